This is an optimization exercise on Yosys and OpenROAD, whose aim is small area, a short achievable clock period and few clock cycles per item, not a production implementation.
At most, simulation tests tie the RTL to the original design; equivalence was not proved.
The runs stand in the order in which they began. Some may have run side by side, so a run need not build on the results above it, and the first need not be the original design.
Some runs may be left out. An edit can pass the tests and still lose a function that they never use.
Function not checked in runs 2 to 7, 10 to 19, 22, 25, 26, 28 and 29: the RTL went through the layout flow alone.

==> flow/design.v <==
package gdd_pkg;
  localparam int unsigned YEAR_BITS = 16;
  localparam int unsigned MONTH_W   = 4;
  localparam int unsigned DAY_W     = 5;
  localparam int unsigned HOUR_W    = 5;
  localparam int unsigned MIN_W     = 6;
  localparam int unsigned DAYS_W    = 26;
  localparam int unsigned DN_W      = 26;
  localparam int unsigned MOFF_W    = 9;
  localparam logic [HOUR_W-1:0] MAX_HOUR = 5'd23;
  localparam logic [MIN_W-1:0]  MAX_MIN  = 6'd59;
  localparam logic [DAY_W-1:0]  FEB_LEAP_LEN = 5'd29;
  localparam logic [MONTH_W-1:0] MONTH_JAN = 4'd1;
  localparam logic [MONTH_W-1:0] MONTH_FEB = 4'd2;
  localparam logic [MONTH_W-1:0] MONTH_DEC = 4'd12;
  localparam int unsigned RECIP_W     = 13;
  localparam logic [RECIP_W-1:0] RECIP25 = 13'd5243;
  localparam int unsigned RECIP_SHIFT = 17;
  localparam int unsigned Y4_W    = YEAR_BITS - 2;
  localparam int unsigned Y16_W   = YEAR_BITS - 4;
  localparam int unsigned P100_W  = Y4_W + RECIP_W;
  localparam int unsigned P400_W  = Y16_W + RECIP_W;
  localparam int unsigned Q100_W  = P100_W - RECIP_SHIFT;
  localparam int unsigned Q400_W  = P400_W - RECIP_SHIFT;
  localparam logic [DN_W-1:0] DAYS_PER_YEAR = 26'd365;
  localparam logic [DN_W-1:0] DAYS_PER_LEAP_YEAR = 26'd366;
  localparam logic [DN_W-1:0] DN_OFFSET     = 26'd58;
  typedef logic signed [DN_W-1:0] dnum_t;
  typedef struct packed {
    logic  ok;
    logic signed [DN_W-1:0] dn;
  } date_res_t;
  typedef struct packed {
    logic end_later;
    logic start_later;
  } tcmp_t;
endpackage
import gdd_pkg::*;
module gdd_date_unit (
  input  logic                             clk_i,
  input  logic                             en1_i,
  input  logic                             en2_i,
  input  logic [gdd_pkg::YEAR_BITS-1:0]    year_i,
  input  logic [gdd_pkg::MONTH_W-1:0]      month_i,
  input  logic [gdd_pkg::DAY_W-1:0]        day_i,
  input  logic [gdd_pkg::HOUR_W-1:0]       hour_i,
  input  logic [gdd_pkg::MIN_W-1:0]        minute_i,
  output gdd_pkg::date_res_t               res_o
);
  function logic [DAY_W-1:0] month_len(input logic [MONTH_W-1:0] mo);
    unique case (mo)
      4'd1, 4'd3, 4'd5, 4'd7, 4'd8, 4'd10, 4'd12: month_len = 5'd31;
      4'd4, 4'd6, 4'd9, 4'd11:                    month_len = 5'd30;
      4'd2:                                       month_len = 5'd28;
      default:                                    month_len = '0;
    endcase
  endfunction
  function logic [MOFF_W-1:0] month_off(input logic [MONTH_W-1:0] mo);
    unique case (mo)
      4'd3:    month_off = 9'd0;
      4'd4:    month_off = 9'd31;
      4'd5:    month_off = 9'd61;
      4'd6:    month_off = 9'd92;
      4'd7:    month_off = 9'd122;
      4'd8:    month_off = 9'd153;
      4'd9:    month_off = 9'd184;
      4'd10:   month_off = 9'd214;
      4'd11:   month_off = 9'd245;
      4'd12:   month_off = 9'd275;
      4'd1:    month_off = 9'd306;
      4'd2:    month_off = 9'd337;
      default: month_off = '0;
    endcase
  endfunction
  logic                  early;
  logic                  neg;
  logic [YEAR_BITS:0]    y_ext;
  logic [YEAR_BITS-1:0]  yabs;
  logic [P100_W-1:0]     p100;
  logic [P400_W-1:0]     p400;
  logic [P100_W-1:0]     p25yr;
  logic                  time_ok_q, mon_ok_q, feb_q, neg_q;
  logic                  div4_q;
  logic [DAY_W-1:0]      day_q, mlen_q;
  logic [YEAR_BITS-1:0]  yr_q, yabs_q;
  logic [Q100_W-1:0]     q100_q, q25yr_q;
  logic [Q400_W-1:0]     q400_q;
  logic [MOFF_W-1:0]     moff_q;
  assign early = (month_i <= MONTH_FEB);
  assign y_ext = {1'b0, year_i} - (YEAR_BITS+1)'(early);
  assign neg   = (year_i == '0) && early;
  assign yabs  = neg ? '0 : y_ext[YEAR_BITS-1:0];
  assign p100  = P100_W'(yabs[YEAR_BITS-1:2]) * P100_W'(RECIP25);
  assign p400  = P400_W'(yabs[YEAR_BITS-1:4]) * P400_W'(RECIP25);
  assign p25yr = P100_W'(year_i[YEAR_BITS-1:2]) * P100_W'(RECIP25);
  always_ff @(posedge clk_i) begin
    if (en1_i) begin
      time_ok_q <= (hour_i <= MAX_HOUR) && (minute_i <= MAX_MIN);
      mon_ok_q  <= (month_i >= MONTH_JAN) && (month_i <= MONTH_DEC);
      feb_q     <= (month_i == MONTH_FEB);
      neg_q     <= neg;
      div4_q    <= (year_i[1:0] == 2'b00);
      day_q     <= day_i;
      mlen_q    <= month_len(month_i);
      yr_q      <= year_i;
      yabs_q    <= yabs;
      q100_q    <= p100[P100_W-1:RECIP_SHIFT];
      q400_q    <= p400[P400_W-1:RECIP_SHIFT];
      q25yr_q   <= p25yr[P100_W-1:RECIP_SHIFT];
      moff_q    <= month_off(month_i);
    end
  end
  logic             mod100;
  logic             mod400;
  logic             leap;
  logic [DAY_W-1:0] len;
  logic             ok;
  logic [DN_W-1:0]  dn;
  gdd_pkg::date_res_t res_q;
  assign mod100 = div4_q && ((Y4_W'(q25yr_q) * Y4_W'(25)) == yr_q[YEAR_BITS-1:2]);
  assign mod400 = mod100 && (q25yr_q[1:0] == 2'b00);
  assign leap   = div4_q && !(mod100 && !mod400);
  assign len    = (feb_q && leap) ? FEB_LEAP_LEN : mlen_q;
  assign ok     = time_ok_q && mon_ok_q && (day_q != '0) && (day_q <= len);
  assign dn     = DN_W'(yabs_q) * DAYS_PER_YEAR
                + DN_W'(yabs_q[YEAR_BITS-1:2])
                - DN_W'(q100_q)
                + DN_W'(q400_q)
                + DN_W'(day_q)
                + DN_W'(moff_q)
                + DN_OFFSET
                - (neg_q ? DAYS_PER_LEAP_YEAR : '0);
  always_ff @(posedge clk_i) begin
    if (en2_i) begin
      res_q.ok <= ok;
      res_q.dn <= dn;
    end
  end
  assign res_o = res_q;
endmodule
import gdd_pkg::*;
module gdd_diff (
  input  logic                          clk_i,
  input  logic                          en3_i,
  input  logic                          en4_i,
  input  gdd_pkg::date_res_t            end_res_i,
  input  gdd_pkg::date_res_t            start_res_i,
  input  gdd_pkg::tcmp_t                tcmp_i,
  output logic                          valid_res_o,
  output logic signed [gdd_pkg::DAYS_W-1:0] days_o
);
  gdd_pkg::dnum_t diff_q;
  logic  ok_q;
  gdd_pkg::tcmp_t tcmp_q;
  always_ff @(posedge clk_i) begin
    if (en3_i) begin
      diff_q <= end_res_i.dn - start_res_i.dn;
      ok_q   <= end_res_i.ok && start_res_i.ok;
      tcmp_q <= tcmp_i;
    end
  end
  logic                     pos;
  logic                     negd;
  logic signed [DAYS_W-1:0] adj;
  logic                     valid_q;
  logic signed [DAYS_W-1:0] days_q;
  assign pos  = !diff_q[DN_W-1] && (diff_q != '0);
  assign negd = diff_q[DN_W-1];
  always_comb begin
    priority if (pos && tcmp_q.start_later) begin
      adj = DAYS_W'(diff_q - 26'sd1);
    end else if (negd && tcmp_q.end_later) begin
      adj = DAYS_W'(diff_q + 26'sd1);
    end else begin
      adj = DAYS_W'(diff_q);
    end
  end
  always_ff @(posedge clk_i) begin
    if (en4_i) begin
      valid_q <= ok_q;
      days_q  <= ok_q ? adj : '0;
    end
  end
  assign valid_res_o = valid_q;
  assign days_o      = days_q;
endmodule
import gdd_pkg::*;
module gregorian_date_difference_days (
  input  logic        clk_i,
  input  logic        rst_ni,
  input  logic        s_axis_tvalid_i,
  output logic        s_axis_tready_o,
  input  logic [71:0] s_axis_tdata_i,
  output logic        m_axis_tvalid_o,
  input  logic        m_axis_tready_i,
  output logic [31:0] m_axis_tdata_o,
  output logic [0:0]  m_axis_tuser_o
);
  logic [YEAR_BITS-1:0] end_year, start_year;
  logic [MONTH_W-1:0]   end_month, start_month;
  logic [DAY_W-1:0]     end_day, start_day;
  logic [HOUR_W-1:0]    end_hour, start_hour;
  logic [MIN_W-1:0]     end_minute, start_minute;
  assign end_year     = s_axis_tdata_i[15:0];
  assign end_month    = s_axis_tdata_i[19:16];
  assign end_day      = s_axis_tdata_i[24:20];
  assign end_hour     = s_axis_tdata_i[29:25];
  assign end_minute   = s_axis_tdata_i[35:30];
  assign start_year   = s_axis_tdata_i[51:36];
  assign start_month  = s_axis_tdata_i[55:52];
  assign start_day    = s_axis_tdata_i[60:56];
  assign start_hour   = s_axis_tdata_i[65:61];
  assign start_minute = s_axis_tdata_i[71:66];
  logic v1_q, v2_q, v3_q, v4_q;
  logic en1, en2, en3, en4;
  assign en4 = !v4_q || m_axis_tready_i;
  assign en3 = !v3_q || en4;
  assign en2 = !v2_q || en3;
  assign en1 = !v1_q || en2;
  always_ff @(posedge clk_i or negedge rst_ni) begin
    if (!rst_ni) begin
      v1_q <= 1'b0;
      v2_q <= 1'b0;
      v3_q <= 1'b0;
      v4_q <= 1'b0;
    end else begin
      if (en1) v1_q <= s_axis_tvalid_i;
      if (en2) v2_q <= v1_q;
      if (en3) v3_q <= v2_q;
      if (en4) v4_q <= v3_q;
    end
  end
  gdd_pkg::tcmp_t tcmp_d, tcmp1_q, tcmp2_q;
  assign tcmp_d.end_later   = (end_hour > start_hour) ||
                              ((end_hour == start_hour) && (end_minute > start_minute));
  assign tcmp_d.start_later = (start_hour > end_hour) ||
                              ((start_hour == end_hour) && (start_minute > end_minute));
  always_ff @(posedge clk_i) begin
    if (en1) tcmp1_q <= tcmp_d;
    if (en2) tcmp2_q <= tcmp1_q;
  end
  gdd_pkg::date_res_t end_res, start_res;
  gdd_date_unit u_end (
    .clk_i    (clk_i),
    .en1_i    (en1),
    .en2_i    (en2),
    .year_i   (end_year),
    .month_i  (end_month),
    .day_i    (end_day),
    .hour_i   (end_hour),
    .minute_i (end_minute),
    .res_o    (end_res)
  );
  gdd_date_unit u_start (
    .clk_i    (clk_i),
    .en1_i    (en1),
    .en2_i    (en2),
    .year_i   (start_year),
    .month_i  (start_month),
    .day_i    (start_day),
    .hour_i   (start_hour),
    .minute_i (start_minute),
    .res_o    (start_res)
  );
  logic                     valid_res;
  logic signed [DAYS_W-1:0] days;
  gdd_diff u_diff (
    .clk_i       (clk_i),
    .en3_i       (en3),
    .en4_i       (en4),
    .end_res_i   (end_res),
    .start_res_i (start_res),
    .tcmp_i      (tcmp2_q),
    .valid_res_o (valid_res),
    .days_o      (days)
  );
  assign s_axis_tready_o   = en1;
  assign m_axis_tvalid_o   = v4_q;
  assign m_axis_tdata_o    = {{(32-DAYS_W){1'b0}}, days};
  assign m_axis_tuser_o[0] = valid_res;
endmodule
==> flow/run.sh <==
#!/bin/bash
# synth_recipe.tcl (not shown) runs the flow's synth.tcl, then flattens the netlist and writes it again
# the make line also repeats each setting of config.mk as NAME=value (left out here)
make -C /OpenROAD-flow-scripts/flow DESIGN_CONFIG=/design/flow/config.mk WORK_HOME=/design/flow/orfs CLKGATE_MAP_FILE= SYNTH_SCRIPT=/design/flow/synth_recipe.tcl finish
==> flow/config.mk <==
export PLATFORM = sky130hd
export DESIGN_NAME = gregorian_date_difference_days
export DESIGN_NICKNAME = gregorian_date_difference_days
export VERILOG_FILES = /design/flow/design.v
export SDC_FILE = /design/flow/constraint.sdc
export NUM_CORES = 4
export LEC_CHECK = 0
export CAP_MARGIN = 20
export CORE_MARGIN = 2
export CORE_UTILIZATION = 50
export SLEW_MARGIN = 20
==> flow/constraint.sdc <==
create_clock -name core_clock -period 8.5 [get_ports {clk_i}]
set_input_delay 1.7000 -clock core_clock [delete_from_list [all_inputs] [get_ports {clk_i}]]
set_output_delay 1.7000 -clock core_clock [all_outputs]
set_load 0.01 [all_outputs]
==> results.json, run 1 <==
{
  "cts_sinks": 278,
  "fillers": 7653,
  "synth_edf_count": 274,
  "drive_above_1_share": 0.08210,
  "die_w_um": 297.9,
  "maxCapViolCount": 0,
  "fin_nets": 6088,
  "drc": 0,
  "cp-end-kind": "flop",
  "cts_root_buf": "clkbuf_16",
  "fin_tns_setup_ns": 0,
  "ys.flop_type": "edfxtp_1",
  "cp_slowest_cell": "fa_2",
  "slew_viol_final": 0,
  "critical-path-max-stage-delay_ns": 0.60,
  "syn_to_final_growth_pct": 13.07,
  "worstHoldPathCells": 0,
  "worst_clock_skew_ns": 0.02026,
  "use_met3": 0.02326,
  "gr-usage-met2": 0.3509,
  "drt-vias-per-instance": 5.003,
  "initial_core_util": 0.5057,
  "place_congestion": 0.8853,
  "syn_inst": 4199,
  "reg2regPathDepth": 25,
  "place_hpwl_um": 81750,
  "setup_slack_ns": 0.3034,
  "dr.pass1.iters": 5,
  "first_global_vias": 29920,
  "tightest_slew_ns": 0.9738,
  "outcome": "no timing/DRC/antenna violations",
  "yosysWarnings": 3,
  "criticalPathCategory": "in -> reg",
  "h-tree-depth": 2,
  "seq_area_frac_synth": 0.1928,
  "grt_start_max_net_pins": 68,
  "fmax_mhz": 122.0,
  "crit_arrival_ns": 8.49,
  "clk_latency_ns": 0.55,
  "ys_types": 80,
  "hold_viol_final": 0,
  "ys_async_sr_fraction": 0.01439,
  "dieArea_sq_mm": 0.08876,
  "cp.required_ns": 8.79,
  "ys_ff_latch": 278,
  "grt_util_met1": 0.3047,
  "routed_wl_um": 91960,
  "grt-busiest-layer": "met2",
  "num_io_pins": 111,
  "rows": 107,
  "fin_util": 0.5718,
  "wl_per_cell_um": 16.00,
  "cp_max_fo": 3,
  "port_buffers": 104,
  "antenna_found_initial": 4,
  "die_h_um": 297.9,
  "cts_max_path_buffers": 3,
  "ant_nets": 0,
  "first_iter_violations": 1158,
  "cts_tree": "done",
  "hold_class": "reg -> reg",
  "dp_slack_ns": -0.8139,
  "num_vias": 28760,
  "syn_avg_cell_area_sq_um": 10.29,
  "fin_crit_ns": 8.197,
  "crit_top_cell": "buf_4",
  "cts_buffers": 36,
  "grt_pass1_wl_um": 152300,
  "grt_use_total": 0.2144,
  "gr-total-overflow": 0,
  "slew_headroom": 0.3501,
  "syn_area_sq_mm": 0.04320,
  "core_area_sq_mm": 0.08541,
  "clk_pin_slew_ns": 0.06,
  "cp-start-kind": "input pin",
  "period_share": 0.9643,
  "setup_viol": 0
}
## cells in the mapped netlist, types with 16 or more instances
cell | number | area [sq um]
nand3_1 | 54 | 270.3
or2_2 | 23 | 143.9
a21o_1 | 69 | 518.0
a21oi_1 | 143 | 715.7
inv_1 | 1124 | 4219
nand4_1 | 24 | 150.1
o21ai_0 | 82 | 410.4
fa_1 | 527 | 10550
a31oi_1 | 16 | 100.1
and2_1 | 32 | 200.2
o21bai_1 | 18 | 135.1
edfxtp_1 | 274 | 8228
nand2b_1 | 25 | 156.4
and3_1 | 24 | 150.1
xor2_1 | 71 | 621.9
clkbuf_1 | 16 | 60.06
a211oi_1 | 17 | 127.6
nor3_1 | 43 | 215.2
ha_1 | 909 | 11370
nor2b_1 | 33 | 206.5
o21a_1 | 34 | 255.2
nand2_1 | 122 | 457.9
nor2_1 | 126 | 473.0
or3_1 | 16 | 100.1
xnor2_1 | 180 | 1577
## per-stage QoR
step / hold WS (ns) / cells / instance area (sq um)
2_1_floorplan: 0.4003 / 4204 / 43220
3_3_place_gp: 0.4091 / 5677 / 47460
3_5_place_dp: 0.4081 / 5677 / 47460
4_1_cts: 0.4199 / 5743 / 48650
5_1_grt: 0.4367 / 5749 / 48840
6_report: 0.4170 / 5749 / 48840
## what timing repair did
| item | in CTS | in global routing |
|---|---|---|
| resized for setup | 4 | 31 |
| pin swaps | 0 | 14 |
| endpoints found under the setup margin | 5 | 19 |
| hold buffers | 0 | 0 |
| setup buffers | 0 | 5 |
## cell usage in the layout, fill, tap and decap left out, types with 6 or more instances in the layout
master           count
or2_2               23
ha_1               905
o21bai_1            18
a211oi_1            16
o21ai_0             82
nand4_1             24
nor2b_1             32
fa_1               524
xor2_1              71
clkdlybuf4s50_1    100
and2_1              32
xnor2_1            179
edfxtp_1           274
nor3_1              43
o211ai_1            14
o21a_1              34
nand2b_1            25
nor4_1              11
or3_1               16
clkinv_1             9
a21boi_0             7
a31oi_1             15
and3_1              24
o31ai_1             13
a21o_1              69
a311oi_1             6
inv_1             1122
a21oi_1            140
conb_1               6
nand2_1            122
buf_4              254
clkinvlp_4           7
and4_1               6
nor2_1             124
clkbuf_16           37
nand3_1             53
a31o_2               6
o22ai_1              9
## cell type report
| class | count | area, sq um | area share |
|---|---|---|---|
| Tap cell | 1144 | 1431 | 0.02931 |
| Antenna cell | 1 | 2.502 | 0.00005123 |
| Clock inverter | 26 | 242.7 | 0.004970 |
| Sequential cell | 278 | 8328 | 0.1705 |
| Multi-Input combinational cell | 2777 | 30700 | 0.6286 |
| Clock buffer | 40 | 937.1 | 0.01919 |
| Inverter | 1124 | 4223 | 0.08646 |
| Timing Repair Buffer | 359 | 2978 | 0.06097 |
## worst max-delay path, delay by kind of cell
kind | cells | cell delay [ns]
compound gates | 5 | 1.09
xor+xnor | 2 | 0.25
fa+ha+maj | 8 | 3.10
buf+inv | 8 | 1.25
simple gates | 6 | 1.06
## sequential cells by signal (all words and copies together) (netlist names), 5 cells and up
name / cells
u_start.q400_q: 8
u_end.res_q: 27
u_end.q100_q: 10
u_diff.diff_q: 26
u_start.moff_q: 9
u_end.yabs_q: 16
u_start.res_q: 27
u_end.moff_q: 9
u_diff.days_q: 26
u_start.yabs_q: 16
u_end.day_q: 5
u_start.q100_q: 10
u_end.yr_q: 14
u_end.q25yr_q: 10
u_start.day_q: 5
u_start.yr_q: 14
u_start.q25yr_q: 10
u_end.q400_q: 8
## cell families (layout without fill, tap and decap cells)
group	after synthesis	in the layout	share of synthesized area
flops	278	278	0.1928
buf+inv	1149	1549	0.1006
mux	9	9	0.003244
other cells	1	7	0.00008681
simple gates	567	567	0.06705
compound gates	508	508	0.07786
xor+xnor	251	251	0.05089
fa+ha+maj	1436	1436	0.5075
## final timing paths
check / from / slack, ns / endpoint
min: tcmp1_q[1] / 0.42 / tcmp2_q[1]
max in group asynchronous: rst_ni / 6.96 / v1_q
min in group asynchronous: rst_ni / 1.36 / v4_q
max reg2reg: u_start.yabs_q[7] / 0.89 / u_start.res_q[25]
min reg2reg: tcmp1_q[1] / 0.42 / tcmp2_q[1]
max: s_axis_tdata_i[16] / 0.30 / u_end.q400_q[5]
## per-layer routing
layer | vias to the layer above | share of wire
li1 | 14490 | -
met1 | 13830 | 0.49
met2 | 340 | 0.45
met3 | 102 | 0.030
met4 | 0 | 0.027
met5 | - | 0
Testbench counts, summed over its fixed seeds: cycles 12,032, items 12,000.
Power of run 1 is left out: the tool's default activity adds up to more than one toggle a clock period on the data nets, which glitch-free logic cannot reach.
==> run 2, diff against run 1 <==
==> flow/design.v (replaced) <==
package gdd_pkg;
  localparam logic [8:0] FR6  = 9'd122;
  localparam logic [8:0] FR7  = 9'd142;
  localparam logic [8:0] FR12 = 9'd246;
  localparam logic [8:0] FR13 = 9'd266;
  localparam logic [8:0] FR18 = 9'd368;
  localparam logic [8:0] FR19 = 9'd388;
endpackage
module gdd_date_unit (
  input  logic [15:0] year_i,
  input  logic [3:0]  month_i,
  input  logic        okb_i,     
  input  logic        f29_i,     
  output logic        ok_o,
  output logic [7:0]  qz_o,
  output logic [1:0]  g_o,
  output logic [8:0]  cum_o,     
  output logic        lp_o       
);
  logic [11:0] z;
  logic [3:0]  y3;
  logic [16:0] prod;
  logic [8:0]  f;
  assign z  = year_i[15:4];
  assign y3 = year_i[3:0];
  logic pp_1, pp_2, pp_3, pp_4, pp_5, pp_6, pp_7, pp_8, pp_9, pp_10, pp_11, pp_12, pp_13, pp_14, pp_15, pp_16, pp_17, pp_18, pp_19, pp_20, pp_21, pp_22, pp_23, pp_24, pp_25, pp_26, pp_27, pp_28, pp_29, pp_30, pp_31, pp_32, pp_33, pp_34, pp_35, pp_36, pp_37, pp_38, pp_39, pp_40, pp_41, pp_42, pp_43, pp_44, pp_45, pp_46, pp_47, pp_48, pp_49, pp_50;
  gdd_ha u_pp_1 (.a(z[0]), .b(z[2]), .s(pp_1), .co(pp_2));
  gdd_fa u_pp_3 (.a(z[1]), .b(z[3]), .c(z[6]), .s(pp_3), .co(pp_4));
  gdd_fa u_pp_5 (.a(z[2]), .b(z[4]), .c(z[7]), .s(pp_5), .co(pp_6));
  gdd_fa u_pp_7 (.a(z[3]), .b(z[5]), .c(z[8]), .s(pp_7), .co(pp_8));
  gdd_fa u_pp_9 (.a(z[4]), .b(z[6]), .c(z[9]), .s(pp_9), .co(pp_10));
  gdd_fa u_pp_11 (.a(z[5]), .b(z[7]), .c(z[10]), .s(pp_11), .co(pp_12));
  gdd_fa u_pp_13 (.a(z[6]), .b(z[8]), .c(z[11]), .s(pp_13), .co(pp_14));
  gdd_ha u_pp_15 (.a(z[7]), .b(z[9]), .s(pp_15), .co(pp_16));
  gdd_ha u_pp_17 (.a(z[8]), .b(z[10]), .s(pp_17), .co(pp_18));
  gdd_ha u_pp_19 (.a(z[9]), .b(z[11]), .s(pp_19), .co(pp_20));
  gdd_ha u_pp_21 (.a(z[1]), .b(~z[6]), .s(pp_21), .co(pp_22));
  gdd_ha u_pp_23 (.a(z[2]), .b(~z[7]), .s(pp_23), .co(pp_24));
  gdd_fa u_pp_25 (.a(z[0]), .b(z[3]), .c(~z[8]), .s(pp_25), .co(pp_26));
  gdd_fa u_pp_27 (.a(z[1]), .b(z[4]), .c(~z[9]), .s(pp_27), .co(pp_28));
  gdd_fa u_pp_29 (.a(z[5]), .b(~z[10]), .c(pp_1), .s(pp_29), .co(pp_30));
  gdd_fa u_pp_31 (.a(~z[11]), .b(pp_2), .c(pp_3), .s(pp_31), .co(pp_32));
  gdd_fa u_pp_33 (.a(~1'b0), .b(pp_4), .c(pp_5), .s(pp_33), .co(pp_34));
  gdd_fa u_pp_35 (.a(~1'b0), .b(pp_6), .c(pp_7), .s(pp_35), .co(pp_36));
  gdd_fa u_pp_37 (.a(~1'b0), .b(pp_8), .c(pp_9), .s(pp_37), .co(pp_38));
  gdd_fa u_pp_39 (.a(~1'b0), .b(pp_10), .c(pp_11), .s(pp_39), .co(pp_40));
  gdd_fa u_pp_41 (.a(~1'b0), .b(pp_12), .c(pp_13), .s(pp_41), .co(pp_42));
  gdd_fa u_pp_43 (.a(~1'b0), .b(pp_15), .c(pp_14), .s(pp_43), .co(pp_44));
  gdd_fa u_pp_45 (.a(~1'b0), .b(pp_16), .c(pp_17), .s(pp_45), .co(pp_46));
  gdd_fa u_pp_47 (.a(~1'b0), .b(pp_18), .c(pp_19), .s(pp_47), .co(pp_48));
  gdd_fa u_pp_49 (.a(z[10]), .b(~1'b0), .c(pp_20), .s(pp_49), .co(pp_50));
  logic pa_1, pa_2, pa_3, pa_4, pa_5, pa_6, pa_7, pa_8, pa_9, pa_10, pa_11, pa_12, pa_13, pa_14, pa_15, pa_16, pa_17, pa_18, pa_19, pa_20, pa_21, pa_22, pa_23, pa_24, pa_25, pa_26, pa_27, pa_28, pa_29, pa_30, pa_31, pa_32, pa_33, pa_34, pa_35, pa_36, pa_37, pa_38, pa_39, pa_40, pa_41, pa_42, pa_43, pa_44, pa_45, pa_46, pa_47, pa_48, pa_49, pa_50, pa_51, pa_52, pa_53, pa_54, pa_55, pa_56, pa_57, pa_58, pa_59, pa_60, pa_61, pa_62, pa_63, pa_64, pa_65, pa_66, pa_67, pa_68, pa_69, pa_70, pa_71, pa_72, pa_73, pa_74, pa_75, pa_76, pa_77, pa_78, pa_79, pa_80, pa_81, pa_82, pa_83, pa_84, pa_85, pa_86, pa_87, pa_88, pa_89, pa_90, pa_91, pa_92, pa_93, pa_94, pa_95, pa_96, pa_97, pa_98, pa_99, pa_100;
  gdd_ha u_pa_1 (.a(pp_21), .b(~1'b0), .s(pa_1), .co(pa_2));
  gdd_ha u_pa_3 (.a(pp_22), .b(pp_23), .s(pa_3), .co(pa_4));
  gdd_ha u_pa_5 (.a(pp_24), .b(pp_25), .s(pa_5), .co(pa_6));
  gdd_ha u_pa_7 (.a(pp_26), .b(pp_27), .s(pa_7), .co(pa_8));
  gdd_ha u_pa_9 (.a(pp_28), .b(pp_29), .s(pa_9), .co(pa_10));
  gdd_ha u_pa_11 (.a(pp_30), .b(pp_31), .s(pa_11), .co(pa_12));
  gdd_ha u_pa_13 (.a(pp_32), .b(pp_33), .s(pa_13), .co(pa_14));
  gdd_ha u_pa_15 (.a(pp_34), .b(pp_35), .s(pa_15), .co(pa_16));
  gdd_ha u_pa_17 (.a(pp_36), .b(pp_37), .s(pa_17), .co(pa_18));
  gdd_ha u_pa_19 (.a(pp_38), .b(pp_39), .s(pa_19), .co(pa_20));
  gdd_ha u_pa_21 (.a(pp_40), .b(pp_41), .s(pa_21), .co(pa_22));
  gdd_ha u_pa_23 (.a(pp_42), .b(pp_43), .s(pa_23), .co(pa_24));
  gdd_ha u_pa_25 (.a(pp_44), .b(pp_45), .s(pa_25), .co(pa_26));
  gdd_ha u_pa_27 (.a(pp_46), .b(pp_47), .s(pa_27), .co(pa_28));
  gdd_ha u_pa_29 (.a(pp_48), .b(pp_49), .s(pa_29), .co(pa_30));
  gdd_ha u_pa_31 (.a(pp_50), .b(~z[11]), .s(pa_31), .co(pa_32));
  gdd_ha u_pa_33 (.a(z[11]), .b(~1'b0), .s(pa_33), .co(pa_34));
  gdd_g u_pa_35 (.g1(pa_4), .p1(pa_3), .g0(pa_2), .g(pa_35));
  gdd_pg u_pa_36 (.g1(pa_8), .p1(pa_7), .g0(pa_6), .p0(pa_5), .g(pa_36), .p(pa_37));
  gdd_pg u_pa_38 (.g1(pa_12), .p1(pa_11), .g0(pa_10), .p0(pa_9), .g(pa_38), .p(pa_39));
  gdd_pg u_pa_40 (.g1(pa_16), .p1(pa_15), .g0(pa_14), .p0(pa_13), .g(pa_40), .p(pa_41));
  gdd_pg u_pa_42 (.g1(pa_20), .p1(pa_19), .g0(pa_18), .p0(pa_17), .g(pa_42), .p(pa_43));
  gdd_pg u_pa_44 (.g1(pa_24), .p1(pa_23), .g0(pa_22), .p0(pa_21), .g(pa_44), .p(pa_45));
  gdd_pg u_pa_46 (.g1(pa_28), .p1(pa_27), .g0(pa_26), .p0(pa_25), .g(pa_46), .p(pa_47));
  gdd_pg u_pa_48 (.g1(pa_32), .p1(pa_31), .g0(pa_30), .p0(pa_29), .g(pa_48), .p(pa_49));
  gdd_g u_pa_50 (.g1(pa_6), .p1(pa_5), .g0(pa_35), .g(pa_50));
  gdd_g u_pa_51 (.g1(pa_36), .p1(pa_37), .g0(pa_35), .g(pa_51));
  gdd_pg u_pa_52 (.g1(pa_14), .p1(pa_13), .g0(pa_38), .p0(pa_39), .g(pa_52), .p(pa_53));
  gdd_pg u_pa_54 (.g1(pa_40), .p1(pa_41), .g0(pa_38), .p0(pa_39), .g(pa_54), .p(pa_55));
  gdd_pg u_pa_56 (.g1(pa_22), .p1(pa_21), .g0(pa_42), .p0(pa_43), .g(pa_56), .p(pa_57));
  gdd_pg u_pa_58 (.g1(pa_44), .p1(pa_45), .g0(pa_42), .p0(pa_43), .g(pa_58), .p(pa_59));
  gdd_pg u_pa_60 (.g1(pa_30), .p1(pa_29), .g0(pa_46), .p0(pa_47), .g(pa_60), .p(pa_61));
  gdd_pg u_pa_62 (.g1(pa_48), .p1(pa_49), .g0(pa_46), .p0(pa_47), .g(pa_62), .p(pa_63));
  gdd_g u_pa_64 (.g1(pa_10), .p1(pa_9), .g0(pa_51), .g(pa_64));
  gdd_g u_pa_65 (.g1(pa_38), .p1(pa_39), .g0(pa_51), .g(pa_65));
  gdd_g u_pa_66 (.g1(pa_52), .p1(pa_53), .g0(pa_51), .g(pa_66));
  gdd_g u_pa_67 (.g1(pa_54), .p1(pa_55), .g0(pa_51), .g(pa_67));
  gdd_pg u_pa_68 (.g1(pa_26), .p1(pa_25), .g0(pa_58), .p0(pa_59), .g(pa_68), .p(pa_69));
  gdd_pg u_pa_70 (.g1(pa_46), .p1(pa_47), .g0(pa_58), .p0(pa_59), .g(pa_70), .p(pa_71));
  gdd_pg u_pa_72 (.g1(pa_60), .p1(pa_61), .g0(pa_58), .p0(pa_59), .g(pa_72), .p(pa_73));
  gdd_pg u_pa_74 (.g1(pa_62), .p1(pa_63), .g0(pa_58), .p0(pa_59), .g(pa_74), .p(pa_75));
  gdd_g u_pa_76 (.g1(pa_18), .p1(pa_17), .g0(pa_67), .g(pa_76));
  gdd_g u_pa_77 (.g1(pa_42), .p1(pa_43), .g0(pa_67), .g(pa_77));
  gdd_g u_pa_78 (.g1(pa_56), .p1(pa_57), .g0(pa_67), .g(pa_78));
  gdd_g u_pa_79 (.g1(pa_58), .p1(pa_59), .g0(pa_67), .g(pa_79));
  gdd_g u_pa_80 (.g1(pa_68), .p1(pa_69), .g0(pa_67), .g(pa_80));
  gdd_g u_pa_81 (.g1(pa_70), .p1(pa_71), .g0(pa_67), .g(pa_81));
  gdd_g u_pa_82 (.g1(pa_72), .p1(pa_73), .g0(pa_67), .g(pa_82));
  gdd_g u_pa_83 (.g1(pa_74), .p1(pa_75), .g0(pa_67), .g(pa_83));
  gdd_g u_pa_84 (.g1(pa_34), .p1(pa_33), .g0(pa_83), .g(pa_84));
  assign pa_85 = pa_3 ^ pa_2;
  assign pa_86 = pa_5 ^ pa_35;
  assign pa_87 = pa_7 ^ pa_50;
  assign pa_88 = pa_9 ^ pa_51;
  assign pa_89 = pa_11 ^ pa_64;
  assign pa_90 = pa_13 ^ pa_65;
  assign pa_91 = pa_15 ^ pa_66;
  assign pa_92 = pa_17 ^ pa_67;
  assign pa_93 = pa_19 ^ pa_76;
  assign pa_94 = pa_21 ^ pa_77;
  assign pa_95 = pa_23 ^ pa_78;
  assign pa_96 = pa_25 ^ pa_79;
  assign pa_97 = pa_27 ^ pa_80;
  assign pa_98 = pa_29 ^ pa_81;
  assign pa_99 = pa_31 ^ pa_82;
  assign pa_100 = pa_33 ^ pa_83;
  assign prod = {pa_100, pa_99, pa_98, pa_97, pa_96, pa_95, pa_94, pa_93, pa_92, pa_91, pa_90, pa_89, pa_88, pa_87, pa_86, pa_85, pa_1};
  assign qz_o = prod[16:9];
  assign f    = prod[8:0];
  logic r6, r7, r12, r13, r18, r19;
  assign r6  = (f >= gdd_pkg::FR6);
  assign r7  = (f >= gdd_pkg::FR7);
  assign r12 = (f >= gdd_pkg::FR12);
  assign r13 = (f >= gdd_pkg::FR13);
  assign r18 = (f >= gdd_pkg::FR18);
  assign r19 = (f >= gdd_pkg::FR19);
  logic gt100, gt200, gt300, is100, is200, is300, leap;
  assign gt100 = r7  || (r6  && (y3 >= 4'd5));
  assign gt200 = r13 || (r12 && (y3 >= 4'd9));
  assign gt300 = r19 || (r18 && (y3 >= 4'd13));
  assign is100 = r6  && !r7  && (y3 == 4'd4);
  assign is200 = r12 && !r13 && (y3 == 4'd8);
  assign is300 = r18 && !r19 && (y3 == 4'd12);
  assign leap  = (y3[1:0] == 2'b00) && !is100 && !is200 && !is300;
  assign g_o   = {gt200, gt100 ^ gt200 ^ gt300};
  always_comb begin
    unique case (month_i)
      4'd2:    cum_o = 9'd31;
      4'd3:    cum_o = 9'd59;
      4'd4:    cum_o = 9'd90;
      4'd5:    cum_o = 9'd120;
      4'd6:    cum_o = 9'd151;
      4'd7:    cum_o = 9'd181;
      4'd8:    cum_o = 9'd212;
      4'd9:    cum_o = 9'd243;
      4'd10:   cum_o = 9'd273;
      4'd11:   cum_o = 9'd304;
      4'd12:   cum_o = 9'd334;
      default: cum_o = 9'd0;
    endcase
  end
  assign lp_o = leap && (month_i > 4'd2);
  assign ok_o = okb_i || (f29_i && leap);
endmodule
module gdd_diff (
  input  logic [15:0] dy,       
  input  logic        dy16n,    
  input  logic [7:0]  nqz,      
  input  logic        nqz8n,    
  input  logic [1:0]  neg_,     
  input  logic [1:0]  sg,
  input  logic [10:0] du,       
  input  logic        elp,
  input  logic        nslp,     
  output logic [25:0] days_o
);
  logic ds_1, ds_2, ds_3, ds_4, ds_5, ds_6, ds_7, ds_8, ds_9, ds_10, ds_11, ds_12, ds_13, ds_14, ds_15, ds_16, ds_17, ds_18, ds_19, ds_20, ds_21, ds_22, ds_23, ds_24, ds_25, ds_26, ds_27, ds_28, ds_29, ds_30, ds_31, ds_32, ds_33, ds_34, ds_35, ds_36, ds_37, ds_38, ds_39, ds_40, ds_41, ds_42, ds_43, ds_44, ds_45, ds_46, ds_47, ds_48, ds_49, ds_50, ds_51, ds_52, ds_53, ds_54, ds_55, ds_56, ds_57, ds_58, ds_59, ds_60, ds_61, ds_62, ds_63, ds_64, ds_65, ds_66, ds_67, ds_68, ds_69, ds_70, ds_71, ds_72, ds_73, ds_74, ds_75, ds_76, ds_77, ds_78, ds_79, ds_80, ds_81, ds_82, ds_83, ds_84, ds_85, ds_86, ds_87, ds_88, ds_89, ds_90, ds_91, ds_92, ds_93, ds_94, ds_95, ds_96, ds_97, ds_98, ds_99, ds_100, ds_101, ds_102, ds_103, ds_104, ds_105, ds_106, ds_107, ds_108, ds_109, ds_110, ds_111, ds_112, ds_113, ds_114, ds_115, ds_116, ds_117, ds_118, ds_119, ds_120, ds_121, ds_122, ds_123, ds_124, ds_125, ds_126, ds_127, ds_128, ds_129, ds_130, ds_131, ds_132, ds_133, ds_134, ds_135, ds_136, ds_137, ds_138, ds_139, ds_140, ds_141, ds_142, ds_143, ds_144, ds_145, ds_146, ds_147, ds_148, ds_149, ds_150, ds_151, ds_152, ds_153, ds_154, ds_155, ds_156, ds_157, ds_158, ds_159, ds_160, ds_161, ds_162, ds_163, ds_164, ds_165, ds_166, ds_167, ds_168, ds_169, ds_170, ds_171, ds_172, ds_173, ds_174, ds_175, ds_176, ds_177, ds_178, ds_179, ds_180, ds_181, ds_182, ds_183, ds_184, ds_185, ds_186, ds_187, ds_188, ds_189, ds_190, ds_191, ds_192, ds_193, ds_194, ds_195, ds_196, ds_197, ds_198, ds_199, ds_200, ds_201, ds_202, ds_203, ds_204, ds_205, ds_206, ds_207, ds_208, ds_209, ds_210, ds_211, ds_212, ds_213, ds_214, ds_215, ds_216, ds_217, ds_218;
  gdd_fa u_ds_1 (.a(dy[2]), .b(nqz[0]), .c(neg_[0]), .s(ds_1), .co(ds_2));
  gdd_fa u_ds_3 (.a(dy[3]), .b(nqz[1]), .c(nqz[0]), .s(ds_3), .co(ds_4));
  gdd_ha u_ds_5 (.a(neg_[1]), .b(sg[1]), .s(ds_5), .co(ds_6));
  gdd_fa u_ds_7 (.a(dy[4]), .b(nqz[2]), .c(nqz[1]), .s(ds_7), .co(ds_8));
  gdd_ha u_ds_9 (.a(dy[5]), .b(nqz[3]), .s(ds_9), .co(ds_10));
  gdd_fa u_ds_11 (.a(dy[6]), .b(nqz[4]), .c(nqz[3]), .s(ds_11), .co(ds_12));
  gdd_fa u_ds_13 (.a(dy[7]), .b(nqz[5]), .c(nqz[4]), .s(ds_13), .co(ds_14));
  gdd_fa u_ds_15 (.a(dy[8]), .b(nqz[6]), .c(nqz[5]), .s(ds_15), .co(ds_16));
  gdd_fa u_ds_17 (.a(dy[0]), .b(dy[9]), .c(nqz[7]), .s(ds_17), .co(ds_18));
  gdd_ha u_ds_19 (.a(nqz[6]), .b(du[7]), .s(ds_19), .co(ds_20));
  gdd_fa u_ds_21 (.a(dy[0]), .b(dy[1]), .c(dy[10]), .s(ds_21), .co(ds_22));
  gdd_fa u_ds_23 (.a(nqz8n), .b(nqz[7]), .c(du[8]), .s(ds_23), .co(ds_24));
  assign ds_25 = dy[4] ^ dy[7];
  assign ds_26 = dy[4] | dy[7];
  gdd_fa u_ds_27 (.a(dy[1]), .b(dy[2]), .c(dy[11]), .s(ds_27), .co(ds_28));
  gdd_fa u_ds_29 (.a(nqz8n), .b(du[9]), .c(~dy[5]), .s(ds_29), .co(ds_30));
  assign ds_31 = dy[8] ^ dy[9];
  assign ds_32 = dy[8] | dy[9];
  gdd_fa u_ds_33 (.a(dy[2]), .b(dy[3]), .c(dy[12]), .s(ds_33), .co(ds_34));
  gdd_fa u_ds_35 (.a(~du[10]), .b(dy[6]), .c(dy[9]), .s(ds_35), .co(ds_36));
  gdd_fa u_ds_37 (.a(dy[3]), .b(dy[4]), .c(dy[13]), .s(ds_37), .co(ds_38));
  assign ds_39 = dy[7] ^ dy[10];
  assign ds_40 = dy[7] | dy[10];
  gdd_fa u_ds_41 (.a(dy[4]), .b(dy[5]), .c(dy[14]), .s(ds_41), .co(ds_42));
  assign ds_43 = dy[8] ^ dy[11];
  assign ds_44 = dy[8] | dy[11];
  gdd_fa u_ds_45 (.a(dy[5]), .b(dy[6]), .c(dy[15]), .s(ds_45), .co(ds_46));
  assign ds_47 = dy[9] ^ dy[12];
  assign ds_48 = dy[9] | dy[12];
  gdd_fa u_ds_49 (.a(dy[6]), .b(dy[7]), .c(dy16n), .s(ds_49), .co(ds_50));
  gdd_ha u_ds_51 (.a(dy[7]), .b(dy[8]), .s(ds_51), .co(ds_52));
  gdd_fa u_ds_53 (.a(sg[0]), .b(elp), .c(nslp), .s(ds_53), .co(ds_54));
  gdd_fa u_ds_55 (.a(~du[1]), .b(dy[0]), .c(dy[1]), .s(ds_55), .co(ds_56));
  gdd_ha u_ds_57 (.a(ds_5), .b(ds_2), .s(ds_57), .co(ds_58));
  gdd_fa u_ds_59 (.a(~du[2]), .b(dy[1]), .c(dy[2]), .s(ds_59), .co(ds_60));
  gdd_fa u_ds_61 (.a(ds_6), .b(ds_4), .c(ds_7), .s(ds_61), .co(ds_62));
  gdd_fa u_ds_63 (.a(nqz[2]), .b(du[3]), .c(ds_9), .s(ds_63), .co(ds_64));
  gdd_fa u_ds_65 (.a(dy[2]), .b(dy[3]), .c(~ds_8), .s(ds_65), .co(ds_66));
  gdd_fa u_ds_67 (.a(~du[4]), .b(dy[0]), .c(dy[3]), .s(ds_67), .co(ds_68));
  gdd_fa u_ds_69 (.a(~dy[4]), .b(ds_10), .c(ds_11), .s(ds_69), .co(ds_70));
  gdd_fa u_ds_71 (.a(~du[5]), .b(dy[1]), .c(dy[4]), .s(ds_71), .co(ds_72));
  gdd_fa u_ds_73 (.a(~dy[5]), .b(ds_12), .c(ds_13), .s(ds_73), .co(ds_74));
  gdd_fa u_ds_75 (.a(~du[6]), .b(dy[2]), .c(dy[5]), .s(ds_75), .co(ds_76));
  gdd_fa u_ds_77 (.a(~dy[6]), .b(ds_14), .c(ds_15), .s(ds_77), .co(ds_78));
  gdd_fa u_ds_79 (.a(dy[3]), .b(dy[6]), .c(dy[7]), .s(ds_79), .co(ds_80));
  gdd_fa u_ds_81 (.a(ds_19), .b(ds_16), .c(ds_17), .s(ds_81), .co(ds_82));
  gdd_fa u_ds_83 (.a(~dy[8]), .b(ds_20), .c(ds_25), .s(ds_83), .co(ds_84));
  gdd_fa u_ds_85 (.a(ds_18), .b(ds_21), .c(ds_23), .s(ds_85), .co(ds_86));
  gdd_fa u_ds_87 (.a(ds_31), .b(ds_22), .c(ds_24), .s(ds_87), .co(ds_88));
  gdd_fa u_ds_89 (.a(~ds_26), .b(ds_27), .c(ds_29), .s(ds_89), .co(ds_90));
  gdd_fa u_ds_91 (.a(dy[10]), .b(ds_32), .c(~ds_28), .s(ds_91), .co(ds_92));
  gdd_fa u_ds_93 (.a(ds_30), .b(ds_33), .c(~ds_35), .s(ds_93), .co(ds_94));
  assign ds_95 = dy[11] ^ 1'b0 ^ ~ds_39;
  assign ds_96 = (dy[11] & 1'b0) | (dy[11] & ~ds_39) | (1'b0 & ~ds_39);
  gdd_fa u_ds_97 (.a(ds_34), .b(ds_37), .c(~ds_36), .s(ds_97), .co(ds_98));
  assign ds_99 = dy[12] ^ 1'b0 ^ ds_40;
  assign ds_100 = (dy[12] & 1'b0) | (dy[12] & ds_40) | (1'b0 & ds_40);
  gdd_fa u_ds_101 (.a(ds_43), .b(ds_38), .c(ds_41), .s(ds_101), .co(ds_102));
  assign ds_103 = dy[13] ^ 1'b0 ^ ds_44;
  assign ds_104 = (dy[13] & 1'b0) | (dy[13] & ds_44) | (1'b0 & ds_44);
  gdd_fa u_ds_105 (.a(ds_47), .b(ds_42), .c(ds_45), .s(ds_105), .co(ds_106));
  gdd_fa u_ds_107 (.a(dy[10]), .b(dy[13]), .c(dy[14]), .s(ds_107), .co(ds_108));
  gdd_fa u_ds_109 (.a(~ds_48), .b(ds_46), .c(ds_49), .s(ds_109), .co(ds_110));
  gdd_fa u_ds_111 (.a(dy[11]), .b(dy[14]), .c(dy[15]), .s(ds_111), .co(ds_112));
  gdd_fa u_ds_113 (.a(~1'b0), .b(ds_51), .c(ds_50), .s(ds_113), .co(ds_114));
  gdd_fa u_ds_115 (.a(dy[8]), .b(dy[9]), .c(ds_52), .s(ds_115), .co(ds_116));
  gdd_fa u_ds_117 (.a(dy[12]), .b(dy[15]), .c(dy16n), .s(ds_117), .co(ds_118));
  gdd_fa u_ds_119 (.a(dy[9]), .b(dy[10]), .c(~dy[13]), .s(ds_119), .co(ds_120));
  gdd_ha u_ds_121 (.a(dy[10]), .b(dy[11]), .s(ds_121), .co(ds_122));
  gdd_ha u_ds_123 (.a(dy[11]), .b(dy[12]), .s(ds_123), .co(ds_124));
  gdd_ha u_ds_125 (.a(du[0]), .b(~dy[0]), .s(ds_125), .co(ds_126));
  gdd_fa u_ds_127 (.a(ds_54), .b(ds_3), .c(ds_57), .s(ds_127), .co(ds_128));
  gdd_fa u_ds_129 (.a(ds_56), .b(ds_59), .c(~ds_58), .s(ds_129), .co(ds_130));
  gdd_fa u_ds_131 (.a(~ds_60), .b(ds_63), .c(ds_62), .s(ds_131), .co(ds_132));
  gdd_fa u_ds_133 (.a(~ds_67), .b(ds_64), .c(ds_69), .s(ds_133), .co(ds_134));
  gdd_fa u_ds_135 (.a(ds_68), .b(ds_71), .c(~ds_70), .s(ds_135), .co(ds_136));
  gdd_fa u_ds_137 (.a(ds_72), .b(ds_75), .c(~ds_74), .s(ds_137), .co(ds_138));
  gdd_fa u_ds_139 (.a(ds_76), .b(ds_79), .c(~ds_78), .s(ds_139), .co(ds_140));
  gdd_fa u_ds_141 (.a(~ds_80), .b(ds_83), .c(ds_82), .s(ds_141), .co(ds_142));
  gdd_fa u_ds_143 (.a(ds_84), .b(ds_86), .c(ds_87), .s(ds_143), .co(ds_144));
  gdd_fa u_ds_145 (.a(ds_88), .b(ds_90), .c(ds_93), .s(ds_145), .co(ds_146));
  gdd_fa u_ds_147 (.a(~ds_95), .b(ds_94), .c(ds_97), .s(ds_147), .co(ds_148));
  gdd_fa u_ds_149 (.a(ds_96), .b(ds_99), .c(~ds_98), .s(ds_149), .co(ds_150));
  gdd_fa u_ds_151 (.a(ds_100), .b(ds_103), .c(~ds_102), .s(ds_151), .co(ds_152));
  gdd_fa u_ds_153 (.a(ds_107), .b(ds_104), .c(~ds_106), .s(ds_153), .co(ds_154));
  gdd_fa u_ds_155 (.a(ds_108), .b(ds_111), .c(~ds_110), .s(ds_155), .co(ds_156));
  gdd_fa u_ds_157 (.a(ds_112), .b(ds_117), .c(~ds_115), .s(ds_157), .co(ds_158));
  gdd_fa u_ds_159 (.a(dy16n), .b(~ds_119), .c(ds_118), .s(ds_159), .co(ds_160));
  assign ds_161 = dy[14] ^ 1'b0 ^ ~ds_121;
  assign ds_162 = (dy[14] & 1'b0) | (dy[14] & ~ds_121) | (1'b0 & ~ds_121);
  assign ds_163 = dy[15] ^ 1'b0 ^ ~ds_122;
  assign ds_164 = (dy[15] & 1'b0) | (dy[15] & ~ds_122) | (1'b0 & ~ds_122);
  gdd_fa u_ds_165 (.a(dy[12]), .b(dy[13]), .c(ds_124), .s(ds_165), .co(ds_166));
  gdd_ha u_ds_167 (.a(dy[13]), .b(dy[14]), .s(ds_167), .co(ds_168));
  gdd_ha u_ds_169 (.a(dy[14]), .b(dy[15]), .s(ds_169), .co(ds_170));
  gdd_ha u_ds_171 (.a(ds_125), .b(ds_53), .s(ds_171), .co(ds_172));
  gdd_fa u_ds_173 (.a(ds_126), .b(~ds_55), .c(ds_127), .s(ds_173), .co(ds_174));
  gdd_fa u_ds_175 (.a(ds_61), .b(ds_128), .c(~ds_129), .s(ds_175), .co(ds_176));
  gdd_fa u_ds_177 (.a(ds_65), .b(ds_130), .c(~ds_131), .s(ds_177), .co(ds_178));
  gdd_fa u_ds_179 (.a(~ds_66), .b(ds_132), .c(ds_133), .s(ds_179), .co(ds_180));
  gdd_fa u_ds_181 (.a(ds_73), .b(ds_134), .c(~ds_135), .s(ds_181), .co(ds_182));
  gdd_fa u_ds_183 (.a(~ds_77), .b(ds_136), .c(ds_137), .s(ds_183), .co(ds_184));
  gdd_fa u_ds_185 (.a(~ds_81), .b(ds_138), .c(ds_139), .s(ds_185), .co(ds_186));
  gdd_fa u_ds_187 (.a(ds_85), .b(ds_141), .c(~ds_140), .s(ds_187), .co(ds_188));
  gdd_fa u_ds_189 (.a(ds_89), .b(ds_142), .c(ds_143), .s(ds_189), .co(ds_190));
  gdd_fa u_ds_191 (.a(~ds_91), .b(ds_144), .c(ds_145), .s(ds_191), .co(ds_192));
  gdd_fa u_ds_193 (.a(~ds_92), .b(ds_146), .c(ds_147), .s(ds_193), .co(ds_194));
  gdd_fa u_ds_195 (.a(ds_101), .b(ds_148), .c(~ds_149), .s(ds_195), .co(ds_196));
  gdd_fa u_ds_197 (.a(~ds_105), .b(ds_150), .c(ds_151), .s(ds_197), .co(ds_198));
  gdd_fa u_ds_199 (.a(~ds_109), .b(ds_152), .c(ds_153), .s(ds_199), .co(ds_200));
  gdd_fa u_ds_201 (.a(~ds_113), .b(ds_154), .c(ds_155), .s(ds_201), .co(ds_202));
  gdd_fa u_ds_203 (.a(~ds_114), .b(ds_157), .c(ds_156), .s(ds_203), .co(ds_204));
  gdd_fa u_ds_205 (.a(~ds_116), .b(ds_159), .c(ds_158), .s(ds_205), .co(ds_206));
  gdd_fa u_ds_207 (.a(~ds_120), .b(ds_161), .c(ds_160), .s(ds_207), .co(ds_208));
  gdd_fa u_ds_209 (.a(~ds_123), .b(ds_162), .c(ds_163), .s(ds_209), .co(ds_210));
  gdd_fa u_ds_211 (.a(dy16n), .b(~ds_165), .c(ds_164), .s(ds_211), .co(ds_212));
  gdd_fa u_ds_213 (.a(~1'b0), .b(ds_167), .c(ds_166), .s(ds_213), .co(ds_214));
  gdd_fa u_ds_215 (.a(~1'b0), .b(ds_168), .c(ds_169), .s(ds_215), .co(ds_216));
  gdd_fa u_ds_217 (.a(dy[15]), .b(dy16n), .c(ds_170), .s(ds_217), .co(ds_218));
  logic fa_1, fa_2, fa_3, fa_4, fa_5, fa_6, fa_7, fa_8, fa_9, fa_10, fa_11, fa_12, fa_13, fa_14, fa_15, fa_16, fa_17, fa_18, fa_19, fa_20, fa_21, fa_22, fa_23, fa_24, fa_25, fa_26, fa_27, fa_28, fa_29, fa_30, fa_31, fa_32, fa_33, fa_34, fa_35, fa_36, fa_37, fa_38, fa_39, fa_40, fa_41, fa_42, fa_43, fa_44, fa_45, fa_46, fa_47, fa_48, fa_49, fa_50, fa_51, fa_52, fa_53, fa_54, fa_55, fa_56, fa_57, fa_58, fa_59, fa_60, fa_61, fa_62, fa_63, fa_64, fa_65, fa_66, fa_67, fa_68, fa_69, fa_70, fa_71, fa_72, fa_73, fa_74, fa_75, fa_76, fa_77, fa_78, fa_79, fa_80, fa_81, fa_82, fa_83, fa_84, fa_85, fa_86, fa_87, fa_88, fa_89, fa_90, fa_91, fa_92, fa_93, fa_94, fa_95, fa_96, fa_97, fa_98, fa_99, fa_100, fa_101, fa_102, fa_103, fa_104, fa_105, fa_106, fa_107, fa_108, fa_109, fa_110, fa_111, fa_112, fa_113, fa_114, fa_115, fa_116, fa_117, fa_118, fa_119, fa_120, fa_121, fa_122, fa_123, fa_124, fa_125, fa_126, fa_127, fa_128, fa_129, fa_130, fa_131, fa_132, fa_133, fa_134, fa_135, fa_136, fa_137, fa_138, fa_139, fa_140, fa_141, fa_142, fa_143, fa_144, fa_145, fa_146, fa_147, fa_148, fa_149, fa_150, fa_151, fa_152, fa_153, fa_154, fa_155, fa_156, fa_157, fa_158, fa_159, fa_160, fa_161, fa_162, fa_163, fa_164;
  gdd_ha u_fa_1 (.a(ds_171), .b(ds_1), .s(fa_1), .co(fa_2));
  gdd_ha u_fa_3 (.a(ds_172), .b(ds_173), .s(fa_3), .co(fa_4));
  gdd_ha u_fa_5 (.a(ds_174), .b(ds_175), .s(fa_5), .co(fa_6));
  gdd_ha u_fa_7 (.a(ds_176), .b(~ds_177), .s(fa_7), .co(fa_8));
  gdd_ha u_fa_9 (.a(~ds_178), .b(ds_179), .s(fa_9), .co(fa_10));
  gdd_ha u_fa_11 (.a(ds_180), .b(ds_181), .s(fa_11), .co(fa_12));
  gdd_ha u_fa_13 (.a(ds_182), .b(~ds_183), .s(fa_13), .co(fa_14));
  gdd_ha u_fa_15 (.a(~ds_184), .b(~ds_185), .s(fa_15), .co(fa_16));
  gdd_ha u_fa_17 (.a(~ds_186), .b(ds_187), .s(fa_17), .co(fa_18));
  gdd_ha u_fa_19 (.a(ds_188), .b(ds_189), .s(fa_19), .co(fa_20));
  gdd_ha u_fa_21 (.a(ds_190), .b(ds_191), .s(fa_21), .co(fa_22));
  gdd_ha u_fa_23 (.a(ds_192), .b(ds_193), .s(fa_23), .co(fa_24));
  gdd_ha u_fa_25 (.a(ds_194), .b(ds_195), .s(fa_25), .co(fa_26));
  gdd_ha u_fa_27 (.a(ds_196), .b(~ds_197), .s(fa_27), .co(fa_28));
  gdd_ha u_fa_29 (.a(~ds_198), .b(~ds_199), .s(fa_29), .co(fa_30));
  gdd_ha u_fa_31 (.a(~ds_200), .b(~ds_201), .s(fa_31), .co(fa_32));
  gdd_ha u_fa_33 (.a(~ds_202), .b(~ds_203), .s(fa_33), .co(fa_34));
  gdd_ha u_fa_35 (.a(~ds_204), .b(~ds_205), .s(fa_35), .co(fa_36));
  gdd_ha u_fa_37 (.a(~ds_206), .b(~ds_207), .s(fa_37), .co(fa_38));
  gdd_ha u_fa_39 (.a(~ds_208), .b(~ds_209), .s(fa_39), .co(fa_40));
  gdd_ha u_fa_41 (.a(~ds_210), .b(~ds_211), .s(fa_41), .co(fa_42));
  gdd_ha u_fa_43 (.a(~ds_212), .b(ds_213), .s(fa_43), .co(fa_44));
  gdd_ha u_fa_45 (.a(ds_214), .b(ds_215), .s(fa_45), .co(fa_46));
  gdd_ha u_fa_47 (.a(ds_216), .b(ds_217), .s(fa_47), .co(fa_48));
  gdd_ha u_fa_49 (.a(ds_218), .b(dy16n), .s(fa_49), .co(fa_50));
  gdd_g u_fa_51 (.g1(fa_4), .p1(fa_3), .g0(fa_2), .g(fa_51));
  gdd_pg u_fa_52 (.g1(fa_8), .p1(fa_7), .g0(fa_6), .p0(fa_5), .g(fa_52), .p(fa_53));
  gdd_pg u_fa_54 (.g1(fa_12), .p1(fa_11), .g0(fa_10), .p0(fa_9), .g(fa_54), .p(fa_55));
  gdd_pg u_fa_56 (.g1(fa_16), .p1(fa_15), .g0(fa_14), .p0(fa_13), .g(fa_56), .p(fa_57));
  gdd_pg u_fa_58 (.g1(fa_20), .p1(fa_19), .g0(fa_18), .p0(fa_17), .g(fa_58), .p(fa_59));
  gdd_pg u_fa_60 (.g1(fa_24), .p1(fa_23), .g0(fa_22), .p0(fa_21), .g(fa_60), .p(fa_61));
  gdd_pg u_fa_62 (.g1(fa_28), .p1(fa_27), .g0(fa_26), .p0(fa_25), .g(fa_62), .p(fa_63));
  gdd_pg u_fa_64 (.g1(fa_32), .p1(fa_31), .g0(fa_30), .p0(fa_29), .g(fa_64), .p(fa_65));
  gdd_pg u_fa_66 (.g1(fa_36), .p1(fa_35), .g0(fa_34), .p0(fa_33), .g(fa_66), .p(fa_67));
  gdd_pg u_fa_68 (.g1(fa_40), .p1(fa_39), .g0(fa_38), .p0(fa_37), .g(fa_68), .p(fa_69));
  gdd_pg u_fa_70 (.g1(fa_44), .p1(fa_43), .g0(fa_42), .p0(fa_41), .g(fa_70), .p(fa_71));
  gdd_pg u_fa_72 (.g1(fa_48), .p1(fa_47), .g0(fa_46), .p0(fa_45), .g(fa_72), .p(fa_73));
  gdd_pg u_fa_74 (.g1(1'b0), .p1(~1'b0), .g0(fa_50), .p0(fa_49), .g(fa_74), .p(fa_75));
  gdd_g u_fa_76 (.g1(fa_6), .p1(fa_5), .g0(fa_51), .g(fa_76));
  gdd_g u_fa_77 (.g1(fa_52), .p1(fa_53), .g0(fa_51), .g(fa_77));
  gdd_pg u_fa_78 (.g1(fa_14), .p1(fa_13), .g0(fa_54), .p0(fa_55), .g(fa_78), .p(fa_79));
  gdd_pg u_fa_80 (.g1(fa_56), .p1(fa_57), .g0(fa_54), .p0(fa_55), .g(fa_80), .p(fa_81));
  gdd_pg u_fa_82 (.g1(fa_22), .p1(fa_21), .g0(fa_58), .p0(fa_59), .g(fa_82), .p(fa_83));
  gdd_pg u_fa_84 (.g1(fa_60), .p1(fa_61), .g0(fa_58), .p0(fa_59), .g(fa_84), .p(fa_85));
  gdd_pg u_fa_86 (.g1(fa_30), .p1(fa_29), .g0(fa_62), .p0(fa_63), .g(fa_86), .p(fa_87));
  gdd_pg u_fa_88 (.g1(fa_64), .p1(fa_65), .g0(fa_62), .p0(fa_63), .g(fa_88), .p(fa_89));
  gdd_pg u_fa_90 (.g1(fa_38), .p1(fa_37), .g0(fa_66), .p0(fa_67), .g(fa_90), .p(fa_91));
  gdd_pg u_fa_92 (.g1(fa_68), .p1(fa_69), .g0(fa_66), .p0(fa_67), .g(fa_92), .p(fa_93));
  gdd_pg u_fa_94 (.g1(fa_46), .p1(fa_45), .g0(fa_70), .p0(fa_71), .g(fa_94), .p(fa_95));
  gdd_pg u_fa_96 (.g1(fa_72), .p1(fa_73), .g0(fa_70), .p0(fa_71), .g(fa_96), .p(fa_97));
  gdd_g u_fa_98 (.g1(fa_10), .p1(fa_9), .g0(fa_77), .g(fa_98));
  gdd_g u_fa_99 (.g1(fa_54), .p1(fa_55), .g0(fa_77), .g(fa_99));
  gdd_g u_fa_100 (.g1(fa_78), .p1(fa_79), .g0(fa_77), .g(fa_100));
  gdd_g u_fa_101 (.g1(fa_80), .p1(fa_81), .g0(fa_77), .g(fa_101));
  gdd_pg u_fa_102 (.g1(fa_26), .p1(fa_25), .g0(fa_84), .p0(fa_85), .g(fa_102), .p(fa_103));
  gdd_pg u_fa_104 (.g1(fa_62), .p1(fa_63), .g0(fa_84), .p0(fa_85), .g(fa_104), .p(fa_105));
  gdd_pg u_fa_106 (.g1(fa_86), .p1(fa_87), .g0(fa_84), .p0(fa_85), .g(fa_106), .p(fa_107));
  gdd_pg u_fa_108 (.g1(fa_88), .p1(fa_89), .g0(fa_84), .p0(fa_85), .g(fa_108), .p(fa_109));
  gdd_pg u_fa_110 (.g1(fa_42), .p1(fa_41), .g0(fa_92), .p0(fa_93), .g(fa_110), .p(fa_111));
  gdd_pg u_fa_112 (.g1(fa_70), .p1(fa_71), .g0(fa_92), .p0(fa_93), .g(fa_112), .p(fa_113));
  gdd_pg u_fa_114 (.g1(fa_94), .p1(fa_95), .g0(fa_92), .p0(fa_93), .g(fa_114), .p(fa_115));
  gdd_pg u_fa_116 (.g1(fa_96), .p1(fa_97), .g0(fa_92), .p0(fa_93), .g(fa_116), .p(fa_117));
  gdd_g u_fa_118 (.g1(fa_18), .p1(fa_17), .g0(fa_101), .g(fa_118));
  gdd_g u_fa_119 (.g1(fa_58), .p1(fa_59), .g0(fa_101), .g(fa_119));
  gdd_g u_fa_120 (.g1(fa_82), .p1(fa_83), .g0(fa_101), .g(fa_120));
  gdd_g u_fa_121 (.g1(fa_84), .p1(fa_85), .g0(fa_101), .g(fa_121));
  gdd_g u_fa_122 (.g1(fa_102), .p1(fa_103), .g0(fa_101), .g(fa_122));
  gdd_g u_fa_123 (.g1(fa_104), .p1(fa_105), .g0(fa_101), .g(fa_123));
  gdd_g u_fa_124 (.g1(fa_106), .p1(fa_107), .g0(fa_101), .g(fa_124));
  gdd_g u_fa_125 (.g1(fa_108), .p1(fa_109), .g0(fa_101), .g(fa_125));
  gdd_pg u_fa_126 (.g1(fa_50), .p1(fa_49), .g0(fa_116), .p0(fa_117), .g(fa_126), .p(fa_127));
  gdd_pg u_fa_128 (.g1(fa_74), .p1(fa_75), .g0(fa_116), .p0(fa_117), .g(fa_128), .p(fa_129));
  gdd_g u_fa_130 (.g1(fa_34), .p1(fa_33), .g0(fa_125), .g(fa_130));
  gdd_g u_fa_131 (.g1(fa_66), .p1(fa_67), .g0(fa_125), .g(fa_131));
  gdd_g u_fa_132 (.g1(fa_90), .p1(fa_91), .g0(fa_125), .g(fa_132));
  gdd_g u_fa_133 (.g1(fa_92), .p1(fa_93), .g0(fa_125), .g(fa_133));
  gdd_g u_fa_134 (.g1(fa_110), .p1(fa_111), .g0(fa_125), .g(fa_134));
  gdd_g u_fa_135 (.g1(fa_112), .p1(fa_113), .g0(fa_125), .g(fa_135));
  gdd_g u_fa_136 (.g1(fa_114), .p1(fa_115), .g0(fa_125), .g(fa_136));
  gdd_g u_fa_137 (.g1(fa_116), .p1(fa_117), .g0(fa_125), .g(fa_137));
  gdd_g u_fa_138 (.g1(fa_126), .p1(fa_127), .g0(fa_125), .g(fa_138));
  gdd_g u_fa_139 (.g1(fa_128), .p1(fa_129), .g0(fa_125), .g(fa_139));
  assign fa_140 = fa_3 ^ fa_2;
  assign fa_141 = fa_5 ^ fa_51;
  assign fa_142 = fa_7 ^ fa_76;
  assign fa_143 = fa_9 ^ fa_77;
  assign fa_144 = fa_11 ^ fa_98;
  assign fa_145 = fa_13 ^ fa_99;
  assign fa_146 = fa_15 ^ fa_100;
  assign fa_147 = fa_17 ^ fa_101;
  assign fa_148 = fa_19 ^ fa_118;
  assign fa_149 = fa_21 ^ fa_119;
  assign fa_150 = fa_23 ^ fa_120;
  assign fa_151 = fa_25 ^ fa_121;
  assign fa_152 = fa_27 ^ fa_122;
  assign fa_153 = fa_29 ^ fa_123;
  assign fa_154 = fa_31 ^ fa_124;
  assign fa_155 = fa_33 ^ fa_125;
  assign fa_156 = fa_35 ^ fa_130;
  assign fa_157 = fa_37 ^ fa_131;
  assign fa_158 = fa_39 ^ fa_132;
  assign fa_159 = fa_41 ^ fa_133;
  assign fa_160 = fa_43 ^ fa_134;
  assign fa_161 = fa_45 ^ fa_135;
  assign fa_162 = fa_47 ^ fa_136;
  assign fa_163 = fa_49 ^ fa_137;
  assign fa_164 = ~1'b0 ^ fa_138;
  assign days_o = {fa_164, fa_163, fa_162, fa_161, fa_160, fa_159, fa_158, fa_157, fa_156, fa_155, fa_154, fa_153, fa_152, fa_151, fa_150, fa_149, fa_148, fa_147, fa_146, fa_145, fa_144, fa_143, fa_142, fa_141, fa_140, fa_1};
endmodule
module gdd_fa (input logic a, b, c, output logic s, co);
  assign s  = a ^ b ^ c;
  assign co = (a & b) | (a & c) | (b & c);
endmodule
module gdd_ha (input logic a, b, output logic s, co);
  assign s  = a ^ b;
  assign co = a & b;
endmodule
module gdd_pg (input logic g1, p1, g0, p0, output logic g, p);
  assign g = g1 | (p1 & g0);
  assign p = p1 & p0;
endmodule
module gdd_g (input logic g1, p1, g0, output logic g);
  assign g = g1 | (p1 & g0);
endmodule
module gregorian_date_difference_days (
  input  logic        clk_i,
  input  logic        rst_ni,
  input  logic        s_axis_tvalid_i,
  output logic        s_axis_tready_o,
  input  logic [71:0] s_axis_tdata_i,
  output logic        m_axis_tvalid_o,
  input  logic        m_axis_tready_i,
  output logic [31:0] m_axis_tdata_o,
  output logic [0:0]  m_axis_tuser_o
);
  logic [15:0] ey, sy;
  logic [3:0]  em, sm;
  logic [4:0]  ed, sd, eh, sh;
  logic [5:0]  emi, smi;
  assign {smi, sh, sd, sm, sy, emi, eh, ed, em, ey} = s_axis_tdata_i;
  logic en, v1_q, v2_q;
  logic qv0_q, qv1_q, wp_q, rp_q;
  logic push, pop;
  assign en   = !(qv0_q && qv1_q);
  assign push = v2_q && en;
  assign pop  = m_axis_tvalid_o && m_axis_tready_i;
  always_ff @(posedge clk_i or negedge rst_ni) begin
    if (!rst_ni) begin
      v1_q  <= 1'b0;
      v2_q  <= 1'b0;
      qv0_q <= 1'b0;
      qv1_q <= 1'b0;
      wp_q  <= 1'b0;
      rp_q  <= 1'b0;
    end else begin
      if (en) begin
        v1_q <= s_axis_tvalid_i;
        v2_q <= v1_q;
      end
      if (push) wp_q <= !wp_q;
      if (pop)  rp_q <= !rp_q;
      if ((push && !wp_q) || (pop && !rp_q)) qv0_q <= push && !wp_q;
      if ((push && wp_q) || (pop && rp_q))   qv1_q <= push && wp_q;
    end
  end
  function automatic logic [4:0] month_len(input logic [3:0] mo);
    unique case (mo)
      4'd1, 4'd3, 4'd5, 4'd7, 4'd8, 4'd10, 4'd12: month_len = 5'd31;
      4'd4, 4'd6, 4'd9, 4'd11:                    month_len = 5'd30;
      4'd2:                                       month_len = 5'd28;
      default:                                    month_len = 5'd0;
    endcase
  endfunction
  logic [15:0] ey1, sy1;
  logic [3:0]  em1, sm1;
  logic [4:0]  ed1, sd1;
  logic        el1, sl1, tok1, mdgt1, mdlt1, eokb1, sokb1, ef291, sf291;
  always_ff @(posedge clk_i) begin
    if (en) begin
      ey1   <= ey;
      sy1   <= sy;
      em1   <= em;
      sm1   <= sm;
      ed1   <= ed;
      sd1   <= sd;
      el1   <= {eh, emi} > {sh, smi};
      sl1   <= {sh, smi} > {eh, emi};
      tok1  <= (eh <= 5'd23) && (emi <= 6'd59) && (sh <= 5'd23) && (smi <= 6'd59);
      mdgt1 <= {em, ed} > {sm, sd};
      mdlt1 <= {em, ed} < {sm, sd};
      eokb1 <= (ed != 5'd0) && (ed <= month_len(em));
      sokb1 <= (sd != 5'd0) && (sd <= month_len(sm));
      ef291 <= (em == 4'd2) && (ed == 5'd29);
      sf291 <= (sm == 4'd2) && (sd == 5'd29);
    end
  end
  logic       eok, sok, elp, slp;
  logic [7:0] eqz, sqz;
  logic [1:0] eg, sg;
  logic [8:0] ecum, scum;
  gdd_date_unit u_end (
    .year_i(ey1), .month_i(em1), .okb_i(eokb1), .f29_i(ef291),
    .ok_o(eok), .qz_o(eqz), .g_o(eg), .cum_o(ecum), .lp_o(elp)
  );
  gdd_date_unit u_start (
    .year_i(sy1), .month_i(sm1), .okb_i(sokb1), .f29_i(sf291),
    .ok_o(sok), .qz_o(sqz), .g_o(sg), .cum_o(scum), .lp_o(slp)
  );
  logic [16:0] dy;
  logic [8:0]  dqz;
  logic [10:0] du;
  logic        hq, dz, dec, inc;
  assign dz  = (dy == 17'd0);
  assign hq  = (ey1[1:0] != 2'd0) && ((sy1[1:0] == 2'd0) || (ey1[1:0] < sy1[1:0]));
  assign dec = ((!dy[16] && !dz) || (dz && mdgt1)) && sl1;
  assign inc = (dy[16] || (dz && mdlt1)) && el1;
  logic us_1, us_2, us_3, us_4, us_5, us_6, us_7, us_8, us_9, us_10, us_11, us_12, us_13, us_14, us_15, us_16, us_17, us_18, us_19, us_20, us_21, us_22, us_23, us_24, us_25, us_26, us_27, us_28, us_29, us_30, us_31, us_32, us_33, us_34, us_35, us_36, us_37, us_38, us_39, us_40, us_41, us_42, us_43, us_44, us_45, us_46;
  gdd_fa u_us_1 (.a(ecum[0]), .b(ed1[0]), .c(~scum[0]), .s(us_1), .co(us_2));
  assign us_3 = sd1[0] ^ 1'b0 ^ ~us_1;
  assign us_4 = (sd1[0] & 1'b0) | (sd1[0] & ~us_1) | (1'b0 & ~us_1);
  gdd_fa u_us_5 (.a(ecum[1]), .b(ed1[1]), .c(~scum[1]), .s(us_5), .co(us_6));
  gdd_fa u_us_7 (.a(ecum[2]), .b(ed1[2]), .c(~scum[2]), .s(us_7), .co(us_8));
  gdd_ha u_us_9 (.a(ecum[3]), .b(ed1[3]), .s(us_9), .co(us_10));
  gdd_fa u_us_11 (.a(ecum[4]), .b(ed1[4]), .c(~scum[4]), .s(us_11), .co(us_12));
  gdd_ha u_us_13 (.a(hq), .b(~us_3), .s(us_13), .co(us_14));
  gdd_fa u_us_15 (.a(sd1[1]), .b(us_5), .c(us_2), .s(us_15), .co(us_16));
  gdd_fa u_us_17 (.a(sd1[2]), .b(sd1[1]), .c(~us_6), .s(us_17), .co(us_18));
  gdd_fa u_us_19 (.a(scum[3]), .b(sd1[3]), .c(~us_9), .s(us_19), .co(us_20));
  assign us_21 = sd1[4] ^ 1'b0 ^ ~us_10;
  assign us_22 = (sd1[4] & 1'b0) | (sd1[4] & ~us_10) | (1'b0 & ~us_10);
  assign us_23 = ~ecum[5] ^ scum[5] ^ 1'b0;
  assign us_24 = (~ecum[5] & scum[5]) | (~ecum[5] & 1'b0) | (scum[5] & 1'b0);
  gdd_ha u_us_25 (.a(ecum[6]), .b(~scum[6]), .s(us_25), .co(us_26));
  gdd_ha u_us_27 (.a(ecum[7]), .b(~scum[7]), .s(us_27), .co(us_28));
  gdd_ha u_us_29 (.a(us_13), .b(inc), .s(us_29), .co(us_30));
  gdd_fa u_us_31 (.a(us_15), .b(~us_4), .c(us_14), .s(us_31), .co(us_32));
  gdd_fa u_us_33 (.a(us_7), .b(us_16), .c(~us_17), .s(us_33), .co(us_34));
  gdd_fa u_us_35 (.a(~us_8), .b(us_19), .c(us_18), .s(us_35), .co(us_36));
  gdd_fa u_us_37 (.a(~us_11), .b(us_20), .c(us_21), .s(us_37), .co(us_38));
  gdd_fa u_us_39 (.a(~us_12), .b(us_23), .c(us_22), .s(us_39), .co(us_40));
  assign us_41 = 1'b0 ^ ~us_25 ^ us_24;
  assign us_42 = (1'b0 & ~us_25) | (1'b0 & us_24) | (~us_25 & us_24);
  gdd_fa u_us_43 (.a(~1'b0), .b(us_26), .c(us_27), .s(us_43), .co(us_44));
  gdd_fa u_us_45 (.a(ecum[8]), .b(~scum[8]), .c(us_28), .s(us_45), .co(us_46));
  logic ua_1, ua_2, ua_3, ua_4, ua_5, ua_6, ua_7, ua_8, ua_9, ua_10, ua_11, ua_12, ua_13, ua_14, ua_15, ua_16, ua_17, ua_18, ua_19, ua_20, ua_21, ua_22, ua_23, ua_24, ua_25, ua_26, ua_27, ua_28, ua_29, ua_30, ua_31, ua_32, ua_33, ua_34, ua_35, ua_36, ua_37, ua_38, ua_39, ua_40, ua_41, ua_42, ua_43, ua_44, ua_45, ua_46, ua_47, ua_48, ua_49, ua_50, ua_51, ua_52, ua_53, ua_54;
  gdd_ha u_ua_1 (.a(us_29), .b(~dec), .s(ua_1), .co(ua_2));
  gdd_ha u_ua_3 (.a(us_30), .b(us_31), .s(ua_3), .co(ua_4));
  gdd_ha u_ua_5 (.a(us_32), .b(us_33), .s(ua_5), .co(ua_6));
  gdd_ha u_ua_7 (.a(us_34), .b(~us_35), .s(ua_7), .co(ua_8));
  gdd_ha u_ua_9 (.a(~us_36), .b(~us_37), .s(ua_9), .co(ua_10));
  gdd_ha u_ua_11 (.a(~us_38), .b(~us_39), .s(ua_11), .co(ua_12));
  gdd_ha u_ua_13 (.a(~us_40), .b(~us_41), .s(ua_13), .co(ua_14));
  gdd_ha u_ua_15 (.a(~us_42), .b(us_43), .s(ua_15), .co(ua_16));
  gdd_ha u_ua_17 (.a(us_44), .b(us_45), .s(ua_17), .co(ua_18));
  gdd_ha u_ua_19 (.a(us_46), .b(~1'b0), .s(ua_19), .co(ua_20));
  gdd_g u_ua_21 (.g1(ua_4), .p1(ua_3), .g0(ua_2), .g(ua_21));
  gdd_pg u_ua_22 (.g1(ua_8), .p1(ua_7), .g0(ua_6), .p0(ua_5), .g(ua_22), .p(ua_23));
  gdd_pg u_ua_24 (.g1(ua_12), .p1(ua_11), .g0(ua_10), .p0(ua_9), .g(ua_24), .p(ua_25));
  gdd_pg u_ua_26 (.g1(ua_16), .p1(ua_15), .g0(ua_14), .p0(ua_13), .g(ua_26), .p(ua_27));
  gdd_pg u_ua_28 (.g1(ua_20), .p1(ua_19), .g0(ua_18), .p0(ua_17), .g(ua_28), .p(ua_29));
  gdd_g u_ua_30 (.g1(ua_6), .p1(ua_5), .g0(ua_21), .g(ua_30));
  gdd_g u_ua_31 (.g1(ua_22), .p1(ua_23), .g0(ua_21), .g(ua_31));
  gdd_pg u_ua_32 (.g1(ua_14), .p1(ua_13), .g0(ua_24), .p0(ua_25), .g(ua_32), .p(ua_33));
  gdd_pg u_ua_34 (.g1(ua_26), .p1(ua_27), .g0(ua_24), .p0(ua_25), .g(ua_34), .p(ua_35));
  gdd_pg u_ua_36 (.g1(1'b0), .p1(1'b0), .g0(ua_28), .p0(ua_29), .g(ua_36), .p(ua_37));
  gdd_g u_ua_38 (.g1(ua_10), .p1(ua_9), .g0(ua_31), .g(ua_38));
  gdd_g u_ua_39 (.g1(ua_24), .p1(ua_25), .g0(ua_31), .g(ua_39));
  gdd_g u_ua_40 (.g1(ua_32), .p1(ua_33), .g0(ua_31), .g(ua_40));
  gdd_g u_ua_41 (.g1(ua_34), .p1(ua_35), .g0(ua_31), .g(ua_41));
  gdd_g u_ua_42 (.g1(ua_18), .p1(ua_17), .g0(ua_41), .g(ua_42));
  gdd_g u_ua_43 (.g1(ua_28), .p1(ua_29), .g0(ua_41), .g(ua_43));
  gdd_g u_ua_44 (.g1(ua_36), .p1(ua_37), .g0(ua_41), .g(ua_44));
  assign ua_45 = ua_3 ^ ua_2;
  assign ua_46 = ua_5 ^ ua_21;
  assign ua_47 = ua_7 ^ ua_30;
  assign ua_48 = ua_9 ^ ua_31;
  assign ua_49 = ua_11 ^ ua_38;
  assign ua_50 = ua_13 ^ ua_39;
  assign ua_51 = ua_15 ^ ua_40;
  assign ua_52 = ua_17 ^ ua_41;
  assign ua_53 = ua_19 ^ ua_42;
  assign ua_54 = 1'b0 ^ ua_43;
  logic ya_1, ya_2, ya_3, ya_4, ya_5, ya_6, ya_7, ya_8, ya_9, ya_10, ya_11, ya_12, ya_13, ya_14, ya_15, ya_16, ya_17, ya_18, ya_19, ya_20, ya_21, ya_22, ya_23, ya_24, ya_25, ya_26, ya_27, ya_28, ya_29, ya_30, ya_31, ya_32, ya_33, ya_34, ya_35, ya_36, ya_37, ya_38, ya_39, ya_40, ya_41, ya_42, ya_43, ya_44, ya_45, ya_46, ya_47, ya_48, ya_49, ya_50, ya_51, ya_52, ya_53, ya_54, ya_55, ya_56, ya_57, ya_58, ya_59, ya_60, ya_61, ya_62, ya_63, ya_64, ya_65, ya_66, ya_67, ya_68, ya_69, ya_70, ya_71, ya_72, ya_73, ya_74, ya_75, ya_76, ya_77, ya_78, ya_79, ya_80, ya_81, ya_82, ya_83, ya_84, ya_85, ya_86, ya_87, ya_88, ya_89, ya_90, ya_91, ya_92, ya_93, ya_94, ya_95, ya_96, ya_97, ya_98, ya_99, ya_100;
  gdd_ha u_ya_1 (.a(ey1[0]), .b(~sy1[0]), .s(ya_1), .co(ya_2));
  gdd_ha u_ya_3 (.a(ey1[1]), .b(~sy1[1]), .s(ya_3), .co(ya_4));
  gdd_ha u_ya_5 (.a(ey1[2]), .b(~sy1[2]), .s(ya_5), .co(ya_6));
  gdd_ha u_ya_7 (.a(ey1[3]), .b(~sy1[3]), .s(ya_7), .co(ya_8));
  gdd_ha u_ya_9 (.a(ey1[4]), .b(~sy1[4]), .s(ya_9), .co(ya_10));
  gdd_ha u_ya_11 (.a(ey1[5]), .b(~sy1[5]), .s(ya_11), .co(ya_12));
  gdd_ha u_ya_13 (.a(ey1[6]), .b(~sy1[6]), .s(ya_13), .co(ya_14));
  gdd_ha u_ya_15 (.a(ey1[7]), .b(~sy1[7]), .s(ya_15), .co(ya_16));
  gdd_ha u_ya_17 (.a(ey1[8]), .b(~sy1[8]), .s(ya_17), .co(ya_18));
  gdd_ha u_ya_19 (.a(ey1[9]), .b(~sy1[9]), .s(ya_19), .co(ya_20));
  gdd_ha u_ya_21 (.a(ey1[10]), .b(~sy1[10]), .s(ya_21), .co(ya_22));
  gdd_ha u_ya_23 (.a(ey1[11]), .b(~sy1[11]), .s(ya_23), .co(ya_24));
  gdd_ha u_ya_25 (.a(ey1[12]), .b(~sy1[12]), .s(ya_25), .co(ya_26));
  gdd_ha u_ya_27 (.a(ey1[13]), .b(~sy1[13]), .s(ya_27), .co(ya_28));
  gdd_ha u_ya_29 (.a(ey1[14]), .b(~sy1[14]), .s(ya_29), .co(ya_30));
  gdd_ha u_ya_31 (.a(ey1[15]), .b(~sy1[15]), .s(ya_31), .co(ya_32));
  assign ya_33 = ya_2 | (ya_1 & 1'b1);
  gdd_g u_ya_34 (.g1(ya_4), .p1(ya_3), .g0(ya_33), .g(ya_34));
  gdd_pg u_ya_35 (.g1(ya_8), .p1(ya_7), .g0(ya_6), .p0(ya_5), .g(ya_35), .p(ya_36));
  gdd_pg u_ya_37 (.g1(ya_12), .p1(ya_11), .g0(ya_10), .p0(ya_9), .g(ya_37), .p(ya_38));
  gdd_pg u_ya_39 (.g1(ya_16), .p1(ya_15), .g0(ya_14), .p0(ya_13), .g(ya_39), .p(ya_40));
  gdd_pg u_ya_41 (.g1(ya_20), .p1(ya_19), .g0(ya_18), .p0(ya_17), .g(ya_41), .p(ya_42));
  gdd_pg u_ya_43 (.g1(ya_24), .p1(ya_23), .g0(ya_22), .p0(ya_21), .g(ya_43), .p(ya_44));
  gdd_pg u_ya_45 (.g1(ya_28), .p1(ya_27), .g0(ya_26), .p0(ya_25), .g(ya_45), .p(ya_46));
  gdd_pg u_ya_47 (.g1(ya_32), .p1(ya_31), .g0(ya_30), .p0(ya_29), .g(ya_47), .p(ya_48));
  gdd_g u_ya_49 (.g1(ya_6), .p1(ya_5), .g0(ya_34), .g(ya_49));
  gdd_g u_ya_50 (.g1(ya_35), .p1(ya_36), .g0(ya_34), .g(ya_50));
  gdd_pg u_ya_51 (.g1(ya_14), .p1(ya_13), .g0(ya_37), .p0(ya_38), .g(ya_51), .p(ya_52));
  gdd_pg u_ya_53 (.g1(ya_39), .p1(ya_40), .g0(ya_37), .p0(ya_38), .g(ya_53), .p(ya_54));
  gdd_pg u_ya_55 (.g1(ya_22), .p1(ya_21), .g0(ya_41), .p0(ya_42), .g(ya_55), .p(ya_56));
  gdd_pg u_ya_57 (.g1(ya_43), .p1(ya_44), .g0(ya_41), .p0(ya_42), .g(ya_57), .p(ya_58));
  gdd_pg u_ya_59 (.g1(ya_30), .p1(ya_29), .g0(ya_45), .p0(ya_46), .g(ya_59), .p(ya_60));
  gdd_pg u_ya_61 (.g1(ya_47), .p1(ya_48), .g0(ya_45), .p0(ya_46), .g(ya_61), .p(ya_62));
  gdd_g u_ya_63 (.g1(ya_10), .p1(ya_9), .g0(ya_50), .g(ya_63));
  gdd_g u_ya_64 (.g1(ya_37), .p1(ya_38), .g0(ya_50), .g(ya_64));
  gdd_g u_ya_65 (.g1(ya_51), .p1(ya_52), .g0(ya_50), .g(ya_65));
  gdd_g u_ya_66 (.g1(ya_53), .p1(ya_54), .g0(ya_50), .g(ya_66));
  gdd_pg u_ya_67 (.g1(ya_26), .p1(ya_25), .g0(ya_57), .p0(ya_58), .g(ya_67), .p(ya_68));
  gdd_pg u_ya_69 (.g1(ya_45), .p1(ya_46), .g0(ya_57), .p0(ya_58), .g(ya_69), .p(ya_70));
  gdd_pg u_ya_71 (.g1(ya_59), .p1(ya_60), .g0(ya_57), .p0(ya_58), .g(ya_71), .p(ya_72));
  gdd_pg u_ya_73 (.g1(ya_61), .p1(ya_62), .g0(ya_57), .p0(ya_58), .g(ya_73), .p(ya_74));
  gdd_g u_ya_75 (.g1(ya_18), .p1(ya_17), .g0(ya_66), .g(ya_75));
  gdd_g u_ya_76 (.g1(ya_41), .p1(ya_42), .g0(ya_66), .g(ya_76));
  gdd_g u_ya_77 (.g1(ya_55), .p1(ya_56), .g0(ya_66), .g(ya_77));
  gdd_g u_ya_78 (.g1(ya_57), .p1(ya_58), .g0(ya_66), .g(ya_78));
  gdd_g u_ya_79 (.g1(ya_67), .p1(ya_68), .g0(ya_66), .g(ya_79));
  gdd_g u_ya_80 (.g1(ya_69), .p1(ya_70), .g0(ya_66), .g(ya_80));
  gdd_g u_ya_81 (.g1(ya_71), .p1(ya_72), .g0(ya_66), .g(ya_81));
  gdd_g u_ya_82 (.g1(ya_73), .p1(ya_74), .g0(ya_66), .g(ya_82));
  gdd_g u_ya_83 (.g1(1'b0), .p1(~1'b0), .g0(ya_82), .g(ya_83));
  assign ya_84 = ya_1 ^ 1'b1;
  assign ya_85 = ya_3 ^ ya_33;
  assign ya_86 = ya_5 ^ ya_34;
  assign ya_87 = ya_7 ^ ya_49;
  assign ya_88 = ya_9 ^ ya_50;
  assign ya_89 = ya_11 ^ ya_63;
  assign ya_90 = ya_13 ^ ya_64;
  assign ya_91 = ya_15 ^ ya_65;
  assign ya_92 = ya_17 ^ ya_66;
  assign ya_93 = ya_19 ^ ya_75;
  assign ya_94 = ya_21 ^ ya_76;
  assign ya_95 = ya_23 ^ ya_77;
  assign ya_96 = ya_25 ^ ya_78;
  assign ya_97 = ya_27 ^ ya_79;
  assign ya_98 = ya_29 ^ ya_80;
  assign ya_99 = ya_31 ^ ya_81;
  assign ya_100 = ~1'b0 ^ ya_82;
  logic qa_1, qa_2, qa_3, qa_4, qa_5, qa_6, qa_7, qa_8, qa_9, qa_10, qa_11, qa_12, qa_13, qa_14, qa_15, qa_16, qa_17, qa_18, qa_19, qa_20, qa_21, qa_22, qa_23, qa_24, qa_25, qa_26, qa_27, qa_28, qa_29, qa_30, qa_31, qa_32, qa_33, qa_34, qa_35, qa_36, qa_37, qa_38, qa_39, qa_40, qa_41, qa_42, qa_43, qa_44;
  gdd_ha u_qa_1 (.a(eqz[0]), .b(~sqz[0]), .s(qa_1), .co(qa_2));
  gdd_ha u_qa_3 (.a(eqz[1]), .b(~sqz[1]), .s(qa_3), .co(qa_4));
  gdd_ha u_qa_5 (.a(eqz[2]), .b(~sqz[2]), .s(qa_5), .co(qa_6));
  gdd_ha u_qa_7 (.a(eqz[3]), .b(~sqz[3]), .s(qa_7), .co(qa_8));
  gdd_ha u_qa_9 (.a(eqz[4]), .b(~sqz[4]), .s(qa_9), .co(qa_10));
  gdd_ha u_qa_11 (.a(eqz[5]), .b(~sqz[5]), .s(qa_11), .co(qa_12));
  gdd_ha u_qa_13 (.a(eqz[6]), .b(~sqz[6]), .s(qa_13), .co(qa_14));
  gdd_ha u_qa_15 (.a(eqz[7]), .b(~sqz[7]), .s(qa_15), .co(qa_16));
  assign qa_17 = qa_2 | (qa_1 & 1'b1);
  gdd_g u_qa_18 (.g1(qa_4), .p1(qa_3), .g0(qa_17), .g(qa_18));
  gdd_pg u_qa_19 (.g1(qa_8), .p1(qa_7), .g0(qa_6), .p0(qa_5), .g(qa_19), .p(qa_20));
  gdd_pg u_qa_21 (.g1(qa_12), .p1(qa_11), .g0(qa_10), .p0(qa_9), .g(qa_21), .p(qa_22));
  gdd_pg u_qa_23 (.g1(qa_16), .p1(qa_15), .g0(qa_14), .p0(qa_13), .g(qa_23), .p(qa_24));
  gdd_g u_qa_25 (.g1(qa_6), .p1(qa_5), .g0(qa_18), .g(qa_25));
  gdd_g u_qa_26 (.g1(qa_19), .p1(qa_20), .g0(qa_18), .g(qa_26));
  gdd_pg u_qa_27 (.g1(qa_14), .p1(qa_13), .g0(qa_21), .p0(qa_22), .g(qa_27), .p(qa_28));
  gdd_pg u_qa_29 (.g1(qa_23), .p1(qa_24), .g0(qa_21), .p0(qa_22), .g(qa_29), .p(qa_30));
  gdd_g u_qa_31 (.g1(qa_10), .p1(qa_9), .g0(qa_26), .g(qa_31));
  gdd_g u_qa_32 (.g1(qa_21), .p1(qa_22), .g0(qa_26), .g(qa_32));
  gdd_g u_qa_33 (.g1(qa_27), .p1(qa_28), .g0(qa_26), .g(qa_33));
  gdd_g u_qa_34 (.g1(qa_29), .p1(qa_30), .g0(qa_26), .g(qa_34));
  gdd_g u_qa_35 (.g1(1'b0), .p1(~1'b0), .g0(qa_34), .g(qa_35));
  assign qa_36 = qa_1 ^ 1'b1;
  assign qa_37 = qa_3 ^ qa_17;
  assign qa_38 = qa_5 ^ qa_18;
  assign qa_39 = qa_7 ^ qa_25;
  assign qa_40 = qa_9 ^ qa_26;
  assign qa_41 = qa_11 ^ qa_31;
  assign qa_42 = qa_13 ^ qa_32;
  assign qa_43 = qa_15 ^ qa_33;
  assign qa_44 = ~1'b0 ^ qa_34;
  assign du = {ua_54, ua_53, ua_52, ua_51, ua_50, ua_49, ua_48, ua_47, ua_46, ua_45, ua_1};
  assign dy = {ya_100, ya_99, ya_98, ya_97, ya_96, ya_95, ya_94, ya_93, ya_92, ya_91, ya_90, ya_89, ya_88, ya_87, ya_86, ya_85, ya_84};
  assign dqz = {qa_44, qa_43, qa_42, qa_41, qa_40, qa_39, qa_38, qa_37, qa_36};
  logic [15:0] dy2;
  logic        dy16n2, nqz8n2, elp2, nslp2, ok2;
  logic [7:0]  nqz2;
  logic [1:0]  neg2, sg2;
  logic [10:0] du2;
  always_ff @(posedge clk_i) begin
    if (en) begin
      dy2    <= dy[15:0];
      dy16n2 <= !dy[16];
      nqz2   <= ~dqz[7:0];
      nqz8n2 <= dqz[8];
      neg2   <= ~eg;
      sg2    <= sg;
      du2    <= du;
      elp2   <= elp;
      nslp2  <= !slp;
      ok2    <= eok && sok && tok1;
    end
  end
  logic [25:0] days;
  gdd_diff u_diff (
    .dy(dy2), .dy16n(dy16n2), .nqz(nqz2), .nqz8n(nqz8n2),
    .neg_(neg2), .sg(sg2), .du(du2), .elp(elp2), .nslp(nslp2),
    .days_o(days)
  );
  logic        qok0_q, qok1_q;
  logic [25:0] qd0_q, qd1_q;
  always_ff @(posedge clk_i) begin
    if (push && !wp_q) begin
      qok0_q <= ok2;
      qd0_q  <= days;
    end
    if (push && wp_q) begin
      qok1_q <= ok2;
      qd1_q  <= days;
    end
  end
  assign s_axis_tready_o   = en;
  assign m_axis_tvalid_o   = rp_q ? qv1_q : qv0_q;
  logic        ok_out;
  logic [25:0] d_out;
  assign ok_out            = rp_q ? qok1_q : qok0_q;
  assign d_out             = rp_q ? qd1_q : qd0_q;
  assign m_axis_tdata_o    = {6'd0, ok_out ? d_out : 26'd0};
  assign m_axis_tuser_o[0] = ok_out;
endmodule
--- a/flow/config.mk
+++ b/flow/config.mk
@@ -10,2 +10,4 @@
 export CORE_UTILIZATION = 50
 export SLEW_MARGIN = 20
+export SYNTH_HIERARCHICAL = 1
+export SYNTH_MINIMUM_KEEP_SIZE = 0
==> run 2 against run 1 <==
Compared with the run above: setup slack gained 3.5 ns; die area shrank 63%; synthesized cell count shrank 68%; wire length shrank 68%; maximum frequency grew 74%; sequential share of layout area grew 11 points; global-route usage shrank 2.1 points; hold slack gained 0.040 ns; critical path type is now reg -> reg; critical endpoint is now du2[9].
==> results.json, run 2 <==
{
  "wl_per_cell_um": 15.81,
  "cp.required_ns": 8.69,
  "dp.cells": 1831,
  "drive_above_1_share": 0.04976,
  "fin_crit_ns": 4.698,
  "cts-resized-gates": 0,
  "hold_viol_final": 0,
  "rows": 64,
  "fmax_mhz": 212.9,
  "h-tree-depth": 4,
  "synthSimpleGateAreaFrac": 0.07997,
  "synth_edf_count": 157,
  "num_vias": 9526,
  "fin_area_sq_mm": 0.01742,
  "place_congestion": 0.8654,
  "synth_common_cells": "inv_1 (188), a21o_1 (186), ha_1 (182)",
  "syn_to_final_growth_pct": 11.48,
  "r2r-start": "ey1[0]",
  "yosysWarnings": 8,
  "initial_core_util": 0.5096,
  "fin_nets": 1852,
  "place_hpwl_um": 24360,
  "path_cells": "ha_1, or2_2, a21o_1, a21o_1, a21o_1, a21o_1, xor2_1, nor4_1, and4_1, nand2_1, a21boi_2, ha_1, ha_1, a21o_1, a21o_1, a21o_1, a21o_1, xor2_1",
  "layout_common_cells": "inv_1 (188), a21o_1 (186), ha_1 (182)",
  "yosysMostFrequentCell": "inv_1",
  "grt_start_max_net_pins": 71,
  "tightest_slew_ns": 0.8874,
  "antenna_found_initial": 0,
  "crit_arrival_ns": 4.89,
  "synthTopCellsByArea": "edfxtp_1 (30%), fa_1 (18%), ha_1 (15%)",
  "cp-startpoint": "ey1[0]",
  "fillers": 2651,
  "die_w_um": 180.8,
  "fin_tns_setup_ns": 0,
  "clk_pin_slew_ns": 0.07,
  "multi_input_area_sq_mm": 0.009726,
  "setup_viol": 0,
  "critical-path-max-stage-delay_ns": 0.43,
  "whs_ns": 0.4566,
  "grt_pass1_wl_um": 50460,
  "dr.pass1.iters": 5,
  "port_buffers": 104,
  "ys_types": 54,
  "synth_compound_area_frac": 0.1238,
  "synth_comb_area_leader": "adder cells",
  "ys.flop_type": "edfxtp_1",
  "antenna_cells": 0,
  "criticalPathCategory": "reg -> reg",
  "cts_sinks": 163,
  "outcome": "no timing/DRC/antenna violations",
  "grt_use_total": 0.1931,
  "ys_ff_latch": 163,
  "cts_max_path_buffers": 2,
  "drt-vias-per-instance": 5.113,
  "cts_buffers": 17,
  "slew_headroom": 0.4084,
  "cts_root_buf": "clkbuf_16",
  "drc": 0,
  "reg_top3": "qd0_q (26), qd1_q (26)",
  "cp-end-kind": "flop",
  "finalNonFillerCells": 1863,
  "slew_viol_final": 0,
  "ys_async_sr_fraction": 0.03681,
  "first_iter_violations": 343,
  "min_from": "ok2",
  "syn_area_sq_mm": 0.01563,
  "synth_top_area_frac": 0.3016,
  "postPlaceCellArea_sq_mm": 0.01687,
  "hold_class": "reg -> reg",
  "dieArea_sq_mm": 0.03269,
  "maxCapViolCount": 0,
  "crit_top_cell": "a21o_1",
  "num_io_pins": 111,
  "cts_hold_buf": 0,
  "seqCellArea_sq_mm": 0.004865,
  "synth_xor_xnor_area_share": 0.05443,
  "first_global_vias": 10070,
  "yosys.area.top_type": "edfxtp_1",
  "syn_inst": 1361,
  "cp-start-kind": "flop",
  "cp_max_fo": 9,
  "post_cts_buffers": 0,
  "cts_tree": "done",
  "synthMuxAreaShare": 0.03050,
  "core_area_sq_mm": 0.03067,
  "ant_nets": 0,
  "seq_area_frac_synth": 0.3112,
  "period_share": 0.5527,
  "clk_latency_ns": 0.44,
  "routed_wl_um": 29460,
  "mostFrequentLayoutCell": "inv_1",
  "grt_setup_unrepaired": "false",
  "cp_slowest_cell": "edfxtp_1",
  "yosys.area_share.adder": 0.3250,
  "worst_clock_skew_ns": 0.009318,
  "syn_avg_cell_area_sq_um": 11.48,
  "die_h_um": 180.8,
  "gr-total-overflow": 0
}
## run 2: changes by cell type in the layout (fill, tap and decap cells not counted), sizes merged, moves of 117 or more
cell    change
xnor2     -168
ha        -727
a21o      +119
fa        -387
inv       -933
buf       -251
edfxtp    -117
a21oi     -124
## run 2: worst paths after layout
path,end,slack (ns),depth (start not counted)
max in group asynchronous,qv0_q,6.77,1
setup / recovery,du2[9],3.80,18
setup reg to reg,du2[9],3.80,18
hold / removal,qok1_q,0.46,0
hold reg to reg,qok1_q,0.46,0
min in group asynchronous,v1_q,1.51,1
## run 2: layout make-up
| type | count | share of cell area |
|---|---|---|
| Clock buffer | 18 | 0.02463 |
| Sequential cell | 163 | 0.2792 |
| Timing Repair Buffer | 108 | 0.06147 |
| Multi-Input combinational cell | 975 | 0.5582 |
| Tap cell | 396 | 0.02844 |
| Inverter | 189 | 0.04072 |
| Clock inverter | 14 | 0.007396 |
## run 2: metrics by stage
stage          setup slack (ns)  utilization
5_1_grt                   3.538       0.5681
2_1_floorplan             3.697            -
4_1_cts                   3.774       0.5681
3_5_place_dp              3.796       0.5499
6_report                  3.802       0.5681
3_3_place_gp              3.882       0.5499
## run 2: worst max-delay path, delay by kind of cell (launching register included)
family	cells	cell delay, ns
compound gates	9	1.85
xor+xnor	2	0.33
fa+ha+maj	3	0.82
flops	1	0.43
simple gates	4	1.01
## run 2: kinds of logic (layout without fill, tap and decap cells)
family / Yosys count / count (layout)
AOI/OAI and AO/OA: 264 / 264
xor gates and xnor gates: 92 / 92
adders and majority gates: 322 / 322
buffers and inverters: 251 / 329
DFF: 163 / 163
muxes: 43 / 43
other: 5 / 33
and+or+nand+nor: 221 / 221
## run 2: metal layers
| layer | wire (um) | track usage | up-vias |
|---|---|---|---|
| met5 | 0 | 0 | - |
| met4 | 384 | 0.05032 | 0 |
| met3 | 794 | 0.02600 | 22 |
| met2 | 14080 | 0.3240 | 155 |
| met1 | 14200 | 0.2649 | 4572 |
| li1 | - | - | 4777 |
## run 2: modules after synthesis (local to each module, per instance)
module | cell area [sq um] | flops+latches | copies in the design
gdd_date_unit | 807.0 | 0 | 2
gdd_ha | 12.51 | 0 | 121
gdd_fa | 20.02 | 0 | 140
gdd_g | 7.507 | 0 | 85
gdd_diff | 845.8 | 0 | 1
gdd_pg | 13.76 | 0 | 92
gregorian_date_difference_days | 6949 | 163 | 1
Power of run 2 is left out for the same reason.
==> run 3, diff against run 2 <==
--- a/flow/design.v
+++ b/flow/design.v
@@ -464,5 +464,5 @@
   logic [3:0]  em1, sm1;
   logic [4:0]  ed1, sd1;
-  logic        el1, sl1, tok1, mdgt1, mdlt1, eokb1, sokb1, ef291, sf291;
+  logic        dec1, inc1, tok1, eokb1, sokb1, ef291, sf291;
   always_ff @(posedge clk_i) begin
     if (en) begin
@@ -473,9 +473,7 @@
       ed1   <= ed;
       sd1   <= sd;
-      el1   <= {eh, emi} > {sh, smi};
-      sl1   <= {sh, smi} > {eh, emi};
+      dec1  <= ({ey, em, ed} > {sy, sm, sd}) && ({sh, smi} > {eh, emi});
+      inc1  <= ({ey, em, ed} < {sy, sm, sd}) && ({eh, emi} > {sh, smi});
       tok1  <= (eh <= 5'd23) && (emi <= 6'd59) && (sh <= 5'd23) && (smi <= 6'd59);
-      mdgt1 <= {em, ed} > {sm, sd};
-      mdlt1 <= {em, ed} < {sm, sd};
       eokb1 <= (ed != 5'd0) && (ed <= month_len(em));
       sokb1 <= (sd != 5'd0) && (sd <= month_len(sm));
@@ -499,9 +497,8 @@
   logic [8:0]  dqz;
   logic [10:0] du;
-  logic        hq, dz, dec, inc;
-  assign dz  = (dy == 17'd0);
+  logic        hq, dec, inc;
   assign hq  = (ey1[1:0] != 2'd0) && ((sy1[1:0] == 2'd0) || (ey1[1:0] < sy1[1:0]));
-  assign dec = ((!dy[16] && !dz) || (dz && mdgt1)) && sl1;
-  assign inc = (dy[16] || (dz && mdlt1)) && el1;
+  assign dec = dec1;
+  assign inc = inc1;
   logic us_1, us_2, us_3, us_4, us_5, us_6, us_7, us_8, us_9, us_10, us_11, us_12, us_13, us_14, us_15, us_16, us_17, us_18, us_19, us_20, us_21, us_22, us_23, us_24, us_25, us_26, us_27, us_28, us_29, us_30, us_31, us_32, us_33, us_34, us_35, us_36, us_37, us_38, us_39, us_40, us_41, us_42, us_43, us_44, us_45, us_46;
   gdd_fa u_us_1 (.a(ecum[0]), .b(ed1[0]), .c(~scum[0]), .s(us_1), .co(us_2));
@@ -532,110 +529,4 @@
   gdd_fa u_us_43 (.a(~1'b0), .b(us_26), .c(us_27), .s(us_43), .co(us_44));
   gdd_fa u_us_45 (.a(ecum[8]), .b(~scum[8]), .c(us_28), .s(us_45), .co(us_46));
-  logic ua_1, ua_2, ua_3, ua_4, ua_5, ua_6, ua_7, ua_8, ua_9, ua_10, ua_11, ua_12, ua_13, ua_14, ua_15, ua_16, ua_17, ua_18, ua_19, ua_20, ua_21, ua_22, ua_23, ua_24, ua_25, ua_26, ua_27, ua_28, ua_29, ua_30, ua_31, ua_32, ua_33, ua_34, ua_35, ua_36, ua_37, ua_38, ua_39, ua_40, ua_41, ua_42, ua_43, ua_44, ua_45, ua_46, ua_47, ua_48, ua_49, ua_50, ua_51, ua_52, ua_53, ua_54;
-  gdd_ha u_ua_1 (.a(us_29), .b(~dec), .s(ua_1), .co(ua_2));
-  gdd_ha u_ua_3 (.a(us_30), .b(us_31), .s(ua_3), .co(ua_4));
-  gdd_ha u_ua_5 (.a(us_32), .b(us_33), .s(ua_5), .co(ua_6));
-  gdd_ha u_ua_7 (.a(us_34), .b(~us_35), .s(ua_7), .co(ua_8));
-  gdd_ha u_ua_9 (.a(~us_36), .b(~us_37), .s(ua_9), .co(ua_10));
-  gdd_ha u_ua_11 (.a(~us_38), .b(~us_39), .s(ua_11), .co(ua_12));
-  gdd_ha u_ua_13 (.a(~us_40), .b(~us_41), .s(ua_13), .co(ua_14));
-  gdd_ha u_ua_15 (.a(~us_42), .b(us_43), .s(ua_15), .co(ua_16));
-  gdd_ha u_ua_17 (.a(us_44), .b(us_45), .s(ua_17), .co(ua_18));
-  gdd_ha u_ua_19 (.a(us_46), .b(~1'b0), .s(ua_19), .co(ua_20));
-  gdd_g u_ua_21 (.g1(ua_4), .p1(ua_3), .g0(ua_2), .g(ua_21));
-  gdd_pg u_ua_22 (.g1(ua_8), .p1(ua_7), .g0(ua_6), .p0(ua_5), .g(ua_22), .p(ua_23));
-  gdd_pg u_ua_24 (.g1(ua_12), .p1(ua_11), .g0(ua_10), .p0(ua_9), .g(ua_24), .p(ua_25));
-  gdd_pg u_ua_26 (.g1(ua_16), .p1(ua_15), .g0(ua_14), .p0(ua_13), .g(ua_26), .p(ua_27));
-  gdd_pg u_ua_28 (.g1(ua_20), .p1(ua_19), .g0(ua_18), .p0(ua_17), .g(ua_28), .p(ua_29));
-  gdd_g u_ua_30 (.g1(ua_6), .p1(ua_5), .g0(ua_21), .g(ua_30));
-  gdd_g u_ua_31 (.g1(ua_22), .p1(ua_23), .g0(ua_21), .g(ua_31));
-  gdd_pg u_ua_32 (.g1(ua_14), .p1(ua_13), .g0(ua_24), .p0(ua_25), .g(ua_32), .p(ua_33));
-  gdd_pg u_ua_34 (.g1(ua_26), .p1(ua_27), .g0(ua_24), .p0(ua_25), .g(ua_34), .p(ua_35));
-  gdd_pg u_ua_36 (.g1(1'b0), .p1(1'b0), .g0(ua_28), .p0(ua_29), .g(ua_36), .p(ua_37));
-  gdd_g u_ua_38 (.g1(ua_10), .p1(ua_9), .g0(ua_31), .g(ua_38));
-  gdd_g u_ua_39 (.g1(ua_24), .p1(ua_25), .g0(ua_31), .g(ua_39));
-  gdd_g u_ua_40 (.g1(ua_32), .p1(ua_33), .g0(ua_31), .g(ua_40));
-  gdd_g u_ua_41 (.g1(ua_34), .p1(ua_35), .g0(ua_31), .g(ua_41));
-  gdd_g u_ua_42 (.g1(ua_18), .p1(ua_17), .g0(ua_41), .g(ua_42));
-  gdd_g u_ua_43 (.g1(ua_28), .p1(ua_29), .g0(ua_41), .g(ua_43));
-  gdd_g u_ua_44 (.g1(ua_36), .p1(ua_37), .g0(ua_41), .g(ua_44));
-  assign ua_45 = ua_3 ^ ua_2;
-  assign ua_46 = ua_5 ^ ua_21;
-  assign ua_47 = ua_7 ^ ua_30;
-  assign ua_48 = ua_9 ^ ua_31;
-  assign ua_49 = ua_11 ^ ua_38;
-  assign ua_50 = ua_13 ^ ua_39;
-  assign ua_51 = ua_15 ^ ua_40;
-  assign ua_52 = ua_17 ^ ua_41;
-  assign ua_53 = ua_19 ^ ua_42;
-  assign ua_54 = 1'b0 ^ ua_43;
-  logic ya_1, ya_2, ya_3, ya_4, ya_5, ya_6, ya_7, ya_8, ya_9, ya_10, ya_11, ya_12, ya_13, ya_14, ya_15, ya_16, ya_17, ya_18, ya_19, ya_20, ya_21, ya_22, ya_23, ya_24, ya_25, ya_26, ya_27, ya_28, ya_29, ya_30, ya_31, ya_32, ya_33, ya_34, ya_35, ya_36, ya_37, ya_38, ya_39, ya_40, ya_41, ya_42, ya_43, ya_44, ya_45, ya_46, ya_47, ya_48, ya_49, ya_50, ya_51, ya_52, ya_53, ya_54, ya_55, ya_56, ya_57, ya_58, ya_59, ya_60, ya_61, ya_62, ya_63, ya_64, ya_65, ya_66, ya_67, ya_68, ya_69, ya_70, ya_71, ya_72, ya_73, ya_74, ya_75, ya_76, ya_77, ya_78, ya_79, ya_80, ya_81, ya_82, ya_83, ya_84, ya_85, ya_86, ya_87, ya_88, ya_89, ya_90, ya_91, ya_92, ya_93, ya_94, ya_95, ya_96, ya_97, ya_98, ya_99, ya_100;
-  gdd_ha u_ya_1 (.a(ey1[0]), .b(~sy1[0]), .s(ya_1), .co(ya_2));
-  gdd_ha u_ya_3 (.a(ey1[1]), .b(~sy1[1]), .s(ya_3), .co(ya_4));
-  gdd_ha u_ya_5 (.a(ey1[2]), .b(~sy1[2]), .s(ya_5), .co(ya_6));
-  gdd_ha u_ya_7 (.a(ey1[3]), .b(~sy1[3]), .s(ya_7), .co(ya_8));
-  gdd_ha u_ya_9 (.a(ey1[4]), .b(~sy1[4]), .s(ya_9), .co(ya_10));
-  gdd_ha u_ya_11 (.a(ey1[5]), .b(~sy1[5]), .s(ya_11), .co(ya_12));
-  gdd_ha u_ya_13 (.a(ey1[6]), .b(~sy1[6]), .s(ya_13), .co(ya_14));
-  gdd_ha u_ya_15 (.a(ey1[7]), .b(~sy1[7]), .s(ya_15), .co(ya_16));
-  gdd_ha u_ya_17 (.a(ey1[8]), .b(~sy1[8]), .s(ya_17), .co(ya_18));
-  gdd_ha u_ya_19 (.a(ey1[9]), .b(~sy1[9]), .s(ya_19), .co(ya_20));
-  gdd_ha u_ya_21 (.a(ey1[10]), .b(~sy1[10]), .s(ya_21), .co(ya_22));
-  gdd_ha u_ya_23 (.a(ey1[11]), .b(~sy1[11]), .s(ya_23), .co(ya_24));
-  gdd_ha u_ya_25 (.a(ey1[12]), .b(~sy1[12]), .s(ya_25), .co(ya_26));
-  gdd_ha u_ya_27 (.a(ey1[13]), .b(~sy1[13]), .s(ya_27), .co(ya_28));
-  gdd_ha u_ya_29 (.a(ey1[14]), .b(~sy1[14]), .s(ya_29), .co(ya_30));
-  gdd_ha u_ya_31 (.a(ey1[15]), .b(~sy1[15]), .s(ya_31), .co(ya_32));
-  assign ya_33 = ya_2 | (ya_1 & 1'b1);
-  gdd_g u_ya_34 (.g1(ya_4), .p1(ya_3), .g0(ya_33), .g(ya_34));
-  gdd_pg u_ya_35 (.g1(ya_8), .p1(ya_7), .g0(ya_6), .p0(ya_5), .g(ya_35), .p(ya_36));
-  gdd_pg u_ya_37 (.g1(ya_12), .p1(ya_11), .g0(ya_10), .p0(ya_9), .g(ya_37), .p(ya_38));
-  gdd_pg u_ya_39 (.g1(ya_16), .p1(ya_15), .g0(ya_14), .p0(ya_13), .g(ya_39), .p(ya_40));
-  gdd_pg u_ya_41 (.g1(ya_20), .p1(ya_19), .g0(ya_18), .p0(ya_17), .g(ya_41), .p(ya_42));
-  gdd_pg u_ya_43 (.g1(ya_24), .p1(ya_23), .g0(ya_22), .p0(ya_21), .g(ya_43), .p(ya_44));
-  gdd_pg u_ya_45 (.g1(ya_28), .p1(ya_27), .g0(ya_26), .p0(ya_25), .g(ya_45), .p(ya_46));
-  gdd_pg u_ya_47 (.g1(ya_32), .p1(ya_31), .g0(ya_30), .p0(ya_29), .g(ya_47), .p(ya_48));
-  gdd_g u_ya_49 (.g1(ya_6), .p1(ya_5), .g0(ya_34), .g(ya_49));
-  gdd_g u_ya_50 (.g1(ya_35), .p1(ya_36), .g0(ya_34), .g(ya_50));
-  gdd_pg u_ya_51 (.g1(ya_14), .p1(ya_13), .g0(ya_37), .p0(ya_38), .g(ya_51), .p(ya_52));
-  gdd_pg u_ya_53 (.g1(ya_39), .p1(ya_40), .g0(ya_37), .p0(ya_38), .g(ya_53), .p(ya_54));
-  gdd_pg u_ya_55 (.g1(ya_22), .p1(ya_21), .g0(ya_41), .p0(ya_42), .g(ya_55), .p(ya_56));
-  gdd_pg u_ya_57 (.g1(ya_43), .p1(ya_44), .g0(ya_41), .p0(ya_42), .g(ya_57), .p(ya_58));
-  gdd_pg u_ya_59 (.g1(ya_30), .p1(ya_29), .g0(ya_45), .p0(ya_46), .g(ya_59), .p(ya_60));
-  gdd_pg u_ya_61 (.g1(ya_47), .p1(ya_48), .g0(ya_45), .p0(ya_46), .g(ya_61), .p(ya_62));
-  gdd_g u_ya_63 (.g1(ya_10), .p1(ya_9), .g0(ya_50), .g(ya_63));
-  gdd_g u_ya_64 (.g1(ya_37), .p1(ya_38), .g0(ya_50), .g(ya_64));
-  gdd_g u_ya_65 (.g1(ya_51), .p1(ya_52), .g0(ya_50), .g(ya_65));
-  gdd_g u_ya_66 (.g1(ya_53), .p1(ya_54), .g0(ya_50), .g(ya_66));
-  gdd_pg u_ya_67 (.g1(ya_26), .p1(ya_25), .g0(ya_57), .p0(ya_58), .g(ya_67), .p(ya_68));
-  gdd_pg u_ya_69 (.g1(ya_45), .p1(ya_46), .g0(ya_57), .p0(ya_58), .g(ya_69), .p(ya_70));
-  gdd_pg u_ya_71 (.g1(ya_59), .p1(ya_60), .g0(ya_57), .p0(ya_58), .g(ya_71), .p(ya_72));
-  gdd_pg u_ya_73 (.g1(ya_61), .p1(ya_62), .g0(ya_57), .p0(ya_58), .g(ya_73), .p(ya_74));
-  gdd_g u_ya_75 (.g1(ya_18), .p1(ya_17), .g0(ya_66), .g(ya_75));
-  gdd_g u_ya_76 (.g1(ya_41), .p1(ya_42), .g0(ya_66), .g(ya_76));
-  gdd_g u_ya_77 (.g1(ya_55), .p1(ya_56), .g0(ya_66), .g(ya_77));
-  gdd_g u_ya_78 (.g1(ya_57), .p1(ya_58), .g0(ya_66), .g(ya_78));
-  gdd_g u_ya_79 (.g1(ya_67), .p1(ya_68), .g0(ya_66), .g(ya_79));
-  gdd_g u_ya_80 (.g1(ya_69), .p1(ya_70), .g0(ya_66), .g(ya_80));
-  gdd_g u_ya_81 (.g1(ya_71), .p1(ya_72), .g0(ya_66), .g(ya_81));
-  gdd_g u_ya_82 (.g1(ya_73), .p1(ya_74), .g0(ya_66), .g(ya_82));
-  gdd_g u_ya_83 (.g1(1'b0), .p1(~1'b0), .g0(ya_82), .g(ya_83));
-  assign ya_84 = ya_1 ^ 1'b1;
-  assign ya_85 = ya_3 ^ ya_33;
-  assign ya_86 = ya_5 ^ ya_34;
-  assign ya_87 = ya_7 ^ ya_49;
-  assign ya_88 = ya_9 ^ ya_50;
-  assign ya_89 = ya_11 ^ ya_63;
-  assign ya_90 = ya_13 ^ ya_64;
-  assign ya_91 = ya_15 ^ ya_65;
-  assign ya_92 = ya_17 ^ ya_66;
-  assign ya_93 = ya_19 ^ ya_75;
-  assign ya_94 = ya_21 ^ ya_76;
-  assign ya_95 = ya_23 ^ ya_77;
-  assign ya_96 = ya_25 ^ ya_78;
-  assign ya_97 = ya_27 ^ ya_79;
-  assign ya_98 = ya_29 ^ ya_80;
-  assign ya_99 = ya_31 ^ ya_81;
-  assign ya_100 = ~1'b0 ^ ya_82;
   logic qa_1, qa_2, qa_3, qa_4, qa_5, qa_6, qa_7, qa_8, qa_9, qa_10, qa_11, qa_12, qa_13, qa_14, qa_15, qa_16, qa_17, qa_18, qa_19, qa_20, qa_21, qa_22, qa_23, qa_24, qa_25, qa_26, qa_27, qa_28, qa_29, qa_30, qa_31, qa_32, qa_33, qa_34, qa_35, qa_36, qa_37, qa_38, qa_39, qa_40, qa_41, qa_42, qa_43, qa_44;
   gdd_ha u_qa_1 (.a(eqz[0]), .b(~sqz[0]), .s(qa_1), .co(qa_2));
@@ -670,6 +561,6 @@
   assign qa_43 = qa_15 ^ qa_33;
   assign qa_44 = ~1'b0 ^ qa_34;
-  assign du = {ua_54, ua_53, ua_52, ua_51, ua_50, ua_49, ua_48, ua_47, ua_46, ua_45, ua_1};
-  assign dy = {ya_100, ya_99, ya_98, ya_97, ya_96, ya_95, ya_94, ya_93, ya_92, ya_91, ya_90, ya_89, ya_88, ya_87, ya_86, ya_85, ya_84};
+  assign du = {({1'b0, us_46, us_44, ~us_42, ~us_40, ~us_38, ~us_36, us_34, us_32, us_30, us_29} + {1'b0, ~1'b0, us_45, us_43, ~us_41, ~us_39, ~us_37, ~us_35, us_33, us_31, ~dec})};
+  assign dy = {({1'b0, ey1} - {1'b0, sy1})};
   assign dqz = {qa_44, qa_43, qa_42, qa_41, qa_40, qa_39, qa_38, qa_37, qa_36};
   logic [15:0] dy2;
==> run 3 against run 2 <==
Compared with the run above: highest routed layer unchanged; critical endpoint is now du2[10]; wire length up 6.4%; first-iteration DRC count up 17%; still clean; maximum frequency fell by 2.8%.
==> results.json, run 3 <==
{
  "period_share": 0.5687,
  "crit_arrival_ns": 5.03,
  "post_cts_buffers": 0,
  "clk_pin_slew_ns": 0.07,
  "yosys.area.top_type": "edfxtp_1",
  "ys.flop_type": "edfxtp_1",
  "syn_to_final_growth_pct": 11.10,
  "cts-resized-gates": 0,
  "drt-vias-per-instance": 5.202,
  "seq_area_frac_synth": 0.3007,
  "min_from": "ok2",
  "cp_max_fo": 7,
  "reg2regPathDepth": 13,
  "grt_setup_unrepaired": "false",
  "cp.required_ns": 8.70,
  "synth_top_area_frac": 0.2913,
  "drc": 0,
  "cts_buffers": 17,
  "place_hpwl_um": 25830,
  "antenna_cells": 0,
  "dr.pass1.iters": 6,
  "dieArea_sq_mm": 0.03340,
  "cp-start-kind": "flop",
  "h-tree-depth": 4,
  "reg_top3": "qd0_q (26), qd1_q (26)",
  "yosysWarnings": 8,
  "r2r-start": "em1[1]",
  "first_global_vias": 10500,
  "worstHoldPathCells": 0,
  "regToRegSetupSlack_ns": 3.67,
  "ys_ff_latch": 161,
  "clk_latency_ns": 0.46,
  "synthTopCellsByArea": "edfxtp_1 (29%), fa_1 (18%), ha_1 (15%)",
  "ys_async_sr_fraction": 0.03727,
  "worst_clock_skew_ns": 0.01730,
  "tightest_slew_ns": 0.7753,
  "criticalPathCategory": "reg -> reg",
  "core_area_sq_mm": 0.03147,
  "grt_pass1_wl_um": 52700,
  "port_buffers": 104,
  "die_h_um": 182.8,
  "syn_avg_cell_area_sq_um": 11.09,
  "num_io_pins": 111,
  "fillers": 2693,
  "cp-end-kind": "flop",
  "fin_crit_ns": 4.834,
  "cts_max_path_buffers": 2,
  "syn_inst": 1440,
  "cts_root_buf": "clkbuf_16",
  "outcome": "no timing/DRC/antenna violations",
  "initial_core_util": 0.5076,
  "place_congestion": 0.8872,
  "grt_use_total": 0.2022,
  "cts_sinks": 161,
  "hold_class": "reg -> reg",
  "routed_wl_um": 31350,
  "fmax_mhz": 206.9,
  "yosysMostFrequentCell": "inv_1",
  "wl_per_cell_um": 16.12,
  "ant_nets": 0,
  "slew_headroom": 0.4831,
  "syn_area_sq_mm": 0.01598,
  "layout_common_cells": "inv_1 (216), ha_1 (196), edfxtp_1 (155)",
  "synth_edf_count": 155,
  "cts_tree": "done",
  "synth_common_cells": "inv_1 (216), ha_1 (196), edfxtp_1 (155)",
  "grt_start_max_net_pins": 61,
  "gr-total-overflow": 0,
  "antenna_found_initial": 0,
  "min_to": "qok1_q",
  "hold_viol_final": 0,
  "first_iter_violations": 402,
  "die_w_um": 182.8,
  "seqCellArea_sq_mm": 0.004805,
  "mostFrequentLayoutCell": "inv_1",
  "drive_above_1_share": 0.04799,
  "fin_tns_setup_ns": 0,
  "cts_hold_buf": 0,
  "slew_viol_final": 0,
  "fin_nets": 1944,
  "rows": 65,
  "multi_input_area_sq_mm": 0.01002,
  "ys_types": 65,
  "maxCapViolCount": 0,
  "num_vias": 10110,
  "setup_viol": 0,
  "reg2reg_to": "du2[10]"
}
[run 3: changes by cell type in the layout (fill, tap and decap cells not counted), sizes merged, moves of 13 or more]
cell / change
xor2: -17
inv: +28
xnor2: +13
a21oi: +15
and2: -22
a21o: -40
nand2: +14
ha: +14
o21ai: +14
nor2: +21
[run 3: how the worst max path moves through the flow]
| stage | from | end | depth (start not counted) |
|---|---|---|---|
| 6_report | em1[1] | du2[10] | 13 |
| 5_1_grt | em1[1] | du2[10] | 13 |
| 4_1_cts | em1[1] | du2[10] | 13 |
| 3_5_place_dp | em1[1] | du2[10] | 13 |
| 3_3_place_gp | em1[1] | du2[10] | 13 |
| 2_1_floorplan | qv1_q | qd0_q[0] | 3 |
[run 3: routing by layer]
layer  routed length (um)  GRT usage  vias to the layer above
met4                  812    0.07065                        0
li1                     -          -                     5042
met3                 1231    0.03614                       35
met2                14780     0.3326                      205
met5                    0          0                        -
met1                14520     0.2708                     4830
[run 3: per-module statistics from Yosys, one instance, submodules excluded, excerpt]
module / copies in the design / cells
gdd_date_unit: 2 / 106
gdd_fa: 140 / 1
gdd_g: 61 / 1
gdd_ha: 95 / 1
gdd_pg: 69 / 2
gregorian_date_difference_days: 1 / 650
[run 3: cell type report]
cell class                      instances  share of cell area
Inverter                              216             0.04568
Sequential cell                       161              0.2707
Timing Repair Buffer                  109             0.06076
Clock inverter                         13            0.005851
Clock buffer                           18             0.02418
Tap cell                              402             0.02834
Multi-Input combinational cell       1025              0.5645
[run 3: logic make-up (layout without fill, tap and decap cells)]
kind of cell,count (synthesis),in the layout,synth area share
fa+ha+maj,338,338,0.3314
buf+inv,281,356,0.07933
compound gates,270,270,0.1218
simple gates,254,254,0.08544
flops,161,161,0.3007
xor+xnor,88,88,0.05106
mux,43,43,0.02906
other cells,5,32,0.001175
[run 3: through the flow]
stage / area (sq um) / hold slack, ns / util / setup WS (ns) / cells
2_1_floorplan: 16080 / 0.4215 / - / 3.745 / 1467
3_3_place_gp: 17220 / 0.4306 / 0.5470 / 3.706 / 1913
3_5_place_dp: 17220 / 0.4429 / 0.5470 / 3.649 / 1913
4_1_cts: 17750 / 0.4636 / 0.5639 / 3.631 / 1944
5_1_grt: 17750 / 0.4881 / 0.5639 / 3.401 / 1944
6_report: 17750 / 0.4588 / 0.5639 / 3.666 / 1944
[run 3: worst max-delay path, cell delays in order, from the launching register on]
cell and delay [ns]:
edfxtp_1 0.46, inv_1 0.17, ha_1 0.27, mux4_2 0.52, fa_1 0.58, fa_1 0.45, fa_1 0.54, fa_1 0.44
a21o_1 0.18, a21oi_1 0.21, o21ai_0 0.15, nor4_1 0.20, nor3_1 0.12, a211o_1 0.29
Power of run 3 is left out for the same reason.
--- run 4: outline of the changes from run 3 ---
flow/design.v: 611 -> 571 lines; modules unchanged: 4
  gdd_date_unit: edited, 148 -> 142 lines, not shown
  gdd_diff: edited, 242 -> 229 lines, shown in part
  gregorian_date_difference_days: edited, 198 -> 177 lines, not shown
==> module gdd_diff, changes in run 4, first 3 of 138 lines <==
@@ -131,5 +131,5 @@
   gdd_fa u_ds_215 (.a(~1'b0), .b(ds_168), .c(ds_169), .s(ds_215), .co(ds_216));
   gdd_fa u_ds_217 (.a(dy[15]), .b(dy16n), .c(ds_170), .s(ds_217), .co(ds_218));
==> run 4 against run 3 <==
Compared with the run above: sequential share of layout area decreased by 2.8 points; non-clock buffer count decreased by 4; still clean; final cell count decreased by 7.6%; largest cell class unchanged; setup slack got worse by 0.43 ns; core utilization increased by 0.23 points.
==> results.json, run 4 <==
{
  "dieArea_sq_mm": 0.03019,
  "synth_top_area_frac": 0.2668,
  "yosysMostFrequentCell": "inv_1",
  "largest_reg_flops": 26,
  "first_iter_violations": 502,
  "maxCapViolCount": 0,
  "hold_viol_final": 0,
  "hold_class": "reg -> reg",
  "cp-end-kind": "output port",
  "ant_nets": 0,
  "cp.required_ns": 6.80,
  "setup_viol": 0,
  "first_global_vias": 9528,
  "fin_util": 0.5663,
  "drc": 0,
  "grt_start_max_net_pins": 74,
  "place_hpwl_um": 24040,
  "num_io_pins": 111,
  "period_share": 0.6195,
  "ys_ff_latch": 131,
  "clk_pin_slew_ns": 0.06,
  "dr.pass1.iters": 7,
  "place_congestion": 0.8601,
  "cts_sinks": 131,
  "antenna_found_initial": 1,
  "fmax_mhz": 189.9,
  "synth_edf_count": 128,
  "yosys.area.top_type": "edfxtp_1",
  "reg2reg_to": "days3[23]",
  "synth_common_cells": "inv_1 (208), ha_1 (196), fa_1 (142)",
  "cp_max_fo": 73,
  "critical-path-max-stage-delay_ns": 0.72,
  "initial_core_util": 0.5047,
  "cts_root_buf": "clkbuf_16",
  "syn_avg_cell_area_sq_um": 11.03,
  "slew_headroom": 0.3789,
  "cp-start-kind": "input pin",
  "path_buf_inv": 2,
  "criticalPathCategory": "in -> out",
  "rows": 62,
  "fin_nets": 1813,
  "min_to": "v3_q",
  "routed_wl_um": 28670,
  "r2r-start": "dy2[3]",
  "ys_types": 67,
  "whs_ns": 0.4551,
  "worst_clock_skew_ns": 0.01375,
  "regMostFlops": "days3",
  "clk_latency_ns": 0.42,
  "cts-resized-gates": 0,
  "syn_to_final_growth_pct": 12.19,
  "die_w_um": 173.8,
  "fin_area_sq_mm": 0.01617,
  "crit_family": "buffers and inverters",
  "cts_max_path_buffers": 2,
  "slew_viol_final": 0,
  "cts_tree": "done",
  "crit_top_cell": "clkdlybuf4s50_1",
  "yosysWarnings": 8,
  "core_area_sq_mm": 0.02855,
  "grt_setup_unrepaired": "false",
  "h-tree-depth": 4,
  "fin_tns_setup_ns": 0,
  "ys_async_sr_fraction": 0.02290,
  "layout_common_cells": "inv_1 (208), ha_1 (196), fa_1 (142)",
  "tightest_slew_ns": 0.9316,
  "crit_arrival_ns": 3.57,
  "fillers": 2544,
  "port_buffers": 104,
  "antenna_cells": 0,
  "wl_per_cell_um": 15.96,
  "post_cts_buffers": 0,
  "drive_above_1_share": 0.04745,
  "cts_hold_buf": 0,
  "grt_pass1_wl_um": 47890,
  "syn_area_sq_mm": 0.01441,
  "outcome": "no timing/DRC/antenna violations",
  "ys.flop_type": "edfxtp_1",
  "min_from": "v2_q",
  "worstHoldPathCells": 1,
  "gr-total-overflow": 0,
  "seq_area_frac_synth": 0.2720,
  "postPlaceCellArea_sq_mm": 0.01562,
  "cp-startpoint": "m_axis_tready_i",
  "path_cells": "clkdlybuf4s50_1, nand2b_4, clkdlybuf4s50_1",
  "fin_crit_ns": 5.266,
  "synthTopCellsByArea": "edfxtp_1 (27%), fa_1 (20%), ha_1 (17%)",
  "num_vias": 9174,
  "cp_slowest_cell": "nand2b_4",
  "cts_buffers": 17,
  "mostFrequentLayoutCell": "inv_1",
  "grt_use_total": 0.2005,
  "drt-vias-per-instance": 5.108,
  "syn_inst": 1306,
  "reg2regPathDepth": 16,
  "die_h_um": 173.8,
  "regToRegSetupSlack_ns": 3.61
}
[run 4: metal layers]
metal	global-route usage	share of wire
met5	0	0
met3	0.02588	0.032
met1	0.2657	0.47
met2	0.3370	0.47
met4	0.07633	0.031
[run 4: metrics by stage]
stage	worst slack, ns	std cells
final	3.234	1796
after global routing	3.120	1796
after CTS	3.181	1796
after detailed placement	3.182	1764
after global placement	3.188	1764
after floorplan	1.875	1333
[run 4: layout make-up]
type | instances | area [sq um] | area share
inverters | 208 | 780.7 | 0.04830
multi-input cells | 936 | 9395 | 0.5812
flip-flops and latches | 131 | 3919 | 0.2424
clock buffers | 19 | 432.9 | 0.02678
repair buffers | 105 | 1049 | 0.06486
clock inverters | 13 | 108.9 | 0.006734
well taps | 384 | 480.5 | 0.02972
[run 4: per-module statistics from Yosys (local to each module, per instance)]
module | cells | times used | flip-flops and latches
gregorian_date_difference_days | 566 | 1 | 131
gdd_fa | 1 | 140 | 0
gdd_g | 1 | 61 | 0
gdd_ha | 1 | 95 | 0
gdd_diff | 144 | 1 | 0
gdd_date_unit | 106 | 2 | 0
gdd_pg | 2 | 44 | 0
[run 4: kinds of logic (layout without fill, tap and decap cells)]
group / count (synthesis) / count (layout) / synth area share
AO/OA/AOI/OAI: 245 / 245 / 0.1214
multiplexers: 16 / 16 / 0.01337
XOR/XNOR: 85 / 85 / 0.05479
AND/OR/NAND/NOR: 220 / 220 / 0.08614
flip-flops: 131 / 131 / 0.2720
buffers and inverters: 266 / 345 / 0.08354
adder cells (fa/ha/maj): 338 / 338 / 0.3675
other: 5 / 32 / 0.001303
[run 4: worst register-to-register path: stages (launching register included)]
cell and delay (ns):
edfxtp_1 0.58, fa_1 0.52, fa_1 0.43, fa_1 0.49, inv_1 0.05, fa_1 0.47
inv_1 0.04, ha_1 0.31, and2_1 0.17, a21o_1 0.23, a21o_1 0.24, a21o_1 0.26
a21o_1 0.22, a21o_1 0.18, a21o_1 0.17, xor2_1 0.15, and2_1 0.15
[run 4: worst max path at each step]
| stage | to | slack (ns) | cells after the start |
|---|---|---|---|
| final | s_axis_tready_o | 3.23 | 3 |
| after global placement | s_axis_tready_o | 3.19 | 3 |
| after detailed placement | s_axis_tready_o | 3.18 | 3 |
| after global routing | s_axis_tready_o | 3.12 | 3 |
| after CTS | s_axis_tready_o | 3.18 | 3 |
| after floorplan | s_axis_tready_o | 1.88 | 1 |
Power of run 4 is left out for the same reason.
==> run 5, diff against run 4 <==
--- a/flow/design.v
+++ b/flow/design.v
@@ -409,15 +409,27 @@
   logic [5:0]  emi, smi;
   assign {smi, sh, sd, sm, sy, emi, eh, ed, em, ey} = s_axis_tdata_i;
-  logic en, v1_q, v2_q, v3_q;
-  assign en = !v3_q || m_axis_tready_i;
+  logic en, v1_q, v2_q;
+  logic qv0_q, qv1_q, wp_q, rp_q;
+  logic push, pop;
+  assign en   = !(qv0_q && qv1_q);
+  assign push = v2_q && en;
+  assign pop  = m_axis_tvalid_o && m_axis_tready_i;
   always_ff @(posedge clk_i or negedge rst_ni) begin
     if (!rst_ni) begin
-      v1_q <= 1'b0;
-      v2_q <= 1'b0;
-      v3_q <= 1'b0;
-    end else if (en) begin
-      v1_q <= s_axis_tvalid_i;
-      v2_q <= v1_q;
-      v3_q <= v2_q;
+      v1_q  <= 1'b0;
+      v2_q  <= 1'b0;
+      qv0_q <= 1'b0;
+      qv1_q <= 1'b0;
+      wp_q  <= 1'b0;
+      rp_q  <= 1'b0;
+    end else begin
+      if (en) begin
+        v1_q <= s_axis_tvalid_i;
+        v2_q <= v1_q;
+      end
+      if (push) wp_q <= !wp_q;
+      if (pop)  rp_q <= !rp_q;
+      if ((push && !wp_q) || (pop && !rp_q)) qv0_q <= push && !wp_q;
+      if ((push && wp_q) || (pop && rp_q))   qv1_q <= push && wp_q;
     end
   end
@@ -557,15 +569,23 @@
     .days_o(days)
   );
-  logic        ok3;
-  logic [25:0] days3;
+  logic        qok0_q, qok1_q;
+  logic [25:0] qd0_q, qd1_q;
   always_ff @(posedge clk_i) begin
-    if (en) begin
-      ok3   <= ok2;
-      days3 <= ok2 ? days : 26'd0;
+    if (push && !wp_q) begin
+      qok0_q <= ok2;
+      qd0_q  <= days;
+    end
+    if (push && wp_q) begin
+      qok1_q <= ok2;
+      qd1_q  <= days;
     end
   end
   assign s_axis_tready_o   = en;
-  assign m_axis_tvalid_o   = v3_q;
-  assign m_axis_tdata_o    = {6'd0, days3};
-  assign m_axis_tuser_o[0] = ok3;
+  assign m_axis_tvalid_o   = rp_q ? qv1_q : qv0_q;
+  logic        ok_out;
+  logic [25:0] d_out;
+  assign ok_out            = rp_q ? qok1_q : qok0_q;
+  assign d_out             = rp_q ? qd1_q : qd0_q;
+  assign m_axis_tdata_o    = {6'd0, ok_out ? d_out : 26'd0};
+  assign m_axis_tuser_o[0] = ok_out;
 endmodule
==> run 5 against run 4 <==
Compared with the run above: register-to-register slack improved by 0.05 ns; critical endpoint is now du2[10]; synthesized area rose by 8.5%; sequential share of layout area up 3.3 points; flip-flop and latch count is 30 higher; critical path depth is 10 higher; highest routed layer unchanged; wire length rose by 7.2%; largest cell class unchanged; non-clock buffer count up 4; hold slack gained 0.013 ns; count of clock-buffer cells in the layout increased by 1; still clean; global-route usage down 0.12 points; synthesized cell count increased by 6.4%; critical path type is now reg -> reg; design area increased by 8.0%.
==> results.json, run 5 <==
{
  "crit_family": "adder cells",
  "fillers": 2658,
  "setup_slack_ns": 3.660,
  "antenna_cells": 0,
  "grt_pass1_wl_um": 51630,
  "ant_nets": 0,
  "path_cells": "inv_1, ha_1, mux4_2, fa_1, fa_1, fa_1, fa_1, a21o_1, a21oi_1, o21ai_0, nor4_1, nor3_1, a211o_1",
  "ys_types": 65,
  "num_vias": 9791,
  "yosysWarnings": 8,
  "syn_avg_cell_area_sq_um": 11.25,
  "syn_inst": 1390,
  "initial_core_util": 0.5097,
  "layout_common_cells": "inv_1 (216), ha_1 (196), edfxtp_1 (155)",
  "outcome": "no timing/DRC/antenna violations",
  "critical-path-max-stage-delay_ns": 0.58,
  "die_h_um": 180.8,
  "regToRegSetupSlack_ns": 3.66,
  "synth_xor_xnor_area_share": 0.05219,
  "worst_clock_skew_ns": 0.01114,
  "synthSimpleGateAreaFrac": 0.07732,
  "mostFrequentLayoutCell": "inv_1",
  "slew_headroom": 0.4514,
  "fmax_mhz": 206.6,
  "fin_tns_setup_ns": 0,
  "ys.flop_type": "edfxtp_1",
  "first_global_vias": 10070,
  "top_layer": "met4",
  "slew_viol_final": 0,
  "met1Wirelength_um": 14560,
  "port_buffers": 104,
  "post_cts_buffers": 0,
  "yosys.area_share.adder": 0.3387,
  "yosys.area.top_type": "edfxtp_1",
  "die_w_um": 180.8,
  "dr.pass1.iters": 4,
  "dp_slack_ns": 3.664,
  "seq_area_frac_synth": 0.3073,
  "synth_edf_count": 155,
  "rows": 64,
  "wl_per_cell_um": 16.27,
  "hold_viol_final": 0,
  "num_io_pins": 111,
  "grt_setup_unrepaired": "false",
  "maxCapViolCount": 0,
  "place_hpwl_um": 25240,
  "clk_latency_ns": 0.44,
  "clk_pin_slew_ns": 0.06,
  "wl_met3_um": 1068,
  "cts_sinks": 161,
  "multi_input_area_sq_mm": 0.009676,
  "cp_max_fo": 7,
  "cts-resized-gates": 0,
  "place_congestion": 0.8255,
  "drc": 0,
  "fin_util": 0.5693,
  "fin_nets": 1894,
  "cp-end-kind": "flop",
  "synthMuxAreaShare": 0.02969,
  "grt_use_total": 0.1993,
  "period_share": 0.5694,
  "hold_class": "reg -> reg",
  "grt_start_max_net_pins": 68,
  "routed_wl_um": 30730,
  "core_area_sq_mm": 0.03067,
  "wl_met2_um": 14770,
  "h-tree-depth": 4,
  "cts_buffers": 17,
  "crit_top_cell": "fa_1",
  "first_iter_violations": 499,
  "seqCellArea_sq_mm": 0.004805,
  "antenna_found_initial": 0,
  "drt-vias-per-instance": 5.183,
  "fin_crit_ns": 4.840,
  "cts_root_buf": "clkbuf_16",
  "cts_tree": "done",
  "criticalPathCategory": "reg -> reg",
  "crit_arrival_ns": 5.02,
  "dieArea_sq_mm": 0.03270,
  "path_buf_inv": 1,
  "drive_above_1_share": 0.04823,
  "yosysMostFrequentCell": "inv_1",
  "cp-start-kind": "flop",
  "synthTopCellsByArea": "edfxtp_1 (30%), fa_1 (18%), ha_1 (16%)",
  "ys_ff_latch": 161,
  "ys_async_sr_fraction": 0.03727,
  "setup_viol": 0,
  "synth_top_area_frac": 0.2977,
  "reg_top3": "qd0_q (26), qd1_q (26)",
  "syn_area_sq_mm": 0.01563,
  "cp_slowest_cell": "fa_1",
  "syn_to_final_growth_pct": 11.69,
  "cp.required_ns": 8.68,
  "synth_common_cells": "inv_1 (216), ha_1 (196), edfxtp_1 (155)",
  "cts_hold_buf": 0,
  "synth_comb_area_leader": "adder cells",
  "cts_max_path_buffers": 2,
  "tightest_slew_ns": 0.8229,
  "synth_compound_area_frac": 0.1125,
  "gr-total-overflow": 0
}
run 5: worst paths after layout:
check                       start       to  depth (start not counted)
setup / recovery           em1[1]  du2[10]                         13
hold / removal                ok2   qok0_q                          0
setup reg to reg           em1[1]  du2[10]                         13
hold reg to reg               ok2   qok0_q                          0
max in group asynchronous  rst_ni     wp_q                          1
min in group asynchronous  rst_ni    qv0_q                          1
run 5: area by class of cell:
class                      instances  area share
multi-input combinational        975      0.5541
sequential                       161      0.2752
timing repair buffer             109     0.06177
inverter                         216     0.04643
tap                              396     0.02838
clock buffer                      20     0.02501
clock inverter                    12    0.009101
run 5: kinds of logic (layout without fill, tap and decap cells):
group,after synthesis,in the layout
flops,161,161
fa+ha+maj,338,338
xor+xnor,88,88
other cells,5,32
mux,43,43
compound gates,245,245
simple gates,229,229
buf+inv,281,357
run 5: modules after synthesis, one instance, submodules excluded:
module                          cell area (sq um)  cells inside  flip-flops and latches
gdd_ha                                      12.51             1                       0
gdd_fa                                      20.02             1                       0
gdd_pg                                      13.76             2                       0
gdd_date_unit                               807.0           106                       0
gdd_diff                                    845.8           144                       0
gregorian_date_difference_days               8118           650                     161
gdd_g                                       7.507             1                       0
run 5: stage by stage:
| stage | hold slack (ns) | cells | cell area, sq um |
|---|---|---|---|
| after global placement | 0.4345 | 1857 | 16860 |
| after floorplan | 0.4215 | 1417 | 15730 |
| after detailed placement | 0.4589 | 1857 | 16860 |
| final | 0.4680 | 1889 | 17460 |
| after CTS | 0.4729 | 1889 | 17460 |
| after global routing | 0.4765 | 1889 | 17460 |
run 5: metal layers:
metal  GRT usage  up-vias
li1            -     4877
met1      0.2702     4708
met2      0.3364      186
met3     0.03265       20
met4     0.04581        0
met5           0        -
Power of run 5 is left out for the same reason.
## Run 6: large edit since run 5, in outline
flow/design.v: 591 -> 591 lines; modules unchanged: 4
  gdd_date_unit: edited, 142 -> 148 lines, not shown
  gdd_diff: edited, 229 -> 242 lines, shown in part
  gregorian_date_difference_days: edited, 197 -> 178 lines, not shown
==> module gdd_diff, changes in run 6, first 3 of 138 lines <==
@@ -131,5 +131,5 @@
   gdd_fa u_ds_215 (.a(~1'b0), .b(ds_168), .c(ds_169), .s(ds_215), .co(ds_216));
   gdd_fa u_ds_217 (.a(dy[15]), .b(dy16n), .c(ds_170), .s(ds_217), .co(ds_218));
==> run 6 against run 5 <==
Compared with the run above: still clean on timing, DRC and antenna; count of clock-buffer cells in the layout fell by 2; non-clock buffer count down 3; global-route usage is 0.36 points higher; final cell count is 2.3% lower; critical path type is now in -> out; largest cell class unchanged.
==> results.json, run 6 <==
{
  "outcome": "no timing/DRC/antenna violations",
  "seqCellArea_sq_mm": 0.003919,
  "reg2reg_to": "du2[10]",
  "cp-end-kind": "output port",
  "reg2regPathDepth": 13,
  "wl_per_cell_um": 16.32,
  "cts-resized-gates": 0,
  "fin_crit_ns": 4.929,
  "seq_area_frac_synth": 0.2656,
  "cts_root_buf": "clkbuf_16",
  "first_iter_violations": 477,
  "num_io_pins": 111,
  "synth_edf_count": 128,
  "cp_max_fo": 29,
  "regMostFlops": "days3",
  "criticalPathCategory": "in -> out",
  "min_to": "v3_q",
  "ys.flop_type": "edfxtp_1",
  "period_share": 0.5799,
  "syn_to_final_growth_pct": 12.59,
  "worstHoldPathCells": 1,
  "core_area_sq_mm": 0.02886,
  "synth_top_area_frac": 0.2605,
  "post_cts_buffers": 0,
  "rows": 62,
  "cts_buffers": 17,
  "dr.pass1.iters": 5,
  "yosys.area.top_type": "edfxtp_1",
  "place_congestion": 0.8872,
  "num_vias": 9517,
  "path_cells": "clkdlybuf4s50_1, nand2b_4, clkdlybuf4s50_1",
  "synth_common_cells": "inv_1 (208), ha_1 (196), fa_1 (142)",
  "worst_clock_skew_ns": 0.01728,
  "grt_start_max_net_pins": 56,
  "whs_ns": 0.4581,
  "synthTopCellsByArea": "edfxtp_1 (26%), fa_1 (19%), ha_1 (17%)",
  "cts_sinks": 131,
  "mostFrequentLayoutCell": "inv_1",
  "multi_input_area_sq_mm": 0.009739,
  "regToRegSetupSlack_ns": 3.72,
  "drt-vias-per-instance": 5.158,
  "port_buffers": 104,
  "drive_above_1_share": 0.04791,
  "ys_async_sr_fraction": 0.02290,
  "fin_nets": 1864,
  "clk_pin_slew_ns": 0.06,
  "gr-total-overflow": 0,
  "min_from": "v2_q",
  "cts_max_path_buffers": 2,
  "yosysMostFrequentCell": "inv_1",
  "cts_hold_buf": 0,
  "fin_tns_setup_ns": 0,
  "ys_types": 67,
  "yosysWarnings": 8,
  "largest_reg_flops": 26,
  "critical-path-max-stage-delay_ns": 0.63,
  "maxCapViolCount": 0,
  "syn_avg_cell_area_sq_um": 10.88,
  "place_hpwl_um": 25060,
  "fillers": 2497,
  "tightest_slew_ns": 0.6901,
  "cp-start-kind": "input pin",
  "dieArea_sq_mm": 0.03090,
  "r2r-start": "em1[1]",
  "slew_headroom": 0.5400,
  "fmax_mhz": 202.9,
  "ys_ff_latch": 131,
  "cp.required_ns": 6.80,
  "setup_viol": 0,
  "syn_area_sq_mm": 0.01475,
  "hold_viol_final": 0,
  "die_w_um": 175.8,
  "layout_common_cells": "inv_1 (208), ha_1 (196), fa_1 (142)",
  "antenna_cells": 0,
  "crit_top_cell": "clkdlybuf4s50_1",
  "antenna_found_initial": 0,
  "clk_latency_ns": 0.43,
  "initial_core_util": 0.5112,
  "ant_nets": 0,
  "slew_viol_final": 0,
  "die_h_um": 175.8,
  "crit_arrival_ns": 3.23,
  "hold_class": "reg -> reg",
  "drc": 0,
  "h-tree-depth": 4,
  "grt_setup_unrepaired": "false",
  "cts_tree": "done",
  "grt_pass1_wl_um": 48990,
  "syn_inst": 1356,
  "grt_use_total": 0.2029,
  "first_global_vias": 9592,
  "routed_wl_um": 30120,
  "cp_slowest_cell": "clkdlybuf4s50_1"
}
## run 6: cell types whose count changed in the layout (fill, tap and decap cells not counted), moves of 4 or more
cell      previous run  this run
a21oi_1             34        43
nand4_1             26        22
inv_1              216       208
nor2_1              59        32
mux2i_1             33         8
edfxtp_1           155       128
a21o_1             121       136
o21a_1               7        11
nand2_1             31        25
and2_1              45        96
## run 6: metrics by stage
stage / std cells / setup slack, ns / cell area, sq um / utilization
floorplan: 1383 / 1.875 / 14850 / -
global placement: 1815 / 3.566 / 15980 / 0.5536
detailed placement: 1815 / 3.572 / 15980 / 0.5536
CTS: 1845 / 3.557 / 16610 / 0.5756
global route: 1845 / 3.509 / 16610 / 0.5756
finish: 1845 / 3.571 / 16610 / 0.5756
## run 6: per-layer routing
metal | routed length [um] | part of all wire | vias up | GRT usage
li1 | - | - | 4749 | -
met1 | 14160 | 0.47 | 4558 | 0.2737
met2 | 14490 | 0.48 | 186 | 0.3448
met3 | 946 | 0.031 | 24 | 0.02338
met4 | 518 | 0.017 | 0 | 0.06164
met5 | 0 | 0 | - | 0
## run 6: per-module statistics from Yosys, one instance, submodules excluded, excerpt
module / area (sq um) / cells / flops+latches / copies in the design
gdd_g: 7.507 / 1 / 0 / 61
gdd_fa: 20.02 / 1 / 0 / 140
gregorian_date_difference_days: 6894 / 566 / 131 / 1
gdd_ha: 12.51 / 1 / 0 / 95
gdd_pg: 13.76 / 2 / 0 / 69
gdd_diff: 845.8 / 144 / 0 / 1
## run 6: worst max-delay path, delay by kind of cell
kind / cells / cell delay [ns]
buffers and inverters: 2 / 1.09
AND/OR/NAND/NOR: 1 / 0.40
## run 6: cells by family after synthesis
| logic type | count (synthesis) | synth area share |
|---|---|---|
| AO/OA/AOI/OAI | 270 | 0.1313 |
| flip-flops | 131 | 0.2656 |
| adder cells (fa/ha/maj) | 338 | 0.3589 |
| buffers and inverters | 266 | 0.08159 |
| XOR/XNOR | 85 | 0.05351 |
| other | 5 | 0.001272 |
| AND/OR/NAND/NOR | 245 | 0.09473 |
| multiplexers | 16 | 0.01306 |
## run 6: worst max-delay path by stage
stage                                 end  slack (ns)  depth (start not counted)       startpoint
after floorplan           s_axis_tready_o        1.88                          1  m_axis_tready_i
after global placement    s_axis_tready_o        3.57                          3  m_axis_tready_i
after detailed placement  s_axis_tready_o        3.57                          3  m_axis_tready_i
after CTS                 s_axis_tready_o        3.56                          3  m_axis_tready_i
after global routing              du2[10]        3.51                         13           em1[1]
final                     s_axis_tready_o        3.57                          3  m_axis_tready_i
## run 6: final cells by class
| cell class | count | area share |
|---|---|---|
| Sequential cell | 131 | 0.2359 |
| Clock buffer | 18 | 0.02584 |
| Tap cell | 384 | 0.02893 |
| Inverter | 208 | 0.04701 |
| Multi-Input combinational cell | 986 | 0.5864 |
| Clock inverter | 12 | 0.01235 |
| Timing Repair Buffer | 106 | 0.06358 |
Power of run 6 is left out for the same reason.
==> run 7, diff against run 6 <==
==> flow/flow/run.sh (new file) <==
#!/bin/bash
# The standard layout, with the port buffers made from the platform's
# smallest plain buffer instead of the delay buffer the flow picks.
set -euo pipefail
export BUFFER_PORTS_ARGS="-buffer_cell sky130_fd_sc_hd__buf_1"
bash standard.sh > standard.log 2>&1
==> flow/standard.sh (new file) <==
#!/bin/bash
# synth_recipe.tcl (not shown) runs the flow's synth.tcl, then flattens the netlist and writes it again
# the make line also repeats each setting of config.mk as NAME=value (left out here)
make -C /OpenROAD-flow-scripts/flow DESIGN_CONFIG=/design/flow/config.mk WORK_HOME=/design/flow/orfs CLKGATE_MAP_FILE= SYNTH_SCRIPT=/design/flow/synth_recipe.tcl "${@:-finish}"
removed: flow/run.sh
==> run 7 against run 6 <==
Compared with the run above: still clean; setup slack gained 0.21 ns; wire length shrank 1.1%; synthesized area is the same; register-to-register slack gained 0.06 ns; non-clock buffer count is the same; global-route usage shrank 0.053 points; first-iteration DRC count grew 3.1%; critical endpoint is now du2[10].
==> results.json, run 7 <==
{
  "cp_slowest_cell": "fa_1",
  "drc": 0,
  "hold_class": "reg -> reg",
  "reg2reg_to": "du2[10]",
  "synth_top_area_frac": 0.2605,
  "period_share": 0.5552,
  "first_iter_violations": 492,
  "fmax_mhz": 211.9,
  "grt_pass1_wl_um": 49310,
  "ys_ff_latch": 131,
  "yosysMostFrequentCell": "inv_1",
  "num_io_pins": 111,
  "ys.flop_type": "edfxtp_1",
  "cts_buffers": 17,
  "drive_above_1_share": 0.04921,
  "crit_family": "adder cells",
  "grt_start_max_net_pins": 67,
  "die_w_um": 175.8,
  "hold_viol_final": 0,
  "slew_viol_final": 0,
  "syn_inst": 1356,
  "clk_latency_ns": 0.43,
  "wl_per_cell_um": 16.12,
  "seq_area_frac_synth": 0.2656,
  "critical-path-max-stage-delay_ns": 0.53,
  "yosysWarnings": 8,
  "synthTopCellsByArea": "edfxtp_1 (26%), fa_1 (19%), ha_1 (17%)",
  "antenna_cells": 0,
  "cp_max_fo": 7,
  "fin_nets": 1864,
  "tightest_slew_ns": 0.8300,
  "setup_viol": 0,
  "cts_max_path_buffers": 2,
  "cts_hold_buf": 0,
  "r2r-start": "sm1[1]",
  "cts-resized-gates": 0,
  "first_global_vias": 9512,
  "dieArea_sq_mm": 0.03090,
  "clk_pin_slew_ns": 0.06,
  "outcome": "no timing/DRC/antenna violations",
  "place_hpwl_um": 24950,
  "syn_area_sq_mm": 0.01475,
  "ys_types": 67,
  "yosys.area.top_type": "edfxtp_1",
  "cp-startpoint": "sm1[1]",
  "cp-end-kind": "flop",
  "syn_to_final_growth_pct": 7.498,
  "num_vias": 9546,
  "maxCapViolCount": 0,
  "crit_cells": 14,
  "dr.pass1.iters": 7,
  "layout_common_cells": "inv_1 (208), ha_1 (196), fa_1 (142)",
  "regMostFlops": "days3",
  "fin_crit_ns": 4.719,
  "drt-vias-per-instance": 5.168,
  "ys_async_sr_fraction": 0.02290,
  "antenna_found_initial": 0,
  "synth_common_cells": "inv_1 (208), ha_1 (196), fa_1 (142)",
  "core_area_sq_mm": 0.02886,
  "cp.required_ns": 8.67,
  "path_buf_inv": 2,
  "routed_wl_um": 29780,
  "ant_nets": 0,
  "h-tree-depth": 4,
  "gr-total-overflow": 0,
  "syn_avg_cell_area_sq_um": 10.88,
  "crit_arrival_ns": 4.89,
  "rows": 62,
  "largest_reg_flops": 26,
  "grt_use_total": 0.2024,
  "regToRegSetupSlack_ns": 3.78,
  "cts_sinks": 131,
  "place_congestion": 0.8554,
  "cts_root_buf": "clkbuf_16",
  "cts_tree": "done",
  "slew_headroom": 0.4467,
  "crit_top_cell": "fa_1",
  "path_cells": "inv_1, ha_1, mux4_2, inv_1, fa_1, fa_1, fa_1, fa_1, a21oi_1, nor2b_1, o21a_1, o21ai_0, a21oi_1, a211o_1",
  "worst_clock_skew_ns": 0.01093,
  "reg2regPathDepth": 14,
  "port_buffers": 104,
  "initial_core_util": 0.5112,
  "criticalPathCategory": "reg -> reg",
  "critPathCapture": "du2[10]",
  "fin_tns_setup_ns": 0,
  "synth_edf_count": 128,
  "mostFrequentLayoutCell": "inv_1",
  "die_h_um": 175.8,
  "cp-start-kind": "flop",
  "grt_setup_unrepaired": "false",
  "post_cts_buffers": 0
}
run 7: per-stage QoR:
step / utilization / worst slack [ns] / cell area (sq um) / hold WS [ns] / std cells
after floorplan: - / 1.875 / 14850 / 0.4305 / 1383
after detailed placement: 0.5310 / 3.797 / 15320 / 0.4553 / 1815
after global placement: 0.5310 / 3.899 / 15320 / 0.4431 / 1815
after global routing: 0.5496 / 3.507 / 15860 / 0.4897 / 1847
after CTS: 0.5496 / 3.783 / 15860 / 0.4598 / 1847
final: 0.5496 / 3.781 / 15860 / 0.4511 / 1847
run 7: layer usage:
layer / share of wire / wire length (um) / GRT usage / vias up
met2: 0.47 / 13980 / 0.3361 / 199
met5: 0 / 0 / 0 / -
met3: 0.032 / 943 / 0.02511 / 25
met4: 0.019 / 564 / 0.05923 / 0
li1: - / - / - / 4746
met1: 0.48 / 14300 / 0.2794 / 4576
run 7: how the worst min path moves through the flow:
stage                     from    to  slack [ns]  cells past startpoint
after floorplan           v2_q  v3_q        0.43                      1
after global placement    v2_q  v3_q        0.44                      1
after detailed placement  v2_q  v3_q        0.46                      1
after CTS                 v2_q  v3_q        0.46                      1
after global routing      v2_q  v3_q        0.49                      1
final                     v2_q  v3_q        0.45                      1
run 7: logic make-up (layout without fill, tap and decap cells):
logic type	Yosys count	count (layout)	share of synthesized area
XOR/XNOR	85	85	0.05351
AND/OR/NAND/NOR	245	245	0.09473
buffers and inverters	266	346	0.08159
multiplexers	16	16	0.01306
other	5	32	0.001272
adder cells (fa/ha/maj)	338	338	0.3589
flip-flops	131	131	0.2656
AO/OA/AOI/OAI	270	270	0.1313
run 7: final cells by class:
class	count	area [sq um]
Clock buffer	18	429.2
Inverter	208	780.7
Timing Repair Buffer	106	405.4
Tap cell	384	480.5
Multi-Input combinational cell	986	9739
Clock inverter	14	105.1
Sequential cell	131	3919
Fill cell	2571	13000
run 7: modules after synthesis, one instance, submodules excluded:
| module | cells | copies in the design | flops+latches |
|---|---|---|---|
| gdd_date_unit | 106 | 2 | 0 |
| gdd_diff | 144 | 1 | 0 |
| gdd_fa | 1 | 140 | 0 |
| gdd_g | 1 | 61 | 0 |
| gdd_ha | 1 | 95 | 0 |
| gdd_pg | 2 | 69 | 0 |
| gregorian_date_difference_days | 566 | 1 | 131 |
Power of run 7 is left out for the same reason.
==> run 8: too many edits to list; what changed since run 7 <==
flow/design.v: 591 -> 676 lines; modules unchanged: 4
  gdd_date_unit: edited, 148 -> 113 lines, not shown
  gdd_diff: edited, 242 -> 242 lines, shown in part
  gregorian_date_difference_days: edited, 178 -> 298 lines, not shown
==> module gdd_diff as of run 8, first 12 of 242 lines <==
module gdd_diff (
  input  logic [15:0] dy,       
  input  logic        dy16n,    
  input  logic [7:0]  nqz,      
  input  logic        nqz8n,    
  input  logic [1:0]  neg_,     
  input  logic [1:0]  sg,
  input  logic [10:0] du,       
  input  logic        elp,
  input  logic        nslp,     
  output logic [25:0] days_o
);
removed: flow/flow/run.sh
removed: flow/standard.sh
==> flow/run.sh (new file) <==
#!/bin/bash
# synth_recipe.tcl (not shown) runs the flow's synth.tcl, then flattens the netlist and writes it again
# the make line also repeats each setting of config.mk as NAME=value (left out here)
make -C /OpenROAD-flow-scripts/flow DESIGN_CONFIG=/design/flow/config.mk WORK_HOME=/design/flow/orfs CLKGATE_MAP_FILE= SYNTH_SCRIPT=/design/flow/synth_recipe.tcl finish
==> run 8 against run 7 <==
Compared with the run above: setup slack got worse by 0.42 ns; still clean on timing, DRC and antenna; highest routed layer unchanged; critical path depth decreased by 11; largest cell class unchanged; critical path type is now in -> out; count of clock-buffer cells in the layout unchanged; hold slack got worse by 0.010 ns; final cell count decreased by 5.2%; synthesized cell count decreased by 6.0%; die area decreased by 1.4%; flip-flop and latch count unchanged; non-clock buffer count decreased by 1; first-iteration DRC count decreased by 19%.
==> results.json, run 8 <==
{
  "synthTopCellsByArea": "edfxtp_1 (26%), fa_1 (21%), ha_1 (17%)",
  "cts_hold_buf": 0,
  "post_cts_buffers": 0,
  "drt-vias-per-instance": 4.950,
  "port_buffers": 104,
  "antenna_found_initial": 0,
  "hold_class": "reg -> reg",
  "ys.flop_type": "edfxtp_1",
  "syn_avg_cell_area_sq_um": 11.41,
  "first_global_vias": 9089,
  "crit_family": "buffers and inverters",
  "num_io_pins": 111,
  "gr-total-overflow": 0,
  "cts_buffers": 17,
  "wl_per_cell_um": 15.19,
  "antenna_cells": 0,
  "clk_latency_ns": 0.42,
  "fmax_mhz": 194.5,
  "place_hpwl_um": 22320,
  "tightest_slew_ns": 0.9329,
  "yosysWarnings": 8,
  "drc": 0,
  "largest_reg_flops": 26,
  "grt_start_max_net_pins": 75,
  "die_h_um": 174.5,
  "h-tree-depth": 4,
  "cts_sinks": 131,
  "yosysMostFrequentCell": "inv_1",
  "ys_types": 62,
  "layout_common_cells": "inv_1 (227), ha_1 (192), fa_1 (156)",
  "dieArea_sq_mm": 0.03046,
  "clk_pin_slew_ns": 0.06,
  "slew_headroom": 0.3780,
  "grt_use_total": 0.1861,
  "ys_ff_latch": 131,
  "syn_inst": 1274,
  "worst_clock_skew_ns": 0.01464,
  "synth_common_cells": "inv_1 (227), ha_1 (192), fa_1 (156)",
  "fillers": 2472,
  "initial_core_util": 0.5066,
  "ant_nets": 0,
  "cp_slowest_cell": "clkdlybuf4s50_1",
  "place_congestion": 0.8545,
  "cts_tree": "done",
  "period_share": 0.6049,
  "critical-path-max-stage-delay_ns": 0.67,
  "crit_top_cell": "clkdlybuf4s50_1",
  "num_vias": 8667,
  "dp.cells": 1719,
  "ys_async_sr_fraction": 0.02290,
  "grt_setup_unrepaired": "false",
  "fin_tns_setup_ns": 0,
  "cp_max_fo": 59,
  "cts_max_path_buffers": 2,
  "grt-busiest-layer": "met2",
  "regMostFlops": "days3",
  "setup_viol": 0,
  "cts_root_buf": "clkbuf_16",
  "setup_slack_ns": 3.359,
  "dr.pass1.iters": 6,
  "cts-resized-gates": 0,
  "synth_top_area_frac": 0.2643,
  "rows": 62,
  "routed_wl_um": 26600,
  "grt_util_met1": 0.2552,
  "syn_to_final_growth_pct": 11.99,
  "core_area_sq_mm": 0.02870,
  "cp.required_ns": 6.80,
  "die_w_um": 174.5,
  "syn_area_sq_mm": 0.01454,
  "gr-usage-met2": 0.3110,
  "seq_area_frac_synth": 0.2695,
  "path_buf_inv": 2,
  "yosys.area.top_type": "edfxtp_1",
  "path_cells": "clkdlybuf4s50_1, nand2b_4, clkdlybuf4s50_1",
  "hold_viol_final": 0,
  "fin_crit_ns": 5.141,
  "dp_slack_ns": 3.336,
  "maxCapViolCount": 0,
  "synth_edf_count": 128,
  "slew_viol_final": 0,
  "fin_nets": 1778,
  "finalNonFillerCells": 1751,
  "cp-start-kind": "input pin",
  "first_iter_violations": 398,
  "cp-end-kind": "output port",
  "drive_above_1_share": 0.05706,
  "mostFrequentLayoutCell": "inv_1",
  "use_met3": 0.02668,
  "crit_arrival_ns": 3.44,
  "criticalPathCategory": "in -> out",
  "outcome": "no timing/DRC/antenna violations",
  "grt_pass1_wl_um": 44950
}
==> run 8: changes by cell type after synthesis, moves of 7 or more <==
cell     previous run  this run
a21oi_1            43        26
nor2_1             32        13
o21ai_0            23        15
nand3_1            15         8
nand4_1            22        11
xnor2_1            22         7
buf_4              50        64
inv_1             208       227
fa_1              142       156
and2_1             96        84
and3_1             10         1
==> run 8: metrics by stage <==
| step | util | hold WS [ns] | instance area [sq um] |
|---|---|---|---|
| finish | 0.5674 | 0.4408 | 16290 |
| CTS | 0.5674 | 0.4415 | 16290 |
| global placement | 0.5460 | 0.4126 | 15670 |
| global route | 0.5674 | 0.4496 | 16290 |
| floorplan | - | 0.4003 | 14650 |
| detailed placement | 0.5460 | 0.4312 | 15670 |
==> run 8: Yosys stat by module (local to each module, per instance) <==
module	cell area, sq um	flops+latches	copies in the design
gregorian_date_difference_days	6126	131	1
gdd_g	7.507	0	71
gdd_fa	20.02	0	156
gdd_diff	845.8	0	1
gdd_date_unit	838.3	0	2
gdd_pg	13.76	0	58
gdd_ha	12.51	0	115
==> run 8: area by class of cell <==
type	count	area (sq um)	area share
sequential	131	3919	0.2406
tap	384	480.5	0.02950
clock inverter	14	183.9	0.01129
timing repair buffer	105	1049	0.06438
inverter	227	852.1	0.05232
multi-input combinational	872	9373	0.5755
clock buffer	18	429.2	0.02635
==> run 8: final timing paths <==
check / startpoint / end / slack (ns) / cells after the start
worst min register to register: ok2 / ok3 / 0.44 / 0
min in group asynchronous: rst_ni / v3_q / 1.45 / 1
worst max register to register: em1[1] / du2[9] / 3.93 / 14
max in group asynchronous: rst_ni / v1_q / 6.91 / 1
worst min-delay path: ok2 / ok3 / 0.44 / 0
worst max-delay path: m_axis_tready_i / s_axis_tready_o / 3.36 / 3
==> run 8: cell families after synthesis <==
family | Yosys count | share of synthesized area
buf+inv | 299 | 0.09370
mux | 17 | 0.01394
fa+ha+maj | 348 | 0.3800
other cells | 5 | 0.001291
compound gates | 221 | 0.1120
simple gates | 179 | 0.07624
xor+xnor | 74 | 0.05335
flops | 131 | 0.2695
==> run 8: routing by layer <==
metal,up-vias,part of all wire,wire (um)
li1,4342,-,-
met1,4162,0.48,12800
met2,144,0.47,12510
met3,19,0.034,906
met4,0,0.015,386
met5,-,0,0
Testbench counts for the RTL of run 8, summed over its fixed seeds: cycles 12,024, items 12,000.
Power of run 8 is left out for the same reason.
==> run 9, diff against run 8 <==
==> flow/flow/run.sh (new file) <==
#!/bin/bash
# The standard layout, with the port buffers made from the platform's
# smallest plain buffer instead of the delay buffer the flow picks.
set -euo pipefail
export BUFFER_PORTS_ARGS="-buffer_cell sky130_fd_sc_hd__buf_1"
bash standard.sh > standard.log 2>&1
==> flow/standard.sh (new file) <==
#!/bin/bash
# synth_recipe.tcl (not shown) runs the flow's synth.tcl, then flattens the netlist and writes it again
# the make line also repeats each setting of config.mk as NAME=value (left out here)
make -C /OpenROAD-flow-scripts/flow DESIGN_CONFIG=/design/flow/config.mk WORK_HOME=/design/flow/orfs CLKGATE_MAP_FILE= SYNTH_SCRIPT=/design/flow/synth_recipe.tcl "${@:-finish}"
removed: flow/run.sh
==> run 9 against run 8 <==
Compared with the run above: synthesized area is the same; maximum frequency grew 14%; register-to-register slack gained 0.07 ns; design area shrank 4.0%; die area is the same; via count grew 0.20%; critical path depth grew 10; count of clock-buffer cells in the layout is the same; sequential share of layout area grew 1.0 points; critical path type is now reg -> reg; critical endpoint is now days3[24].
==> results.json, run 9 <==
{
  "outcome": "no timing/DRC/antenna violations",
  "critical-path-max-stage-delay_ns": 0.57,
  "finalNonFillerCells": 1752,
  "synth_common_cells": "inv_1 (227), ha_1 (192), fa_1 (156)",
  "fin_nets": 1779,
  "synth_compound_area_frac": 0.1120,
  "gr-total-overflow": 0,
  "setup_slack_ns": 3.996,
  "place_congestion": 0.8482,
  "cts-resized-gates": 0,
  "synthTopCellsByArea": "edfxtp_1 (26%), fa_1 (21%), ha_1 (17%)",
  "grt_pass1_wl_um": 45420,
  "first_iter_violations": 393,
  "crit_arrival_ns": 4.67,
  "cts_tree": "done",
  "seq_area_frac_synth": 0.2695,
  "fin_tns_setup_ns": 0,
  "slew_headroom": 0.4129,
  "cts_root_buf": "clkbuf_16",
  "post_cts_buffers": 0,
  "grt_use_total": 0.1892,
  "ant_nets": 0,
  "path_buf_inv": 2,
  "dp.cells": 1720,
  "die_w_um": 174.5,
  "crit_cells": 13,
  "cts_max_path_buffers": 2,
  "cts_hold_buf": 0,
  "num_vias": 8684,
  "first_global_vias": 9002,
  "yosysWarnings": 8,
  "die_h_um": 174.5,
  "ys.flop_type": "edfxtp_1",
  "clk_pin_slew_ns": 0.06,
  "regMostFlops": "days3",
  "antenna_found_initial": 0,
  "hold_viol_final": 0,
  "r2r-start": "dy2[3]",
  "cp-end-kind": "flop",
  "cp-start-kind": "flop",
  "cts_buffers": 17,
  "dr.pass1.iters": 4,
  "fmax_mhz": 222.0,
  "rows": 62,
  "synthMuxAreaShare": 0.01394,
  "syn_inst": 1274,
  "setup_viol": 0,
  "synth_top_area_frac": 0.2643,
  "cp_max_fo": 10,
  "yosysMostFrequentCell": "inv_1",
  "grt_setup_unrepaired": "false",
  "cp_slowest_cell": "edfxtp_1",
  "yosys.area_share.adder": 0.3800,
  "clk_latency_ns": 0.43,
  "critPathCapture": "days3[24]",
  "fin_util": 0.5448,
  "synth_xor_xnor_area_share": 0.05335,
  "drc": 0,
  "routed_wl_um": 26980,
  "place_hpwl_um": 22770,
  "reg2reg_to": "days3[24]",
  "seqCellArea_sq_mm": 0.003919,
  "mostFrequentLayoutCell": "inv_1",
  "core_area_sq_mm": 0.02870,
  "drive_above_1_share": 0.05921,
  "tightest_slew_ns": 0.8784,
  "crit_family": "adder cells",
  "syn_area_sq_mm": 0.01454,
  "slew_viol_final": 0,
  "largest_reg_flops": 26,
  "synth_edf_count": 128,
  "syn_avg_cell_area_sq_um": 11.41,
  "drt-vias-per-instance": 4.957,
  "yosys.area.top_type": "edfxtp_1",
  "cts_sinks": 131,
  "num_io_pins": 111,
  "synthSimpleGateAreaFrac": 0.07623,
  "worst_clock_skew_ns": 0.01221,
  "fillers": 2551,
  "multi_input_area_sq_mm": 0.009374,
  "h-tree-depth": 4,
  "hold_class": "reg -> reg",
  "syn_to_final_growth_pct": 7.529,
  "layout_common_cells": "inv_1 (227), ha_1 (192), fa_1 (156)",
  "dp_slack_ns": 3.977,
  "dieArea_sq_mm": 0.03046,
  "path_cells": "fa_1, fa_1, fa_1, inv_1, fa_1, inv_1, ha_1, and2_1, a21o_1, a21o_1, a21o_1, a21o_1, xor2_1",
  "ys_async_sr_fraction": 0.02290,
  "reg2regPathDepth": 13,
  "cp-startpoint": "dy2[3]",
  "grt_start_max_net_pins": 53,
  "ys_types": 62,
  "maxCapViolCount": 0,
  "period_share": 0.5299,
  "ys_ff_latch": 131,
  "fin_crit_ns": 4.504,
  "port_buffers": 104,
  "wl_per_cell_um": 15.40,
  "cp.required_ns": 8.66,
  "criticalPathCategory": "reg -> reg",
  "initial_core_util": 0.5066,
  "synth_comb_area_leader": "adder cells",
  "antenna_cells": 0,
  "regToRegSetupSlack_ns": 4.00
}
run 9: how the worst min path moves through the flow:
stage                     slack, ns  cells after the start  from   end
after global placement         0.44                      1  v2_q  v3_q
after detailed placement       0.46                      1  v2_q  v3_q
final                          0.46                      1  v2_q  v3_q
after global routing           0.49                      0   ok2   ok3
after CTS                      0.46                      1  v2_q  v3_q
after floorplan                0.40                      0   ok2   ok3
run 9: logic make-up after synthesis:
family	count (synthesis)
and+or+nand+nor	179
buffers and inverters	299
AOI/OAI and AO/OA	221
DFF	131
other	5
muxes	17
xor gates and xnor gates	74
adders and majority gates	348
run 9: layout make-up:
class                           count  share of cell area
Clock inverter                     14             0.01128
Inverter                          227             0.05449
Tap cell                          384             0.03073
Clock buffer                       18             0.02745
Timing Repair Buffer              106             0.02593
Sequential cell                   131              0.2506
Multi-Input combinational cell    872              0.5995
run 9: routing by layer:
layer	vias to the layer above	GRT usage	share of wire
met2	154	0.3145	0.47
li1	4344	-	-
met4	0	0.04826	0.015
met5	-	0	0
met1	4167	0.2624	0.48
met3	19	0.02668	0.031
run 9: through the flow:
step | area (sq um) | hold WS (ns)
after floorplan | 14650 | 0.4003
after global placement | 15030 | 0.4443
after detailed placement | 15030 | 0.4585
after CTS | 15640 | 0.4631
after global routing | 15640 | 0.4931
final | 15640 | 0.4566
run 9: worst reg2reg max path, cell delays in order, from the launching register on:
cell and delay (ns):
edfxtp_1 0.57, fa_1 0.52, fa_1 0.43, fa_1 0.50, inv_1 0.05, fa_1 0.47
inv_1 0.04, ha_1 0.30, and2_1 0.17, a21o_1 0.24, a21o_1 0.29, a21o_1 0.31
a21o_1 0.21, xor2_1 0.16
run 9: modules after synthesis, one instance, submodules excluded, a selection:
| module | times used | flops+latches | cell area (sq um) | cells |
|---|---|---|---|---|
| gregorian_date_difference_days | 1 | 131 | 6126 | 468 |
| gdd_date_unit | 2 | 0 | 838.3 | 102 |
| gdd_fa | 156 | 0 | 20.02 | 1 |
| gdd_pg | 58 | 0 | 13.76 | 2 |
| gdd_ha | 115 | 0 | 12.51 | 1 |
| gdd_g | 71 | 0 | 7.507 | 1 |
Power of run 9 is left out for the same reason.
==> run 10, diff against run 9 <==
--- a/flow/design.v
+++ b/flow/design.v
@@ -9,5 +9,5 @@
 module gdd_date_unit (
   input  logic [15:0] year_i,
-  input  logic [3:0]  month_i,
+  input  logic        gt2_i,     
   input  logic        okb_i,     
   input  logic        f29_i,     
@@ -17,5 +17,4 @@
   output logic        c9_o,
   output logic [1:0]  g_o,
-  output logic [8:0]  cum_o,     
   output logic        lp_o       
 );
@@ -101,21 +100,5 @@
   assign leap  = (y3[1:0] == 2'b00) && !is100 && !is200 && !is300;
   assign g_o   = {gt200, gt100 ^ gt200 ^ gt300};
-  always_comb begin
-    unique case (month_i)
-      4'd2:    cum_o = 9'd31;
-      4'd3:    cum_o = 9'd59;
-      4'd4:    cum_o = 9'd90;
-      4'd5:    cum_o = 9'd120;
-      4'd6:    cum_o = 9'd151;
-      4'd7:    cum_o = 9'd181;
-      4'd8:    cum_o = 9'd212;
-      4'd9:    cum_o = 9'd243;
-      4'd10:   cum_o = 9'd273;
-      4'd11:   cum_o = 9'd304;
-      4'd12:   cum_o = 9'd334;
-      default: cum_o = 9'd0;
-    endcase
-  end
-  assign lp_o = leap && (month_i > 4'd2);
+  assign lp_o = leap && gt2_i;
   assign ok_o = okb_i || (f29_i && leap);
 endmodule
@@ -414,7 +397,80 @@
     endcase
   endfunction
+  function automatic logic [8:0] cum_days(input logic [3:0] mo);
+    unique case (mo)
+      4'd2:    cum_days = 9'd31;
+      4'd3:    cum_days = 9'd59;
+      4'd4:    cum_days = 9'd90;
+      4'd5:    cum_days = 9'd120;
+      4'd6:    cum_days = 9'd151;
+      4'd7:    cum_days = 9'd181;
+      4'd8:    cum_days = 9'd212;
+      4'd9:    cum_days = 9'd243;
+      4'd10:   cum_days = 9'd273;
+      4'd11:   cum_days = 9'd304;
+      4'd12:   cum_days = 9'd334;
+      default: cum_days = 9'd0;
+    endcase
+  endfunction
+  logic [8:0] ecum, scum, edoy, sdoy;
+  assign ecum = cum_days(em);
+  assign scum = cum_days(sm);
+  logic eda_1, eda_2, eda_3, eda_4, eda_5, eda_6, eda_7, eda_8, eda_9, eda_10, eda_11, eda_12, eda_13, eda_14, eda_15, eda_16, eda_17, eda_18, eda_19, eda_20, eda_21, eda_22, eda_23, eda_24, eda_25, eda_26, eda_27, eda_28, eda_29, eda_30, eda_31, eda_32, eda_33, eda_34;
+  gdd_ha u_eda_1 (.a(ecum[0]), .b(ed[0]), .s(eda_1), .co(eda_2));
+  gdd_ha u_eda_3 (.a(ecum[1]), .b(ed[1]), .s(eda_3), .co(eda_4));
+  gdd_ha u_eda_5 (.a(ecum[2]), .b(ed[2]), .s(eda_5), .co(eda_6));
+  gdd_ha u_eda_7 (.a(ecum[3]), .b(ed[3]), .s(eda_7), .co(eda_8));
+  gdd_ha u_eda_9 (.a(ecum[4]), .b(ed[4]), .s(eda_9), .co(eda_10));
+  gdd_g u_eda_11 (.g1(eda_4), .p1(eda_3), .g0(eda_2), .g(eda_11));
+  gdd_pg u_eda_12 (.g1(eda_8), .p1(eda_7), .g0(eda_6), .p0(eda_5), .g(eda_12), .p(eda_13));
+  gdd_pg u_eda_14 (.g1(1'b0), .p1(ecum[5]), .g0(eda_10), .p0(eda_9), .g(eda_14), .p(eda_15));
+  gdd_pg u_eda_16 (.g1(1'b0), .p1(ecum[7]), .g0(1'b0), .p0(ecum[6]), .g(eda_16), .p(eda_17));
+  gdd_g u_eda_18 (.g1(eda_12), .p1(eda_13), .g0(eda_11), .g(eda_18));
+  gdd_pg u_eda_19 (.g1(eda_16), .p1(eda_17), .g0(eda_14), .p0(eda_15), .g(eda_19), .p(eda_20));
+  gdd_g u_eda_21 (.g1(eda_19), .p1(eda_20), .g0(eda_18), .g(eda_21));
+  gdd_g u_eda_22 (.g1(eda_14), .p1(eda_15), .g0(eda_18), .g(eda_22));
+  gdd_g u_eda_23 (.g1(eda_6), .p1(eda_5), .g0(eda_11), .g(eda_23));
+  gdd_g u_eda_24 (.g1(eda_10), .p1(eda_9), .g0(eda_18), .g(eda_24));
+  gdd_g u_eda_25 (.g1(1'b0), .p1(ecum[6]), .g0(eda_22), .g(eda_25));
+  gdd_g u_eda_26 (.g1(1'b0), .p1(ecum[8]), .g0(eda_21), .g(eda_26));
+  assign eda_27 = eda_3 ^ eda_2;
+  assign eda_28 = eda_5 ^ eda_11;
+  assign eda_29 = eda_7 ^ eda_23;
+  assign eda_30 = eda_9 ^ eda_18;
+  assign eda_31 = ecum[5] ^ eda_24;
+  assign eda_32 = ecum[6] ^ eda_22;
+  assign eda_33 = ecum[7] ^ eda_25;
+  assign eda_34 = ecum[8] ^ eda_21;
+  assign edoy = {eda_34, eda_33, eda_32, eda_31, eda_30, eda_29, eda_28, eda_27, eda_1};
+  logic sda_1, sda_2, sda_3, sda_4, sda_5, sda_6, sda_7, sda_8, sda_9, sda_10, sda_11, sda_12, sda_13, sda_14, sda_15, sda_16, sda_17, sda_18, sda_19, sda_20, sda_21, sda_22, sda_23, sda_24, sda_25, sda_26, sda_27, sda_28, sda_29, sda_30, sda_31, sda_32, sda_33, sda_34;
+  gdd_ha u_sda_1 (.a(scum[0]), .b(sd[0]), .s(sda_1), .co(sda_2));
+  gdd_ha u_sda_3 (.a(scum[1]), .b(sd[1]), .s(sda_3), .co(sda_4));
+  gdd_ha u_sda_5 (.a(scum[2]), .b(sd[2]), .s(sda_5), .co(sda_6));
+  gdd_ha u_sda_7 (.a(scum[3]), .b(sd[3]), .s(sda_7), .co(sda_8));
+  gdd_ha u_sda_9 (.a(scum[4]), .b(sd[4]), .s(sda_9), .co(sda_10));
+  gdd_g u_sda_11 (.g1(sda_4), .p1(sda_3), .g0(sda_2), .g(sda_11));
+  gdd_pg u_sda_12 (.g1(sda_8), .p1(sda_7), .g0(sda_6), .p0(sda_5), .g(sda_12), .p(sda_13));
+  gdd_pg u_sda_14 (.g1(1'b0), .p1(scum[5]), .g0(sda_10), .p0(sda_9), .g(sda_14), .p(sda_15));
+  gdd_pg u_sda_16 (.g1(1'b0), .p1(scum[7]), .g0(1'b0), .p0(scum[6]), .g(sda_16), .p(sda_17));
+  gdd_g u_sda_18 (.g1(sda_12), .p1(sda_13), .g0(sda_11), .g(sda_18));
+  gdd_pg u_sda_19 (.g1(sda_16), .p1(sda_17), .g0(sda_14), .p0(sda_15), .g(sda_19), .p(sda_20));
+  gdd_g u_sda_21 (.g1(sda_19), .p1(sda_20), .g0(sda_18), .g(sda_21));
+  gdd_g u_sda_22 (.g1(sda_14), .p1(sda_15), .g0(sda_18), .g(sda_22));
+  gdd_g u_sda_23 (.g1(sda_6), .p1(sda_5), .g0(sda_11), .g(sda_23));
+  gdd_g u_sda_24 (.g1(sda_10), .p1(sda_9), .g0(sda_18), .g(sda_24));
+  gdd_g u_sda_25 (.g1(1'b0), .p1(scum[6]), .g0(sda_22), .g(sda_25));
+  gdd_g u_sda_26 (.g1(1'b0), .p1(scum[8]), .g0(sda_21), .g(sda_26));
+  assign sda_27 = sda_3 ^ sda_2;
+  assign sda_28 = sda_5 ^ sda_11;
+  assign sda_29 = sda_7 ^ sda_23;
+  assign sda_30 = sda_9 ^ sda_18;
+  assign sda_31 = scum[5] ^ sda_24;
+  assign sda_32 = scum[6] ^ sda_22;
+  assign sda_33 = scum[7] ^ sda_25;
+  assign sda_34 = scum[8] ^ sda_21;
+  assign sdoy = {sda_34, sda_33, sda_32, sda_31, sda_30, sda_29, sda_28, sda_27, sda_1};
   logic [15:0] ey1, sy1;
-  logic [3:0]  em1, sm1;
-  logic [4:0]  ed1, sd1;
+  logic [8:0]  edoy1, sdoy1;
+  logic        egt21, sgt21;
   logic        dec1, inc1, tok1, eokb1, sokb1, ef291, sf291;
   always_ff @(posedge clk_i) begin
@@ -422,8 +478,8 @@
       ey1   <= ey;
       sy1   <= sy;
-      em1   <= em;
-      sm1   <= sm;
-      ed1   <= ed;
-      sd1   <= sd;
+      edoy1 <= edoy;
+      sdoy1 <= sdoy;
+      egt21 <= (em > 4'd2);
+      sgt21 <= (sm > 4'd2);
       dec1  <= ({ey, em, ed} > {sy, sm, sd}) && ({sh, smi} > {eh, emi});
       inc1  <= ({ey, em, ed} < {sy, sm, sd}) && ({eh, emi} > {sh, smi});
@@ -438,12 +494,11 @@
   logic [7:0] ehia, ehib, shia, shib;
   logic [1:0] eg, sg;
-  logic [8:0] ecum, scum;
   gdd_date_unit u_end (
-    .year_i(ey1), .month_i(em1), .okb_i(eokb1), .f29_i(ef291),
-    .ok_o(eok), .hia_o(ehia), .hib_o(ehib), .c9_o(ec9), .g_o(eg), .cum_o(ecum), .lp_o(elp)
+    .year_i(ey1), .gt2_i(egt21), .okb_i(eokb1), .f29_i(ef291),
+    .ok_o(eok), .hia_o(ehia), .hib_o(ehib), .c9_o(ec9), .g_o(eg), .lp_o(elp)
   );
   gdd_date_unit u_start (
-    .year_i(sy1), .month_i(sm1), .okb_i(sokb1), .f29_i(sf291),
-    .ok_o(sok), .hia_o(shia), .hib_o(shib), .c9_o(sc9), .g_o(sg), .cum_o(scum), .lp_o(slp)
+    .year_i(sy1), .gt2_i(sgt21), .okb_i(sokb1), .f29_i(sf291),
+    .ok_o(sok), .hia_o(shia), .hib_o(shib), .c9_o(sc9), .g_o(sg), .lp_o(slp)
   );
   logic [16:0] dy;
@@ -452,41 +507,31 @@
   logic        hq;
   assign hq  = (ey1[1:0] != 2'd0) && ((sy1[1:0] == 2'd0) || (ey1[1:0] < sy1[1:0]));
-  logic us_1, us_2, us_3, us_4, us_5, us_6, us_7, us_8, us_9, us_10, us_11, us_12, us_13, us_14, us_15, us_16, us_17, us_18, us_19, us_20, us_21, us_22, us_23, us_24, us_25, us_26, us_27, us_28, us_29, us_30, us_31, us_32, us_33, us_34, us_35, us_36, us_37, us_38, us_39, us_40, us_41, us_42, us_43, us_44;
-  gdd_fa u_us_1 (.a(ecum[0]), .b(ed1[0]), .c(hq), .s(us_1), .co(us_2));
-  gdd_fa u_us_3 (.a(~inc1), .b(scum[0]), .c(sd1[0]), .s(us_3), .co(us_4));
-  gdd_fa u_us_5 (.a(ecum[1]), .b(ed1[1]), .c(~scum[1]), .s(us_5), .co(us_6));
-  gdd_fa u_us_7 (.a(ecum[2]), .b(ed1[2]), .c(~scum[2]), .s(us_7), .co(us_8));
-  gdd_ha u_us_9 (.a(ecum[3]), .b(ed1[3]), .s(us_9), .co(us_10));
-  gdd_fa u_us_11 (.a(ecum[4]), .b(ed1[4]), .c(~scum[4]), .s(us_11), .co(us_12));
-  gdd_fa u_us_13 (.a(sd1[1]), .b(us_5), .c(us_2), .s(us_13), .co(us_14));
-  gdd_fa u_us_15 (.a(sd1[2]), .b(sd1[1]), .c(~us_6), .s(us_15), .co(us_16));
-  gdd_fa u_us_17 (.a(scum[3]), .b(sd1[3]), .c(~us_9), .s(us_17), .co(us_18));
-  assign us_19 = sd1[4] ^ 1'b0 ^ ~us_10;
-  assign us_20 = (sd1[4] & 1'b0) | (sd1[4] & ~us_10) | (1'b0 & ~us_10);
-  assign us_21 = ~ecum[5] ^ scum[5] ^ 1'b0;
-  assign us_22 = (~ecum[5] & scum[5]) | (~ecum[5] & 1'b0) | (scum[5] & 1'b0);
-  gdd_ha u_us_23 (.a(ecum[6]), .b(~scum[6]), .s(us_23), .co(us_24));
-  gdd_ha u_us_25 (.a(ecum[7]), .b(~scum[7]), .s(us_25), .co(us_26));
-  gdd_ha u_us_27 (.a(dec1), .b(us_1), .s(us_27), .co(us_28));
-  gdd_fa u_us_29 (.a(dec1), .b(us_4), .c(~us_13), .s(us_29), .co(us_30));
-  gdd_fa u_us_31 (.a(us_7), .b(us_14), .c(~us_15), .s(us_31), .co(us_32));
-  gdd_fa u_us_33 (.a(~us_8), .b(us_17), .c(us_16), .s(us_33), .co(us_34));
-  gdd_fa u_us_35 (.a(~us_11), .b(us_18), .c(us_19), .s(us_35), .co(us_36));
-  gdd_fa u_us_37 (.a(~us_12), .b(us_21), .c(us_20), .s(us_37), .co(us_38));
-  assign us_39 = 1'b0 ^ ~us_23 ^ us_22;
-  assign us_40 = (1'b0 & ~us_23) | (1'b0 & us_22) | (~us_23 & us_22);
-  gdd_fa u_us_41 (.a(~1'b0), .b(us_24), .c(us_25), .s(us_41), .co(us_42));
-  gdd_fa u_us_43 (.a(ecum[8]), .b(~scum[8]), .c(us_26), .s(us_43), .co(us_44));
+  logic us_1, us_2, us_3, us_4, us_5, us_6, us_7, us_8, us_9, us_10, us_11, us_12, us_13, us_14, us_15, us_16, us_17, us_18, us_19, us_20, us_21, us_22, us_23, us_24;
+  gdd_ha u_us_1 (.a(edoy1[0]), .b(hq), .s(us_1), .co(us_2));
+  gdd_ha u_us_3 (.a(inc1), .b(~sdoy1[0]), .s(us_3), .co(us_4));
+  assign us_5 = ~edoy1[1] ^ sdoy1[1] ^ 1'b0;
+  assign us_6 = (~edoy1[1] & sdoy1[1]) | (~edoy1[1] & 1'b0) | (sdoy1[1] & 1'b0);
+  gdd_ha u_us_7 (.a(~dec1), .b(us_3), .s(us_7), .co(us_8));
+  gdd_fa u_us_9 (.a(us_4), .b(us_2), .c(~us_5), .s(us_9), .co(us_10));
+  gdd_fa u_us_11 (.a(~edoy1[2]), .b(sdoy1[2]), .c(us_6), .s(us_11), .co(us_12));
+  gdd_ha u_us_13 (.a(edoy1[3]), .b(~sdoy1[3]), .s(us_13), .co(us_14));
+  assign us_15 = ~edoy1[4] ^ sdoy1[4] ^ 1'b0;
+  assign us_16 = (~edoy1[4] & sdoy1[4]) | (~edoy1[4] & 1'b0) | (sdoy1[4] & 1'b0);
+  gdd_ha u_us_17 (.a(edoy1[5]), .b(~sdoy1[5]), .s(us_17), .co(us_18));
+  gdd_ha u_us_19 (.a(edoy1[6]), .b(~sdoy1[6]), .s(us_19), .co(us_20));
+  gdd_ha u_us_21 (.a(edoy1[7]), .b(~sdoy1[7]), .s(us_21), .co(us_22));
+  assign us_23 = ~edoy1[8] ^ sdoy1[8] ^ 1'b0;
+  assign us_24 = (~edoy1[8] & sdoy1[8]) | (~edoy1[8] & 1'b0) | (sdoy1[8] & 1'b0);
   logic ua_1, ua_2, ua_3, ua_4, ua_5, ua_6, ua_7, ua_8, ua_9, ua_10, ua_11, ua_12, ua_13, ua_14, ua_15, ua_16, ua_17, ua_18, ua_19, ua_20, ua_21, ua_22, ua_23, ua_24, ua_25, ua_26, ua_27, ua_28, ua_29, ua_30, ua_31, ua_32, ua_33, ua_34, ua_35, ua_36, ua_37, ua_38, ua_39, ua_40, ua_41, ua_42, ua_43, ua_44, ua_45, ua_46, ua_47, ua_48, ua_49, ua_50;
-  gdd_ha u_ua_1 (.a(us_27), .b(~us_3), .s(ua_1), .co(ua_2));
-  gdd_ha u_ua_3 (.a(us_28), .b(~us_29), .s(ua_3), .co(ua_4));
-  gdd_ha u_ua_5 (.a(~us_30), .b(us_31), .s(ua_5), .co(ua_6));
-  gdd_ha u_ua_7 (.a(us_32), .b(~us_33), .s(ua_7), .co(ua_8));
-  gdd_ha u_ua_9 (.a(~us_34), .b(~us_35), .s(ua_9), .co(ua_10));
-  gdd_ha u_ua_11 (.a(~us_36), .b(~us_37), .s(ua_11), .co(ua_12));
-  gdd_ha u_ua_13 (.a(~us_38), .b(~us_39), .s(ua_13), .co(ua_14));
-  gdd_ha u_ua_15 (.a(~us_40), .b(us_41), .s(ua_15), .co(ua_16));
-  gdd_ha u_ua_17 (.a(us_42), .b(us_43), .s(ua_17), .co(ua_18));
-  gdd_ha u_ua_19 (.a(us_44), .b(~1'b0), .s(ua_19), .co(ua_20));
+  gdd_ha u_ua_1 (.a(us_7), .b(us_1), .s(ua_1), .co(ua_2));
+  gdd_ha u_ua_3 (.a(us_8), .b(us_9), .s(ua_3), .co(ua_4));
+  gdd_ha u_ua_5 (.a(us_10), .b(~us_11), .s(ua_5), .co(ua_6));
+  gdd_ha u_ua_7 (.a(~us_12), .b(us_13), .s(ua_7), .co(ua_8));
+  gdd_ha u_ua_9 (.a(us_14), .b(~us_15), .s(ua_9), .co(ua_10));
+  gdd_ha u_ua_11 (.a(~us_16), .b(us_17), .s(ua_11), .co(ua_12));
+  gdd_ha u_ua_13 (.a(us_18), .b(us_19), .s(ua_13), .co(ua_14));
+  gdd_ha u_ua_15 (.a(us_20), .b(us_21), .s(ua_15), .co(ua_16));
+  gdd_ha u_ua_17 (.a(us_22), .b(~us_23), .s(ua_17), .co(ua_18));
+  gdd_ha u_ua_19 (.a(~us_24), .b(~1'b0), .s(ua_19), .co(ua_20));
   gdd_g u_ua_21 (.g1(ua_4), .p1(ua_3), .g0(ua_2), .g(ua_21));
   gdd_pg u_ua_22 (.g1(ua_8), .p1(ua_7), .g0(ua_6), .p0(ua_5), .g(ua_22), .p(ua_23));
==> run 10 against run 9 <==
Compared with the run above: via count increased by 2.6%; first-iteration DRC count decreased by 2.3%; non-clock buffer count decreased by 1; critical path depth unchanged; final cell count increased by 2.7%; register-to-register slack improved by 0.03 ns; design area increased by 1.4%.
==> results.json, run 10 <==
{
  "yosysMostFrequentCell": "inv_1",
  "first_global_vias": 9222,
  "fin_crit_ns": 4.476,
  "postPlaceCellArea_sq_mm": 0.01525,
  "cts_root_buf": "clkbuf_16",
  "outcome": "no timing/DRC/antenna violations",
  "die_w_um": 175.7,
  "cp-end-kind": "flop",
  "first_iter_violations": 384,
  "dp_slack_ns": 3.962,
  "grt_setup_unrepaired": "false",
  "cts_buffers": 17,
  "worst_clock_skew_ns": 0.01229,
  "reg2regPathDepth": 13,
  "tightest_slew_ns": 0.9438,
  "finalNonFillerCells": 1799,
  "ys_types": 66,
  "grt_pass1_wl_um": 46320,
  "maxCapViolCount": 0,
  "num_vias": 8913,
  "cts_tree": "done",
  "cp.required_ns": 8.66,
  "ys_ff_latch": 133,
  "cts_max_path_buffers": 2,
  "fin_area_sq_mm": 0.01586,
  "die_h_um": 175.7,
  "crit_cells": 13,
  "worstHoldPathCells": 0,
  "antenna_cells": 0,
  "cp_slowest_cell": "edfxtp_1",
  "drt-vias-per-instance": 4.954,
  "dp.cells": 1768,
  "crit_arrival_ns": 4.64,
  "yosysWarnings": 7,
  "wl_per_cell_um": 15.18,
  "routed_wl_um": 27300,
  "crit_family": "adder cells",
  "synth_top_area_frac": 0.2647,
  "gr-total-overflow": 0,
  "ys_async_sr_fraction": 0.02256,
  "syn_area_sq_mm": 0.01475,
  "initial_core_util": 0.5110,
  "place_hpwl_um": 22920,
  "hold_class": "reg -> reg",
  "clk_latency_ns": 0.42,
  "dieArea_sq_mm": 0.03088,
  "ant_nets": 0,
  "post_cts_buffers": 0,
  "syn_to_final_growth_pct": 7.568,
  "cts_sinks": 133,
  "syn_inst": 1315,
  "critical-path-max-stage-delay_ns": 0.57,
  "synthTopCellsByArea": "edfxtp_1 (26%), fa_1 (19%), ha_1 (17%)",
  "rows": 62,
  "hold_viol_final": 0,
  "core_area_sq_mm": 0.02886,
  "seq_area_frac_synth": 0.2698,
  "path_buf_inv": 2,
  "ys.flop_type": "edfxtp_1",
  "path_cells": "fa_1, fa_1, fa_1, inv_1, fa_1, inv_1, ha_1, and2_1, a21o_1, a21o_1, a21o_1, a21o_1, xor2_1",
  "synth_edf_count": 130,
  "h-tree-depth": 4,
  "fin_nets": 1828,
  "setup_slack_ns": 4.025,
  "yosys.area.top_type": "edfxtp_1",
  "mostFrequentLayoutCell": "inv_1",
  "fmax_mhz": 223.4,
  "place_congestion": 0.8545,
  "drc": 0,
  "dr.pass1.iters": 5,
  "largest_reg_flops": 26,
  "cp-start-kind": "flop",
  "clk_pin_slew_ns": 0.06,
  "criticalPathCategory": "reg -> reg",
  "period_share": 0.5265,
  "drive_above_1_share": 0.04947,
  "syn_avg_cell_area_sq_um": 11.21,
  "grt_start_max_net_pins": 76,
  "num_io_pins": 111,
  "port_buffers": 104,
  "cts_hold_buf": 0,
  "slew_headroom": 0.3708,
  "setup_viol": 0,
  "fin_tns_setup_ns": 0,
  "antenna_found_initial": 1,
  "cp_max_fo": 10,
  "synth_common_cells": "inv_1 (208), ha_1 (206), a21o_1 (156)",
  "slew_viol_final": 0,
  "cts-resized-gates": 0,
  "regMostFlops": "days3",
  "layout_common_cells": "inv_1 (208), ha_1 (206), a21o_1 (156)",
  "grt_use_total": 0.1889
}
run 10: changes by cell type in the layout (fill, tap and decap cells not counted), moves of 7 or more:
cell,before,now
a21o_1,134,156
and2_1,84,92
conb_1,33,40
fa_1,156,143
ha_1,192,206
inv_1,227,208
nand2_1,21,30
o21ai_1,0,9
xnor2_1,7,17
xor2_1,53,68
run 10: area by class of cell:
type	count	area, sq um
clock inverter	14	183.9
timing repair buffer	105	397.9
fill	2583	13000
inverter	210	788.3
clock buffer	17	425.4
multi-input combinational	936	9608
tap	384	480.5
sequential	133	3979
run 10: modules after synthesis, one instance, submodules excluded, excerpt:
| module | area [sq um] | copies in the design | flip-flops and latches | cells inside |
|---|---|---|---|---|
| gdd_date_unit | 525.5 | 2 | 0 | 66 |
| gdd_pg | 13.76 | 66 | 0 | 2 |
| gdd_ha | 12.51 | 128 | 0 | 1 |
| gdd_diff | 845.8 | 1 | 0 | 144 |
| gdd_g | 7.507 | 85 | 0 | 1 |
| gregorian_date_difference_days | 6839 | 1 | 133 | 551 |
run 10: through the flow:
step / hold WS [ns] / utilization
6_report: 0.4185 / 0.5497
5_1_grt: 0.4336 / 0.5497
4_1_cts: 0.4229 / 0.5497
3_5_place_dp: 0.4196 / 0.5286
3_3_place_gp: 0.4043 / 0.5286
2_1_floorplan: 0.4003 / -
run 10: final timing paths:
path	from	endpoint	slack, ns
worst max register to register	dy2[3]	days3[18]	4.02
max in group asynchronous	rst_ni	v3_q	7.27
worst min register to register	ok2	ok3	0.42
worst min-delay path	ok2	ok3	0.42
worst max-delay path	dy2[3]	days3[18]	4.02
min in group asynchronous	rst_ni	v2_q	1.07
run 10: cell families (layout without fill, tap and decap cells):
logic type | count (synthesis) | in the layout | share of synthesized area
AO/OA/AOI/OAI | 256 | 256 | 0.1275
XOR/XNOR | 91 | 91 | 0.05710
adder cells (fa/ha/maj) | 349 | 349 | 0.3689
buffers and inverters | 281 | 346 | 0.08807
flip-flops | 133 | 133 | 0.2698
multiplexers | 10 | 10 | 0.007975
other | 5 | 40 | 0.001273
AND/OR/NAND/NOR | 190 | 190 | 0.07933
run 10: metal layers:
| layer | up-vias | share of wire | global-route usage |
|---|---|---|---|
| li1 | 4513 | - | - |
| met1 | 4232 | 0.49 | 0.2669 |
| met2 | 146 | 0.47 | 0.3104 |
| met3 | 20 | 0.029 | 0.02597 |
| met4 | 2 | 0.0092 | 0.04373 |
| met5 | - | 0.00048 | 0 |
Power of run 10 is left out for the same reason.
==> run 11, diff against run 10 <==
--- a/flow/design.v
+++ b/flow/design.v
@@ -235,5 +235,5 @@
   gdd_fa u_ds_215 (.a(~1'b0), .b(ds_168), .c(ds_169), .s(ds_215), .co(ds_216));
   gdd_fa u_ds_217 (.a(dy[15]), .b(dy16n), .c(ds_170), .s(ds_217), .co(ds_218));
-  logic fs_1, fs_2, fs_3, fs_4, fs_5, fs_6, fs_7, fs_8, fs_9, fs_10, fs_11, fs_12, fs_13, fs_14, fs_15, fs_16, fs_17, fs_18, fs_19, fs_20, fs_21, fs_22, fs_23, fs_24, fs_25, fs_26, fs_27, fs_28, fs_29, fs_30, fs_31, fs_32, fs_33, fs_34, fs_35, fs_36, fs_37, fs_38, fs_39, fs_40, fs_41, fs_42, fs_43, fs_44, fs_45, fs_46, fs_47, fs_48, fs_49, fs_50, fs_51, fs_52, fs_53, fs_54, fs_55, fs_56, fs_57, fs_58, fs_59, fs_60, fs_61, fs_62, fs_63, fs_64, fs_65, fs_66, fs_67, fs_68, fs_69, fs_70, fs_71, fs_72, fs_73, fs_74, fs_75, fs_76, fs_77, fs_78, fs_79, fs_80, fs_81, fs_82, fs_83, fs_84, fs_85, fs_86, fs_87, fs_88, fs_89, fs_90, fs_91, fs_92, fs_93, fs_94, fs_95, fs_96, fs_97, fs_98, fs_99, fs_100, fs_101, fs_102, fs_103, fs_104, fs_105, fs_106, fs_107, fs_108, fs_109, fs_110, fs_111, fs_112, fs_113, fs_114, fs_115, fs_116, fs_117, fs_118, fs_119, fs_120, fs_121, fs_122, fs_123, fs_124, fs_125, fs_126, fs_127, fs_128, fs_129, fs_130, fs_131, fs_132, fs_133, fs_134, fs_135, fs_136, fs_137, fs_138, fs_139, fs_140, fs_141, fs_142, fs_143, fs_144, fs_145, fs_146, fs_147, fs_148, fs_149, fs_150, fs_151, fs_152, fs_153, fs_154, fs_155, fs_156, fs_157, fs_158, fs_159, fs_160, fs_161, fs_162, fs_163, fs_164;
+  logic fs_1, fs_2, fs_3, fs_4, fs_5, fs_6, fs_7, fs_8, fs_9, fs_10, fs_11, fs_12, fs_13, fs_14, fs_15, fs_16, fs_17, fs_18, fs_19, fs_20, fs_21, fs_22, fs_23, fs_24, fs_25, fs_26, fs_27, fs_28, fs_29, fs_30, fs_31, fs_32, fs_33, fs_34, fs_35, fs_36, fs_37, fs_38, fs_39, fs_40, fs_41, fs_42, fs_43, fs_44, fs_45, fs_46, fs_47, fs_48, fs_49, fs_50, fs_51, fs_52, fs_53, fs_54, fs_55, fs_56, fs_57, fs_58, fs_59, fs_60, fs_61, fs_62, fs_63, fs_64, fs_65, fs_66, fs_67, fs_68, fs_69, fs_70, fs_71, fs_72, fs_73, fs_74, fs_75, fs_76, fs_77, fs_78, fs_79, fs_80, fs_81, fs_82, fs_83, fs_84, fs_85, fs_86, fs_87, fs_88, fs_89, fs_90, fs_91, fs_92, fs_93, fs_94, fs_95, fs_96, fs_97, fs_98, fs_99, fs_100, fs_101, fs_102, fs_103, fs_104, fs_105, fs_106, fs_107, fs_108, fs_109, fs_110, fs_111, fs_112, fs_113, fs_114, fs_115, fs_116, fs_117, fs_118, fs_119, fs_120, fs_121, fs_122, fs_123, fs_124, fs_125, fs_126, fs_127, fs_128, fs_129, fs_130, fs_131, fs_132, fs_133, fs_134, fs_135, fs_136, fs_137, fs_138, fs_139, fs_140, fs_141, fs_142, fs_143, fs_144, fs_145, fs_146, fs_147, fs_148, fs_149, fs_150, fs_151, fs_152, fs_153, fs_154, fs_155, fs_156, fs_157, fs_158, fs_159, fs_160, fs_161, fs_162, fs_163, fs_164, fs_165, fs_166, fs_167, fs_168, fs_169, fs_170, fs_171, fs_172, fs_173, fs_174, fs_175, fs_176, fs_177, fs_178, fs_179, fs_180, fs_181, fs_182, fs_183, fs_184, fs_185, fs_186, fs_187, fs_188, fs_189, fs_190, fs_191, fs_192, fs_193, fs_194, fs_195, fs_196, fs_197, fs_198, fs_199, fs_200, fs_201, fs_202, fs_203, fs_204, fs_205, fs_206, fs_207, fs_208, fs_209, fs_210, fs_211, fs_212, fs_213, fs_214, fs_215, fs_216, fs_217, fs_218, fs_219, fs_220, fs_221, fs_222, fs_223, fs_224, fs_225, fs_226, fs_227, fs_228, fs_229, fs_230, fs_231, fs_232, fs_233, fs_234, fs_235, fs_236, fs_237, fs_238, fs_239, fs_240, fs_241, fs_242, fs_243, fs_244, fs_245, fs_246, fs_247, fs_248;
   gdd_ha u_fs_1 (.a(ds_171), .b(ds_1), .s(fs_1), .co(fs_2));
   gdd_ha u_fs_3 (.a(ds_172), .b(ds_173), .s(fs_3), .co(fs_4));
@@ -261,87 +261,129 @@
   gdd_ha u_fs_47 (.a(ds_216), .b(ds_217), .s(fs_47), .co(fs_48));
   gdd_ha u_fs_49 (.a(ds_218), .b(dy16n), .s(fs_49), .co(fs_50));
-  gdd_g u_fs_51 (.g1(fs_4), .p1(fs_3), .g0(fs_2), .g(fs_51));
-  gdd_pg u_fs_52 (.g1(fs_8), .p1(fs_7), .g0(fs_6), .p0(fs_5), .g(fs_52), .p(fs_53));
-  gdd_pg u_fs_54 (.g1(fs_12), .p1(fs_11), .g0(fs_10), .p0(fs_9), .g(fs_54), .p(fs_55));
-  gdd_pg u_fs_56 (.g1(fs_16), .p1(fs_15), .g0(fs_14), .p0(fs_13), .g(fs_56), .p(fs_57));
-  gdd_pg u_fs_58 (.g1(fs_20), .p1(fs_19), .g0(fs_18), .p0(fs_17), .g(fs_58), .p(fs_59));
-  gdd_pg u_fs_60 (.g1(fs_24), .p1(fs_23), .g0(fs_22), .p0(fs_21), .g(fs_60), .p(fs_61));
-  gdd_pg u_fs_62 (.g1(fs_28), .p1(fs_27), .g0(fs_26), .p0(fs_25), .g(fs_62), .p(fs_63));
-  gdd_pg u_fs_64 (.g1(fs_32), .p1(fs_31), .g0(fs_30), .p0(fs_29), .g(fs_64), .p(fs_65));
-  gdd_pg u_fs_66 (.g1(fs_36), .p1(fs_35), .g0(fs_34), .p0(fs_33), .g(fs_66), .p(fs_67));
-  gdd_pg u_fs_68 (.g1(fs_40), .p1(fs_39), .g0(fs_38), .p0(fs_37), .g(fs_68), .p(fs_69));
-  gdd_pg u_fs_70 (.g1(fs_44), .p1(fs_43), .g0(fs_42), .p0(fs_41), .g(fs_70), .p(fs_71));
-  gdd_pg u_fs_72 (.g1(fs_48), .p1(fs_47), .g0(fs_46), .p0(fs_45), .g(fs_72), .p(fs_73));
-  gdd_pg u_fs_74 (.g1(1'b0), .p1(~1'b0), .g0(fs_50), .p0(fs_49), .g(fs_74), .p(fs_75));
-  gdd_g u_fs_76 (.g1(fs_6), .p1(fs_5), .g0(fs_51), .g(fs_76));
-  gdd_g u_fs_77 (.g1(fs_52), .p1(fs_53), .g0(fs_51), .g(fs_77));
-  gdd_pg u_fs_78 (.g1(fs_14), .p1(fs_13), .g0(fs_54), .p0(fs_55), .g(fs_78), .p(fs_79));
-  gdd_pg u_fs_80 (.g1(fs_56), .p1(fs_57), .g0(fs_54), .p0(fs_55), .g(fs_80), .p(fs_81));
-  gdd_pg u_fs_82 (.g1(fs_22), .p1(fs_21), .g0(fs_58), .p0(fs_59), .g(fs_82), .p(fs_83));
-  gdd_pg u_fs_84 (.g1(fs_60), .p1(fs_61), .g0(fs_58), .p0(fs_59), .g(fs_84), .p(fs_85));
-  gdd_pg u_fs_86 (.g1(fs_30), .p1(fs_29), .g0(fs_62), .p0(fs_63), .g(fs_86), .p(fs_87));
-  gdd_pg u_fs_88 (.g1(fs_64), .p1(fs_65), .g0(fs_62), .p0(fs_63), .g(fs_88), .p(fs_89));
-  gdd_pg u_fs_90 (.g1(fs_38), .p1(fs_37), .g0(fs_66), .p0(fs_67), .g(fs_90), .p(fs_91));
-  gdd_pg u_fs_92 (.g1(fs_68), .p1(fs_69), .g0(fs_66), .p0(fs_67), .g(fs_92), .p(fs_93));
-  gdd_pg u_fs_94 (.g1(fs_46), .p1(fs_45), .g0(fs_70), .p0(fs_71), .g(fs_94), .p(fs_95));
-  gdd_pg u_fs_96 (.g1(fs_72), .p1(fs_73), .g0(fs_70), .p0(fs_71), .g(fs_96), .p(fs_97));
-  gdd_g u_fs_98 (.g1(fs_10), .p1(fs_9), .g0(fs_77), .g(fs_98));
-  gdd_g u_fs_99 (.g1(fs_54), .p1(fs_55), .g0(fs_77), .g(fs_99));
-  gdd_g u_fs_100 (.g1(fs_78), .p1(fs_79), .g0(fs_77), .g(fs_100));
-  gdd_g u_fs_101 (.g1(fs_80), .p1(fs_81), .g0(fs_77), .g(fs_101));
-  gdd_pg u_fs_102 (.g1(fs_26), .p1(fs_25), .g0(fs_84), .p0(fs_85), .g(fs_102), .p(fs_103));
-  gdd_pg u_fs_104 (.g1(fs_62), .p1(fs_63), .g0(fs_84), .p0(fs_85), .g(fs_104), .p(fs_105));
-  gdd_pg u_fs_106 (.g1(fs_86), .p1(fs_87), .g0(fs_84), .p0(fs_85), .g(fs_106), .p(fs_107));
-  gdd_pg u_fs_108 (.g1(fs_88), .p1(fs_89), .g0(fs_84), .p0(fs_85), .g(fs_108), .p(fs_109));
-  gdd_pg u_fs_110 (.g1(fs_42), .p1(fs_41), .g0(fs_92), .p0(fs_93), .g(fs_110), .p(fs_111));
-  gdd_pg u_fs_112 (.g1(fs_70), .p1(fs_71), .g0(fs_92), .p0(fs_93), .g(fs_112), .p(fs_113));
-  gdd_pg u_fs_114 (.g1(fs_94), .p1(fs_95), .g0(fs_92), .p0(fs_93), .g(fs_114), .p(fs_115));
-  gdd_pg u_fs_116 (.g1(fs_96), .p1(fs_97), .g0(fs_92), .p0(fs_93), .g(fs_116), .p(fs_117));
-  gdd_g u_fs_118 (.g1(fs_18), .p1(fs_17), .g0(fs_101), .g(fs_118));
-  gdd_g u_fs_119 (.g1(fs_58), .p1(fs_59), .g0(fs_101), .g(fs_119));
-  gdd_g u_fs_120 (.g1(fs_82), .p1(fs_83), .g0(fs_101), .g(fs_120));
-  gdd_g u_fs_121 (.g1(fs_84), .p1(fs_85), .g0(fs_101), .g(fs_121));
-  gdd_g u_fs_122 (.g1(fs_102), .p1(fs_103), .g0(fs_101), .g(fs_122));
-  gdd_g u_fs_123 (.g1(fs_104), .p1(fs_105), .g0(fs_101), .g(fs_123));
-  gdd_g u_fs_124 (.g1(fs_106), .p1(fs_107), .g0(fs_101), .g(fs_124));
-  gdd_g u_fs_125 (.g1(fs_108), .p1(fs_109), .g0(fs_101), .g(fs_125));
-  gdd_pg u_fs_126 (.g1(fs_50), .p1(fs_49), .g0(fs_116), .p0(fs_117), .g(fs_126), .p(fs_127));
-  gdd_pg u_fs_128 (.g1(fs_74), .p1(fs_75), .g0(fs_116), .p0(fs_117), .g(fs_128), .p(fs_129));
-  gdd_g u_fs_130 (.g1(fs_34), .p1(fs_33), .g0(fs_125), .g(fs_130));
-  gdd_g u_fs_131 (.g1(fs_66), .p1(fs_67), .g0(fs_125), .g(fs_131));
-  gdd_g u_fs_132 (.g1(fs_90), .p1(fs_91), .g0(fs_125), .g(fs_132));
-  gdd_g u_fs_133 (.g1(fs_92), .p1(fs_93), .g0(fs_125), .g(fs_133));
-  gdd_g u_fs_134 (.g1(fs_110), .p1(fs_111), .g0(fs_125), .g(fs_134));
-  gdd_g u_fs_135 (.g1(fs_112), .p1(fs_113), .g0(fs_125), .g(fs_135));
-  gdd_g u_fs_136 (.g1(fs_114), .p1(fs_115), .g0(fs_125), .g(fs_136));
-  gdd_g u_fs_137 (.g1(fs_116), .p1(fs_117), .g0(fs_125), .g(fs_137));
-  gdd_g u_fs_138 (.g1(fs_126), .p1(fs_127), .g0(fs_125), .g(fs_138));
-  gdd_g u_fs_139 (.g1(fs_128), .p1(fs_129), .g0(fs_125), .g(fs_139));
-  assign fs_140 = fs_3 ^ fs_2;
-  assign fs_141 = fs_5 ^ fs_51;
-  assign fs_142 = fs_7 ^ fs_76;
-  assign fs_143 = fs_9 ^ fs_77;
-  assign fs_144 = fs_11 ^ fs_98;
-  assign fs_145 = fs_13 ^ fs_99;
-  assign fs_146 = fs_15 ^ fs_100;
-  assign fs_147 = fs_17 ^ fs_101;
-  assign fs_148 = fs_19 ^ fs_118;
-  assign fs_149 = fs_21 ^ fs_119;
-  assign fs_150 = fs_23 ^ fs_120;
-  assign fs_151 = fs_25 ^ fs_121;
-  assign fs_152 = fs_27 ^ fs_122;
-  assign fs_153 = fs_29 ^ fs_123;
-  assign fs_154 = fs_31 ^ fs_124;
-  assign fs_155 = fs_33 ^ fs_125;
-  assign fs_156 = fs_35 ^ fs_130;
-  assign fs_157 = fs_37 ^ fs_131;
-  assign fs_158 = fs_39 ^ fs_132;
-  assign fs_159 = fs_41 ^ fs_133;
-  assign fs_160 = fs_43 ^ fs_134;
-  assign fs_161 = fs_45 ^ fs_135;
-  assign fs_162 = fs_47 ^ fs_136;
-  assign fs_163 = fs_49 ^ fs_137;
-  assign fs_164 = ~1'b0 ^ fs_138;
-  assign days_o = {fs_164, fs_163, fs_162, fs_161, fs_160, fs_159, fs_158, fs_157, fs_156, fs_155, fs_154, fs_153, fs_152, fs_151, fs_150, fs_149, fs_148, fs_147, fs_146, fs_145, fs_144, fs_143, fs_142, fs_141, fs_140, fs_1};
+  gdd_pg u_fs_51 (.g1(1'b0), .p1(~1'b0), .g0(fs_50), .p0(fs_49), .g(fs_51), .p(fs_52));
+  gdd_pg u_fs_53 (.g1(fs_50), .p1(fs_49), .g0(fs_48), .p0(fs_47), .g(fs_53), .p(fs_54));
+  gdd_pg u_fs_55 (.g1(fs_48), .p1(fs_47), .g0(fs_46), .p0(fs_45), .g(fs_55), .p(fs_56));
+  gdd_pg u_fs_57 (.g1(fs_46), .p1(fs_45), .g0(fs_44), .p0(fs_43), .g(fs_57), .p(fs_58));
+  gdd_pg u_fs_59 (.g1(fs_44), .p1(fs_43), .g0(fs_42), .p0(fs_41), .g(fs_59), .p(fs_60));
+  gdd_pg u_fs_61 (.g1(fs_42), .p1(fs_41), .g0(fs_40), .p0(fs_39), .g(fs_61), .p(fs_62));
+  gdd_pg u_fs_63 (.g1(fs_40), .p1(fs_39), .g0(fs_38), .p0(fs_37), .g(fs_63), .p(fs_64));
+  gdd_pg u_fs_65 (.g1(fs_38), .p1(fs_37), .g0(fs_36), .p0(fs_35), .g(fs_65), .p(fs_66));
+  gdd_pg u_fs_67 (.g1(fs_36), .p1(fs_35), .g0(fs_34), .p0(fs_33), .g(fs_67), .p(fs_68));
+  gdd_pg u_fs_69 (.g1(fs_34), .p1(fs_33), .g0(fs_32), .p0(fs_31), .g(fs_69), .p(fs_70));
+  gdd_pg u_fs_71 (.g1(fs_32), .p1(fs_31), .g0(fs_30), .p0(fs_29), .g(fs_71), .p(fs_72));
+  gdd_pg u_fs_73 (.g1(fs_30), .p1(fs_29), .g0(fs_28), .p0(fs_27), .g(fs_73), .p(fs_74));
+  gdd_pg u_fs_75 (.g1(fs_28), .p1(fs_27), .g0(fs_26), .p0(fs_25), .g(fs_75), .p(fs_76));
+  gdd_pg u_fs_77 (.g1(fs_26), .p1(fs_25), .g0(fs_24), .p0(fs_23), .g(fs_77), .p(fs_78));
+  gdd_pg u_fs_79 (.g1(fs_24), .p1(fs_23), .g0(fs_22), .p0(fs_21), .g(fs_79), .p(fs_80));
+  gdd_pg u_fs_81 (.g1(fs_22), .p1(fs_21), .g0(fs_20), .p0(fs_19), .g(fs_81), .p(fs_82));
+  gdd_pg u_fs_83 (.g1(fs_20), .p1(fs_19), .g0(fs_18), .p0(fs_17), .g(fs_83), .p(fs_84));
+  gdd_pg u_fs_85 (.g1(fs_18), .p1(fs_17), .g0(fs_16), .p0(fs_15), .g(fs_85), .p(fs_86));
+  gdd_pg u_fs_87 (.g1(fs_16), .p1(fs_15), .g0(fs_14), .p0(fs_13), .g(fs_87), .p(fs_88));
+  gdd_pg u_fs_89 (.g1(fs_14), .p1(fs_13), .g0(fs_12), .p0(fs_11), .g(fs_89), .p(fs_90));
+  gdd_pg u_fs_91 (.g1(fs_12), .p1(fs_11), .g0(fs_10), .p0(fs_9), .g(fs_91), .p(fs_92));
+  gdd_pg u_fs_93 (.g1(fs_10), .p1(fs_9), .g0(fs_8), .p0(fs_7), .g(fs_93), .p(fs_94));
+  gdd_pg u_fs_95 (.g1(fs_8), .p1(fs_7), .g0(fs_6), .p0(fs_5), .g(fs_95), .p(fs_96));
+  gdd_pg u_fs_97 (.g1(fs_6), .p1(fs_5), .g0(fs_4), .p0(fs_3), .g(fs_97), .p(fs_98));
+  gdd_g u_fs_99 (.g1(fs_4), .p1(fs_3), .g0(fs_2), .g(fs_99));
+  gdd_pg u_fs_100 (.g1(fs_51), .p1(fs_52), .g0(fs_55), .p0(fs_56), .g(fs_100), .p(fs_101));
+  gdd_pg u_fs_102 (.g1(fs_53), .p1(fs_54), .g0(fs_57), .p0(fs_58), .g(fs_102), .p(fs_103));
+  gdd_pg u_fs_104 (.g1(fs_55), .p1(fs_56), .g0(fs_59), .p0(fs_60), .g(fs_104), .p(fs_105));
+  gdd_pg u_fs_106 (.g1(fs_57), .p1(fs_58), .g0(fs_61), .p0(fs_62), .g(fs_106), .p(fs_107));
+  gdd_pg u_fs_108 (.g1(fs_59), .p1(fs_60), .g0(fs_63), .p0(fs_64), .g(fs_108), .p(fs_109));
+  gdd_pg u_fs_110 (.g1(fs_61), .p1(fs_62), .g0(fs_65), .p0(fs_66), .g(fs_110), .p(fs_111));
+  gdd_pg u_fs_112 (.g1(fs_63), .p1(fs_64), .g0(fs_67), .p0(fs_68), .g(fs_112), .p(fs_113));
+  gdd_pg u_fs_114 (.g1(fs_65), .p1(fs_66), .g0(fs_69), .p0(fs_70), .g(fs_114), .p(fs_115));
+  gdd_pg u_fs_116 (.g1(fs_67), .p1(fs_68), .g0(fs_71), .p0(fs_72), .g(fs_116), .p(fs_117));
+  gdd_pg u_fs_118 (.g1(fs_69), .p1(fs_70), .g0(fs_73), .p0(fs_74), .g(fs_118), .p(fs_119));
+  gdd_pg u_fs_120 (.g1(fs_71), .p1(fs_72), .g0(fs_75), .p0(fs_76), .g(fs_120), .p(fs_121));
+  gdd_pg u_fs_122 (.g1(fs_73), .p1(fs_74), .g0(fs_77), .p0(fs_78), .g(fs_122), .p(fs_123));
+  gdd_pg u_fs_124 (.g1(fs_75), .p1(fs_76), .g0(fs_79), .p0(fs_80), .g(fs_124), .p(fs_125));
+  gdd_pg u_fs_126 (.g1(fs_77), .p1(fs_78), .g0(fs_81), .p0(fs_82), .g(fs_126), .p(fs_127));
+  gdd_pg u_fs_128 (.g1(fs_79), .p1(fs_80), .g0(fs_83), .p0(fs_84), .g(fs_128), .p(fs_129));
+  gdd_pg u_fs_130 (.g1(fs_81), .p1(fs_82), .g0(fs_85), .p0(fs_86), .g(fs_130), .p(fs_131));
+  gdd_pg u_fs_132 (.g1(fs_83), .p1(fs_84), .g0(fs_87), .p0(fs_88), .g(fs_132), .p(fs_133));
+  gdd_pg u_fs_134 (.g1(fs_85), .p1(fs_86), .g0(fs_89), .p0(fs_90), .g(fs_134), .p(fs_135));
+  gdd_pg u_fs_136 (.g1(fs_87), .p1(fs_88), .g0(fs_91), .p0(fs_92), .g(fs_136), .p(fs_137));
+  gdd_pg u_fs_138 (.g1(fs_89), .p1(fs_90), .g0(fs_93), .p0(fs_94), .g(fs_138), .p(fs_139));
+  gdd_pg u_fs_140 (.g1(fs_91), .p1(fs_92), .g0(fs_95), .p0(fs_96), .g(fs_140), .p(fs_141));
+  gdd_pg u_fs_142 (.g1(fs_93), .p1(fs_94), .g0(fs_97), .p0(fs_98), .g(fs_142), .p(fs_143));
+  gdd_g u_fs_144 (.g1(fs_95), .p1(fs_96), .g0(fs_99), .g(fs_144));
+  gdd_g u_fs_145 (.g1(fs_97), .p1(fs_98), .g0(fs_2), .g(fs_145));
+  gdd_pg u_fs_146 (.g1(fs_100), .p1(fs_101), .g0(fs_108), .p0(fs_109), .g(fs_146), .p(fs_147));
+  gdd_pg u_fs_148 (.g1(fs_102), .p1(fs_103), .g0(fs_110), .p0(fs_111), .g(fs_148), .p(fs_149));
+  gdd_pg u_fs_150 (.g1(fs_104), .p1(fs_105), .g0(fs_112), .p0(fs_113), .g(fs_150), .p(fs_151));
+  gdd_pg u_fs_152 (.g1(fs_106), .p1(fs_107), .g0(fs_114), .p0(fs_115), .g(fs_152), .p(fs_153));
+  gdd_pg u_fs_154 (.g1(fs_108), .p1(fs_109), .g0(fs_116), .p0(fs_117), .g(fs_154), .p(fs_155));
+  gdd_pg u_fs_156 (.g1(fs_110), .p1(fs_111), .g0(fs_118), .p0(fs_119), .g(fs_156), .p(fs_157));
+  gdd_pg u_fs_158 (.g1(fs_112), .p1(fs_113), .g0(fs_120), .p0(fs_121), .g(fs_158), .p(fs_159));
+  gdd_pg u_fs_160 (.g1(fs_114), .p1(fs_115), .g0(fs_122), .p0(fs_123), .g(fs_160), .p(fs_161));
+  gdd_pg u_fs_162 (.g1(fs_116), .p1(fs_117), .g0(fs_124), .p0(fs_125), .g(fs_162), .p(fs_163));
+  gdd_pg u_fs_164 (.g1(fs_118), .p1(fs_119), .g0(fs_126), .p0(fs_127), .g(fs_164), .p(fs_165));
+  gdd_pg u_fs_166 (.g1(fs_120), .p1(fs_121), .g0(fs_128), .p0(fs_129), .g(fs_166), .p(fs_167));
+  gdd_pg u_fs_168 (.g1(fs_122), .p1(fs_123), .g0(fs_130), .p0(fs_131), .g(fs_168), .p(fs_169));
+  gdd_pg u_fs_170 (.g1(fs_124), .p1(fs_125), .g0(fs_132), .p0(fs_133), .g(fs_170), .p(fs_171));
+  gdd_pg u_fs_172 (.g1(fs_126), .p1(fs_127), .g0(fs_134), .p0(fs_135), .g(fs_172), .p(fs_173));
+  gdd_pg u_fs_174 (.g1(fs_128), .p1(fs_129), .g0(fs_136), .p0(fs_137), .g(fs_174), .p(fs_175));
+  gdd_pg u_fs_176 (.g1(fs_130), .p1(fs_131), .g0(fs_138), .p0(fs_139), .g(fs_176), .p(fs_177));
+  gdd_pg u_fs_178 (.g1(fs_132), .p1(fs_133), .g0(fs_140), .p0(fs_141), .g(fs_178), .p(fs_179));
+  gdd_pg u_fs_180 (.g1(fs_134), .p1(fs_135), .g0(fs_142), .p0(fs_143), .g(fs_180), .p(fs_181));
+  gdd_g u_fs_182 (.g1(fs_136), .p1(fs_137), .g0(fs_144), .g(fs_182));
+  gdd_g u_fs_183 (.g1(fs_138), .p1(fs_139), .g0(fs_145), .g(fs_183));
+  gdd_g u_fs_184 (.g1(fs_140), .p1(fs_141), .g0(fs_99), .g(fs_184));
+  gdd_g u_fs_185 (.g1(fs_142), .p1(fs_143), .g0(fs_2), .g(fs_185));
+  gdd_pg u_fs_186 (.g1(fs_146), .p1(fs_147), .g0(fs_162), .p0(fs_163), .g(fs_186), .p(fs_187));
+  gdd_pg u_fs_188 (.g1(fs_148), .p1(fs_149), .g0(fs_164), .p0(fs_165), .g(fs_188), .p(fs_189));
+  gdd_pg u_fs_190 (.g1(fs_150), .p1(fs_151), .g0(fs_166), .p0(fs_167), .g(fs_190), .p(fs_191));
+  gdd_pg u_fs_192 (.g1(fs_152), .p1(fs_153), .g0(fs_168), .p0(fs_169), .g(fs_192), .p(fs_193));
+  gdd_pg u_fs_194 (.g1(fs_154), .p1(fs_155), .g0(fs_170), .p0(fs_171), .g(fs_194), .p(fs_195));
+  gdd_pg u_fs_196 (.g1(fs_156), .p1(fs_157), .g0(fs_172), .p0(fs_173), .g(fs_196), .p(fs_197));
+  gdd_pg u_fs_198 (.g1(fs_158), .p1(fs_159), .g0(fs_174), .p0(fs_175), .g(fs_198), .p(fs_199));
+  gdd_pg u_fs_200 (.g1(fs_160), .p1(fs_161), .g0(fs_176), .p0(fs_177), .g(fs_200), .p(fs_201));
+  gdd_pg u_fs_202 (.g1(fs_162), .p1(fs_163), .g0(fs_178), .p0(fs_179), .g(fs_202), .p(fs_203));
+  gdd_pg u_fs_204 (.g1(fs_164), .p1(fs_165), .g0(fs_180), .p0(fs_181), .g(fs_204), .p(fs_205));
+  gdd_g u_fs_206 (.g1(fs_166), .p1(fs_167), .g0(fs_182), .g(fs_206));
+  gdd_g u_fs_207 (.g1(fs_168), .p1(fs_169), .g0(fs_183), .g(fs_207));
+  gdd_g u_fs_208 (.g1(fs_170), .p1(fs_171), .g0(fs_184), .g(fs_208));
+  gdd_g u_fs_209 (.g1(fs_172), .p1(fs_173), .g0(fs_185), .g(fs_209));
+  gdd_g u_fs_210 (.g1(fs_174), .p1(fs_175), .g0(fs_144), .g(fs_210));
+  gdd_g u_fs_211 (.g1(fs_176), .p1(fs_177), .g0(fs_145), .g(fs_211));
+  gdd_g u_fs_212 (.g1(fs_178), .p1(fs_179), .g0(fs_99), .g(fs_212));
+  gdd_g u_fs_213 (.g1(fs_180), .p1(fs_181), .g0(fs_2), .g(fs_213));
+  gdd_g u_fs_214 (.g1(fs_186), .p1(fs_187), .g0(fs_212), .g(fs_214));
+  gdd_g u_fs_215 (.g1(fs_188), .p1(fs_189), .g0(fs_213), .g(fs_215));
+  gdd_g u_fs_216 (.g1(fs_190), .p1(fs_191), .g0(fs_182), .g(fs_216));
+  gdd_g u_fs_217 (.g1(fs_192), .p1(fs_193), .g0(fs_183), .g(fs_217));
+  gdd_g u_fs_218 (.g1(fs_194), .p1(fs_195), .g0(fs_184), .g(fs_218));
+  gdd_g u_fs_219 (.g1(fs_196), .p1(fs_197), .g0(fs_185), .g(fs_219));
+  gdd_g u_fs_220 (.g1(fs_198), .p1(fs_199), .g0(fs_144), .g(fs_220));
+  gdd_g u_fs_221 (.g1(fs_200), .p1(fs_201), .g0(fs_145), .g(fs_221));
+  gdd_g u_fs_222 (.g1(fs_202), .p1(fs_203), .g0(fs_99), .g(fs_222));
+  gdd_g u_fs_223 (.g1(fs_204), .p1(fs_205), .g0(fs_2), .g(fs_223));
+  assign fs_224 = fs_3 ^ fs_2;
+  assign fs_225 = fs_5 ^ fs_99;
+  assign fs_226 = fs_7 ^ fs_145;
+  assign fs_227 = fs_9 ^ fs_144;
+  assign fs_228 = fs_11 ^ fs_185;
+  assign fs_229 = fs_13 ^ fs_184;
+  assign fs_230 = fs_15 ^ fs_183;
+  assign fs_231 = fs_17 ^ fs_182;
+  assign fs_232 = fs_19 ^ fs_213;
+  assign fs_233 = fs_21 ^ fs_212;
+  assign fs_234 = fs_23 ^ fs_211;
+  assign fs_235 = fs_25 ^ fs_210;
+  assign fs_236 = fs_27 ^ fs_209;
+  assign fs_237 = fs_29 ^ fs_208;
+  assign fs_238 = fs_31 ^ fs_207;
+  assign fs_239 = fs_33 ^ fs_206;
+  assign fs_240 = fs_35 ^ fs_223;
+  assign fs_241 = fs_37 ^ fs_222;
+  assign fs_242 = fs_39 ^ fs_221;
+  assign fs_243 = fs_41 ^ fs_220;
+  assign fs_244 = fs_43 ^ fs_219;
+  assign fs_245 = fs_45 ^ fs_218;
+  assign fs_246 = fs_47 ^ fs_217;
+  assign fs_247 = fs_49 ^ fs_216;
+  assign fs_248 = ~1'b0 ^ fs_215;
+  assign days_o = {fs_248, fs_247, fs_246, fs_245, fs_244, fs_243, fs_242, fs_241, fs_240, fs_239, fs_238, fs_237, fs_236, fs_235, fs_234, fs_233, fs_232, fs_231, fs_230, fs_229, fs_228, fs_227, fs_226, fs_225, fs_224, fs_1};
 endmodule
 module gdd_fa (input logic a, b, c, output logic s, co);
==> run 11 against run 10 <==
Compared with the run above: synthesized cell count increased by 6.1%; hold slack improved by 0.011 ns; critical path depth decreased by 10; die area increased by 3.6%; clock skew increased by 0.0015 ns; first-iteration DRC count decreased by 20%; synthesized area increased by 3.7%; global-route usage increased by 1.6 points; register-to-register slack improved by 0.17 ns; setup slack improved by 0.093 ns; design area increased by 3.4%; highest routed layer is now met4.
==> results.json, run 11 <==
{
  "yosysWarnings": 7,
  "core_area_sq_mm": 0.03035,
  "syn_area_sq_mm": 0.01530,
  "synth_top_area_frac": 0.2552,
  "clk_pin_slew_ns": 0.06,
  "grt_pass1_wl_um": 50480,
  "wl_per_cell_um": 15.99,
  "ant_nets": 0,
  "post_cts_buffers": 0,
  "dieArea_sq_mm": 0.03201,
  "place_hpwl_um": 25200,
  "cp-end-kind": "output port",
  "tightest_slew_ns": 0.9878,
  "mostFrequentLayoutCell": "inv_1",
  "cts-resized-gates": 0,
  "period_share": 0.5156,
  "cp-start-kind": "input pin",
  "ys_types": 66,
  "h-tree-depth": 4,
  "cts_sinks": 133,
  "first_global_vias": 10150,
  "setup_viol": 0,
  "antenna_found_initial": 0,
  "cts_buffers": 17,
  "drc": 0,
  "first_iter_violations": 307,
  "maxCapViolCount": 0,
  "place_congestion": 0.8554,
  "cts_tree": "done",
  "fin_tns_setup_ns": 0,
  "fmax_mhz": 228.2,
  "antenna_cells": 0,
  "ys_async_sr_fraction": 0.02256,
  "ys.flop_type": "edfxtp_1",
  "clk_latency_ns": 0.42,
  "fin_nets": 1908,
  "ys_ff_latch": 133,
  "path_cells": "buf_1, nand2b_4, buf_1",
  "synth_edf_count": 130,
  "cp_slowest_cell": "nand2b_4",
  "gr-total-overflow": 0,
  "die_w_um": 178.9,
  "largest_reg_flops": 26,
  "drive_above_1_share": 0.04749,
  "syn_avg_cell_area_sq_um": 10.97,
  "postPlaceCellArea_sq_mm": 0.01582,
  "num_io_pins": 111,
  "criticalPathCategory": "in -> out",
  "fin_area_sq_mm": 0.01640,
  "rows": 64,
  "cp_max_fo": 57,
  "die_h_um": 178.9,
  "drt-vias-per-instance": 5.054,
  "fillers": 2704,
  "slew_viol_final": 0,
  "syn_to_final_growth_pct": 7.190,
  "crit_arrival_ns": 2.68,
  "hold_class": "reg -> reg",
  "yosysMostFrequentCell": "inv_1",
  "initial_core_util": 0.5040,
  "fin_crit_ns": 4.382,
  "grt_setup_unrepaired": "false",
  "synthTopCellsByArea": "edfxtp_1 (26%), fa_1 (19%), ha_1 (17%)",
  "cp.required_ns": 6.80,
  "yosys.area.top_type": "edfxtp_1",
  "syn_inst": 1395,
  "port_buffers": 104,
  "seq_area_frac_synth": 0.2601,
  "worst_clock_skew_ns": 0.01382,
  "grt_use_total": 0.2047,
  "regMostFlops": "days3",
  "synth_common_cells": "inv_1 (208), ha_1 (206), a21o_1 (196)",
  "dr.pass1.iters": 5,
  "outcome": "no timing/DRC/antenna violations",
  "cts_max_path_buffers": 2,
  "cts_hold_buf": 0,
  "whs_ns": 0.4299,
  "slew_headroom": 0.3415,
  "routed_wl_um": 30240,
  "layout_common_cells": "inv_1 (208), ha_1 (206), a21o_1 (196)",
  "crit_top_cell": "buf_1",
  "critical-path-max-stage-delay_ns": 0.63,
  "hold_viol_final": 0,
  "num_vias": 9557,
  "grt_start_max_net_pins": 79,
  "cts_root_buf": "clkbuf_16"
}
==> run 11: changes by cell type in the layout (fill, tap and decap cells not counted), sizes merged <==
cell,before,now
clkinvlp,1,4
and2,92,132
a21o,156,196
clkinv,7,3
inv,212,215
bufinv,4,2
==> run 11: logic make-up after synthesis <==
group           count (synthesis)  synth area share
buf+inv                       281           0.08490
simple gates                  230           0.09283
other cells                     5          0.001227
mux                            10          0.007688
compound gates                296            0.1426
flops                         133            0.2601
fa+ha+maj                     349            0.3556
xor+xnor                       91           0.05505
==> run 11: modules after synthesis (local to each module, per instance) <==
module | flip-flops and latches | cells inside | cell area (sq um)
gregorian_date_difference_days | 133 | 551 | 6839
gdd_fa | 0 | 1 | 20.02
gdd_diff | 0 | 144 | 845.8
gdd_ha | 0 | 1 | 12.51
gdd_pg | 0 | 2 | 13.76
gdd_g | 0 | 1 | 7.507
gdd_date_unit | 0 | 66 | 525.5
==> run 11: worst max-delay path: cells and delay by family <==
family	cells	cell delay, ns
AND/OR/NAND/NOR	1	0.63
buffers and inverters	2	0.29
==> run 11: layout make-up <==
type                    instances  area (sq um)  share of cell area
clock buffers                  17         425.4             0.02594
flip-flops and latches        133          3979              0.2427
repair buffers                105         397.9             0.02427
multi-input cells            1016         10160              0.6195
clock inverters                14         152.6            0.009309
well taps                     396         495.5             0.03022
inverters                     210         788.3             0.04807
==> run 11: worst paths after layout <==
check	to	slack, ns	cells after the start	startpoint
hold reg to reg	ok3	0.43	0	ok2
max in group asynchronous	v1_q	7.25	1	rst_ni
setup reg to reg	nqz2[7]	4.19	14	ey1[12]
min in group asynchronous	v2_q	1.07	1	rst_ni
hold / removal	ok3	0.43	0	ok2
setup / recovery	s_axis_tready_o	4.12	3	m_axis_tready_i
==> run 11: metal layers <==
| layer | wire length, um | share of wire | global-route usage | vias to the layer above |
|---|---|---|---|---|
| met5 | 0 | 0 | 0 | - |
| met4 | 423 | 0.014 | 0.05318 | 0 |
| met3 | 651 | 0.022 | 0.01951 | 23 |
| met2 | 14110 | 0.47 | 0.3409 | 134 |
| met1 | 15050 | 0.50 | 0.2873 | 4576 |
| li1 | - | - | - | 4824 |
==> run 11: per-stage QoR <==
stage,utilization,std cells,setup WS (ns)
after floorplan,-,1430,1.828
after detailed placement,0.5212,1860,3.926
after CTS,0.5403,1891,4.091
after global routing,0.5403,1891,4.021
after global placement,0.5212,1860,4.021
final,0.5403,1891,4.118
Power of run 11 is left out for the same reason.
==> run 12, diff against run 11 <==
--- a/flow/config.mk
+++ b/flow/config.mk
@@ -9,4 +9,5 @@
 export CORE_MARGIN = 2
 export CORE_UTILIZATION = 50
+export SETUP_SLACK_MARGIN = 4.5
 export SLEW_MARGIN = 20
 export SYNTH_HIERARCHICAL = 1
==> run 12 against run 11 <==
Compared with the run above: still clean on timing, DRC and antenna; critical path depth rose by 9; maximum frequency rose by 6.4%; die area unchanged; non-clock buffer count increased by 64; flip-flop and latch count unchanged; count of clock-buffer cells in the layout did not move; setup slack improved by 0.26 ns; hold slack worse by 0.013 ns; core utilization increased by 3.6 points; synthesized cell count stayed put; wire length up 5.1%; critical path type is now reg -> reg; highest routed layer unchanged.
==> results.json, run 12 <==
{
  "outcome": "no timing/DRC/antenna violations",
  "setup_viol": 0,
  "initial_core_util": 0.5040,
  "finalNonFillerCells": 1958,
  "fillers": 2651,
  "grt_setup_unrepaired": "true",
  "reg2reg_to": "days3[23]",
  "wl_per_cell_um": 16.24,
  "ys_ff_latch": 133,
  "synth_top_area_frac": 0.2552,
  "cts_hold_buf": 0,
  "cp_slowest_cell": "fa_1",
  "ys.flop_type": "edfxtp_1",
  "syn_to_final_growth_pct": 14.40,
  "drt-vias-per-instance": 5.067,
  "worstHoldPathCells": 0,
  "synth_common_cells": "inv_1 (208), ha_1 (206), a21o_1 (196)",
  "routed_wl_um": 31800,
  "reg2regPathDepth": 12,
  "num_vias": 9922,
  "yosys.area.top_type": "edfxtp_1",
  "fin_crit_ns": 4.120,
  "num_io_pins": 111,
  "path_cells": "fa_1, inv_1, fa_1, fa_1, fa_1, ha_4, a21o_1, a21o_1, a21o_1, a21o_1, a21o_1, xor2_1",
  "synthTopCellsByArea": "edfxtp_1 (26%), fa_1 (19%), ha_1 (17%)",
  "ys_async_sr_fraction": 0.02256,
  "fin_tns_setup_ns": 0,
  "fin_nets": 1974,
  "dr.pass1.iters": 4,
  "cp-start-kind": "flop",
  "min_to": "ok3",
  "first_global_vias": 10240,
  "criticalPathCategory": "reg -> reg",
  "grt_use_total": 0.2100,
  "hold_class": "reg -> reg",
  "largest_reg_flops": 26,
  "r2r-start": "dy2[6]",
  "dp.cells": 1860,
  "crit_top_cell": "a21o_1",
  "fin_util": 0.5766,
  "dp_slack_ns": 3.934,
  "h-tree-depth": 4,
  "crit_family": "adder cells",
  "maxCapViolCount": 0,
  "cp.required_ns": 8.68,
  "die_w_um": 178.9,
  "cts_sinks": 133,
  "synth_edf_count": 130,
  "cts_max_path_buffers": 2,
  "cts_root_buf": "clkbuf_16",
  "clk_latency_ns": 0.42,
  "syn_avg_cell_area_sq_um": 10.97,
  "antenna_cells": 0,
  "rows": 64,
  "period_share": 0.4847,
  "min_from": "ok2",
  "syn_inst": 1395,
  "hold_viol_final": 0,
  "ant_nets": 0,
  "cts_buffers": 17,
  "antenna_found_initial": 0,
  "cp_max_fo": 5,
  "regMostFlops": "days3",
  "crit_arrival_ns": 4.30,
  "grt_start_max_net_pins": 81,
  "clk_pin_slew_ns": 0.06,
  "cts_tree": "done",
  "drc": 0,
  "place_congestion": 0.8378,
  "port_buffers": 104,
  "seq_area_frac_synth": 0.2601,
  "regToRegSetupSlack_ns": 4.38,
  "mostFrequentLayoutCell": "inv_1",
  "layout_common_cells": "inv_1 (199), a21o_1 (195), ha_1 (180)",
  "first_iter_violations": 341,
  "path_buf_inv": 1,
  "cp-end-kind": "flop",
  "drive_above_1_share": 0.1364,
  "slew_viol_final": 0,
  "worst_clock_skew_ns": 0.01006,
  "place_hpwl_um": 25540,
  "dieArea_sq_mm": 0.03201,
  "tightest_slew_ns": 0.9935,
  "core_area_sq_mm": 0.03035,
  "critical-path-max-stage-delay_ns": 0.55,
  "slew_headroom": 0.3377,
  "die_h_um": 178.9,
  "yosysMostFrequentCell": "inv_1",
  "gr-total-overflow": 0,
  "syn_area_sq_mm": 0.01530,
  "yosysWarnings": 7,
  "setup_slack_ns": 4.380,
  "ys_types": 66,
  "grt_pass1_wl_um": 51360,
  "fmax_mhz": 242.7
}
==> run 12: cells by family after synthesis <==
family          synth area share
xor+xnor                 0.05505
simple gates             0.09283
fa+ha+maj                 0.3556
buf+inv                  0.08490
flops                     0.2601
mux                     0.007688
other cells             0.001227
compound gates            0.1426
==> run 12: through the flow <==
stage          instance area (sq um)  hold slack (ns)
6_report                       17500           0.4167
5_1_grt                        17500           0.4464
4_1_cts                        17220           0.4189
3_5_place_dp                   15970           0.4062
3_3_place_gp                   15970           0.4025
2_1_floorplan                  15590           0.4003
==> run 12: worst max-delay path by stage <==
stage / from / to / slack, ns / cells after the start
3_3_place_gp: s_axis_tdata_i[17] / edoy1[7] / 4.00 / 10
4_1_cts: ey1[12] / nqz2[7] / 4.38 / 14
2_1_floorplan: m_axis_tready_i / s_axis_tready_o / 4.11 / 1
6_report: dy2[6] / days3[23] / 4.38 / 12
5_1_grt: dy2[6] / days3[23] / 4.25 / 12
3_5_place_dp: s_axis_tdata_i[17] / edoy1[7] / 3.93 / 10
==> run 12: what timing repair did <==
action / in CTS / in global routing
pin swaps: 23 / 35
gates resized for setup: 26 / 36
setup endpoints to repair: 23 / 29
setup buffers: 52 / 12
cloned: 2 / 0
==> run 12: Yosys stat by module, one instance, submodules excluded <==
module,flops+latches,times used,cells
gdd_date_unit,0,2,66
gdd_diff,0,1,144
gdd_fa,0,143,1
gdd_g,0,85,1
gdd_ha,0,128,1
gdd_pg,0,106,2
gregorian_date_difference_days,133,1,551
==> run 12: cell type report <==
cell class	count	area, sq um	area share
well taps	396	495.5	0.02831
flip-flops and latches	133	3979	0.2274
multi-input cells	1018	10640	0.6079
repair buffers	169	923.4	0.05277
clock inverters	15	250.2	0.01430
inverters	210	788.3	0.04505
clock buffers	17	425.4	0.02431
==> run 12: layer usage <==
metal / track usage / up-vias / wire, um
li1: - / 4953 / -
met1: 0.2767 / 4782 / 14790
met2: 0.3593 / 160 / 15420
met3: 0.02820 / 27 / 884
met4: 0.06538 / 0 / 708
met5: 0 / - / 0
Power of run 12 is left out for the same reason.
==> run 13, diff against run 12 <==
--- a/flow/config.mk
+++ b/flow/config.mk
@@ -9,5 +9,5 @@
 export CORE_MARGIN = 2
 export CORE_UTILIZATION = 50
-export SETUP_SLACK_MARGIN = 4.5
+export SETUP_SLACK_MARGIN = 4.8
 export SLEW_MARGIN = 20
 export SYNTH_HIERARCHICAL = 1
==> run 13 against run 12 <==
Compared with the run above: die area did not move; via count increased by 1.1%; sequential share of layout area fell by 0.74 points; still clean on timing, DRC and antenna; hold slack improved by 0.034 ns; synthesized cell count is the same; highest routed layer unchanged; design area increased by 3.4%; core utilization increased by 1.9 points; first-iteration DRC count shrank 11%; synthesized area is the same; maximum frequency increased by 0.13%.
==> results.json, run 13 <==
{
  "synth_common_cells": "inv_1 (208), ha_1 (206), a21o_1 (196)",
  "dp.cells": 1860,
  "wl_met2_um": 15830,
  "gr-total-overflow": 0,
  "h-tree-depth": 4,
  "cts_tree": "done",
  "cp-startpoint": "dy2[6]",
  "min_from": "ok2",
  "tightest_slew_ns": 0.9845,
  "syn_inst": 1395,
  "r2r-start": "dy2[6]",
  "core_area_sq_mm": 0.03035,
  "clk_latency_ns": 0.43,
  "rows": 64,
  "drc": 0,
  "grt_start_max_net_pins": 79,
  "yosysMostFrequentCell": "inv_1",
  "ys_ff_latch": 133,
  "top_layer": "met4",
  "cts_root_buf": "clkbuf_16",
  "hold_class": "reg -> reg",
  "syn_area_sq_mm": 0.01530,
  "slew_headroom": 0.3436,
  "fin_nets": 2010,
  "reg2regPathDepth": 13,
  "dieArea_sq_mm": 0.03201,
  "num_io_pins": 111,
  "ys_async_sr_fraction": 0.02256,
  "clk_pin_slew_ns": 0.07,
  "grt_use_total": 0.2151,
  "mostFrequentLayoutCell": "a21o_1",
  "hold_viol_final": 0,
  "ys_types": 66,
  "worst_clock_skew_ns": 0.008885,
  "die_w_um": 178.9,
  "setup_viol": 0,
  "first_global_vias": 10510,
  "antenna_cells": 0,
  "ant_nets": 0,
  "crit_arrival_ns": 4.29,
  "seq_area_frac_synth": 0.2601,
  "postPlaceCellArea_sq_mm": 0.01608,
  "outcome": "no timing/DRC/antenna violations",
  "antenna_found_initial": 0,
  "wl_met3_um": 889,
  "criticalPathCategory": "reg -> reg",
  "cp_max_fo": 4,
  "layout_common_cells": "a21o_1 (195), inv_1 (193), ha_1 (174)",
  "fin_crit_ns": 4.115,
  "first_iter_violations": 304,
  "met1Wirelength_um": 15120,
  "yosysWarnings": 7,
  "dr.pass1.iters": 4,
  "syn_to_final_growth_pct": 18.26,
  "port_buffers": 104,
  "fin_tns_setup_ns": 0,
  "initial_core_util": 0.5040,
  "cts_max_path_buffers": 2,
  "grt_pass1_wl_um": 53000,
  "regMostFlops": "days3",
  "place_congestion": 0.8390,
  "drt-vias-per-instance": 5.030,
  "num_vias": 10030,
  "synthTopCellsByArea": "edfxtp_1 (26%), fa_1 (19%), ha_1 (17%)",
  "period_share": 0.4841,
  "grt_setup_unrepaired": "true",
  "routed_wl_um": 32450,
  "syn_avg_cell_area_sq_um": 10.97,
  "synth_edf_count": 130,
  "wl_per_cell_um": 16.27,
  "synth_top_area_frac": 0.2552,
  "ys.flop_type": "edfxtp_1",
  "fillers": 2583,
  "cts_sinks": 133,
  "yosys.area.top_type": "edfxtp_1",
  "fin_area_sq_mm": 0.01809,
  "largest_reg_flops": 26,
  "cp.required_ns": 8.68,
  "die_h_um": 178.9,
  "fmax_mhz": 243.0,
  "maxCapViolCount": 0,
  "worstHoldPathCells": 0,
  "slew_viol_final": 0,
  "place_hpwl_um": 25750,
  "cp-start-kind": "flop",
  "finalNonFillerCells": 1994,
  "cp-end-kind": "flop",
  "cts_buffers": 17,
  "drive_above_1_share": 0.1809
}
==> run 13: cell counts after synthesis <==
No cell type changed its count.
==> run 13: metrics by stage <==
step	setup slack (ns)	util	hold slack, ns
finish	4.385	0.5961	0.4511
global route	4.273	0.5961	0.4712
CTS	4.395	0.5799	0.4534
detailed placement	3.934	0.5299	0.4312
global placement	3.986	0.5299	0.4076
floorplan	4.107	-	0.4003
==> run 13: path summary, 6_finish.rpt <==
| kind | end | slack (ns) |
|---|---|---|
| setup / recovery | days3[23] | 4.39 |
| min in group asynchronous | v3_q | 1.07 |
| hold reg to reg | ok3 | 0.45 |
| setup reg to reg | days3[23] | 4.39 |
| max in group asynchronous | v1_q | 7.28 |
| hold / removal | ok3 | 0.45 |
==> run 13: area by class of cell <==
type,instances,area (sq um),share of cell area
flip-flops and latches,133,3979,0.2199
well taps,396,495.5,0.02739
repair buffers,205,1280,0.07076
clock buffers,19,452.9,0.02504
multi-input cells,1018,10890,0.6022
inverters,210,795.8,0.04399
clock inverters,13,193.9,0.01072
==> run 13: per-module statistics from Yosys (local to each module, per instance) <==
module                          area, sq um  copies in the design  cells  flops+latches
gregorian_date_difference_days         6839                     1    551            133
gdd_diff                              845.8                     1    144              0
gdd_date_unit                         525.5                     2     66              0
gdd_fa                                20.02                   143      1              0
gdd_pg                                13.76                   106      2              0
gdd_ha                                12.51                   128      1              0
gdd_g                                 7.507                    85      1              0
==> run 13: logic make-up after synthesis <==
group	Yosys count	share of synthesized area
AO/OA/AOI/OAI	296	0.1426
AND/OR/NAND/NOR	230	0.09283
multiplexers	10	0.007688
XOR/XNOR	91	0.05505
adder cells (fa/ha/maj)	349	0.3556
other	5	0.001227
flip-flops	133	0.2601
buffers and inverters	281	0.08490
==> run 13: layer usage <==
metal / vias to the layer above / global-route usage
met2: 177 / 0.3683
met3: 24 / 0.03011
met5: - / 0
li1: 5018 / -
met4: 0 / 0.05522
met1: 4810 / 0.2870
==> run 13: what timing repair did <==
item / in CTS / in global routing
setup endpoints to repair: 44 / 37
setup buffers: 70 / 30
hold buffers: 0 / 0
cloned: 2 / 0
pin swaps: 44 / 43
resized for setup: 61 / 50
==> run 13: worst max-delay path, cell delays in order, from the launching register on <==
cell      delay [ns]
edfxtp_1        0.42
buf_6           0.16
fa_1            0.50
inv_1           0.05
fa_1            0.49
fa_1            0.43
fa_1            0.53
ha_4            0.22
a21o_1          0.19
a21o_1          0.19
a21o_1          0.19
a21o_1          0.18
a21o_1          0.17
xor2_1          0.16
Power of run 13 is left out for the same reason.
## Run 14: large edit since run 13, in outline
flow/design.v: 763 -> 781 lines; modules unchanged: 4
  gdd_date_unit: edited, 96 -> 105 lines, not shown
  gdd_diff: edited, 284 -> 289 lines, not shown
  gregorian_date_difference_days: edited, 360 -> 364 lines, not shown
--- a/flow/config.mk
+++ b/flow/config.mk
@@ -9,5 +9,5 @@
 export CORE_MARGIN = 2
 export CORE_UTILIZATION = 50
-export SETUP_SLACK_MARGIN = 4.8
+export CTS_BUF_LIST = sky130_fd_sc_hd__clkbuf_4 sky130_fd_sc_hd__clkbuf_8
 export SLEW_MARGIN = 20
 export SYNTH_HIERARCHICAL = 1
==> run 14 against run 13 <==
Compared with the run above: die area shrank 0.70%; register-to-register slack lost 0.15 ns; via count shrank 3.4%; core utilization shrank 5.8 points; design area shrank 11%; setup slack lost 0.15 ns.
==> results.json, run 14 <==
{
  "outcome": "no timing/DRC/antenna violations",
  "cp-start-kind": "flop",
  "mostFrequentLayoutCell": "inv_1",
  "core_area_sq_mm": 0.02980,
  "drc": 0,
  "setup_viol": 0,
  "die_w_um": 178.3,
  "fmax_mhz": 234.4,
  "top_layer": "met4",
  "fin_tns_setup_ns": 0,
  "ys_async_sr_fraction": 0.02256,
  "synth_common_cells": "inv_1 (271), ha_1 (225), a21o_1 (187)",
  "syn_area_sq_mm": 0.01519,
  "cts_root_buf": "clkbuf_8",
  "cts_max_path_buffers": 2,
  "cts_buffers": 17,
  "post_cts_buffers": 0,
  "hold_class": "reg -> reg",
  "synthTopCellsByArea": "edfxtp_1 (26%), ha_1 (19%), fa_1 (16%)",
  "largest_reg_flops": 26,
  "criticalPathCategory": "reg -> reg",
  "syn_avg_cell_area_sq_um": 10.52,
  "cts_hold_buf": 0,
  "yosys.area.top_type": "edfxtp_1",
  "met1Wirelength_um": 14610,
  "slew_viol_final": 0,
  "place_congestion": 0.8556,
  "slew_headroom": 0.3759,
  "path_cells": "fa_1, fa_1, fa_1, fa_1, ha_1, and2_1, a21o_1, a21o_1, a21o_1, a21o_1, xor2_1",
  "grt_pass1_wl_um": 50490,
  "wl_met3_um": 892,
  "first_iter_violations": 374,
  "ys_ff_latch": 133,
  "tightest_slew_ns": 0.9362,
  "place_hpwl_um": 25980,
  "cts_tree": "done",
  "period_share": 0.5020,
  "die_h_um": 178.3,
  "wl_per_cell_um": 15.95,
  "cp-end-kind": "flop",
  "cp_slowest_cell": "fa_1",
  "clk_latency_ns": 0.47,
  "dr.pass1.iters": 5,
  "synth_edf_count": 130,
  "hold_viol_final": 0,
  "drive_above_1_share": 0.04216,
  "regMostFlops": "days3",
  "crit_family": "adder cells",
  "ant_nets": 0,
  "ys_types": 59,
  "fin_crit_ns": 4.267,
  "port_buffers": 104,
  "first_global_vias": 10100,
  "fin_nets": 1928,
  "rows": 63,
  "yosysMostFrequentCell": "inv_1",
  "gr-total-overflow": 0,
  "path_buf_inv": 0,
  "clk_pin_slew_ns": 0.10,
  "yosysWarnings": 7,
  "cts-resized-gates": 0,
  "routed_wl_um": 30460,
  "syn_inst": 1443,
  "maxCapViolCount": 0,
  "crit_arrival_ns": 4.50,
  "dieArea_sq_mm": 0.03178,
  "syn_to_final_growth_pct": 5.528,
  "grt_start_max_net_pins": 73,
  "cp.required_ns": 8.73,
  "num_vias": 9683,
  "grt_setup_unrepaired": "false",
  "fillers": 2745,
  "critical-path-max-stage-delay_ns": 0.62,
  "cp_max_fo": 6,
  "ys.flop_type": "edfxtp_1",
  "antenna_found_initial": 1,
  "initial_core_util": 0.5097,
  "worst_clock_skew_ns": 0.01786,
  "cts_sinks": 133,
  "h-tree-depth": 4,
  "seq_area_frac_synth": 0.2620,
  "wl_met2_um": 14540,
  "drt-vias-per-instance": 5.072,
  "layout_common_cells": "inv_1 (271), ha_1 (225), a21o_1 (187)",
  "synth_top_area_frac": 0.2570,
  "num_io_pins": 111,
  "grt_use_total": 0.2060
}
## run 14: metal layers
layer / vias to the layer above / global-route usage
met5: - / 0
li1: 4894 / -
met2: 150 / 0.3450
met1: 4610 / 0.2862
met3: 29 / 0.02621
met4: 0 / 0.04641
## run 14: cells by family after synthesis
logic type | count (synthesis) | synth area share
muxes | 11 | 0.009145
AOI/OAI and AO/OA | 279 | 0.1336
other | 3 | 0.0007414
and+or+nand+nor | 236 | 0.09021
xor gates and xnor gates | 91 | 0.05742
DFF | 133 | 0.2620
adders and majority gates | 347 | 0.3462
buffers and inverters | 343 | 0.1007
## run 14: stage by stage
step	utilization	cells	setup WS, ns	instance area (sq um)	hold WS [ns]
2_1_floorplan	-	1450	1.828	15210	0.4003
3_3_place_gp	0.5239	1876	4.018	15610	0.4374
3_5_place_dp	0.5239	1876	3.949	15610	0.4547
4_1_cts	0.5378	1908	4.186	16020	0.4799
5_1_grt	0.5378	1908	4.036	16020	0.5152
6_report	0.5379	1909	4.233	16030	0.4705
## run 14: layout make-up
| cell class | count | area, sq um | area share |
|---|---|---|---|
| clock buffers | 18 | 247.7 | 0.01546 |
| multi-input cells | 974 | 9713 | 0.6061 |
| clock inverters | 14 | 166.4 | 0.01038 |
| well taps | 390 | 488.0 | 0.03045 |
| flip-flops and latches | 133 | 3979 | 0.2483 |
| diodes | 1 | 2.502 | 0.0001561 |
| repair buffers | 106 | 405.4 | 0.02529 |
| inverters | 273 | 1025 | 0.06394 |
## run 14: worst reg2reg max path, stage by stage (launching register included)
cell and delay [ns]:
edfxtp_1 0.59, fa_1 0.63, fa_1 0.44, fa_1 0.54, fa_1 0.41, ha_1 0.35
and2_1 0.20, a21o_1 0.18, a21o_1 0.20, a21o_1 0.18, a21o_1 0.16, xor2_1 0.16
## run 14: worst paths after layout
kind / depth (start not counted) / slack (ns) / end / from
max: 11 / 4.23 / days3[24] / dy2[3]
min: 1 / 0.47 / v3_q / v2_q
max reg2reg: 11 / 4.23 / days3[24] / dy2[3]
min reg2reg: 1 / 0.47 / v3_q / v2_q
max in group asynchronous: 1 / 7.32 / v3_q / rst_ni
min in group asynchronous: 1 / 1.02 / v2_q / rst_ni
## run 14: per-module statistics from Yosys (local to each module, per instance)
module                          cells  flip-flops and latches
gdd_date_unit                     110                       0
gdd_diff                          141                       0
gdd_fa                              1                       0
gdd_g                               1                       0
gdd_ha                              1                       0
gdd_pg                              2                       0
gregorian_date_difference_days    549                     133
Power of run 14 is left out for the same reason.
==> run 15, diff against run 14 <==
--- a/flow/config.mk
+++ b/flow/config.mk
@@ -9,5 +9,4 @@
 export CORE_MARGIN = 2
 export CORE_UTILIZATION = 50
-export CTS_BUF_LIST = sky130_fd_sc_hd__clkbuf_4 sky130_fd_sc_hd__clkbuf_8
 export SLEW_MARGIN = 20
 export SYNTH_HIERARCHICAL = 1
==> run 15 against run 14 <==
Compared with the run above: still clean; synthesized cell count unchanged; core utilization up 0.64 points; global-route usage grew 0.069 points; non-clock buffer count stayed put; maximum frequency down 0.51%; final cell count unchanged; synthesized area stayed put; critical endpoint unchanged; highest routed layer unchanged.
==> results.json, run 15 <==
{
  "outcome": "no timing/DRC/antenna violations",
  "wl_per_cell_um": 15.99,
  "critical-path-max-stage-delay_ns": 0.63,
  "yosysWarnings": 7,
  "synth_edf_count": 130,
  "ant_nets": 0,
  "drive_above_1_share": 0.04216,
  "cp_slowest_cell": "fa_1",
  "antenna_found_initial": 1,
  "setup_viol": 0,
  "yosys.area.top_type": "edfxtp_1",
  "tightest_slew_ns": 0.9363,
  "synth_top_area_frac": 0.2570,
  "routed_wl_um": 30520,
  "syn_avg_cell_area_sq_um": 10.52,
  "synth_common_cells": "inv_1 (271), ha_1 (225), a21o_1 (187)",
  "seqCellArea_sq_mm": 0.003979,
  "fin_tns_setup_ns": 0,
  "largest_reg_flops": 26,
  "num_vias": 9674,
  "drc": 0,
  "hold_viol_final": 0,
  "cts_root_buf": "clkbuf_16",
  "cts-resized-gates": 0,
  "grt_start_max_net_pins": 73,
  "fin_crit_ns": 4.289,
  "path_cells": "fa_1, fa_1, fa_1, fa_1, ha_1, and2_1, a21o_1, a21o_1, a21o_1, a21o_1, xor2_1",
  "cts_hold_buf": 0,
  "regMostFlops": "days3",
  "first_global_vias": 10100,
  "seq_area_frac_synth": 0.2620,
  "die_w_um": 178.3,
  "slew_viol_final": 0,
  "fin_nets": 1928,
  "gr-total-overflow": 0,
  "place_congestion": 0.8556,
  "initial_core_util": 0.5097,
  "cts_buffers": 17,
  "dieArea_sq_mm": 0.03178,
  "crit_arrival_ns": 4.47,
  "cp.required_ns": 8.68,
  "mostFrequentLayoutCell": "inv_1",
  "clk_pin_slew_ns": 0.07,
  "ys_types": 59,
  "cts_sinks": 133,
  "dp.cells": 1876,
  "cp-end-kind": "flop",
  "ys_async_sr_fraction": 0.02256,
  "cts_tree": "done",
  "first_iter_violations": 324,
  "cp-start-kind": "flop",
  "grt_pass1_wl_um": 50610,
  "syn_inst": 1443,
  "criticalPathCategory": "reg -> reg",
  "post_cts_buffers": 0,
  "syn_to_final_growth_pct": 6.789,
  "fillers": 2705,
  "fmax_mhz": 233.2,
  "cp_max_fo": 6,
  "grt_use_total": 0.2067,
  "drt-vias-per-instance": 5.068,
  "crit_family": "adder cells",
  "synthTopCellsByArea": "edfxtp_1 (26%), ha_1 (19%), fa_1 (16%)",
  "ys.flop_type": "edfxtp_1",
  "h-tree-depth": 4,
  "slew_headroom": 0.3758,
  "hold_class": "reg -> reg",
  "period_share": 0.5046,
  "ys_ff_latch": 133,
  "finalNonFillerCells": 1909,
  "yosysMostFrequentCell": "inv_1",
  "maxCapViolCount": 0,
  "dr.pass1.iters": 4,
  "place_hpwl_um": 25980,
  "cts_max_path_buffers": 2,
  "core_area_sq_mm": 0.02980,
  "syn_area_sq_mm": 0.01519,
  "path_buf_inv": 0,
  "clk_latency_ns": 0.43,
  "num_io_pins": 111,
  "rows": 63,
  "grt_setup_unrepaired": "false",
  "port_buffers": 104,
  "worst_clock_skew_ns": 0.01026,
  "layout_common_cells": "inv_1 (271), ha_1 (225), a21o_1 (187)",
  "die_h_um": 178.3,
  "multi_input_area_sq_mm": 0.009713
}
## run 15: changes by cell type in the layout (fill, tap and decap cells not counted)
| cell | change |
|---|---|
| clkbuf_8 | -17 |
| clkbuf_16 | +17 |
## run 15: through the flow
stage               worst slack, ns  utilization  instance area, sq um  hold slack (ns)
floorplan                     1.828            -                 15210           0.4003
global placement              4.018       0.5239                 15610           0.4374
detailed placement            3.949       0.5239                 15610           0.4547
CTS                           4.185       0.5442                 16220           0.4713
global route                  4.036       0.5442                 16220           0.5003
finish                        4.211       0.5443                 16220           0.4628
## run 15: layout make-up
cell class              count  area share
inverters                 273     0.06318
flip-flops and latches    133      0.2453
well taps                 390     0.03009
repair buffers            106     0.02500
diodes                      1   0.0001543
clock buffers              18     0.02708
multi-input cells         974      0.5989
clock inverters            14     0.01026
## run 15: cells by family after synthesis
| group | Yosys count | share of synthesized area |
|---|---|---|
| and+or+nand+nor | 236 | 0.09021 |
| muxes | 11 | 0.009145 |
| xor gates and xnor gates | 91 | 0.05742 |
| AOI/OAI and AO/OA | 279 | 0.1336 |
| adders and majority gates | 347 | 0.3462 |
| buffers and inverters | 343 | 0.1007 |
| DFF | 133 | 0.2620 |
| other | 3 | 0.0007414 |
## run 15: worst paths after layout
path / cells after the start / to / from / slack [ns]
setup / recovery: 11 / days3[24] / dy2[3] / 4.21
hold reg to reg: 1 / v3_q / v2_q / 0.46
max in group asynchronous: 1 / v2_q / rst_ni / 7.28
hold / removal: 1 / v3_q / v2_q / 0.46
setup reg to reg: 11 / days3[24] / dy2[3] / 4.21
min in group asynchronous: 1 / v3_q / rst_ni / 1.07
## run 15: metal layers
layer / wire, um / up-vias / track usage
li1: - / 4897 / -
met2: 14640 / 141 / 0.3451
met5: 0 / - / 0
met1: 14740 / 4613 / 0.2876
met4: 366 / 0 / 0.04675
met3: 774 / 23 / 0.02685
## run 15: worst register-to-register path: cells and delay by family (launching register included)
family	cells	cell delay, ns
fa+ha+maj	5	2.39
compound gates	4	0.72
flops	1	0.59
simple gates	1	0.20
xor+xnor	1	0.16
## run 15: Yosys stat by module, one instance, submodules excluded
| module | cells inside | flip-flops and latches | cell area, sq um | times used |
|---|---|---|---|---|
| gdd_pg | 2 | 0 | 13.76 | 102 |
| gdd_diff | 141 | 0 | 869.6 | 1 |
| gdd_fa | 1 | 0 | 20.02 | 122 |
| gdd_date_unit | 110 | 0 | 737.0 | 2 |
| gdd_g | 1 | 0 | 7.507 | 83 |
| gdd_ha | 1 | 0 | 12.51 | 124 |
| gregorian_date_difference_days | 549 | 133 | 6823 | 1 |
Power of run 15 is left out for the same reason.
==> run 16, diff against run 15 <==
--- a/flow/design.v
+++ b/flow/design.v
@@ -9,7 +9,5 @@
 module gdd_date_unit (
   input  logic [15:0] year_i,
-  input  logic        gt2_i,     
-  input  logic        okb_i,     
-  input  logic        f29_i,     
+  input  logic [1:0]  code_i,    
   output logic        ok_o,
   output logic [7:0]  hia_o,
@@ -109,6 +107,6 @@
   assign leap  = (y3[1:0] == 2'b00) && !is100 && !is200 && !is300;
   assign g_o   = {gt200, gt100 ^ gt200 ^ gt300};
-  assign lp_o = leap && gt2_i;
-  assign ok_o = okb_i || (f29_i && leap);
+  assign lp_o = leap && code_i[1] && code_i[0];
+  assign ok_o = code_i[1] || (code_i[0] && leap);
 endmodule
 module gdd_diff (
@@ -532,6 +530,17 @@
   logic [15:0] ey1, sy1;
   logic [8:0]  edoy1, sdoy1;
-  logic        egt21, sgt21;
-  logic        dec1, inc1, tok1, eokb1, sokb1, ef291, sf291;
+  logic [1:0]  ecode1, scode1;
+  logic        dec1, inc1;
+  logic dlt, deq, tlt, teq;
+  assign dlt = {ey, em, ed} < {sy, sm, sd};
+  assign deq = {ey, em, ed} == {sy, sm, sd};
+  assign tlt = {eh, emi} < {sh, smi};
+  assign teq = {eh, emi} == {sh, smi};
+  logic tok, eokb, sokb, ef29, sf29;
+  assign tok  = (eh <= 5'd23) && (emi <= 6'd59) && (sh <= 5'd23) && (smi <= 6'd59);
+  assign eokb = (ed != 5'd0) && (ed <= month_len(em));
+  assign sokb = (sd != 5'd0) && (sd <= month_len(sm));
+  assign ef29 = (em == 4'd2) && (ed == 5'd29);
+  assign sf29 = (sm == 4'd2) && (sd == 5'd29);
   always_ff @(posedge clk_i) begin
     if (en) begin
@@ -540,13 +549,8 @@
       edoy1 <= edoy;
       sdoy1 <= sdoy;
-      egt21 <= (em > 4'd2);
-      sgt21 <= (sm > 4'd2);
-      dec1  <= ({ey, em, ed} > {sy, sm, sd}) && ({sh, smi} > {eh, emi});
-      inc1  <= ({ey, em, ed} < {sy, sm, sd}) && ({eh, emi} > {sh, smi});
-      tok1  <= (eh <= 5'd23) && (emi <= 6'd59) && (sh <= 5'd23) && (smi <= 6'd59);
-      eokb1 <= (ed != 5'd0) && (ed <= month_len(em));
-      sokb1 <= (sd != 5'd0) && (sd <= month_len(sm));
-      ef291 <= (em == 4'd2) && (ed == 5'd29);
-      sf291 <= (sm == 4'd2) && (sd == 5'd29);
+      ecode1 <= tok ? {eokb, eokb ? (em > 4'd2) : ef29} : 2'b00;
+      scode1 <= {sokb, sokb ? (sm > 4'd2) : sf29};
+      dec1   <= !dlt && !deq && tlt;
+      inc1   <= dlt && !tlt && !teq;
     end
   end
@@ -555,9 +559,9 @@
   logic [1:0] eg, sg;
   gdd_date_unit u_end (
-    .year_i(ey1), .gt2_i(egt21), .okb_i(eokb1), .f29_i(ef291),
+    .year_i(ey1), .code_i(ecode1),
     .ok_o(eok), .hia_o(ehia), .hib_o(ehib), .c9_o(ec9), .g_o(eg), .lp_o(elp)
   );
   gdd_date_unit u_start (
-    .year_i(sy1), .gt2_i(sgt21), .okb_i(sokb1), .f29_i(sf291),
+    .year_i(sy1), .code_i(scode1),
     .ok_o(sok), .hia_o(shia), .hib_o(shib), .c9_o(sc9), .g_o(sg), .lp_o(slp)
   );
@@ -758,5 +762,5 @@
       elp2   <= elp;
       nslp2  <= !slp;
-      ok2    <= eok && sok && tok1;
+      ok2    <= eok && sok;
     end
   end
--- a/flow/config.mk
+++ b/flow/config.mk
@@ -9,4 +9,5 @@
 export CORE_MARGIN = 2
 export CORE_UTILIZATION = 50
+export CTS_BUF_LIST = sky130_fd_sc_hd__clkbuf_4 sky130_fd_sc_hd__clkbuf_8
 export SLEW_MARGIN = 20
 export SYNTH_HIERARCHICAL = 1
==> run 16 against run 15 <==
Compared with the run above: synthesized cell count is 1.4% higher; die area hardly changed; count of clock-buffer cells in the layout is 1 lower; setup slack worse by 0.029 ns; via count is 1.7% higher; critical path type unchanged; critical endpoint is now days3[19].
==> results.json, run 16 <==
{
  "syn_area_sq_mm": 0.01517,
  "yosysMostFrequentCell": "inv_1",
  "yosysWarnings": 7,
  "grt_setup_unrepaired": "false",
  "cp_max_fo": 6,
  "num_vias": 9837,
  "cts-resized-gates": 0,
  "fin_crit_ns": 4.317,
  "fin_tns_setup_ns": 0,
  "first_iter_violations": 375,
  "post_cts_buffers": 0,
  "synth_common_cells": "inv_1 (280), ha_1 (226), a21o_1 (186)",
  "crit_arrival_ns": 4.51,
  "setup_viol": 0,
  "finalNonFillerCells": 1927,
  "dieArea_sq_mm": 0.03176,
  "place_congestion": 0.8610,
  "cts_tree": "done",
  "drive_above_1_share": 0.04294,
  "core_area_sq_mm": 0.02980,
  "cts_hold_buf": 0,
  "grt_start_max_net_pins": 53,
  "yosys.area_share.adder": 0.3473,
  "first_global_vias": 10100,
  "initial_core_util": 0.5092,
  "cp-start-kind": "flop",
  "wl_per_cell_um": 15.76,
  "fin_nets": 1948,
  "die_w_um": 178.2,
  "drt-vias-per-instance": 5.105,
  "period_share": 0.5079,
  "postPlaceCellArea_sq_mm": 0.01560,
  "antenna_cells": 0,
  "worst_clock_skew_ns": 0.01653,
  "synthSimpleGateAreaFrac": 0.09821,
  "synth_edf_count": 127,
  "num_io_pins": 111,
  "fin_area_sq_mm": 0.01597,
  "cp.required_ns": 8.69,
  "syn_avg_cell_area_sq_um": 10.37,
  "die_h_um": 178.2,
  "criticalPathCategory": "reg -> reg",
  "clk_pin_slew_ns": 0.09,
  "outcome": "no timing/DRC/antenna violations",
  "ys_async_sr_fraction": 0.02308,
  "hold_viol_final": 0,
  "place_hpwl_um": 25730,
  "grt_use_total": 0.2017,
  "cts_max_path_buffers": 2,
  "antenna_found_initial": 0,
  "drc": 0,
  "cts_buffers": 17,
  "h-tree-depth": 4,
  "maxCapViolCount": 0,
  "dr.pass1.iters": 5,
  "hold_class": "reg -> reg",
  "synth_compound_area_frac": 0.1335,
  "yosys.area.top_type": "edfxtp_1",
  "slew_viol_final": 0,
  "cp-end-kind": "flop",
  "dp.cells": 1895,
  "syn_inst": 1463,
  "syn_to_final_growth_pct": 5.278,
  "synth_top_area_frac": 0.2513,
  "ys_ff_latch": 130,
  "synthTopCellsByArea": "edfxtp_1 (25%), ha_1 (19%), fa_1 (16%)",
  "synth_xor_xnor_area_share": 0.05434,
  "cts_sinks": 130,
  "ys_types": 62,
  "routed_wl_um": 30380,
  "ant_nets": 0,
  "synthMuxAreaShare": 0.006927,
  "synth_comb_area_leader": "adder cells",
  "port_buffers": 104,
  "layout_common_cells": "inv_1 (280), ha_1 (226), a21o_1 (186)",
  "grt_pass1_wl_um": 49910,
  "tightest_slew_ns": 0.8080,
  "gr-total-overflow": 0,
  "slew_headroom": 0.4608,
  "fmax_mhz": 231.6,
  "largest_reg_flops": 26,
  "rows": 63,
  "clk_latency_ns": 0.46,
  "ys.flop_type": "edfxtp_1",
  "cts_root_buf": "clkbuf_8",
  "regMostFlops": "days3",
  "seq_area_frac_synth": 0.2563,
  "mostFrequentLayoutCell": "inv_1"
}
-- run 16: cell type report --
type | instances | area [sq um]
flip-flops and latches | 130 | 3889
clock buffers | 17 | 234.0
repair buffers | 106 | 405.4
inverters | 280 | 1051
well taps | 390 | 488.0
fillers | 2747 | 13820
multi-input cells | 989 | 9767
clock inverters | 15 | 140.1
-- run 16: logic make-up after synthesis --
family | Yosys count
buf+inv | 351
flops | 130
mux | 9
compound gates | 279
other cells | 3
xor+xnor | 89
simple gates | 254
fa+ha+maj | 348
-- run 16: worst paths after layout --
kind	from	slack (ns)	endpoint	cells after the start
min in group asynchronous	rst_ni	1.03	v2_q	1
worst min register to register	ok2	0.45	ok3	0
worst min-delay path	ok2	0.45	ok3	0
worst max-delay path	dy2[6]	4.18	days3[19]	11
max in group asynchronous	rst_ni	7.32	v1_q	1
worst max register to register	dy2[6]	4.18	days3[19]	11
-- run 16: modules after synthesis, one instance, submodules excluded --
module	times used	flip-flops and latches	cell area, sq um
gdd_g	83	0	7.507
gregorian_date_difference_days	1	130	6799
gdd_date_unit	2	0	742.0
gdd_fa	122	0	20.02
gdd_ha	124	0	12.51
gdd_diff	1	0	869.6
gdd_pg	102	0	13.76
-- run 16: critical path: stages, from the launching register on --
cell and delay [ns]:
edfxtp_1 0.61, fa_1 0.64, fa_1 0.44, fa_1 0.51, fa_1 0.41, ha_1 0.34, a21o_1 0.20, a21o_1 0.20
a21o_1 0.20, a21o_1 0.18, a21o_1 0.17, xor2_1 0.15
-- run 16: routing by layer --
layer | vias to the layer above | track usage | wire length (um)
met4 | 0 | 0.04912 | 450
met5 | - | 0 | 0
met2 | 162 | 0.3495 | 14770
met3 | 24 | 0.02984 | 943
met1 | 4689 | 0.2661 | 14210
li1 | 4962 | - | -
-- run 16: stage by stage --
| stage | utilization | setup WS, ns | hold WS [ns] |
|---|---|---|---|
| finish | 0.5361 | 4.183 | 0.4511 |
| global route | 0.5361 | 4.053 | 0.4759 |
| CTS | 0.5361 | 4.182 | 0.4518 |
| detailed placement | 0.5236 | 3.817 | 0.4351 |
| global placement | 0.5233 | 3.034 | 0.4345 |
| floorplan | - | 1.899 | 0.4003 |
Power of run 16 is left out for the same reason.
==> run 17, diff against run 16 <==
--- a/flow/config.mk
+++ b/flow/config.mk
@@ -8,5 +8,5 @@
 export CAP_MARGIN = 20
 export CORE_MARGIN = 2
-export CORE_UTILIZATION = 50
+export CORE_UTILIZATION = 70
 export CTS_BUF_LIST = sky130_fd_sc_hd__clkbuf_4 sky130_fd_sc_hd__clkbuf_8
 export SLEW_MARGIN = 20
==> run 17 against run 16 <==
Compared with the run above: still clean; register-to-register slack lost 0.02 ns; hold slack improved by 0.013 ns; critical path depth up 3; non-clock buffer count fell by 1; core utilization increased by 21 points.
==> results.json, run 17 <==
{
  "worstHoldPathCells": 0,
  "cts_buffers": 17,
  "yosysWarnings": 7,
  "crit_top_cell": "a21o_1",
  "maxCapViolCount": 0,
  "place_congestion": 0.8736,
  "path_cells": "fa_1, fa_1, ha_1, a21o_1, a21o_1, a21o_1, a21o_1, ha_1, ha_1, a21o_1, a21o_1, a21o_1, a21o_1, xnor2_1",
  "cts_max_path_buffers": 2,
  "regToRegSetupSlack_ns": 4.16,
  "min_from": "ok2",
  "first_global_vias": 10240,
  "synthSimpleGateAreaFrac": 0.09821,
  "regMostFlops": "days3",
  "synth_common_cells": "inv_1 (280), ha_1 (226), a21o_1 (186)",
  "reg2reg_to": "nqz2[7]",
  "clk_latency_ns": 0.45,
  "synthMuxAreaShare": 0.006927,
  "largest_reg_flops": 26,
  "wl_per_cell_um": 16.39,
  "yosys.area.top_type": "edfxtp_1",
  "post_cts_buffers": 0,
  "synth_xor_xnor_area_share": 0.05434,
  "grt_pass1_wl_um": 48580,
  "ys_types": 62,
  "die_w_um": 151.2,
  "period_share": 0.5104,
  "seq_area_frac_synth": 0.2563,
  "routed_wl_um": 29690,
  "slew_viol_final": 0,
  "port_buffers": 104,
  "reg2regPathDepth": 14,
  "syn_avg_cell_area_sq_um": 10.37,
  "ant_nets": 0,
  "cts_tree": "done",
  "antenna_cells": 0,
  "cp_max_fo": 4,
  "fin_util": 0.7473,
  "cp-end-kind": "flop",
  "h-tree-depth": 4,
  "fin_tns_setup_ns": 0,
  "fin_crit_ns": 4.338,
  "synth_top_area_frac": 0.2513,
  "crit_cells": 14,
  "cts_sinks": 130,
  "dr.pass1.iters": 4,
  "setup_viol": 0,
  "cts-resized-gates": 0,
  "drive_above_1_share": 0.04362,
  "hold_class": "reg -> reg",
  "cp_slowest_cell": "fa_1",
  "finalNonFillerCells": 1811,
  "crit_arrival_ns": 4.54,
  "cp-start-kind": "flop",
  "outcome": "no timing/DRC/antenna violations",
  "die_h_um": 151.2,
  "ys_async_sr_fraction": 0.02308,
  "gr-total-overflow": 0,
  "syn_inst": 1463,
  "yosys.area_share.adder": 0.3473,
  "fin_nets": 1947,
  "syn_area_sq_mm": 0.01517,
  "num_io_pins": 111,
  "grt_use_total": 0.2733,
  "dp_slack_ns": 3.967,
  "ys_ff_latch": 130,
  "synth_compound_area_frac": 0.1335,
  "drt-vias-per-instance": 5.609,
  "num_vias": 10160,
  "crit_family": "adder cells",
  "syn_to_final_growth_pct": 4.189,
  "cp.required_ns": 8.70,
  "yosysMostFrequentCell": "inv_1",
  "hold_viol_final": 0,
  "clk_pin_slew_ns": 0.08,
  "cts_root_buf": "clkbuf_8",
  "dp.cells": 1779,
  "synth_comb_area_leader": "adder cells",
  "place_hpwl_um": 24800,
  "antenna_found_initial": 0,
  "cts_hold_buf": 0,
  "layout_common_cells": "inv_1 (280), ha_1 (226), a21o_1 (186)",
  "setup_slack_ns": 4.162,
  "core_area_sq_mm": 0.02115,
  "dieArea_sq_mm": 0.02287,
  "grt_start_max_net_pins": 72,
  "min_to": "ok3",
  "fmax_mhz": 230.5,
  "tightest_slew_ns": 0.8700,
  "grt_setup_unrepaired": "false",
  "drc": 0,
  "first_iter_violations": 508,
  "criticalPathCategory": "reg -> reg",
  "synth_edf_count": 127,
  "slew_headroom": 0.4200,
  "ys.flop_type": "edfxtp_1",
  "synthTopCellsByArea": "edfxtp_1 (25%), ha_1 (19%), fa_1 (16%)",
  "mostFrequentLayoutCell": "inv_1",
  "critical-path-max-stage-delay_ns": 0.60,
  "r2r-start": "ey1[5]",
  "initial_core_util": 0.7173,
  "path_buf_inv": 0,
  "rows": 53,
  "worst_clock_skew_ns": 0.01581
}
-- run 17: layout make-up --
type	count	area (sq um)
clock buffer	17	234.0
clock inverter	15	131.4
fill	1571	5345
inverter	280	1051
multi-input combinational	989	9762
sequential	130	3889
tap	275	344.1
timing repair buffer	105	397.9
-- run 17: how the worst max path moves through the flow --
stage / start / to / slack [ns]
finish: ey1[5] / nqz2[7] / 4.16
floorplan: m_axis_tready_i / s_axis_tready_o / 1.90
global placement: s_axis_tdata_i[54] / dec1 / 3.84
detailed placement: s_axis_tdata_i[17] / ecode1[0] / 3.97
global route: ey1[10] / nqz2[7] / 4.06
CTS: m_axis_tready_i / s_axis_tready_o / 4.15
-- run 17: kinds of logic after synthesis --
| kind of cell | count (synthesis) |
|---|---|
| buffers and inverters | 351 |
| adder cells (fa/ha/maj) | 348 |
| AO/OA/AOI/OAI | 279 |
| AND/OR/NAND/NOR | 254 |
| flip-flops | 130 |
| XOR/XNOR | 89 |
| multiplexers | 9 |
| other | 3 |
-- run 17: routing by layer --
metal	share of wire	up-vias	GRT usage	routed length, um
li1	-	4964	-	-
met1	0.44	4943	0.3606	13010
met2	0.50	210	0.4643	14820
met3	0.045	41	0.05060	1326
met4	0.018	0	0.07523	534
met5	0	-	0	0
-- run 17: per-module statistics from Yosys (local to each module, per instance) --
module,flops+latches,cells,area [sq um]
gdd_fa,0,1,20.02
gdd_date_unit,0,112,742.0
gdd_pg,0,2,13.76
gdd_diff,0,141,869.6
gdd_g,0,1,7.507
gdd_ha,0,1,12.51
gregorian_date_difference_days,130,565,6799
-- run 17: metrics by stage --
stage / hold WS, ns / cell area (sq um)
after floorplan: 0.4003 / 15200
after detailed placement: 0.4432 / 15440
after global placement: 0.4363 / 15440
after CTS: 0.4706 / 15810
final: 0.4638 / 15810
after global routing: 0.4809 / 15810
Power of run 17 is left out for the same reason.
==> run 18, diff against run 17 <==
==> flow/flow/run.sh (replaced) <==
#!/bin/bash
# The standard layout, with the port buffers made from the platform's
# smallest plain buffer instead of the delay buffer the flow picks, and
# without half-adder cells (their logic is left to the gate mapper).
set -euo pipefail
export BUFFER_PORTS_ARGS="-buffer_cell sky130_fd_sc_hd__buf_1"
export DONT_USE_CELLS="sky130_fd_sc_hd__ha_1 sky130_fd_sc_hd__ha_2 sky130_fd_sc_hd__ha_4"
bash standard.sh > standard.log 2>&1
--- a/flow/config.mk
+++ b/flow/config.mk
@@ -8,5 +8,5 @@
 export CAP_MARGIN = 20
 export CORE_MARGIN = 2
-export CORE_UTILIZATION = 70
+export CORE_UTILIZATION = 50
 export CTS_BUF_LIST = sky130_fd_sc_hd__clkbuf_4 sky130_fd_sc_hd__clkbuf_8
 export SLEW_MARGIN = 20
==> run 18 against run 17 <==
Compared with the run above: still clean; hold slack lost 0.013 ns; die area rose by 39%; final cell count is 6.4% higher; design area up 1.0%; non-clock buffer count increased by 1; count of clock-buffer cells in the layout is the same; core utilization is 21 points lower; flip-flop and latch count is the same; synthesized cell count stayed put; global-route usage is 7.2 points lower; wire length increased by 2.3%; first-iteration DRC count down 26%.
==> results.json, run 18 <==
{
  "ant_nets": 0,
  "setup_viol": 0,
  "syn_avg_cell_area_sq_um": 10.37,
  "syn_to_final_growth_pct": 5.278,
  "reg2regPathDepth": 11,
  "die_h_um": 178.2,
  "place_congestion": 0.8610,
  "worst_clock_skew_ns": 0.01653,
  "port_buffers": 104,
  "cp-start-kind": "flop",
  "ys_ff_latch": 130,
  "seq_area_frac_synth": 0.2563,
  "synth_xor_xnor_area_share": 0.05434,
  "ys_types": 62,
  "synth_common_cells": "inv_1 (280), ha_1 (226), a21o_1 (186)",
  "gr-total-overflow": 0,
  "synth_edf_count": 127,
  "synth_compound_area_frac": 0.1335,
  "regToRegSetupSlack_ns": 4.18,
  "yosysMostFrequentCell": "inv_1",
  "clk_pin_slew_ns": 0.09,
  "synthSimpleGateAreaFrac": 0.09821,
  "slew_headroom": 0.4608,
  "first_iter_violations": 375,
  "drc": 0,
  "whs_ns": 0.4511,
  "maxCapViolCount": 0,
  "slew_viol_final": 0,
  "die_w_um": 178.2,
  "cts-resized-gates": 0,
  "core_area_sq_mm": 0.02980,
  "cts_hold_buf": 0,
  "cp_max_fo": 6,
  "fin_util": 0.5361,
  "mostFrequentLayoutCell": "inv_1",
  "hold_class": "reg -> reg",
  "grt_start_max_net_pins": 53,
  "synthTopCellsByArea": "edfxtp_1 (25%), ha_1 (19%), fa_1 (16%)",
  "drive_above_1_share": 0.04294,
  "first_global_vias": 10100,
  "h-tree-depth": 4,
  "yosys.area.top_type": "edfxtp_1",
  "grt_use_total": 0.2017,
  "outcome": "no timing/DRC/antenna violations",
  "fin_nets": 1948,
  "syn_area_sq_mm": 0.01517,
  "synthMuxAreaShare": 0.006927,
  "fin_tns_setup_ns": 0,
  "antenna_found_initial": 0,
  "wl_per_cell_um": 15.76,
  "ys_async_sr_fraction": 0.02308,
  "cts_buffers": 17,
  "dp.cells": 1895,
  "cts_root_buf": "clkbuf_8",
  "fillers": 2747,
  "hold_viol_final": 0,
  "reg2reg_to": "days3[19]",
  "critPathCapture": "days3[19]",
  "cts_sinks": 130,
  "synth_top_area_frac": 0.2513,
  "initial_core_util": 0.5092,
  "clk_latency_ns": 0.46,
  "yosys.area_share.adder": 0.3473,
  "tightest_slew_ns": 0.8080,
  "place_hpwl_um": 25730,
  "dieArea_sq_mm": 0.03176,
  "cp-startpoint": "dy2[6]",
  "crit_arrival_ns": 4.51,
  "synth_comb_area_leader": "adder cells",
  "cts_max_path_buffers": 2,
  "num_io_pins": 111,
  "yosysWarnings": 7,
  "antenna_cells": 0,
  "rows": 63,
  "grt_setup_unrepaired": "false",
  "grt_pass1_wl_um": 49910,
  "cp-end-kind": "flop",
  "syn_inst": 1463,
  "finalNonFillerCells": 1927,
  "ys.flop_type": "edfxtp_1",
  "fmax_mhz": 231.6,
  "min_from": "ok2",
  "routed_wl_um": 30380,
  "dr.pass1.iters": 5,
  "criticalPathCategory": "reg -> reg",
  "post_cts_buffers": 0,
  "layout_common_cells": "inv_1 (280), ha_1 (226), a21o_1 (186)",
  "largest_reg_flops": 26,
  "regMostFlops": "days3",
  "r2r-start": "dy2[6]",
  "cts_tree": "done",
  "drt-vias-per-instance": 5.105,
  "num_vias": 9837,
  "fin_crit_ns": 4.317,
  "cp.required_ns": 8.69,
  "period_share": 0.5079
}
==> run 18: cell counts after synthesis <==
No cell type changed its count.
==> run 18: kinds of logic (layout without fill, tap and decap cells) <==
| family | Yosys count | count (layout) |
|---|---|---|
| AND/OR/NAND/NOR | 254 | 254 |
| adder cells (fa/ha/maj) | 348 | 348 |
| multiplexers | 9 | 9 |
| flip-flops | 130 | 130 |
| buffers and inverters | 351 | 418 |
| other | 3 | 10 |
| XOR/XNOR | 89 | 89 |
| AO/OA/AOI/OAI | 279 | 279 |
==> run 18: worst min-delay path by stage <==
stage / slack, ns / cells past startpoint / endpoint
3_5_place_dp: 0.44 / 0 / ok3
5_1_grt: 0.48 / 0 / ok3
6_report: 0.45 / 0 / ok3
4_1_cts: 0.45 / 0 / ok3
3_3_place_gp: 0.43 / 0 / ok3
2_1_floorplan: 0.40 / 0 / ok3
==> run 18: final cells by class <==
type | count | area [sq um] | area share
Multi-Input combinational cell | 989 | 9767 | 0.6114
Sequential cell | 130 | 3889 | 0.2434
Clock buffer | 17 | 234.0 | 0.01465
Timing Repair Buffer | 106 | 405.4 | 0.02538
Tap cell | 390 | 488.0 | 0.03055
Clock inverter | 15 | 140.1 | 0.008773
Inverter | 280 | 1051 | 0.06579
==> run 18: routing by layer <==
| metal | GRT usage | vias to the layer above | wire length (um) |
|---|---|---|---|
| met3 | 0.02984 | 24 | 943 |
| met2 | 0.3495 | 162 | 14770 |
| met1 | 0.2661 | 4689 | 14210 |
| met5 | 0 | - | 0 |
| met4 | 0.04912 | 0 | 450 |
| li1 | - | 4962 | - |
==> run 18: Yosys stat by module (local to each module, per instance) <==
| module | flip-flops and latches | cell area (sq um) | cells | copies in the design |
|---|---|---|---|---|
| gdd_date_unit | 0 | 742.0 | 112 | 2 |
| gdd_diff | 0 | 869.6 | 141 | 1 |
| gdd_fa | 0 | 20.02 | 1 | 122 |
| gdd_g | 0 | 7.507 | 1 | 83 |
| gdd_ha | 0 | 12.51 | 1 | 124 |
| gdd_pg | 0 | 13.76 | 2 | 102 |
| gregorian_date_difference_days | 130 | 6799 | 565 | 1 |
==> run 18: through the flow <==
step,setup WS (ns),cell area (sq um)
floorplan,1.899,15200
global placement,3.034,15590
detailed placement,3.817,15600
CTS,4.182,15970
global route,4.053,15970
finish,4.183,15970
==> run 18: worst max-delay path, cell delays in order, from the launching register on <==
cell and delay, ns:
edfxtp_1 0.61, fa_1 0.64, fa_1 0.44, fa_1 0.51
fa_1 0.41, ha_1 0.34, a21o_1 0.20, a21o_1 0.20
a21o_1 0.20, a21o_1 0.18, a21o_1 0.17, xor2_1 0.15
Power of run 18 is left out for the same reason.
==> run 19, diff against run 18 <==
==> flow/flow/run.sh (replaced) <==
#!/bin/bash
# The standard layout, with the port buffers made from the platform's
# smallest plain buffer instead of the delay buffer the flow picks, and
# without half-adder cells (their logic is left to the gate mapper); the
# platform's own don't-use cells stay excluded.
set -euo pipefail
export BUFFER_PORTS_ARGS="-buffer_cell sky130_fd_sc_hd__buf_1"
DU=" sky130_fd_sc_hd__probe_p_8 sky130_fd_sc_hd__probec_p_8 sky130_fd_sc_hd__lpflow_bleeder_1 sky130_fd_sc_hd__lpflow_clkbufkapwr_1 sky130_fd_sc_hd__lpflow_clkbufkapwr_16 sky130_fd_sc_hd__lpflow_clkbufkapwr_2 sky130_fd_sc_hd__lpflow_clkbufkapwr_4 sky130_fd_sc_hd__lpflow_clkbufkapwr_8 sky130_fd_sc_hd__lpflow_clkinvkapwr_1 sky130_fd_sc_hd__lpflow_clkinvkapwr_16 sky130_fd_sc_hd__lpflow_clkinvkapwr_2 sky130_fd_sc_hd__lpflow_clkinvkapwr_4 sky130_fd_sc_hd__lpflow_clkinvkapwr_8 sky130_fd_sc_hd__lpflow_decapkapwr_12 sky130_fd_sc_hd__lpflow_decapkapwr_3 sky130_fd_sc_hd__lpflow_decapkapwr_4 sky130_fd_sc_hd__lpflow_decapkapwr_6 sky130_fd_sc_hd__lpflow_decapkapwr_8 sky130_fd_sc_hd__lpflow_inputiso0n_1 sky130_fd_sc_hd__lpflow_inputiso0p_1 sky130_fd_sc_hd__lpflow_inputiso1n_1 sky130_fd_sc_hd__lpflow_inputiso1p_1 sky130_fd_sc_hd__lpflow_inputisolatch_1 sky130_fd_sc_hd__lpflow_isobufsrc_1 sky130_fd_sc_hd__lpflow_isobufsrc_16 sky130_fd_sc_hd__lpflow_isobufsrc_2 sky130_fd_sc_hd__lpflow_isobufsrc_4 sky130_fd_sc_hd__lpflow_isobufsrc_8 sky130_fd_sc_hd__lpflow_isobufsrckapwr_16 sky130_fd_sc_hd__lpflow_lsbuf_lh_hl_isowell_tap_1 sky130_fd_sc_hd__lpflow_lsbuf_lh_hl_isowell_tap_2 sky130_fd_sc_hd__lpflow_lsbuf_lh_hl_isowell_tap_4 sky130_fd_sc_hd__lpflow_lsbuf_lh_isowell_4 sky130_fd_sc_hd__lpflow_lsbuf_lh_isowell_tap_1 sky130_fd_sc_hd__lpflow_lsbuf_lh_isowell_tap_2 sky130_fd_sc_hd__lpflow_lsbuf_lh_isowell_tap_4 # # Define fill cells  sky130_fd_sc_hd__ha_1 sky130_fd_sc_hd__ha_2 sky130_fd_sc_hd__ha_4"
bash standard.sh "DONT_USE_CELLS=$DU" finish > standard.log 2>&1
==> run 19 against run 18 <==
Compared with the run above: non-clock buffer count unchanged; synthesized cell count up 1.9%; count of clock-buffer cells in the layout up 1; hold slack worse by 0.025 ns; first-iteration DRC count up 4.3%; die area down 1.6%; highest routed layer unchanged.
==> results.json, run 19 <==
{
  "syn_inst": 1491,
  "multi_input_area_sq_mm": 0.009970,
  "cp_max_fo": 6,
  "cts_hold_buf": 0,
  "yosysWarnings": 7,
  "drt-vias-per-instance": 5.113,
  "setup_viol": 0,
  "die_w_um": 176.8,
  "antenna_found_initial": 1,
  "syn_area_sq_mm": 0.01492,
  "cp.required_ns": 8.68,
  "clk_latency_ns": 0.46,
  "clk_pin_slew_ns": 0.08,
  "die_h_um": 176.8,
  "path_cells": "fa_1, fa_1, xor2_1, and2_1, a21o_1, a21o_1, xor2_1, nand3_1, nor4_1, o31ai_1, and2_1",
  "mostFrequentLayoutCell": "xor2_1",
  "ant_nets": 0,
  "largest_reg_flops": 26,
  "min_from": "ok2",
  "cts-resized-gates": 0,
  "cts_buffers": 17,
  "gr-total-overflow": 0,
  "regMostFlops": "days3",
  "dieArea_sq_mm": 0.03124,
  "period_share": 0.4952,
  "hold_class": "reg -> reg",
  "initial_core_util": 0.5062,
  "syn_to_final_growth_pct": 4.922,
  "tightest_slew_ns": 0.8558,
  "wl_per_cell_um": 15.31,
  "port_buffers": 104,
  "worst_clock_skew_ns": 0.01754,
  "drc": 0,
  "num_vias": 9955,
  "crit_arrival_ns": 4.39,
  "slew_viol_final": 0,
  "cts_tree": "done",
  "dr.pass1.iters": 5,
  "cts_sinks": 130,
  "grt_start_max_net_pins": 56,
  "cp-end-kind": "flop",
  "seqCellArea_sq_mm": 0.003889,
  "first_iter_violations": 391,
  "place_hpwl_um": 24990,
  "first_global_vias": 10030,
  "outcome": "no timing/DRC/antenna violations",
  "worstHoldPathCells": 0,
  "slew_headroom": 0.4147,
  "path_buf_inv": 0,
  "core_area_sq_mm": 0.02948,
  "grt_setup_unrepaired": "false",
  "critical-path-max-stage-delay_ns": 0.55,
  "fmax_mhz": 237.6,
  "regToRegSetupSlack_ns": 4.29,
  "fin_crit_ns": 4.209,
  "syn_avg_cell_area_sq_um": 10.01,
  "reg2regPathDepth": 11,
  "cts_max_path_buffers": 2,
  "antenna_cells": 0,
  "num_io_pins": 111,
  "fillers": 2758,
  "reg2reg_to": "ok2",
  "criticalPathCategory": "reg -> reg",
  "r2r-start": "sy1[5]",
  "maxCapViolCount": 0,
  "grt_use_total": 0.2022,
  "routed_wl_um": 29810,
  "min_to": "ok3",
  "fin_tns_setup_ns": 0,
  "layout_common_cells": "xor2_1 (218), a21o_1 (189), inv_1 (148)",
  "fin_nets": 1742,
  "place_congestion": 0.8367,
  "cp_slowest_cell": "fa_1",
  "h-tree-depth": 4,
  "cts_root_buf": "clkbuf_8",
  "hold_viol_final": 0,
  "drive_above_1_share": 0.1329,
  "post_cts_buffers": 0,
  "crit_family": "adder cells",
  "grt_pass1_wl_um": 49610,
  "cp-start-kind": "flop",
  "rows": 63
}
[run 19: how the worst max path moves through the flow]
stage	startpoint	slack (ns)	endpoint	depth (start not counted)
final	sy1[5]	4.29	ok2	11
after global routing	sy1[5]	4.04	ok2	11
after CTS	dy2[7]	4.28	days3[21]	13
after detailed placement	s_axis_tdata_i[55]	4.21	sdoy1[7]	12
after global placement	m_axis_tready_i	4.31	s_axis_tready_o	3
after floorplan	m_axis_tready_i	1.90	s_axis_tready_o	1
[run 19: area by class of cell]
cell class,instances,share of cell area
timing repair buffer,106,0.02589
inverter,148,0.03548
multi-input combinational,1141,0.6368
clock buffer,18,0.01542
tap,390,0.03117
sequential,130,0.2484
clock inverter,14,0.006873
[run 19: through the flow]
step	worst slack (ns)	cells	util	hold WS, ns	instance area (sq um)
CTS	4.282	1947	0.5311	0.4297	15660
global route	4.038	1947	0.5311	0.4339	15660
finish	4.291	1947	0.5311	0.4259	15660
floorplan	1.899	1498	-	0.4003	14950
global placement	4.308	1915	0.5192	0.4061	15310
detailed placement	4.211	1915	0.5192	0.4102	15310
[run 19: metal layers]
metal  vias to the layer above  GRT usage  wire length [um]
li1                       4982          -                 -
met1                      4765     0.2725             13970
met2                       190     0.3460             14410
met3                        18    0.02921              1070
met4                         0    0.04477               360
met5                         -          0                 0
Power of run 19 is left out for the same reason.
==> run 20: too many edits to list; what changed since run 19 <==
flow/design.v: 785 -> 850 lines; modules unchanged: 1
  gdd_date_unit: edited, 103 -> 106 lines, not shown
  gdd_diff: edited, 289 -> 291 lines, shown in part
  gdd_han: new, 4 lines, not shown
  gdd_hnn: new, 4 lines, not shown
  gdd_hmx: new, 4 lines, not shown
  gdd_pg00: new, 4 lines, not shown
  gdd_pg10: new, 4 lines, not shown
  gdd_pg11: new, 4 lines, not shown
  gdd_gn2t: new, 3 lines, not shown
  gdd_pgn2t: new, 4 lines, not shown
  gdd_gt2n: new, 3 lines
  gdd_pgt2n: new, 4 lines, not shown
  gregorian_date_difference_days: edited, 370 -> 400 lines, not shown
  gdd_rdy: new, 3 lines
  removed: gdd_ha, gdd_pg, gdd_g
==> module gdd_diff as of run 20, first 8 of 291 lines <==
module gdd_diff (
  input  logic [15:0] dy,       
  input  logic        dy16n,    
  input  logic [7:0]  nqz,      
  input  logic        nqz8n,    
  input  logic [1:0]  neg_,     
  input  logic [1:0]  sg,
  input  logic [10:0] du,       
==> module gdd_gt2n as of run 20 <==
module gdd_gt2n (input logic g1, p1, g0, output logic gn);
  assign gn = ~(g1 | (p1 & g0));
endmodule
==> module gdd_rdy as of run 20 <==
module gdd_rdy (input logic v, r, output logic y);
  assign y = !v || r;
endmodule
==> run 20 against run 19 <==
Compared with the run above: synthesized cell count shrank 3.0%; largest cell class unchanged; core utilization grew 0.80 points; non-clock buffer count is the same; critical path type unchanged.
==> results.json, run 20 <==
{
  "first_global_vias": 9654,
  "worst_clock_skew_ns": 0.02020,
  "first_iter_violations": 588,
  "place_hpwl_um": 24870,
  "rows": 61,
  "regToRegSetupSlack_ns": 4.23,
  "syn_inst": 1446,
  "path_buf_inv": 3,
  "maxCapViolCount": 0,
  "mostFrequentLayoutCell": "xnor2_1",
  "drt-vias-per-instance": 5.157,
  "cp_slowest_cell": "edfxtp_1",
  "cts-resized-gates": 0,
  "die_h_um": 172.0,
  "hold_viol_final": 0,
  "h-tree-depth": 4,
  "min_from": "v1_q",
  "period_share": 0.5022,
  "layout_common_cells": "xnor2_1 (137), xor2_1 (128), edfxtp_1 (127)",
  "fin_nets": 1710,
  "cp-end-kind": "flop",
  "antenna_cells": 0,
  "regMostFlops": "days3",
  "reg2regPathDepth": 17,
  "largest_reg_flops": 26,
  "antenna_found_initial": 0,
  "grt_start_max_net_pins": 55,
  "cp_max_fo": 7,
  "grt_setup_unrepaired": "false",
  "fin_tns_setup_ns": 0,
  "tightest_slew_ns": 0.7833,
  "port_buffers": 104,
  "crit_top_cell": "o21ai_1",
  "syn_to_final_growth_pct": 6.183,
  "crit_arrival_ns": 4.45,
  "routed_wl_um": 29720,
  "grt_use_total": 0.2116,
  "reg2reg_to": "nqz2[7]",
  "criticalPathCategory": "reg -> reg",
  "hold_class": "reg -> reg",
  "worstHoldPathCells": 1,
  "drc": 0,
  "dr.pass1.iters": 7,
  "num_vias": 9818,
  "drive_above_1_share": 0.1343,
  "cp.required_ns": 8.68,
  "cp-start-kind": "flop",
  "cts_max_path_buffers": 2,
  "syn_area_sq_mm": 0.01410,
  "ant_nets": 0,
  "slew_viol_final": 0,
  "place_congestion": 0.9208,
  "syn_avg_cell_area_sq_um": 9.754,
  "yosysWarnings": 7,
  "setup_viol": 0,
  "dieArea_sq_mm": 0.02957,
  "cts_root_buf": "clkbuf_8",
  "gr-total-overflow": 0,
  "clk_pin_slew_ns": 0.10,
  "cts_tree": "done",
  "crit_family": "compound AO/OA/AOI/OAI gates",
  "cts_sinks": 130,
  "cts_buffers": 17,
  "fin_crit_ns": 4.269,
  "r2r-start": "ey1[10]",
  "slew_headroom": 0.4778,
  "grt_pass1_wl_um": 48320,
  "fmax_mhz": 234.2,
  "clk_latency_ns": 0.46,
  "path_cells": "fa_1, inv_1, fa_1, xor2_1, nor2_1, nand2_1, o21ai_1, inv_1, o21ai_1, xor2_1, or2_1, o21ai_1, a21oi_2, inv_1, a21oi_2, o21ai_1, xor2_1",
  "outcome": "no timing/DRC/antenna violations",
  "cts_hold_buf": 0,
  "die_w_um": 172.0,
  "post_cts_buffers": 0,
  "core_area_sq_mm": 0.02778,
  "initial_core_util": 0.5077,
  "min_to": "v2_q",
  "wl_per_cell_um": 15.61,
  "critical-path-max-stage-delay_ns": 0.59,
  "num_io_pins": 111
}
run 20: per-layer routing:
metal / GRT usage / wire (um) / up-vias
met5: 0 / 0 / -
met4: 0.05407 / 472 / 0
met3: 0.02907 / 914 / 29
met2: 0.3590 / 14320 / 208
met1: 0.2869 / 14020 / 4667
li1: - / - / 4914
run 20: metrics by stage:
step	instances	setup slack, ns	utilization	instance area (sq um)	hold slack, ns
final	1904	4.231	0.5391	14980	0.5097
after global routing	1904	3.892	0.5391	14980	0.5349
after CTS	1904	4.213	0.5391	14980	0.5109
after detailed placement	1872	4.187	0.5243	14570	0.4963
after global placement	1872	4.230	0.5243	14570	0.4872
after floorplan	1453	3.002	-	14130	0.4003
run 20: how the worst max path moves through the flow:
stage                            start       end  slack, ns  cells after the start
finish                         ey1[10]   nqz2[7]       4.23                     17
global route                   ey1[10]   nqz2[7]       3.89                     17
CTS                            ey1[10]   nqz2[7]       4.21                     17
detailed placement  s_axis_tdata_i[52]  sdoy1[7]       4.19                     13
global placement    s_axis_tdata_i[53]  sdoy1[7]       4.23                     13
floorplan              m_axis_tready_i      v1_q       3.00                      2
run 20: final cells by class:
cell class              instances  area (sq um)
clock buffers                  17         234.0
clock inverters                15         176.4
fillers                      2575         12800
inverters                     115         431.7
multi-input cells            1143          9368
flip-flops and latches        130          3889
well taps                     378         473.0
repair buffers                106         405.4
Testbench counts for the RTL of run 20, summed over its fixed seeds: cycles 12,024, items 12,000.
Power of run 20 is left out for the same reason.
==> run 21, diff against run 20 <==
--- a/flow/config.mk
+++ b/flow/config.mk
@@ -10,4 +10,5 @@
 export CORE_UTILIZATION = 50
 export CTS_BUF_LIST = sky130_fd_sc_hd__clkbuf_4 sky130_fd_sc_hd__clkbuf_8
+export SETUP_SLACK_MARGIN = 4.5
 export SLEW_MARGIN = 20
 export SYNTH_HIERARCHICAL = 1
==> run 21 against run 20 <==
Compared with the run above: final cell count is 4.1% higher; wire length grew 7.2%; global-route usage up 0.67 points; via count is 4.5% higher; setup slack gained 0.28 ns; flip-flop and latch count stayed put; first-iteration DRC count down 11%; design area is 8.8% higher; largest cell class unchanged; die area unchanged; non-clock buffer count grew 78.
==> results.json, run 21 <==
{
  "place_hpwl_um": 25000,
  "wl_per_cell_um": 16.08,
  "clk_latency_ns": 0.46,
  "fin_crit_ns": 3.994,
  "syn_inst": 1446,
  "dp_slack_ns": 4.176,
  "cts_root_buf": "clkbuf_8",
  "drc": 0,
  "grt_pass1_wl_um": 50060,
  "place_congestion": 0.8936,
  "dr.pass1.iters": 5,
  "tightest_slew_ns": 0.9265,
  "drt-vias-per-instance": 5.177,
  "grt_start_max_net_pins": 76,
  "worst_clock_skew_ns": 0.01965,
  "syn_to_final_growth_pct": 15.58,
  "layout_common_cells": "edfxtp_1 (127), xor2_1 (124), xnor2_1 (116)",
  "drive_above_1_share": 0.2375,
  "dieArea_sq_mm": 0.02957,
  "cp-end-kind": "flop",
  "cts_tree": "done",
  "rows": 61,
  "mostFrequentLayoutCell": "edfxtp_1",
  "grt_setup_unrepaired": "true",
  "fin_tns_setup_ns": 0,
  "postPlaceCellArea_sq_mm": 0.01456,
  "cp_max_fo": 5,
  "crit_arrival_ns": 4.19,
  "port_buffers": 104,
  "grt_use_total": 0.2183,
  "num_vias": 10260,
  "gr-total-overflow": 0,
  "ant_nets": 0,
  "regMostFlops": "days3",
  "core_area_sq_mm": 0.02778,
  "cp.required_ns": 8.70,
  "largest_reg_flops": 26,
  "yosysWarnings": 7,
  "syn_avg_cell_area_sq_um": 9.754,
  "hold_class": "reg -> reg",
  "die_h_um": 172.0,
  "criticalPathCategory": "reg -> reg",
  "antenna_found_initial": 0,
  "whs_ns": 0.5152,
  "setup_viol": 0,
  "maxCapViolCount": 0,
  "syn_area_sq_mm": 0.01410,
  "cts_buffers": 17,
  "antenna_cells": 0,
  "fin_area_sq_mm": 0.01630,
  "period_share": 0.4698,
  "cts_sinks": 130,
  "slew_viol_final": 0,
  "setup_slack_ns": 4.506,
  "routed_wl_um": 31880,
  "first_iter_violations": 521,
  "hold_viol_final": 0,
  "cts_hold_buf": 0,
  "cp-start-kind": "flop",
  "h-tree-depth": 4,
  "fmax_mhz": 250.4,
  "num_io_pins": 111,
  "clk_pin_slew_ns": 0.10,
  "cts_max_path_buffers": 2,
  "slew_headroom": 0.3823,
  "die_w_um": 172.0,
  "initial_core_util": 0.5077,
  "fin_nets": 1788,
  "outcome": "no timing/DRC/antenna violations",
  "first_global_vias": 9999
}
-- run 21: routing by layer --
| layer | global-route usage | wire length, um | vias to the layer above |
|---|---|---|---|
| met5 | 0 | 0 | - |
| met4 | 0.05444 | 560 | 0 |
| met3 | 0.03159 | 1170 | 39 |
| met2 | 0.3789 | 16020 | 240 |
| met1 | 0.2885 | 14120 | 4901 |
| li1 | - | - | 5080 |
-- run 21: cell type report --
class | count | area (sq um)
clock inverters | 15 | 161.4
flip-flops and latches | 130 | 3889
inverters | 115 | 431.7
well taps | 378 | 473.0
multi-input cells | 1143 | 10110
fillers | 2442 | 11480
clock buffers | 17 | 234.0
repair buffers | 184 | 999.7
-- run 21: timing repair --
item	4_1_cts	5_1_grt
setup buffers	37	42
resized for setup	34	114
endpoints found under the setup margin	26	30
pin swaps	4	48
-- run 21: path summary, 6_finish.rpt --
path / from / to / slack, ns / cells past startpoint
min: v2_q / v3_q / 0.52 / 1
min reg2reg: v2_q / v3_q / 0.52 / 1
min in group asynchronous: rst_ni / v3_q / 1.02 / 1
max reg2reg: dy2[2] / days3[25] / 4.51 / 12
max: dy2[2] / days3[25] / 4.51 / 12
max in group asynchronous: rst_ni / v2_q / 7.33 / 1
-- run 21: worst max-delay path, stage by stage, from the launching register on --
cell and delay [ns]:
edfxtp_1 0.52, buf_4 0.19, fa_1 0.43, fa_1 0.47
fa_1 0.51, fa_2 0.49, xnor2_4 0.29, nor2_4 0.09
a21oi_4 0.27, o21ai_4 0.10, a21oi_2 0.15, o21ai_1 0.10
xnor2_1 0.13
-- run 21: through the flow --
step | instances | utilization
2_1_floorplan | 1453 | -
3_3_place_gp | 1871 | 0.5241
3_5_place_dp | 1871 | 0.5241
4_1_cts | 1940 | 0.5549
5_1_grt | 1982 | 0.5868
6_report | 1982 | 0.5868
Power of run 21 is left out for the same reason.
==> run 22, diff against run 21 <==
--- a/flow/design.v
+++ b/flow/design.v
@@ -57,5 +57,5 @@
   assign pp_49 = ~z[10] ^ 1'b0 ^ pp_20;
   assign pp_50 = (~z[10] & 1'b0) | (~z[10] & pp_20) | (1'b0 & pp_20);
-  logic pl_1, pl_2, pl_3, pl_4, pl_5, pl_6, pl_7, pl_8, pl_9, pl_10, pl_11, pl_12, pl_13, pl_14, pl_15, pl_16, pl_17, pl_18, pl_19, pl_20, pl_21, pl_22, pl_23, pl_24, pl_25, pl_26, pl_27, pl_28, pl_29, pl_30, pl_31, pl_32, pl_33, pl_34, pl_35, pl_36, pl_37, pl_38, pl_39, pl_40, pl_41, pl_42, pl_43, pl_44;
+  logic pl_1, pl_2, pl_3, pl_4, pl_5, pl_6, pl_7, pl_8, pl_9, pl_10, pl_11, pl_12, pl_13, pl_14, pl_15, pl_16, pl_17, pl_18, pl_19, pl_20, pl_21, pl_22, pl_23, pl_24, pl_25, pl_26, pl_27, pl_28, pl_29, pl_30, pl_31, pl_32, pl_33, pl_34, pl_35, pl_36, pl_37, pl_38, pl_39, pl_40, pl_41, pl_42, pl_43, pl_44, pl_45, pl_46, pl_47, pl_48, pl_49, pl_50, pl_51, pl_52, pl_53, pl_54, pl_55, pl_56, pl_57, pl_58, pl_59, pl_60, pl_61;
   gdd_pg11 u_pl_1 (.a(pp_22), .b(pp_23), .pn(pl_1), .gn(pl_2));
   gdd_pg10 u_pl_3 (.a(pp_24), .b(pp_25), .pn(pl_3), .gn(pl_4));
@@ -66,30 +66,38 @@
   gdd_pg00 u_pl_13 (.a(pp_34), .b(pp_35), .pn(pl_13), .gn(pl_14));
   gdd_pg00 u_pl_15 (.a(pp_36), .b(pp_37), .pn(pl_15), .gn(pl_16));
-  gdd_gn2t u_pl_17 (.gn1(pl_2), .pn1(pl_1), .gn0(pp_21), .g(pl_17));
-  gdd_pgn2t u_pl_18 (.gn1(pl_6), .pn1(pl_5), .gn0(pl_4), .pn0(pl_3), .g(pl_18), .p(pl_19));
-  gdd_pgn2t u_pl_20 (.gn1(pl_10), .pn1(pl_9), .gn0(pl_8), .pn0(pl_7), .g(pl_20), .p(pl_21));
-  gdd_pgn2t u_pl_22 (.gn1(pl_14), .pn1(pl_13), .gn0(pl_12), .pn0(pl_11), .g(pl_22), .p(pl_23));
-  gdd_gt2n u_pl_24 (.g1(pl_18), .p1(pl_19), .g0(pl_17), .gn(pl_24));
-  gdd_pgt2n u_pl_25 (.g1(pl_22), .p1(pl_23), .g0(pl_20), .p0(pl_21), .gn(pl_25), .pn(pl_26));
-  gdd_gn2t u_pl_27 (.gn1(pl_25), .pn1(pl_26), .gn0(pl_24), .g(pl_27));
-  assign pl_28 = ~pl_24;
-  gdd_gt2n u_pl_29 (.g1(pl_20), .p1(pl_21), .g0(pl_28), .gn(pl_29));
-  assign pl_30 = ~pl_17;
-  gdd_gn2t u_pl_31 (.gn1(pl_4), .pn1(pl_3), .gn0(pl_30), .g(pl_31));
-  gdd_gn2t u_pl_32 (.gn1(pl_8), .pn1(pl_7), .gn0(pl_24), .g(pl_32));
-  gdd_gn2t u_pl_33 (.gn1(pl_12), .pn1(pl_11), .gn0(pl_29), .g(pl_33));
-  assign pl_34 = ~pl_27;
-  gdd_gn2t u_pl_35 (.gn1(pl_16), .pn1(pl_15), .gn0(pl_34), .g(pl_35));
-  assign pl_36 = (pp_21 ^ 1'b0);
-  assign pl_37 = (pl_1 ^ pp_21);
-  assign pl_38 = ~(pl_3 ^ pl_17);
-  assign pl_39 = ~(pl_5 ^ pl_31);
-  assign pl_40 = (pl_7 ^ pl_24);
-  assign pl_41 = ~(pl_9 ^ pl_32);
-  assign pl_42 = (pl_11 ^ pl_29);
-  assign pl_43 = ~(pl_13 ^ pl_33);
-  assign pl_44 = ~(pl_15 ^ pl_27);
-  assign f     = {pl_44, pl_43, pl_42, pl_41, pl_40, pl_39, pl_38, pl_37, pl_36};
-  assign c9_o  = pl_35;
+  gdd_pgn2t u_pl_17 (.gn1(pl_16), .pn1(pl_15), .gn0(pl_14), .pn0(pl_13), .g(pl_17), .p(pl_18));
+  gdd_pgn2t u_pl_19 (.gn1(pl_14), .pn1(pl_13), .gn0(pl_12), .pn0(pl_11), .g(pl_19), .p(pl_20));
+  gdd_pgn2t u_pl_21 (.gn1(pl_12), .pn1(pl_11), .gn0(pl_10), .pn0(pl_9), .g(pl_21), .p(pl_22));
+  gdd_pgn2t u_pl_23 (.gn1(pl_10), .pn1(pl_9), .gn0(pl_8), .pn0(pl_7), .g(pl_23), .p(pl_24));
+  gdd_pgn2t u_pl_25 (.gn1(pl_8), .pn1(pl_7), .gn0(pl_6), .pn0(pl_5), .g(pl_25), .p(pl_26));
+  gdd_pgn2t u_pl_27 (.gn1(pl_6), .pn1(pl_5), .gn0(pl_4), .pn0(pl_3), .g(pl_27), .p(pl_28));
+  gdd_pgn2t u_pl_29 (.gn1(pl_4), .pn1(pl_3), .gn0(pl_2), .pn0(pl_1), .g(pl_29), .p(pl_30));
+  gdd_gn2t u_pl_31 (.gn1(pl_2), .pn1(pl_1), .gn0(pp_21), .g(pl_31));
+  gdd_pgt2n u_pl_32 (.g1(pl_17), .p1(pl_18), .g0(pl_21), .p0(pl_22), .gn(pl_32), .pn(pl_33));
+  gdd_pgt2n u_pl_34 (.g1(pl_19), .p1(pl_20), .g0(pl_23), .p0(pl_24), .gn(pl_34), .pn(pl_35));
+  gdd_pgt2n u_pl_36 (.g1(pl_21), .p1(pl_22), .g0(pl_25), .p0(pl_26), .gn(pl_36), .pn(pl_37));
+  gdd_pgt2n u_pl_38 (.g1(pl_23), .p1(pl_24), .g0(pl_27), .p0(pl_28), .gn(pl_38), .pn(pl_39));
+  gdd_pgt2n u_pl_40 (.g1(pl_25), .p1(pl_26), .g0(pl_29), .p0(pl_30), .gn(pl_40), .pn(pl_41));
+  gdd_gt2n u_pl_42 (.g1(pl_27), .p1(pl_28), .g0(pl_31), .gn(pl_42));
+  assign pl_43 = ~pp_21;
+  gdd_gt2n u_pl_44 (.g1(pl_29), .p1(pl_30), .g0(pl_43), .gn(pl_44));
+  gdd_pgn2t u_pl_45 (.gn1(pl_32), .pn1(pl_33), .gn0(pl_40), .pn0(pl_41), .g(pl_45), .p(pl_46));
+  gdd_gn2t u_pl_47 (.gn1(pl_34), .pn1(pl_35), .gn0(pl_42), .g(pl_47));
+  gdd_gn2t u_pl_48 (.gn1(pl_36), .pn1(pl_37), .gn0(pl_44), .g(pl_48));
+  assign pl_49 = ~pl_31;
+  gdd_gn2t u_pl_50 (.gn1(pl_38), .pn1(pl_39), .gn0(pl_49), .g(pl_50));
+  gdd_gn2t u_pl_51 (.gn1(pl_40), .pn1(pl_41), .gn0(pp_21), .g(pl_51));
+  gdd_gt2n u_pl_52 (.g1(pl_45), .p1(pl_46), .g0(pl_43), .gn(pl_52));
+  assign pl_53 = (pp_21 ^ 1'b0);
+  assign pl_54 = (pl_1 ^ pp_21);
+  assign pl_55 = ~(pl_3 ^ pl_31);
+  assign pl_56 = (pl_5 ^ pl_44);
+  assign pl_57 = (pl_7 ^ pl_42);
+  assign pl_58 = ~(pl_9 ^ pl_51);
+  assign pl_59 = ~(pl_11 ^ pl_50);
+  assign pl_60 = ~(pl_13 ^ pl_48);
+  assign pl_61 = ~(pl_15 ^ pl_47);
+  assign f     = {pl_61, pl_60, pl_59, pl_58, pl_57, pl_56, pl_55, pl_54, pl_53};
+  assign c9_o  = ~pl_52;
   assign hia_o = {z[11], ~pp_50, ~pp_48, ~pp_46, pp_44, pp_42, pp_40, pp_38};
   assign hib_o = {~1'b0, ~z[11], ~pp_49, ~pp_47, ~pp_45, pp_43, pp_41, pp_39};
@@ -503,5 +511,5 @@
   assign ecum = cum_days(em);
   assign scum = cum_days(sm);
-  logic eda_1, eda_2, eda_3, eda_4, eda_5, eda_6, eda_7, eda_8, eda_9, eda_10, eda_11, eda_12, eda_13, eda_14, eda_15, eda_16, eda_17, eda_18, eda_19, eda_20, eda_21, eda_22, eda_23, eda_24, eda_25, eda_26, eda_27, eda_28, eda_29, eda_30, eda_31, eda_32, eda_33, eda_34, eda_35, eda_36, eda_37, eda_38, eda_39, eda_40;
+  logic eda_1, eda_2, eda_3, eda_4, eda_5, eda_6, eda_7, eda_8, eda_9, eda_10, eda_11, eda_12, eda_13, eda_14, eda_15, eda_16, eda_17, eda_18, eda_19, eda_20, eda_21, eda_22, eda_23, eda_24, eda_25, eda_26, eda_27, eda_28, eda_29, eda_30, eda_31, eda_32, eda_33, eda_34, eda_35, eda_36, eda_37, eda_38, eda_39, eda_40, eda_41, eda_42, eda_43, eda_44, eda_45, eda_46, eda_47, eda_48, eda_49, eda_50, eda_51, eda_52, eda_53, eda_54, eda_55, eda_56, eda_57;
   gdd_pg00 u_eda_1 (.a(ecum[0]), .b(ed[0]), .pn(eda_1), .gn(eda_2));
   gdd_pg00 u_eda_3 (.a(ecum[1]), .b(ed[1]), .pn(eda_3), .gn(eda_4));
@@ -509,34 +517,44 @@
   gdd_pg00 u_eda_7 (.a(ecum[3]), .b(ed[3]), .pn(eda_7), .gn(eda_8));
   gdd_pg00 u_eda_9 (.a(ecum[4]), .b(ed[4]), .pn(eda_9), .gn(eda_10));
-  gdd_gn2t u_eda_11 (.gn1(eda_4), .pn1(eda_3), .gn0(eda_2), .g(eda_11));
-  gdd_pgn2t u_eda_12 (.gn1(eda_8), .pn1(eda_7), .gn0(eda_6), .pn0(eda_5), .g(eda_12), .p(eda_13));
-  assign eda_15 = ~eda_10;
-  assign eda_14 = 1'b0 | (ecum[5] & eda_15);
-  assign eda_17 = ~eda_9;
-  assign eda_16 = ecum[5] & eda_17;
-  assign eda_18 = 1'b0 | (ecum[7] & 1'b0);
-  assign eda_19 = ecum[7] & ecum[6];
-  gdd_gt2n u_eda_20 (.g1(eda_12), .p1(eda_13), .g0(eda_11), .gn(eda_20));
-  gdd_pgt2n u_eda_21 (.g1(eda_18), .p1(eda_19), .g0(eda_14), .p0(eda_16), .gn(eda_21), .pn(eda_22));
-  gdd_gn2t u_eda_23 (.gn1(eda_21), .pn1(eda_22), .gn0(eda_20), .g(eda_23));
-  assign eda_24 = ~eda_20;
-  gdd_gt2n u_eda_25 (.g1(eda_14), .p1(eda_16), .g0(eda_24), .gn(eda_25));
-  assign eda_26 = ~eda_11;
-  gdd_gn2t u_eda_27 (.gn1(eda_6), .pn1(eda_5), .gn0(eda_26), .g(eda_27));
-  gdd_gn2t u_eda_28 (.gn1(eda_10), .pn1(eda_9), .gn0(eda_20), .g(eda_28));
-  assign eda_30 = ~eda_25;
-  assign eda_29 = 1'b0 | (ecum[6] & eda_30);
-  assign eda_31 = 1'b0 | (ecum[8] & eda_23);
-  assign eda_32 = ~(eda_1 ^ 1'b0);
-  assign eda_33 = (eda_3 ^ eda_2);
-  assign eda_34 = ~(eda_5 ^ eda_11);
-  assign eda_35 = ~(eda_7 ^ eda_27);
-  assign eda_36 = (eda_9 ^ eda_20);
-  assign eda_37 = (ecum[5] ^ eda_28);
-  assign eda_38 = ~(ecum[6] ^ eda_25);
-  assign eda_39 = (ecum[7] ^ eda_29);
-  assign eda_40 = (ecum[8] ^ eda_23);
-  assign edoy = {eda_40, eda_39, eda_38, eda_37, eda_36, eda_35, eda_34, eda_33, eda_32};
-  logic sda_1, sda_2, sda_3, sda_4, sda_5, sda_6, sda_7, sda_8, sda_9, sda_10, sda_11, sda_12, sda_13, sda_14, sda_15, sda_16, sda_17, sda_18, sda_19, sda_20, sda_21, sda_22, sda_23, sda_24, sda_25, sda_26, sda_27, sda_28, sda_29, sda_30, sda_31, sda_32, sda_33, sda_34, sda_35, sda_36, sda_37, sda_38, sda_39, sda_40;
+  assign eda_11 = 1'b0 | (ecum[8] & 1'b0);
+  assign eda_12 = ecum[8] & ecum[7];
+  assign eda_13 = 1'b0 | (ecum[7] & 1'b0);
+  assign eda_14 = ecum[7] & ecum[6];
+  assign eda_15 = 1'b0 | (ecum[6] & 1'b0);
+  assign eda_16 = ecum[6] & ecum[5];
+  assign eda_18 = ~eda_10;
+  assign eda_17 = 1'b0 | (ecum[5] & eda_18);
+  assign eda_20 = ~eda_9;
+  assign eda_19 = ecum[5] & eda_20;
+  gdd_pgn2t u_eda_21 (.gn1(eda_10), .pn1(eda_9), .gn0(eda_8), .pn0(eda_7), .g(eda_21), .p(eda_22));
+  gdd_pgn2t u_eda_23 (.gn1(eda_8), .pn1(eda_7), .gn0(eda_6), .pn0(eda_5), .g(eda_23), .p(eda_24));
+  gdd_pgn2t u_eda_25 (.gn1(eda_6), .pn1(eda_5), .gn0(eda_4), .pn0(eda_3), .g(eda_25), .p(eda_26));
+  gdd_gn2t u_eda_27 (.gn1(eda_4), .pn1(eda_3), .gn0(eda_2), .g(eda_27));
+  gdd_pgt2n u_eda_28 (.g1(eda_11), .p1(eda_12), .g0(eda_15), .p0(eda_16), .gn(eda_28), .pn(eda_29));
+  gdd_pgt2n u_eda_30 (.g1(eda_13), .p1(eda_14), .g0(eda_17), .p0(eda_19), .gn(eda_30), .pn(eda_31));
+  gdd_pgt2n u_eda_32 (.g1(eda_15), .p1(eda_16), .g0(eda_21), .p0(eda_22), .gn(eda_32), .pn(eda_33));
+  gdd_pgt2n u_eda_34 (.g1(eda_17), .p1(eda_19), .g0(eda_23), .p0(eda_24), .gn(eda_34), .pn(eda_35));
+  gdd_pgt2n u_eda_36 (.g1(eda_21), .p1(eda_22), .g0(eda_25), .p0(eda_26), .gn(eda_36), .pn(eda_37));
+  gdd_gt2n u_eda_38 (.g1(eda_23), .p1(eda_24), .g0(eda_27), .gn(eda_38));
+  assign eda_39 = ~eda_2;
+  gdd_gt2n u_eda_40 (.g1(eda_25), .p1(eda_26), .g0(eda_39), .gn(eda_40));
+  gdd_pgn2t u_eda_41 (.gn1(eda_28), .pn1(eda_29), .gn0(eda_36), .pn0(eda_37), .g(eda_41), .p(eda_42));
+  gdd_gn2t u_eda_43 (.gn1(eda_30), .pn1(eda_31), .gn0(eda_38), .g(eda_43));
+  gdd_gn2t u_eda_44 (.gn1(eda_32), .pn1(eda_33), .gn0(eda_40), .g(eda_44));
+  assign eda_45 = ~eda_27;
+  gdd_gn2t u_eda_46 (.gn1(eda_34), .pn1(eda_35), .gn0(eda_45), .g(eda_46));
+  gdd_gn2t u_eda_47 (.gn1(eda_36), .pn1(eda_37), .gn0(eda_2), .g(eda_47));
+  gdd_gt2n u_eda_48 (.g1(eda_41), .p1(eda_42), .g0(eda_39), .gn(eda_48));
+  assign eda_49 = ~(eda_1 ^ 1'b0);
+  assign eda_50 = (eda_3 ^ eda_2);
+  assign eda_51 = ~(eda_5 ^ eda_27);
+  assign eda_52 = (eda_7 ^ eda_40);
+  assign eda_53 = (eda_9 ^ eda_38);
+  assign eda_54 = (ecum[5] ^ eda_47);
+  assign eda_55 = (ecum[6] ^ eda_46);
+  assign eda_56 = (ecum[7] ^ eda_44);
+  assign eda_57 = (ecum[8] ^ eda_43);
+  assign edoy = {eda_57, eda_56, eda_55, eda_54, eda_53, eda_52, eda_51, eda_50, eda_49};
+  logic sda_1, sda_2, sda_3, sda_4, sda_5, sda_6, sda_7, sda_8, sda_9, sda_10, sda_11, sda_12, sda_13, sda_14, sda_15, sda_16, sda_17, sda_18, sda_19, sda_20, sda_21, sda_22, sda_23, sda_24, sda_25, sda_26, sda_27, sda_28, sda_29, sda_30, sda_31, sda_32, sda_33, sda_34, sda_35, sda_36, sda_37, sda_38, sda_39, sda_40, sda_41, sda_42, sda_43, sda_44, sda_45, sda_46, sda_47, sda_48, sda_49, sda_50, sda_51, sda_52, sda_53, sda_54, sda_55, sda_56, sda_57;
   gdd_pg00 u_sda_1 (.a(scum[0]), .b(sd[0]), .pn(sda_1), .gn(sda_2));
   gdd_pg00 u_sda_3 (.a(scum[1]), .b(sd[1]), .pn(sda_3), .gn(sda_4));
@@ -544,33 +562,43 @@
   gdd_pg00 u_sda_7 (.a(scum[3]), .b(sd[3]), .pn(sda_7), .gn(sda_8));
   gdd_pg00 u_sda_9 (.a(scum[4]), .b(sd[4]), .pn(sda_9), .gn(sda_10));
-  gdd_gn2t u_sda_11 (.gn1(sda_4), .pn1(sda_3), .gn0(sda_2), .g(sda_11));
-  gdd_pgn2t u_sda_12 (.gn1(sda_8), .pn1(sda_7), .gn0(sda_6), .pn0(sda_5), .g(sda_12), .p(sda_13));
-  assign sda_15 = ~sda_10;
-  assign sda_14 = 1'b0 | (scum[5] & sda_15);
-  assign sda_17 = ~sda_9;
-  assign sda_16 = scum[5] & sda_17;
-  assign sda_18 = 1'b0 | (scum[7] & 1'b0);
-  assign sda_19 = scum[7] & scum[6];
-  gdd_gt2n u_sda_20 (.g1(sda_12), .p1(sda_13), .g0(sda_11), .gn(sda_20));
-  gdd_pgt2n u_sda_21 (.g1(sda_18), .p1(sda_19), .g0(sda_14), .p0(sda_16), .gn(sda_21), .pn(sda_22));
-  gdd_gn2t u_sda_23 (.gn1(sda_21), .pn1(sda_22), .gn0(sda_20), .g(sda_23));
-  assign sda_24 = ~sda_20;
-  gdd_gt2n u_sda_25 (.g1(sda_14), .p1(sda_16), .g0(sda_24), .gn(sda_25));
-  assign sda_26 = ~sda_11;
-  gdd_gn2t u_sda_27 (.gn1(sda_6), .pn1(sda_5), .gn0(sda_26), .g(sda_27));
-  gdd_gn2t u_sda_28 (.gn1(sda_10), .pn1(sda_9), .gn0(sda_20), .g(sda_28));
-  assign sda_30 = ~sda_25;
-  assign sda_29 = 1'b0 | (scum[6] & sda_30);
-  assign sda_31 = 1'b0 | (scum[8] & sda_23);
-  assign sda_32 = ~(sda_1 ^ 1'b0);
-  assign sda_33 = (sda_3 ^ sda_2);
-  assign sda_34 = ~(sda_5 ^ sda_11);
-  assign sda_35 = ~(sda_7 ^ sda_27);
-  assign sda_36 = (sda_9 ^ sda_20);
-  assign sda_37 = (scum[5] ^ sda_28);
-  assign sda_38 = ~(scum[6] ^ sda_25);
-  assign sda_39 = (scum[7] ^ sda_29);
-  assign sda_40 = (scum[8] ^ sda_23);
-  assign sdoy = {sda_40, sda_39, sda_38, sda_37, sda_36, sda_35, sda_34, sda_33, sda_32};
+  assign sda_11 = 1'b0 | (scum[8] & 1'b0);
+  assign sda_12 = scum[8] & scum[7];
+  assign sda_13 = 1'b0 | (scum[7] & 1'b0);
+  assign sda_14 = scum[7] & scum[6];
+  assign sda_15 = 1'b0 | (scum[6] & 1'b0);
+  assign sda_16 = scum[6] & scum[5];
+  assign sda_18 = ~sda_10;
+  assign sda_17 = 1'b0 | (scum[5] & sda_18);
+  assign sda_20 = ~sda_9;
+  assign sda_19 = scum[5] & sda_20;
+  gdd_pgn2t u_sda_21 (.gn1(sda_10), .pn1(sda_9), .gn0(sda_8), .pn0(sda_7), .g(sda_21), .p(sda_22));
+  gdd_pgn2t u_sda_23 (.gn1(sda_8), .pn1(sda_7), .gn0(sda_6), .pn0(sda_5), .g(sda_23), .p(sda_24));
+  gdd_pgn2t u_sda_25 (.gn1(sda_6), .pn1(sda_5), .gn0(sda_4), .pn0(sda_3), .g(sda_25), .p(sda_26));
+  gdd_gn2t u_sda_27 (.gn1(sda_4), .pn1(sda_3), .gn0(sda_2), .g(sda_27));
+  gdd_pgt2n u_sda_28 (.g1(sda_11), .p1(sda_12), .g0(sda_15), .p0(sda_16), .gn(sda_28), .pn(sda_29));
+  gdd_pgt2n u_sda_30 (.g1(sda_13), .p1(sda_14), .g0(sda_17), .p0(sda_19), .gn(sda_30), .pn(sda_31));
+  gdd_pgt2n u_sda_32 (.g1(sda_15), .p1(sda_16), .g0(sda_21), .p0(sda_22), .gn(sda_32), .pn(sda_33));
+  gdd_pgt2n u_sda_34 (.g1(sda_17), .p1(sda_19), .g0(sda_23), .p0(sda_24), .gn(sda_34), .pn(sda_35));
+  gdd_pgt2n u_sda_36 (.g1(sda_21), .p1(sda_22), .g0(sda_25), .p0(sda_26), .gn(sda_36), .pn(sda_37));
+  gdd_gt2n u_sda_38 (.g1(sda_23), .p1(sda_24), .g0(sda_27), .gn(sda_38));
+  assign sda_39 = ~sda_2;
+  gdd_gt2n u_sda_40 (.g1(sda_25), .p1(sda_26), .g0(sda_39), .gn(sda_40));
+  gdd_pgn2t u_sda_41 (.gn1(sda_28), .pn1(sda_29), .gn0(sda_36), .pn0(sda_37), .g(sda_41), .p(sda_42));
+  gdd_gn2t u_sda_43 (.gn1(sda_30), .pn1(sda_31), .gn0(sda_38), .g(sda_43));
+  gdd_gn2t u_sda_44 (.gn1(sda_32), .pn1(sda_33), .gn0(sda_40), .g(sda_44));
+  assign sda_45 = ~sda_27;
+  gdd_gn2t u_sda_46 (.gn1(sda_34), .pn1(sda_35), .gn0(sda_45), .g(sda_46));
+  gdd_gn2t u_sda_47 (.gn1(sda_36), .pn1(sda_37), .gn0(sda_2), .g(sda_47));
+  gdd_gt2n u_sda_48 (.g1(sda_41), .p1(sda_42), .g0(sda_39), .gn(sda_48));
+  assign sda_49 = ~(sda_1 ^ 1'b0);
+  assign sda_50 = (sda_3 ^ sda_2);
+  assign sda_51 = ~(sda_5 ^ sda_27);
+  assign sda_52 = (sda_7 ^ sda_40);
+  assign sda_53 = (sda_9 ^ sda_38);
+  assign sda_54 = (scum[5] ^ sda_47);
+  assign sda_55 = (scum[6] ^ sda_46);
+  assign sda_56 = (scum[7] ^ sda_44);
+  assign sda_57 = (scum[8] ^ sda_43);
+  assign sdoy = {sda_57, sda_56, sda_55, sda_54, sda_53, sda_52, sda_51, sda_50, sda_49};
   logic [15:0] ey1, sy1;
   logic [8:0]  edoy1, sdoy1;
@@ -702,5 +730,5 @@
   gdd_fa u_qs_49 (.a(~qs_17), .b(qs_32), .c(qs_33), .s(qs_49), .co(qs_50));
   gdd_hnn u_qs_51 (.a(qs_18), .b(qs_34), .s(qs_51), .c(qs_52));
-  logic qa_1, qa_2, qa_3, qa_4, qa_5, qa_6, qa_7, qa_8, qa_9, qa_10, qa_11, qa_12, qa_13, qa_14, qa_15, qa_16, qa_17, qa_18, qa_19, qa_20, qa_21, qa_22, qa_23, qa_24, qa_25, qa_26, qa_27, qa_28, qa_29, qa_30, qa_31, qa_32, qa_33, qa_34, qa_35, qa_36, qa_37, qa_38, qa_39, qa_40, qa_41, qa_42, qa_43, qa_44, qa_45, qa_46;
+  logic qa_1, qa_2, qa_3, qa_4, qa_5, qa_6, qa_7, qa_8, qa_9, qa_10, qa_11, qa_12, qa_13, qa_14, qa_15, qa_16, qa_17, qa_18, qa_19, qa_20, qa_21, qa_22, qa_23, qa_24, qa_25, qa_26, qa_27, qa_28, qa_29, qa_30, qa_31, qa_32, qa_33, qa_34, qa_35, qa_36, qa_37, qa_38, qa_39, qa_40, qa_41, qa_42, qa_43, qa_44, qa_45, qa_46, qa_47, qa_48, qa_49, qa_50, qa_51, qa_52, qa_53, qa_54, qa_55, qa_56, qa_57, qa_58, qa_59, qa_60, qa_61, qa_62, qa_63;
   gdd_pg11 u_qa_1 (.a(qs_35), .b(sc9), .pn(qa_1), .gn(qa_2));
   gdd_pg11 u_qa_3 (.a(qs_36), .b(qs_37), .pn(qa_3), .gn(qa_4));
@@ -712,28 +740,36 @@
   gdd_pg11 u_qa_15 (.a(qs_48), .b(qs_49), .pn(qa_15), .gn(qa_16));
   gdd_pg10 u_qa_17 (.a(qs_50), .b(qs_51), .pn(qa_17), .gn(qa_18));
-  gdd_gn2t u_qa_19 (.gn1(qa_4), .pn1(qa_3), .gn0(qa_2), .g(qa_19));
-  gdd_pgn2t u_qa_20 (.gn1(qa_8), .pn1(qa_7), .gn0(qa_6), .pn0(qa_5), .g(qa_20), .p(qa_21));
-  gdd_pgn2t u_qa_22 (.gn1(qa_12), .pn1(qa_11), .gn0(qa_10), .pn0(qa_9), .g(qa_22), .p(qa_23));
-  gdd_pgn2t u_qa_24 (.gn1(qa_16), .pn1(qa_15), .gn0(qa_14), .pn0(qa_13), .g(qa_24), .p(qa_25));
-  gdd_gt2n u_qa_26 (.g1(qa_20), .p1(qa_21), .g0(qa_19), .gn(qa_26));
-  gdd_pgt2n u_qa_27 (.g1(qa_24), .p1(qa_25), .g0(qa_22), .p0(qa_23), .gn(qa_27), .pn(qa_28));
-  gdd_gn2t u_qa_29 (.gn1(qa_27), .pn1(qa_28), .gn0(qa_26), .g(qa_29));
-  assign qa_30 = ~qa_26;
-  gdd_gt2n u_qa_31 (.g1(qa_22), .p1(qa_23), .g0(qa_30), .gn(qa_31));
-  assign qa_32 = ~qa_19;
-  gdd_gn2t u_qa_33 (.gn1(qa_6), .pn1(qa_5), .gn0(qa_32), .g(qa_33));
-  gdd_gn2t u_qa_34 (.gn1(qa_10), .pn1(qa_9), .gn0(qa_26), .g(qa_34));
-  gdd_gn2t u_qa_35 (.gn1(qa_14), .pn1(qa_13), .gn0(qa_31), .g(qa_35));
-  assign qa_36 = ~qa_29;
-  gdd_gn2t u_qa_37 (.gn1(qa_18), .pn1(qa_17), .gn0(qa_36), .g(qa_37));
-  assign qa_38 = ~(qa_1 ^ 1'b0);
-  assign qa_39 = (qa_3 ^ qa_2);
-  assign qa_40 = ~(qa_5 ^ qa_19);
-  assign qa_41 = ~(qa_7 ^ qa_33);
-  assign qa_42 = (qa_9 ^ qa_26);
-  assign qa_43 = ~(qa_11 ^ qa_34);
-  assign qa_44 = (qa_13 ^ qa_31);
-  assign qa_45 = ~(qa_15 ^ qa_35);
-  assign qa_46 = ~(qa_17 ^ qa_29);
+  gdd_pgn2t u_qa_19 (.gn1(qa_18), .pn1(qa_17), .gn0(qa_16), .pn0(qa_15), .g(qa_19), .p(qa_20));
+  gdd_pgn2t u_qa_21 (.gn1(qa_16), .pn1(qa_15), .gn0(qa_14), .pn0(qa_13), .g(qa_21), .p(qa_22));
+  gdd_pgn2t u_qa_23 (.gn1(qa_14), .pn1(qa_13), .gn0(qa_12), .pn0(qa_11), .g(qa_23), .p(qa_24));
+  gdd_pgn2t u_qa_25 (.gn1(qa_12), .pn1(qa_11), .gn0(qa_10), .pn0(qa_9), .g(qa_25), .p(qa_26));
+  gdd_pgn2t u_qa_27 (.gn1(qa_10), .pn1(qa_9), .gn0(qa_8), .pn0(qa_7), .g(qa_27), .p(qa_28));
+  gdd_pgn2t u_qa_29 (.gn1(qa_8), .pn1(qa_7), .gn0(qa_6), .pn0(qa_5), .g(qa_29), .p(qa_30));
+  gdd_pgn2t u_qa_31 (.gn1(qa_6), .pn1(qa_5), .gn0(qa_4), .pn0(qa_3), .g(qa_31), .p(qa_32));
+  gdd_gn2t u_qa_33 (.gn1(qa_4), .pn1(qa_3), .gn0(qa_2), .g(qa_33));
+  gdd_pgt2n u_qa_34 (.g1(qa_19), .p1(qa_20), .g0(qa_23), .p0(qa_24), .gn(qa_34), .pn(qa_35));
+  gdd_pgt2n u_qa_36 (.g1(qa_21), .p1(qa_22), .g0(qa_25), .p0(qa_26), .gn(qa_36), .pn(qa_37));
+  gdd_pgt2n u_qa_38 (.g1(qa_23), .p1(qa_24), .g0(qa_27), .p0(qa_28), .gn(qa_38), .pn(qa_39));
+  gdd_pgt2n u_qa_40 (.g1(qa_25), .p1(qa_26), .g0(qa_29), .p0(qa_30), .gn(qa_40), .pn(qa_41));
+  gdd_pgt2n u_qa_42 (.g1(qa_27), .p1(qa_28), .g0(qa_31), .p0(qa_32), .gn(qa_42), .pn(qa_43));
+  gdd_gt2n u_qa_44 (.g1(qa_29), .p1(qa_30), .g0(qa_33), .gn(qa_44));
+  assign qa_45 = ~qa_2;
+  gdd_gt2n u_qa_46 (.g1(qa_31), .p1(qa_32), .g0(qa_45), .gn(qa_46));
+  gdd_pgn2t u_qa_47 (.gn1(qa_34), .pn1(qa_35), .gn0(qa_42), .pn0(qa_43), .g(qa_47), .p(qa_48));
+  gdd_gn2t u_qa_49 (.gn1(qa_36), .pn1(qa_37), .gn0(qa_44), .g(qa_49));
+  gdd_gn2t u_qa_50 (.gn1(qa_38), .pn1(qa_39), .gn0(qa_46), .g(qa_50));
+  assign qa_51 = ~qa_33;
+  gdd_gn2t u_qa_52 (.gn1(qa_40), .pn1(qa_41), .gn0(qa_51), .g(qa_52));
+  gdd_gn2t u_qa_53 (.gn1(qa_42), .pn1(qa_43), .gn0(qa_2), .g(qa_53));
+  gdd_gt2n u_qa_54 (.g1(qa_47), .p1(qa_48), .g0(qa_45), .gn(qa_54));
+  assign qa_55 = ~(qa_1 ^ 1'b0);
+  assign qa_56 = (qa_3 ^ qa_2);
+  assign qa_57 = ~(qa_5 ^ qa_33);
+  assign qa_58 = (qa_7 ^ qa_46);
+  assign qa_59 = (qa_9 ^ qa_44);
+  assign qa_60 = ~(qa_11 ^ qa_53);
+  assign qa_61 = ~(qa_13 ^ qa_52);
+  assign qa_62 = ~(qa_15 ^ qa_50);
+  assign qa_63 = ~(qa_17 ^ qa_49);
   logic ya_1, ya_2, ya_3, ya_4, ya_5, ya_6, ya_7, ya_8, ya_9, ya_10, ya_11, ya_12, ya_13, ya_14, ya_15, ya_16, ya_17, ya_18, ya_19, ya_20, ya_21, ya_22, ya_23, ya_24, ya_25, ya_26, ya_27, ya_28, ya_29, ya_30, ya_31, ya_32, ya_33, ya_34, ya_35, ya_36, ya_37, ya_38, ya_39, ya_40, ya_41, ya_42, ya_43, ya_44, ya_45, ya_46, ya_47, ya_48, ya_49, ya_50, ya_51, ya_52, ya_53, ya_54, ya_55, ya_56, ya_57, ya_58, ya_59, ya_60, ya_61, ya_62, ya_63, ya_64, ya_65, ya_66, ya_67, ya_68, ya_69, ya_70, ya_71, ya_72, ya_73, ya_74, ya_75, ya_76, ya_77, ya_78, ya_79, ya_80, ya_81, ya_82, ya_83, ya_84, ya_85, ya_86, ya_87, ya_88, ya_89, ya_90, ya_91, ya_92, ya_93, ya_94, ya_95, ya_96;
   gdd_pg10 u_ya_1 (.a(sy1[0]), .b(ey1[0]), .pn(ya_1), .gn(ya_2));
@@ -807,5 +843,5 @@
   assign ya_96 = ~(1'b1 ^ ya_62);
   assign dy  = {ya_96, ya_95, ya_94, ya_93, ya_92, ya_91, ya_90, ya_89, ya_88, ya_87, ya_86, ya_85, ya_84, ya_83, ya_82, ya_81, ya_80};
-  assign dqz = {qa_46, qa_45, qa_44, qa_43, qa_42, qa_41, qa_40, qa_39, qa_38};
+  assign dqz = {qa_63, qa_62, qa_61, qa_60, qa_59, qa_58, qa_57, qa_56, qa_55};
   assign du  = {ua_54, ua_53, ua_52, ua_51, ua_50, ua_49, ua_48, ua_47, ua_46, ua_45, ua_44};
   logic [15:0] dy2;
--- a/flow/config.mk
+++ b/flow/config.mk
@@ -10,5 +10,4 @@
 export CORE_UTILIZATION = 50
 export CTS_BUF_LIST = sky130_fd_sc_hd__clkbuf_4 sky130_fd_sc_hd__clkbuf_8
-export SETUP_SLACK_MARGIN = 4.5
 export SLEW_MARGIN = 20
 export SYNTH_HIERARCHICAL = 1
==> run 22 against run 21 <==
Compared with the run above: still clean; register-to-register slack worse by 0.23 ns; wire length decreased by 4.2%; synthesized cell count grew 3.9%; flip-flop and latch count did not move; sequential share of layout area up 1.3 points; synthesized area increased by 3.2%; die area rose by 3.1%; hold slack lost 0.075 ns; via count decreased by 0.98%; critical path type unchanged; largest cell class unchanged; highest routed layer unchanged.
==> results.json, run 22 <==
{
  "period_share": 0.4967,
  "cts_hold_buf": 0,
  "cts_root_buf": "clkbuf_8",
  "largest_reg_flops": 26,
  "criticalPathCategory": "reg -> reg",
  "core_area_sq_mm": 0.02870,
  "first_iter_violations": 480,
  "crit_family": "adder cells",
  "maxCapViolCount": 0,
  "first_global_vias": 10460,
  "cts_buffers": 17,
  "reg2regPathDepth": 11,
  "cts_tree": "done",
  "drt-vias-per-instance": 5.159,
  "die_w_um": 174.6,
  "min_from": "ok2",
  "worstHoldPathCells": 0,
  "crit_top_cell": "fa_1",
  "ant_nets": 0,
  "syn_inst": 1503,
  "antenna_found_initial": 0,
  "grt_pass1_wl_um": 52020,
  "fin_crit_ns": 4.222,
  "hold_viol_final": 0,
  "cts_max_path_buffers": 2,
  "hold_class": "reg -> reg",
  "layout_common_cells": "xnor2_1 (139), nand2_1 (136), xor2_1 (129)",
  "cp-start-kind": "flop",
  "syn_area_sq_mm": 0.01455,
  "wl_per_cell_um": 15.51,
  "cts_sinks": 130,
  "gr-total-overflow": 0,
  "path_buf_inv": 0,
  "rows": 62,
  "place_hpwl_um": 25660,
  "path_cells": "fa_1, fa_1, fa_1, fa_1, xnor2_1, nor2_1, a21oi_2, o21ai_2, a21oi_2, o21ai_1, xnor2_1",
  "regToRegSetupSlack_ns": 4.28,
  "cp.required_ns": 8.71,
  "h-tree-depth": 4,
  "yosysWarnings": 7,
  "outcome": "no timing/DRC/antenna violations",
  "mostFrequentLayoutCell": "xnor2_1",
  "reg2reg_to": "days3[25]",
  "cp-end-kind": "flop",
  "dr.pass1.iters": 4,
  "fmax_mhz": 236.8,
  "clk_pin_slew_ns": 0.08,
  "post_cts_buffers": 0,
  "syn_to_final_growth_pct": 6.080,
  "r2r-start": "dy2[4]",
  "regMostFlops": "days3",
  "slew_viol_final": 0,
  "cts-resized-gates": 0,
  "dieArea_sq_mm": 0.03048,
  "crit_arrival_ns": 4.43,
  "num_io_pins": 111,
  "cp_max_fo": 7,
  "drive_above_1_share": 0.1521,
  "tightest_slew_ns": 0.9208,
  "worst_clock_skew_ns": 0.01653,
  "cp_slowest_cell": "fa_1",
  "critical-path-max-stage-delay_ns": 0.61,
  "antenna_cells": 0,
  "die_h_um": 174.6,
  "syn_avg_cell_area_sq_um": 9.681,
  "min_to": "ok3",
  "crit_cells": 11,
  "grt_setup_unrepaired": "false",
  "place_congestion": 0.8797,
  "num_vias": 10160,
  "fin_tns_setup_ns": 0,
  "grt_start_max_net_pins": 77,
  "grt_use_total": 0.2139,
  "clk_latency_ns": 0.45,
  "slew_headroom": 0.3861,
  "routed_wl_um": 30540,
  "initial_core_util": 0.5069,
  "port_buffers": 104,
  "cp-startpoint": "dy2[4]",
  "setup_viol": 0,
  "drc": 0,
  "fin_nets": 1769
}
## run 22: changes by cell type in the layout (fill, tap and decap cells not counted), sizes merged, moves of 8 or more
cell	change
inv	-10
nor2	+22
buf	-75
o21ai	+9
xnor2	+9
nand3	-8
nand2	+24
a21oi	+17
## run 22: routing by layer
| metal | part of all wire | GRT usage | up-vias |
|---|---|---|---|
| li1 | - | - | 5119 |
| met1 | 0.46 | 0.2785 | 4821 |
| met2 | 0.50 | 0.3733 | 187 |
| met3 | 0.031 | 0.03198 | 32 |
| met4 | 0.018 | 0.05764 | 0 |
| met5 | 0 | 0 | - |
## run 22: how the worst max path moves through the flow
stage | endpoint | slack [ns]
after floorplan | v1_q | 3.00
after global placement | days3[25] | 4.20
after detailed placement | days3[25] | 4.21
after CTS | days3[25] | 4.23
after global routing | days3[22] | 4.00
final | days3[25] | 4.28
## run 22: cell type report
class                      instances  area, sq um
multi-input combinational       1207         9847
clock inverter                    14        162.7
fill                            2634        13270
inverter                         111        416.7
timing repair buffer             105        397.9
sequential                       130         3889
clock buffer                      18        241.5
tap                              384        480.5
## run 22: per-stage QoR
step           instance area, sq um    util  setup slack [ns]  std cells  hold WS, ns
6_report                      15430  0.5378             4.278       1969       0.4407
5_1_grt                       15430  0.5378             4.001       1969       0.4613
4_1_cts                       15430  0.5378             4.229       1969       0.4395
3_5_place_dp                  15030  0.5237             4.208       1937       0.4107
3_3_place_gp                  15030  0.5237             4.203       1937       0.4052
2_1_floorplan                 14580       -             3.002       1512       0.4003
Power of run 22 is left out for the same reason.
==> run 23, diff against run 22 <==
==> flow/design.v: back to that of run 20 <==
--- a/flow/config.mk
+++ b/flow/config.mk
@@ -10,4 +10,5 @@
 export CORE_UTILIZATION = 50
 export CTS_BUF_LIST = sky130_fd_sc_hd__clkbuf_4 sky130_fd_sc_hd__clkbuf_8
+export SETUP_SLACK_MARGIN = 4.2
 export SLEW_MARGIN = 20
 export SYNTH_HIERARCHICAL = 1
==> run 23 against run 22 <==
Compared with the run above: design area is 1.1% lower; non-clock buffer count is 32 higher; global-route usage is 0.10 points lower.
==> results.json, run 23 <==
{
  "outcome": "no timing/DRC/antenna violations",
  "layout_common_cells": "xnor2_1 (130), xor2_1 (128), edfxtp_1 (127)",
  "setup_viol": 0,
  "clk_pin_slew_ns": 0.10,
  "critical-path-max-stage-delay_ns": 0.52,
  "first_global_vias": 9739,
  "port_buffers": 104,
  "cp.required_ns": 8.69,
  "cp-start-kind": "flop",
  "syn_area_sq_mm": 0.01410,
  "fin_crit_ns": 4.153,
  "mostFrequentLayoutCell": "xnor2_1",
  "crit_arrival_ns": 4.34,
  "crit_family": "adder cells",
  "first_iter_violations": 494,
  "wl_per_cell_um": 15.71,
  "path_cells": "buf_4, fa_1, or2_2, xor2_1, inv_1, fa_1, fa_1, xnor2_1, nor2_1, a21oi_2, inv_1, a21oi_2, o21ai_1, xor2_1",
  "hold_class": "reg -> reg",
  "cp-end-kind": "flop",
  "rows": 61,
  "multi_input_area_sq_mm": 0.009445,
  "clk_latency_ns": 0.46,
  "place_congestion": 0.8936,
  "path_buf_inv": 3,
  "criticalPathCategory": "reg -> reg",
  "slew_viol_final": 0,
  "regMostFlops": "days3",
  "yosysWarnings": 7,
  "cts_buffers": 17,
  "seqCellArea_sq_mm": 0.003889,
  "fillers": 2553,
  "initial_core_util": 0.5077,
  "fmax_mhz": 240.8,
  "slew_headroom": 0.3803,
  "antenna_found_initial": 0,
  "maxCapViolCount": 0,
  "drt-vias-per-instance": 5.135,
  "fin_tns_setup_ns": 0,
  "gr-total-overflow": 0,
  "cp_slowest_cell": "edfxtp_1",
  "drc": 0,
  "grt_setup_unrepaired": "true",
  "syn_to_final_growth_pct": 8.276,
  "num_vias": 9936,
  "grt_pass1_wl_um": 48800,
  "drive_above_1_share": 0.1606,
  "fin_nets": 1741,
  "worst_clock_skew_ns": 0.01872,
  "hold_viol_final": 0,
  "grt_use_total": 0.2129,
  "grt_start_max_net_pins": 76,
  "die_w_um": 172.0,
  "num_io_pins": 111,
  "cts_hold_buf": 0,
  "syn_inst": 1446,
  "cp_max_fo": 5,
  "routed_wl_um": 30410,
  "dieArea_sq_mm": 0.02957,
  "cts_tree": "done",
  "largest_reg_flops": 26,
  "h-tree-depth": 4,
  "cts_sinks": 130,
  "antenna_cells": 0,
  "tightest_slew_ns": 0.9296,
  "cts_root_buf": "clkbuf_8",
  "cts_max_path_buffers": 2,
  "period_share": 0.4886,
  "ant_nets": 0,
  "die_h_um": 172.0,
  "regToRegSetupSlack_ns": 4.35,
  "dr.pass1.iters": 5,
  "place_hpwl_um": 25000,
  "syn_avg_cell_area_sq_um": 9.754,
  "crit_top_cell": "fa_1",
  "core_area_sq_mm": 0.02778
}
==> run 23: repair_timing <==
action,4_1_cts,5_1_grt
gates cloned,0,0
setup buffers,1,31
gates resized for setup,0,14
endpoints found under the setup margin,1,20
==> run 23: worst paths after layout <==
check                      startpoint      end  depth (start not counted)
setup / recovery              ey1[10]  nqz2[7]                         14
hold / removal                   v2_q     v3_q                          1
setup reg to reg              ey1[10]  nqz2[7]                         14
hold reg to reg                  v2_q     v3_q                          1
max in group asynchronous      rst_ni     v2_q                          1
min in group asynchronous      rst_ni     v3_q                          1
==> run 23: final cells by class <==
cell class / count / share of cell area
multi-input cells: 1143 / 0.6185
flip-flops and latches: 130 / 0.2546
repair buffers: 137 / 0.04178
well taps: 378 / 0.03097
inverters: 115 / 0.02826
clock buffers: 17 / 0.01532
clock inverters: 15 / 0.01057
==> run 23: routing by layer <==
layer | vias to the layer above | part of all wire | GRT usage
met1 | 4702 | 0.46 | 0.2868
met4 | 0 | 0.015 | 0.05115
met3 | 28 | 0.036 | 0.03113
met2 | 217 | 0.49 | 0.3637
li1 | 4989 | - | -
met5 | - | 0 | 0
==> run 23: metrics by stage <==
step	cell area (sq um)	util	hold WS, ns	instances	setup slack, ns
floorplan	14130	-	0.4003	1453	4.524
finish	15270	0.5497	0.5149	1935	4.347
detailed placement	14560	0.5241	0.4940	1871	4.176
CTS	14960	0.5386	0.5137	1904	4.202
global placement	14560	0.5241	0.4891	1871	4.249
global route	15270	0.5497	0.5453	1935	4.146
Testbench counts for the RTL of run 23, summed over its fixed seeds: cycles 12,024, items 12,000.
Power of run 23 is left out for the same reason.
==> run 24, diff against run 23 <==
--- a/flow/config.mk
+++ b/flow/config.mk
@@ -10,5 +10,5 @@
 export CORE_UTILIZATION = 50
 export CTS_BUF_LIST = sky130_fd_sc_hd__clkbuf_4 sky130_fd_sc_hd__clkbuf_8
-export SETUP_SLACK_MARGIN = 4.2
+export SETUP_SLACK_MARGIN = 4.0
 export SLEW_MARGIN = 20
 export SYNTH_HIERARCHICAL = 1
==> run 24 against run 23 <==
Compared with the run above: final cell count shrank 1.3%; sequential share of layout area grew 0.46 points; core utilization shrank 0.98 points; flip-flop and latch count unchanged; hold slack improved by 0.0012 ns; synthesized area stayed put; non-clock buffer count shrank 26; critical path type unchanged; critical endpoint is now days3[20]; highest routed layer unchanged.
==> results.json, run 24 <==
{
  "outcome": "no timing/DRC/antenna violations",
  "first_global_vias": 9743,
  "drc": 0,
  "fin_tns_setup_ns": 0,
  "crit_top_cell": "fa_1",
  "hold_viol_final": 0,
  "cp-end-kind": "flop",
  "ant_nets": 0,
  "routed_wl_um": 29950,
  "path_cells": "fa_1, fa_1, fa_1, fa_1, xnor2_1, nor2_1, nand2_1, nor2_1, nand2_1, o21ai_1, xnor2_1",
  "initial_core_util": 0.5077,
  "fin_util": 0.5399,
  "regMostFlops": "days3",
  "gr-total-overflow": 0,
  "grt_pass1_wl_um": 48730,
  "maxCapViolCount": 0,
  "hold_class": "reg -> reg",
  "dr.pass1.iters": 5,
  "dieArea_sq_mm": 0.02957,
  "tightest_slew_ns": 0.9174,
  "die_h_um": 172.0,
  "criticalPathCategory": "reg -> reg",
  "antenna_cells": 0,
  "yosysWarnings": 7,
  "wl_per_cell_um": 15.69,
  "syn_area_sq_mm": 0.01410,
  "fmax_mhz": 233.1,
  "num_io_pins": 111,
  "cts_max_path_buffers": 2,
  "drive_above_1_share": 0.1372,
  "num_vias": 9806,
  "fin_crit_ns": 4.291,
  "grt_setup_unrepaired": "false",
  "drt-vias-per-instance": 5.137,
  "clk_latency_ns": 0.46,
  "cp.required_ns": 8.70,
  "period_share": 0.5048,
  "syn_avg_cell_area_sq_um": 9.754,
  "cts_tree": "done",
  "cts_root_buf": "clkbuf_8",
  "slew_headroom": 0.3884,
  "grt_start_max_net_pins": 76,
  "first_iter_violations": 556,
  "setup_slack_ns": 4.209,
  "cts_hold_buf": 0,
  "fin_nets": 1715,
  "crit_arrival_ns": 4.49,
  "place_hpwl_um": 25000,
  "grt_use_total": 0.2126,
  "cts_buffers": 17,
  "syn_to_final_growth_pct": 6.343,
  "mostFrequentLayoutCell": "xnor2_1",
  "cts_sinks": 130,
  "core_area_sq_mm": 0.02778,
  "largest_reg_flops": 26,
  "cp-start-kind": "flop",
  "setup_viol": 0,
  "rows": 61,
  "antenna_found_initial": 0,
  "critical-path-max-stage-delay_ns": 0.64,
  "clk_pin_slew_ns": 0.10,
  "die_w_um": 172.0,
  "slew_viol_final": 0,
  "dp_slack_ns": 4.176,
  "cp_max_fo": 9,
  "h-tree-depth": 4,
  "port_buffers": 104,
  "worst_clock_skew_ns": 0.01910,
  "place_congestion": 0.8936,
  "syn_inst": 1446,
  "cp_slowest_cell": "fa_1",
  "layout_common_cells": "xnor2_1 (137), xor2_1 (128), edfxtp_1 (127)"
}
run 24: worst paths after layout:
check | start | endpoint | slack (ns) | depth (start not counted)
max in group asynchronous | rst_ni | v2_q | 7.33 | 1
worst max register to register | dy2[3] | days3[20] | 4.21 | 11
min in group asynchronous | rst_ni | v3_q | 1.02 | 1
worst min register to register | v2_q | v3_q | 0.52 | 1
worst max-delay path | dy2[3] | days3[20] | 4.21 | 11
worst min-delay path | v2_q | v3_q | 0.52 | 1
run 24: per-stage QoR:
stage | hold WS (ns) | cell area (sq um) | instances
after floorplan | 0.4003 | 14130 | 1453
after global placement | 0.4891 | 14560 | 1871
after detailed placement | 0.4940 | 14560 | 1871
after CTS | 0.5137 | 14950 | 1903
after global routing | 0.5453 | 15000 | 1909
final | 0.5162 | 15000 | 1909
run 24: cell type report:
type,instances,area (sq um)
clock buffer,17,234.0
clock inverter,15,161.4
fill,2576,12780
inverter,115,431.7
multi-input combinational,1143,9368
sequential,130,3889
tap,378,473.0
timing repair buffer,111,442.9
run 24: worst max-delay path: cells and delay by family (launching register included):
kind,cells,cell delay (ns)
AO/OA/AOI/OAI,1,0.27
flip-flops,1,0.61
AND/OR/NAND/NOR,4,0.76
adder cells (fa/ha/maj),4,2.07
XOR/XNOR,2,0.33
run 24: per-layer routing:
layer  track usage  wire (um)  share of wire  vias up
li1              -          -              -     4937
met1        0.2862      13780           0.46     4629
met2        0.3628      14640           0.49      212
met3       0.03113       1065          0.036       28
met4       0.05261        461          0.015        0
met5             0          0              0        -
run 24: timing repair:
action                     in CTS  in global routing
setup buffers                   0                  6
resized for setup               0                  0
setup endpoints to repair       0                  1
Power of run 24 is left out for the same reason.
==> run 25, diff against run 24 <==
--- a/flow/design.v
+++ b/flow/design.v
@@ -57,5 +57,5 @@
   assign pp_49 = ~z[10] ^ 1'b0 ^ pp_20;
   assign pp_50 = (~z[10] & 1'b0) | (~z[10] & pp_20) | (1'b0 & pp_20);
-  logic pl_1, pl_2, pl_3, pl_4, pl_5, pl_6, pl_7, pl_8, pl_9, pl_10, pl_11, pl_12, pl_13, pl_14, pl_15, pl_16, pl_17, pl_18, pl_19, pl_20, pl_21, pl_22, pl_23, pl_24, pl_25, pl_26, pl_27, pl_28, pl_29, pl_30, pl_31, pl_32, pl_33, pl_34, pl_35, pl_36, pl_37, pl_38, pl_39, pl_40, pl_41, pl_42, pl_43, pl_44;
+  logic pl_1, pl_2, pl_3, pl_4, pl_5, pl_6, pl_7, pl_8, pl_9, pl_10, pl_11, pl_12, pl_13, pl_14, pl_15, pl_16, pl_17, pl_18, pl_19, pl_20, pl_21, pl_22, pl_23, pl_24, pl_25, pl_26, pl_27, pl_28, pl_29, pl_30, pl_31, pl_32, pl_33, pl_34, pl_35, pl_36, pl_37, pl_38, pl_39, pl_40, pl_41, pl_42, pl_43, pl_44, pl_45, pl_46, pl_47, pl_48, pl_49, pl_50, pl_51, pl_52, pl_53, pl_54, pl_55, pl_56, pl_57, pl_58, pl_59, pl_60, pl_61;
   gdd_pg11 u_pl_1 (.a(pp_22), .b(pp_23), .pn(pl_1), .gn(pl_2));
   gdd_pg10 u_pl_3 (.a(pp_24), .b(pp_25), .pn(pl_3), .gn(pl_4));
@@ -66,30 +66,38 @@
   gdd_pg00 u_pl_13 (.a(pp_34), .b(pp_35), .pn(pl_13), .gn(pl_14));
   gdd_pg00 u_pl_15 (.a(pp_36), .b(pp_37), .pn(pl_15), .gn(pl_16));
-  gdd_gn2t u_pl_17 (.gn1(pl_2), .pn1(pl_1), .gn0(pp_21), .g(pl_17));
-  gdd_pgn2t u_pl_18 (.gn1(pl_6), .pn1(pl_5), .gn0(pl_4), .pn0(pl_3), .g(pl_18), .p(pl_19));
-  gdd_pgn2t u_pl_20 (.gn1(pl_10), .pn1(pl_9), .gn0(pl_8), .pn0(pl_7), .g(pl_20), .p(pl_21));
-  gdd_pgn2t u_pl_22 (.gn1(pl_14), .pn1(pl_13), .gn0(pl_12), .pn0(pl_11), .g(pl_22), .p(pl_23));
-  gdd_gt2n u_pl_24 (.g1(pl_18), .p1(pl_19), .g0(pl_17), .gn(pl_24));
-  gdd_pgt2n u_pl_25 (.g1(pl_22), .p1(pl_23), .g0(pl_20), .p0(pl_21), .gn(pl_25), .pn(pl_26));
-  gdd_gn2t u_pl_27 (.gn1(pl_25), .pn1(pl_26), .gn0(pl_24), .g(pl_27));
-  assign pl_28 = ~pl_24;
-  gdd_gt2n u_pl_29 (.g1(pl_20), .p1(pl_21), .g0(pl_28), .gn(pl_29));
-  assign pl_30 = ~pl_17;
-  gdd_gn2t u_pl_31 (.gn1(pl_4), .pn1(pl_3), .gn0(pl_30), .g(pl_31));
-  gdd_gn2t u_pl_32 (.gn1(pl_8), .pn1(pl_7), .gn0(pl_24), .g(pl_32));
-  gdd_gn2t u_pl_33 (.gn1(pl_12), .pn1(pl_11), .gn0(pl_29), .g(pl_33));
-  assign pl_34 = ~pl_27;
-  gdd_gn2t u_pl_35 (.gn1(pl_16), .pn1(pl_15), .gn0(pl_34), .g(pl_35));
-  assign pl_36 = (pp_21 ^ 1'b0);
-  assign pl_37 = (pl_1 ^ pp_21);
-  assign pl_38 = ~(pl_3 ^ pl_17);
-  assign pl_39 = ~(pl_5 ^ pl_31);
-  assign pl_40 = (pl_7 ^ pl_24);
-  assign pl_41 = ~(pl_9 ^ pl_32);
-  assign pl_42 = (pl_11 ^ pl_29);
-  assign pl_43 = ~(pl_13 ^ pl_33);
-  assign pl_44 = ~(pl_15 ^ pl_27);
-  assign f     = {pl_44, pl_43, pl_42, pl_41, pl_40, pl_39, pl_38, pl_37, pl_36};
-  assign c9_o  = pl_35;
+  gdd_pgn2t u_pl_17 (.gn1(pl_16), .pn1(pl_15), .gn0(pl_14), .pn0(pl_13), .g(pl_17), .p(pl_18));
+  gdd_pgn2t u_pl_19 (.gn1(pl_14), .pn1(pl_13), .gn0(pl_12), .pn0(pl_11), .g(pl_19), .p(pl_20));
+  gdd_pgn2t u_pl_21 (.gn1(pl_12), .pn1(pl_11), .gn0(pl_10), .pn0(pl_9), .g(pl_21), .p(pl_22));
+  gdd_pgn2t u_pl_23 (.gn1(pl_10), .pn1(pl_9), .gn0(pl_8), .pn0(pl_7), .g(pl_23), .p(pl_24));
+  gdd_pgn2t u_pl_25 (.gn1(pl_8), .pn1(pl_7), .gn0(pl_6), .pn0(pl_5), .g(pl_25), .p(pl_26));
+  gdd_pgn2t u_pl_27 (.gn1(pl_6), .pn1(pl_5), .gn0(pl_4), .pn0(pl_3), .g(pl_27), .p(pl_28));
+  gdd_pgn2t u_pl_29 (.gn1(pl_4), .pn1(pl_3), .gn0(pl_2), .pn0(pl_1), .g(pl_29), .p(pl_30));
+  gdd_gn2t u_pl_31 (.gn1(pl_2), .pn1(pl_1), .gn0(pp_21), .g(pl_31));
+  gdd_pgt2n u_pl_32 (.g1(pl_17), .p1(pl_18), .g0(pl_21), .p0(pl_22), .gn(pl_32), .pn(pl_33));
+  gdd_pgt2n u_pl_34 (.g1(pl_19), .p1(pl_20), .g0(pl_23), .p0(pl_24), .gn(pl_34), .pn(pl_35));
+  gdd_pgt2n u_pl_36 (.g1(pl_21), .p1(pl_22), .g0(pl_25), .p0(pl_26), .gn(pl_36), .pn(pl_37));
+  gdd_pgt2n u_pl_38 (.g1(pl_23), .p1(pl_24), .g0(pl_27), .p0(pl_28), .gn(pl_38), .pn(pl_39));
+  gdd_pgt2n u_pl_40 (.g1(pl_25), .p1(pl_26), .g0(pl_29), .p0(pl_30), .gn(pl_40), .pn(pl_41));
+  gdd_gt2n u_pl_42 (.g1(pl_27), .p1(pl_28), .g0(pl_31), .gn(pl_42));
+  assign pl_43 = ~pp_21;
+  gdd_gt2n u_pl_44 (.g1(pl_29), .p1(pl_30), .g0(pl_43), .gn(pl_44));
+  gdd_pgn2t u_pl_45 (.gn1(pl_32), .pn1(pl_33), .gn0(pl_40), .pn0(pl_41), .g(pl_45), .p(pl_46));
+  gdd_gn2t u_pl_47 (.gn1(pl_34), .pn1(pl_35), .gn0(pl_42), .g(pl_47));
+  gdd_gn2t u_pl_48 (.gn1(pl_36), .pn1(pl_37), .gn0(pl_44), .g(pl_48));
+  assign pl_49 = ~pl_31;
+  gdd_gn2t u_pl_50 (.gn1(pl_38), .pn1(pl_39), .gn0(pl_49), .g(pl_50));
+  gdd_gn2t u_pl_51 (.gn1(pl_40), .pn1(pl_41), .gn0(pp_21), .g(pl_51));
+  gdd_gt2n u_pl_52 (.g1(pl_45), .p1(pl_46), .g0(pl_43), .gn(pl_52));
+  assign pl_53 = (pp_21 ^ 1'b0);
+  assign pl_54 = (pl_1 ^ pp_21);
+  assign pl_55 = ~(pl_3 ^ pl_31);
+  assign pl_56 = (pl_5 ^ pl_44);
+  assign pl_57 = (pl_7 ^ pl_42);
+  assign pl_58 = ~(pl_9 ^ pl_51);
+  assign pl_59 = ~(pl_11 ^ pl_50);
+  assign pl_60 = ~(pl_13 ^ pl_48);
+  assign pl_61 = ~(pl_15 ^ pl_47);
+  assign f     = {pl_61, pl_60, pl_59, pl_58, pl_57, pl_56, pl_55, pl_54, pl_53};
+  assign c9_o  = ~pl_52;
   assign hia_o = {z[11], ~pp_50, ~pp_48, ~pp_46, pp_44, pp_42, pp_40, pp_38};
   assign hib_o = {~1'b0, ~z[11], ~pp_49, ~pp_47, ~pp_45, pp_43, pp_41, pp_39};
@@ -702,5 +710,5 @@
   gdd_fa u_qs_49 (.a(~qs_17), .b(qs_32), .c(qs_33), .s(qs_49), .co(qs_50));
   gdd_hnn u_qs_51 (.a(qs_18), .b(qs_34), .s(qs_51), .c(qs_52));
-  logic qa_1, qa_2, qa_3, qa_4, qa_5, qa_6, qa_7, qa_8, qa_9, qa_10, qa_11, qa_12, qa_13, qa_14, qa_15, qa_16, qa_17, qa_18, qa_19, qa_20, qa_21, qa_22, qa_23, qa_24, qa_25, qa_26, qa_27, qa_28, qa_29, qa_30, qa_31, qa_32, qa_33, qa_34, qa_35, qa_36, qa_37, qa_38, qa_39, qa_40, qa_41, qa_42, qa_43, qa_44, qa_45, qa_46;
+  logic qa_1, qa_2, qa_3, qa_4, qa_5, qa_6, qa_7, qa_8, qa_9, qa_10, qa_11, qa_12, qa_13, qa_14, qa_15, qa_16, qa_17, qa_18, qa_19, qa_20, qa_21, qa_22, qa_23, qa_24, qa_25, qa_26, qa_27, qa_28, qa_29, qa_30, qa_31, qa_32, qa_33, qa_34, qa_35, qa_36, qa_37, qa_38, qa_39, qa_40, qa_41, qa_42, qa_43, qa_44, qa_45, qa_46, qa_47, qa_48, qa_49, qa_50, qa_51, qa_52, qa_53, qa_54, qa_55, qa_56, qa_57, qa_58, qa_59, qa_60, qa_61, qa_62, qa_63;
   gdd_pg11 u_qa_1 (.a(qs_35), .b(sc9), .pn(qa_1), .gn(qa_2));
   gdd_pg11 u_qa_3 (.a(qs_36), .b(qs_37), .pn(qa_3), .gn(qa_4));
@@ -712,28 +720,36 @@
   gdd_pg11 u_qa_15 (.a(qs_48), .b(qs_49), .pn(qa_15), .gn(qa_16));
   gdd_pg10 u_qa_17 (.a(qs_50), .b(qs_51), .pn(qa_17), .gn(qa_18));
-  gdd_gn2t u_qa_19 (.gn1(qa_4), .pn1(qa_3), .gn0(qa_2), .g(qa_19));
-  gdd_pgn2t u_qa_20 (.gn1(qa_8), .pn1(qa_7), .gn0(qa_6), .pn0(qa_5), .g(qa_20), .p(qa_21));
-  gdd_pgn2t u_qa_22 (.gn1(qa_12), .pn1(qa_11), .gn0(qa_10), .pn0(qa_9), .g(qa_22), .p(qa_23));
-  gdd_pgn2t u_qa_24 (.gn1(qa_16), .pn1(qa_15), .gn0(qa_14), .pn0(qa_13), .g(qa_24), .p(qa_25));
-  gdd_gt2n u_qa_26 (.g1(qa_20), .p1(qa_21), .g0(qa_19), .gn(qa_26));
-  gdd_pgt2n u_qa_27 (.g1(qa_24), .p1(qa_25), .g0(qa_22), .p0(qa_23), .gn(qa_27), .pn(qa_28));
-  gdd_gn2t u_qa_29 (.gn1(qa_27), .pn1(qa_28), .gn0(qa_26), .g(qa_29));
-  assign qa_30 = ~qa_26;
-  gdd_gt2n u_qa_31 (.g1(qa_22), .p1(qa_23), .g0(qa_30), .gn(qa_31));
-  assign qa_32 = ~qa_19;
-  gdd_gn2t u_qa_33 (.gn1(qa_6), .pn1(qa_5), .gn0(qa_32), .g(qa_33));
-  gdd_gn2t u_qa_34 (.gn1(qa_10), .pn1(qa_9), .gn0(qa_26), .g(qa_34));
-  gdd_gn2t u_qa_35 (.gn1(qa_14), .pn1(qa_13), .gn0(qa_31), .g(qa_35));
-  assign qa_36 = ~qa_29;
-  gdd_gn2t u_qa_37 (.gn1(qa_18), .pn1(qa_17), .gn0(qa_36), .g(qa_37));
-  assign qa_38 = ~(qa_1 ^ 1'b0);
-  assign qa_39 = (qa_3 ^ qa_2);
-  assign qa_40 = ~(qa_5 ^ qa_19);
-  assign qa_41 = ~(qa_7 ^ qa_33);
-  assign qa_42 = (qa_9 ^ qa_26);
-  assign qa_43 = ~(qa_11 ^ qa_34);
-  assign qa_44 = (qa_13 ^ qa_31);
-  assign qa_45 = ~(qa_15 ^ qa_35);
-  assign qa_46 = ~(qa_17 ^ qa_29);
+  gdd_pgn2t u_qa_19 (.gn1(qa_18), .pn1(qa_17), .gn0(qa_16), .pn0(qa_15), .g(qa_19), .p(qa_20));
+  gdd_pgn2t u_qa_21 (.gn1(qa_16), .pn1(qa_15), .gn0(qa_14), .pn0(qa_13), .g(qa_21), .p(qa_22));
+  gdd_pgn2t u_qa_23 (.gn1(qa_14), .pn1(qa_13), .gn0(qa_12), .pn0(qa_11), .g(qa_23), .p(qa_24));
+  gdd_pgn2t u_qa_25 (.gn1(qa_12), .pn1(qa_11), .gn0(qa_10), .pn0(qa_9), .g(qa_25), .p(qa_26));
+  gdd_pgn2t u_qa_27 (.gn1(qa_10), .pn1(qa_9), .gn0(qa_8), .pn0(qa_7), .g(qa_27), .p(qa_28));
+  gdd_pgn2t u_qa_29 (.gn1(qa_8), .pn1(qa_7), .gn0(qa_6), .pn0(qa_5), .g(qa_29), .p(qa_30));
+  gdd_pgn2t u_qa_31 (.gn1(qa_6), .pn1(qa_5), .gn0(qa_4), .pn0(qa_3), .g(qa_31), .p(qa_32));
+  gdd_gn2t u_qa_33 (.gn1(qa_4), .pn1(qa_3), .gn0(qa_2), .g(qa_33));
+  gdd_pgt2n u_qa_34 (.g1(qa_19), .p1(qa_20), .g0(qa_23), .p0(qa_24), .gn(qa_34), .pn(qa_35));
+  gdd_pgt2n u_qa_36 (.g1(qa_21), .p1(qa_22), .g0(qa_25), .p0(qa_26), .gn(qa_36), .pn(qa_37));
+  gdd_pgt2n u_qa_38 (.g1(qa_23), .p1(qa_24), .g0(qa_27), .p0(qa_28), .gn(qa_38), .pn(qa_39));
+  gdd_pgt2n u_qa_40 (.g1(qa_25), .p1(qa_26), .g0(qa_29), .p0(qa_30), .gn(qa_40), .pn(qa_41));
+  gdd_pgt2n u_qa_42 (.g1(qa_27), .p1(qa_28), .g0(qa_31), .p0(qa_32), .gn(qa_42), .pn(qa_43));
+  gdd_gt2n u_qa_44 (.g1(qa_29), .p1(qa_30), .g0(qa_33), .gn(qa_44));
+  assign qa_45 = ~qa_2;
+  gdd_gt2n u_qa_46 (.g1(qa_31), .p1(qa_32), .g0(qa_45), .gn(qa_46));
+  gdd_pgn2t u_qa_47 (.gn1(qa_34), .pn1(qa_35), .gn0(qa_42), .pn0(qa_43), .g(qa_47), .p(qa_48));
+  gdd_gn2t u_qa_49 (.gn1(qa_36), .pn1(qa_37), .gn0(qa_44), .g(qa_49));
+  gdd_gn2t u_qa_50 (.gn1(qa_38), .pn1(qa_39), .gn0(qa_46), .g(qa_50));
+  assign qa_51 = ~qa_33;
+  gdd_gn2t u_qa_52 (.gn1(qa_40), .pn1(qa_41), .gn0(qa_51), .g(qa_52));
+  gdd_gn2t u_qa_53 (.gn1(qa_42), .pn1(qa_43), .gn0(qa_2), .g(qa_53));
+  gdd_gt2n u_qa_54 (.g1(qa_47), .p1(qa_48), .g0(qa_45), .gn(qa_54));
+  assign qa_55 = ~(qa_1 ^ 1'b0);
+  assign qa_56 = (qa_3 ^ qa_2);
+  assign qa_57 = ~(qa_5 ^ qa_33);
+  assign qa_58 = (qa_7 ^ qa_46);
+  assign qa_59 = (qa_9 ^ qa_44);
+  assign qa_60 = ~(qa_11 ^ qa_53);
+  assign qa_61 = ~(qa_13 ^ qa_52);
+  assign qa_62 = ~(qa_15 ^ qa_50);
+  assign qa_63 = ~(qa_17 ^ qa_49);
   logic ya_1, ya_2, ya_3, ya_4, ya_5, ya_6, ya_7, ya_8, ya_9, ya_10, ya_11, ya_12, ya_13, ya_14, ya_15, ya_16, ya_17, ya_18, ya_19, ya_20, ya_21, ya_22, ya_23, ya_24, ya_25, ya_26, ya_27, ya_28, ya_29, ya_30, ya_31, ya_32, ya_33, ya_34, ya_35, ya_36, ya_37, ya_38, ya_39, ya_40, ya_41, ya_42, ya_43, ya_44, ya_45, ya_46, ya_47, ya_48, ya_49, ya_50, ya_51, ya_52, ya_53, ya_54, ya_55, ya_56, ya_57, ya_58, ya_59, ya_60, ya_61, ya_62, ya_63, ya_64, ya_65, ya_66, ya_67, ya_68, ya_69, ya_70, ya_71, ya_72, ya_73, ya_74, ya_75, ya_76, ya_77, ya_78, ya_79, ya_80, ya_81, ya_82, ya_83, ya_84, ya_85, ya_86, ya_87, ya_88, ya_89, ya_90, ya_91, ya_92, ya_93, ya_94, ya_95, ya_96;
   gdd_pg10 u_ya_1 (.a(sy1[0]), .b(ey1[0]), .pn(ya_1), .gn(ya_2));
@@ -807,5 +823,5 @@
   assign ya_96 = ~(1'b1 ^ ya_62);
   assign dy  = {ya_96, ya_95, ya_94, ya_93, ya_92, ya_91, ya_90, ya_89, ya_88, ya_87, ya_86, ya_85, ya_84, ya_83, ya_82, ya_81, ya_80};
-  assign dqz = {qa_46, qa_45, qa_44, qa_43, qa_42, qa_41, qa_40, qa_39, qa_38};
+  assign dqz = {qa_63, qa_62, qa_61, qa_60, qa_59, qa_58, qa_57, qa_56, qa_55};
   assign du  = {ua_54, ua_53, ua_52, ua_51, ua_50, ua_49, ua_48, ua_47, ua_46, ua_45, ua_44};
   logic [15:0] dy2;
--- a/flow/config.mk
+++ b/flow/config.mk
@@ -10,5 +10,4 @@
 export CORE_UTILIZATION = 50
 export CTS_BUF_LIST = sky130_fd_sc_hd__clkbuf_4 sky130_fd_sc_hd__clkbuf_8
-export SETUP_SLACK_MARGIN = 4.0
 export SLEW_MARGIN = 20
 export SYNTH_HIERARCHICAL = 1
==> run 25 against run 24 <==
Compared with the run above: setup slack improved by 0.020 ns; critical path type unchanged; maximum frequency increased by 0.46%; highest routed layer unchanged; core utilization decreased by 0.23 points.
==> results.json, run 25 <==
{
  "critPathCapture": "days3[25]",
  "first_global_vias": 10310,
  "num_io_pins": 111,
  "fin_tns_setup_ns": 0,
  "cts_hold_buf": 0,
  "largest_reg_flops": 26,
  "fin_nets": 1746,
  "setup_slack_ns": 4.229,
  "fin_crit_ns": 4.271,
  "antenna_found_initial": 0,
  "tightest_slew_ns": 0.9446,
  "drt-vias-per-instance": 5.190,
  "dp.cells": 1914,
  "reg2reg_to": "days3[25]",
  "clk_latency_ns": 0.44,
  "r2r-start": "dy2[4]",
  "grt_use_total": 0.2142,
  "cts_root_buf": "clkbuf_8",
  "place_congestion": 0.9223,
  "ant_nets": 0,
  "regMostFlops": "days3",
  "cp_max_fo": 7,
  "syn_avg_cell_area_sq_um": 9.730,
  "cts_max_path_buffers": 2,
  "die_w_um": 173.8,
  "wl_per_cell_um": 15.75,
  "syn_area_sq_mm": 0.01442,
  "grt_pass1_wl_um": 51540,
  "drc": 0,
  "fillers": 2693,
  "first_iter_violations": 567,
  "cp.required_ns": 8.70,
  "cp-end-kind": "flop",
  "finalNonFillerCells": 1945,
  "yosysWarnings": 7,
  "cp-start-kind": "flop",
  "dr.pass1.iters": 5,
  "core_area_sq_mm": 0.02855,
  "dp_slack_ns": 4.203,
  "crit_arrival_ns": 4.47,
  "num_vias": 10090,
  "worst_clock_skew_ns": 0.01896,
  "antenna_cells": 0,
  "port_buffers": 104,
  "period_share": 0.5025,
  "cts_buffers": 17,
  "grt_start_max_net_pins": 71,
  "cts_tree": "done",
  "die_h_um": 173.8,
  "clk_pin_slew_ns": 0.08,
  "mostFrequentLayoutCell": "xnor2_1",
  "rows": 62,
  "criticalPathCategory": "reg -> reg",
  "regToRegSetupSlack_ns": 4.23,
  "slew_headroom": 0.3703,
  "layout_common_cells": "xnor2_1 (140), nand2_1 (129), edfxtp_1 (127)",
  "syn_to_final_growth_pct": 6.421,
  "outcome": "no timing/DRC/antenna violations",
  "h-tree-depth": 4,
  "drive_above_1_share": 0.1499,
  "cts_sinks": 130,
  "syn_inst": 1482,
  "post_cts_buffers": 0,
  "gr-total-overflow": 0,
  "hold_viol_final": 0,
  "routed_wl_um": 30640,
  "initial_core_util": 0.5051,
  "grt_setup_unrepaired": "false",
  "setup_viol": 0,
  "fmax_mhz": 234.1,
  "hold_class": "reg -> reg",
  "reg2regPathDepth": 11,
  "dieArea_sq_mm": 0.03022,
  "maxCapViolCount": 0,
  "slew_viol_final": 0,
  "cts-resized-gates": 0,
  "cp-startpoint": "dy2[4]",
  "place_hpwl_um": 25490
}
[run 25: area by class of cell]
cell class | instances | area (sq um) | share of cell area
Clock buffer | 19 | 249.0 | 0.01623
Tap cell | 384 | 480.5 | 0.03131
Timing Repair Buffer | 105 | 397.9 | 0.02593
Clock inverter | 12 | 205.2 | 0.01337
Inverter | 111 | 416.7 | 0.02715
Sequential cell | 130 | 3889 | 0.2534
Multi-Input combinational cell | 1184 | 9708 | 0.6326
[run 25: worst min path at each step]
| stage | start | end | slack (ns) | cells after the start |
|---|---|---|---|---|
| 3_5_place_dp | ok2 | ok3 | 0.42 | 0 |
| 5_1_grt | ok2 | ok3 | 0.45 | 0 |
| 6_report | ok2 | ok3 | 0.44 | 0 |
| 3_3_place_gp | ok2 | ok3 | 0.41 | 0 |
| 2_1_floorplan | ok2 | ok3 | 0.40 | 0 |
| 4_1_cts | ok2 | ok3 | 0.45 | 0 |
[run 25: critical path, stage by stage, from the launching register on]
cell and delay [ns]:
edfxtp_1 0.58, fa_1 0.60, fa_1 0.44, fa_1 0.52, fa_1 0.45, xnor2_1 0.41
nor2_1 0.16, a21oi_2 0.25, o21ai_2 0.13, a21oi_2 0.24, o21ai_1 0.12, xnor2_1 0.13
[run 25: metrics by stage]
step	instance area, sq um	hold slack (ns)	utilization
after global placement	14890	0.4128	0.5217
final	15350	0.4445	0.5376
after detailed placement	14890	0.4182	0.5217
after CTS	15350	0.4502	0.5376
after floorplan	14450	0.4003	-
after global routing	15350	0.4531	0.5376
[run 25: per-layer routing]
metal | vias to the layer above | GRT usage | routed length [um]
li1 | 5044 | - | -
met1 | 4828 | 0.2735 | 13630
met2 | 183 | 0.3792 | 15430
met3 | 39 | 0.02785 | 866
met4 | 0 | 0.06548 | 710
met5 | - | 0 | 0
Power of run 25 is left out for the same reason.
==> run 26, diff against run 25 <==
--- a/flow/config.mk
+++ b/flow/config.mk
@@ -10,4 +10,5 @@
 export CORE_UTILIZATION = 50
 export CTS_BUF_LIST = sky130_fd_sc_hd__clkbuf_4 sky130_fd_sc_hd__clkbuf_8
+export SETUP_SLACK_MARGIN = 4.35
 export SLEW_MARGIN = 20
 export SYNTH_HIERARCHICAL = 1
==> run 26 against run 25 <==
Compared with the run above: still clean on timing, DRC and antenna; final cell count grew 2.7%; critical path type unchanged; via count grew 2.2%; count of clock-buffer cells in the layout grew 1; non-clock buffer count grew 52.
==> results.json, run 26 <==
{
  "cp-end-kind": "flop",
  "dieArea_sq_mm": 0.03022,
  "syn_to_final_growth_pct": 11.18,
  "cts_buffers": 17,
  "grt_start_max_net_pins": 75,
  "grt_pass1_wl_um": 52220,
  "period_share": 0.4709,
  "layout_common_cells": "nand2_1 (128), edfxtp_1 (127), xnor2_1 (123)",
  "cp_max_fo": 5,
  "drt-vias-per-instance": 5.166,
  "cts_tree": "done",
  "tightest_slew_ns": 0.9752,
  "antenna_cells": 0,
  "clk_latency_ns": 0.46,
  "rows": 62,
  "mostFrequentLayoutCell": "nand2_1",
  "grt_use_total": 0.2170,
  "fin_nets": 1798,
  "h-tree-depth": 4,
  "hold_class": "reg -> reg",
  "grt_setup_unrepaired": "true",
  "clk_pin_slew_ns": 0.08,
  "drc": 0,
  "place_congestion": 0.9121,
  "initial_core_util": 0.5051,
  "slew_headroom": 0.3499,
  "die_w_um": 173.8,
  "first_global_vias": 10580,
  "cp.required_ns": 8.68,
  "place_hpwl_um": 25410,
  "drive_above_1_share": 0.2063,
  "syn_area_sq_mm": 0.01442,
  "cts_root_buf": "clkbuf_8",
  "setup_viol": 0,
  "first_iter_violations": 462,
  "cts_sinks": 130,
  "fin_util": 0.5616,
  "regMostFlops": "days3",
  "gr-total-overflow": 0,
  "wl_per_cell_um": 15.76,
  "reg2regPathDepth": 12,
  "largest_reg_flops": 26,
  "cts_max_path_buffers": 2,
  "syn_inst": 1482,
  "die_h_um": 173.8,
  "worstHoldPathCells": 0,
  "outcome": "no timing/DRC/antenna violations",
  "regToRegSetupSlack_ns": 4.50,
  "cp-start-kind": "flop",
  "crit_arrival_ns": 4.18,
  "slew_viol_final": 0,
  "criticalPathCategory": "reg -> reg",
  "fin_tns_setup_ns": 0,
  "core_area_sq_mm": 0.02855,
  "num_io_pins": 111,
  "hold_viol_final": 0,
  "fmax_mhz": 249.8,
  "dr.pass1.iters": 5,
  "maxCapViolCount": 0,
  "routed_wl_um": 31490,
  "antenna_found_initial": 0,
  "syn_avg_cell_area_sq_um": 9.730,
  "worst_clock_skew_ns": 0.02031,
  "port_buffers": 104,
  "num_vias": 10320,
  "yosysWarnings": 7,
  "fin_crit_ns": 4.003,
  "ant_nets": 0
}
[run 26: area by class of cell]
cell class	count	area, sq um
sequential	130	3889
clock buffer	20	262.8
multi-input combinational	1184	9965
timing repair buffer	157	788.3
fill	2637	12520
clock inverter	12	230.2
inverter	111	416.7
tap	384	480.5
[run 26: routing by layer]
metal / global-route usage / share of wire
met4: 0.05672 / 0.018
met1: 0.2761 / 0.44
met2: 0.3858 / 0.51
met5: 0 / 0
met3: 0.03333 / 0.031
[run 26: what timing repair did]
item,in CTS,in global routing
resized for setup,4,44
hold buffers,0,0
setup buffers,11,41
setup endpoints to repair,14,22
pin swaps,0,5
endpoints found under the hold margin,0,0
[run 26: critical path, cell delays in order, from the launching register on]
cell and delay (ns):
edfxtp_1 0.54, fa_1 0.62, fa_1 0.43, fa_1 0.53, fa_1 0.47, xnor2_2 0.18, buf_4 0.15, nor2_2 0.14
nand2_1 0.16, nor2_2 0.18, nand2_1 0.07, o21ai_1 0.15, xnor2_1 0.09
[run 26: final timing paths]
| path | start | to |
|---|---|---|
| min in group asynchronous | rst_ni | v1_q |
| worst min-delay path | ok2 | ok3 |
| worst min register to register | ok2 | ok3 |
| worst max register to register | dy2[1] | days3[18] |
| worst max-delay path | dy2[1] | days3[18] |
| max in group asynchronous | rst_ni | v3_q |
[run 26: through the flow]
| step | hold slack, ns | instances | area [sq um] | worst slack, ns |
|---|---|---|---|---|
| after global placement | 0.4108 | 1914 | 14890 | 4.222 |
| after CTS | 0.4435 | 1957 | 15500 | 4.335 |
| after floorplan | 0.4003 | 1489 | 14450 | 4.524 |
| final | 0.4429 | 1998 | 16030 | 4.497 |
| after global routing | 0.4498 | 1998 | 16030 | 4.298 |
| after detailed placement | 0.4126 | 1914 | 14890 | 4.186 |
Power of run 26 is left out for the same reason.
==> run 27, diff against run 26 <==
==> flow/design.v: back to that of run 20 <==
==> run 27 against run 26 <==
Compared with the run above: largest cell class unchanged; hold slack gained 0.072 ns; critical endpoint is now days3[17]; synthesized area shrank 2.2%; global-route usage shrank 0.21 points.
==> results.json, run 27 <==
{
  "outcome": "no timing/DRC/antenna violations",
  "ant_nets": 0,
  "fin_tns_setup_ns": 0,
  "hold_viol_final": 0,
  "place_congestion": 0.8936,
  "cts_sinks": 130,
  "place_hpwl_um": 25000,
  "maxCapViolCount": 0,
  "min_from": "v2_q",
  "num_io_pins": 111,
  "dr.pass1.iters": 5,
  "grt_use_total": 0.2149,
  "largest_reg_flops": 26,
  "fin_crit_ns": 4.069,
  "syn_inst": 1446,
  "grt_setup_unrepaired": "true",
  "gr-total-overflow": 0,
  "cp-start-kind": "flop",
  "reg2reg_to": "days3[17]",
  "criticalPathCategory": "reg -> reg",
  "cp_max_fo": 7,
  "min_to": "v3_q",
  "regToRegSetupSlack_ns": 4.43,
  "reg2regPathDepth": 11,
  "crit_arrival_ns": 4.25,
  "drc": 0,
  "layout_common_cells": "edfxtp_1 (127), xor2_1 (125), xnor2_1 (122)",
  "first_iter_violations": 505,
  "antenna_cells": 0,
  "dieArea_sq_mm": 0.02957,
  "r2r-start": "dy2[7]",
  "grt_start_max_net_pins": 76,
  "syn_to_final_growth_pct": 9.829,
  "yosysWarnings": 7,
  "period_share": 0.4787,
  "regMostFlops": "days3",
  "grt_pass1_wl_um": 49280,
  "wl_per_cell_um": 15.78,
  "syn_area_sq_mm": 0.01410,
  "fmax_mhz": 245.8,
  "initial_core_util": 0.5077,
  "syn_avg_cell_area_sq_um": 9.754,
  "core_area_sq_mm": 0.02778,
  "fin_nets": 1752,
  "mostFrequentLayoutCell": "edfxtp_1",
  "drt-vias-per-instance": 5.138,
  "cts_buffers": 17,
  "clk_pin_slew_ns": 0.10,
  "fillers": 2531,
  "routed_wl_um": 30710,
  "cts_tree": "done",
  "slew_viol_final": 0,
  "first_global_vias": 9835,
  "drive_above_1_share": 0.1862,
  "cts_root_buf": "clkbuf_8",
  "cp.required_ns": 8.69,
  "clk_latency_ns": 0.46,
  "hold_class": "reg -> reg",
  "worst_clock_skew_ns": 0.01834,
  "slew_headroom": 0.3824,
  "h-tree-depth": 4,
  "cts_max_path_buffers": 2,
  "setup_viol": 0,
  "worstHoldPathCells": 1,
  "num_vias": 9999,
  "die_h_um": 172.0,
  "rows": 61,
  "antenna_found_initial": 0,
  "tightest_slew_ns": 0.9265,
  "cp-end-kind": "flop",
  "die_w_um": 172.0,
  "port_buffers": 104
}
## run 27: routing by layer
metal  vias to the layer above  wire (um)  part of all wire  GRT usage
met2                       223      15230              0.50     0.3690
met5                         -          0                 0          0
met1                      4742      14050              0.46     0.2881
li1                       5006          -                 -          -
met4                         0        439             0.014    0.05115
met3                        28        992             0.032    0.03136
## run 27: through the flow
stage          cells    util  hold WS (ns)  worst slack (ns)  instance area, sq um
6_report        1946  0.5576        0.5151             4.431                 15490
5_1_grt         1946  0.5576        0.5453             4.271                 15490
4_1_cts         1920  0.5438        0.5137             4.358                 15110
3_5_place_dp    1871  0.5241        0.4940             4.176                 14560
3_3_place_gp    1871  0.5241        0.4891             4.249                 14560
2_1_floorplan   1453       -        0.4003             4.524                 14130
## run 27: what timing repair did
action	in CTS	in global routing
setup buffers	17	26
hold buffers	0	0
resized for setup	4	41
setup endpoints to repair	13	27
pin swaps	0	3
## run 27: final cells by class
| cell class | count | area [sq um] | area share |
|---|---|---|---|
| multi-input combinational | 1143 | 9582 | 0.6185 |
| sequential | 130 | 3889 | 0.2510 |
| timing repair buffer | 148 | 720.7 | 0.04652 |
| tap | 378 | 473.0 | 0.03053 |
| inverter | 115 | 431.7 | 0.02787 |
| clock buffer | 17 | 234.0 | 0.01510 |
| clock inverter | 15 | 161.4 | 0.01042 |
## run 27: worst max path at each step
stage / to / slack [ns] / from / cells after the start
2_1_floorplan: days3[22] / 4.52 / dy2[2] / 12
3_3_place_gp: nqz2[7] / 4.25 / ey1[5] / 17
3_5_place_dp: sdoy1[7] / 4.18 / s_axis_tdata_i[52] / 13
4_1_cts: days3[17] / 4.36 / dy2[4] / 11
5_1_grt: nqz2[7] / 4.27 / sy1[7] / 16
6_report: days3[17] / 4.43 / dy2[7] / 11
## run 27: critical path: stages, from the launching register on
cell and delay (ns):
edfxtp_1 0.57, fa_1 0.57, fa_1 0.43, fa_1 0.51
fa_1 0.46, xnor2_2 0.21, nor2_1 0.25, nand2_1 0.17
nor2_1 0.25, nand2_1 0.09, o21ai_1 0.16, xnor2_1 0.13
Testbench counts for the RTL of run 27, summed over its fixed seeds: cycles 12,024, items 12,000.
Power of run 27 is left out for the same reason.
==> run 28: too many edits to list; what changed since run 27 <==
flow/design.v: 850 -> 941 lines; modules unchanged: 13
  gdd_diff: edited, 291 -> 258 lines, shown in part
  gregorian_date_difference_days: edited, 400 -> 524 lines, not shown
==> module gdd_diff as of run 28, first 12 of 258 lines <==
module gdd_diff (
  input  logic [15:0] dy,       
  input  logic        dy16n,    
  input  logic [7:0]  nqz,      
  input  logic        nqz8n,    
  input  logic [1:0]  neg_,     
  input  logic [1:0]  sg,
  input  logic [17:0] du,     
  input  logic        elp,
  input  logic        nslp,     
  output logic [25:0] days_o
);
--- a/flow/config.mk
+++ b/flow/config.mk
@@ -10,5 +10,4 @@
 export CORE_UTILIZATION = 50
 export CTS_BUF_LIST = sky130_fd_sc_hd__clkbuf_4 sky130_fd_sc_hd__clkbuf_8
-export SETUP_SLACK_MARGIN = 4.35
 export SLEW_MARGIN = 20
 export SYNTH_HIERARCHICAL = 1
==> run 28 against run 27 <==
Compared with the run above: wire length up 16%; via count increased by 9.7%; non-clock buffer count is 41 lower; final cell count increased by 6.7%; synthesized cell count up 11%; hold slack worse by 0.0036 ns; register-to-register slack worse by 0.24 ns; count of clock-buffer cells in the layout up 4; clock skew is 0.0015 ns lower; setup slack worse by 0.24 ns; critical endpoint is now nqz2[7].
==> results.json, run 28 <==
{
  "outcome": "no timing/DRC/antenna violations",
  "antenna_cells": 0,
  "cp-start-kind": "flop",
  "cp.required_ns": 8.69,
  "cp-end-kind": "flop",
  "drc": 0,
  "first_iter_violations": 474,
  "post_cts_buffers": 0,
  "tightest_slew_ns": 0.8665,
  "core_area_sq_mm": 0.03059,
  "clk_pin_slew_ns": 0.08,
  "syn_to_final_growth_pct": 6.090,
  "fin_nets": 1885,
  "finalNonFillerCells": 2076,
  "cts_buffers": 17,
  "setup_viol": 0,
  "dp.cells": 2044,
  "fin_crit_ns": 4.305,
  "ant_nets": 0,
  "period_share": 0.5065,
  "num_io_pins": 111,
  "place_congestion": 0.9035,
  "slew_viol_final": 0,
  "cts-resized-gates": 0,
  "cts_sinks": 137,
  "crit_arrival_ns": 4.50,
  "path_cells": "fa_1, inv_1, fa_1, xor2_1, nor2_1, nand2_1, o21ai_1, inv_1, o21ai_1, xor2_1, or2_1, o21ai_1, a21oi_2, inv_1, a21oi_2, o21ai_1, xor2_1",
  "die_h_um": 180.3,
  "wl_per_cell_um": 17.20,
  "drt-vias-per-instance": 5.281,
  "dr.pass1.iters": 5,
  "grt_start_max_net_pins": 57,
  "antenna_found_initial": 1,
  "grt_setup_unrepaired": "false",
  "fmax_mhz": 232.3,
  "cp_slowest_cell": "fa_1",
  "routed_wl_um": 35700,
  "crit_top_cell": "o21ai_1",
  "reg_top3": "days3 (26), du2 (18)",
  "num_vias": 10960,
  "largest_reg_flops": 26,
  "drive_above_1_share": 0.1435,
  "syn_inst": 1600,
  "cts_tree": "done",
  "syn_area_sq_mm": 0.01553,
  "fin_tns_setup_ns": 0,
  "rows": 64,
  "worst_clock_skew_ns": 0.01686,
  "die_w_um": 180.3,
  "regMostFlops": "days3",
  "clk_latency_ns": 0.46,
  "gr-total-overflow": 0,
  "port_buffers": 104,
  "cts_root_buf": "clkbuf_8",
  "dieArea_sq_mm": 0.03249,
  "cts_max_path_buffers": 2,
  "grt_pass1_wl_um": 57370,
  "hold_viol_final": 0,
  "h-tree-depth": 4,
  "whs_ns": 0.5115,
  "place_hpwl_um": 30180,
  "syn_avg_cell_area_sq_um": 9.709,
  "fin_util": 0.5387,
  "yosysWarnings": 7,
  "first_global_vias": 11340,
  "cp_max_fo": 9,
  "critical-path-max-stage-delay_ns": 0.60,
  "grt_use_total": 0.2250,
  "hold_class": "reg -> reg",
  "criticalPathCategory": "reg -> reg",
  "layout_common_cells": "xnor2_1 (146), fa_1 (142), xor2_1 (139)",
  "cts_hold_buf": 0,
  "slew_headroom": 0.4182,
  "initial_core_util": 0.5078,
  "maxCapViolCount": 0,
  "mostFrequentLayoutCell": "xnor2_1"
}
[run 28: worst max-delay path, delay by kind of cell (launching register included)]
kind / cells / cell delay (ns)
buffers and inverters: 3 / 0.22
XOR/XNOR: 3 / 0.61
AND/OR/NAND/NOR: 3 / 0.42
flip-flops: 1 / 0.59
adder cells (fa/ha/maj): 2 / 1.06
AO/OA/AOI/OAI: 6 / 1.14
[run 28: metrics by stage]
step | setup WS (ns) | cell area [sq um]
5_1_grt | 3.825 | 16480
4_1_cts | 4.183 | 16480
3_3_place_gp | 4.241 | 16030
6_report | 4.195 | 16480
2_1_floorplan | 2.815 | 15560
3_5_place_dp | 4.191 | 16030
[run 28: area by class of cell]
| cell class | count | area [sq um] |
|---|---|---|
| clock buffers | 21 | 276.5 |
| clock inverters | 11 | 170.2 |
| fillers | 2835 | 14110 |
| inverters | 129 | 484.2 |
| multi-input cells | 1275 | 10540 |
| flip-flops and latches | 137 | 4099 |
| well taps | 396 | 495.5 |
| repair buffers | 107 | 412.9 |
[run 28: path summary, 6_finish.rpt]
kind	slack, ns	from	depth (start not counted)	to
max	4.20	ey1[5]	17	nqz2[7]
max reg2reg	4.20	ey1[5]	17	nqz2[7]
min	0.51	v2_q	1	v3_q
min reg2reg	0.51	v2_q	1	v3_q
min in group asynchronous	1.04	rst_ni	1	v2_q
max in group asynchronous	7.30	rst_ni	1	v1_q
[run 28: layer usage]
| metal | up-vias | track usage | share of wire |
|---|---|---|---|
| met5 | - | 0 | 0 |
| met4 | 0 | 0.09419 | 0.037 |
| met3 | 49 | 0.02890 | 0.033 |
| met2 | 216 | 0.4053 | 0.51 |
| met1 | 5274 | 0.2707 | 0.42 |
| li1 | 5425 | - | - |
Power of run 28 is left out for the same reason.
==> run 29, diff against run 28 <==
--- a/flow/design.v
+++ b/flow/design.v
@@ -57,5 +57,5 @@
   assign pp_49 = ~z[10] ^ 1'b0 ^ pp_20;
   assign pp_50 = (~z[10] & 1'b0) | (~z[10] & pp_20) | (1'b0 & pp_20);
-  logic pl_1, pl_2, pl_3, pl_4, pl_5, pl_6, pl_7, pl_8, pl_9, pl_10, pl_11, pl_12, pl_13, pl_14, pl_15, pl_16, pl_17, pl_18, pl_19, pl_20, pl_21, pl_22, pl_23, pl_24, pl_25, pl_26, pl_27, pl_28, pl_29, pl_30, pl_31, pl_32, pl_33, pl_34, pl_35, pl_36, pl_37, pl_38, pl_39, pl_40, pl_41, pl_42, pl_43, pl_44;
+  logic pl_1, pl_2, pl_3, pl_4, pl_5, pl_6, pl_7, pl_8, pl_9, pl_10, pl_11, pl_12, pl_13, pl_14, pl_15, pl_16, pl_17, pl_18, pl_19, pl_20, pl_21, pl_22, pl_23, pl_24, pl_25, pl_26, pl_27, pl_28, pl_29, pl_30, pl_31, pl_32, pl_33, pl_34, pl_35, pl_36, pl_37, pl_38, pl_39, pl_40, pl_41, pl_42, pl_43, pl_44, pl_45, pl_46, pl_47, pl_48, pl_49, pl_50, pl_51, pl_52, pl_53, pl_54, pl_55, pl_56, pl_57, pl_58, pl_59, pl_60, pl_61;
   gdd_pg11 u_pl_1 (.a(pp_22), .b(pp_23), .pn(pl_1), .gn(pl_2));
   gdd_pg10 u_pl_3 (.a(pp_24), .b(pp_25), .pn(pl_3), .gn(pl_4));
@@ -66,30 +66,38 @@
   gdd_pg00 u_pl_13 (.a(pp_34), .b(pp_35), .pn(pl_13), .gn(pl_14));
   gdd_pg00 u_pl_15 (.a(pp_36), .b(pp_37), .pn(pl_15), .gn(pl_16));
-  gdd_gn2t u_pl_17 (.gn1(pl_2), .pn1(pl_1), .gn0(pp_21), .g(pl_17));
-  gdd_pgn2t u_pl_18 (.gn1(pl_6), .pn1(pl_5), .gn0(pl_4), .pn0(pl_3), .g(pl_18), .p(pl_19));
-  gdd_pgn2t u_pl_20 (.gn1(pl_10), .pn1(pl_9), .gn0(pl_8), .pn0(pl_7), .g(pl_20), .p(pl_21));
-  gdd_pgn2t u_pl_22 (.gn1(pl_14), .pn1(pl_13), .gn0(pl_12), .pn0(pl_11), .g(pl_22), .p(pl_23));
-  gdd_gt2n u_pl_24 (.g1(pl_18), .p1(pl_19), .g0(pl_17), .gn(pl_24));
-  gdd_pgt2n u_pl_25 (.g1(pl_22), .p1(pl_23), .g0(pl_20), .p0(pl_21), .gn(pl_25), .pn(pl_26));
-  gdd_gn2t u_pl_27 (.gn1(pl_25), .pn1(pl_26), .gn0(pl_24), .g(pl_27));
-  assign pl_28 = ~pl_24;
-  gdd_gt2n u_pl_29 (.g1(pl_20), .p1(pl_21), .g0(pl_28), .gn(pl_29));
-  assign pl_30 = ~pl_17;
-  gdd_gn2t u_pl_31 (.gn1(pl_4), .pn1(pl_3), .gn0(pl_30), .g(pl_31));
-  gdd_gn2t u_pl_32 (.gn1(pl_8), .pn1(pl_7), .gn0(pl_24), .g(pl_32));
-  gdd_gn2t u_pl_33 (.gn1(pl_12), .pn1(pl_11), .gn0(pl_29), .g(pl_33));
-  assign pl_34 = ~pl_27;
-  gdd_gn2t u_pl_35 (.gn1(pl_16), .pn1(pl_15), .gn0(pl_34), .g(pl_35));
-  assign pl_36 = (pp_21 ^ 1'b0);
-  assign pl_37 = (pl_1 ^ pp_21);
-  assign pl_38 = ~(pl_3 ^ pl_17);
-  assign pl_39 = ~(pl_5 ^ pl_31);
-  assign pl_40 = (pl_7 ^ pl_24);
-  assign pl_41 = ~(pl_9 ^ pl_32);
-  assign pl_42 = (pl_11 ^ pl_29);
-  assign pl_43 = ~(pl_13 ^ pl_33);
-  assign pl_44 = ~(pl_15 ^ pl_27);
-  assign f     = {pl_44, pl_43, pl_42, pl_41, pl_40, pl_39, pl_38, pl_37, pl_36};
-  assign c9_o  = pl_35;
+  gdd_pgn2t u_pl_17 (.gn1(pl_16), .pn1(pl_15), .gn0(pl_14), .pn0(pl_13), .g(pl_17), .p(pl_18));
+  gdd_pgn2t u_pl_19 (.gn1(pl_14), .pn1(pl_13), .gn0(pl_12), .pn0(pl_11), .g(pl_19), .p(pl_20));
+  gdd_pgn2t u_pl_21 (.gn1(pl_12), .pn1(pl_11), .gn0(pl_10), .pn0(pl_9), .g(pl_21), .p(pl_22));
+  gdd_pgn2t u_pl_23 (.gn1(pl_10), .pn1(pl_9), .gn0(pl_8), .pn0(pl_7), .g(pl_23), .p(pl_24));
+  gdd_pgn2t u_pl_25 (.gn1(pl_8), .pn1(pl_7), .gn0(pl_6), .pn0(pl_5), .g(pl_25), .p(pl_26));
+  gdd_pgn2t u_pl_27 (.gn1(pl_6), .pn1(pl_5), .gn0(pl_4), .pn0(pl_3), .g(pl_27), .p(pl_28));
+  gdd_pgn2t u_pl_29 (.gn1(pl_4), .pn1(pl_3), .gn0(pl_2), .pn0(pl_1), .g(pl_29), .p(pl_30));
+  gdd_gn2t u_pl_31 (.gn1(pl_2), .pn1(pl_1), .gn0(pp_21), .g(pl_31));
+  gdd_pgt2n u_pl_32 (.g1(pl_17), .p1(pl_18), .g0(pl_21), .p0(pl_22), .gn(pl_32), .pn(pl_33));
+  gdd_pgt2n u_pl_34 (.g1(pl_19), .p1(pl_20), .g0(pl_23), .p0(pl_24), .gn(pl_34), .pn(pl_35));
+  gdd_pgt2n u_pl_36 (.g1(pl_21), .p1(pl_22), .g0(pl_25), .p0(pl_26), .gn(pl_36), .pn(pl_37));
+  gdd_pgt2n u_pl_38 (.g1(pl_23), .p1(pl_24), .g0(pl_27), .p0(pl_28), .gn(pl_38), .pn(pl_39));
+  gdd_pgt2n u_pl_40 (.g1(pl_25), .p1(pl_26), .g0(pl_29), .p0(pl_30), .gn(pl_40), .pn(pl_41));
+  gdd_gt2n u_pl_42 (.g1(pl_27), .p1(pl_28), .g0(pl_31), .gn(pl_42));
+  assign pl_43 = ~pp_21;
+  gdd_gt2n u_pl_44 (.g1(pl_29), .p1(pl_30), .g0(pl_43), .gn(pl_44));
+  gdd_pgn2t u_pl_45 (.gn1(pl_32), .pn1(pl_33), .gn0(pl_40), .pn0(pl_41), .g(pl_45), .p(pl_46));
+  gdd_gn2t u_pl_47 (.gn1(pl_34), .pn1(pl_35), .gn0(pl_42), .g(pl_47));
+  gdd_gn2t u_pl_48 (.gn1(pl_36), .pn1(pl_37), .gn0(pl_44), .g(pl_48));
+  assign pl_49 = ~pl_31;
+  gdd_gn2t u_pl_50 (.gn1(pl_38), .pn1(pl_39), .gn0(pl_49), .g(pl_50));
+  gdd_gn2t u_pl_51 (.gn1(pl_40), .pn1(pl_41), .gn0(pp_21), .g(pl_51));
+  gdd_gt2n u_pl_52 (.g1(pl_45), .p1(pl_46), .g0(pl_43), .gn(pl_52));
+  assign pl_53 = (pp_21 ^ 1'b0);
+  assign pl_54 = (pl_1 ^ pp_21);
+  assign pl_55 = ~(pl_3 ^ pl_31);
+  assign pl_56 = (pl_5 ^ pl_44);
+  assign pl_57 = (pl_7 ^ pl_42);
+  assign pl_58 = ~(pl_9 ^ pl_51);
+  assign pl_59 = ~(pl_11 ^ pl_50);
+  assign pl_60 = ~(pl_13 ^ pl_48);
+  assign pl_61 = ~(pl_15 ^ pl_47);
+  assign f     = {pl_61, pl_60, pl_59, pl_58, pl_57, pl_56, pl_55, pl_54, pl_53};
+  assign c9_o  = ~pl_52;
   assign hia_o = {z[11], ~pp_50, ~pp_48, ~pp_46, pp_44, pp_42, pp_40, pp_38};
   assign hib_o = {~1'b0, ~z[11], ~pp_49, ~pp_47, ~pp_45, pp_43, pp_41, pp_39};
@@ -793,5 +801,5 @@
   gdd_fa u_qs_49 (.a(~qs_17), .b(qs_32), .c(qs_33), .s(qs_49), .co(qs_50));
   gdd_hnn u_qs_51 (.a(qs_18), .b(qs_34), .s(qs_51), .c(qs_52));
-  logic qa_1, qa_2, qa_3, qa_4, qa_5, qa_6, qa_7, qa_8, qa_9, qa_10, qa_11, qa_12, qa_13, qa_14, qa_15, qa_16, qa_17, qa_18, qa_19, qa_20, qa_21, qa_22, qa_23, qa_24, qa_25, qa_26, qa_27, qa_28, qa_29, qa_30, qa_31, qa_32, qa_33, qa_34, qa_35, qa_36, qa_37, qa_38, qa_39, qa_40, qa_41, qa_42, qa_43, qa_44, qa_45, qa_46;
+  logic qa_1, qa_2, qa_3, qa_4, qa_5, qa_6, qa_7, qa_8, qa_9, qa_10, qa_11, qa_12, qa_13, qa_14, qa_15, qa_16, qa_17, qa_18, qa_19, qa_20, qa_21, qa_22, qa_23, qa_24, qa_25, qa_26, qa_27, qa_28, qa_29, qa_30, qa_31, qa_32, qa_33, qa_34, qa_35, qa_36, qa_37, qa_38, qa_39, qa_40, qa_41, qa_42, qa_43, qa_44, qa_45, qa_46, qa_47, qa_48, qa_49, qa_50, qa_51, qa_52, qa_53, qa_54, qa_55, qa_56, qa_57, qa_58, qa_59, qa_60, qa_61, qa_62, qa_63;
   gdd_pg11 u_qa_1 (.a(qs_35), .b(sc9), .pn(qa_1), .gn(qa_2));
   gdd_pg11 u_qa_3 (.a(qs_36), .b(qs_37), .pn(qa_3), .gn(qa_4));
@@ -803,28 +811,36 @@
   gdd_pg11 u_qa_15 (.a(qs_48), .b(qs_49), .pn(qa_15), .gn(qa_16));
   gdd_pg10 u_qa_17 (.a(qs_50), .b(qs_51), .pn(qa_17), .gn(qa_18));
-  gdd_gn2t u_qa_19 (.gn1(qa_4), .pn1(qa_3), .gn0(qa_2), .g(qa_19));
-  gdd_pgn2t u_qa_20 (.gn1(qa_8), .pn1(qa_7), .gn0(qa_6), .pn0(qa_5), .g(qa_20), .p(qa_21));
-  gdd_pgn2t u_qa_22 (.gn1(qa_12), .pn1(qa_11), .gn0(qa_10), .pn0(qa_9), .g(qa_22), .p(qa_23));
-  gdd_pgn2t u_qa_24 (.gn1(qa_16), .pn1(qa_15), .gn0(qa_14), .pn0(qa_13), .g(qa_24), .p(qa_25));
-  gdd_gt2n u_qa_26 (.g1(qa_20), .p1(qa_21), .g0(qa_19), .gn(qa_26));
-  gdd_pgt2n u_qa_27 (.g1(qa_24), .p1(qa_25), .g0(qa_22), .p0(qa_23), .gn(qa_27), .pn(qa_28));
-  gdd_gn2t u_qa_29 (.gn1(qa_27), .pn1(qa_28), .gn0(qa_26), .g(qa_29));
-  assign qa_30 = ~qa_26;
-  gdd_gt2n u_qa_31 (.g1(qa_22), .p1(qa_23), .g0(qa_30), .gn(qa_31));
-  assign qa_32 = ~qa_19;
-  gdd_gn2t u_qa_33 (.gn1(qa_6), .pn1(qa_5), .gn0(qa_32), .g(qa_33));
-  gdd_gn2t u_qa_34 (.gn1(qa_10), .pn1(qa_9), .gn0(qa_26), .g(qa_34));
-  gdd_gn2t u_qa_35 (.gn1(qa_14), .pn1(qa_13), .gn0(qa_31), .g(qa_35));
-  assign qa_36 = ~qa_29;
-  gdd_gn2t u_qa_37 (.gn1(qa_18), .pn1(qa_17), .gn0(qa_36), .g(qa_37));
-  assign qa_38 = ~(qa_1 ^ 1'b0);
-  assign qa_39 = (qa_3 ^ qa_2);
-  assign qa_40 = ~(qa_5 ^ qa_19);
-  assign qa_41 = ~(qa_7 ^ qa_33);
-  assign qa_42 = (qa_9 ^ qa_26);
-  assign qa_43 = ~(qa_11 ^ qa_34);
-  assign qa_44 = (qa_13 ^ qa_31);
-  assign qa_45 = ~(qa_15 ^ qa_35);
-  assign qa_46 = ~(qa_17 ^ qa_29);
+  gdd_pgn2t u_qa_19 (.gn1(qa_18), .pn1(qa_17), .gn0(qa_16), .pn0(qa_15), .g(qa_19), .p(qa_20));
+  gdd_pgn2t u_qa_21 (.gn1(qa_16), .pn1(qa_15), .gn0(qa_14), .pn0(qa_13), .g(qa_21), .p(qa_22));
+  gdd_pgn2t u_qa_23 (.gn1(qa_14), .pn1(qa_13), .gn0(qa_12), .pn0(qa_11), .g(qa_23), .p(qa_24));
+  gdd_pgn2t u_qa_25 (.gn1(qa_12), .pn1(qa_11), .gn0(qa_10), .pn0(qa_9), .g(qa_25), .p(qa_26));
+  gdd_pgn2t u_qa_27 (.gn1(qa_10), .pn1(qa_9), .gn0(qa_8), .pn0(qa_7), .g(qa_27), .p(qa_28));
+  gdd_pgn2t u_qa_29 (.gn1(qa_8), .pn1(qa_7), .gn0(qa_6), .pn0(qa_5), .g(qa_29), .p(qa_30));
+  gdd_pgn2t u_qa_31 (.gn1(qa_6), .pn1(qa_5), .gn0(qa_4), .pn0(qa_3), .g(qa_31), .p(qa_32));
+  gdd_gn2t u_qa_33 (.gn1(qa_4), .pn1(qa_3), .gn0(qa_2), .g(qa_33));
+  gdd_pgt2n u_qa_34 (.g1(qa_19), .p1(qa_20), .g0(qa_23), .p0(qa_24), .gn(qa_34), .pn(qa_35));
+  gdd_pgt2n u_qa_36 (.g1(qa_21), .p1(qa_22), .g0(qa_25), .p0(qa_26), .gn(qa_36), .pn(qa_37));
+  gdd_pgt2n u_qa_38 (.g1(qa_23), .p1(qa_24), .g0(qa_27), .p0(qa_28), .gn(qa_38), .pn(qa_39));
+  gdd_pgt2n u_qa_40 (.g1(qa_25), .p1(qa_26), .g0(qa_29), .p0(qa_30), .gn(qa_40), .pn(qa_41));
+  gdd_pgt2n u_qa_42 (.g1(qa_27), .p1(qa_28), .g0(qa_31), .p0(qa_32), .gn(qa_42), .pn(qa_43));
+  gdd_gt2n u_qa_44 (.g1(qa_29), .p1(qa_30), .g0(qa_33), .gn(qa_44));
+  assign qa_45 = ~qa_2;
+  gdd_gt2n u_qa_46 (.g1(qa_31), .p1(qa_32), .g0(qa_45), .gn(qa_46));
+  gdd_pgn2t u_qa_47 (.gn1(qa_34), .pn1(qa_35), .gn0(qa_42), .pn0(qa_43), .g(qa_47), .p(qa_48));
+  gdd_gn2t u_qa_49 (.gn1(qa_36), .pn1(qa_37), .gn0(qa_44), .g(qa_49));
+  gdd_gn2t u_qa_50 (.gn1(qa_38), .pn1(qa_39), .gn0(qa_46), .g(qa_50));
+  assign qa_51 = ~qa_33;
+  gdd_gn2t u_qa_52 (.gn1(qa_40), .pn1(qa_41), .gn0(qa_51), .g(qa_52));
+  gdd_gn2t u_qa_53 (.gn1(qa_42), .pn1(qa_43), .gn0(qa_2), .g(qa_53));
+  gdd_gt2n u_qa_54 (.g1(qa_47), .p1(qa_48), .g0(qa_45), .gn(qa_54));
+  assign qa_55 = ~(qa_1 ^ 1'b0);
+  assign qa_56 = (qa_3 ^ qa_2);
+  assign qa_57 = ~(qa_5 ^ qa_33);
+  assign qa_58 = (qa_7 ^ qa_46);
+  assign qa_59 = (qa_9 ^ qa_44);
+  assign qa_60 = ~(qa_11 ^ qa_53);
+  assign qa_61 = ~(qa_13 ^ qa_52);
+  assign qa_62 = ~(qa_15 ^ qa_50);
+  assign qa_63 = ~(qa_17 ^ qa_49);
   logic ya_1, ya_2, ya_3, ya_4, ya_5, ya_6, ya_7, ya_8, ya_9, ya_10, ya_11, ya_12, ya_13, ya_14, ya_15, ya_16, ya_17, ya_18, ya_19, ya_20, ya_21, ya_22, ya_23, ya_24, ya_25, ya_26, ya_27, ya_28, ya_29, ya_30, ya_31, ya_32, ya_33, ya_34, ya_35, ya_36, ya_37, ya_38, ya_39, ya_40, ya_41, ya_42, ya_43, ya_44, ya_45, ya_46, ya_47, ya_48, ya_49, ya_50, ya_51, ya_52, ya_53, ya_54, ya_55, ya_56, ya_57, ya_58, ya_59, ya_60, ya_61, ya_62, ya_63, ya_64, ya_65, ya_66, ya_67, ya_68, ya_69, ya_70, ya_71, ya_72, ya_73, ya_74, ya_75, ya_76, ya_77, ya_78, ya_79, ya_80, ya_81, ya_82, ya_83, ya_84, ya_85, ya_86, ya_87, ya_88, ya_89, ya_90, ya_91, ya_92, ya_93, ya_94, ya_95, ya_96;
   gdd_pg10 u_ya_1 (.a(sy1[0]), .b(ey1[0]), .pn(ya_1), .gn(ya_2));
@@ -898,5 +914,5 @@
   assign ya_96 = ~(1'b1 ^ ya_62);
   assign dy  = {ya_96, ya_95, ya_94, ya_93, ya_92, ya_91, ya_90, ya_89, ya_88, ya_87, ya_86, ya_85, ya_84, ya_83, ya_82, ya_81, ya_80};
-  assign dqz = {qa_46, qa_45, qa_44, qa_43, qa_42, qa_41, qa_40, qa_39, qa_38};
+  assign dqz = {qa_63, qa_62, qa_61, qa_60, qa_59, qa_58, qa_57, qa_56, qa_55};
   assign du  = {ua_159, ua_158, ua_157, ua_156, ua_155, ua_154, ua_153, ua_152, ua_151, ua_150, ua_149, ua_148, ua_147, ua_146, ua_145, ua_144, ua_143, ua_142};
   logic [15:0] dy2;
==> run 29 against run 28 <==
Compared with the run above: sequential share of layout area decreased by 0.37 points; highest routed layer unchanged; first-iteration DRC count decreased by 15%; largest cell class unchanged; design area increased by 1.5%; synthesized cell count increased by 2.8%; global-route usage increased by 0.66 points; maximum frequency increased by 2.3%; core utilization decreased by 0.59 points; critical endpoint is now ok2.
==> results.json, run 29 <==
{
  "drc": 0,
  "rows": 65,
  "crit_arrival_ns": 4.46,
  "post_cts_buffers": 0,
  "critPathCapture": "ok2",
  "cts_hold_buf": 0,
  "setup_viol": 0,
  "syn_to_final_growth_pct": 5.409,
  "clk_latency_ns": 0.49,
  "tightest_slew_ns": 0.7984,
  "cp_max_fo": 9,
  "slew_headroom": 0.4677,
  "critical-path-max-stage-delay_ns": 0.61,
  "syn_inst": 1644,
  "wl_per_cell_um": 17.25,
  "multi_input_area_sq_mm": 0.01086,
  "fin_tns_setup_ns": 0,
  "layout_common_cells": "nand2_1 (144), xor2_1 (143), fa_1 (142)",
  "grt_pass1_wl_um": 59520,
  "gr-total-overflow": 0,
  "syn_avg_cell_area_sq_um": 9.653,
  "reg2reg_to": "ok2",
  "grt_start_max_net_pins": 49,
  "maxCapViolCount": 0,
  "routed_wl_um": 36640,
  "drive_above_1_share": 0.1574,
  "drt-vias-per-instance": 5.270,
  "reg_top3": "days3 (26), du2 (18)",
  "hold_viol_final": 0,
  "cts_root_buf": "clkbuf_8",
  "antenna_found_initial": 0,
  "first_global_vias": 11710,
  "grt_setup_unrepaired": "false",
  "cp.required_ns": 8.75,
  "largest_reg_flops": 26,
  "fmax_mhz": 237.7,
  "cts_tree": "done",
  "slew_viol_final": 0,
  "criticalPathCategory": "reg -> reg",
  "regMostFlops": "days3",
  "clk_pin_slew_ns": 0.08,
  "cp_slowest_cell": "edfxtp_1",
  "r2r-start": "ey1[5]",
  "die_w_um": 182.2,
  "outcome": "no timing/DRC/antenna violations",
  "die_h_um": 182.2,
  "period_share": 0.4949,
  "regToRegSetupSlack_ns": 4.29,
  "dieArea_sq_mm": 0.03318,
  "dr.pass1.iters": 5,
  "fin_crit_ns": 4.206,
  "hold_class": "reg -> reg",
  "fin_nets": 1929,
  "core_area_sq_mm": 0.03139,
  "place_hpwl_um": 31230,
  "cts_buffers": 17,
  "yosysWarnings": 7,
  "cts-resized-gates": 0,
  "worst_clock_skew_ns": 0.01384,
  "h-tree-depth": 4,
  "worstHoldPathCells": 1,
  "grt_use_total": 0.2316,
  "cp-end-kind": "flop",
  "first_iter_violations": 404,
  "mostFrequentLayoutCell": "nand2_1",
  "cp-start-kind": "flop",
  "num_io_pins": 111,
  "reg2regPathDepth": 12,
  "place_congestion": 0.9433,
  "num_vias": 11190,
  "cp-startpoint": "ey1[5]",
  "path_cells": "fa_1, inv_1, fa_1, xor2_1, nor2_1, a21oi_2, o21ai_1, xnor2_1, nor2_1, o32ai_1, o21ai_1, and2_1",
  "cts_sinks": 137,
  "ant_nets": 0,
  "syn_area_sq_mm": 0.01587,
  "initial_core_util": 0.5055,
  "port_buffers": 104,
  "cts_max_path_buffers": 2,
  "seqCellArea_sq_mm": 0.004099,
  "antenna_cells": 0,
  "fillers": 2944
}
## run 29: worst max-delay path: cells and delay by family, from the launching register on
family / cells / cell delay, ns
buf+inv: 1 / 0.05
simple gates: 3 / 0.47
flops: 1 / 0.61
fa+ha+maj: 2 / 1.11
xor+xnor: 2 / 0.92
compound gates: 4 / 0.81
## run 29: stage by stage
step / hold WS [ns] / cell area, sq um / worst slack, ns / utilization / cells
2_1_floorplan: 0.4003 / 15900 / 2.815 / - / 1651
3_3_place_gp: 0.4874 / 16380 / 4.284 / 0.5216 / 2094
3_5_place_dp: 0.4919 / 16380 / 4.210 / 0.5216 / 2094
4_1_cts: 0.5099 / 16730 / 4.347 / 0.5328 / 2124
5_1_grt: 0.5289 / 16730 / 4.040 / 0.5328 / 2124
6_report: 0.5056 / 16730 / 4.294 / 0.5328 / 2124
## run 29: area by class of cell
| cell class | instances | share of cell area |
|---|---|---|
| clock buffer | 18 | 0.01444 |
| clock inverter | 12 | 0.006582 |
| inverter | 133 | 0.02985 |
| multi-input combinational | 1315 | 0.6493 |
| sequential | 137 | 0.2450 |
| tap | 402 | 0.03007 |
| timing repair buffer | 107 | 0.02468 |
## run 29: how the worst min path moves through the flow
stage,slack [ns],from,endpoint
6_report,0.51,v1_q,v1_q
5_1_grt,0.53,v2_q,v3_q
4_1_cts,0.51,v1_q,v1_q
3_5_place_dp,0.49,v1_q,v1_q
3_3_place_gp,0.49,v2_q,v3_q
2_1_floorplan,0.40,ok2,ok3
## run 29: layer usage
layer  part of all wire  vias up  track usage
li1                   -     5556            -
met1               0.42     5395       0.2718
met2               0.53      195       0.4356
met3              0.025       47      0.02934
met4              0.025        0      0.07871
met5                  0        -            0
Power of run 29 is left out for the same reason.
==> run 30, diff against run 29 <==
==> flow/design.v: back to that of run 20 <==
--- a/flow/config.mk
+++ b/flow/config.mk
@@ -8,6 +8,8 @@
 export CAP_MARGIN = 20
 export CORE_MARGIN = 2
-export CORE_UTILIZATION = 50
+export CORE_UTILIZATION = 65
 export CTS_BUF_LIST = sky130_fd_sc_hd__clkbuf_4 sky130_fd_sc_hd__clkbuf_8
+export PLACE_DENSITY = 0.75
+export SETUP_SLACK_MARGIN = 4.35
 export SLEW_MARGIN = 20
 export SYNTH_HIERARCHICAL = 1
==> run 30 against run 29 <==
Compared with the run above: design area shrank 7.2%; first-iteration DRC count grew 6.9%; via count shrank 7.4%; largest cell class unchanged; synthesized area shrank 11%; critical path type unchanged; clock skew grew 0.0033 ns; flip-flop and latch count shrank 7; wire length shrank 15%; critical path depth is the same; register-to-register slack gained 0.14 ns; still clean on timing, DRC and antenna.
==> results.json, run 30 <==
{
  "outcome": "no timing/DRC/antenna violations",
  "wl_per_cell_um": 16.78,
  "criticalPathCategory": "reg -> reg",
  "cts_tree": "done",
  "mostFrequentLayoutCell": "edfxtp_1",
  "initial_core_util": 0.6668,
  "gr-total-overflow": 0,
  "cts_max_path_buffers": 2,
  "antenna_found_initial": 0,
  "tightest_slew_ns": 0.8489,
  "drive_above_1_share": 0.1921,
  "grt_use_total": 0.2783,
  "cp-end-kind": "flop",
  "hold_class": "reg -> reg",
  "ant_nets": 0,
  "fillers": 1623,
  "fin_tns_setup_ns": 0,
  "top_layer": "met4",
  "dr.pass1.iters": 5,
  "cp.required_ns": 8.71,
  "place_congestion": 0.9039,
  "wl_met2_um": 15300,
  "grt_setup_unrepaired": "true",
  "min_to": "ok3",
  "cts_root_buf": "clkbuf_8",
  "dieArea_sq_mm": 0.02289,
  "cts_hold_buf": 0,
  "setup_viol": 0,
  "hold_viol_final": 0,
  "syn_to_final_growth_pct": 9.997,
  "drt-vias-per-instance": 5.610,
  "layout_common_cells": "edfxtp_1 (127), xor2_1 (124), fa_1 (120)",
  "die_w_um": 151.3,
  "antenna_cells": 0,
  "regToRegSetupSlack_ns": 4.44,
  "fin_area_sq_mm": 0.01551,
  "clk_latency_ns": 0.47,
  "fin_crit_ns": 4.061,
  "worst_clock_skew_ns": 0.01717,
  "core_area_sq_mm": 0.02115,
  "cts_sinks": 130,
  "h-tree-depth": 4,
  "slew_viol_final": 0,
  "cp_max_fo": 6,
  "slew_headroom": 0.4341,
  "wl_met3_um": 1429,
  "port_buffers": 104,
  "period_share": 0.4778,
  "syn_area_sq_mm": 0.01410,
  "reg2reg_to": "days3[18]",
  "r2r-start": "dy2[7]",
  "first_global_vias": 10290,
  "regMostFlops": "days3",
  "syn_inst": 1446,
  "reg2regPathDepth": 12,
  "place_hpwl_um": 24280,
  "die_h_um": 151.3,
  "grt_pass1_wl_um": 49230,
  "min_from": "ok2",
  "crit_arrival_ns": 4.27,
  "worstHoldPathCells": 0,
  "drc": 0,
  "syn_avg_cell_area_sq_um": 9.754,
  "fin_nets": 1756,
  "multi_input_area_sq_mm": 0.009644,
  "rows": 53,
  "grt_start_max_net_pins": 72,
  "met1Wirelength_um": 13110,
  "largest_reg_flops": 26,
  "yosysWarnings": 7,
  "first_iter_violations": 432,
  "clk_pin_slew_ns": 0.09,
  "cp-start-kind": "flop",
  "seqCellArea_sq_mm": 0.003889,
  "routed_wl_um": 30990,
  "num_vias": 10360,
  "fmax_mhz": 246.2,
  "postPlaceCellArea_sq_mm": 0.01443,
  "maxCapViolCount": 0,
  "cts_buffers": 17,
  "num_io_pins": 111
}
run 30: metal layers:
metal | global-route usage | up-vias
met4 | 0.1159 | 0
met3 | 0.04127 | 67
met1 | 0.3579 | 4975
li1 | - | 5009
met5 | 0 | -
met2 | 0.4724 | 311
run 30: worst max-delay path by stage:
stage                end  slack [ns]               start
2_1_floorplan  days3[22]        4.52              dy2[2]
3_3_place_gp    sdoy1[7]        4.22  s_axis_tdata_i[52]
3_5_place_dp    sdoy1[7]        4.10  s_axis_tdata_i[52]
4_1_cts          nqz2[7]        4.34              ey1[5]
5_1_grt              ok2        4.30              sy1[5]
6_report       days3[18]        4.44              dy2[7]
run 30: final cells by class:
class	count	share of cell area
Timing Repair Buffer	152	0.04847
Clock buffer	19	0.01645
Inverter	115	0.02782
Sequential cell	130	0.2506
Multi-Input combinational cell	1143	0.6216
Clock inverter	13	0.01282
Tap cell	275	0.02218
run 30: worst max-delay path: stages (launching register included):
cell      delay (ns)
edfxtp_1        0.52
buf_4           0.20
fa_1            0.45
fa_1            0.43
fa_1            0.57
fa_1            0.46
xnor2_2         0.22
nor2_2          0.21
nand2_1         0.16
nor2_1          0.22
nand2_1         0.09
o21ai_1         0.19
xnor2_1         0.09
run 30: through the flow:
step,utilization,std cells,worst slack (ns),hold WS [ns]
after detailed placement,0.6821,1768,4.096,0.4448
after CTS,0.7105,1814,4.344,0.4646
after floorplan,-,1453,4.524,0.4003
final,0.7334,1847,4.439,0.4543
after global routing,0.7334,1847,4.298,0.4658
after global placement,0.6821,1768,4.223,0.4205
run 30: timing repair:
action                                  4_1_cts  5_1_grt
resized for setup                             7       47
setup buffers                                14       33
pin swaps                                     0        6
endpoints found under the setup margin       12       26
Testbench counts for the RTL of run 30, summed over its fixed seeds: cycles 12,024, items 12,000.
Power of run 30 is left out for the same reason.
==> run 31, diff against run 30 <==
--- a/flow/config.mk
+++ b/flow/config.mk
@@ -8,7 +8,7 @@
 export CAP_MARGIN = 20
 export CORE_MARGIN = 2
-export CORE_UTILIZATION = 65
+export CORE_UTILIZATION = 50
 export CTS_BUF_LIST = sky130_fd_sc_hd__clkbuf_4 sky130_fd_sc_hd__clkbuf_8
-export PLACE_DENSITY = 0.75
+export PLACE_DENSITY = 0.8
 export SETUP_SLACK_MARGIN = 4.35
 export SLEW_MARGIN = 20
==> run 31 against run 30 <==
Compared with the run above: critical path depth unchanged; final cell count increased by 5.8%; hold slack lost 0.018 ns; design area increased by 0.83%; critical endpoint is now days3[24]; highest routed layer unchanged.
==> results.json, run 31 <==
{
  "h-tree-depth": 4,
  "fin_tns_setup_ns": 0,
  "fin_nets": 1761,
  "place_congestion": 0.9588,
  "grt_use_total": 0.2096,
  "core_area_sq_mm": 0.02778,
  "tightest_slew_ns": 0.7724,
  "initial_core_util": 0.5077,
  "worstHoldPathCells": 0,
  "cts_root_buf": "clkbuf_8",
  "antenna_found_initial": 0,
  "grt_setup_unrepaired": "true",
  "syn_avg_cell_area_sq_um": 9.754,
  "antenna_cells": 0,
  "gr-total-overflow": 0,
  "hold_class": "reg -> reg",
  "routed_wl_um": 30940,
  "die_h_um": 172.0,
  "die_w_um": 172.0,
  "fin_crit_ns": 4.067,
  "fmax_mhz": 245.9,
  "cp_max_fo": 4,
  "cp.required_ns": 8.71,
  "cp-start-kind": "flop",
  "drt-vias-per-instance": 5.363,
  "crit_arrival_ns": 4.28,
  "regMostFlops": "days3",
  "cp-end-kind": "flop",
  "clk_latency_ns": 0.48,
  "slew_viol_final": 0,
  "cts_sinks": 130,
  "cts_tree": "done",
  "num_io_pins": 111,
  "grt_pass1_wl_um": 49000,
  "cts_buffers": 17,
  "num_vias": 10480,
  "maxCapViolCount": 0,
  "yosysWarnings": 7,
  "largest_reg_flops": 26,
  "slew_headroom": 0.4851,
  "rows": 61,
  "syn_inst": 1446,
  "dieArea_sq_mm": 0.02957,
  "reg2regPathDepth": 12,
  "period_share": 0.4785,
  "first_global_vias": 10500,
  "criticalPathCategory": "reg -> reg",
  "ant_nets": 0,
  "syn_area_sq_mm": 0.01410,
  "place_hpwl_um": 24050,
  "dr.pass1.iters": 5,
  "drc": 0,
  "hold_viol_final": 0,
  "outcome": "no timing/DRC/antenna violations",
  "layout_common_cells": "edfxtp_1 (127), xor2_1 (124), fa_1 (119)",
  "wl_per_cell_um": 15.83,
  "setup_viol": 0,
  "drive_above_1_share": 0.1934,
  "grt_start_max_net_pins": 81,
  "syn_to_final_growth_pct": 10.91,
  "port_buffers": 104,
  "mostFrequentLayoutCell": "edfxtp_1",
  "clk_pin_slew_ns": 0.08,
  "first_iter_violations": 736,
  "worst_clock_skew_ns": 0.02516,
  "cts_max_path_buffers": 2
}
==> run 31: cell count changes in the layout (fill, tap and decap cells not counted), moves of 2 or more <==
| cell | delta |
|---|---|
| buf_4 | +4 |
| clkinv_1 | +2 |
| clkinv_4 | +2 |
| xnor2_4 | +3 |
| xnor2_2 | -3 |
| bufinv_16 | -3 |
==> run 31: cell type report <==
cell class | instances | area (sq um)
fillers | 2375 | 12140
multi-input cells | 1143 | 9673
flip-flops and latches | 130 | 3889
repair buffers | 157 | 808.3
well taps | 378 | 473.0
inverters | 115 | 431.7
clock buffers | 17 | 234.0
clock inverters | 15 | 135.1
==> run 31: through the flow <==
step                        util  std cells  cell area, sq um  setup WS [ns]  hold slack [ns]
final                     0.5631       1955             15640          4.433           0.4366
after global routing      0.5631       1955             15640          4.257           0.4751
after CTS                 0.5428       1918             15080          4.338           0.4382
after detailed placement  0.5241       1871             14560          4.161           0.4195
after global placement    0.5241       1871             14560          4.296           0.4061
after floorplan                -       1453             14130          4.524           0.4003
==> run 31: timing repair <==
item	in CTS	in global routing
endpoints found under the hold margin	0	0
gates resized for setup	7	49
hold buffers	0	0
setup buffers	15	36
setup endpoints to repair	13	26
pin swaps	0	8
==> run 31: metal layers <==
layer  GRT usage  vias to the layer above  share of wire
met5           0                        -              0
met1      0.2557                     5068           0.42
met2      0.3632                      330           0.50
li1            -                     5020              -
met4     0.08586                        0          0.030
met3     0.04257                       66          0.051
==> run 31: critical path, cell delays in order, from the launching register on <==
cell and delay [ns]:
edfxtp_1 0.44, buf_4 0.19, fa_1 0.55, fa_1 0.46, fa_1 0.53, fa_1 0.51
xnor2_4 0.21, nor2_2 0.20, nand2_1 0.12, o21ai_2 0.26, inv_1 0.08, o21ai_1 0.17
xnor2_1 0.09
==> run 31: worst paths after layout <==
path | start | endpoint | slack, ns
worst max-delay path | dy2[1] | days3[24] | 4.43
worst min-delay path | ok2 | ok3 | 0.44
worst max register to register | dy2[1] | days3[24] | 4.43
worst min register to register | ok2 | ok3 | 0.44
max in group asynchronous | rst_ni | v2_q | 7.30
min in group asynchronous | rst_ni | v1_q | 1.04
Power of run 31 is left out for the same reason.
## Run 32: large edit since run 31, in outline
flow/design.v: 850 -> 820 lines; modules unchanged: 14
  gdd_diff: edited, 291 -> 261 lines, shown in part
==> module gdd_diff as of run 32, first 12 of 261 lines <==
module gdd_diff (
  input  logic [15:0] dy,       
  input  logic        dy16n,    
  input  logic [7:0]  nqz,      
  input  logic        nqz8n,    
  input  logic [1:0]  neg_,     
  input  logic [1:0]  sg,
  input  logic [10:0] du,       
  input  logic        elp,
  input  logic        nslp,     
  output logic [25:0] days_o
);
--- a/flow/config.mk
+++ b/flow/config.mk
@@ -10,5 +10,4 @@
 export CORE_UTILIZATION = 50
 export CTS_BUF_LIST = sky130_fd_sc_hd__clkbuf_4 sky130_fd_sc_hd__clkbuf_8
-export PLACE_DENSITY = 0.8
 export SETUP_SLACK_MARGIN = 4.35
 export SLEW_MARGIN = 20
==> run 32 against run 31 <==
Compared with the run above: sequential share of layout area is 0.62 points higher; critical path depth is the same; via count is 9.9% lower; flip-flop and latch count did not move; core utilization rose by 0.48 points; clock skew decreased by 0.0083 ns; still clean on timing, DRC and antenna; non-clock buffer count is 5 higher; maximum frequency shrank 1.6%; die area decreased by 3.0%; critical path type unchanged; synthesized area is 3.1% lower.
==> results.json, run 32 <==
{
  "setup_slack_ns": 4.368,
  "grt_pass1_wl_um": 46000,
  "grt_setup_unrepaired": "true",
  "fmax_mhz": 242.0,
  "num_vias": 9443,
  "initial_core_util": 0.5087,
  "cts_sinks": 130,
  "outcome": "no timing/DRC/antenna violations",
  "regMostFlops": "days3",
  "largest_reg_flops": 26,
  "yosysWarnings": 7,
  "first_global_vias": 9147,
  "wl_met2_um": 13220,
  "slew_viol_final": 0,
  "place_hpwl_um": 21860,
  "setup_viol": 0,
  "regToRegSetupSlack_ns": 4.37,
  "whs_ns": 0.4413,
  "cts_max_path_buffers": 2,
  "routed_wl_um": 27660,
  "tightest_slew_ns": 0.9937,
  "met1Wirelength_um": 12860,
  "seqCellArea_sq_mm": 0.003889,
  "fin_tns_setup_ns": 0,
  "cp.required_ns": 8.69,
  "cp-start-kind": "flop",
  "criticalPathCategory": "reg -> reg",
  "hold_viol_final": 0,
  "reg2regPathDepth": 12,
  "fillers": 2427,
  "dp_slack_ns": 4.087,
  "period_share": 0.4861,
  "syn_to_final_growth_pct": 11.63,
  "antenna_cells": 0,
  "die_h_um": 169.4,
  "wl_per_cell_um": 14.91,
  "cp-startpoint": "nqz8n2",
  "grt_start_max_net_pins": 74,
  "port_buffers": 104,
  "clk_pin_slew_ns": 0.09,
  "gr-total-overflow": 0,
  "cts_tree": "done",
  "first_iter_violations": 419,
  "dr.pass1.iters": 5,
  "rows": 60,
  "syn_inst": 1378,
  "r2r-start": "nqz8n2",
  "worstHoldPathCells": 0,
  "hold_class": "reg -> reg",
  "cp_max_fo": 7,
  "die_w_um": 169.4,
  "top_layer": "met4",
  "min_from": "ok2",
  "drc": 0,
  "fin_util": 0.5679,
  "multi_input_area_sq_mm": 0.009178,
  "maxCapViolCount": 0,
  "crit_arrival_ns": 4.32,
  "cts_root_buf": "clkbuf_8",
  "reg2reg_to": "days3[19]",
  "cp-end-kind": "flop",
  "fin_crit_ns": 4.132,
  "ant_nets": 0,
  "h-tree-depth": 4,
  "place_congestion": 0.8765,
  "drive_above_1_share": 0.1803,
  "wl_met3_um": 999,
  "num_io_pins": 111,
  "antenna_found_initial": 0,
  "cts_buffers": 17,
  "fin_nets": 1698,
  "clk_latency_ns": 0.46,
  "min_to": "ok3",
  "slew_headroom": 0.3375,
  "dieArea_sq_mm": 0.02868,
  "layout_common_cells": "xor2_1 (131), edfxtp_1 (127), inv_1 (123)",
  "core_area_sq_mm": 0.02688,
  "mostFrequentLayoutCell": "xor2_1",
  "grt_use_total": 0.2018,
  "drt-vias-per-instance": 5.091,
  "syn_area_sq_mm": 0.01367,
  "syn_avg_cell_area_sq_um": 9.922,
  "worst_clock_skew_ns": 0.01689
}
-- run 32: critical path, cell delays in order, from the launching register on --
cell and delay, ns:
edfxtp_1 0.49, fa_1 0.55, fa_1 0.55, fa_1 0.45
fa_2 0.65, xnor2_4 0.16, o21ai_4 0.10, a21oi_4 0.21
o21ai_2 0.09, a21oi_4 0.20, clkinv_4 0.15, a21oi_2 0.17
xor2_1 0.09
-- run 32: how the worst max path moves through the flow --
stage,cells past startpoint,slack [ns],end
after floorplan,13,4.35,days3[18]
after global placement,12,4.23,days3[18]
after detailed placement,12,4.09,days3[19]
after CTS,13,4.35,days3[19]
after global routing,12,4.23,days3[19]
final,12,4.37,days3[19]
-- run 32: final cells by class --
| type | count | share of cell area |
|---|---|---|
| multi-input cells | 1063 | 0.6013 |
| flip-flops and latches | 130 | 0.2548 |
| repair buffers | 162 | 0.05476 |
| inverters | 127 | 0.03156 |
| well taps | 341 | 0.02796 |
| clock buffers | 18 | 0.01623 |
| clock inverters | 14 | 0.01336 |
-- run 32: through the flow --
stage	cell area, sq um	std cells
2_1_floorplan	13730	1385
3_3_place_gp	14110	1766
3_5_place_dp	14110	1766
4_1_cts	14830	1827
5_1_grt	15260	1855
6_report	15260	1855
-- run 32: metal layers --
metal	global-route usage	up-vias
met5	0	-
met2	0.3342	205
li1	-	4767
met1	0.2766	4440
met4	0.06540	0
met3	0.02635	31
-- run 32: what timing repair did --
action,4_1_cts,5_1_grt
endpoints found under the setup margin,11,23
pin swaps,2,17
setup buffers,29,28
hold buffers,0,0
gates resized for setup,8,44
Testbench counts for the RTL of run 32, summed over its fixed seeds: cycles 12,024, items 12,000.
Power of run 32 is left out for the same reason.

## afterwards: timing with drivers on the ports
In the flow no input, the clock included, has a driving cell. The finished layouts below were timed again as built, in two steps. Step 1, drivers: a clkbuf_16 drives clk_i and a buf_2 each remaining input, both assumed. Step 2 moves the port delays by t, midway between the first and last clock arrival at a register: inputs arrive t later, outputs are due t later. That takes back most of the time a late clock gives input paths. Three values: ideal ports, drivers, drivers and shift; two values: the first two.
run	t (ns)	setup WS [ns]	hold WS [ns]	latest minus earliest clock arrival (ns)
run 1	0.602	0.303 / 0.343 / -0.259	0.417 / 0.417 / 0.417	0.024 / 0.024
run 2	0.484	3.802 / 3.802 / 3.802	0.457 / 0.457 / 0.457	0.010 / 0.010
run 3	0.499	3.666 / 3.666 / 3.666	0.459 / 0.459 / 0.459	0.018 / 0.018
run 4	0.458	3.234 / 3.207 / 3.207	0.455 / 0.455 / 0.455	0.014 / 0.014
run 5	0.482	3.660 / 3.660 / 3.660	0.468 / 0.468 / 0.468	0.011 / 0.011
run 6	0.472	3.571 / 3.544 / 3.544	0.458 / 0.458 / 0.458	0.018 / 0.018
run 7	0.467	3.781 / 3.781 / 3.781	0.451 / 0.451 / 0.451	0.012 / 0.012
run 8	0.467	3.359 / 3.337 / 3.337	0.441 / 0.441 / 0.441	0.015 / 0.015
run 9	0.470	3.996 / 3.996 / 3.996	0.457 / 0.457 / 0.457	0.012 / 0.012
run 10	0.465	4.025 / 4.025 / 3.931	0.419 / 0.419 / 0.419	0.012 / 0.012
run 11	0.465	4.118 / 4.095 / 3.883	0.430 / 0.430 / 0.430	0.014 / 0.014
run 12	0.472	4.380 / 4.380 / 4.188	0.417 / 0.417 / 0.417	0.010 / 0.010
run 13	0.472	4.385 / 4.385 / 4.385	0.451 / 0.451 / 0.451	0.009 / 0.009
run 14	0.508	4.233 / 4.233 / 3.909	0.470 / 0.470 / 0.470	0.018 / 0.018
run 15	0.475	4.211 / 4.211 / 3.904	0.463 / 0.463 / 0.463	0.011 / 0.010
run 16	0.496	4.183 / 4.183 / 3.857	0.451 / 0.451 / 0.451	0.016 / 0.016
run 17	0.487	4.162 / 4.147 / 3.947	0.464 / 0.464 / 0.464	0.016 / 0.015
run 18	0.496	4.183 / 4.183 / 3.857	0.451 / 0.451 / 0.451	0.016 / 0.016
run 19	0.497	4.291 / 4.291 / 4.172	0.426 / 0.426 / 0.426	0.017 / 0.018
run 20	0.494	4.231 / 4.231 / 4.147	0.510 / 0.510 / 0.510	0.021 / 0.020
run 21	0.494	4.506 / 4.506 / 4.301	0.515 / 0.515 / 0.515	0.019 / 0.020
run 22	0.493	4.278 / 4.278 / 4.278	0.441 / 0.441 / 0.441	0.016 / 0.017
run 23	0.491	4.347 / 4.347 / 4.164	0.515 / 0.515 / 0.515	0.019 / 0.018
run 24	0.493	4.209 / 4.209 / 4.169	0.516 / 0.516 / 0.516	0.019 / 0.020
run 25	0.478	4.229 / 4.229 / 4.197	0.445 / 0.445 / 0.445	0.019 / 0.019
run 26	0.501	4.497 / 4.497 / 4.173	0.443 / 0.443 / 0.443	0.020 / 0.020
run 27	0.492	4.431 / 4.431 / 4.145	0.515 / 0.515 / 0.515	0.019 / 0.018
run 28	0.499	4.195 / 4.195 / 4.154	0.512 / 0.512 / 0.512	0.017 / 0.017
run 29	0.537	4.294 / 4.294 / 4.220	0.506 / 0.506 / 0.506	0.014 / 0.014
run 30	0.504	4.439 / 4.439 / 4.081	0.454 / 0.454 / 0.454	0.017 / 0.017
run 31	0.506	4.433 / 4.433 / 4.148	0.437 / 0.437 / 0.437	0.025 / 0.026
run 32	0.493	4.368 / 4.368 / 4.216	0.441 / 0.441 / 0.441	0.017 / 0.017
Met with ideal ports but missed after step 2: setup timing in run 1. For run 1, which loses most, drivers alone change the setup slack by +0.040 ns; drivers and shift together by -0.562 ns.
